Context: an optimization exercise on an open-source flow, tuned for small area, a short achievable clock period and few clock cycles per item. The choices shown serve that exercise and are no tape-out recipe. At most, simulation tests tie the RTL to the original design; equivalence was not proved. Order is by start time. A run may have started before the one above it ended, and the first run may already hold edits. Not every run is shown, and edits may drop behaviour that the tests do not exercise. Only the layout flow was run in runs 1 to 5, 9 to 17, 19 to 21, 24, 25, 31 to 34 and 39; the RTL was not checked for function there. Power figures rest on the tool's default switching activity, not on a simulated workload.

===== flow/config.mk =====
export PLATFORM = sky130hd
export DESIGN_NAME = krnl_maxpool
export DESIGN_NICKNAME = krnl_maxpool
export VERILOG_FILES = /design/flow/design.v
export SDC_FILE = /design/flow/constraint.sdc
export NUM_CORES = 4
export LEC_CHECK = 0
export CAP_MARGIN = 20
export CORE_MARGIN = 2
export CORE_UTILIZATION = 40
export SLEW_MARGIN = 20

===== flow/constraint.sdc =====
create_clock -name core_clock -period 3.8 [get_ports {ap_clk}]
set_input_delay 0.7600 -clock core_clock [delete_from_list [all_inputs] [get_ports {ap_clk}]]
set_output_delay 0.7600 -clock core_clock [all_outputs]
set_load 0.01 [all_outputs]

===== flow/design.v =====
package maxpool_pkg;
  localparam int DATA_WIDTH = 32;
  typedef logic signed [DATA_WIDTH-1:0] elem_t;   
  typedef logic [15:0] count_t;                    
  localparam int AXIL_ADDR_WIDTH = 6;
  localparam int AXIL_DATA_WIDTH = 32;
  typedef logic [AXIL_ADDR_WIDTH-1:0] axil_addr_t;
  typedef logic [AXIL_DATA_WIDTH-1:0] axil_data_t;
  localparam axil_addr_t ADDR_CTRL    = 6'h00;   
  localparam axil_addr_t ADDR_IER     = 6'h04;   
  localparam axil_addr_t ADDR_WINDOWS = 6'h10;   
  localparam int CTRL_START_BIT = 0;
  localparam int CTRL_DONE_BIT  = 1;
  localparam int CTRL_IDLE_BIT  = 2;
  typedef enum logic [1:0] {WR_IDLE, WR_RESP} axil_wr_state_e;
  typedef enum logic [1:0] {RD_IDLE, RD_DATA} axil_rd_state_e;
  typedef enum logic [1:0] {POOL_IDLE, POOL_RUN, POOL_HOLD} pool_state_e;
endpackage
`timescale 1ns/1ps
module maxpool_control_s_axi (
  input  logic                    ap_clk,
  input  logic                    areset,
  input  logic                    awvalid,
  output logic                    awready,
  input  maxpool_pkg::axil_addr_t awaddr,
  input  logic                    wvalid,
  output logic                    wready,
  input  maxpool_pkg::axil_data_t wdata,
  input  logic [3:0]              wstrb,
  output logic                    bvalid,
  input  logic                    bready,
  output logic [1:0]              bresp,
  input  logic                    arvalid,
  output logic                    arready,
  input  maxpool_pkg::axil_addr_t araddr,
  output logic                    rvalid,
  input  logic                    rready,
  output maxpool_pkg::axil_data_t rdata,
  output logic [1:0]              rresp,
  input  logic                    job_done,
  output logic                    job_start,
  output maxpool_pkg::count_t     job_windows,
  output logic                    interrupt
);
  maxpool_pkg::axil_wr_state_e wr_state;
  maxpool_pkg::axil_rd_state_e rd_state;
  logic                        wr_hs;        
  logic                        ar_hs;
  logic                        ctrl_rd;      
  logic                        start_req;
  logic                        ap_start;
  logic                        ap_start_r;
  logic                        ap_done;      
  logic                        ap_idle;
  logic                        ier;
  maxpool_pkg::axil_data_t     wmask;
  maxpool_pkg::axil_data_t     win_merged;
  maxpool_pkg::axil_data_t     ctrl_word;
  assign wr_hs   = (wr_state == maxpool_pkg::WR_IDLE) && awvalid && wvalid;
  assign awready = wr_hs;                                
  assign wready  = wr_hs;
  assign bvalid  = (wr_state == maxpool_pkg::WR_RESP);
  assign bresp   = 2'b00;                                
  always_ff @(posedge ap_clk) begin
    if (areset) begin
      wr_state <= maxpool_pkg::WR_IDLE;
    end else begin
      case (wr_state)
        maxpool_pkg::WR_IDLE: begin
          if (wr_hs) wr_state <= maxpool_pkg::WR_RESP;
        end
        maxpool_pkg::WR_RESP: begin
          if (bready) wr_state <= maxpool_pkg::WR_IDLE;   
        end
        default: wr_state <= maxpool_pkg::WR_IDLE;
      endcase
    end
  end
  assign wmask      = {{8{wstrb[3]}}, {8{wstrb[2]}}, {8{wstrb[1]}}, {8{wstrb[0]}}};
  assign win_merged = ({16'b0, job_windows} & ~wmask) | (wdata & wmask);
  assign start_req = wr_hs && (awaddr == maxpool_pkg::ADDR_CTRL) && wstrb[0] &&
                     wdata[maxpool_pkg::CTRL_START_BIT];
  always_ff @(posedge ap_clk) begin
    if (areset) begin
      ier         <= 1'b0;
      job_windows <= '0;
    end else if (wr_hs) begin
      if (awaddr == maxpool_pkg::ADDR_IER && wstrb[0]) ier <= wdata[0];
      if (awaddr == maxpool_pkg::ADDR_WINDOWS) begin
        job_windows <= win_merged[15:0];   
      end
    end
  end
  always_ff @(posedge ap_clk) begin
    if (areset) begin
      ap_start   <= 1'b0;
      ap_start_r <= 1'b0;
      job_start  <= 1'b0;
      ap_idle    <= 1'b1;
      ap_done    <= 1'b0;
    end else begin
      ap_start_r <= ap_start;
      job_start  <= ap_start & ~ap_start_r;   
      if (job_done) begin
        ap_start <= 1'b0;
      end else if (start_req && ap_idle && !ap_start) begin
        ap_start <= 1'b1;
      end
      if (job_done) ap_idle <= 1'b1;
      else if (job_start) ap_idle <= 1'b0;
      if (job_done) ap_done <= 1'b1;
      else if (ctrl_rd) ap_done <= 1'b0;
    end
  end
  assign interrupt = ier & ap_done;
  assign arready = (rd_state == maxpool_pkg::RD_IDLE);
  assign ar_hs   = arready && arvalid;
  assign rvalid  = (rd_state == maxpool_pkg::RD_DATA);
  assign rresp   = 2'b00;
  assign ctrl_rd = ar_hs && (araddr == maxpool_pkg::ADDR_CTRL);
  always_ff @(posedge ap_clk) begin
    if (areset) begin
      rd_state <= maxpool_pkg::RD_IDLE;
    end else begin
      case (rd_state)
        maxpool_pkg::RD_IDLE: begin
          if (ar_hs) rd_state <= maxpool_pkg::RD_DATA;
        end
        maxpool_pkg::RD_DATA: begin
          if (rready) rd_state <= maxpool_pkg::RD_IDLE;
        end
        default: rd_state <= maxpool_pkg::RD_IDLE;
      endcase
    end
  end
  always_comb begin
    ctrl_word                               = '0;
    ctrl_word[maxpool_pkg::CTRL_START_BIT]  = ap_start;
    ctrl_word[maxpool_pkg::CTRL_DONE_BIT]   = ap_done;
    ctrl_word[maxpool_pkg::CTRL_IDLE_BIT]   = ap_idle;
  end
  always_ff @(posedge ap_clk) begin
    if (ar_hs) begin
      case (araddr)
        maxpool_pkg::ADDR_CTRL:    rdata <= ctrl_word;
        maxpool_pkg::ADDR_IER:     rdata <= {31'b0, ier};
        maxpool_pkg::ADDR_WINDOWS: rdata <= {16'b0, job_windows};
        default:                   rdata <= '0;   
      endcase
    end
  end
endmodule
`timescale 1ns/1ps
module maxpool_window #(
  parameter int POOL_SIZE = 4
) (
  input  logic                ap_clk,
  input  logic                areset,
  input  logic                job_start,
  input  maxpool_pkg::count_t job_windows,
  input  logic                in_tvalid,
  output logic                in_tready,
  input  maxpool_pkg::elem_t  in_tdata,
  output logic                pool_tvalid,
  input  logic                pool_tready,
  output maxpool_pkg::elem_t  pool_tdata,
  output logic                job_done
);
  localparam int CNT_W = (POOL_SIZE > 1) ? $clog2(POOL_SIZE) : 1;
  maxpool_pkg::pool_state_e state;
  logic [CNT_W-1:0]         elem_cnt;    
  maxpool_pkg::count_t      win_cnt;     
  maxpool_pkg::count_t      win_total;   
  maxpool_pkg::elem_t       run_max;
  maxpool_pkg::elem_t       next_max;
  logic                     in_hs;
  logic                     last_elem;
  logic                     last_win;
  assign in_tready   = (state == maxpool_pkg::POOL_RUN);    
  assign in_hs       = in_tvalid && in_tready;
  assign last_elem   = (elem_cnt == CNT_W'(POOL_SIZE - 1));
  assign last_win    = (win_cnt == win_total - 16'd1);
  assign pool_tvalid = (state == maxpool_pkg::POOL_HOLD);
  assign pool_tdata  = run_max;
  assign next_max = (elem_cnt == '0 || in_tdata > run_max) ? in_tdata : run_max;
  always_ff @(posedge ap_clk) begin
    if (areset) begin
      state    <= maxpool_pkg::POOL_IDLE;
      elem_cnt <= '0;
      win_cnt  <= '0;
      job_done <= 1'b0;
    end else begin
      job_done <= 1'b0;   
      case (state)
        maxpool_pkg::POOL_IDLE: begin
          if (job_start) begin
            elem_cnt <= '0;
            win_cnt  <= '0;
            if (job_windows == '0) job_done <= 1'b1;   
            else state <= maxpool_pkg::POOL_RUN;
          end
        end
        maxpool_pkg::POOL_RUN: begin
          if (in_hs) begin
            if (last_elem) begin
              elem_cnt <= '0;
              state    <= maxpool_pkg::POOL_HOLD;    
            end else begin
              elem_cnt <= elem_cnt + 1'b1;
            end
          end
        end
        maxpool_pkg::POOL_HOLD: begin
          if (pool_tready) begin
            if (last_win) begin
              job_done <= 1'b1;
              state    <= maxpool_pkg::POOL_IDLE;
            end else begin
              win_cnt <= win_cnt + 16'd1;
              state   <= maxpool_pkg::POOL_RUN;
            end
          end
        end
        default: state <= maxpool_pkg::POOL_IDLE;
      endcase
    end
  end
  always_ff @(posedge ap_clk) begin
    if (in_hs) run_max <= next_max;
    if (job_start && state == maxpool_pkg::POOL_IDLE) win_total <= job_windows;
  end
endmodule
`timescale 1ns/1ps
module maxpool_out_fifo #(
  parameter int FIFO_DEPTH = 16
) (
  input  logic               ap_clk,
  input  logic               areset,
  input  logic               pool_tvalid,
  output logic               pool_tready,
  input  maxpool_pkg::elem_t pool_tdata,
  output logic               out_tvalid,
  input  logic               out_tready,
  output maxpool_pkg::elem_t out_tdata
);
  localparam int PTR_W = $clog2(FIFO_DEPTH);
  localparam int CNT_W = PTR_W + 1;
  maxpool_pkg::elem_t mem [FIFO_DEPTH];
  logic [PTR_W-1:0]   wr_ptr;
  logic [PTR_W-1:0]   rd_ptr;
  logic [PTR_W-1:0]   rd_ptr_nxt;
  logic [CNT_W-1:0]   count;       
  logic               wr_en;
  logic               rd_en;
  assign pool_tready = (count != CNT_W'(FIFO_DEPTH));   
  assign out_tvalid  = (count != '0);
  assign wr_en       = pool_tvalid && pool_tready;
  assign rd_en       = out_tvalid && out_tready;
  assign rd_ptr_nxt  = rd_ptr + 1'b1;                   
  always_ff @(posedge ap_clk) begin
    if (areset) begin
      wr_ptr <= '0;
      rd_ptr <= '0;
      count  <= '0;
    end else begin
      if (wr_en) wr_ptr <= wr_ptr + 1'b1;
      if (rd_en) rd_ptr <= rd_ptr_nxt;
      case ({wr_en, rd_en})
        2'b10:   count <= count + 1'b1;
        2'b01:   count <= count - 1'b1;
        default: count <= count;   
      endcase
    end
  end
  always_ff @(posedge ap_clk) begin
    if (wr_en) mem[wr_ptr] <= pool_tdata;
    if (wr_en && (count == '0 || (rd_en && count == CNT_W'(1)))) begin
      out_tdata <= pool_tdata;
    end else if (rd_en) begin
      out_tdata <= mem[rd_ptr_nxt];
    end
  end
endmodule
`timescale 1ns/1ps
module krnl_maxpool #(
  parameter int POOL_SIZE  = 4,    
  parameter int FIFO_DEPTH = 16
) (
  input  logic                    ap_clk,
  input  logic                    areset,
  input  logic                    s_axi_control_awvalid,
  output logic                    s_axi_control_awready,
  input  maxpool_pkg::axil_addr_t s_axi_control_awaddr,
  input  logic                    s_axi_control_wvalid,
  output logic                    s_axi_control_wready,
  input  maxpool_pkg::axil_data_t s_axi_control_wdata,
  input  logic [3:0]              s_axi_control_wstrb,
  output logic                    s_axi_control_bvalid,
  input  logic                    s_axi_control_bready,
  output logic [1:0]              s_axi_control_bresp,
  input  logic                    s_axi_control_arvalid,
  output logic                    s_axi_control_arready,
  input  maxpool_pkg::axil_addr_t s_axi_control_araddr,
  output logic                    s_axi_control_rvalid,
  input  logic                    s_axi_control_rready,
  output maxpool_pkg::axil_data_t s_axi_control_rdata,
  output logic [1:0]              s_axi_control_rresp,
  output logic                    interrupt,
  input  logic                    in_tvalid,
  output logic                    in_tready,
  input  maxpool_pkg::elem_t      in_tdata,
  output logic                    out_tvalid,
  input  logic                    out_tready,
  output maxpool_pkg::elem_t      out_tdata
);
  logic                job_start;
  logic                job_done;
  maxpool_pkg::count_t job_windows;
  logic                pool_tvalid;
  logic                pool_tready;
  maxpool_pkg::elem_t  pool_tdata;
  maxpool_control_s_axi u_control (
    .ap_clk      (ap_clk),
    .areset      (areset),
    .awvalid     (s_axi_control_awvalid),
    .awready     (s_axi_control_awready),
    .awaddr      (s_axi_control_awaddr),
    .wvalid      (s_axi_control_wvalid),
    .wready      (s_axi_control_wready),
    .wdata       (s_axi_control_wdata),
    .wstrb       (s_axi_control_wstrb),
    .bvalid      (s_axi_control_bvalid),
    .bready      (s_axi_control_bready),
    .bresp       (s_axi_control_bresp),
    .arvalid     (s_axi_control_arvalid),
    .arready     (s_axi_control_arready),
    .araddr      (s_axi_control_araddr),
    .rvalid      (s_axi_control_rvalid),
    .rready      (s_axi_control_rready),
    .rdata       (s_axi_control_rdata),
    .rresp       (s_axi_control_rresp),
    .job_done    (job_done),
    .job_start   (job_start),
    .job_windows (job_windows),
    .interrupt   (interrupt)
  );
  maxpool_window #(
    .POOL_SIZE (POOL_SIZE)
  ) u_window (
    .ap_clk      (ap_clk),
    .areset      (areset),
    .job_start   (job_start),
    .job_windows (job_windows),
    .in_tvalid   (in_tvalid),
    .in_tready   (in_tready),
    .in_tdata    (in_tdata),
    .pool_tvalid (pool_tvalid),
    .pool_tready (pool_tready),
    .pool_tdata  (pool_tdata),
    .job_done    (job_done)
  );
  maxpool_out_fifo #(
    .FIFO_DEPTH (FIFO_DEPTH)
  ) u_out_fifo (
    .ap_clk      (ap_clk),
    .areset      (areset),
    .pool_tvalid (pool_tvalid),
    .pool_tready (pool_tready),
    .pool_tdata  (pool_tdata),
    .out_tvalid  (out_tvalid),
    .out_tready  (out_tready),
    .out_tdata   (out_tdata)
  );
endmodule

===== flow/run.sh =====
#!/bin/bash
# synth_recipe.tcl (not shown) runs the flow's synth.tcl, then flattens the netlist and writes it again
# the make line also repeats each setting of config.mk as NAME=value (left out here)
make -C /OpenROAD-flow-scripts/flow DESIGN_CONFIG=/design/flow/config.mk WORK_HOME=/design/flow/orfs CLKGATE_MAP_FILE= SYNTH_SCRIPT=/design/flow/synth_recipe.tcl finish

==> results of run 1 <==
-- power breakdown --
| part | internal (mW) | total (mW) | switching, mW |
|---|---|---|---|
| logic | 1.54 | 2.78 | 1.24 |
| registers | 8.06 | 8.12 | 0.0528 |
| clock network | 3.77 | 6.56 | 2.79 |
| total | 13.4 | 17.5 | 4.08 |
-- critical path: cells and delay by family, from the launching register on --
kind	cells	cell delay, ns
and+or+nand+nor	4	1.35
buffers and inverters	1	0.32
DFF	1	0.52
AOI/OAI and AO/OA	3	1.13
-- synthesized netlist by cell type, drive strengths merged, types with 2 or more instances --
cell | instances | area [um2]
nand4 | 8 | 50.1
edfxtp | 608 | 18300
o22ai | 2 | 12.5
a2111oi | 4 | 53.8
a21o | 13 | 97.6
nand2b | 6 | 37.5
nor4 | 16 | 115
or4 | 15 | 116
dfxtp | 58 | 1160
inv | 53 | 199
or3 | 16 | 100
nor3b | 2 | 15.0
a41oi | 2 | 17.5
o31a | 2 | 17.5
nand3 | 15 | 75.1
mux4 | 160 | 3600
and3 | 6 | 37.5
nor4b | 4 | 35.0
nor3 | 9 | 45.0
o31ai | 6 | 45.0
xnor2 | 13 | 114
a31oi | 4 | 25.0
xor2 | 11 | 96.3
buf | 41 | 261
mux2i | 24 | 240
o21bai | 4 | 30.0
o21ai | 22 | 118
a21oi | 35 | 190
clkbuf | 40 | 150
mux2 | 32 | 360
or2 | 6 | 37.5
nor2 | 63 | 236
nand2 | 25 | 93.8
ha | 45 | 563
a211oi | 4 | 30.0
a22oi | 4 | 30.0
and2 | 16 | 100
nor2b | 11 | 68.8
nand3b | 4 | 30.0
o211ai | 3 | 27.5
o21a | 4 | 30.0
-- cell families after synthesis --
group                      Yosys count  share of synthesized area
adders and majority gates           45                     0.0208
muxes                              216                      0.156
DFF                                666                      0.719
xor gates and xnor gates            24                    0.00778
and+or+nand+nor                    224                     0.0448
buffers and inverters              134                     0.0226
AOI/OAI and AO/OA                  116                     0.0292
other                                1                   0.000139
-- how the worst min path moves through the flow --
stage                          from                  end  slack [ns]  cells after the start
6_report       u_control.ap_start_r  u_control.job_start        0.38                      1
4_1_cts        u_control.ap_start_r  u_control.job_start        0.39                      1
2_1_floorplan  u_control.ap_start_r  u_control.job_start        0.37                      1
3_3_place_gp   u_control.ap_start_r  u_control.job_start        0.37                      1
5_1_grt        u_control.ap_start_r  u_control.job_start        0.39                      1
3_5_place_dp   u_control.ap_start_r  u_control.job_start        0.38                      1
-- per-stage QoR --
step | std cells | util | hold WS (ns) | power, mW | instance area, um2
after global placement | 2422 | 0.445 | 0.374 | 11.1 | 29800
after floorplan | 1445 | - | 0.367 | 10.2 | 27100
after detailed placement | 2422 | 0.445 | 0.382 | 11.1 | 29800
after global routing | 2551 | 0.478 | 0.392 | 18.1 | 32100
final | 2551 | 0.478 | 0.384 | 17.5 | 32100
after CTS | 2551 | 0.478 | 0.387 | 17.7 | 32100
-- flip-flops by register name, summed over array words and instances (netlist names), 4 cells and up, named ones only --
register	cells
u_window.run_max	32
u_out_fifo.count	5
u_window.win_cnt	16
u_out_fifo.wr_ptr	4
u_out_fifo.mem	512
u_out_fifo.rd_ptr	4
u_out_fifo.out_tdata	32
u_control.rdata	16
u_window.win_total	16
-- final cells by class --
class                   instances  share of cell area
inverters                      53             0.00621
well taps                     873              0.0341
clock inverters                44              0.0110
flip-flops and latches        666               0.606
clock buffers                  85              0.0577
multi-input cells             645               0.226
repair buffers                185              0.0585
-- routing by layer --
layer / share of wire / GRT usage
met5: 0 / 0
met4: 0.021 / 0.0559
met3: 0.050 / 0.0281
met2: 0.50 / 0.301
met1: 0.43 / 0.234
==> results.py, run 1 <==
metrics = {
    "clock_network": {
        "cts_resized": 0,
        "cts_inserted_buffers": 71,
        "postCtsHoldBufs": 0,
        "post_cts_buffers": 0,
        "cts.sinks": 666,
        "clock_latency_ns": 0.62,
        "cts.reportedPaths.clkPinSlew_ns": 0.06,
        "clockRootBuffer": "clkbuf_16",
        "cts_tree": "done",
        "cts_buffer_depth": 3,
        "cts_htree_levels": 3,
    },
    "setup_path": {
        "end_kind": "flop",
        "reg2reg_depth": 8,
        "rr_endpoint": "u_window.win_cnt[3]",
        "path_cells": "or4_1 -> or3_1 -> a2111oi_0 -> o21ai_0 -> nor4_4 -> buf_4 -> nor4_1 -> o21a_1",
        "critPathRequiredTime_ns": 4.31,
        "r2r_slack_ns": 0.38,
        "cp-endpoint": "u_window.win_cnt[3]",
        "rr_startpoint": "u_window.win_total[2]",
        "crit_slowest_cell": "or4_1",
        "crit_type": "flop to flop",
        "critPathArrivalTime_ns": 3.93,
        "slowest_delay_ns": 0.62,
        "startpoint_type": "flop",
        "critPathMaxFanout": 31,
        "setup.worst_path.start": "u_window.win_total[2]",
    },
    "synth": {
        "synth_edf_count": 608,
        "syn_area_um2": 27000,
        "ys_ff_latch": 666,
        "avgSynthCellArea_um2": 18.9,
        "ys_seq_area_frac": 0.719,
        "syn_inst": 1426,
        "async_flop_share": 0,
        "yosys_warnings": 3,
        "yosysUniqueCellTypes": 61,
        "synthFlopType": "edfxtp_1",
    },
    "cells_and_area": {
        "antenna_cells": 0,
        "final_cell_mix": "edfxtp_1 (608), mux4_2 (160), clkdlybuf4s50_1 (125)",
        "multi_input_area_um2": 7260,
        "layout.area.seq_um2": 19400,
        "final_common_cell": "edfxtp_1",
        "final_layout_size_suffix_gt1_frac": 0.230,
        "final_nets": 1756,
        "num-fill-cells": 5585,
        "syn_to_final_growth_pct": 18.7,
    },
    "routing": {
        "drtAntennaViolNets": 0,
        "drc_errors": 0,
        "avgViaCountPerCell": 5.43,
        "vias": 13800,
        "drtIter0Drc": 879,
        "routed_wl_um": 61500,
        "dr.pass1.iters": 7,
        "wire_per_inst_um": 24.1,
    },
    "timing": {
        "worstMarginPinSlew_ns": 0.898,
        "skew_ns": 0.0246,
        "max_freq_mhz": 292,
        "period_minus_slack_ns": 3.42,
        "layout_setup_ws_ns": 0.381,
        "tns_ns": 0,
        "final_hold_viol_count": 0,
        "relSlewSlack": 0.401,
        "rsz0062_at_grt": "no",
        "finalCritPeriodShare": 0.900,
        "drv_slew": 0,
        "setup_viol": 0,
    },
    "hold_path": {
        "hp-class": "flop to flop",
    },
    "job": {
        "drv_cap": 0,
    },
    "pwr": {
        "powerDensity_nw_per_um2": 545,
        "power_leakage_nw": 10.3,
        "max-vdd-ir-drop_mv": 0.375,
    },
    "die": {
        "boundaryPins": 165,
        "core.rowCount": 95,
        "die-area_um2": 69600,
        "core_um2": 67000,
        "die_w_um": 264,
        "initial_utilization": 0.403,
        "die_height_um": 264,
    },
    "global_route": {
        "grt_pass1_vias": 14200,
        "antenna_found_initial": 0,
        "grt_overflow": 0,
        "track_usage": 0.177,
        "grt_max_degree": 98,
        "grt_pass1_wl_um": 90900,
    },
    "placed_design": {
        "io_buffers": 126,
        "dp.final_hpwl_um": 35000,
        "routabilityCongestion": 0.778,
        "pre_cts_ws_ns": 0.401,
    },
    "run_status": {
        "status": "timing/DRC/antenna clean",
    },
}
==> inputs of run 2 (changes only) <==
==> flow/design.v (replaced) <==
package maxpool_pkg;
  localparam int DATA_WIDTH = 32;
  typedef logic signed [DATA_WIDTH-1:0] elem_t;   
  typedef logic [15:0] count_t;                    
  localparam int AXIL_ADDR_WIDTH = 6;
  localparam int AXIL_DATA_WIDTH = 32;
  typedef logic [AXIL_ADDR_WIDTH-1:0] axil_addr_t;
  typedef logic [AXIL_DATA_WIDTH-1:0] axil_data_t;
  localparam axil_addr_t ADDR_CTRL    = 6'h00;   
  localparam axil_addr_t ADDR_IER     = 6'h04;   
  localparam axil_addr_t ADDR_WINDOWS = 6'h10;   
  localparam int CTRL_START_BIT = 0;
  localparam int CTRL_DONE_BIT  = 1;
  localparam int CTRL_IDLE_BIT  = 2;
endpackage
`timescale 1ns/1ps
module maxpool_control_s_axi (
  input  logic                    ap_clk,
  input  logic                    areset,
  input  logic                    awvalid,
  output logic                    awready,
  input  maxpool_pkg::axil_addr_t awaddr,
  input  logic                    wvalid,
  output logic                    wready,
  input  maxpool_pkg::axil_data_t wdata,
  input  logic [3:0]              wstrb,
  output logic                    bvalid,
  input  logic                    bready,
  output logic [1:0]              bresp,
  input  logic                    arvalid,
  output logic                    arready,
  input  maxpool_pkg::axil_addr_t araddr,
  output logic                    rvalid,
  input  logic                    rready,
  output maxpool_pkg::axil_data_t rdata,
  output logic [1:0]              rresp,
  input  logic                    job_done,     
  output logic                    job_start,    
  output maxpool_pkg::count_t     job_windows,
  output logic                    interrupt
);
  logic       wr_idle;      
  logic       rd_idle;      
  logic       wr_hs;        
  logic       ar_hs;
  logic       busy;         
  logic       done;         
  logic       ier;
  logic       ier_nxt;
  logic       done_nxt;
  logic [2:0] rd_lo;        
  logic       rd_win;       
  assign awready = wr_idle;
  assign wready  = wr_idle;
  assign bresp   = 2'b00;
  assign wr_hs   = wr_idle && awvalid && wvalid;
  always_ff @(posedge ap_clk) begin
    if (areset) begin
      wr_idle <= 1'b1;
      bvalid  <= 1'b0;
    end else if (wr_hs) begin
      wr_idle <= 1'b0;
      bvalid  <= 1'b1;
    end else if (bvalid && bready) begin
      wr_idle <= 1'b1;
      bvalid  <= 1'b0;
    end
  end
  always_ff @(posedge ap_clk) begin
    if (areset) begin
      job_windows <= '0;
    end else if (wr_hs && awaddr == maxpool_pkg::ADDR_WINDOWS) begin
      if (wstrb[0]) job_windows[7:0]  <= wdata[7:0];
      if (wstrb[1]) job_windows[15:8] <= wdata[15:8];
    end
  end
  assign ier_nxt  = (wr_hs && awaddr == maxpool_pkg::ADDR_IER && wstrb[0]) ? wdata[0] : ier;
  assign done_nxt = job_done || (done && !(ar_hs && araddr == maxpool_pkg::ADDR_CTRL));
  always_ff @(posedge ap_clk) begin
    if (areset) begin
      ier       <= 1'b0;
      done      <= 1'b0;
      busy      <= 1'b0;
      job_start <= 1'b0;
      interrupt <= 1'b0;
    end else begin
      ier       <= ier_nxt;
      done      <= done_nxt;
      interrupt <= ier_nxt && done_nxt;
      job_start <= wr_hs && awaddr == maxpool_pkg::ADDR_CTRL && wstrb[0] &&
                   wdata[maxpool_pkg::CTRL_START_BIT] && !busy;
      if (job_done) busy <= 1'b0;
      else if (job_start) busy <= 1'b1;
    end
  end
  assign arready = rd_idle;
  assign rresp   = 2'b00;
  assign ar_hs   = rd_idle && arvalid;
  always_ff @(posedge ap_clk) begin
    if (areset) begin
      rd_idle <= 1'b1;
      rvalid  <= 1'b0;
    end else if (ar_hs) begin
      rd_idle <= 1'b0;
      rvalid  <= 1'b1;
    end else if (rvalid && rready) begin
      rd_idle <= 1'b1;
      rvalid  <= 1'b0;
    end
  end
  always_ff @(posedge ap_clk) begin
    if (ar_hs) begin
      rd_win <= (araddr == maxpool_pkg::ADDR_WINDOWS);
      case (araddr)
        maxpool_pkg::ADDR_CTRL:    rd_lo <= {!busy && !job_start, done, busy || job_start};
        maxpool_pkg::ADDR_IER:     rd_lo <= {2'b00, ier};
        maxpool_pkg::ADDR_WINDOWS: rd_lo <= job_windows[2:0];
        default:                   rd_lo <= 3'b000;
      endcase
    end
  end
  assign rdata = {16'b0, job_windows[15:3] & {13{rd_win}}, rd_lo};
endmodule
`timescale 1ns/1ps
module maxpool_window (
  input  logic                ap_clk,
  input  logic                areset,
  input  logic                job_start,
  input  maxpool_pkg::count_t job_windows,
  input  logic                in_tvalid,
  output logic                in_tready,
  input  maxpool_pkg::elem_t  in_tdata,
  output logic                pool_tvalid,
  input  logic                pool_tready,    
  input  logic                pool_room_nxt,  
  output maxpool_pkg::elem_t  pool_tdata,
  output logic                job_done
);
  logic [17:0]        rem;         
  logic [17:0]        rem_nxt;
  logic               in_hs;
  logic               first;       
  logic               last_win;    
  logic               last_job;    
  logic               full_nxt;
  logic               hold_nxt;
  maxpool_pkg::elem_t run_max;
  assign in_hs    = in_tvalid && in_tready;
  assign first    = (rem[1:0] == 2'd0);
  assign last_win = (rem[1:0] == 2'd1);
  assign last_job = (rem == 18'd1);
  assign job_done = (in_hs && last_job) || (job_start && job_windows == '0);
  assign pool_tdata = run_max;
  always_comb begin
    rem_nxt = rem;
    if (job_start) rem_nxt = {job_windows, 2'b00};
    else if (in_hs) rem_nxt = rem - 18'd1;
  end
  assign full_nxt = (in_hs && last_win) || (pool_tvalid && !pool_tready);
  assign hold_nxt = full_nxt && !pool_room_nxt;
  always_ff @(posedge ap_clk) begin
    if (areset) begin
      rem         <= '0;
      pool_tvalid <= 1'b0;
      in_tready   <= 1'b0;
    end else begin
      rem         <= rem_nxt;
      pool_tvalid <= full_nxt;
      in_tready   <= (rem_nxt != '0) && !(rem_nxt[1:0] == 2'd0 && hold_nxt);
    end
  end
  always_ff @(posedge ap_clk) begin
    if (in_hs && (first || in_tdata > run_max)) run_max <= in_tdata;
  end
endmodule
`timescale 1ns/1ps
module maxpool_out_fifo #(
  parameter int FIFO_DEPTH = 16
) (
  input  logic               ap_clk,
  input  logic               areset,
  input  logic               pool_tvalid,
  output logic               pool_tready,    
  output logic               pool_room_nxt,  
  input  maxpool_pkg::elem_t pool_tdata,
  output logic               out_tvalid,
  input  logic               out_tready,
  output maxpool_pkg::elem_t out_tdata
);
  localparam int RING  = FIFO_DEPTH - 2;
  localparam int POS_W = $clog2(RING);
  localparam int CNT_W = $clog2(RING + 1);
  localparam logic [POS_W-1:0] LAST = POS_W'(RING - 1);
  maxpool_pkg::elem_t ring [RING];
  logic [CNT_W-1:0]   count;       
  logic [POS_W-1:0]   new_pos;     
  logic [POS_W-1:0]   old_pos;     
  logic [POS_W-1:0]   new_pos_inc;
  logic [POS_W-1:0]   old_pos_inc;
  logic               empty;
  logic               wr_en;
  logic               head_free;
  logic               take_ring;   
  logic               to_head;     
  logic               ring_wr;     
  assign empty       = (count == '0);
  assign pool_tready = empty || (count != CNT_W'(RING) && new_pos == '0);
  assign pool_room_nxt = empty ||
                         (wr_en && count < CNT_W'(RING - 1)) ||
                         (!wr_en && new_pos == LAST && count != CNT_W'(RING));
  assign wr_en       = pool_tvalid && pool_tready;
  assign head_free   = !out_tvalid || out_tready;
  assign take_ring   = head_free && !empty && (old_pos == LAST);
  assign to_head     = head_free && empty;
  assign ring_wr     = wr_en && !to_head;
  assign new_pos_inc = (new_pos == LAST) ? {POS_W{1'b0}} : new_pos + 1'b1;
  assign old_pos_inc = (old_pos == LAST) ? {POS_W{1'b0}} : old_pos + 1'b1;
  always_ff @(posedge ap_clk) begin
    if (areset) begin
      count      <= '0;
      new_pos    <= '0;
      old_pos    <= '0;
      out_tvalid <= 1'b0;
    end else begin
      case ({ring_wr, take_ring})
        2'b10:   count <= count + 1'b1;
        2'b01:   count <= count - 1'b1;
        default: count <= count;
      endcase
      new_pos <= ring_wr ? {POS_W{1'b0}} : new_pos_inc;
      if (ring_wr && (empty || (count == CNT_W'(1) && take_ring))) old_pos <= '0;
      else if (!take_ring) old_pos <= old_pos_inc;
      out_tvalid <= take_ring || (to_head && wr_en) || (out_tvalid && !out_tready);
    end
  end
  always_ff @(posedge ap_clk) begin
    ring[0] <= wr_en ? pool_tdata : ring[RING-1];
    for (int i = 1; i < RING; i++) ring[i] <= ring[i-1];
    if (head_free) out_tdata <= empty ? pool_tdata : ring[RING-1];
  end
endmodule
`timescale 1ns/1ps
module krnl_maxpool #(
  parameter int FIFO_DEPTH = 16    
) (
  input  logic                    ap_clk,
  input  logic                    areset,
  input  logic                    s_axi_control_awvalid,
  output logic                    s_axi_control_awready,
  input  maxpool_pkg::axil_addr_t s_axi_control_awaddr,
  input  logic                    s_axi_control_wvalid,
  output logic                    s_axi_control_wready,
  input  maxpool_pkg::axil_data_t s_axi_control_wdata,
  input  logic [3:0]              s_axi_control_wstrb,
  output logic                    s_axi_control_bvalid,
  input  logic                    s_axi_control_bready,
  output logic [1:0]              s_axi_control_bresp,
  input  logic                    s_axi_control_arvalid,
  output logic                    s_axi_control_arready,
  input  maxpool_pkg::axil_addr_t s_axi_control_araddr,
  output logic                    s_axi_control_rvalid,
  input  logic                    s_axi_control_rready,
  output maxpool_pkg::axil_data_t s_axi_control_rdata,
  output logic [1:0]              s_axi_control_rresp,
  output logic                    interrupt,
  input  logic                    in_tvalid,
  output logic                    in_tready,
  input  maxpool_pkg::elem_t      in_tdata,
  output logic                    out_tvalid,
  input  logic                    out_tready,
  output maxpool_pkg::elem_t      out_tdata
);
  logic                job_start;
  logic                job_done;
  maxpool_pkg::count_t job_windows;
  logic                pool_tvalid;
  logic                pool_tready;
  logic                pool_room_nxt;
  maxpool_pkg::elem_t  pool_tdata;
  maxpool_control_s_axi u_control (
    .ap_clk      (ap_clk),
    .areset      (areset),
    .awvalid     (s_axi_control_awvalid),
    .awready     (s_axi_control_awready),
    .awaddr      (s_axi_control_awaddr),
    .wvalid      (s_axi_control_wvalid),
    .wready      (s_axi_control_wready),
    .wdata       (s_axi_control_wdata),
    .wstrb       (s_axi_control_wstrb),
    .bvalid      (s_axi_control_bvalid),
    .bready      (s_axi_control_bready),
    .bresp       (s_axi_control_bresp),
    .arvalid     (s_axi_control_arvalid),
    .arready     (s_axi_control_arready),
    .araddr      (s_axi_control_araddr),
    .rvalid      (s_axi_control_rvalid),
    .rready      (s_axi_control_rready),
    .rdata       (s_axi_control_rdata),
    .rresp       (s_axi_control_rresp),
    .job_done    (job_done),
    .job_start   (job_start),
    .job_windows (job_windows),
    .interrupt   (interrupt)
  );
  maxpool_window u_window (
    .ap_clk        (ap_clk),
    .areset        (areset),
    .job_start     (job_start),
    .job_windows   (job_windows),
    .in_tvalid     (in_tvalid),
    .in_tready     (in_tready),
    .in_tdata      (in_tdata),
    .pool_tvalid   (pool_tvalid),
    .pool_tready   (pool_tready),
    .pool_room_nxt (pool_room_nxt),
    .pool_tdata    (pool_tdata),
    .job_done      (job_done)
  );
  maxpool_out_fifo #(
    .FIFO_DEPTH (FIFO_DEPTH)
  ) u_out_fifo (
    .ap_clk        (ap_clk),
    .areset        (areset),
    .pool_tvalid   (pool_tvalid),
    .pool_tready   (pool_tready),
    .pool_room_nxt (pool_room_nxt),
    .pool_tdata    (pool_tdata),
    .out_tvalid    (out_tvalid),
    .out_tready    (out_tready),
    .out_tdata     (out_tdata)
  );
endmodule
==> run 2 against run 1 <==
  * Combinational power shrank about 70%
  * Setup slack improved by 0.18 ns
  * Non-clock buffer count shrank 49
  * Worst hold slack lost 0.067 ns
  * Sequential share of layout area is 2.5 points higher
  * Utilization is 2.0 points higher
  * Critical path type is now primary input to flop
  * Critical endpoint is now u_window.run_max[25]
==> results.py, run 2 <==
metrics = {
    "timing": {
        "final_hold_viol_count": 0,
        "skew_ns": 0.0134,
        "period_minus_slack_ns": 3.24,
        "drv_slew": 0,
        "layout_setup_ws_ns": 0.564,
        "max_freq_mhz": 309,
        "rsz0062_at_grt": "no",
        "finalCritPeriodShare": 0.852,
        "tns_ns": 0,
        "setup_viol": 0,
        "worstMarginPinSlew_ns": 0.709,
        "relSlewSlack": 0.521,
    },
    "placed_design": {
        "io_buffers": 126,
        "place_area_um2": 17500,
        "routabilityCongestion": 0.752,
        "pre_cts_ws_ns": 0.0430,
        "dp.final_hpwl_um": 17200,
    },
    "synth": {
        "synth.largest_area_cell": "dfxtp_1",
        "avgSynthCellArea_um2": 14.0,
        "async_flop_share": 0,
        "synth_edf_count": 68,
        "yosysUniqueCellTypes": 57,
        "synth_commonest_cells": "dfxtp_1 (506), edfxtp_1 (68), nand2_1 (64)",
        "syn_inst": 1124,
        "syn_area_um2": 15700,
        "synth_top_cell_area_share": 0.644,
        "synth_most_common_cell": "dfxtp_1",
        "ys_seq_area_frac": 0.774,
        "synthFlopType": "dfxtp_1",
        "ys_ff_latch": 574,
        "yosys_warnings": 4,
        "synthTopCellsByArea": "dfxtp_1 (64%), edfxtp_1 (13%), ha_1 (3.3%)",
    },
    "clock_network": {
        "cts_htree_levels": 2,
        "clockRootBuffer": "clkbuf_16",
        "cts_tree": "done",
        "cts_inserted_buffers": 54,
        "cts.reportedPaths.clkPinSlew_ns": 0.06,
        "clock_latency_ns": 0.57,
        "cts_resized": 0,
        "postCtsHoldBufs": 0,
        "cts_buffer_depth": 3,
        "post_cts_buffers": 0,
        "cts.sinks": 574,
    },
    "global_route": {
        "grt_pass1_vias": 8255,
        "grt_pass1_wl_um": 43000,
        "grt_overflow": 0,
        "track_usage": 0.133,
        "antenna_found_initial": 3,
        "grt_max_degree": 64,
    },
    "setup_path": {
        "critPathArrivalTime_ns": 3.53,
        "end_kind": "flop",
        "path_cells": "clkdlybuf4s50_1 -> ha_1 -> a21oi_1 -> o21ai_0 -> a211oi_1 -> o31ai_1 -> or4_1 -> a31o_2 -> buf_4",
        "crit_slowest_cell": "or4_1",
        "startpoint_type": "primary input",
        "critPathMaxFanout": 20,
        "slowest_delay_ns": 0.54,
        "critPathRequiredTime_ns": 4.09,
        "crit_type": "primary input to flop",
    },
    "cells_and_area": {
        "largest_reg_flops": 448,
        "syn_to_final_growth_pct": 22.6,
        "design_area_um2": 19300,
        "final_common_cell": "dfxtp_1",
        "final_layout_size_suffix_gt1_frac": 0.100,
        "final_cell_mix": "dfxtp_1 (506), clkdlybuf4s50_1 (126), edfxtp_1 (68)",
        "multi_input_area_um2": 3210,
        "num-fill-cells": 3417,
        "final_nets": 1420,
        "layout.area.seq_um2": 12200,
        "top_register": "u_out_fifo.ring",
        "top_regs": "u_out_fifo.ring x448, u_out_fifo.out_tdata x32, u_window.run_max x32",
    },
    "die": {
        "core.rowCount": 72,
        "initial_utilization": 0.406,
        "core_um2": 38700,
        "boundaryPins": 165,
        "die_w_um": 202,
        "die_height_um": 202,
        "die-area_um2": 40900,
    },
    "routing": {
        "drc_errors": 0,
        "drtIter0Drc": 341,
        "routed_wl_um": 27200,
        "dr.pass1.iters": 4,
        "wire_per_inst_um": 14.6,
        "drtAntennaViolNets": 0,
        "avgViaCountPerCell": 4.41,
        "vias": 8172,
    },
    "job": {
        "drv_cap": 0,
    },
    "pwr": {
        "max-vdd-ir-drop_mv": 0.363,
        "power_leakage_nw": 7.69,
        "powerDensity_nw_per_um2": 657,
    },
    "run_status": {
        "status": "timing/DRC/antenna clean",
    },
    "hold_path": {
        "hp-class": "flop to flop",
    },
}
run 2: cell families after synthesis:
family | count (synthesis) | synth area share
other | 1 | 0.000238
xor gates and xnor gates | 17 | 0.00947
buffers and inverters | 92 | 0.0271
muxes | 58 | 0.0396
adders and majority gates | 42 | 0.0334
DFF | 574 | 0.774
AOI/OAI and AO/OA | 117 | 0.0446
and+or+nand+nor | 223 | 0.0715
run 2: path summary, 6_finish.rpt:
path              cells after the start  slack (ns)                     from                 endpoint
setup / recovery                      9        0.56             in_tdata[19]     u_window.run_max[25]
hold / removal                        0        0.32  u_out_fifo.ring[11][21]  u_out_fifo.ring[12][21]
setup reg to reg                      9        0.76     u_window.run_max[19]     u_window.run_max[25]
hold reg to reg                       0        0.32  u_out_fifo.ring[11][21]  u_out_fifo.ring[12][21]
run 2: layout make-up:
class	count	share of cell area
antenna	2	0.000260
clock buffer	84	0.0812
clock inverter	18	0.00882
inverter	46	0.00895
multi-input combinational	477	0.167
sequential	574	0.631
tap	518	0.0336
timing repair buffer	136	0.0693
run 2: routing by layer:
| layer | track usage | part of all wire |
|---|---|---|
| met5 | 0 | 0.00048 |
| met1 | 0.178 | 0.48 |
| met3 | 0.0324 | 0.050 |
| met2 | 0.209 | 0.44 |
| met4 | 0.0474 | 0.024 |
run 2: report_power, final:
part	total, mW	internal (mW)	switching [mW]
Combinational	0.842	0.411	0.431
Sequential	6.70	6.54	0.153
Clock	5.14	2.93	2.21
Total	12.7	9.89	2.79
run 2: through the flow:
| stage | std cells | util | hold WS [ns] | total power [mW] |
|---|---|---|---|---|
| after floorplan | 1143 | - | 0.310 | 7.30 |
| final | 1855 | 0.498 | 0.317 | 12.7 |
| after CTS | 1853 | 0.498 | 0.314 | 12.8 |
| after global routing | 1853 | 0.498 | 0.322 | 13.2 |
| after global placement | 1751 | 0.453 | 0.310 | 7.65 |
| after detailed placement | 1751 | 0.453 | 0.312 | 7.67 |
run 2: worst max-delay path: cells and delay by family:
kind | cells | cell delay, ns
compound gates | 5 | 1.19
simple gates | 1 | 0.54
buf+inv | 2 | 0.67
fa+ha+maj | 1 | 0.33
==> inputs of run 3 (changes only) <==
--- a/flow/config.mk
+++ b/flow/config.mk
@@ -8,4 +8,5 @@
 export CAP_MARGIN = 20
 export CORE_MARGIN = 2
 export CORE_UTILIZATION = 40
+export SETUP_SLACK_MARGIN = 1.5
 export SLEW_MARGIN = 20
==> run 3 against run 2 <==
  * Still clean
  * Synthesized cell count is the same
  * Critical endpoint is now u_window.run_max[23]
  * Wire length rose by 2.2%
  * Highest routed layer unchanged
  * Sequential share of layout area fell by 2.0 points
==> results.py, run 3 <==
metrics = {
    "run_status": {
        "status": "timing/DRC/antenna clean",
    },
    "setup_path": {
        "slowest_delay_ns": 0.50,
        "crit_type": "primary input to flop",
        "critPathArrivalTime_ns": 2.97,
        "reg2reg_depth": 8,
        "path_cells": "clkdlybuf4s50_1 -> ha_1 -> a21oi_1 -> o21ai_1 -> buf_4 -> a211oi_4 -> o31ai_4 -> or4_4 -> a31o_4",
        "r2r_slack_ns": 1.19,
        "crit_slowest_cell": "or4_4",
        "critPathRequiredTime_ns": 4.12,
        "rr_startpoint": "u_window.run_max[1]",
        "rr_endpoint": "u_window.run_max[23]",
        "startpoint_type": "primary input",
        "critPathMaxFanout": 8,
        "end_kind": "flop",
    },
    "pwr": {
        "clockPowerShare": 0.416,
        "p_seq_frac": 0.508,
        "pwr-share-comb": 0.077,
        "p_switching_mw": 2.91,
        "p_int_mw": 10.3,
        "max-vdd-ir-drop_mv": 0.430,
        "switching_share": 0.220,
        "power_leakage_nw": 8.02,
        "powerDensity_nw_per_um2": 661,
        "total_power_mw": 13.2,
    },
    "die": {
        "die_w_um": 202,
        "die_height_um": 202,
        "core_um2": 38700,
        "boundaryPins": 165,
        "core.rowCount": 72,
        "die-area_um2": 40900,
        "initial_utilization": 0.406,
    },
    "cells_and_area": {
        "num-fill-cells": 3343,
        "largest_reg_flops": 448,
        "top_regs": "u_out_fifo.ring x448, u_out_fifo.out_tdata x32, u_window.run_max x32",
        "final_layout_size_suffix_gt1_frac": 0.171,
        "layout.area.seq_um2": 12200,
        "final_common_cell": "dfxtp_1",
        "multi_input_area_um2": 3680,
        "syn_to_final_growth_pct": 26.8,
        "final_nets": 1434,
        "top_register": "u_out_fifo.ring",
        "final_util": 0.515,
        "final_cell_mix": "dfxtp_1 (503), clkdlybuf4s50_1 (73), edfxtp_1 (68)",
    },
    "synth": {
        "syn_inst": 1124,
        "synth_top_cell_area_share": 0.644,
        "synthTopCellsByArea": "dfxtp_1 (64%), edfxtp_1 (13%), ha_1 (3.3%)",
        "ys_ff_latch": 574,
        "syn_area_um2": 15700,
        "ys_seq_area_frac": 0.774,
        "yosysUniqueCellTypes": 57,
        "synth_most_common_cell": "dfxtp_1",
        "yosys_warnings": 4,
        "synth.largest_area_cell": "dfxtp_1",
        "synthFlopType": "dfxtp_1",
        "synth_commonest_cells": "dfxtp_1 (506), edfxtp_1 (68), nand2_1 (64)",
        "avgSynthCellArea_um2": 14.0,
        "synth_edf_count": 68,
        "async_flop_share": 0,
    },
    "timing": {
        "relSlewSlack": 0.466,
        "setup_viol": 0,
        "rsz0062_at_grt": "yes",
        "final_hold_viol_count": 0,
        "drv_slew": 0,
        "layout_setup_ws_ns": 1.15,
        "max_freq_mhz": 378,
        "skew_ns": 0.0273,
        "period_minus_slack_ns": 2.65,
        "tns_ns": 0,
        "finalCritPeriodShare": 0.697,
        "worstMarginPinSlew_ns": 0.797,
    },
    "global_route": {
        "grt_overflow": 0,
        "track_usage": 0.140,
        "grt_pass1_vias": 8412,
        "grt_pass1_wl_um": 45000,
        "antenna_found_initial": 1,
        "grt_max_degree": 45,
    },
    "routing": {
        "drtIter0Drc": 365,
        "drc_errors": 0,
        "avgViaCountPerCell": 4.42,
        "drtAntennaViolNets": 0,
        "routed_wl_um": 27800,
        "dr.pass1.iters": 4,
        "vias": 8257,
        "wire_per_inst_um": 14.9,
    },
    "clock_network": {
        "cts_buffer_depth": 3,
        "cts.sinks": 574,
        "clock_latency_ns": 0.60,
        "cts_tree": "done",
        "cts_inserted_buffers": 55,
        "clockRootBuffer": "clkbuf_16",
        "postCtsHoldBufs": 0,
        "cts_htree_levels": 2,
        "cts.reportedPaths.clkPinSlew_ns": 0.06,
    },
    "placed_design": {
        "pre_cts_ws_ns": 0.0205,
        "io_buffers": 126,
        "dp.final_hpwl_um": 16800,
        "routabilityCongestion": 0.795,
    },
    "hold_path": {
        "hp-class": "flop to flop",
        "hold_end": "u_out_fifo.ring[11][31]",
        "min_path_cells": 0,
        "hp-start": "u_out_fifo.ring[10][31]",
    },
    "job": {
        "drv_cap": 0,
    },
}
-- run 3: cell types whose count changed in the layout (fill, tap and decap cells not counted), moves of 8 or more --
cell             delta
dlygate4sd2_1      +36
ha_1               -15
ha_4               +13
clkdlybuf4s50_1    -53
clkbuf_1            -9
buf_6               +8
-- run 3: logic make-up (layout without fill, tap and decap cells) --
kind of cell / count (synthesis) / after routing / share of synthesized area
multiplexers: 58 / 58 / 0.0396
other: 1 / 21 / 0.000238
flip-flops: 574 / 574 / 0.774
adder cells (fa/ha/maj): 42 / 42 / 0.0334
AND/OR/NAND/NOR: 223 / 223 / 0.0715
AO/OA/AOI/OAI: 117 / 120 / 0.0446
XOR/XNOR: 17 / 17 / 0.00947
buffers and inverters: 92 / 295 / 0.0271
-- run 3: layer usage --
layer	wire length, um	share of wire	GRT usage	vias to the layer above
li1	-	-	-	4137
met1	13800	0.50	0.198	3928
met2	12000	0.43	0.209	148
met3	1390	0.050	0.0313	42
met4	544	0.020	0.0501	2
met5	11	0.00040	0	-
-- run 3: layout make-up --
type / instances / area share
clock buffers: 78 / 0.0789
well taps: 518 / 0.0325
repair buffers: 146 / 0.0691
flip-flops and latches: 574 / 0.611
multi-input cells: 480 / 0.185
diodes: 1 / 0.000125
inverters: 46 / 0.00885
clock inverters: 25 / 0.0151
-- run 3: through the flow --
step | instance area [um2] | std cells | hold WS, ns
3_3_place_gp | 17600 | 1753 | 0.310
2_1_floorplan | 15900 | 1143 | 0.310
4_1_cts | 19800 | 1865 | 0.309
5_1_grt | 19900 | 1867 | 0.312
6_report | 19900 | 1868 | 0.308
3_5_place_dp | 17600 | 1753 | 0.312
-- run 3: worst max-delay path by stage --
| stage | startpoint | endpoint | depth (start not counted) |
|---|---|---|---|
| after floorplan | in_tdata[1] | u_window.run_max[0] | 7 |
| after detailed placement | in_tdata[19] | u_window.run_max[25] | 9 |
| after CTS | u_window.run_max[1] | u_window.run_max[6] | 8 |
| after global placement | in_tdata[19] | u_window.run_max[25] | 9 |
| final | in_tdata[24] | u_window.run_max[23] | 9 |
| after global routing | u_window.run_max[1] | u_window.run_max[23] | 8 |
-- run 3: repair_timing --
| action | in CTS | in global routing |
|---|---|---|
| setup endpoints to repair | 61 | 49 |
| setup buffers | 6 | 2 |
| endpoints found under the hold margin | 0 | 0 |
| gates cloned | 3 | 0 |
| pin swaps | 39 | 5 |
| resized for setup | 130 | 49 |
-- run 3: critical path: cells and delay by family --
| kind | cells | cell delay [ns] |
|---|---|---|
| buf+inv | 2 | 0.59 |
| fa+ha+maj | 1 | 0.19 |
| compound gates | 5 | 0.92 |
| simple gates | 1 | 0.50 |
-- run 3: power by group through the flow --
stage	Sequential (mW)	Clock, mW	Combinational, mW
after global routing	6.73	5.89	1.11
after CTS	6.69	5.63	0.984
after global placement	6.81	0	0.847
after floorplan	6.80	0	0.504
after detailed placement	6.82	0	0.855
final	6.69	5.48	1.01
==> inputs of run 4 (changes only) <==
--- a/flow/config.mk
+++ b/flow/config.mk
@@ -5,8 +5,9 @@
 export SDC_FILE = /design/flow/constraint.sdc
 export NUM_CORES = 4
 export LEC_CHECK = 0
+export ABC_CLOCK_PERIOD_IN_PS = 1500
 export CAP_MARGIN = 20
 export CORE_MARGIN = 2
 export CORE_UTILIZATION = 40
-export SETUP_SLACK_MARGIN = 1.5
+export SETUP_SLACK_MARGIN = 2.0
 export SLEW_MARGIN = 20
==> run 4 against run 3 <==
  * Sequential power hardly changed
  * Non-clock buffer count increased by 68
  * Total power decreased by 0.56%
  * Still clean
  * Via count increased by 4.4%
  * Global-route usage is 0.51 points higher
  * Combinational power is about 20% higher
  * Final area grew 6.6%
  * Flip-flop and latch count unchanged
  * Register-to-register slack lost 0.15 ns
  * Sequential share of layout area down 3.7 points
  * Clock-buffer cell count down 3
==> results.py, run 4 <==
metrics = {
    "pwr": {
        "total_power_mw": 13.1,
        "powerDensity_nw_per_um2": 617,
        "power_leakage_nw": 8.71,
        "max-vdd-ir-drop_mv": 0.331,
    },
    "synth": {
        "synth_commonest_cells": "dfxtp_1 (506), edfxtp_1 (68), nand2_1 (64)",
        "syn_inst": 1124,
        "synth.largest_area_cell": "dfxtp_1",
        "synth_most_common_cell": "dfxtp_1",
        "synth_edf_count": 68,
        "synthAdderAreaFrac": 0.0334,
        "synthTopCellsByArea": "dfxtp_1 (64%), edfxtp_1 (13%), ha_1 (3.3%)",
        "synth-simple-area-share": 0.0715,
        "avgSynthCellArea_um2": 14.0,
        "syn_area_um2": 15700,
        "yosys_warnings": 4,
        "synthXorXnorAreaFrac": 0.00947,
        "yosysUniqueCellTypes": 57,
        "async_flop_share": 0,
        "synthFlopType": "dfxtp_1",
        "synth-compound-area-share": 0.0446,
        "ys_ff_latch": 574,
        "synth_comb_area_leader": "simple AND/OR/NAND/NOR gates",
        "ys_seq_area_frac": 0.774,
        "synth_top_cell_area_share": 0.644,
        "synth_mux_area_frac": 0.0396,
    },
    "global_route": {
        "antenna_found_initial": 1,
        "grt_pass1_vias": 8560,
        "grt_overflow": 0,
        "track_usage": 0.145,
        "grt_pass1_wl_um": 46200,
        "grt_max_degree": 41,
    },
    "routing": {
        "avgViaCountPerCell": 4.47,
        "drtIter0Drc": 376,
        "drtAntennaViolNets": 0,
        "wire_per_inst_um": 16.0,
        "drc_errors": 0,
        "vias": 8621,
        "routed_wl_um": 30800,
        "dr.pass1.iters": 4,
    },
    "timing": {
        "max_freq_mhz": 356,
        "tns_ns": 0,
        "period_minus_slack_ns": 2.81,
        "finalCritPeriodShare": 0.739,
        "worstMarginPinSlew_ns": 0.636,
        "setup_viol": 0,
        "relSlewSlack": 0.576,
        "drv_slew": 0,
        "skew_ns": 0.0226,
        "rsz0062_at_grt": "yes",
        "final_hold_viol_count": 0,
    },
    "die": {
        "boundaryPins": 165,
        "die-area_um2": 40900,
        "initial_utilization": 0.406,
        "core.rowCount": 72,
        "die_height_um": 202,
        "core_um2": 38700,
        "die_w_um": 202,
    },
    "cells_and_area": {
        "final_layout_size_suffix_gt1_frac": 0.304,
        "final_common_cell": "dfxtp_1",
        "antenna_cells": 0,
        "design_area_um2": 21300,
        "top_register": "u_out_fifo.ring",
        "final_cell_mix": "dfxtp_1 (489), edfxtp_1 (68), clkbuf_16 (64)",
        "top_regs": "u_out_fifo.ring x448, u_out_fifo.out_tdata x32, u_window.run_max x32",
        "largest_reg_flops": 448,
        "syn_to_final_growth_pct": 35.2,
        "final_util": 0.549,
        "final_nets": 1499,
    },
    "clock_network": {
        "postCtsHoldBufs": 0,
        "clockRootBuffer": "clkbuf_16",
        "cts_inserted_buffers": 54,
        "cts_buffer_depth": 3,
        "cts_tree": "done",
        "cts_htree_levels": 2,
        "cts.sinks": 574,
        "cts.reportedPaths.clkPinSlew_ns": 0.06,
        "clock_latency_ns": 0.59,
    },
    "setup_path": {
        "end_kind": "flop",
        "critPathMaxFanout": 9,
        "crit_type": "primary input to flop",
        "slowest_delay_ns": 0.57,
        "critPathArrivalTime_ns": 3.15,
        "crit_slowest_cell": "or4_4",
        "critPathRequiredTime_ns": 4.14,
        "startpoint_type": "primary input",
        "path_cells": "clkdlybuf4s50_1 -> ha_4 -> and4_1 -> nand2_1 -> nor3_1 -> buf_4 -> o311a_4 -> or4_4 -> a31o_4 -> buf_12",
    },
    "run_status": {
        "status": "timing/DRC/antenna clean",
    },
    "hold_path": {
        "hp-class": "flop to flop",
    },
    "job": {
        "drv_cap": 0,
    },
    "placed_design": {
        "routabilityCongestion": 0.765,
        "io_buffers": 126,
        "dp.final_hpwl_um": 16800,
        "place_area_um2": 17700,
    },
}
## run 4: cell counts after synthesis
No cell type changed its count.
## run 4: final cells by class
type | instances | area, um2
clock buffer | 75 | 1570
sequential | 574 | 12200
fill | 3209 | 17500
clock inverter | 25 | 191
inverter | 46 | 181
timing repair buffer | 214 | 2270
multi-input combinational | 478 | 4190
tap | 518 | 648
## run 4: cell families after synthesis
family	count (synthesis)
compound gates	117
simple gates	223
xor+xnor	17
mux	58
flops	574
fa+ha+maj	42
other cells	1
buf+inv	92
## run 4: through the flow
step | cells | hold slack (ns) | setup slack, ns
finish | 1930 | 0.319 | 0.990
global route | 1930 | 0.325 | 0.982
CTS | 1899 | 0.320 | 1.03
floorplan | 1143 | 0.310 | 1.05
detailed placement | 1750 | 0.312 | 0.106
global placement | 1750 | 0.310 | 0.119
## run 4: metal layers
layer  GRT usage  routed length, um  vias up
li1            -                  -     4255
met1       0.193              14200     4163
met2       0.231              14700      152
met3      0.0387               1370       49
met4      0.0417                568        2
met5           0                 12        -
## run 4: what timing repair did
item / CTS / global route
endpoints found under the setup margin: 188 / 169
cloned: 7 / 7
pin swaps: 43 / 50
setup buffers: 42 / 24
resized for setup: 359 / 186
## run 4: final timing paths
check	depth (start not counted)	slack, ns	end	start
min	0	0.32	u_out_fifo.ring[2][7]	u_out_fifo.ring[1][7]
min reg2reg	0	0.32	u_out_fifo.ring[2][7]	u_out_fifo.ring[1][7]
max	10	0.99	u_window.run_max[28]	in_tdata[17]
max reg2reg	9	1.04	u_window.run_max[28]	u_window.run_max[1]
## run 4: power by group
group          switching (mW)  internal (mW)
registers               0.160           6.54
clock network            2.21           2.98
logic                   0.593          0.616
## run 4: critical path: cells and delay by family
| kind | cells | cell delay [ns] |
|---|---|---|
| adders and majority gates | 1 | 0.23 |
| and+or+nand+nor | 4 | 0.87 |
| buffers and inverters | 3 | 0.86 |
| AOI/OAI and AO/OA | 2 | 0.42 |
==> inputs of run 5 (changes only) <==
--- a/flow/config.mk
+++ b/flow/config.mk
@@ -5,9 +5,9 @@
 export SDC_FILE = /design/flow/constraint.sdc
 export NUM_CORES = 4
 export LEC_CHECK = 0
-export ABC_CLOCK_PERIOD_IN_PS = 1500
+export ABC_CLOCK_PERIOD_IN_PS = 2200
 export CAP_MARGIN = 20
 export CORE_MARGIN = 2
 export CORE_UTILIZATION = 40
-export SETUP_SLACK_MARGIN = 2.0
+export SETUP_SLACK_MARGIN = 1.5
 export SLEW_MARGIN = 20
==> run 5 against run 4 <==
  * Clock power rose by 5.4%
  * Total power rose by 0.56%
  * Worst hold slack lost 0.010 ns
  * Setup slack improved by 0.16 ns
  * Die area stayed put
  * Still clean
  * Critical path depth fell by 1
  * Via count fell by 4.2%
  * First-iteration DRC count fell by 2.9%
  * Critical path type unchanged
  * Sequential share of layout area increased by 3.7 points
  * Wire length down 9.9%
==> results.py, run 5 <==
metrics = {
    "timing": {
        "rsz0062_at_grt": "yes",
        "max_freq_mhz": 378,
        "relSlewSlack": 0.466,
        "finalCritPeriodShare": 0.697,
        "whs_ns": 0.308,
        "skew_ns": 0.0273,
        "setup_viol": 0,
        "final_hold_viol_count": 0,
        "period_minus_slack_ns": 2.65,
        "drv_slew": 0,
        "worstMarginPinSlew_ns": 0.797,
        "tns_ns": 0,
    },
    "cells_and_area": {
        "top_register": "u_out_fifo.ring",
        "syn_to_final_growth_pct": 26.8,
        "design_area_um2": 19900,
        "multi_input_area_um2": 3680,
        "top_regs": "u_out_fifo.ring x448, u_out_fifo.out_tdata x32, u_window.run_max x32",
        "largest_reg_flops": 448,
        "final_cell_mix": "dfxtp_1 (503), clkdlybuf4s50_1 (73), edfxtp_1 (68)",
        "layout.area.seq_um2": 12200,
        "final_common_cell": "dfxtp_1",
        "final_layout_size_suffix_gt1_frac": 0.171,
        "num-fill-cells": 3343,
        "final_nets": 1434,
    },
    "synth": {
        "synth_commonest_cells": "dfxtp_1 (506), edfxtp_1 (68), nand2_1 (64)",
        "synth_comb_area_leader": "simple AND/OR/NAND/NOR gates",
        "avgSynthCellArea_um2": 14.0,
        "yosysUniqueCellTypes": 57,
        "ys_ff_latch": 574,
        "synthAdderAreaFrac": 0.0334,
        "async_flop_share": 0,
        "syn_inst": 1124,
        "synth_most_common_cell": "dfxtp_1",
        "synth.largest_area_cell": "dfxtp_1",
        "synth-simple-area-share": 0.0715,
        "synthFlopType": "dfxtp_1",
        "synthTopCellsByArea": "dfxtp_1 (64%), edfxtp_1 (13%), ha_1 (3.3%)",
        "synth_top_cell_area_share": 0.644,
        "ys_seq_area_frac": 0.774,
        "synthXorXnorAreaFrac": 0.00947,
        "synth-compound-area-share": 0.0446,
        "yosys_warnings": 4,
        "synth_mux_area_frac": 0.0396,
        "synth_edf_count": 68,
        "syn_area_um2": 15700,
    },
    "global_route": {
        "grt_pass1_vias": 8412,
        "grt_overflow": 0,
        "grt_max_degree": 45,
        "track_usage": 0.140,
        "grt_pass1_wl_um": 45000,
        "antenna_found_initial": 1,
    },
    "setup_path": {
        "critPathMaxFanout": 8,
        "rr_startpoint": "u_window.run_max[1]",
        "cp_top_family": "compound AO/OA/AOI/OAI gates",
        "r2r_slack_ns": 1.19,
        "critPathArrivalTime_ns": 2.97,
        "crit_slowest_cell": "or4_4",
        "crit_type": "primary input to flop",
        "cp_num_buf_inv": 2,
        "critPathRequiredTime_ns": 4.12,
        "end_kind": "flop",
        "path_cells": "clkdlybuf4s50_1 -> ha_1 -> a21oi_1 -> o21ai_1 -> buf_4 -> a211oi_4 -> o31ai_4 -> or4_4 -> a31o_4",
        "slowest_delay_ns": 0.50,
        "startpoint_type": "primary input",
        "reg2reg_depth": 8,
        "rr_endpoint": "u_window.run_max[23]",
    },
    "hold_path": {
        "hold_end": "u_out_fifo.ring[11][31]",
        "hp-class": "flop to flop",
        "hp-start": "u_out_fifo.ring[10][31]",
        "min_path_cells": 0,
    },
    "pwr": {
        "power_leakage_nw": 8.02,
        "max-vdd-ir-drop_mv": 0.430,
        "powerDensity_nw_per_um2": 661,
    },
    "die": {
        "die-area_um2": 40900,
        "core.rowCount": 72,
        "die_height_um": 202,
        "boundaryPins": 165,
        "core_um2": 38700,
        "die_w_um": 202,
        "initial_utilization": 0.406,
    },
    "clock_network": {
        "cts_tree": "done",
        "cts_inserted_buffers": 55,
        "cts.sinks": 574,
        "clockRootBuffer": "clkbuf_16",
        "cts_buffer_depth": 3,
        "cts.reportedPaths.clkPinSlew_ns": 0.06,
        "clock_latency_ns": 0.60,
        "cts_htree_levels": 2,
        "postCtsHoldBufs": 0,
    },
    "routing": {
        "drtAntennaViolNets": 0,
        "wire_per_inst_um": 14.9,
        "vias": 8257,
        "drtIter0Drc": 365,
        "routed_wl_um": 27800,
        "dr.pass1.iters": 4,
        "avgViaCountPerCell": 4.42,
        "drc_errors": 0,
    },
    "placed_design": {
        "place_area_um2": 17600,
        "dp.final_hpwl_um": 16800,
        "io_buffers": 126,
        "routabilityCongestion": 0.795,
    },
    "job": {
        "drv_cap": 0,
    },
    "run_status": {
        "status": "timing/DRC/antenna clean",
    },
}
## run 5: cells by family (layout without fill, tap and decap cells)
group,Yosys count,count (layout)
and+or+nand+nor,223,223
buffers and inverters,92,295
DFF,574,574
adders and majority gates,42,42
other,1,21
muxes,58,58
AOI/OAI and AO/OA,117,120
xor gates and xnor gates,17,17
## run 5: routing by layer
| layer | track usage | part of all wire |
|---|---|---|
| met1 | 0.198 | 0.50 |
| met2 | 0.209 | 0.43 |
| met3 | 0.0313 | 0.050 |
| met4 | 0.0501 | 0.020 |
| met5 | 0 | 0.00040 |
## run 5: how the worst max path moves through the flow
stage / startpoint / to / slack [ns] / cells past startpoint
5_1_grt: u_window.run_max[1] / u_window.run_max[23] / 1.11 / 8
3_3_place_gp: in_tdata[19] / u_window.run_max[25] / -0.002 / 9
4_1_cts: u_window.run_max[1] / u_window.run_max[6] / 1.18 / 8
3_5_place_dp: in_tdata[19] / u_window.run_max[25] / 0.02 / 9
2_1_floorplan: in_tdata[1] / u_window.run_max[0] / 1.05 / 7
6_report: in_tdata[24] / u_window.run_max[23] / 1.15 / 9
## run 5: metrics by stage
step	util	instances	power, mW	setup WS, ns
after floorplan	-	1143	7.30	1.05
after global placement	0.455	1753	7.66	-0.00221
after detailed placement	0.455	1753	7.67	0.0205
after CTS	0.512	1865	13.3	1.18
after global routing	0.515	1867	13.7	1.11
final	0.515	1868	13.2	1.15
## run 5: layout make-up
| type | instances | share of cell area |
|---|---|---|
| antenna | 1 | 0.000125 |
| sequential | 574 | 0.611 |
| clock buffer | 78 | 0.0789 |
| inverter | 46 | 0.00885 |
| tap | 518 | 0.0325 |
| multi-input combinational | 480 | 0.185 |
| clock inverter | 25 | 0.0151 |
| timing repair buffer | 146 | 0.0691 |
## run 5: what timing repair did
action                     CTS  global route
gates cloned                 3             0
pin swaps                   39             5
setup buffers                6             2
gates resized for setup    130            49
setup endpoints to repair   61            49
hold endpoints to repair     0             0
## run 5: power by group
part	leakage [nW]	internal [mW]	switching [mW]
registers	4.79	6.54	0.147
clock network	0.928	3.25	2.24
logic	2.30	0.488	0.523
==> inputs of run 6 (changes only) <==
--- a/flow/design.v
+++ b/flow/design.v
@@ -145,6 +145,36 @@
   logic               full_nxt;
   logic               hold_nxt;
   maxpool_pkg::elem_t run_max;
+  logic               gt;          
+  logic               load;
+  logic [31:0] a_u, b_u;
+  logic [31:0] g0, e0;
+  logic [15:0] g1, e1;
+  logic [7:0]  g2, e2;
+  logic [3:0]  g3, e3;
+  logic [1:0]  g4, e4;
+  assign a_u = {~in_tdata[31], in_tdata[30:0]};
+  assign b_u = {~run_max[31], run_max[30:0]};
+  assign g0  = a_u & ~b_u;
+  assign e0  = ~(a_u ^ b_u);
+  for (genvar i = 0; i < 16; i++) begin : g_l1
+    assign g1[i] = g0[2*i+1] | (e0[2*i+1] & g0[2*i]);
+    assign e1[i] = e0[2*i+1] & e0[2*i];
+  end
+  for (genvar i = 0; i < 8; i++) begin : g_l2
+    assign g2[i] = g1[2*i+1] | (e1[2*i+1] & g1[2*i]);
+    assign e2[i] = e1[2*i+1] & e1[2*i];
+  end
+  for (genvar i = 0; i < 4; i++) begin : g_l3
+    assign g3[i] = g2[2*i+1] | (e2[2*i+1] & g2[2*i]);
+    assign e3[i] = e2[2*i+1] & e2[2*i];
+  end
+  for (genvar i = 0; i < 2; i++) begin : g_l4
+    assign g4[i] = g3[2*i+1] | (e3[2*i+1] & g3[2*i]);
+    assign e4[i] = e3[2*i+1] & e3[2*i];
+  end
+  assign gt   = g4[1] | (e4[1] & g4[0]);
+  assign load = in_hs && (first || gt);
   assign in_hs    = in_tvalid && in_tready;
   assign first    = (rem[1:0] == 2'd0);
   assign last_win = (rem[1:0] == 2'd1);
@@ -170,7 +200,7 @@
     end
   end
   always_ff @(posedge ap_clk) begin
-    if (in_hs && (first || in_tdata > run_max)) run_max <= in_tdata;
+    if (load) run_max <= in_tdata;
   end
 endmodule
 `timescale 1ns/1ps
==> flow/config.mk (replaced) <==
export PLATFORM = sky130hd
export DESIGN_NAME = krnl_maxpool
export DESIGN_NICKNAME = krnl_maxpool
export VERILOG_FILES = /design/flow/design.v
export SDC_FILE = /design/flow/constraint.sdc
export NUM_CORES = 4
export LEC_CHECK = 0
export CAP_MARGIN = 20
export CORE_MARGIN = 2
export CORE_UTILIZATION = 60
export SETUP_SLACK_MARGIN = 2.0
export SLEW_MARGIN = 20
==> run 6 against run 5 <==
  * Largest power group unchanged
  * Non-clock buffer count rose by 44
  * Still clean
  * First-iteration DRC count rose by 62%
  * Via count rose by 4.0%
  * Sequential share of layout area fell by 0.68 points
  * Final area rose by 1.4%
  * Clock skew fell by 0.012 ns
==> results.py, run 6 <==
metrics = {
    "routing": {
        "avgViaCountPerCell": 4.93,
        "vias": 8585,
        "routed_wl_um": 28700,
        "drtIter0Drc": 593,
        "drtAntennaViolNets": 0,
        "wire_per_inst_um": 16.5,
        "dr.pass1.iters": 5,
        "drc_errors": 0,
    },
    "die": {
        "core_um2": 25800,
        "core.rowCount": 59,
        "die-area_um2": 27400,
        "initial_utilization": 0.606,
        "die_w_um": 166,
        "boundaryPins": 165,
        "die_height_um": 166,
    },
    "clock_network": {
        "cts_buffer_depth": 3,
        "cts_tree": "done",
        "cts.sinks": 574,
        "cts_htree_levels": 2,
        "clockRootBuffer": "clkbuf_16",
        "cts.reportedPaths.clkPinSlew_ns": 0.06,
        "clock_latency_ns": 0.56,
        "cts_inserted_buffers": 51,
    },
    "synth": {
        "synth_top_cell_area_share": 0.647,
        "yosysUniqueCellTypes": 63,
        "synth_edf_count": 68,
        "syn_inst": 1151,
        "ys_seq_area_frac": 0.777,
        "synthFlopType": "dfxtp_1",
        "yosys_warnings": 4,
        "async_flop_share": 0,
        "avgSynthCellArea_um2": 13.6,
        "ys_ff_latch": 574,
        "synth_most_common_cell": "dfxtp_1",
        "synthTopCellsByArea": "dfxtp_1 (65%), edfxtp_1 (13%), ha_1 (3.3%)",
        "synth_commonest_cells": "dfxtp_1 (506), nand2_1 (85), o21ai_0 (70)",
        "syn_area_um2": 15700,
        "synth.largest_area_cell": "dfxtp_1",
    },
    "cells_and_area": {
        "top_regs": "u_out_fifo.ring x448, u_out_fifo.out_tdata x32, u_window.run_max x32",
        "antenna_cells": 0,
        "top_register": "u_out_fifo.ring",
        "final_cell_mix": "dfxtp_1 (486), nand2_1 (78), edfxtp_1 (68)",
        "num-fill-cells": 1558,
        "final_nets": 1495,
        "final_layout_size_suffix_gt1_frac": 0.235,
        "largest_reg_flops": 448,
        "syn_to_final_growth_pct": 29.2,
        "final_common_cell": "dfxtp_1",
    },
    "global_route": {
        "gr-usage-met2": 0.332,
        "top_usage_layer": "met2",
        "met1_usage": 0.269,
        "grt_overflow": 0,
        "antenna_found_initial": 0,
        "grt_pass1_vias": 8628,
        "grt_max_degree": 64,
        "track_usage": 0.202,
        "grt_pass1_wl_um": 43200,
        "grt_util_met3": 0.0472,
    },
    "hold_path": {
        "hp-class": "flop to flop",
    },
    "pwr": {
        "max-vdd-ir-drop_mv": 0.561,
        "powerDensity_nw_per_um2": 645,
        "power_leakage_nw": 8.32,
    },
    "job": {
        "drv_cap": 0,
    },
    "setup_path": {
        "critPathMaxFanout": 8,
        "path_cells": "clkdlybuf4s15_1 -> ha_4 -> a21o_1 -> a21o_1 -> a21oi_2 -> nor3_2 -> o311ai_4 -> nand3_4 -> buf_12 -> buf_12",
        "critPathRequiredTime_ns": 4.11,
        "end_kind": "flop",
        "slowest_delay_ns": 0.37,
        "critPathArrivalTime_ns": 2.66,
        "crit_slowest_cell": "o311ai_4",
        "startpoint_type": "primary input",
        "crit_type": "primary input to flop",
    },
    "timing": {
        "max_freq_mhz": 425,
        "tns_ns": 0,
        "period_minus_slack_ns": 2.35,
        "layout_setup_ws_ns": 1.45,
        "final_hold_viol_count": 0,
        "worstMarginPinSlew_ns": 0.534,
        "drv_slew": 0,
        "skew_ns": 0.0154,
        "relSlewSlack": 0.644,
        "setup_viol": 0,
        "finalCritPeriodShare": 0.619,
        "rsz0062_at_grt": "yes",
    },
    "placed_design": {
        "io_buffers": 126,
        "dp.final_hpwl_um": 16000,
        "pre_cts_ws_ns": 0.418,
        "routabilityCongestion": 0.780,
    },
    "run_status": {
        "status": "timing/DRC/antenna clean",
    },
}
## run 6: changes by cell type after synthesis, sizes merged, moves of 6 or more
cell / previous run / this run
mux2: 34 / 3
nor2: 51 / 63
nor4: 14 / 8
nand2: 64 / 85
a21o: 2 / 12
a21oi: 33 / 26
o21ai: 45 / 70
## run 6: layout make-up
type	instances	area [um2]	area share
clock inverter	26	328	0.0162
multi-input combinational	500	3840	0.190
timing repair buffer	190	1740	0.0858
clock buffer	69	1500	0.0742
inverter	48	191	0.00946
tap	335	419	0.0207
sequential	574	12200	0.604
## run 6: logic make-up (layout without fill, tap and decap cells)
logic type / Yosys count / count (layout) / synth area share
AOI/OAI and AO/OA: 149 / 150 / 0.0574
other: 1 / 20 / 0.000239
and+or+nand+nor: 251 / 251 / 0.0805
DFF: 574 / 574 / 0.777
adders and majority gates: 41 / 41 / 0.0328
muxes: 25 / 25 / 0.0162
xor gates and xnor gates: 13 / 13 / 0.00727
buffers and inverters: 97 / 333 / 0.0284
## run 6: path summary, 6_finish.rpt
kind	start	slack (ns)	depth (start not counted)	to
worst max-delay path	in_tdata[5]	1.45	10	u_window.run_max[30]
worst min-delay path	u_out_fifo.ring[5][3]	0.32	0	u_out_fifo.ring[6][3]
worst max register to register	u_window.run_max[5]	1.46	10	u_window.run_max[30]
worst min register to register	u_out_fifo.ring[5][3]	0.32	0	u_out_fifo.ring[6][3]
## run 6: metal layers
metal / share of wire / up-vias
met5: 0 / -
met4: 0.016 / 0
met3: 0.051 / 40
met2: 0.49 / 186
met1: 0.45 / 4077
li1: - / 4282
## run 6: report_power, final
group | leakage, nW | switching, mW | internal, mW
combinational | 2.64 | 0.491 | 0.524
clock | 0.898 | 2.19 | 3.22
sequential | 4.78 | 0.146 | 6.49
total | 8.32 | 2.83 | 10.2
## run 6: critical path: cells and delay by family
family / cells / cell delay [ns]
buffers and inverters: 3 / 0.52
and+or+nand+nor: 2 / 0.22
adders and majority gates: 1 / 0.26
AOI/OAI and AO/OA: 4 / 0.89
## run 6: stage by stage
stage / cells / cell area [um2] / util / total power, mW / hold WS (ns)
floorplan: 1170 / 15900 / - / 7.18 / 0.310
global placement: 1590 / 17400 / 0.672 / 7.47 / 0.310
detailed placement: 1590 / 17400 / 0.672 / 7.50 / 0.312
CTS: 1724 / 19800 / 0.765 / 13.1 / 0.311
global route: 1742 / 20200 / 0.783 / 13.5 / 0.321
finish: 1742 / 20200 / 0.783 / 13.1 / 0.318
## run 6: what timing repair did
action                                  CTS  global route
setup buffers                            37            15
endpoints found under the hold margin     0             0
resized for setup                       327            79
hold buffers                              0             0
pin swaps                                54            42
endpoints found under the setup margin  212           149
gates cloned                              2             3
Testbench counts for the RTL of run 6, summed over its fixed seeds: cycles 8,364, items 2,035.
==> inputs of run 7 (changes only) <==
--- a/flow/config.mk
+++ b/flow/config.mk
@@ -7,6 +7,7 @@
 export LEC_CHECK = 0
 export CAP_MARGIN = 20
 export CORE_MARGIN = 2
-export CORE_UTILIZATION = 60
-export SETUP_SLACK_MARGIN = 2.0
+export CORE_UTILIZATION = 40
+export CTS_BUF_LIST = sky130_fd_sc_hd__clkbuf_4 sky130_fd_sc_hd__clkbuf_8
+export SETUP_SLACK_MARGIN = 1.5
 export SLEW_MARGIN = 20
==> run 7 against run 6 <==
  * Non-clock buffer count is 35 lower
  * Cell count grew 12%
  * Via count rose by 0.12%
  * Die area rose by 49%
  * Synthesized cell count unchanged
  * Maximum frequency grew 0.35%
  * Synthesized area unchanged
  * Flip-flop and latch count is the same
  * Largest cell class unchanged
==> results.py, run 7 <==
metrics = {
    "clock_network": {
        "cts_inserted_buffers": 87,
        "cts_htree_levels": 3,
        "postCtsHoldBufs": 0,
        "cts_tree": "done",
        "clock_latency_ns": 0.62,
        "clockRootBuffer": "clkbuf_8",
        "cts.sinks": 574,
        "cts_buffer_depth": 3,
        "cts.reportedPaths.clkPinSlew_ns": 0.07,
    },
    "routing": {
        "routed_wl_um": 27300,
        "dr.pass1.iters": 4,
        "drc_errors": 0,
        "drtIter0Drc": 282,
        "vias": 8595,
        "avgViaCountPerCell": 4.41,
        "wire_per_inst_um": 14.0,
        "drtAntennaViolNets": 0,
    },
    "timing": {
        "max_freq_mhz": 427,
        "period_minus_slack_ns": 2.34,
        "tns_ns": 0,
        "skew_ns": 0.0323,
        "setup_viol": 0,
        "drv_slew": 0,
        "rsz0062_at_grt": "yes",
        "relSlewSlack": 0.491,
        "finalCritPeriodShare": 0.617,
        "layout_setup_ws_ns": 1.46,
        "worstMarginPinSlew_ns": 0.753,
        "final_hold_viol_count": 0,
    },
    "pwr": {
        "clockPowerShare": 0.415,
        "power_leakage_nw": 8.22,
        "p_int_mw": 10.0,
        "max-vdd-ir-drop_mv": 0.385,
        "p_switching_mw": 2.82,
        "p_seq_frac": 0.516,
        "switching_share": 0.220,
        "powerDensity_nw_per_um2": 643,
        "pwr-share-comb": 0.069,
    },
    "synth": {
        "ys_ff_latch": 574,
        "synthTopCellsByArea": "dfxtp_1 (65%), edfxtp_1 (13%), ha_1 (3.3%)",
        "synth.largest_area_cell": "dfxtp_1",
        "synth_top_cell_area_share": 0.647,
        "yosys_warnings": 4,
        "syn_inst": 1151,
        "avgSynthCellArea_um2": 13.6,
        "syn_area_um2": 15700,
        "async_flop_share": 0,
        "synth_commonest_cells": "dfxtp_1 (506), nand2_1 (85), o21ai_0 (70)",
        "ys_seq_area_frac": 0.777,
        "synth_edf_count": 68,
        "yosysUniqueCellTypes": 63,
        "synth_most_common_cell": "dfxtp_1",
        "synthFlopType": "dfxtp_1",
    },
    "setup_path": {
        "setup.worst_path.start": "in_tdata[21]",
        "end_kind": "flop",
        "critPathArrivalTime_ns": 2.72,
        "r2r_slack_ns": 1.51,
        "rr_startpoint": "u_window.run_max[1]",
        "crit_type": "primary input to flop",
        "critPathMaxFanout": 8,
        "startpoint_type": "primary input",
        "critPathRequiredTime_ns": 4.18,
    },
    "cells_and_area": {
        "final_nets": 1495,
        "final_cell_mix": "dfxtp_1 (503), clkbuf_8 (106), nand2_1 (83)",
        "final_util": 0.517,
        "design_area_um2": 20000,
        "num-fill-cells": 3311,
        "top_regs": "u_out_fifo.ring x448, u_out_fifo.out_tdata x32, u_window.run_max x32",
        "final_layout_size_suffix_gt1_frac": 0.189,
        "largest_reg_flops": 448,
        "stdcell_count": 1950,
        "top_register": "u_out_fifo.ring",
        "syn_to_final_growth_pct": 27.5,
        "final_common_cell": "dfxtp_1",
        "antenna_cells": 0,
    },
    "run_status": {
        "status": "timing/DRC/antenna clean",
    },
    "die": {
        "die-area_um2": 40800,
        "core.rowCount": 72,
        "die_height_um": 202,
        "die_w_um": 202,
        "boundaryPins": 165,
        "core_um2": 38600,
        "initial_utilization": 0.405,
    },
    "job": {
        "drv_cap": 0,
    },
    "global_route": {
        "grt_overflow": 0,
        "antenna_found_initial": 0,
        "grt_max_degree": 64,
        "grt_pass1_wl_um": 43800,
        "track_usage": 0.136,
        "grt_pass1_vias": 8543,
    },
    "placed_design": {
        "dp_cells": 1772,
        "pre_cts_ws_ns": 0.404,
        "dp.final_hpwl_um": 16900,
        "routabilityCongestion": 0.805,
        "io_buffers": 126,
        "place_area_um2": 17600,
    },
    "hold_path": {
        "hp-class": "flop to flop",
        "hp-start": "u_out_fifo.ring[12][1]",
    },
}
==> run 7: worst paths after layout <==
path | to | cells past startpoint
setup / recovery | u_window.run_max[29] | 10
hold / removal | u_out_fifo.ring[13][1] | 0
setup reg to reg | u_window.run_max[29] | 10
hold reg to reg | u_out_fifo.ring[13][1] | 0
==> run 7: kinds of logic after synthesis <==
| kind of cell | share of synthesized area |
|---|---|
| compound gates | 0.0574 |
| xor+xnor | 0.00727 |
| fa+ha+maj | 0.0328 |
| buf+inv | 0.0284 |
| flops | 0.777 |
| mux | 0.0162 |
| other cells | 0.000239 |
| simple gates | 0.0805 |
==> run 7: layout make-up <==
cell class	count	area, um2	share of cell area
multi-input combinational	499	3410	0.171
clock buffer	132	1650	0.0828
tap	518	648	0.0325
timing repair buffer	155	1620	0.0813
inverter	48	184	0.00921
clock inverter	24	267	0.0133
sequential	574	12200	0.610
==> run 7: timing repair <==
action,in CTS,in global routing
setup buffers,11,7
endpoints found under the setup margin,81,63
gates resized for setup,146,31
cloned,4,0
pin swaps,16,12
==> run 7: worst max-delay path, stage by stage <==
cell and delay, ns:
clkdlybuf4s50_1 0.44, ha_1 0.32, a21o_1 0.18, a21o_1 0.18, a21oi_2 0.18, o21ai_0 0.13
nand2_1 0.12, nand3_4 0.11, buf_12 0.16, buf_12 0.13
==> run 7: power by group through the flow <==
stage | sequential, mW | clock (mW) | combinational [mW]
after global routing | 6.65 | 5.79 | 0.979
after CTS | 6.62 | 5.52 | 0.847
after global placement | 6.73 | 0 | 0.744
after floorplan | 6.73 | 0 | 0.450
final | 6.62 | 5.33 | 0.886
after detailed placement | 6.75 | 0 | 0.756
==> run 7: metrics by stage <==
step	power (mW)	hold slack [ns]
after floorplan	7.18	0.310
after global placement	7.48	0.310
after detailed placement	7.50	0.312
after CTS	13.0	0.290
after global routing	13.4	0.297
final	12.8	0.298
==> run 7: routing by layer <==
layer  up-vias  part of all wire  track usage
met4         0             0.032       0.0712
li1       4299                 -            -
met5         -                 0            0
met1      4031              0.48        0.180
met3        65             0.046       0.0351
met2       200              0.44        0.205
==> inputs of run 8 (changes only) <==
--- a/flow/config.mk
+++ b/flow/config.mk
@@ -8,6 +8,7 @@
 export CAP_MARGIN = 20
 export CORE_MARGIN = 2
 export CORE_UTILIZATION = 40
-export CTS_BUF_LIST = sky130_fd_sc_hd__clkbuf_4 sky130_fd_sc_hd__clkbuf_8
+export CTS_BUF_LIST = sky130_fd_sc_hd__clkbuf_2 sky130_fd_sc_hd__clkbuf_4
+export CTS_CLUSTER_SIZE = 40
 export SETUP_SLACK_MARGIN = 1.5
 export SLEW_MARGIN = 20
==> run 8 against run 7 <==
  * Highest routed layer unchanged
  * Clock power down 7.3%
  * Synthesized area unchanged
  * Utilization down 0.45 points
  * Sequential power about the same
  * Clock-buffer cell count up 79
==> results.py, run 8 <==
metrics = {
    "clock_network": {
        "cts_buffer_depth": 3,
        "clock_latency_ns": 0.80,
        "cts_tree": "done",
        "cts.reportedPaths.clkPinSlew_ns": 0.06,
        "cts_inserted_buffers": 143,
        "cts_htree_levels": 4,
        "cts.sinks": 574,
        "clockRootBuffer": "clkbuf_4",
        "postCtsHoldBufs": 0,
    },
    "routing": {
        "dr.pass1.iters": 4,
        "vias": 8838,
        "drc_errors": 0,
        "avgViaCountPerCell": 4.34,
        "drtIter0Drc": 301,
        "wire_per_inst_um": 13.6,
        "drtAntennaViolNets": 0,
        "routed_wl_um": 27700,
    },
    "placed_design": {
        "io_buffers": 126,
        "routabilityCongestion": 0.805,
        "place_area_um2": 17600,
        "dp.final_hpwl_um": 16900,
    },
    "setup_path": {
        "path_cells": "buf_6 -> buf_16 -> and2_4 -> buf_6",
        "slowest_delay_ns": 0.41,
        "r2r_slack_ns": 1.44,
        "crit_top_cell": "buf_6",
        "critPathRequiredTime_ns": 3.04,
        "critPathArrivalTime_ns": 1.72,
        "end_kind": "output port",
        "crit_slowest_cell": "edfxtp_1",
        "critPathMaxFanout": 6,
        "startpoint_type": "flop",
        "crit_type": "flop to output port",
    },
    "global_route": {
        "grt_max_degree": 64,
        "track_usage": 0.139,
        "grt_overflow": 0,
        "grt_pass1_wl_um": 45000,
        "antenna_found_initial": 1,
        "grt_pass1_vias": 9081,
    },
    "timing": {
        "skew_ns": 0.0503,
        "max_freq_mhz": 403,
        "worstMarginPinSlew_ns": 0.744,
        "finalCritPeriodShare": 0.654,
        "tns_ns": 0,
        "drv_slew": 0,
        "period_minus_slack_ns": 2.48,
        "setup_viol": 0,
        "relSlewSlack": 0.498,
        "final_hold_viol_count": 0,
        "whs_ns": 0.291,
        "rsz0062_at_grt": "yes",
    },
    "synth": {
        "syn_area_um2": 15700,
        "synth_commonest_cells": "dfxtp_1 (506), nand2_1 (85), o21ai_0 (70)",
        "synthFlopType": "dfxtp_1",
        "ys_seq_area_frac": 0.777,
        "yosysUniqueCellTypes": 63,
        "synth.largest_area_cell": "dfxtp_1",
        "yosys_warnings": 4,
        "async_flop_share": 0,
        "ys_ff_latch": 574,
        "synth_most_common_cell": "dfxtp_1",
        "synthTopCellsByArea": "dfxtp_1 (65%), edfxtp_1 (13%), ha_1 (3.3%)",
        "syn_inst": 1151,
        "avgSynthCellArea_um2": 13.6,
        "synth_edf_count": 68,
        "synth_top_cell_area_share": 0.647,
    },
    "cells_and_area": {
        "design_area_um2": 19800,
        "largest_reg_flops": 448,
        "final_cell_mix": "dfxtp_1 (501), clkbuf_4 (211), nand2_1 (83)",
        "final_layout_size_suffix_gt1_frac": 0.226,
        "final_common_cell": "dfxtp_1",
        "top_regs": "u_out_fifo.ring x448, u_out_fifo.out_tdata x32, u_window.run_max x32",
        "syn_to_final_growth_pct": 26.4,
        "top_register": "u_out_fifo.ring",
        "final_nets": 1547,
    },
    "die": {
        "boundaryPins": 165,
        "die_w_um": 202,
        "die_height_um": 202,
        "initial_utilization": 0.405,
        "core.rowCount": 72,
        "core_um2": 38600,
        "die-area_um2": 40800,
    },
    "pwr": {
        "power_leakage_nw": 8.15,
        "max-vdd-ir-drop_mv": 0.281,
        "powerDensity_nw_per_um2": 628,
    },
    "run_status": {
        "status": "timing/DRC/antenna clean",
    },
    "job": {
        "drv_cap": 0,
    },
    "hold_path": {
        "hp-class": "flop to flop",
    },
}
run 8: cell types whose count changed in the layout (fill, tap and decap cells not counted), moves of 3 or more:
| cell | delta |
|---|---|
| clkbuf_4 | +185 |
| clkbuf_8 | -106 |
| clkinv_1 | +19 |
| dlygate4sd2_1 | -14 |
| clkdlybuf4s15_1 | +13 |
| clkinv_2 | -9 |
| dlymetal6s2s_1 | -9 |
| buf_4 | -4 |
| clkdlybuf4s50_1 | +4 |
| clkinv_4 | +4 |
| a21oi_1 | +3 |
| a21oi_2 | -3 |
| buf_2 | +3 |
| clkdlybuf4s15_2 | +3 |
run 8: final cells by class:
type                    instances  area (um2)
diodes                          1        2.50
clock buffers                 211        1580
clock inverters                33         216
fillers                      3397       18900
inverters                      48         184
multi-input cells             499        3410
flip-flops and latches        574       12200
well taps                     518         648
repair buffers                151        1570
run 8: per-stage QoR:
stage	setup WS [ns]	std cells	total power, mW	util
after floorplan	1.30	1170	7.18	-
after global placement	0.413	1772	7.48	0.454
after detailed placement	0.404	1772	7.50	0.454
after CTS	1.23	2028	12.6	0.507
after global routing	1.19	2035	13.1	0.512
final	1.32	2035	12.4	0.512
run 8: critical path: cells and delay by family, from the launching register on:
kind                   cells  cell delay (ns)
and+or+nand+nor            1             0.15
DFF                        1             0.41
buffers and inverters      3             0.39
run 8: path summary, 6_finish.rpt:
path	start	to	cells after the start
min	u_out_fifo.ring[9][10]	u_out_fifo.ring[10][10]	0
max reg2reg	u_window.run_max[5]	u_window.run_max[19]	10
max	u_control.rd_win	s_axi_control_rdata[4]	4
min reg2reg	u_out_fifo.ring[9][10]	u_out_fifo.ring[10][10]	0
run 8: cells by family (layout without fill, tap and decap cells):
logic type / count (synthesis) / in the layout / synth area share
AND/OR/NAND/NOR: 251 / 251 / 0.0805
other: 1 / 21 / 0.000239
buffers and inverters: 97 / 443 / 0.0284
flip-flops: 574 / 574 / 0.777
multiplexers: 25 / 25 / 0.0162
adder cells (fa/ha/maj): 41 / 41 / 0.0328
XOR/XNOR: 13 / 13 / 0.00727
AO/OA/AOI/OAI: 149 / 149 / 0.0574
run 8: layer usage:
layer / vias up / wire, um / global-route usage
li1: 4463 / - / -
met1: 4140 / 13100 / 0.177
met2: 183 / 12700 / 0.211
met3: 52 / 1240 / 0.0450
met4: 0 / 656 / 0.0746
met5: - / 0 / 0
run 8: report_power, final:
part | internal [mW] | switching (mW) | total [mW] | leakage [nW]
logic | 0.437 | 0.438 | 0.875 | 2.31
clock network | 2.68 | 2.26 | 4.94 | 1.07
registers | 6.48 | 0.134 | 6.62 | 4.78
run 8: repair_timing:
action | 4_1_cts | 5_1_grt
pin swaps | 6 | 10
endpoints found under the setup margin | 92 | 68
gates resized for setup | 156 | 44
setup buffers | 9 | 5
cloned | 3 | 1
==> inputs of run 9 (changes only) <==
--- a/flow/design.v
+++ b/flow/design.v
@@ -231,8 +231,6 @@
   logic               wr_en;
   logic               head_free;
   logic               take_ring;   
-  logic               to_head;     
-  logic               ring_wr;     
   assign empty       = (count == '0);
   assign pool_tready = empty || (count != CNT_W'(RING) && new_pos == '0);
   assign pool_room_nxt = empty ||
@@ -240,9 +238,7 @@
                          (!wr_en && new_pos == LAST && count != CNT_W'(RING));
   assign wr_en       = pool_tvalid && pool_tready;
   assign head_free   = !out_tvalid || out_tready;
-  assign take_ring   = head_free && !empty && (old_pos == LAST);
-  assign to_head     = head_free && empty;
-  assign ring_wr     = wr_en && !to_head;
+  assign take_ring   = head_free && !empty && (old_pos == '0);
   assign new_pos_inc = (new_pos == LAST) ? {POS_W{1'b0}} : new_pos + 1'b1;
   assign old_pos_inc = (old_pos == LAST) ? {POS_W{1'b0}} : old_pos + 1'b1;
   always_ff @(posedge ap_clk) begin
@@ -252,21 +248,21 @@
       old_pos    <= '0;
       out_tvalid <= 1'b0;
     end else begin
-      case ({ring_wr, take_ring})
+      case ({wr_en, take_ring})
         2'b10:   count <= count + 1'b1;
         2'b01:   count <= count - 1'b1;
         default: count <= count;
       endcase
-      new_pos <= ring_wr ? {POS_W{1'b0}} : new_pos_inc;
-      if (ring_wr && (empty || (count == CNT_W'(1) && take_ring))) old_pos <= '0;
+      new_pos <= wr_en ? {POS_W{1'b0}} : new_pos_inc;
+      if (wr_en && (empty || (count == CNT_W'(1) && take_ring))) old_pos <= '0;
       else if (!take_ring) old_pos <= old_pos_inc;
-      out_tvalid <= take_ring || (to_head && wr_en) || (out_tvalid && !out_tready);
+      out_tvalid <= take_ring || (out_tvalid && !out_tready);
     end
   end
   always_ff @(posedge ap_clk) begin
     ring[0] <= wr_en ? pool_tdata : ring[RING-1];
     for (int i = 1; i < RING; i++) ring[i] <= ring[i-1];
-    if (head_free) out_tdata <= empty ? pool_tdata : ring[RING-1];
+    if (head_free) out_tdata <= ring[0];
   end
 endmodule
 `timescale 1ns/1ps
--- a/flow/config.mk
+++ b/flow/config.mk
@@ -8,7 +8,5 @@
 export CAP_MARGIN = 20
 export CORE_MARGIN = 2
 export CORE_UTILIZATION = 40
-export CTS_BUF_LIST = sky130_fd_sc_hd__clkbuf_2 sky130_fd_sc_hd__clkbuf_4
-export CTS_CLUSTER_SIZE = 40
 export SETUP_SLACK_MARGIN = 1.5
 export SLEW_MARGIN = 20
==> run 9 against run 8 <==
  * Register-to-register slack got worse by 0.35 ns
  * Setup slack got worse by 0.26 ns
  * Highest routed layer unchanged
  * Critical path type is now primary input to flop
  * Critical path depth increased by 5
  * Cell count decreased by 11%
  * Largest cell class unchanged
  * Synthesized area decreased by 2.7%
  * Clock power increased by 12%
  * Flip-flop and latch count unchanged
==> results.py, run 9 <==
metrics = {
    "run_status": {
        "status": "timing/DRC/antenna clean",
    },
    "global_route": {
        "grt_pass1_wl_um": 39600,
        "antenna_found_initial": 0,
        "grt_overflow": 0,
        "grt_max_degree": 55,
        "grt_pass1_vias": 7618,
        "track_usage": 0.130,
    },
    "routing": {
        "routed_wl_um": 25300,
        "vias": 7805,
        "drtAntennaViolNets": 0,
        "wire_per_inst_um": 13.9,
        "avgViaCountPerCell": 4.29,
        "dr.pass1.iters": 4,
        "drtIter0Drc": 322,
        "drc_errors": 0,
    },
    "cells_and_area": {
        "final_layout_size_suffix_gt1_frac": 0.127,
        "final_common_cell": "dfxtp_1",
        "final_cell_mix": "dfxtp_1 (506), nand2_1 (85), clkdlybuf4s50_1 (85)",
        "largest_reg_flops": 448,
        "final_nets": 1393,
        "final_util": 0.514,
        "design_area_um2": 19300,
        "num-fill-cells": 3167,
        "syn_to_final_growth_pct": 26.8,
        "top_regs": "u_out_fifo.ring x448, u_out_fifo.out_tdata x32, u_window.run_max x32",
        "antenna_cells": 0,
        "top_register": "u_out_fifo.ring",
    },
    "setup_path": {
        "path_cells": "clkdlybuf4s50_1 -> ha_1 -> a21o_1 -> a221o_1 -> a21oi_2 -> o41ai_4 -> a211o_4 -> buf_12 -> clkbuf_16",
        "critPathArrivalTime_ns": 3.09,
        "slowest_delay_ns": 0.45,
        "critPathMaxFanout": 6,
        "crit_type": "primary input to flop",
        "cp_num_buf_inv": 3,
        "rr_startpoint": "u_window.run_max[13]",
        "r2r_slack_ns": 1.09,
        "end_kind": "flop",
        "rr_endpoint": "u_window.run_max[8]",
        "startpoint_type": "primary input",
        "crit_slowest_cell": "clkdlybuf4s50_1",
        "reg2reg_depth": 11,
        "critPathRequiredTime_ns": 4.15,
        "cp_top_family": "compound AO/OA/AOI/OAI gates",
    },
    "pwr": {
        "max-vdd-ir-drop_mv": 0.415,
        "power_leakage_nw": 7.98,
        "total_power_mw": 13.6,
        "powerDensity_nw_per_um2": 705,
    },
    "clock_network": {
        "clock_latency_ns": 0.58,
        "cts_inserted_buffers": 54,
        "cts.sinks": 574,
        "cts_buffer_depth": 3,
        "cts.reportedPaths.clkPinSlew_ns": 0.06,
        "cts_htree_levels": 2,
        "postCtsHoldBufs": 0,
        "cts_tree": "done",
        "clockRootBuffer": "clkbuf_16",
    },
    "synth": {
        "synth_top_cell_area_share": 0.665,
        "synth.largest_area_cell": "dfxtp_1",
        "yosys_warnings": 4,
        "synthTopCellsByArea": "dfxtp_1 (66%), edfxtp_1 (13%), ha_1 (3.3%)",
        "avgSynthCellArea_um2": 14.0,
        "synth_edf_count": 68,
        "syn_area_um2": 15200,
        "synth_most_common_cell": "dfxtp_1",
        "ys_seq_area_frac": 0.799,
        "synth_commonest_cells": "dfxtp_1 (506), nand2_1 (85), edfxtp_1 (68)",
        "async_flop_share": 0,
        "yosysUniqueCellTypes": 57,
        "synthFlopType": "dfxtp_1",
        "ys_ff_latch": 574,
        "syn_inst": 1086,
    },
    "timing": {
        "rsz0062_at_grt": "yes",
        "skew_ns": 0.0193,
        "finalCritPeriodShare": 0.721,
        "setup_viol": 0,
        "relSlewSlack": 0.599,
        "worstMarginPinSlew_ns": 0.602,
        "period_minus_slack_ns": 2.74,
        "drv_slew": 0,
        "max_freq_mhz": 365,
        "tns_ns": 0,
        "final_hold_viol_count": 0,
    },
    "placed_design": {
        "routabilityCongestion": 0.812,
        "place_area_um2": 17100,
        "io_buffers": 126,
        "dp.final_hpwl_um": 15600,
    },
    "hold_path": {
        "hp-start": "u_out_fifo.ring[7][11]",
        "hp-class": "flop to flop",
        "hold_end": "u_out_fifo.ring[8][11]",
        "min_path_cells": 0,
    },
    "die": {
        "core_um2": 37600,
        "boundaryPins": 165,
        "die_w_um": 199,
        "die-area_um2": 39700,
        "die_height_um": 199,
        "initial_utilization": 0.406,
        "core.rowCount": 71,
    },
    "job": {
        "drv_cap": 0,
    },
}
[run 9: cell types whose count changed after synthesis, sizes merged, moves of 4 or more]
| cell | before | now |
|---|---|---|
| xnor2 | 6 | 11 |
| mux2i | 22 | 9 |
| nand4 | 10 | 6 |
| clkbuf | 23 | 19 |
| o21ai | 70 | 43 |
| inv | 48 | 43 |
| a21oi | 26 | 50 |
| nor2 | 63 | 49 |
| a31oi | 8 | 0 |
[run 9: cell type report]
cell class                 instances  area [um2]  area share
inverter                          43         161     0.00835
sequential                       574       12200       0.630
multi-input combinational        444        2930       0.152
clock inverter                    28         303      0.0157
tap                              511         639      0.0331
timing repair buffer             147        1530      0.0791
clock buffer                      74        1590      0.0824
[run 9: worst max path at each step]
stage	startpoint	to	slack, ns	cells past startpoint
2_1_floorplan	in_tdata[13]	u_window.run_max[0]	1.08	8
3_3_place_gp	in_tdata[1]	u_window.run_max[8]	0.16	10
3_5_place_dp	in_tdata[1]	u_window.run_max[1]	0.14	10
4_1_cts	u_window.run_max[13]	u_window.run_max[19]	1.07	10
5_1_grt	u_window.run_max[13]	u_window.run_max[19]	1.02	10
6_report	in_tdata[15]	u_window.run_max[8]	1.06	9
[run 9: power breakdown]
group / total [mW] / switching (mW) / leakage [nW] / internal (mW)
Combinational: 1.24 / 0.634 / 2.22 / 0.601
Clock: 5.52 / 2.23 / 0.930 / 3.29
Sequential: 6.87 / 0.203 / 4.83 / 6.67
[run 9: per-layer routing]
metal,GRT usage,vias up,part of all wire
met5,0,-,0
met4,0.0511,0,0.023
met3,0.0422,46,0.055
met2,0.190,167,0.43
met1,0.180,3631,0.49
li1,-,3961,-
[run 9: stage by stage]
step / setup WS, ns / hold slack [ns] / std cells
2_1_floorplan: 1.08 / 0.310 / 1105
3_3_place_gp: 0.162 / 0.310 / 1704
3_5_place_dp: 0.135 / 0.312 / 1704
4_1_cts: 1.07 / 0.313 / 1817
5_1_grt: 1.02 / 0.316 / 1821
6_report: 1.06 / 0.316 / 1821
[run 9: timing repair]
action | 4_1_cts | 5_1_grt
endpoints found under the setup margin | 70 | 51
cloned | 2 | 1
resized for setup | 86 | 49
endpoints found under the hold margin | 0 | 0
setup buffers | 9 | 3
pin swaps | 9 | 4
[run 9: cells by family (layout without fill, tap and decap cells)]
family                     count (synthesis)  count (layout)  share of synthesized area
AOI/OAI and AO/OA                        128             128                     0.0499
buffers and inverters                     87             292                     0.0274
muxes                                     11              11                    0.00739
and+or+nand+nor                          227             227                     0.0732
adders and majority gates                 40              40                     0.0328
other                                      1              20                   0.000246
xor gates and xnor gates                  18              18                     0.0103
DFF                                      574             574                      0.799
==> inputs of run 10 (changes only) <==
--- a/flow/config.mk
+++ b/flow/config.mk
@@ -8,5 +8,5 @@
 export CAP_MARGIN = 20
 export CORE_MARGIN = 2
 export CORE_UTILIZATION = 40
-export SETUP_SLACK_MARGIN = 1.5
+export SETUP_SLACK_MARGIN = 1.0
 export SLEW_MARGIN = 20
==> run 10 against run 9 <==
  * Largest cell class unchanged
  * Via count decreased by 0.60%
  * Combinational power is 9% lower
  * Non-clock buffer count shrank 11
  * Critical path type unchanged
  * Still clean
  * Synthesized area stayed put
==> results.py, run 10 <==
metrics = {
    "global_route": {
        "grt_max_degree": 65,
        "antenna_found_initial": 0,
        "grt_overflow": 0,
        "grt_pass1_vias": 7472,
        "grt_pass1_wl_um": 38000,
        "track_usage": 0.123,
    },
    "synth": {
        "synth_edf_count": 68,
        "ys_seq_area_frac": 0.799,
        "async_flop_share": 0,
        "syn_area_um2": 15200,
        "synth_commonest_cells": "dfxtp_1 (506), nand2_1 (85), edfxtp_1 (68)",
        "synth.largest_area_cell": "dfxtp_1",
        "syn_inst": 1086,
        "avgSynthCellArea_um2": 14.0,
        "synth_most_common_cell": "dfxtp_1",
        "synth_top_cell_area_share": 0.665,
        "synthFlopType": "dfxtp_1",
        "yosysUniqueCellTypes": 57,
        "yosys_warnings": 4,
        "synthTopCellsByArea": "dfxtp_1 (66%), edfxtp_1 (13%), ha_1 (3.3%)",
        "ys_ff_latch": 574,
    },
    "cells_and_area": {
        "syn_to_final_growth_pct": 24.7,
        "final_common_cell": "dfxtp_1",
        "top_register": "u_out_fifo.ring",
        "final_layout_size_suffix_gt1_frac": 0.0924,
        "largest_reg_flops": 448,
        "final_cell_mix": "dfxtp_1 (506), clkdlybuf4s50_1 (122), nand2_1 (85)",
        "final_nets": 1382,
        "top_regs": "u_out_fifo.ring x448, u_out_fifo.out_tdata x32, u_window.run_max x32",
        "antenna_cells": 0,
        "num-fill-cells": 3289,
    },
    "routing": {
        "drtIter0Drc": 252,
        "wire_per_inst_um": 13.5,
        "wl_met1_um": 12200,
        "drtAntennaViolNets": 0,
        "dr.pass1.iters": 4,
        "wl_met3_um": 1470,
        "routed_wl_um": 24400,
        "maxUsedRoutingLayer": "met4",
        "dr_wl_met2_um": 10000,
        "avgViaCountPerCell": 4.29,
        "vias": 7758,
        "drc_errors": 0,
    },
    "pwr": {
        "clockPowerShare": 0.399,
        "switching_share": 0.224,
        "power_leakage_nw": 7.66,
        "pwr-share-comb": 0.085,
        "powerDensity_nw_per_um2": 701,
        "max-vdd-ir-drop_mv": 0.406,
        "p_switching_mw": 2.99,
        "total_power_mw": 13.3,
        "p_seq_frac": 0.516,
        "p_int_mw": 10.3,
    },
    "setup_path": {
        "cp_num_buf_inv": 2,
        "cp_num_cells": 10,
        "critPathRequiredTime_ns": 4.13,
        "cp-endpoint": "u_window.run_max[18]",
        "crit_slowest_cell": "clkdlybuf4s50_1",
        "rr_endpoint": "u_window.run_max[18]",
        "end_kind": "flop",
        "rr_startpoint": "u_window.run_max[13]",
        "slowest_delay_ns": 0.53,
        "r2r_slack_ns": 1.09,
        "critPathArrivalTime_ns": 3.10,
        "setup.worst_path.start": "in_tdata[9]",
        "startpoint_type": "primary input",
        "reg2reg_depth": 10,
        "critPathMaxFanout": 6,
        "path_cells": "clkdlybuf4s50_1 -> ha_4 -> a21o_1 -> a21o_1 -> a21oi_2 -> o31ai_1 -> a21oi_2 -> o41ai_4 -> a211o_4 -> clkbuf_16",
        "crit_type": "primary input to flop",
        "cp_top_family": "compound AO/OA/AOI/OAI gates",
    },
    "die": {
        "core_um2": 37600,
        "core.rowCount": 71,
        "die_w_um": 199,
        "boundaryPins": 165,
        "die-area_um2": 39700,
        "initial_utilization": 0.406,
        "die_height_um": 199,
    },
    "timing": {
        "setup_viol": 0,
        "final_hold_viol_count": 0,
        "finalCritPeriodShare": 0.730,
        "rsz0062_at_grt": "no",
        "skew_ns": 0.0115,
        "max_freq_mhz": 361,
        "period_minus_slack_ns": 2.77,
        "relSlewSlack": 0.483,
        "drv_slew": 0,
        "worstMarginPinSlew_ns": 0.773,
        "tns_ns": 0,
    },
    "placed_design": {
        "io_buffers": 126,
        "dp.final_hpwl_um": 15300,
        "routabilityCongestion": 0.814,
    },
    "clock_network": {
        "cts_htree_levels": 2,
        "clockRootBuffer": "clkbuf_16",
        "cts_buffer_depth": 3,
        "cts.sinks": 574,
        "cts_inserted_buffers": 54,
        "cts_tree": "done",
        "cts.reportedPaths.clkPinSlew_ns": 0.06,
        "clock_latency_ns": 0.57,
    },
    "hold_path": {
        "hp-start": "u_out_fifo.ring[12][22]",
        "hp-class": "flop to flop",
    },
    "run_status": {
        "status": "timing/DRC/antenna clean",
    },
    "job": {
        "drv_cap": 0,
    },
}
## run 10: cell families after synthesis
logic type               count (synthesis)  share of synthesized area
AO/OA/AOI/OAI                          128                     0.0499
XOR/XNOR                                18                     0.0103
adder cells (fa/ha/maj)                 40                     0.0328
buffers and inverters                   87                     0.0274
flip-flops                             574                      0.799
multiplexers                            11                    0.00739
other                                    1                   0.000246
AND/OR/NAND/NOR                        227                     0.0732
## run 10: area by class of cell
class | instances | area, um2 | share of cell area
flip-flops and latches | 574 | 12200 | 0.640
multi-input cells | 444 | 2820 | 0.148
clock buffers | 77 | 1580 | 0.0831
repair buffers | 136 | 1400 | 0.0735
well taps | 511 | 639 | 0.0336
clock inverters | 24 | 241 | 0.0127
inverters | 43 | 161 | 0.00849
## run 10: power groups by stage
stage / logic [mW] / clock network, mW / registers, mW
after detailed placement: 1.09 / 0 / 7.00
final: 1.13 / 5.32 / 6.87
after global placement: 1.08 / 0 / 6.98
after global routing: 1.26 / 5.72 / 6.92
after floorplan: 0.625 / 0 / 6.98
after CTS: 1.11 / 5.48 / 6.88
## run 10: how the worst min path moves through the flow
| stage | to | slack [ns] | depth (start not counted) |
|---|---|---|---|
| CTS | u_out_fifo.ring[13][22] | 0.32 | 0 |
| global route | u_out_fifo.ring[3][31] | 0.32 | 0 |
| floorplan | u_out_fifo.ring[10][0] | 0.31 | 0 |
| finish | u_out_fifo.ring[13][22] | 0.32 | 0 |
| global placement | u_out_fifo.ring[4][22] | 0.31 | 0 |
| detailed placement | u_out_fifo.ring[10][2] | 0.31 | 0 |
## run 10: metrics by stage
step                      instances  instance area (um2)  hold WS [ns]  setup WS [ns]   util
final                          1809                19000         0.316           1.03  0.506
after global routing           1809                19000         0.322           1.00  0.506
after CTS                      1805                18900         0.316           1.01  0.503
after detailed placement       1704                17000         0.312          0.126  0.454
after global placement         1704                17000         0.310          0.177  0.454
after floorplan                1105                15300         0.310           1.02      -
## run 10: per-layer routing
layer,vias up,GRT usage
met4,0,0.0536
met5,-,0
met3,51,0.0346
li1,3926,-
met1,3602,0.173
met2,179,0.176
## run 10: repair_timing
| action | 4_1_cts | 5_1_grt |
|---|---|---|
| hold buffers | 0 | 0 |
| resized for setup | 5 | 10 |
| endpoints found under the setup margin | 32 | 32 |
| pin swaps | 2 | 9 |
| cloned | 0 | 3 |
| setup buffers | 0 | 1 |
==> inputs of run 11 (changes only) <==
--- a/flow/config.mk
+++ b/flow/config.mk
@@ -5,8 +5,9 @@
 export SDC_FILE = /design/flow/constraint.sdc
 export NUM_CORES = 4
 export LEC_CHECK = 0
+export ABC_CLOCK_PERIOD_IN_PS = 1200
 export CAP_MARGIN = 20
 export CORE_MARGIN = 2
 export CORE_UTILIZATION = 40
-export SETUP_SLACK_MARGIN = 1.0
+export SETUP_SLACK_MARGIN = 1.5
 export SLEW_MARGIN = 20
==> run 11 against run 10 <==
  * Critical endpoint is now u_window.run_max[8]
  * Global-route usage increased by 0.75 points
  * Die area unchanged
  * Setup slack improved by 0.032 ns
  * Critical path type unchanged
  * Clock power increased by 4%
  * Synthesized cell count unchanged
  * Flip-flop and latch count unchanged
==> results.py, run 11 <==
metrics = {
    "cells_and_area": {
        "multi_input_area_um2": 2930,
        "final_util": 0.514,
        "final_nets": 1393,
        "stdcell_count": 1821,
        "layout.area.seq_um2": 12200,
        "top_register": "u_out_fifo.ring",
        "syn_to_final_growth_pct": 26.8,
        "num-fill-cells": 3167,
        "final_cell_mix": "dfxtp_1 (506), nand2_1 (85), clkdlybuf4s50_1 (85)",
        "largest_reg_flops": 448,
        "final_layout_size_suffix_gt1_frac": 0.127,
        "antenna_cells": 0,
        "top_regs": "u_out_fifo.ring x448, u_out_fifo.out_tdata x32, u_window.run_max x32",
        "final_common_cell": "dfxtp_1",
    },
    "placed_design": {
        "dp_cells": 1704,
        "dp.final_hpwl_um": 15600,
        "routabilityCongestion": 0.812,
        "io_buffers": 126,
    },
    "synth": {
        "synth_most_common_cell": "dfxtp_1",
        "yosys_warnings": 4,
        "syn_inst": 1086,
        "synth-simple-area-share": 0.0732,
        "synth_commonest_cells": "dfxtp_1 (506), nand2_1 (85), edfxtp_1 (68)",
        "synthTopCellsByArea": "dfxtp_1 (66%), edfxtp_1 (13%), ha_1 (3.3%)",
        "ys_seq_area_frac": 0.799,
        "yosysUniqueCellTypes": 57,
        "ys_ff_latch": 574,
        "synth_top_cell_area_share": 0.665,
        "synth-compound-area-share": 0.0499,
        "synth.largest_area_cell": "dfxtp_1",
        "synth_edf_count": 68,
        "synthAdderAreaFrac": 0.0328,
        "syn_area_um2": 15200,
        "synthFlopType": "dfxtp_1",
        "synth_mux_area_frac": 0.00739,
        "avgSynthCellArea_um2": 14.0,
        "async_flop_share": 0,
        "synthXorXnorAreaFrac": 0.0103,
        "synth_comb_area_leader": "simple AND/OR/NAND/NOR gates",
    },
    "routing": {
        "drtIter0Drc": 322,
        "vias": 7805,
        "maxUsedRoutingLayer": "met4",
        "drtAntennaViolNets": 0,
        "routed_wl_um": 25300,
        "wire_per_inst_um": 13.9,
        "wl_met3_um": 1400,
        "wl_met1_um": 12500,
        "dr_wl_met2_um": 10900,
        "drc_errors": 0,
        "dr.pass1.iters": 4,
        "avgViaCountPerCell": 4.29,
    },
    "die": {
        "die_height_um": 199,
        "die-area_um2": 39700,
        "die_w_um": 199,
        "boundaryPins": 165,
        "core.rowCount": 71,
        "core_um2": 37600,
        "initial_utilization": 0.406,
    },
    "clock_network": {
        "clockRootBuffer": "clkbuf_16",
        "cts.sinks": 574,
        "cts_buffer_depth": 3,
        "cts_tree": "done",
        "cts_inserted_buffers": 54,
        "cts.reportedPaths.clkPinSlew_ns": 0.06,
        "clock_latency_ns": 0.58,
        "postCtsHoldBufs": 0,
        "cts_htree_levels": 2,
    },
    "timing": {
        "finalCritPeriodShare": 0.721,
        "drv_slew": 0,
        "skew_ns": 0.0193,
        "max_freq_mhz": 365,
        "whs_ns": 0.316,
        "final_hold_viol_count": 0,
        "period_minus_slack_ns": 2.74,
        "setup_viol": 0,
        "worstMarginPinSlew_ns": 0.602,
        "relSlewSlack": 0.599,
        "tns_ns": 0,
        "rsz0062_at_grt": "yes",
    },
    "setup_path": {
        "crit_slowest_cell": "clkdlybuf4s50_1",
        "cp_top_family": "compound AO/OA/AOI/OAI gates",
        "slowest_delay_ns": 0.45,
        "critPathMaxFanout": 6,
        "critPathRequiredTime_ns": 4.15,
        "rr_startpoint": "u_window.run_max[13]",
        "crit_type": "primary input to flop",
        "critPathArrivalTime_ns": 3.09,
        "end_kind": "flop",
        "cp_num_buf_inv": 3,
        "setup.worst_path.start": "in_tdata[15]",
        "path_cells": "clkdlybuf4s50_1 -> ha_1 -> a21o_1 -> a221o_1 -> a21oi_2 -> o41ai_4 -> a211o_4 -> buf_12 -> clkbuf_16",
        "startpoint_type": "primary input",
    },
    "run_status": {
        "status": "timing/DRC/antenna clean",
    },
    "global_route": {
        "grt_overflow": 0,
        "grt_pass1_wl_um": 39600,
        "antenna_found_initial": 0,
        "grt_max_degree": 55,
        "track_usage": 0.130,
        "grt_pass1_vias": 7618,
    },
    "pwr": {
        "max-vdd-ir-drop_mv": 0.415,
        "powerDensity_nw_per_um2": 705,
        "power_leakage_nw": 7.98,
    },
    "hold_path": {
        "hp-class": "flop to flop",
        "hp-start": "u_out_fifo.ring[7][11]",
    },
    "job": {
        "drv_cap": 0,
    },
}
==> run 11: power breakdown <==
group / switching (mW) / internal (mW)
combinational: 0.634 / 0.601
clock: 2.23 / 3.29
sequential: 0.203 / 6.67
==> run 11: final timing paths <==
path	endpoint	slack, ns	cells past startpoint
max	u_window.run_max[8]	1.06	9
min	u_out_fifo.ring[8][11]	0.32	0
max reg2reg	u_window.run_max[8]	1.09	11
min reg2reg	u_out_fifo.ring[8][11]	0.32	0
==> run 11: area by class of cell <==
type,instances,share of cell area
flip-flops and latches,574,0.630
multi-input cells,444,0.152
clock buffers,74,0.0824
repair buffers,147,0.0791
well taps,511,0.0331
clock inverters,28,0.0157
inverters,43,0.00835
==> run 11: layer usage <==
metal  track usage  up-vias
li1              -     3961
met1         0.180     3631
met2         0.190      167
met3        0.0422       46
met4        0.0511        0
met5             0        -
==> run 11: what timing repair did <==
action,CTS,global route
endpoints found under the setup margin,70,51
endpoints found under the hold margin,0,0
resized for setup,86,49
pin swaps,9,4
cloned,2,1
setup buffers,9,3
==> run 11: metrics by stage <==
stage / power, mW / setup WS [ns] / area (um2)
floorplan: 7.62 / 1.08 / 15400
global placement: 8.08 / 0.162 / 17100
detailed placement: 8.11 / 0.135 / 17100
CTS: 13.8 / 1.07 / 19200
global route: 14.2 / 1.02 / 19300
finish: 13.6 / 1.06 / 19300
==> run 11: kinds of logic after synthesis <==
family	Yosys count
xor gates and xnor gates	18
DFF	574
and+or+nand+nor	227
adders and majority gates	40
other	1
muxes	11
buffers and inverters	87
AOI/OAI and AO/OA	128
==> run 11: worst register-to-register path, cell delays in order (launching register included) <==
cell,delay (ns)
edfxtp_1,0.37
inv_2,0.09
ha_4,0.20
a21o_1,0.15
a21o_1,0.15
a21o_1,0.16
a221o_1,0.32
a21oi_2,0.18
o41ai_4,0.13
a211o_4,0.41
buf_12,0.16
clkbuf_16,0.15
==> inputs of run 12 (changes only) <==
--- a/flow/config.mk
+++ b/flow/config.mk
@@ -5,7 +5,7 @@
 export SDC_FILE = /design/flow/constraint.sdc
 export NUM_CORES = 4
 export LEC_CHECK = 0
-export ABC_CLOCK_PERIOD_IN_PS = 1200
+export ABC_CLOCK_PERIOD_IN_PS = 1800
 export CAP_MARGIN = 20
 export CORE_MARGIN = 2
 export CORE_UTILIZATION = 40
==> run 12 against run 11 <==
  * Still clean
  * Utilization did not move
  * Critical path depth did not move
  * Clock power barely moved
  * Largest cell class unchanged
  * Clock-buffer cell count did not move
  * Cell count did not move
  * Register-to-register slack barely moved
  * Via count did not move
  * Sequential share of layout area did not move
  * Global-route usage did not move
==> results.py, run 12 <==
metrics = {
    "pwr": {
        "p_seq_frac": 0.504,
        "p_switching_mw": 3.06,
        "powerDensity_nw_per_um2": 705,
        "clockPowerShare": 0.405,
        "pwr-share-comb": 0.091,
        "p_int_mw": 10.6,
        "max-vdd-ir-drop_mv": 0.415,
        "power_leakage_nw": 7.98,
        "switching_share": 0.225,
    },
    "global_route": {
        "grt_overflow": 0,
        "track_usage": 0.130,
        "grt_pass1_vias": 7618,
        "antenna_found_initial": 0,
        "grt_pass1_wl_um": 39600,
        "grt_max_degree": 55,
    },
    "setup_path": {
        "crit_type": "primary input to flop",
        "rr_startpoint": "u_window.run_max[13]",
        "end_kind": "flop",
        "critPathArrivalTime_ns": 3.09,
        "startpoint_type": "primary input",
        "setup.worst_path.start": "in_tdata[15]",
        "critPathRequiredTime_ns": 4.15,
        "reg2reg_depth": 11,
        "critPathMaxFanout": 6,
    },
    "timing": {
        "rsz0062_at_grt": "yes",
        "setup_viol": 0,
        "layout_setup_ws_ns": 1.06,
        "final_hold_viol_count": 0,
        "worstMarginPinSlew_ns": 0.602,
        "drv_slew": 0,
        "max_freq_mhz": 365,
        "skew_ns": 0.0193,
        "tns_ns": 0,
        "period_minus_slack_ns": 2.74,
        "finalCritPeriodShare": 0.721,
        "relSlewSlack": 0.599,
    },
    "synth": {
        "synth.largest_area_cell": "dfxtp_1",
        "ys_seq_area_frac": 0.799,
        "ys_ff_latch": 574,
        "syn_area_um2": 15200,
        "synth_most_common_cell": "dfxtp_1",
        "synth_edf_count": 68,
        "synth_top_cell_area_share": 0.665,
        "synthFlopType": "dfxtp_1",
        "syn_inst": 1086,
        "async_flop_share": 0,
        "synthTopCellsByArea": "dfxtp_1 (66%), edfxtp_1 (13%), ha_1 (3.3%)",
        "yosysUniqueCellTypes": 57,
        "avgSynthCellArea_um2": 14.0,
        "yosys_warnings": 4,
        "synth_commonest_cells": "dfxtp_1 (506), nand2_1 (85), edfxtp_1 (68)",
    },
    "placed_design": {
        "io_buffers": 126,
        "routabilityCongestion": 0.812,
        "place_area_um2": 17100,
        "pre_cts_ws_ns": 0.135,
        "dp.final_hpwl_um": 15600,
    },
    "cells_and_area": {
        "syn_to_final_growth_pct": 26.8,
        "top_regs": "u_out_fifo.ring x448, u_out_fifo.out_tdata x32, u_window.run_max x32",
        "final_cell_mix": "dfxtp_1 (506), nand2_1 (85), clkdlybuf4s50_1 (85)",
        "antenna_cells": 0,
        "largest_reg_flops": 448,
        "design_area_um2": 19300,
        "top_register": "u_out_fifo.ring",
        "final_common_cell": "dfxtp_1",
        "final_layout_size_suffix_gt1_frac": 0.127,
        "final_nets": 1393,
    },
    "routing": {
        "routed_wl_um": 25300,
        "wire_per_inst_um": 13.9,
        "vias": 7805,
        "dr.pass1.iters": 4,
        "drc_errors": 0,
        "drtIter0Drc": 322,
        "avgViaCountPerCell": 4.29,
        "drtAntennaViolNets": 0,
    },
    "clock_network": {
        "cts.reportedPaths.clkPinSlew_ns": 0.06,
        "cts_htree_levels": 2,
        "cts.sinks": 574,
        "postCtsHoldBufs": 0,
        "cts_tree": "done",
        "cts_buffer_depth": 3,
        "cts_inserted_buffers": 54,
        "clock_latency_ns": 0.58,
        "clockRootBuffer": "clkbuf_16",
    },
    "die": {
        "core_um2": 37600,
        "die_height_um": 199,
        "core.rowCount": 71,
        "die-area_um2": 39700,
        "die_w_um": 199,
        "initial_utilization": 0.406,
        "boundaryPins": 165,
    },
    "run_status": {
        "status": "timing/DRC/antenna clean",
    },
    "hold_path": {
        "min_path_cells": 0,
        "hp-class": "flop to flop",
        "hp-start": "u_out_fifo.ring[7][11]",
    },
    "job": {
        "drv_cap": 0,
    },
}
[run 12: cell counts after synthesis]
Identical to the previous run, type by type.
[run 12: metal layers]
layer  vias to the layer above  track usage  share of wire
li1                       3961            -              -
met1                      3631        0.180           0.49
met2                       167        0.190           0.43
met3                        46       0.0422          0.055
met4                         0       0.0511          0.023
met5                         -            0              0
[run 12: power groups by stage]
stage          Combinational (mW)  Clock (mW)  Sequential [mW]
2_1_floorplan               0.637           0             6.98
3_3_place_gp                 1.09           0             6.98
3_5_place_dp                 1.11           0             7.00
4_1_cts                      1.20        5.69             6.87
5_1_grt                      1.36        5.96             6.92
6_report                     1.24        5.52             6.87
[run 12: critical path, cell delays in order]
cell and delay [ns]:
clkdlybuf4s50_1 0.45, ha_1 0.32, a21o_1 0.19, a221o_1 0.32
a21oi_2 0.18, o41ai_4 0.13, a211o_4 0.41, buf_12 0.15
clkbuf_16 0.15
[run 12: what timing repair did]
action,in CTS,in global routing
gates cloned,2,1
gates resized for setup,86,49
pin swaps,9,4
setup buffers,9,3
setup endpoints to repair,70,51
[run 12: cell families after synthesis]
family,after synthesis,share of synthesized area
flip-flops,574,0.799
AND/OR/NAND/NOR,227,0.0732
AO/OA/AOI/OAI,128,0.0499
buffers and inverters,87,0.0274
adder cells (fa/ha/maj),40,0.0328
XOR/XNOR,18,0.0103
multiplexers,11,0.00739
other,1,0.000246
[run 12: metrics by stage]
step / power, mW / std cells / hold WS [ns] / utilization
final: 13.6 / 1821 / 0.316 / 0.514
after global routing: 14.2 / 1821 / 0.316 / 0.514
after CTS: 13.8 / 1817 / 0.313 / 0.510
after detailed placement: 8.11 / 1704 / 0.312 / 0.454
after global placement: 8.08 / 1704 / 0.310 / 0.454
after floorplan: 7.62 / 1105 / 0.310 / -
[run 12: layout make-up]
type | count | area, um2
flip-flops and latches | 574 | 12200
clock inverters | 28 | 303
well taps | 511 | 639
repair buffers | 147 | 1530
multi-input cells | 444 | 2930
inverters | 43 | 161
fillers | 3167 | 18300
clock buffers | 74 | 1590
[run 12: final timing paths]
| check | end | slack (ns) |
|---|---|---|
| min reg2reg | u_out_fifo.ring[8][11] | 0.32 |
| min | u_out_fifo.ring[8][11] | 0.32 |
| max | u_window.run_max[8] | 1.06 |
| max reg2reg | u_window.run_max[8] | 1.09 |
==> inputs of run 13 (changes only) <==
--- a/flow/config.mk
+++ b/flow/config.mk
@@ -5,7 +5,7 @@
 export SDC_FILE = /design/flow/constraint.sdc
 export NUM_CORES = 4
 export LEC_CHECK = 0
-export ABC_CLOCK_PERIOD_IN_PS = 1800
+export ABC_CLOCK_PERIOD_IN_PS = 300
 export CAP_MARGIN = 20
 export CORE_MARGIN = 2
 export CORE_UTILIZATION = 40
==> run 13 against run 12 <==
  * Critical path type unchanged
  * Synthesized cell count did not move
  * Clock skew did not move
  * Via count did not move
  * Final area did not move
  * Maximum frequency did not move
  * Sequential power barely moved
  * Critical endpoint unchanged
  * Utilization did not move
  * Die area did not move
  * Synthesized area did not move
  * Clock power barely moved
==> results.py, run 13 <==
metrics = {
    "run_status": {
        "status": "timing/DRC/antenna clean",
    },
    "placed_design": {
        "pre_cts_ws_ns": 0.135,
        "routabilityCongestion": 0.812,
        "io_buffers": 126,
        "dp_cells": 1704,
        "dp.final_hpwl_um": 15600,
    },
    "timing": {
        "worstMarginPinSlew_ns": 0.602,
        "final_hold_viol_count": 0,
        "skew_ns": 0.0193,
        "setup_viol": 0,
        "relSlewSlack": 0.599,
        "drv_slew": 0,
        "tns_ns": 0,
        "rsz0062_at_grt": "yes",
        "layout_setup_ws_ns": 1.06,
        "max_freq_mhz": 365,
        "finalCritPeriodShare": 0.721,
        "period_minus_slack_ns": 2.74,
    },
    "clock_network": {
        "cts_tree": "done",
        "postCtsHoldBufs": 0,
        "clock_latency_ns": 0.58,
        "clockRootBuffer": "clkbuf_16",
        "cts.reportedPaths.clkPinSlew_ns": 0.06,
        "cts.sinks": 574,
        "cts_htree_levels": 2,
        "cts_buffer_depth": 3,
        "cts_inserted_buffers": 54,
    },
    "routing": {
        "routed_wl_um": 25300,
        "dr.pass1.iters": 4,
        "drtAntennaViolNets": 0,
        "drtIter0Drc": 322,
        "avgViaCountPerCell": 4.29,
        "wire_per_inst_um": 13.9,
        "vias": 7805,
        "drc_errors": 0,
    },
    "cells_and_area": {
        "final_cell_mix": "dfxtp_1 (506), nand2_1 (85), clkdlybuf4s50_1 (85)",
        "syn_to_final_growth_pct": 26.8,
        "final_common_cell": "dfxtp_1",
        "largest_reg_flops": 448,
        "top_register": "u_out_fifo.ring",
        "top_regs": "u_out_fifo.ring x448, u_out_fifo.out_tdata x32, u_window.run_max x32",
        "stdcell_count": 1821,
        "final_layout_size_suffix_gt1_frac": 0.127,
        "antenna_cells": 0,
        "layout.area.seq_um2": 12200,
        "final_nets": 1393,
        "multi_input_area_um2": 2930,
        "num-fill-cells": 3167,
    },
    "pwr": {
        "p_switching_mw": 3.06,
        "switching_share": 0.225,
        "power_leakage_nw": 7.98,
        "pwr-share-comb": 0.091,
        "clockPowerShare": 0.405,
        "p_int_mw": 10.6,
        "p_seq_frac": 0.504,
        "powerDensity_nw_per_um2": 705,
        "max-vdd-ir-drop_mv": 0.415,
    },
    "setup_path": {
        "crit_type": "primary input to flop",
        "critPathArrivalTime_ns": 3.09,
        "critPathMaxFanout": 6,
        "crit_slowest_cell": "clkdlybuf4s50_1",
        "end_kind": "flop",
        "cp_top_family": "compound AO/OA/AOI/OAI gates",
        "slowest_delay_ns": 0.45,
        "critPathRequiredTime_ns": 4.15,
        "startpoint_type": "primary input",
        "path_cells": "clkdlybuf4s50_1 -> ha_1 -> a21o_1 -> a221o_1 -> a21oi_2 -> o41ai_4 -> a211o_4 -> buf_12 -> clkbuf_16",
        "cp_num_buf_inv": 3,
    },
    "die": {
        "die_w_um": 199,
        "die-area_um2": 39700,
        "core.rowCount": 71,
        "core_um2": 37600,
        "die_height_um": 199,
        "initial_utilization": 0.406,
        "boundaryPins": 165,
    },
    "global_route": {
        "grt_pass1_vias": 7618,
        "grt_max_degree": 55,
        "antenna_found_initial": 0,
        "track_usage": 0.130,
        "grt_pass1_wl_um": 39600,
        "grt_overflow": 0,
    },
    "synth": {
        "synth_edf_count": 68,
        "synth_most_common_cell": "dfxtp_1",
        "async_flop_share": 0,
        "synth_commonest_cells": "dfxtp_1 (506), nand2_1 (85), edfxtp_1 (68)",
        "ys_ff_latch": 574,
        "ys_seq_area_frac": 0.799,
        "synth.largest_area_cell": "dfxtp_1",
        "syn_inst": 1086,
        "syn_area_um2": 15200,
        "synthTopCellsByArea": "dfxtp_1 (66%), edfxtp_1 (13%), ha_1 (3.3%)",
        "synthFlopType": "dfxtp_1",
        "yosys_warnings": 4,
        "synth_top_cell_area_share": 0.665,
        "avgSynthCellArea_um2": 14.0,
        "yosysUniqueCellTypes": 57,
    },
    "hold_path": {
        "hp-class": "flop to flop",
    },
    "job": {
        "drv_cap": 0,
    },
}
run 13: worst paths after layout:
kind                          startpoint                      to  slack (ns)  cells past startpoint
setup / recovery            in_tdata[15]     u_window.run_max[8]        1.06                      9
hold / removal    u_out_fifo.ring[7][11]  u_out_fifo.ring[8][11]        0.32                      0
setup reg to reg    u_window.run_max[13]     u_window.run_max[8]        1.09                     11
hold reg to reg   u_out_fifo.ring[7][11]  u_out_fifo.ring[8][11]        0.32                      0
run 13: final cells by class:
cell class	count	area share
tap	511	0.0331
multi-input combinational	444	0.152
sequential	574	0.630
timing repair buffer	147	0.0791
clock buffer	74	0.0824
inverter	43	0.00835
clock inverter	28	0.0157
run 13: timing repair:
action                                  4_1_cts  5_1_grt
hold endpoints to repair                      0        0
endpoints found under the setup margin       70       51
pin swaps                                     9        4
gates resized for setup                      86       49
cloned                                        2        1
setup buffers                                 9        3
run 13: logic make-up after synthesis:
group / count (synthesis) / share of synthesized area
XOR/XNOR: 18 / 0.0103
other: 1 / 0.000246
buffers and inverters: 87 / 0.0274
flip-flops: 574 / 0.799
AND/OR/NAND/NOR: 227 / 0.0732
adder cells (fa/ha/maj): 40 / 0.0328
AO/OA/AOI/OAI: 128 / 0.0499
multiplexers: 11 / 0.00739
run 13: power groups by stage:
stage	Clock, mW	Sequential [mW]	Combinational (mW)
4_1_cts	5.69	6.87	1.20
3_5_place_dp	0	7.00	1.11
6_report	5.52	6.87	1.24
5_1_grt	5.96	6.92	1.36
2_1_floorplan	0	6.98	0.637
3_3_place_gp	0	6.98	1.09
run 13: layer usage:
metal	part of all wire	vias to the layer above	track usage	wire, um
met1	0.49	3631	0.180	12500
met3	0.055	46	0.0422	1400
li1	-	3961	-	-
met5	0	-	0	0
met2	0.43	167	0.190	10900
met4	0.023	0	0.0511	573
run 13: per-stage QoR:
step                hold slack (ns)  cell area [um2]  utilization  total power [mW]
floorplan                     0.310            15400            -              7.62
global placement              0.310            17100        0.454              8.08
detailed placement            0.312            17100        0.454              8.11
CTS                           0.313            19200        0.510              13.8
global route                  0.316            19300        0.514              14.2
finish                        0.316            19300        0.514              13.6
==> inputs of run 14 (changes only) <==
--- a/flow/config.mk
+++ b/flow/config.mk
@@ -5,7 +5,7 @@
 export SDC_FILE = /design/flow/constraint.sdc
 export NUM_CORES = 4
 export LEC_CHECK = 0
-export ABC_CLOCK_PERIOD_IN_PS = 300
+export ABC_CLOCK_PERIOD_IN_PS = 700
 export CAP_MARGIN = 20
 export CORE_MARGIN = 2
 export CORE_UTILIZATION = 40
==> run 14 against run 13 <==
  * Still clean
  * Clock power about the same
  * Total power stayed put
  * Utilization unchanged
  * Wire length is the same
  * Critical path depth unchanged
  * Clock-buffer cell count did not move
  * Final area unchanged
  * Critical path type unchanged
  * Critical endpoint unchanged
  * Largest cell class unchanged
==> results.py, run 14 <==
metrics = {
    "cells_and_area": {
        "stdcell_count": 1821,
        "antenna_cells": 0,
        "multi_input_area_um2": 2930,
        "final_cell_mix": "dfxtp_1 (506), nand2_1 (85), clkdlybuf4s50_1 (85)",
        "top_regs": "u_out_fifo.ring x448, u_out_fifo.out_tdata x32, u_window.run_max x32",
        "layout.area.seq_um2": 12200,
        "final_nets": 1393,
        "final_common_cell": "dfxtp_1",
        "syn_to_final_growth_pct": 26.8,
        "num-fill-cells": 3167,
        "final_layout_size_suffix_gt1_frac": 0.127,
        "top_register": "u_out_fifo.ring",
        "design_area_um2": 19300,
        "largest_reg_flops": 448,
        "final_util": 0.514,
    },
    "clock_network": {
        "cts_htree_levels": 2,
        "cts.reportedPaths.clkPinSlew_ns": 0.06,
        "cts.sinks": 574,
        "clock_latency_ns": 0.58,
        "clockRootBuffer": "clkbuf_16",
        "cts_inserted_buffers": 54,
        "cts_buffer_depth": 3,
        "cts_tree": "done",
    },
    "global_route": {
        "grt_pass1_vias": 7618,
        "grt_max_degree": 55,
        "antenna_found_initial": 0,
        "track_usage": 0.130,
        "grt_overflow": 0,
        "grt_pass1_wl_um": 39600,
    },
    "timing": {
        "final_hold_viol_count": 0,
        "period_minus_slack_ns": 2.74,
        "rsz0062_at_grt": "yes",
        "worstMarginPinSlew_ns": 0.602,
        "max_freq_mhz": 365,
        "tns_ns": 0,
        "finalCritPeriodShare": 0.721,
        "setup_viol": 0,
        "relSlewSlack": 0.599,
        "drv_slew": 0,
        "skew_ns": 0.0193,
    },
    "synth": {
        "async_flop_share": 0,
        "ys_ff_latch": 574,
        "syn_inst": 1086,
        "synth_most_common_cell": "dfxtp_1",
        "yosysUniqueCellTypes": 57,
        "avgSynthCellArea_um2": 14.0,
        "syn_area_um2": 15200,
        "synth.largest_area_cell": "dfxtp_1",
        "synth_top_cell_area_share": 0.665,
        "synth_commonest_cells": "dfxtp_1 (506), nand2_1 (85), edfxtp_1 (68)",
        "ys_seq_area_frac": 0.799,
        "yosys_warnings": 4,
        "synth_edf_count": 68,
        "synthTopCellsByArea": "dfxtp_1 (66%), edfxtp_1 (13%), ha_1 (3.3%)",
        "synthFlopType": "dfxtp_1",
    },
    "routing": {
        "vias": 7805,
        "avgViaCountPerCell": 4.29,
        "dr.pass1.iters": 4,
        "drtIter0Drc": 322,
        "drtAntennaViolNets": 0,
        "wire_per_inst_um": 13.9,
        "routed_wl_um": 25300,
        "drc_errors": 0,
    },
    "setup_path": {
        "critPathMaxFanout": 6,
        "critPathRequiredTime_ns": 4.15,
        "startpoint_type": "primary input",
        "rr_startpoint": "u_window.run_max[13]",
        "path_cells": "clkdlybuf4s50_1 -> ha_1 -> a21o_1 -> a221o_1 -> a21oi_2 -> o41ai_4 -> a211o_4 -> buf_12 -> clkbuf_16",
        "crit_type": "primary input to flop",
        "cp_top_family": "compound AO/OA/AOI/OAI gates",
        "end_kind": "flop",
        "slowest_delay_ns": 0.45,
        "critPathArrivalTime_ns": 3.09,
        "crit_slowest_cell": "clkdlybuf4s50_1",
        "setup.worst_path.start": "in_tdata[15]",
        "cp_num_buf_inv": 3,
    },
    "pwr": {
        "power_leakage_nw": 7.98,
        "powerDensity_nw_per_um2": 705,
        "max-vdd-ir-drop_mv": 0.415,
    },
    "die": {
        "core.rowCount": 71,
        "boundaryPins": 165,
        "core_um2": 37600,
        "initial_utilization": 0.406,
        "die_height_um": 199,
        "die-area_um2": 39700,
        "die_w_um": 199,
    },
    "placed_design": {
        "io_buffers": 126,
        "dp_cells": 1704,
        "routabilityCongestion": 0.812,
        "dp.final_hpwl_um": 15600,
        "place_area_um2": 17100,
    },
    "hold_path": {
        "hp-class": "flop to flop",
        "hp-start": "u_out_fifo.ring[7][11]",
    },
    "job": {
        "drv_cap": 0,
    },
    "run_status": {
        "status": "timing/DRC/antenna clean",
    },
}
run 14: area by class of cell:
cell class,instances,share of cell area
well taps,511,0.0331
repair buffers,147,0.0791
inverters,43,0.00835
clock buffers,74,0.0824
flip-flops and latches,574,0.630
clock inverters,28,0.0157
multi-input cells,444,0.152
run 14: final timing paths:
check | endpoint | slack (ns) | cells after the start
setup / recovery | u_window.run_max[8] | 1.06 | 9
hold / removal | u_out_fifo.ring[8][11] | 0.32 | 0
setup reg to reg | u_window.run_max[8] | 1.09 | 11
hold reg to reg | u_out_fifo.ring[8][11] | 0.32 | 0
run 14: routing by layer:
layer,vias up,global-route usage,share of wire
li1,3961,-,-
met1,3631,0.180,0.49
met2,167,0.190,0.43
met3,46,0.0422,0.055
met4,0,0.0511,0.023
met5,-,0,0
run 14: cells by family after synthesis:
| logic type | Yosys count | synth area share |
|---|---|---|
| simple gates | 227 | 0.0732 |
| compound gates | 128 | 0.0499 |
| mux | 11 | 0.00739 |
| fa+ha+maj | 40 | 0.0328 |
| other cells | 1 | 0.000246 |
| xor+xnor | 18 | 0.0103 |
| flops | 574 | 0.799 |
| buf+inv | 87 | 0.0274 |
run 14: report_power, final:
group / switching (mW) / internal, mW / total (mW)
logic: 0.634 / 0.601 / 1.24
registers: 0.203 / 6.67 / 6.87
clock network: 2.23 / 3.29 / 5.52
total: 3.06 / 10.6 / 13.6
run 14: timing repair:
action | CTS | global route
cloned | 2 | 1
setup endpoints to repair | 70 | 51
pin swaps | 9 | 4
gates resized for setup | 86 | 49
hold buffers | 0 | 0
setup buffers | 9 | 3
run 14: worst register-to-register path, cell delays in order (launching register included):
cell and delay (ns):
edfxtp_1 0.37, inv_2 0.09, ha_4 0.20, a21o_1 0.15, a21o_1 0.15, a21o_1 0.16, a221o_1 0.32, a21oi_2 0.18
o41ai_4 0.13, a211o_4 0.41, buf_12 0.16, clkbuf_16 0.15
run 14: through the flow:
stage	hold WS, ns	power, mW	setup WS (ns)
2_1_floorplan	0.310	7.62	1.08
3_3_place_gp	0.310	8.08	0.162
3_5_place_dp	0.312	8.11	0.135
4_1_cts	0.313	13.8	1.07
5_1_grt	0.316	14.2	1.02
6_report	0.316	13.6	1.06
==> inputs of run 15 (changes only) <==
==> flow/flow/run.sh (new file) <==
#!/bin/bash
# The standard layout, with the port buffers made from buf_4 cells instead of
# the default delay buffers. Make's full output goes to standard_flow.log.
set -euo pipefail
export BUFFER_PORTS_ARGS="-buffer_cell sky130_fd_sc_hd__buf_4"
bash standard.sh > standard_flow.log 2>&1
==> flow/standard.sh (new file) <==
#!/bin/bash
# synth_recipe.tcl (not shown) runs the flow's synth.tcl, then flattens the netlist and writes it again
# the make line also repeats each setting of config.mk as NAME=value (left out here)
make -C /OpenROAD-flow-scripts/flow DESIGN_CONFIG=/design/flow/config.mk WORK_HOME=/design/flow/orfs CLKGATE_MAP_FILE= SYNTH_SCRIPT=/design/flow/synth_recipe.tcl "${@:-finish}"
--- a/flow/config.mk
+++ b/flow/config.mk
@@ -5,7 +5,6 @@
 export SDC_FILE = /design/flow/constraint.sdc
 export NUM_CORES = 4
 export LEC_CHECK = 0
-export ABC_CLOCK_PERIOD_IN_PS = 700
 export CAP_MARGIN = 20
 export CORE_MARGIN = 2
 export CORE_UTILIZATION = 40
removed: flow/run.sh
==> run 15 against run 14 <==
  * Clock skew is 0.0081 ns lower
  * Clock-buffer cell count is 6 higher
  * Critical path depth is 1 higher
  * Critical endpoint is now u_window.run_max[19]
  * Highest routed layer unchanged
==> results.py, run 15 <==
metrics = {
    "timing": {
        "tns_ns": 0,
        "rsz0062_at_grt": "yes",
        "whs_ns": 0.319,
        "finalCritPeriodShare": 0.685,
        "period_minus_slack_ns": 2.60,
        "drv_slew": 0,
        "max_freq_mhz": 384,
        "skew_ns": 0.0112,
        "relSlewSlack": 0.466,
        "final_hold_viol_count": 0,
        "setup_viol": 0,
        "worstMarginPinSlew_ns": 0.796,
    },
    "cells_and_area": {
        "syn_to_final_growth_pct": 22.9,
        "largest_reg_flops": 448,
        "final_common_cell": "dfxtp_1",
        "final_nets": 1385,
        "final_layout_size_suffix_gt1_frac": 0.194,
        "antenna_cells": 0,
        "final_cell_mix": "dfxtp_1 (506), buf_4 (133), nand2_1 (85)",
        "top_regs": "u_out_fifo.ring x448, u_out_fifo.out_tdata x32, u_window.run_max x32",
        "top_register": "u_out_fifo.ring",
    },
    "setup_path": {
        "cp_top_family": "compound AO/OA/AOI/OAI gates",
        "path_cells": "inv_2 -> ha_4 -> a21o_1 -> a21o_1 -> a21o_1 -> a221o_1 -> a21oi_2 -> o41ai_1 -> buf_4 -> a211o_4",
        "startpoint_type": "flop",
        "reg2reg_depth": 10,
        "critPathRequiredTime_ns": 4.10,
        "critPathArrivalTime_ns": 2.90,
        "cp_num_buf_inv": 2,
        "critPathMaxFanout": 8,
        "slowest_delay_ns": 0.42,
        "crit_slowest_cell": "a211o_4",
        "crit_top_cell": "a21o_1",
        "cp_num_cells": 10,
        "end_kind": "flop",
        "crit_type": "flop to flop",
    },
    "synth": {
        "avgSynthCellArea_um2": 14.0,
        "yosysUniqueCellTypes": 57,
        "synth.largest_area_cell": "dfxtp_1",
        "synth_edf_count": 68,
        "synth_commonest_cells": "dfxtp_1 (506), nand2_1 (85), edfxtp_1 (68)",
        "syn_area_um2": 15200,
        "synthFlopType": "dfxtp_1",
        "synth_most_common_cell": "dfxtp_1",
        "synthTopCellsByArea": "dfxtp_1 (66%), edfxtp_1 (13%), ha_1 (3.3%)",
        "synth_top_cell_area_share": 0.665,
        "ys_seq_area_frac": 0.799,
        "async_flop_share": 0,
        "syn_inst": 1086,
        "yosys_warnings": 4,
        "ys_ff_latch": 574,
    },
    "pwr": {
        "p_switching_mw": 2.98,
        "clockPowerShare": 0.400,
        "powerDensity_nw_per_um2": 711,
        "p_int_mw": 10.3,
        "switching_share": 0.224,
        "pwr-share-comb": 0.084,
        "power_leakage_nw": 7.81,
        "p_seq_frac": 0.516,
        "max-vdd-ir-drop_mv": 0.332,
    },
    "die": {
        "initial_utilization": 0.406,
        "boundaryPins": 165,
        "core_um2": 37600,
        "die-area_um2": 39700,
        "die_w_um": 199,
        "die_height_um": 199,
        "core.rowCount": 71,
    },
    "routing": {
        "routed_wl_um": 25300,
        "drtIter0Drc": 314,
        "vias": 7771,
        "dr.pass1.iters": 4,
        "wire_per_inst_um": 14.0,
        "drtAntennaViolNets": 0,
        "avgViaCountPerCell": 4.30,
        "drc_errors": 0,
    },
    "global_route": {
        "antenna_found_initial": 0,
        "grt_pass1_wl_um": 39400,
        "grt_pass1_vias": 7512,
        "grt_max_degree": 53,
        "track_usage": 0.130,
        "grt_overflow": 0,
    },
    "clock_network": {
        "cts.reportedPaths.clkPinSlew_ns": 0.06,
        "clock_latency_ns": 0.57,
        "postCtsHoldBufs": 0,
        "cts_htree_levels": 2,
        "clockRootBuffer": "clkbuf_16",
        "cts.sinks": 574,
        "cts_buffer_depth": 3,
        "cts_tree": "done",
        "cts_inserted_buffers": 54,
    },
    "hold_path": {
        "min_path_cells": 0,
        "hp-class": "flop to flop",
    },
    "placed_design": {
        "routabilityCongestion": 0.807,
        "io_buffers": 126,
        "dp.final_hpwl_um": 15200,
    },
    "job": {
        "drv_cap": 0,
    },
    "run_status": {
        "status": "timing/DRC/antenna clean",
    },
}
-- run 15: power by group through the flow --
stage | Combinational (mW) | Sequential [mW] | Clock, mW
after floorplan | 0.637 | 6.98 | 0
after CTS | 1.10 | 6.88 | 5.49
after detailed placement | 1.04 | 7.00 | 0
after global placement | 1.03 | 6.99 | 0
final | 1.12 | 6.87 | 5.33
after global routing | 1.26 | 6.92 | 5.75
-- run 15: what timing repair did --
action,in CTS,in global routing
cloned,3,0
gates resized for setup,10,9
pin swaps,4,2
endpoints found under the setup margin,47,46
setup buffers,4,2
-- run 15: area by class of cell --
| type | count | area [um2] |
|---|---|---|
| Fill cell | 3266 | 18800 |
| Sequential cell | 574 | 12200 |
| Multi-Input combinational cell | 447 | 2910 |
| Clock buffer | 80 | 1620 |
| Timing Repair Buffer | 136 | 1040 |
| Tap cell | 511 | 639 |
| Clock inverter | 18 | 193 |
| Inverter | 43 | 161 |
-- run 15: logic make-up (layout without fill, tap and decap cells) --
logic type	Yosys count	count (layout)	synth area share
flops	574	574	0.799
compound gates	128	131	0.0499
simple gates	227	227	0.0732
mux	11	11	0.00739
other cells	1	20	0.000246
xor+xnor	18	18	0.0103
buf+inv	87	277	0.0274
fa+ha+maj	40	40	0.0328
-- run 15: worst paths after layout --
kind	startpoint	to	slack, ns
worst max-delay path	u_window.run_max[13]	u_window.run_max[19]	1.20
worst min-delay path	u_out_fifo.ring[7][23]	u_out_fifo.ring[8][23]	0.32
worst max register to register	u_window.run_max[13]	u_window.run_max[19]	1.20
worst min register to register	u_out_fifo.ring[7][23]	u_out_fifo.ring[8][23]	0.32
-- run 15: per-layer routing --
metal / vias up / routed length, um / part of all wire / global-route usage
li1: 3953 / - / - / -
met1: 3615 / 12800 / 0.50 / 0.183
met2: 166 / 10600 / 0.42 / 0.188
met3: 37 / 1380 / 0.055 / 0.0388
met4: 0 / 544 / 0.021 / 0.0462
met5: - / 0 / 0 / 0
-- run 15: metrics by stage --
step	instance area [um2]	total power, mW	worst slack (ns)	std cells	util
2_1_floorplan	15400	7.62	1.08	1105	-
3_3_place_gp	16700	8.01	0.349	1702	0.445
3_5_place_dp	16700	8.05	0.345	1702	0.445
4_1_cts	18700	13.5	1.20	1807	0.497
5_1_grt	18700	13.9	1.10	1809	0.499
6_report	18700	13.3	1.20	1809	0.499
==> inputs of run 16 (changes only) <==
==> flow/run.sh (new file) <==
#!/bin/bash
# synth_recipe.tcl (not shown) runs the flow's synth.tcl, then flattens the netlist and writes it again
# the make line also repeats each setting of config.mk as NAME=value (left out here)
make -C /OpenROAD-flow-scripts/flow DESIGN_CONFIG=/design/flow/config.mk WORK_HOME=/design/flow/orfs CLKGATE_MAP_FILE= SYNTH_SCRIPT=/design/flow/synth_recipe.tcl finish
--- a/flow/config.mk
+++ b/flow/config.mk
@@ -8,5 +8,7 @@
 export CAP_MARGIN = 20
 export CORE_MARGIN = 2
 export CORE_UTILIZATION = 40
+export CTS_CLUSTER_DIAMETER = 100
+export CTS_CLUSTER_SIZE = 28
 export SETUP_SLACK_MARGIN = 1.5
 export SLEW_MARGIN = 20
removed: flow/flow/run.sh
removed: flow/standard.sh
==> run 16 against run 15 <==
  * First-iteration DRC count is 4.8% lower
  * Still clean on timing, DRC and antenna
  * Clock power is 45% lower
  * Utilization fell by 1.6 points
  * Wire length fell by 3.3%
  * Critical path depth shrank 1
  * Clock skew increased by 0.0043 ns
  * Largest cell class unchanged
  * Sequential share of layout area up 2.2 points
  * Setup slack lost 0.17 ns
==> results.py, run 16 <==
metrics = {
    "run_status": {
        "status": "timing/DRC/antenna clean",
    },
    "setup_path": {
        "path_cells": "clkdlybuf4s50_1 -> ha_1 -> a21o_1 -> a221o_1 -> a21oi_2 -> o41ai_4 -> a211o_4 -> buf_12 -> buf_12",
        "critPathArrivalTime_ns": 3.10,
        "cp_top_family": "compound AO/OA/AOI/OAI gates",
        "crit_slowest_cell": "clkdlybuf4s50_1",
        "end_kind": "flop",
        "crit_top_cell": "buf_12",
        "slowest_delay_ns": 0.44,
        "critPathRequiredTime_ns": 4.13,
        "startpoint_type": "primary input",
        "crit_type": "primary input to flop",
        "critPathMaxFanout": 6,
        "cp_num_buf_inv": 3,
    },
    "timing": {
        "drv_slew": 0,
        "finalCritPeriodShare": 0.731,
        "rsz0062_at_grt": "yes",
        "max_freq_mhz": 360,
        "worstMarginPinSlew_ns": 0.575,
        "tns_ns": 0,
        "skew_ns": 0.0155,
        "setup_viol": 0,
        "final_hold_viol_count": 0,
        "period_minus_slack_ns": 2.78,
        "relSlewSlack": 0.613,
    },
    "synth": {
        "syn_area_um2": 15200,
        "avgSynthCellArea_um2": 14.0,
        "synth_edf_count": 68,
        "synthFlopType": "dfxtp_1",
        "synth_most_common_cell": "dfxtp_1",
        "synth.largest_area_cell": "dfxtp_1",
        "synthTopCellsByArea": "dfxtp_1 (66%), edfxtp_1 (13%), ha_1 (3.3%)",
        "synth_top_cell_area_share": 0.665,
        "syn_inst": 1086,
        "synth_commonest_cells": "dfxtp_1 (506), nand2_1 (85), edfxtp_1 (68)",
        "ys_ff_latch": 574,
        "yosys_warnings": 4,
        "ys_seq_area_frac": 0.799,
        "async_flop_share": 0,
        "yosysUniqueCellTypes": 57,
    },
    "pwr": {
        "powerDensity_nw_per_um2": 610,
        "max-vdd-ir-drop_mv": 0.387,
        "p_seq_frac": 0.620,
        "power_leakage_nw": 7.30,
        "clockPowerShare": 0.266,
        "pwr-share-comb": 0.114,
        "p_switching_mw": 2.59,
        "switching_share": 0.234,
        "p_int_mw": 8.48,
        "total_power_mw": 11.1,
    },
    "cells_and_area": {
        "largest_reg_flops": 448,
        "num-fill-cells": 3289,
        "final_cell_mix": "dfxtp_1 (504), clkdlybuf4s50_1 (94), nand2_1 (85)",
        "top_regs": "u_out_fifo.ring x448, u_out_fifo.out_tdata x32, u_window.run_max x32",
        "final_nets": 1362,
        "design_area_um2": 18100,
        "top_register": "u_out_fifo.ring",
        "multi_input_area_um2": 2940,
        "stdcell_count": 1757,
        "final_common_cell": "dfxtp_1",
        "antenna_cells": 0,
        "final_layout_size_suffix_gt1_frac": 0.0843,
        "layout.area.seq_um2": 12200,
        "syn_to_final_growth_pct": 19.0,
    },
    "clock_network": {
        "cts_inserted_buffers": 24,
        "clock_latency_ns": 0.56,
        "clockRootBuffer": "clkbuf_16",
        "cts_tree": "done",
        "postCtsHoldBufs": 0,
        "cts_buffer_depth": 3,
        "cts.reportedPaths.clkPinSlew_ns": 0.10,
        "cts.sinks": 574,
        "cts_htree_levels": 1,
    },
    "placed_design": {
        "place_area_um2": 17100,
        "io_buffers": 126,
        "routabilityCongestion": 0.812,
        "dp.final_hpwl_um": 15600,
        "dp_cells": 1704,
    },
    "global_route": {
        "grt_pass1_vias": 7254,
        "grt_overflow": 0,
        "grt_pass1_wl_um": 38200,
        "track_usage": 0.123,
        "antenna_found_initial": 0,
        "grt_max_degree": 55,
    },
    "hold_path": {
        "hp-class": "flop to flop",
    },
    "die": {
        "die_height_um": 199,
        "die_w_um": 199,
        "core.rowCount": 71,
        "die-area_um2": 39700,
        "initial_utilization": 0.406,
        "boundaryPins": 165,
        "core_um2": 37600,
    },
    "job": {
        "drv_cap": 0,
    },
    "routing": {
        "avgViaCountPerCell": 4.31,
        "routed_wl_um": 24500,
        "dr.pass1.iters": 4,
        "vias": 7578,
        "wire_per_inst_um": 13.9,
        "drtIter0Drc": 299,
        "drc_errors": 0,
        "drtAntennaViolNets": 0,
    },
}
## run 16: cell counts after synthesis
Identical to the previous run, type by type.
## run 16: layout make-up
cell class / instances / area share
clock buffers: 36 / 0.0356
clock inverters: 3 / 0.00186
inverters: 43 / 0.00890
multi-input cells: 444 / 0.162
flip-flops and latches: 574 / 0.671
well taps: 511 / 0.0353
repair buffers: 146 / 0.0849
## run 16: power groups by stage
| stage | Clock (mW) | Combinational (mW) | Sequential (mW) |
|---|---|---|---|
| 2_1_floorplan | 0 | 0.637 | 6.98 |
| 3_3_place_gp | 0 | 1.09 | 6.98 |
| 3_5_place_dp | 0 | 1.11 | 7.00 |
| 4_1_cts | 3.06 | 1.23 | 6.87 |
| 5_1_grt | 3.28 | 1.39 | 6.92 |
| 6_report | 2.95 | 1.26 | 6.86 |
## run 16: cell families (layout without fill, tap and decap cells)
| logic type | after synthesis | count (layout) | synth area share |
|---|---|---|---|
| AOI/OAI and AO/OA | 128 | 128 | 0.0499 |
| buffers and inverters | 87 | 228 | 0.0274 |
| DFF | 574 | 574 | 0.799 |
| xor gates and xnor gates | 18 | 18 | 0.0103 |
| other | 1 | 20 | 0.000246 |
| adders and majority gates | 40 | 40 | 0.0328 |
| muxes | 11 | 11 | 0.00739 |
| and+or+nand+nor | 227 | 227 | 0.0732 |
## run 16: per-layer routing
metal / up-vias / global-route usage / routed length [um] / part of all wire
li1: 3848 / - / - / -
met1: 3574 / 0.178 / 12500 / 0.51
met2: 129 / 0.188 / 10500 / 0.43
met3: 27 / 0.0250 / 1090 / 0.044
met4: 0 / 0.0304 / 473 / 0.019
met5: - / 0 / 0 / 0
## run 16: final timing paths
path | startpoint | endpoint | slack, ns | cells past startpoint
setup / recovery | in_tdata[15] | u_window.run_max[5] | 1.02 | 9
hold / removal | u_out_fifo.ring[7][11] | u_out_fifo.ring[8][11] | 0.32 | 0
setup reg to reg | u_window.run_max[13] | u_window.run_max[5] | 1.05 | 11
hold reg to reg | u_out_fifo.ring[7][11] | u_out_fifo.ring[8][11] | 0.32 | 0
## run 16: through the flow
stage / utilization / worst slack, ns / hold slack, ns
6_report: 0.483 / 1.02 / 0.323
5_1_grt: 0.483 / 0.988 / 0.329
4_1_cts: 0.480 / 1.05 / 0.319
3_5_place_dp: 0.454 / 0.135 / 0.312
3_3_place_gp: 0.454 / 0.162 / 0.310
2_1_floorplan: - / 1.08 / 0.310
## run 16: what timing repair did
item                       4_1_cts  5_1_grt
setup endpoints to repair       67       57
setup buffers                    9        2
gates resized for setup         71       56
cloned                           3        0
pin swaps                       10       11
==> inputs of run 17 (changes only) <==
--- a/flow/design.v
+++ b/flow/design.v
@@ -144,43 +144,19 @@
   logic               last_job;    
   logic               full_nxt;
   logic               hold_nxt;
-  maxpool_pkg::elem_t run_max;
-  logic               gt;          
-  logic               load;
-  logic [31:0] a_u, b_u;
-  logic [31:0] g0, e0;
-  logic [15:0] g1, e1;
-  logic [7:0]  g2, e2;
-  logic [3:0]  g3, e3;
-  logic [1:0]  g4, e4;
-  assign a_u = {~in_tdata[31], in_tdata[30:0]};
-  assign b_u = {~run_max[31], run_max[30:0]};
-  assign g0  = a_u & ~b_u;
-  assign e0  = ~(a_u ^ b_u);
-  for (genvar i = 0; i < 16; i++) begin : g_l1
-    assign g1[i] = g0[2*i+1] | (e0[2*i+1] & g0[2*i]);
-    assign e1[i] = e0[2*i+1] & e0[2*i];
-  end
-  for (genvar i = 0; i < 8; i++) begin : g_l2
-    assign g2[i] = g1[2*i+1] | (e1[2*i+1] & g1[2*i]);
-    assign e2[i] = e1[2*i+1] & e1[2*i];
-  end
-  for (genvar i = 0; i < 4; i++) begin : g_l3
-    assign g3[i] = g2[2*i+1] | (e2[2*i+1] & g2[2*i]);
-    assign e3[i] = e2[2*i+1] & e2[2*i];
-  end
-  for (genvar i = 0; i < 2; i++) begin : g_l4
-    assign g4[i] = g3[2*i+1] | (e3[2*i+1] & g3[2*i]);
-    assign e4[i] = e3[2*i+1] & e3[2*i];
-  end
-  assign gt   = g4[1] | (e4[1] & g4[0]);
-  assign load = in_hs && (first || gt);
+  maxpool_pkg::elem_t last;        
+  maxpool_pkg::elem_t prev;        
+  logic               sel;         
+  logic               gt_last;     
+  logic               gt_prev;     
+  assign gt_last = $signed(in_tdata) > $signed(last);
+  assign gt_prev = $signed(in_tdata) > $signed(prev);
   assign in_hs    = in_tvalid && in_tready;
   assign first    = (rem[1:0] == 2'd0);
   assign last_win = (rem[1:0] == 2'd1);
   assign last_job = (rem == 18'd1);
   assign job_done = (in_hs && last_job) || (job_start && job_windows == '0);
-  assign pool_tdata = run_max;
+  assign pool_tdata = sel ? last : prev;
   always_comb begin
     rem_nxt = rem;
     if (job_start) rem_nxt = {job_windows, 2'b00};
@@ -200,7 +176,11 @@
     end
   end
   always_ff @(posedge ap_clk) begin
-    if (load) run_max <= in_tdata;
+    if (in_hs) begin
+      last <= in_tdata;
+      prev <= sel ? last : prev;
+      sel  <= first || (sel ? gt_last : gt_prev);
+    end
   end
 endmodule
 `timescale 1ns/1ps
==> flow/flow/run.sh (new file) <==
#!/bin/bash
# The standard layout, with the port buffers made from buf_4 cells instead of
# the default delay buffers. Make's full output goes to standard_flow.log.
set -euo pipefail
export BUFFER_PORTS_ARGS="-buffer_cell sky130_fd_sc_hd__buf_4"
bash standard.sh > standard_flow.log 2>&1
==> flow/standard.sh (new file) <==
#!/bin/bash
# synth_recipe.tcl (not shown) runs the flow's synth.tcl, then flattens the netlist and writes it again
# the make line also repeats each setting of config.mk as NAME=value (left out here)
make -C /OpenROAD-flow-scripts/flow DESIGN_CONFIG=/design/flow/config.mk WORK_HOME=/design/flow/orfs CLKGATE_MAP_FILE= SYNTH_SCRIPT=/design/flow/synth_recipe.tcl "${@:-finish}"
--- a/flow/config.mk
+++ b/flow/config.mk
@@ -8,7 +8,5 @@
 export CAP_MARGIN = 20
 export CORE_MARGIN = 2
 export CORE_UTILIZATION = 40
-export CTS_CLUSTER_DIAMETER = 100
-export CTS_CLUSTER_SIZE = 28
 export SETUP_SLACK_MARGIN = 1.5
 export SLEW_MARGIN = 20
removed: flow/run.sh
==> run 17 against run 16 <==
  * Clock skew grew 0.010 ns
  * Maximum frequency rose by 14%
  * Combinational power hardly changed
  * Synthesized area rose by 14%
  * Clock power up 92%
  * Critical endpoint is now u_window.sel
  * Highest routed layer is now met5
==> results.py, run 17 <==
metrics = {
    "setup_path": {
        "crit_type": "flop to flop",
        "end_kind": "flop",
        "crit_top_cell": "a21oi_2",
        "cp_top_family": "simple AND/OR/NAND/NOR gates",
        "critPathRequiredTime_ns": 4.14,
        "slowest_delay_ns": 0.53,
        "reg2reg_depth": 9,
        "startpoint_type": "flop",
        "rr_startpoint": "u_window.last[13]",
        "critPathArrivalTime_ns": 2.79,
        "cp_num_buf_inv": 1,
        "r2r_slack_ns": 1.35,
        "path_cells": "inv_1 -> ha_4 -> nand4_1 -> or2_4 -> a21oi_2 -> or4b_4 -> a21oi_2 -> mux2i_1 -> or4_1",
        "crit_slowest_cell": "or4b_4",
        "rr_endpoint": "u_window.sel",
        "critPathMaxFanout": 3,
    },
    "cells_and_area": {
        "final_cell_mix": "dfxtp_1 (502), buf_4 (144), edfxtp_1 (101)",
        "stdcell_count": 2068,
        "antenna_cells": 0,
        "largest_reg_flops": 448,
        "layout.area.seq_um2": 13200,
        "final_common_cell": "dfxtp_1",
        "final_util": 0.497,
        "top_register": "u_out_fifo.ring",
        "final_layout_size_suffix_gt1_frac": 0.220,
        "multi_input_area_um2": 4110,
        "final_nets": 1600,
        "num-fill-cells": 3775,
        "syn_to_final_growth_pct": 22.6,
    },
    "routing": {
        "avgViaCountPerCell": 4.35,
        "vias": 9006,
        "wire_per_inst_um": 14.4,
        "drtIter0Drc": 402,
        "drc_errors": 0,
        "dr.pass1.iters": 5,
        "routed_wl_um": 29800,
        "drtAntennaViolNets": 0,
    },
    "die": {
        "die_w_um": 213,
        "core_um2": 43000,
        "initial_utilization": 0.405,
        "core.rowCount": 76,
        "die-area_um2": 45200,
        "die_height_um": 213,
        "boundaryPins": 165,
    },
    "placed_design": {
        "routabilityCongestion": 0.780,
        "dp_cells": 1950,
        "dp.final_hpwl_um": 19300,
        "io_buffers": 126,
    },
    "hold_path": {
        "hp-start": "u_out_fifo.ring[8][31]",
        "min_path_cells": 0,
        "hp-class": "flop to flop",
        "hold_end": "u_out_fifo.ring[9][31]",
    },
    "synth": {
        "synth_edf_count": 101,
        "synth_most_common_cell": "dfxtp_1",
        "yosys_warnings": 4,
        "ys_seq_area_frac": 0.756,
        "yosysUniqueCellTypes": 65,
        "ys_ff_latch": 607,
        "syn_area_um2": 17400,
        "synth_commonest_cells": "dfxtp_1 (506), edfxtp_1 (101), inv_1 (80)",
        "synthFlopType": "dfxtp_1",
        "async_flop_share": 0,
        "synth.largest_area_cell": "dfxtp_1",
        "synth_top_cell_area_share": 0.582,
        "avgSynthCellArea_um2": 13.8,
        "syn_inst": 1258,
        "synthTopCellsByArea": "dfxtp_1 (58%), edfxtp_1 (17%), ha_1 (5.3%)",
    },
    "clock_network": {
        "clock_latency_ns": 0.61,
        "cts_inserted_buffers": 57,
        "cts.sinks": 607,
        "cts.reportedPaths.clkPinSlew_ns": 0.06,
        "cts_tree": "done",
        "clockRootBuffer": "clkbuf_16",
        "cts_htree_levels": 2,
        "cts_buffer_depth": 3,
    },
    "global_route": {
        "met1_usage": 0.183,
        "grt_util_met3": 0.0350,
        "antenna_found_initial": 2,
        "track_usage": 0.135,
        "grt_overflow": 0,
        "gr-usage-met2": 0.208,
        "grt_pass1_vias": 9225,
        "top_usage_layer": "met2",
        "grt_pass1_wl_um": 47700,
        "grt_max_degree": 69,
    },
    "timing": {
        "relSlewSlack": 0.387,
        "skew_ns": 0.0256,
        "max_freq_mhz": 409,
        "setup_viol": 0,
        "rsz0062_at_grt": "yes",
        "period_minus_slack_ns": 2.45,
        "tns_ns": 0,
        "drv_slew": 0,
        "whs_ns": 0.310,
        "final_hold_viol_count": 0,
        "worstMarginPinSlew_ns": 0.919,
        "finalCritPeriodShare": 0.643,
    },
    "job": {
        "drv_cap": 0,
    },
    "pwr": {
        "powerDensity_nw_per_um2": 665,
        "power_leakage_nw": 9.03,
        "total_power_mw": 14.2,
        "max-vdd-ir-drop_mv": 0.431,
    },
    "run_status": {
        "status": "timing/DRC/antenna clean",
    },
}
run 17: changes by cell type in the layout (fill, tap and decap cells not counted), sizes merged, moves of 19 or more:
cell	change
clkdlybuf4s50	-94
edfxtp	+33
clkbuf	+46
nand2	-19
ha	+34
inv	+39
mux2	+31
buf	+117
run 17: through the flow:
stage | instance area [um2] | setup WS (ns)
floorplan | 17700 | 1.18
finish | 21400 | 1.35
global placement | 19100 | 0.796
global route | 21400 | 1.26
detailed placement | 19100 | 0.705
CTS | 21100 | 1.32
run 17: final cells by class:
class,instances,share of cell area
timing repair buffer,146,0.0515
clock inverter,19,0.00896
multi-input combinational,544,0.192
sequential,607,0.616
tap,585,0.0343
inverter,81,0.0145
clock buffer,86,0.0821
run 17: logic make-up after synthesis:
| group | synth area share |
|---|---|
| flip-flops | 0.756 |
| AO/OA/AOI/OAI | 0.0444 |
| adder cells (fa/ha/maj) | 0.0532 |
| AND/OR/NAND/NOR | 0.0685 |
| buffers and inverters | 0.0320 |
| XOR/XNOR | 0.00956 |
| multiplexers | 0.0363 |
| other | 0.000215 |
run 17: how the worst max path moves through the flow:
stage | slack [ns] | end | cells after the start | start
after detailed placement | 0.70 | u_window.sel | 9 | in_tdata[31]
after global placement | 0.80 | u_window.sel | 9 | in_tdata[31]
after global routing | 1.26 | u_window.sel | 9 | u_window.last[31]
after CTS | 1.32 | u_window.sel | 9 | u_window.last[14]
after floorplan | 1.18 | u_window.sel | 8 | in_tdata[1]
final | 1.35 | u_window.sel | 9 | u_window.last[13]
run 17: worst reg2reg max path: cells and delay by family (launching register included):
family | cells | cell delay [ns]
AO/OA/AOI/OAI | 2 | 0.18
adder cells (fa/ha/maj) | 1 | 0.20
buffers and inverters | 1 | 0.10
flip-flops | 1 | 0.39
multiplexers | 1 | 0.08
AND/OR/NAND/NOR | 4 | 1.22
run 17: report_power, final:
part | total, mW | internal [mW] | leakage, nW | switching (mW)
Sequential | 7.28 | 7.07 | 5.13 | 0.208
Clock | 5.65 | 3.28 | 0.950 | 2.37
Combinational | 1.29 | 0.596 | 2.95 | 0.691
Total | 14.2 | 10.9 | 9.03 | 3.27
run 17: what timing repair did:
item	CTS	global route
setup buffers	2	11
endpoints found under the setup margin	33	29
gates resized for setup	13	30
hold buffers	0	0
pin swaps	5	9
run 17: per-layer routing:
metal  share of wire  vias to the layer above
met5         0.00064                        -
met4           0.024                        4
met3           0.049                       54
met2            0.44                      153
met1            0.48                     4222
li1                -                     4573
==> inputs of run 18 (changes only) <==
==> flow/design.v: back to that of run 6 <==
==> flow/run.sh (new file) <==
#!/bin/bash
# synth_recipe.tcl (not shown) runs the flow's synth.tcl, then flattens the netlist and writes it again
# the make line also repeats each setting of config.mk as NAME=value (left out here)
make -C /OpenROAD-flow-scripts/flow DESIGN_CONFIG=/design/flow/config.mk WORK_HOME=/design/flow/orfs CLKGATE_MAP_FILE= SYNTH_SCRIPT=/design/flow/synth_recipe.tcl finish
removed: flow/flow/run.sh
removed: flow/standard.sh
==> run 18 against run 17 <==
  * Utilization up 2.1 points
  * Clock skew down 0.016 ns
  * Maximum frequency up 4.5%
  * Register-to-register slack better by 0.14 ns
  * Worst hold slack better by 0.010 ns
  * First-iteration DRC count down 32%
  * Via count down 6.9%
  * Wire length down 8.9%
  * Combinational power down 29%
  * Global-route usage down 0.13 points
  * Sequential share of layout area down 0.81 points
  * Final area down 6.3%
  * Critical path type is now primary input to flop
  * Largest cell class unchanged
==> results.py, run 18 <==
metrics = {
    "run_status": {
        "status": "timing/DRC/antenna clean",
    },
    "die": {
        "boundaryPins": 165,
        "core.rowCount": 72,
        "core_um2": 38600,
        "die-area_um2": 40800,
        "die_height_um": 202,
        "die_w_um": 202,
        "initial_utilization": 0.405,
    },
    "job": {
        "drv_cap": 0,
    },
    "setup_path": {
        "cp_top_family": "compound AO/OA/AOI/OAI gates",
        "critPathArrivalTime_ns": 2.69,
        "rr_endpoint": "u_window.run_max[22]",
        "critPathMaxFanout": 6,
        "rr_startpoint": "u_window.run_max[1]",
        "slowest_delay_ns": 0.36,
        "path_cells": "dlygate4sd2_1 -> ha_4 -> a21o_1 -> a21o_1 -> a21oi_2 -> nor3_2 -> o311ai_4 -> nand3_4 -> buf_12 -> buf_12",
        "startpoint_type": "primary input",
        "crit_type": "primary input to flop",
        "end_kind": "flop",
        "crit_slowest_cell": "o311ai_4",
        "reg2reg_depth": 10,
        "cp_num_buf_inv": 3,
        "critPathRequiredTime_ns": 4.15,
        "r2r_slack_ns": 1.49,
    },
    "timing": {
        "relSlewSlack": 0.564,
        "skew_ns": 0.00980,
        "drv_slew": 0,
        "period_minus_slack_ns": 2.34,
        "max_freq_mhz": 427,
        "tns_ns": 0,
        "worstMarginPinSlew_ns": 0.654,
        "rsz0062_at_grt": "yes",
        "whs_ns": 0.320,
        "layout_setup_ws_ns": 1.46,
        "finalCritPeriodShare": 0.616,
        "setup_viol": 0,
        "final_hold_viol_count": 0,
    },
    "synth": {
        "ys_ff_latch": 574,
        "synth_most_common_cell": "dfxtp_1",
        "yosys_warnings": 4,
        "synth.largest_area_cell": "dfxtp_1",
        "async_flop_share": 0,
        "ys_seq_area_frac": 0.777,
        "avgSynthCellArea_um2": 13.6,
        "syn_inst": 1151,
        "syn_area_um2": 15700,
        "synth_commonest_cells": "dfxtp_1 (506), nand2_1 (85), o21ai_0 (70)",
        "synth_edf_count": 68,
        "synthTopCellsByArea": "dfxtp_1 (65%), edfxtp_1 (13%), ha_1 (3.3%)",
        "yosysUniqueCellTypes": 63,
        "synthFlopType": "dfxtp_1",
        "synth_top_cell_area_share": 0.647,
    },
    "pwr": {
        "power_leakage_nw": 8.10,
        "p_int_mw": 10.3,
        "switching_share": 0.211,
        "pwr-share-comb": 0.070,
        "powerDensity_nw_per_um2": 655,
        "clockPowerShare": 0.425,
        "max-vdd-ir-drop_mv": 0.334,
        "p_seq_frac": 0.505,
        "p_switching_mw": 2.77,
    },
    "routing": {
        "avgViaCountPerCell": 4.43,
        "drtAntennaViolNets": 0,
        "wire_per_inst_um": 14.4,
        "dr.pass1.iters": 4,
        "drc_errors": 0,
        "vias": 8382,
        "routed_wl_um": 27200,
        "drtIter0Drc": 274,
    },
    "hold_path": {
        "min_path_cells": 0,
        "hp-class": "flop to flop",
        "hp-start": "u_out_fifo.ring[9][10]",
        "hold_end": "u_out_fifo.ring[10][10]",
    },
    "cells_and_area": {
        "final_nets": 1460,
        "stdcell_count": 1891,
        "final_cell_mix": "dfxtp_1 (503), clkdlybuf4s50_1 (83), nand2_1 (82)",
        "final_layout_size_suffix_gt1_frac": 0.147,
        "top_regs": "u_out_fifo.ring x448, u_out_fifo.out_tdata x32, u_window.run_max x32",
        "top_register": "u_out_fifo.ring",
        "syn_to_final_growth_pct": 27.8,
        "final_common_cell": "dfxtp_1",
        "largest_reg_flops": 448,
        "num-fill-cells": 3269,
    },
    "global_route": {
        "antenna_found_initial": 1,
        "grt_pass1_vias": 8207,
        "track_usage": 0.134,
        "grt_max_degree": 64,
        "grt_overflow": 0,
        "grt_pass1_wl_um": 43200,
    },
    "placed_design": {
        "io_buffers": 126,
        "dp_cells": 1772,
        "dp.final_hpwl_um": 16900,
        "pre_cts_ws_ns": 0.404,
        "routabilityCongestion": 0.805,
    },
    "clock_network": {
        "clock_latency_ns": 0.58,
        "cts_htree_levels": 2,
        "clockRootBuffer": "clkbuf_16",
        "postCtsHoldBufs": 0,
        "cts_inserted_buffers": 54,
        "cts_buffer_depth": 3,
        "cts_tree": "done",
        "cts.reportedPaths.clkPinSlew_ns": 0.07,
        "cts.sinks": 574,
    },
}
## run 18: changes by cell type after synthesis, sizes merged, moves of 9 or more
cell,previous run,this run
a21o,3,12
a21oi,49,26
mux2,33,3
o21ai,50,70
nand2,66,85
ha,74,41
inv,80,48
edfxtp,101,68
## run 18: per-layer routing
| layer | routed length, um | vias up | GRT usage |
|---|---|---|---|
| met3 | 1300 | 49 | 0.0369 |
| met2 | 12300 | 165 | 0.207 |
| li1 | - | 4211 | - |
| met5 | 0 | - | 0 |
| met1 | 12900 | 3957 | 0.180 |
| met4 | 663 | 0 | 0.0481 |
## run 18: repair_timing
item                                    in CTS  in global routing
gates cloned                                 3                  3
resized for setup                           86                 72
endpoints found under the setup margin      58                 67
pin swaps                                   23                 10
setup buffers                                9                  5
## run 18: cell families after synthesis
group / share of synthesized area
adder cells (fa/ha/maj): 0.0328
buffers and inverters: 0.0284
AO/OA/AOI/OAI: 0.0574
multiplexers: 0.0162
other: 0.000239
flip-flops: 0.777
XOR/XNOR: 0.00727
AND/OR/NAND/NOR: 0.0805
## run 18: area by class of cell
| cell class | count | area (um2) | share of cell area |
|---|---|---|---|
| inverter | 48 | 184 | 0.00919 |
| timing repair buffer | 152 | 1620 | 0.0807 |
| sequential | 574 | 12200 | 0.608 |
| tap | 518 | 648 | 0.0324 |
| antenna | 1 | 2.50 | 0.000125 |
| clock inverter | 21 | 314 | 0.0157 |
| multi-input combinational | 500 | 3490 | 0.175 |
| clock buffer | 77 | 1580 | 0.0791 |
## run 18: per-stage QoR
stage	utilization	total power, mW	cell area, um2
after global placement	0.454	7.48	17600
after CTS	0.512	13.2	19800
final	0.518	13.1	20000
after global routing	0.518	13.7	20000
after detailed placement	0.454	7.50	17600
after floorplan	-	7.18	15900
## run 18: worst max path at each step
stage,startpoint,endpoint,slack [ns],cells past startpoint
detailed placement,in_tdata[5],u_window.run_max[5],0.40,9
global placement,in_tdata[5],u_window.run_max[5],0.41,9
finish,in_tdata[5],u_window.run_max[22],1.46,10
floorplan,out_tready,u_out_fifo.count[3],1.30,9
global route,u_window.run_max[5],u_window.run_max[22],1.40,10
CTS,u_control.rd_win,s_axi_control_rdata[9],1.42,3
## run 18: power groups by stage
| stage | clock, mW | sequential [mW] | combinational [mW] |
|---|---|---|---|
| after floorplan | 0 | 6.73 | 0.450 |
| after global placement | 0 | 6.73 | 0.744 |
| after detailed placement | 0 | 6.75 | 0.756 |
| after CTS | 5.73 | 6.62 | 0.863 |
| after global routing | 6.00 | 6.65 | 1.00 |
| final | 5.57 | 6.62 | 0.912 |
## run 18: worst reg2reg max path: cells and delay by family, from the launching register on
kind | cells | cell delay [ns]
buffers and inverters | 3 | 0.41
adders and majority gates | 1 | 0.19
and+or+nand+nor | 2 | 0.30
AOI/OAI and AO/OA | 4 | 0.77
DFF | 1 | 0.38
Testbench counts for the RTL of run 18, summed over its fixed seeds: cycles 8,364, items 2,035.
==> inputs of run 19 (changes only) <==
--- a/flow/design.v
+++ b/flow/design.v
@@ -144,43 +144,19 @@
   logic               last_job;    
   logic               full_nxt;
   logic               hold_nxt;
-  maxpool_pkg::elem_t run_max;
-  logic               gt;          
-  logic               load;
-  logic [31:0] a_u, b_u;
-  logic [31:0] g0, e0;
-  logic [15:0] g1, e1;
-  logic [7:0]  g2, e2;
-  logic [3:0]  g3, e3;
-  logic [1:0]  g4, e4;
-  assign a_u = {~in_tdata[31], in_tdata[30:0]};
-  assign b_u = {~run_max[31], run_max[30:0]};
-  assign g0  = a_u & ~b_u;
-  assign e0  = ~(a_u ^ b_u);
-  for (genvar i = 0; i < 16; i++) begin : g_l1
-    assign g1[i] = g0[2*i+1] | (e0[2*i+1] & g0[2*i]);
-    assign e1[i] = e0[2*i+1] & e0[2*i];
-  end
-  for (genvar i = 0; i < 8; i++) begin : g_l2
-    assign g2[i] = g1[2*i+1] | (e1[2*i+1] & g1[2*i]);
-    assign e2[i] = e1[2*i+1] & e1[2*i];
-  end
-  for (genvar i = 0; i < 4; i++) begin : g_l3
-    assign g3[i] = g2[2*i+1] | (e2[2*i+1] & g2[2*i]);
-    assign e3[i] = e2[2*i+1] & e2[2*i];
-  end
-  for (genvar i = 0; i < 2; i++) begin : g_l4
-    assign g4[i] = g3[2*i+1] | (e3[2*i+1] & g3[2*i]);
-    assign e4[i] = e3[2*i+1] & e3[2*i];
-  end
-  assign gt   = g4[1] | (e4[1] & g4[0]);
-  assign load = in_hs && (first || gt);
+  maxpool_pkg::elem_t last;        
+  maxpool_pkg::elem_t prev;        
+  logic               sel;         
+  logic               gt_last;     
+  logic               gt_prev;     
+  maxpool_gt u_gt_last (.a(in_tdata), .b(last), .gt(gt_last));
+  maxpool_gt u_gt_prev (.a(in_tdata), .b(prev), .gt(gt_prev));
   assign in_hs    = in_tvalid && in_tready;
   assign first    = (rem[1:0] == 2'd0);
   assign last_win = (rem[1:0] == 2'd1);
   assign last_job = (rem == 18'd1);
   assign job_done = (in_hs && last_job) || (job_start && job_windows == '0);
-  assign pool_tdata = run_max;
+  assign pool_tdata = sel ? last : prev;
   always_comb begin
     rem_nxt = rem;
     if (job_start) rem_nxt = {job_windows, 2'b00};
@@ -200,8 +176,45 @@
     end
   end
   always_ff @(posedge ap_clk) begin
-    if (load) run_max <= in_tdata;
+    if (in_hs) begin
+      last <= in_tdata;
+      prev <= sel ? last : prev;
+      sel  <= first || (sel ? gt_last : gt_prev);
+    end
+  end
+endmodule
+module maxpool_gt (
+  input  maxpool_pkg::elem_t a,
+  input  maxpool_pkg::elem_t b,
+  output logic               gt
+);
+  logic [31:0] a_u, b_u;
+  logic [31:0] g0, e0;
+  logic [15:0] g1, e1;
+  logic [7:0]  g2, e2;
+  logic [3:0]  g3, e3;
+  logic [1:0]  g4, e4;
+  assign a_u = {~a[31], a[30:0]};
+  assign b_u = {~b[31], b[30:0]};
+  assign g0  = a_u & ~b_u;
+  assign e0  = ~(a_u ^ b_u);
+  for (genvar i = 0; i < 16; i++) begin : g_l1
+    assign g1[i] = g0[2*i+1] | (e0[2*i+1] & g0[2*i]);
+    assign e1[i] = e0[2*i+1] & e0[2*i];
+  end
+  for (genvar i = 0; i < 8; i++) begin : g_l2
+    assign g2[i] = g1[2*i+1] | (e1[2*i+1] & g1[2*i]);
+    assign e2[i] = e1[2*i+1] & e1[2*i];
+  end
+  for (genvar i = 0; i < 4; i++) begin : g_l3
+    assign g3[i] = g2[2*i+1] | (e2[2*i+1] & g2[2*i]);
+    assign e3[i] = e2[2*i+1] & e2[2*i];
+  end
+  for (genvar i = 0; i < 2; i++) begin : g_l4
+    assign g4[i] = g3[2*i+1] | (e3[2*i+1] & g3[2*i]);
+    assign e4[i] = e3[2*i+1] & e3[2*i];
   end
+  assign gt = g4[1] | (e4[1] & g4[0]);
 endmodule
 `timescale 1ns/1ps
 module maxpool_out_fifo #(
@@ -231,8 +244,6 @@
   logic               wr_en;
   logic               head_free;
   logic               take_ring;   
-  logic               to_head;     
-  logic               ring_wr;     
   assign empty       = (count == '0);
   assign pool_tready = empty || (count != CNT_W'(RING) && new_pos == '0);
   assign pool_room_nxt = empty ||
@@ -240,9 +251,7 @@
                          (!wr_en && new_pos == LAST && count != CNT_W'(RING));
   assign wr_en       = pool_tvalid && pool_tready;
   assign head_free   = !out_tvalid || out_tready;
-  assign take_ring   = head_free && !empty && (old_pos == LAST);
-  assign to_head     = head_free && empty;
-  assign ring_wr     = wr_en && !to_head;
+  assign take_ring   = head_free && !empty && (old_pos == '0);
   assign new_pos_inc = (new_pos == LAST) ? {POS_W{1'b0}} : new_pos + 1'b1;
   assign old_pos_inc = (old_pos == LAST) ? {POS_W{1'b0}} : old_pos + 1'b1;
   always_ff @(posedge ap_clk) begin
@@ -252,21 +261,21 @@
       old_pos    <= '0;
       out_tvalid <= 1'b0;
     end else begin
-      case ({ring_wr, take_ring})
+      case ({wr_en, take_ring})
         2'b10:   count <= count + 1'b1;
         2'b01:   count <= count - 1'b1;
         default: count <= count;
       endcase
-      new_pos <= ring_wr ? {POS_W{1'b0}} : new_pos_inc;
-      if (ring_wr && (empty || (count == CNT_W'(1) && take_ring))) old_pos <= '0;
+      new_pos <= wr_en ? {POS_W{1'b0}} : new_pos_inc;
+      if (wr_en && (empty || (count == CNT_W'(1) && take_ring))) old_pos <= '0;
       else if (!take_ring) old_pos <= old_pos_inc;
-      out_tvalid <= take_ring || (to_head && wr_en) || (out_tvalid && !out_tready);
+      out_tvalid <= take_ring || (out_tvalid && !out_tready);
     end
   end
   always_ff @(posedge ap_clk) begin
     ring[0] <= wr_en ? pool_tdata : ring[RING-1];
     for (int i = 1; i < RING; i++) ring[i] <= ring[i-1];
-    if (head_free) out_tdata <= empty ? pool_tdata : ring[RING-1];
+    if (head_free) out_tdata <= ring[0];
   end
 endmodule
 `timescale 1ns/1ps
==> flow/flow/run.sh (new file) <==
#!/bin/bash
# The standard layout, with the port buffers made from buf_4 cells instead of
# the default delay buffers. Make's full output goes to standard_flow.log.
set -euo pipefail
export BUFFER_PORTS_ARGS="-buffer_cell sky130_fd_sc_hd__buf_4"
bash standard.sh > standard_flow.log 2>&1
==> flow/standard.sh (new file) <==
#!/bin/bash
# synth_recipe.tcl (not shown) runs the flow's synth.tcl, then flattens the netlist and writes it again
# the make line also repeats each setting of config.mk as NAME=value (left out here)
make -C /OpenROAD-flow-scripts/flow DESIGN_CONFIG=/design/flow/config.mk WORK_HOME=/design/flow/orfs CLKGATE_MAP_FILE= SYNTH_SCRIPT=/design/flow/synth_recipe.tcl "${@:-finish}"
removed: flow/run.sh
==> run 19 against run 18 <==
  * Still clean on timing, DRC and antenna
  * Die area is 11% higher
  * Worst hold slack worse by 0.011 ns
  * Register-to-register slack better by 0.04 ns
  * Critical path depth is 1 lower
  * Global-route usage is 0.28 points lower
  * Cell count is 8.8% higher
  * Combinational power is 41% higher
  * Synthesized area is 11% higher
  * Flip-flop and latch count is 33 higher
  * Synthesized cell count is 8.4% higher
  * Clock skew is 0.028 ns higher
  * Clock power is 1% higher
  * Critical endpoint is now u_window.in_tready
  * Largest cell class unchanged
==> results.py, run 19 <==
metrics = {
    "die": {
        "die_w_um": 213,
        "core.rowCount": 76,
        "core_um2": 43100,
        "boundaryPins": 165,
        "die_height_um": 213,
        "initial_utilization": 0.405,
        "die-area_um2": 45300,
    },
    "clock_network": {
        "cts.sinks": 607,
        "cts_inserted_buffers": 57,
        "cts.reportedPaths.clkPinSlew_ns": 0.06,
        "cts_tree": "done",
        "clock_latency_ns": 0.62,
        "clockRootBuffer": "clkbuf_16",
        "postCtsHoldBufs": 0,
        "cts_htree_levels": 2,
        "cts_buffer_depth": 3,
    },
    "timing": {
        "worstMarginPinSlew_ns": 0.668,
        "finalCritPeriodShare": 0.597,
        "rsz0062_at_grt": "yes",
        "period_minus_slack_ns": 2.27,
        "final_hold_viol_count": 0,
        "max_freq_mhz": 441,
        "whs_ns": 0.309,
        "tns_ns": 0,
        "relSlewSlack": 0.555,
        "skew_ns": 0.0383,
        "setup_viol": 0,
        "drv_slew": 0,
    },
    "synth": {
        "synth.largest_area_cell": "dfxtp_1",
        "synth_commonest_cells": "dfxtp_1 (506), edfxtp_1 (101), inv_1 (75)",
        "syn_inst": 1248,
        "async_flop_share": 0,
        "synthTopCellsByArea": "dfxtp_1 (58%), edfxtp_1 (17%), ha_1 (5.2%)",
        "yosys_warnings": 4,
        "yosysUniqueCellTypes": 64,
        "synthFlopType": "dfxtp_1",
        "ys_seq_area_frac": 0.755,
        "synth_most_common_cell": "dfxtp_1",
        "avgSynthCellArea_um2": 14.0,
        "syn_area_um2": 17400,
        "synth_edf_count": 101,
        "synth_top_cell_area_share": 0.581,
        "ys_ff_latch": 607,
    },
    "hold_path": {
        "hp-class": "flop to flop",
    },
    "routing": {
        "avgViaCountPerCell": 4.37,
        "drtAntennaViolNets": 0,
        "wire_per_inst_um": 14.1,
        "drtIter0Drc": 368,
        "vias": 8984,
        "dr.pass1.iters": 4,
        "drc_errors": 0,
        "routed_wl_um": 29000,
    },
    "global_route": {
        "grt_max_degree": 45,
        "grt_pass1_wl_um": 46000,
        "grt_overflow": 0,
        "track_usage": 0.131,
        "grt_pass1_vias": 8960,
        "antenna_found_initial": 4,
    },
    "setup_path": {
        "startpoint_type": "flop",
        "critPathMaxFanout": 4,
        "critPathArrivalTime_ns": 2.71,
        "crit_type": "flop to flop",
        "critPathRequiredTime_ns": 4.24,
        "end_kind": "flop",
    },
    "cells_and_area": {
        "final_layout_size_suffix_gt1_frac": 0.199,
        "final_common_cell": "dfxtp_1",
        "final_nets": 1584,
        "syn_to_final_growth_pct": 21.0,
        "final_util": 0.490,
        "num-fill-cells": 3785,
        "final_cell_mix": "dfxtp_1 (503), buf_4 (139), edfxtp_1 (101)",
        "top_register": "u_out_fifo.ring",
        "stdcell_count": 2058,
        "largest_reg_flops": 448,
    },
    "placed_design": {
        "dp_cells": 1940,
        "io_buffers": 126,
        "routabilityCongestion": 0.833,
        "dp.final_hpwl_um": 18900,
    },
    "pwr": {
        "max-vdd-ir-drop_mv": 0.426,
        "total_power_mw": 14.3,
        "power_leakage_nw": 9.02,
        "powerDensity_nw_per_um2": 676,
    },
    "job": {
        "drv_cap": 0,
    },
    "run_status": {
        "status": "timing/DRC/antenna clean",
    },
}
[run 19: cells by family after synthesis]
kind of cell,after synthesis,synth area share
AOI/OAI and AO/OA,136,0.0481
xor gates and xnor gates,19,0.00954
adders and majority gates,72,0.0516
buffers and inverters,120,0.0305
DFF,607,0.755
muxes,58,0.0357
other,1,0.000215
and+or+nand+nor,235,0.0696
[run 19: layout make-up]
type | count | area (um2) | area share
Timing Repair Buffer | 141 | 1070 | 0.0507
Inverter | 76 | 294 | 0.0139
Clock buffer | 92 | 1770 | 0.0841
Tap cell | 585 | 732 | 0.0347
Clock inverter | 16 | 159 | 0.00753
Multi-Input combinational cell | 540 | 3890 | 0.185
Antenna cell | 1 | 2.50 | 0.000119
Sequential cell | 607 | 13200 | 0.624
[run 19: metal layers]
layer,GRT usage,vias to the layer above,part of all wire
li1,-,4546,-
met1,0.171,4196,0.47
met2,0.203,171,0.44
met3,0.0354,65,0.057
met4,0.0610,6,0.031
met5,0,-,0.0012
[run 19: repair_timing]
item	4_1_cts	5_1_grt
setup buffers	3	5
endpoints found under the setup margin	4	4
pin swaps	5	8
gates resized for setup	11	12
[run 19: critical path, cell delays in order, from the launching register on]
cell and delay, ns:
dfxtp_4 0.35, inv_4 0.06, ha_4 0.15, or4b_4 0.49, nor4_4 0.26, xnor2_2 0.15, o2111a_1 0.21, nand4_1 0.11
nor4_2 0.20, a41oi_2 0.15
[run 19: final timing paths]
check,startpoint,end,slack (ns),depth (start not counted)
setup / recovery,u_window.rem[1],u_window.in_tready,1.53,9
hold / removal,u_out_fifo.ring[2][2],u_out_fifo.ring[3][2],0.31,0
hold reg to reg,u_out_fifo.ring[2][2],u_out_fifo.ring[3][2],0.31,0
setup reg to reg,u_window.rem[1],u_window.in_tready,1.53,9
[run 19: power by group]
part	internal [mW]	switching [mW]	leakage, nW
Clock	3.29	2.34	0.953
Combinational	0.601	0.688	2.92
Sequential	7.12	0.219	5.14
Total	11.0	3.25	9.02
[run 19: metrics by stage]
| step | worst slack [ns] | cell area (um2) |
|---|---|---|
| detailed placement | 0.964 | 19000 |
| CTS | 1.46 | 21000 |
| global placement | 1.03 | 19000 |
| global route | 1.44 | 21100 |
| floorplan | 1.43 | 17500 |
| finish | 1.53 | 21100 |
==> inputs of run 20 (changes only) <==
==> flow/design.v: back to that of run 9 <==
--- a/flow/config.mk
+++ b/flow/config.mk
@@ -8,5 +8,7 @@
 export CAP_MARGIN = 20
 export CORE_MARGIN = 2
 export CORE_UTILIZATION = 40
+export CTS_CLUSTER_DIAMETER = 100
+export CTS_CLUSTER_SIZE = 28
 export SETUP_SLACK_MARGIN = 1.5
 export SLEW_MARGIN = 20
==> run 20 against run 19 <==
  * Still clean
  * Sequential share of layout area grew 6.6 points
  * Clock skew decreased by 0.019 ns
  * Setup slack lost 0.33 ns
  * First-iteration DRC count shrank 6.8%
  * Clock power down 47%
  * Synthesized cell count is 13% lower
  * Global-route usage fell by 0.98 points
  * Critical path type unchanged
  * Critical endpoint is now u_window.run_max[16]
==> results.py, run 20 <==
metrics = {
    "timing": {
        "final_hold_viol_count": 0,
        "max_freq_mhz": 385,
        "worstMarginPinSlew_ns": 1.33,
        "skew_ns": 0.0191,
        "rsz0062_at_grt": "yes",
        "relSlewSlack": 0.108,
        "setup_viol": 0,
        "finalCritPeriodShare": 0.684,
        "period_minus_slack_ns": 2.60,
        "drv_slew": 0,
        "whs_ns": 0.323,
        "tns_ns": 0,
    },
    "synth": {
        "synth_most_common_cell": "dfxtp_1",
        "synth-compound-area-share": 0.0499,
        "synth-simple-area-share": 0.0732,
        "synth_commonest_cells": "dfxtp_1 (506), nand2_1 (85), edfxtp_1 (68)",
        "synth_mux_area_frac": 0.00739,
        "ys_ff_latch": 574,
        "synth_comb_area_leader": "simple AND/OR/NAND/NOR gates",
        "synth.largest_area_cell": "dfxtp_1",
        "syn_inst": 1086,
        "synthTopCellsByArea": "dfxtp_1 (66%), edfxtp_1 (13%), ha_1 (3.3%)",
        "synthFlopType": "dfxtp_1",
        "synth_top_cell_area_share": 0.665,
        "syn_area_um2": 15200,
        "ys_seq_area_frac": 0.799,
        "async_flop_share": 0,
        "synthAdderAreaFrac": 0.0328,
        "synth_edf_count": 68,
        "yosys_warnings": 4,
        "synthXorXnorAreaFrac": 0.0103,
        "yosysUniqueCellTypes": 57,
        "avgSynthCellArea_um2": 14.0,
    },
    "die": {
        "die-area_um2": 39700,
        "core.rowCount": 71,
        "die_height_um": 199,
        "core_um2": 37600,
        "die_w_um": 199,
        "initial_utilization": 0.406,
        "boundaryPins": 165,
    },
    "setup_path": {
        "critPathArrivalTime_ns": 2.88,
        "r2r_slack_ns": 1.20,
        "rr_startpoint": "u_window.run_max[13]",
        "cp-endpoint": "u_window.run_max[16]",
        "end_kind": "flop",
        "critPathMaxFanout": 8,
        "rr_endpoint": "u_window.run_max[16]",
        "setup.worst_path.start": "u_window.run_max[13]",
        "startpoint_type": "flop",
        "critPathRequiredTime_ns": 4.08,
        "reg2reg_depth": 10,
        "crit_type": "flop to flop",
    },
    "global_route": {
        "grt_pass1_wl_um": 37700,
        "grt_pass1_vias": 7159,
        "grt_max_degree": 53,
        "grt_overflow": 0,
        "track_usage": 0.121,
        "antenna_found_initial": 0,
    },
    "cells_and_area": {
        "top_regs": "u_out_fifo.ring x448, u_out_fifo.out_tdata x32, u_window.run_max x32",
        "largest_reg_flops": 448,
        "stdcell_count": 1753,
        "num-fill-cells": 3346,
        "final_common_cell": "dfxtp_1",
        "top_register": "u_out_fifo.ring",
        "final_layout_size_suffix_gt1_frac": 0.155,
        "layout.area.seq_um2": 12200,
        "antenna_cells": 0,
        "multi_input_area_um2": 2900,
        "final_nets": 1355,
        "syn_to_final_growth_pct": 15.7,
        "final_cell_mix": "dfxtp_1 (506), buf_4 (133), nand2_1 (85)",
        "design_area_um2": 17600,
    },
    "hold_path": {
        "min_path_cells": 0,
        "hp-class": "flop to flop",
    },
    "routing": {
        "vias": 7559,
        "routed_wl_um": 24300,
        "drtIter0Drc": 343,
        "wire_per_inst_um": 13.9,
        "drtAntennaViolNets": 0,
        "avgViaCountPerCell": 4.31,
        "drc_errors": 0,
        "dr.pass1.iters": 8,
    },
    "clock_network": {
        "cts.sinks": 574,
        "cts.reportedPaths.clkPinSlew_ns": 0.10,
        "cts_tree": "done",
        "cts_inserted_buffers": 24,
        "clock_latency_ns": 0.56,
        "cts_htree_levels": 1,
        "clockRootBuffer": "clkbuf_16",
        "cts_buffer_depth": 3,
    },
    "placed_design": {
        "io_buffers": 126,
        "routabilityCongestion": 0.807,
        "dp.final_hpwl_um": 15200,
        "place_area_um2": 16700,
        "dp_cells": 1702,
    },
    "pwr": {
        "powerDensity_nw_per_um2": 623,
        "clockPowerShare": 0.273,
        "pwr-share-comb": 0.102,
        "p_seq_frac": 0.625,
        "p_switching_mw": 2.53,
        "p_int_mw": 8.45,
        "power_leakage_nw": 7.25,
        "total_power_mw": 11.0,
        "switching_share": 0.230,
        "max-vdd-ir-drop_mv": 0.365,
    },
    "job": {
        "drv_cap": 0,
    },
    "run_status": {
        "status": "timing/DRC/antenna clean",
    },
}
-- run 20: power by group through the flow --
stage | registers, mW | logic [mW] | clock network, mW
finish | 6.86 | 1.12 | 3.00
global route | 6.92 | 1.26 | 3.34
CTS | 6.87 | 1.09 | 3.13
detailed placement | 7.00 | 1.04 | 0
global placement | 6.99 | 1.03 | 0
floorplan | 6.98 | 0.637 | 0
-- run 20: final cells by class --
type / instances / area share
inverters: 43 / 0.00915
flip-flops and latches: 574 / 0.690
clock buffers: 41 / 0.0401
multi-input cells: 447 / 0.165
clock inverters: 1 / 0.000638
repair buffers: 136 / 0.0592
well taps: 511 / 0.0363
-- run 20: per-layer routing --
metal,GRT usage,vias to the layer above,wire (um)
met2,0.184,137,10400
met3,0.0201,33,1030
met4,0.0359,0,601
li1,-,3841,-
met5,0,-,0
met1,0.178,3548,12300
-- run 20: cell families after synthesis --
| logic type | after synthesis |
|---|---|
| AO/OA/AOI/OAI | 128 |
| XOR/XNOR | 18 |
| adder cells (fa/ha/maj) | 40 |
| buffers and inverters | 87 |
| flip-flops | 574 |
| multiplexers | 11 |
| other | 1 |
| AND/OR/NAND/NOR | 227 |
-- run 20: worst max-delay path, cell delays in order (launching register included) --
cell	delay, ns
edfxtp_1	0.39
inv_2	0.09
ha_4	0.20
a21o_1	0.15
a21o_1	0.15
a21o_1	0.16
a221o_1	0.34
a21oi_2	0.14
o41ai_1	0.09
buf_4	0.19
a211o_4	0.43
-- run 20: how the worst min path moves through the flow --
stage,startpoint,end,slack (ns)
3_3_place_gp,u_out_fifo.ring[9][23],u_out_fifo.ring[10][23],0.31
4_1_cts,u_out_fifo.ring[8][16],u_out_fifo.ring[9][16],0.32
2_1_floorplan,u_out_fifo.ring[9][0],u_out_fifo.ring[10][0],0.31
5_1_grt,u_out_fifo.ring[8][16],u_out_fifo.ring[9][16],0.33
6_report,u_out_fifo.ring[8][16],u_out_fifo.ring[9][16],0.32
3_5_place_dp,u_out_fifo.ring[3][2],u_out_fifo.ring[4][2],0.31
-- run 20: timing repair --
item                       4_1_cts  5_1_grt
cloned                           3        0
pin swaps                        3        2
hold buffers                     0        0
setup buffers                    4        2
setup endpoints to repair       48       47
gates resized for setup          8       12
-- run 20: per-stage QoR --
stage / worst slack, ns / utilization
after floorplan: 1.08 / -
after global placement: 0.349 / 0.445
after detailed placement: 0.345 / 0.445
after CTS: 1.20 / 0.467
after global routing: 1.10 / 0.469
final: 1.20 / 0.469
==> inputs of run 21 (changes only) <==
==> flow/design.v: back to that of run 19 <==
==> run 21 against run 20 <==
  * Still clean on timing, DRC and antenna
  * Worst hold slack better by 0.0010 ns
  * Sequential power is 6.7% higher
  * Utilization fell by 0.84 points
  * Clock power rose by 4%
  * Combinational power grew 13%
  * Final area up 13%
  * Non-clock buffer count is 2 higher
  * Synthesized area up 14%
  * Clock-buffer cell count rose by 2
  * Total power grew 6.8%
  * Via count grew 16%
  * Critical path type unchanged
  * Largest cell class unchanged
  * Largest power group unchanged
  * Highest routed layer is now met5
==> results.py, run 21 <==
metrics = {
    "timing": {
        "skew_ns": 0.0140,
        "tns_ns": 0,
        "drv_slew": 0,
        "max_freq_mhz": 442,
        "rsz0062_at_grt": "yes",
        "worstMarginPinSlew_ns": 0.663,
        "setup_viol": 0,
        "final_hold_viol_count": 0,
        "period_minus_slack_ns": 2.26,
        "finalCritPeriodShare": 0.595,
        "relSlewSlack": 0.558,
    },
    "pwr": {
        "p_seq_frac": 0.624,
        "power_leakage_nw": 8.40,
        "powerDensity_nw_per_um2": 591,
        "p_switching_mw": 2.75,
        "clockPowerShare": 0.267,
        "pwr-share-comb": 0.109,
        "switching_share": 0.234,
        "p_int_mw": 8.98,
        "max-vdd-ir-drop_mv": 0.425,
    },
    "clock_network": {
        "clock_latency_ns": 0.58,
        "cts.reportedPaths.clkPinSlew_ns": 0.11,
        "cts.sinks": 607,
        "postCtsHoldBufs": 0,
        "cts_tree": "done",
        "cts_htree_levels": 1,
        "clockRootBuffer": "clkbuf_16",
        "cts_buffer_depth": 3,
        "cts_inserted_buffers": 25,
    },
    "synth": {
        "synth.largest_area_cell": "dfxtp_1",
        "ys_seq_area_frac": 0.755,
        "synth_most_common_cell": "dfxtp_1",
        "yosys_warnings": 4,
        "syn_area_um2": 17400,
        "yosysUniqueCellTypes": 64,
        "async_flop_share": 0,
        "avgSynthCellArea_um2": 14.0,
        "synth_top_cell_area_share": 0.581,
        "ys_ff_latch": 607,
        "syn_inst": 1248,
        "synth_commonest_cells": "dfxtp_1 (506), edfxtp_1 (101), inv_1 (75)",
        "synthTopCellsByArea": "dfxtp_1 (58%), edfxtp_1 (17%), ha_1 (5.2%)",
        "synthFlopType": "dfxtp_1",
        "synth_edf_count": 101,
    },
    "die": {
        "die_w_um": 213,
        "die_height_um": 213,
        "initial_utilization": 0.405,
        "core_um2": 43100,
        "boundaryPins": 165,
        "core.rowCount": 76,
        "die-area_um2": 45300,
    },
    "cells_and_area": {
        "largest_reg_flops": 448,
        "final_cell_mix": "dfxtp_1 (502), buf_4 (135), edfxtp_1 (101)",
        "final_nets": 1549,
        "final_layout_size_suffix_gt1_frac": 0.165,
        "top_register": "u_out_fifo.ring",
        "final_util": 0.461,
        "syn_to_final_growth_pct": 13.9,
        "final_common_cell": "dfxtp_1",
    },
    "global_route": {
        "grt_overflow": 0,
        "track_usage": 0.124,
        "grt_pass1_vias": 8516,
        "antenna_found_initial": 4,
        "grt_max_degree": 45,
        "grt_pass1_wl_um": 44400,
    },
    "routing": {
        "drtIter0Drc": 394,
        "drtAntennaViolNets": 0,
        "routed_wl_um": 28200,
        "avgViaCountPerCell": 4.38,
        "wire_per_inst_um": 14.2,
        "vias": 8735,
        "drc_errors": 0,
        "dr.pass1.iters": 4,
    },
    "hold_path": {
        "min_path_cells": 0,
        "hp-class": "flop to flop",
        "hold_end": "u_out_fifo.ring[13][9]",
        "hp-start": "u_out_fifo.ring[12][9]",
    },
    "setup_path": {
        "startpoint_type": "flop",
        "critPathMaxFanout": 6,
        "rr_endpoint": "u_window.in_tready",
        "r2r_slack_ns": 1.54,
        "critPathArrivalTime_ns": 2.72,
        "rr_startpoint": "u_window.rem[1]",
        "crit_type": "flop to flop",
        "critPathRequiredTime_ns": 4.26,
        "reg2reg_depth": 9,
        "end_kind": "flop",
    },
    "job": {
        "drv_cap": 0,
    },
    "run_status": {
        "status": "timing/DRC/antenna clean",
    },
    "placed_design": {
        "io_buffers": 126,
        "routabilityCongestion": 0.833,
        "dp.final_hpwl_um": 18900,
    },
}
[run 21: changes by cell type after synthesis, sizes merged, moves of 8 or more]
cell,previous run,this run
mux2i,9,24
edfxtp,68,101
ha,40,72
inv,43,75
nand2,85,62
a21oi,50,42
mux2,2,34
nor2,49,69
[run 21: per-layer routing]
layer,wire length (um),track usage,vias up,part of all wire
met4,532,0.0326,6,0.019
met2,12600,0.200,131,0.45
met3,1340,0.0259,42,0.047
met5,40,0,-,0.0014
met1,13700,0.171,4109,0.48
li1,-,-,4447,-
[run 21: cells by family (layout without fill, tap and decap cells)]
family                   after synthesis  count (layout)  share of synthesized area
AND/OR/NAND/NOR                      235             235                     0.0696
multiplexers                          58              58                     0.0357
flip-flops                           607             607                      0.755
adder cells (fa/ha/maj)               72              72                     0.0516
XOR/XNOR                              19              19                    0.00954
buffers and inverters                120             260                     0.0305
other                                  1              21                   0.000215
AO/OA/AOI/OAI                        136             136                     0.0481
[run 21: how the worst max path moves through the flow]
stage	from	to	slack (ns)	cells after the start
after floorplan	in_tvalid	u_window.in_tready	1.43	7
after global placement	in_tdata[17]	u_window.sel	1.03	9
after detailed placement	in_tdata[17]	u_window.sel	0.96	9
after CTS	u_window.rem[1]	u_window.in_tready	1.45	9
after global routing	u_window.rem[1]	u_window.in_tready	1.41	9
final	u_window.rem[1]	u_window.in_tready	1.54	9
[run 21: critical path: stages, from the launching register on]
cell      delay [ns]
dfxtp_2         0.37
inv_2           0.11
ha_4            0.16
or4b_4          0.49
nor4_4          0.18
xnor2_2         0.15
o2111a_1        0.20
nand4_1         0.12
nor4_2          0.21
a41oi_2         0.15
[run 21: cell type report]
type / count / area (um2)
Antenna cell: 1 / 2.50
Inverter: 76 / 289
Clock buffer: 43 / 703
Fill cell: 3894 / 23200
Timing Repair Buffer: 138 / 1040
Multi-Input combinational cell: 540 / 3900
Sequential cell: 607 / 13200
Clock inverter: 3 / 18.8
Tap cell: 585 / 732
[run 21: stage by stage]
step                cells  cell area, um2  hold WS, ns  setup WS, ns  power (mW)
floorplan            1267           17500        0.310          1.43        8.20
global placement     1940           19000        0.310          1.03        8.65
detailed placement   1940           19000        0.312         0.964        8.69
CTS                  1989           19800        0.324          1.45        11.9
global route         1992           19900        0.328          1.41        12.3
finish               1993           19900        0.324          1.54        11.7
[run 21: what timing repair did]
action | 4_1_cts | 5_1_grt
gates resized for setup | 12 | 10
setup buffers | 3 | 2
pin swaps | 5 | 3
setup endpoints to repair | 6 | 17
endpoints found under the hold margin | 0 | 0
[run 21: power by group through the flow]
stage	combinational (mW)	sequential [mW]	clock, mW
CTS	1.25	7.34	3.26
floorplan	0.749	7.45	0
detailed placement	1.21	7.48	0
finish	1.27	7.32	3.13
global placement	1.19	7.46	0
global route	1.44	7.39	3.47
==> inputs of run 22 (changes only) <==
--- a/flow/design.v
+++ b/flow/design.v
@@ -48,8 +48,7 @@
   logic       ier;
   logic       ier_nxt;
   logic       done_nxt;
-  logic [2:0] rd_lo;        
-  logic       rd_win;       
+  logic [15:0] rd_data;     
   assign awready = wr_idle;
   assign wready  = wr_idle;
   assign bresp   = 2'b00;
@@ -110,16 +109,15 @@
   end
   always_ff @(posedge ap_clk) begin
     if (ar_hs) begin
-      rd_win <= (araddr == maxpool_pkg::ADDR_WINDOWS);
       case (araddr)
-        maxpool_pkg::ADDR_CTRL:    rd_lo <= {!busy && !job_start, done, busy || job_start};
-        maxpool_pkg::ADDR_IER:     rd_lo <= {2'b00, ier};
-        maxpool_pkg::ADDR_WINDOWS: rd_lo <= job_windows[2:0];
-        default:                   rd_lo <= 3'b000;
+        maxpool_pkg::ADDR_CTRL:    rd_data <= {13'b0, !busy && !job_start, done, busy || job_start};
+        maxpool_pkg::ADDR_IER:     rd_data <= {15'b0, ier};
+        maxpool_pkg::ADDR_WINDOWS: rd_data <= job_windows;
+        default:                   rd_data <= '0;
       endcase
     end
   end
-  assign rdata = {16'b0, job_windows[15:3] & {13{rd_win}}, rd_lo};
+  assign rdata = {16'b0, rd_data};
 endmodule
 `timescale 1ns/1ps
 module maxpool_window (
@@ -144,6 +142,8 @@
   logic               last_job;    
   logic               full_nxt;
   logic               hold_nxt;
+  logic               more_nxt;    
+  logic               first_nxt;   
   maxpool_pkg::elem_t last;        
   maxpool_pkg::elem_t prev;        
   logic               sel;         
@@ -162,6 +162,8 @@
     if (job_start) rem_nxt = {job_windows, 2'b00};
     else if (in_hs) rem_nxt = rem - 18'd1;
   end
+  assign more_nxt  = job_start ? (job_windows != '0) : in_hs ? !last_job : (rem != '0);
+  assign first_nxt = job_start || (in_hs ? last_win : first);
   assign full_nxt = (in_hs && last_win) || (pool_tvalid && !pool_tready);
   assign hold_nxt = full_nxt && !pool_room_nxt;
   always_ff @(posedge ap_clk) begin
@@ -172,7 +174,7 @@
     end else begin
       rem         <= rem_nxt;
       pool_tvalid <= full_nxt;
-      in_tready   <= (rem_nxt != '0) && !(rem_nxt[1:0] == 2'd0 && hold_nxt);
+      in_tready   <= more_nxt && !(first_nxt && hold_nxt);
     end
   end
   always_ff @(posedge ap_clk) begin
--- a/flow/config.mk
+++ b/flow/config.mk
@@ -8,7 +8,7 @@
 export CAP_MARGIN = 20
 export CORE_MARGIN = 2
 export CORE_UTILIZATION = 40
-export CTS_CLUSTER_DIAMETER = 100
-export CTS_CLUSTER_SIZE = 28
+export CTS_CLUSTER_DIAMETER = 90
+export CTS_CLUSTER_SIZE = 34
 export SETUP_SLACK_MARGIN = 1.5
 export SLEW_MARGIN = 20
==> run 22 against run 21 <==
  * Sequential share of layout area grew 0.93 points
  * Critical path depth fell by 1
  * Synthesized area grew 1.3%
  * Clock-buffer cell count decreased by 8
  * Combinational power increased by 27%
  * Synthesized cell count decreased by 0.88%
  * Wire length down 3.7%
  * Utilization decreased by 0.33 points
  * Global-route usage shrank 0.70 points
  * Cell count down 0.60%
  * Die area rose by 1.3%
  * Highest routed layer is now met4
==> results.py, run 22 <==
metrics = {
    "setup_path": {
        "critPathArrivalTime_ns": 2.68,
        "crit_type": "flop to flop",
        "critPathMaxFanout": 6,
        "critPathRequiredTime_ns": 4.31,
        "end_kind": "flop",
        "startpoint_type": "flop",
    },
    "synth": {
        "yosys_warnings": 4,
        "synthTopCellsByArea": "dfxtp_1 (57%), edfxtp_1 (19%), ha_1 (5.1%)",
        "synth.largest_area_cell": "dfxtp_1",
        "ys_ff_latch": 619,
        "synth_commonest_cells": "dfxtp_1 (506), edfxtp_1 (113), inv_1 (75)",
        "synth_top_cell_area_share": 0.573,
        "async_flop_share": 0,
        "synth_edf_count": 113,
        "syn_area_um2": 17700,
        "ys_seq_area_frac": 0.765,
        "synth_most_common_cell": "dfxtp_1",
        "synthFlopType": "dfxtp_1",
        "avgSynthCellArea_um2": 14.3,
        "yosysUniqueCellTypes": 59,
        "syn_inst": 1237,
    },
    "timing": {
        "layout_setup_ws_ns": 1.63,
        "worstMarginPinSlew_ns": 0.792,
        "skew_ns": 0.0378,
        "finalCritPeriodShare": 0.570,
        "relSlewSlack": 0.472,
        "drv_slew": 0,
        "max_freq_mhz": 462,
        "setup_viol": 0,
        "period_minus_slack_ns": 2.17,
        "tns_ns": 0,
        "rsz0062_at_grt": "yes",
        "final_hold_viol_count": 0,
    },
    "die": {
        "core_um2": 43900,
        "die_w_um": 214,
        "boundaryPins": 165,
        "die_height_um": 214,
        "die-area_um2": 45900,
        "core.rowCount": 77,
        "initial_utilization": 0.402,
    },
    "routing": {
        "drtAntennaViolNets": 0,
        "routed_wl_um": 27200,
        "vias": 8657,
        "drc_errors": 0,
        "drtIter0Drc": 427,
        "avgViaCountPerCell": 4.37,
        "wire_per_inst_um": 13.7,
        "dr.pass1.iters": 4,
    },
    "cells_and_area": {
        "final_nets": 1530,
        "syn_to_final_growth_pct": 13.8,
        "stdcell_count": 1981,
        "largest_reg_flops": 448,
        "top_register": "u_out_fifo.ring",
        "final_layout_size_suffix_gt1_frac": 0.161,
        "final_common_cell": "dfxtp_1",
        "final_cell_mix": "dfxtp_1 (506), buf_4 (130), edfxtp_1 (113)",
    },
    "global_route": {
        "track_usage": 0.117,
        "grt_overflow": 0,
        "grt_pass1_vias": 8435,
        "grt_util_met3": 0.0295,
        "gr-usage-met2": 0.185,
        "top_usage_layer": "met2",
        "met1_usage": 0.163,
        "grt_max_degree": 53,
        "grt_pass1_wl_um": 43700,
        "antenna_found_initial": 0,
    },
    "placed_design": {
        "dp_cells": 1934,
        "io_buffers": 126,
        "routabilityCongestion": 0.774,
        "pre_cts_ws_ns": 1.11,
        "dp.final_hpwl_um": 18000,
    },
    "clock_network": {
        "cts_inserted_buffers": 25,
        "cts.reportedPaths.clkPinSlew_ns": 0.11,
        "cts_htree_levels": 1,
        "clockRootBuffer": "clkbuf_16",
        "cts_buffer_depth": 3,
        "clock_latency_ns": 0.61,
        "post_cts_buffers": 0,
        "postCtsHoldBufs": 0,
        "cts.sinks": 619,
        "cts_resized": 1,
        "cts_tree": "done",
    },
    "run_status": {
        "status": "timing/DRC/antenna clean",
    },
    "job": {
        "drv_cap": 0,
    },
    "pwr": {
        "max-vdd-ir-drop_mv": 0.424,
        "power_leakage_nw": 8.41,
        "powerDensity_nw_per_um2": 636,
    },
    "hold_path": {
        "hp-class": "flop to flop",
    },
}
==> run 22: cell count changes in the layout (fill, tap and decap cells not counted), moves of 4 or more <==
cell | before | now
a21o_1 | 14 | 8
nand3_1 | 16 | 12
o21a_1 | 7 | 3
nand2_1 | 60 | 65
nor2_1 | 68 | 59
edfxtp_1 | 101 | 113
clkbuf_1 | 17 | 10
a211oi_1 | 3 | 14
dfxtp_1 | 502 | 506
buf_4 | 135 | 130
mux2i_1 | 24 | 19
o211a_1 | 4 | 0
==> run 22: worst max-delay path: stages, from the launching register on <==
cell	delay, ns
dfxtp_1	0.36
inv_1	0.13
ha_1	0.17
nor3b_4	0.24
a31oi_1	0.09
nand2b_2	0.20
ha_1	0.38
or3_1	0.39
a21oi_1	0.13
==> run 22: kinds of logic (layout without fill, tap and decap cells) <==
group / count (synthesis) / count (layout) / share of synthesized area
DFF: 619 / 619 / 0.765
muxes: 53 / 53 / 0.0324
adders and majority gates: 72 / 72 / 0.0510
buffers and inverters: 120 / 252 / 0.0302
xor gates and xnor gates: 19 / 19 / 0.00941
other: 1 / 21 / 0.000212
and+or+nand+nor: 225 / 225 / 0.0680
AOI/OAI and AO/OA: 128 / 128 / 0.0437
==> run 22: through the flow <==
step	total power [mW]	hold slack, ns	cell area [um2]	utilization
5_1_grt	13.4	0.306	20100	0.458
3_3_place_gp	9.50	0.310	19300	0.438
6_report	12.8	0.319	20100	0.458
3_5_place_dp	9.56	0.312	19300	0.438
4_1_cts	13.0	0.304	20100	0.457
2_1_floorplan	8.96	0.310	17800	-
==> run 22: power breakdown <==
part | internal [mW] | leakage [nW] | total [mW] | switching (mW)
Clock | 1.34 | 0.402 | 3.39 | 2.05
Combinational | 0.720 | 2.77 | 1.61 | 0.889
Sequential | 7.46 | 5.24 | 7.78 | 0.323
Total | 9.52 | 8.41 | 12.8 | 3.26
==> run 22: layout make-up <==
cell class	instances	area, um2
diodes	1	2.50
inverters	75	285
clock buffers	35	663
clock inverters	11	175
well taps	592	741
multi-input cells	517	3730
repair buffers	131	990
fillers	3987	23800
flip-flops and latches	619	13500
==> run 22: final timing paths <==
path,slack [ns],to,startpoint,cells after the start
worst max register to register,1.63,u_out_fifo.count[2],u_out_fifo.count[0],8
worst min-delay path,0.32,u_out_fifo.ring[3][19],u_out_fifo.ring[2][19],0
worst max-delay path,1.63,u_out_fifo.count[2],u_out_fifo.count[0],8
worst min register to register,0.32,u_out_fifo.ring[3][19],u_out_fifo.ring[2][19],0
==> run 22: layer usage <==
| layer | part of all wire | wire length [um] | vias to the layer above |
|---|---|---|---|
| met4 | 0.021 | 571 | 0 |
| met3 | 0.054 | 1450 | 44 |
| met5 | 0 | 0 | - |
| met2 | 0.44 | 11800 | 142 |
| li1 | - | - | 4406 |
| met1 | 0.49 | 13300 | 4065 |
Testbench counts for the RTL of run 22, summed over its fixed seeds: cycles 8,364, items 2,035.
==> inputs of run 23 (changes only) <==
--- a/flow/config.mk
+++ b/flow/config.mk
@@ -8,7 +8,7 @@
 export CAP_MARGIN = 20
 export CORE_MARGIN = 2
 export CORE_UTILIZATION = 40
-export CTS_CLUSTER_DIAMETER = 90
-export CTS_CLUSTER_SIZE = 34
+export CTS_CLUSTER_DIAMETER = 100
+export CTS_CLUSTER_SIZE = 28
 export SETUP_SLACK_MARGIN = 1.5
 export SLEW_MARGIN = 20
==> run 23 against run 22 <==
  * Clock skew decreased by 0.021 ns
  * Still clean
  * Final area decreased by 0.19%
  * Critical path type unchanged
  * Non-clock buffer count increased by 1
==> results.py, run 23 <==
metrics = {
    "run_status": {
        "status": "timing/DRC/antenna clean",
    },
    "die": {
        "die_w_um": 214,
        "core_um2": 43900,
        "die-area_um2": 45900,
        "core.rowCount": 77,
        "die_height_um": 214,
        "boundaryPins": 165,
        "initial_utilization": 0.402,
    },
    "routing": {
        "avgViaCountPerCell": 4.35,
        "routed_wl_um": 27400,
        "drtIter0Drc": 424,
        "drtAntennaViolNets": 0,
        "wire_per_inst_um": 13.8,
        "drc_errors": 0,
        "dr.pass1.iters": 4,
        "vias": 8629,
    },
    "pwr": {
        "power_leakage_nw": 8.39,
        "powerDensity_nw_per_um2": 632,
        "max-vdd-ir-drop_mv": 0.382,
    },
    "timing": {
        "tns_ns": 0,
        "whs_ns": 0.323,
        "drv_slew": 0,
        "worstMarginPinSlew_ns": 0.775,
        "relSlewSlack": 0.483,
        "rsz0062_at_grt": "no",
        "period_minus_slack_ns": 2.16,
        "skew_ns": 0.0167,
        "final_hold_viol_count": 0,
        "setup_viol": 0,
        "max_freq_mhz": 464,
        "finalCritPeriodShare": 0.567,
    },
    "clock_network": {
        "cts_inserted_buffers": 26,
        "cts_buffer_depth": 3,
        "clockRootBuffer": "clkbuf_16",
        "clock_latency_ns": 0.58,
        "cts_htree_levels": 1,
        "cts.reportedPaths.clkPinSlew_ns": 0.10,
        "cts_tree": "done",
        "cts.sinks": 619,
    },
    "cells_and_area": {
        "final_nets": 1532,
        "final_cell_mix": "dfxtp_1 (505), buf_4 (130), edfxtp_1 (113)",
        "final_layout_size_suffix_gt1_frac": 0.158,
        "syn_to_final_growth_pct": 13.5,
        "top_register": "u_out_fifo.ring",
        "final_common_cell": "dfxtp_1",
        "num-fill-cells": 3995,
        "largest_reg_flops": 448,
    },
    "placed_design": {
        "dp.final_hpwl_um": 18000,
        "io_buffers": 126,
        "routabilityCongestion": 0.774,
    },
    "setup_path": {
        "startpoint_type": "flop",
        "crit_type": "flop to flop",
        "end_kind": "flop",
        "critPathMaxFanout": 3,
        "critPathRequiredTime_ns": 4.13,
        "critPathArrivalTime_ns": 2.48,
    },
    "hold_path": {
        "hp-class": "flop to flop",
    },
    "synth": {
        "async_flop_share": 0,
        "synth_commonest_cells": "dfxtp_1 (506), edfxtp_1 (113), inv_1 (75)",
        "avgSynthCellArea_um2": 14.3,
        "synthTopCellsByArea": "dfxtp_1 (57%), edfxtp_1 (19%), ha_1 (5.1%)",
        "synthFlopType": "dfxtp_1",
        "synth_edf_count": 113,
        "ys_seq_area_frac": 0.765,
        "ys_ff_latch": 619,
        "synth_most_common_cell": "dfxtp_1",
        "syn_inst": 1237,
        "yosysUniqueCellTypes": 59,
        "yosys_warnings": 4,
        "synth.largest_area_cell": "dfxtp_1",
        "synth_top_cell_area_share": 0.573,
        "syn_area_um2": 17700,
    },
    "global_route": {
        "antenna_found_initial": 0,
        "track_usage": 0.117,
        "grt_pass1_vias": 8430,
        "grt_max_degree": 53,
        "grt_pass1_wl_um": 43700,
        "grt_overflow": 0,
    },
    "job": {
        "drv_cap": 0,
    },
}
run 23: per-layer routing:
layer / routed length [um] / GRT usage / vias to the layer above / share of wire
met3: 1550 / 0.0274 / 39 / 0.057
li1: - / - / 4405 / -
met4: 654 / 0.0347 / 0 / 0.024
met1: 13400 / 0.163 / 4038 / 0.49
met2: 11800 / 0.183 / 147 / 0.43
met5: 0 / 0 / - / 0
run 23: timing repair:
item / CTS / global route
resized for setup: 1 / 5
setup buffers: 0 / 1
hold buffers: 0 / 0
hold endpoints to repair: 0 / 0
gates cloned: 0 / 0
endpoints found under the setup margin: 32 / 33
run 23: stage by stage:
stage	instances	area, um2	power [mW]	setup slack [ns]	utilization
global placement	1934	19300	9.50	1.08	0.438
finish	1983	20100	12.7	1.64	0.457
floorplan	1256	17800	8.96	1.42	-
global route	1982	20100	13.4	1.50	0.457
CTS	1981	20000	12.8	1.56	0.456
detailed placement	1934	19300	9.56	1.11	0.438
run 23: cell type report:
class | instances | area [um2] | share of cell area
clock inverters | 2 | 27.5 | 0.00137
flip-flops and latches | 619 | 13500 | 0.674
well taps | 592 | 741 | 0.0369
diodes | 1 | 2.50 | 0.000125
clock buffers | 45 | 753 | 0.0375
repair buffers | 132 | 1000 | 0.0501
inverters | 75 | 285 | 0.0142
multi-input cells | 517 | 3730 | 0.186
run 23: power breakdown:
group	switching [mW]	leakage (nW)	total, mW	internal (mW)
clock	1.89	0.373	3.28	1.38
sequential	0.317	5.24	7.78	7.46
combinational	0.892	2.77	1.62	0.727
total	3.10	8.39	12.7	9.57
run 23: critical path, stage by stage, from the launching register on:
cell and delay (ns):
edfxtp_1 0.38, inv_1 0.09, ha_1 0.24, a21oi_1 0.14, o21ai_0 0.11, a221oi_1 0.60, o311ai_0 0.19, a2bb2oi_1 0.17
run 23: cells by family (layout without fill, tap and decap cells):
group	after synthesis	after routing	share of synthesized area
DFF	619	619	0.765
adders and majority gates	72	72	0.0510
AOI/OAI and AO/OA	128	128	0.0437
other	1	21	0.000212
muxes	53	53	0.0324
xor gates and xnor gates	19	19	0.00941
buffers and inverters	120	254	0.0302
and+or+nand+nor	225	225	0.0680
run 23: path summary, 6_finish.rpt:
| check | depth (start not counted) | slack, ns | endpoint | from |
|---|---|---|---|---|
| worst max-delay path | 7 | 1.64 | u_window.sel | u_window.prev[11] |
| worst min-delay path | 0 | 0.32 | u_out_fifo.ring[4][23] | u_out_fifo.ring[3][23] |
| worst max register to register | 7 | 1.64 | u_window.sel | u_window.prev[11] |
| worst min register to register | 0 | 0.32 | u_out_fifo.ring[4][23] | u_out_fifo.ring[3][23] |
==> inputs of run 24 (changes only) <==
--- a/flow/design.v
+++ b/flow/design.v
@@ -140,10 +140,13 @@
   logic               first;       
   logic               last_win;    
   logic               last_job;    
-  logic               full_nxt;
-  logic               hold_nxt;
   logic               more_nxt;    
   logic               first_nxt;   
+  logic               done_win;    
+  logic               fold;        
+  logic               wr_en;       
+  logic               res_nxt;
+  logic               done_nxt;
   maxpool_pkg::elem_t last;        
   maxpool_pkg::elem_t prev;        
   logic               sel;         
@@ -156,7 +159,11 @@
   assign last_win = (rem[1:0] == 2'd1);
   assign last_job = (rem == 18'd1);
   assign job_done = (in_hs && last_job) || (job_start && job_windows == '0);
-  assign pool_tdata = sel ? last : prev;
+  assign pool_tdata = prev;
+  assign wr_en      = pool_tvalid && pool_tready;
+  assign fold       = done_win && (!pool_tvalid || pool_tready);
+  assign res_nxt    = fold || (pool_tvalid && !pool_tready);
+  assign done_nxt   = (in_hs && last_win) || (done_win && !fold);
   always_comb begin
     rem_nxt = rem;
     if (job_start) rem_nxt = {job_windows, 2'b00};
@@ -164,25 +171,24 @@
   end
   assign more_nxt  = job_start ? (job_windows != '0) : in_hs ? !last_job : (rem != '0);
   assign first_nxt = job_start || (in_hs ? last_win : first);
-  assign full_nxt = (in_hs && last_win) || (pool_tvalid && !pool_tready);
-  assign hold_nxt = full_nxt && !pool_room_nxt;
   always_ff @(posedge ap_clk) begin
     if (areset) begin
       rem         <= '0;
+      done_win    <= 1'b0;
       pool_tvalid <= 1'b0;
       in_tready   <= 1'b0;
     end else begin
       rem         <= rem_nxt;
-      pool_tvalid <= full_nxt;
-      in_tready   <= more_nxt && !(first_nxt && hold_nxt);
+      done_win    <= done_nxt;
+      pool_tvalid <= res_nxt;
+      in_tready   <= more_nxt && !(res_nxt && !pool_room_nxt && (done_nxt || !first_nxt));
     end
   end
   always_ff @(posedge ap_clk) begin
-    if (in_hs) begin
-      last <= in_tdata;
-      prev <= sel ? last : prev;
-      sel  <= first || (sel ? gt_last : gt_prev);
-    end
+    if (in_hs) last <= in_tdata;
+    if ((in_hs || fold) && sel) prev <= last;
+    if (in_hs) sel <= first || (sel ? gt_last : gt_prev);
+    else if (fold) sel <= 1'b0;
   end
 endmodule
 module maxpool_gt (
==> run 24 against run 23 <==
  * Still clean
  * Wire length up 3.5%
  * Combinational power down 18%
  * Sequential share of layout area up 1.1 points
  * Utilization up 0.44 points
  * Worst hold slack worse by 0.0061 ns
  * First-iteration DRC count down 18%
  * Cell count down 0.10%
  * Critical path type unchanged
  * Clock skew up 0.0052 ns
  * Register-to-register slack worse by 0.18 ns
  * Synthesized cell count down 0.32%
==> results.py, run 24 <==
metrics = {
    "routing": {
        "wire_per_inst_um": 14.3,
        "avgViaCountPerCell": 4.34,
        "drc_errors": 0,
        "drtIter0Drc": 346,
        "dr.pass1.iters": 4,
        "vias": 8594,
        "routed_wl_um": 28400,
        "drtAntennaViolNets": 0,
    },
    "synth": {
        "async_flop_share": 0,
        "yosysUniqueCellTypes": 50,
        "avgSynthCellArea_um2": 14.0,
        "synthFlopType": "dfxtp_1",
        "synth_top_cell_area_share": 0.588,
        "synth.largest_area_cell": "dfxtp_1",
        "synth_commonest_cells": "dfxtp_1 (507), edfxtp_1 (113), nand2_1 (98)",
        "synth_most_common_cell": "dfxtp_1",
        "ys_ff_latch": 620,
        "synthTopCellsByArea": "dfxtp_1 (59%), edfxtp_1 (20%), ha_1 (5.1%)",
        "syn_area_um2": 17300,
        "syn_inst": 1233,
        "ys_seq_area_frac": 0.784,
        "yosys_warnings": 4,
        "synth_edf_count": 113,
    },
    "run_status": {
        "status": "timing/DRC/antenna clean",
    },
    "setup_path": {
        "path_cells": "ha_4 -> and4_1 -> nand4_1 -> or4_4 -> nor4_4 -> a211oi_2 -> a211oi_1",
        "cp_num_cells": 7,
        "startpoint_type": "flop",
        "setup.worst_path.start": "u_window.prev[31]",
        "critPathArrivalTime_ns": 2.74,
        "rr_startpoint": "u_window.prev[31]",
        "cp_top_family": "simple AND/OR/NAND/NOR gates",
        "critPathMaxFanout": 2,
        "slowest_delay_ns": 0.50,
        "cp-endpoint": "u_window.sel",
        "rr_endpoint": "u_window.sel",
        "reg2reg_depth": 7,
        "end_kind": "flop",
        "crit_type": "flop to flop",
        "critPathRequiredTime_ns": 4.20,
        "cp_num_buf_inv": 0,
        "crit_slowest_cell": "or4_4",
        "r2r_slack_ns": 1.46,
    },
    "clock_network": {
        "clockRootBuffer": "clkbuf_16",
        "cts_buffer_depth": 3,
        "cts_inserted_buffers": 26,
        "cts_tree": "done",
        "cts_htree_levels": 1,
        "cts.sinks": 620,
        "clock_latency_ns": 0.58,
        "cts.reportedPaths.clkPinSlew_ns": 0.11,
        "postCtsHoldBufs": 0,
    },
    "timing": {
        "relSlewSlack": 0.519,
        "worstMarginPinSlew_ns": 0.721,
        "drv_slew": 0,
        "period_minus_slack_ns": 2.34,
        "max_freq_mhz": 428,
        "tns_ns": 0,
        "skew_ns": 0.0219,
        "setup_viol": 0,
        "finalCritPeriodShare": 0.615,
        "rsz0062_at_grt": "yes",
        "final_hold_viol_count": 0,
    },
    "cells_and_area": {
        "final_layout_size_suffix_gt1_frac": 0.137,
        "antenna_cells": 0,
        "final_util": 0.461,
        "stdcell_count": 1981,
        "final_nets": 1536,
        "syn_to_final_growth_pct": 14.5,
        "final_common_cell": "dfxtp_1",
        "final_cell_mix": "dfxtp_1 (506), buf_4 (136), edfxtp_1 (113)",
        "largest_reg_flops": 448,
        "top_register": "u_out_fifo.ring",
    },
    "die": {
        "core.rowCount": 76,
        "die_w_um": 212,
        "core_um2": 42900,
        "initial_utilization": 0.403,
        "die-area_um2": 44800,
        "die_height_um": 212,
        "boundaryPins": 165,
    },
    "job": {
        "drv_cap": 0,
    },
    "placed_design": {
        "io_buffers": 126,
        "dp.final_hpwl_um": 19000,
        "routabilityCongestion": 0.797,
        "dp_cells": 1928,
    },
    "global_route": {
        "grt_max_degree": 54,
        "grt_pass1_wl_um": 44800,
        "grt_overflow": 0,
        "grt_pass1_vias": 8454,
        "track_usage": 0.127,
        "antenna_found_initial": 0,
    },
    "pwr": {
        "total_power_mw": 12.1,
        "max-vdd-ir-drop_mv": 0.286,
        "power_leakage_nw": 8.02,
        "powerDensity_nw_per_um2": 611,
    },
    "hold_path": {
        "hp-class": "flop to flop",
    },
}
-- run 24: changes by cell type after synthesis, sizes merged, moves of 4 or more --
cell	before	now
a21o	8	4
o21ai	43	52
a211oi	16	11
a21oi	39	56
mux2i	19	10
nor2	59	52
nand4	14	6
nand2	66	99
nor4	9	16
mux2	34	2
nor2b	2	8
-- run 24: logic make-up after synthesis --
family	after synthesis	share of synthesized area
DFF	620	0.784
and+or+nand+nor	253	0.0714
AOI/OAI and AO/OA	137	0.0447
buffers and inverters	118	0.0302
adders and majority gates	71	0.0514
xor gates and xnor gates	21	0.0107
muxes	12	0.00710
other	1	0.000217
-- run 24: layout make-up --
class	count	area, um2
fill	3802	23100
timing repair buffer	137	1040
tap	585	732
clock inverter	2	32.5
multi-input combinational	514	3380
inverter	77	305
sequential	620	13500
clock buffer	46	747
-- run 24: worst min-delay path by stage --
stage               slack, ns  cells past startpoint                      end                    start
finish                   0.32                      0   u_out_fifo.ring[2][31]   u_out_fifo.ring[1][31]
global route             0.32                      0   u_out_fifo.ring[2][31]   u_out_fifo.ring[1][31]
CTS                      0.32                      0   u_out_fifo.ring[2][31]   u_out_fifo.ring[1][31]
detailed placement       0.31                      0  u_out_fifo.ring[13][17]  u_out_fifo.ring[12][17]
global placement         0.31                      0  u_out_fifo.ring[11][16]  u_out_fifo.ring[10][16]
floorplan                0.31                      0   u_out_fifo.ring[10][0]    u_out_fifo.ring[9][0]
-- run 24: routing by layer --
metal	up-vias	part of all wire	global-route usage
li1	4363	-	-
met2	153	0.44	0.197
met4	0	0.014	0.0294
met5	-	0	0
met3	30	0.048	0.0254
met1	4048	0.50	0.183
-- run 24: where the power goes --
part	leakage [nW]	total [mW]	internal (mW)	switching (mW)
combinational	2.39	1.33	0.587	0.746
clock	0.369	3.29	1.37	1.92
sequential	5.27	7.47	7.24	0.226
total	8.02	12.1	9.20	2.89
-- run 24: timing repair --
action | CTS | global route
setup buffers | 4 | 1
endpoints found under the setup margin | 41 | 36
gates resized for setup | 8 | 5
gates cloned | 0 | 0
pin swaps | 2 | 1
-- run 24: worst reg2reg max path, cell delays in order (launching register included) --
cell and delay (ns):
edfxtp_1 0.46, ha_4 0.30, and4_1 0.20, nand4_1 0.20, or4_4 0.50, nor4_4 0.16, a211oi_2 0.11, a211oi_1 0.24
-- run 24: metrics by stage --
step                      instance area [um2]  hold WS [ns]  setup WS (ns)
final                                   19800         0.317           1.46
after detailed placement                18900         0.312          0.896
after CTS                               19700         0.322           1.43
after global placement                  18900         0.310          0.921
after global routing                    19800         0.324           1.40
after floorplan                         17400         0.310           1.44
==> inputs of run 25 (changes only) <==
--- a/flow/design.v
+++ b/flow/design.v
@@ -186,9 +186,8 @@
   end
   always_ff @(posedge ap_clk) begin
     if (in_hs) last <= in_tdata;
-    if ((in_hs || fold) && sel) prev <= last;
+    if (sel && (fold || (in_hs && !first))) prev <= last;
     if (in_hs) sel <= first || (sel ? gt_last : gt_prev);
-    else if (fold) sel <= 1'b0;
   end
 endmodule
 module maxpool_gt (
==> run 25 against run 24 <==
  * Still clean
  * Global-route usage is essentially flat
  * Sequential share of layout area grew 0.45 points
  * Non-clock buffer count shrank 1
  * Clock power is essentially flat
  * Utilization shrank 0.19 points
  * Register-to-register slack gained 0.13 ns
  * Total power grew 0.69%
  * Cell count shrank 2.0%
  * Wire length grew 0.19%
  * Maximum frequency grew 5.9%
  * Largest cell class unchanged
==> results.py, run 25 <==
metrics = {
    "timing": {
        "finalCritPeriodShare": 0.581,
        "relSlewSlack": 0.565,
        "skew_ns": 0.0262,
        "setup_viol": 0,
        "tns_ns": 0,
        "worstMarginPinSlew_ns": 0.652,
        "max_freq_mhz": 453,
        "period_minus_slack_ns": 2.21,
        "rsz0062_at_grt": "yes",
        "final_hold_viol_count": 0,
        "drv_slew": 0,
    },
    "routing": {
        "wire_per_inst_um": 14.6,
        "avgViaCountPerCell": 4.43,
        "vias": 8590,
        "drtIter0Drc": 479,
        "drc_errors": 0,
        "routed_wl_um": 28400,
        "drtAntennaViolNets": 0,
        "dr.pass1.iters": 4,
    },
    "synth": {
        "ys_seq_area_frac": 0.785,
        "synth_most_common_cell": "dfxtp_1",
        "synth_top_cell_area_share": 0.589,
        "synthFlopType": "dfxtp_1",
        "syn_area_um2": 17200,
        "synth_edf_count": 113,
        "synth.largest_area_cell": "dfxtp_1",
        "synthTopCellsByArea": "dfxtp_1 (59%), edfxtp_1 (20%), ha_1 (5.2%)",
        "avgSynthCellArea_um2": 14.0,
        "synth_commonest_cells": "dfxtp_1 (507), edfxtp_1 (113), nand2_1 (107)",
        "yosysUniqueCellTypes": 50,
        "ys_ff_latch": 620,
        "async_flop_share": 0,
        "yosys_warnings": 4,
        "syn_inst": 1233,
    },
    "clock_network": {
        "cts_inserted_buffers": 26,
        "clock_latency_ns": 0.58,
        "postCtsHoldBufs": 0,
        "cts_tree": "done",
        "clockRootBuffer": "clkbuf_16",
        "cts.reportedPaths.clkPinSlew_ns": 0.11,
        "cts_htree_levels": 1,
        "cts_buffer_depth": 3,
        "cts.sinks": 620,
    },
    "placed_design": {
        "io_buffers": 126,
        "dp.final_hpwl_um": 18700,
        "routabilityCongestion": 0.745,
        "dp_cells": 1887,
    },
    "die": {
        "boundaryPins": 165,
        "die_w_um": 212,
        "die-area_um2": 44800,
        "initial_utilization": 0.403,
        "die_height_um": 212,
        "core_um2": 42800,
        "core.rowCount": 76,
    },
    "global_route": {
        "grt_max_degree": 56,
        "grt_overflow": 0,
        "track_usage": 0.127,
        "grt_pass1_wl_um": 44600,
        "antenna_found_initial": 0,
        "grt_pass1_vias": 8465,
    },
    "setup_path": {
        "crit_type": "flop to flop",
        "crit_slowest_cell": "dfxtp_2",
        "path_cells": "inv_1 -> ha_1 -> nor3b_4 -> a31oi_2 -> nor2b_4 -> inv_8 -> ha_2 -> or3_1 -> a21oi_1",
        "cp_top_family": "simple AND/OR/NAND/NOR gates",
        "end_kind": "flop",
        "critPathRequiredTime_ns": 4.32,
        "startpoint_type": "flop",
        "cp_num_buf_inv": 2,
        "slowest_delay_ns": 0.38,
        "critPathArrivalTime_ns": 2.73,
        "critPathMaxFanout": 17,
    },
    "cells_and_area": {
        "final_nets": 1535,
        "final_util": 0.459,
        "final_layout_size_suffix_gt1_frac": 0.135,
        "antenna_cells": 0,
        "syn_to_final_growth_pct": 14.0,
        "stdcell_count": 1941,
        "final_cell_mix": "dfxtp_1 (504), buf_4 (134), edfxtp_1 (113)",
        "final_common_cell": "dfxtp_1",
        "top_register": "u_out_fifo.ring",
        "largest_reg_flops": 448,
        "num-fill-cells": 3838,
    },
    "pwr": {
        "p_seq_frac": 0.618,
        "total_power_mw": 12.2,
        "power_leakage_nw": 8.08,
        "pwr-share-comb": 0.115,
        "max-vdd-ir-drop_mv": 0.368,
        "powerDensity_nw_per_um2": 619,
        "p_switching_mw": 2.93,
        "p_int_mw": 9.24,
        "clockPowerShare": 0.268,
        "switching_share": 0.241,
    },
    "job": {
        "drv_cap": 0,
    },
    "run_status": {
        "status": "timing/DRC/antenna clean",
    },
    "hold_path": {
        "hp-class": "flop to flop",
    },
}
## run 25: worst reg2reg max path, stage by stage (launching register included)
cell	delay (ns)
dfxtp_2	0.38
inv_1	0.08
ha_1	0.24
nor3b_4	0.17
a31oi_2	0.22
nor2b_4	0.09
inv_8	0.13
ha_2	0.33
or3_1	0.37
a21oi_1	0.13
## run 25: layer usage
metal | vias to the layer above | GRT usage | wire [um]
li1 | 4363 | - | -
met4 | 0 | 0.0299 | 583
met1 | 4070 | 0.177 | 13800
met2 | 129 | 0.204 | 12800
met5 | - | 0 | 0
met3 | 28 | 0.0234 | 1230
## run 25: through the flow
stage / instance area (um2) / worst slack [ns] / hold WS, ns
after floorplan: 17300 / 1.47 / 0.310
after global placement: 18700 / 0.969 / 0.310
after detailed placement: 18700 / 0.965 / 0.312
after CTS: 19600 / 1.44 / 0.311
after global routing: 19700 / 1.45 / 0.313
final: 19700 / 1.59 / 0.311
## run 25: path summary, 6_finish.rpt
path	slack (ns)	from	depth (start not counted)	end
max	1.59	u_out_fifo.count[0]	9	u_out_fifo.count[2]
max reg2reg	1.59	u_out_fifo.count[0]	9	u_out_fifo.count[2]
min	0.31	u_out_fifo.ring[2][24]	0	u_out_fifo.ring[3][24]
min reg2reg	0.31	u_out_fifo.ring[2][24]	0	u_out_fifo.ring[3][24]
## run 25: area by class of cell
class,count,area [um2],area share
clock inverter,2,46.3,0.00236
inverter,75,293,0.0149
multi-input combinational,515,3310,0.168
clock buffer,46,726,0.0369
timing repair buffer,136,1050,0.0532
tap,546,683,0.0348
sequential,620,13500,0.689
timing repair inverter,1,6.26,0.000318
## run 25: logic make-up after synthesis
logic type	synth area share
other	0.000217
buffers and inverters	0.0312
DFF	0.785
muxes	0.00523
AOI/OAI and AO/OA	0.0464
and+or+nand+nor	0.0697
adders and majority gates	0.0515
xor gates and xnor gates	0.0102
## run 25: repair_timing
action / in CTS / in global routing
setup endpoints to repair: 56 / 9
pin swaps: 1 / 3
setup buffers: 4 / 1
cloned: 1 / 0
gates resized for setup: 13 / 8
## run 25: power groups by stage
| stage | clock network, mW | logic [mW] | registers (mW) |
|---|---|---|---|
| 2_1_floorplan | 0 | 0.833 | 7.63 |
| 3_3_place_gp | 0 | 1.28 | 7.64 |
| 3_5_place_dp | 0 | 1.31 | 7.67 |
| 4_1_cts | 3.39 | 1.39 | 7.52 |
| 5_1_grt | 3.62 | 1.58 | 7.58 |
| 6_report | 3.26 | 1.40 | 7.52 |
==> inputs of run 26 (changes only) <==
--- a/flow/design.v
+++ b/flow/design.v
@@ -140,13 +140,10 @@
   logic               first;       
   logic               last_win;    
   logic               last_job;    
+  logic               full_nxt;
+  logic               hold_nxt;
   logic               more_nxt;    
   logic               first_nxt;   
-  logic               done_win;    
-  logic               fold;        
-  logic               wr_en;       
-  logic               res_nxt;
-  logic               done_nxt;
   maxpool_pkg::elem_t last;        
   maxpool_pkg::elem_t prev;        
   logic               sel;         
@@ -159,11 +156,7 @@
   assign last_win = (rem[1:0] == 2'd1);
   assign last_job = (rem == 18'd1);
   assign job_done = (in_hs && last_job) || (job_start && job_windows == '0);
-  assign pool_tdata = prev;
-  assign wr_en      = pool_tvalid && pool_tready;
-  assign fold       = done_win && (!pool_tvalid || pool_tready);
-  assign res_nxt    = fold || (pool_tvalid && !pool_tready);
-  assign done_nxt   = (in_hs && last_win) || (done_win && !fold);
+  assign pool_tdata = sel ? last : prev;
   always_comb begin
     rem_nxt = rem;
     if (job_start) rem_nxt = {job_windows, 2'b00};
@@ -171,23 +164,25 @@
   end
   assign more_nxt  = job_start ? (job_windows != '0) : in_hs ? !last_job : (rem != '0);
   assign first_nxt = job_start || (in_hs ? last_win : first);
+  assign full_nxt = (in_hs && last_win) || (pool_tvalid && !pool_tready);
+  assign hold_nxt = full_nxt && !pool_room_nxt;
   always_ff @(posedge ap_clk) begin
     if (areset) begin
       rem         <= '0;
-      done_win    <= 1'b0;
       pool_tvalid <= 1'b0;
       in_tready   <= 1'b0;
     end else begin
       rem         <= rem_nxt;
-      done_win    <= done_nxt;
-      pool_tvalid <= res_nxt;
-      in_tready   <= more_nxt && !(res_nxt && !pool_room_nxt && (done_nxt || !first_nxt));
+      pool_tvalid <= full_nxt;
+      in_tready   <= more_nxt && !(first_nxt && hold_nxt);
     end
   end
   always_ff @(posedge ap_clk) begin
-    if (in_hs) last <= in_tdata;
-    if (sel && (fold || (in_hs && !first))) prev <= last;
-    if (in_hs) sel <= first || (sel ? gt_last : gt_prev);
+    if (in_hs) begin
+      last <= in_tdata;
+      prev <= sel ? last : prev;
+      sel  <= first || (sel ? gt_last : gt_prev);
+    end
   end
 endmodule
 module maxpool_gt (
==> flow/flow/run.sh (replaced) <==
#!/bin/bash
# The standard layout, with the port buffers made from buf_2 cells instead of
# the default delay buffers. Make's full output goes to standard_flow.log.
set -euo pipefail
export BUFFER_PORTS_ARGS="-buffer_cell sky130_fd_sc_hd__buf_2"
bash standard.sh > standard_flow.log 2>&1
==> run 26 against run 25 <==
  * Non-clock buffer count shrank 5
  * Clock skew shrank 0.0020 ns
  * Largest cell class unchanged
  * Highest routed layer is now met5
  * Sequential power rose by 3.6%
  * Setup slack improved by 0.032 ns
  * Critical path type unchanged
  * Clock power rose by 2%
  * Wire length decreased by 3.0%
  * Flip-flop and latch count down 1
==> results.py, run 26 <==
metrics = {
    "setup_path": {
        "rr_startpoint": "u_window.prev[11]",
        "r2r_slack_ns": 1.62,
        "critPathArrivalTime_ns": 2.51,
        "startpoint_type": "flop",
        "reg2reg_depth": 7,
        "critPathRequiredTime_ns": 4.13,
        "rr_endpoint": "u_window.sel",
        "critPathMaxFanout": 3,
        "end_kind": "flop",
        "crit_type": "flop to flop",
    },
    "synth": {
        "synth_most_common_cell": "dfxtp_1",
        "async_flop_share": 0,
        "synthTopCellsByArea": "dfxtp_1 (57%), edfxtp_1 (19%), ha_1 (5.1%)",
        "synth_top_cell_area_share": 0.573,
        "synth_edf_count": 113,
        "ys_seq_area_frac": 0.765,
        "syn_area_um2": 17700,
        "synth.largest_area_cell": "dfxtp_1",
        "synthFlopType": "dfxtp_1",
        "syn_inst": 1237,
        "yosys_warnings": 4,
        "avgSynthCellArea_um2": 14.3,
        "synth_commonest_cells": "dfxtp_1 (506), edfxtp_1 (113), inv_1 (75)",
        "ys_ff_latch": 619,
        "yosysUniqueCellTypes": 59,
    },
    "pwr": {
        "power_leakage_nw": 8.32,
        "p_seq_frac": 0.616,
        "pwr-share-comb": 0.122,
        "switching_share": 0.248,
        "clockPowerShare": 0.262,
        "p_switching_mw": 3.14,
        "powerDensity_nw_per_um2": 639,
        "p_int_mw": 9.51,
        "max-vdd-ir-drop_mv": 0.463,
    },
    "global_route": {
        "antenna_found_initial": 8,
        "track_usage": 0.118,
        "grt_pass1_vias": 8461,
        "grt_max_degree": 67,
        "grt_pass1_wl_um": 43900,
        "grt_overflow": 0,
    },
    "routing": {
        "routed_wl_um": 27600,
        "dr.pass1.iters": 4,
        "wire_per_inst_um": 13.9,
        "drc_errors": 0,
        "drtAntennaViolNets": 0,
        "vias": 8623,
        "drtIter0Drc": 452,
        "avgViaCountPerCell": 4.34,
    },
    "die": {
        "die_height_um": 214,
        "boundaryPins": 165,
        "die_w_um": 214,
        "initial_utilization": 0.402,
        "core_um2": 43900,
        "die-area_um2": 45900,
        "core.rowCount": 77,
    },
    "timing": {
        "setup_viol": 0,
        "layout_setup_ws_ns": 1.62,
        "final_hold_viol_count": 0,
        "rsz0062_at_grt": "no",
        "period_minus_slack_ns": 2.18,
        "max_freq_mhz": 459,
        "relSlewSlack": 0.327,
        "worstMarginPinSlew_ns": 1.01,
        "finalCritPeriodShare": 0.573,
        "drv_slew": 0,
        "whs_ns": 0.321,
        "tns_ns": 0,
        "skew_ns": 0.0242,
    },
    "run_status": {
        "status": "timing/DRC/antenna clean",
    },
    "hold_path": {
        "hp-start": "u_out_fifo.ring[10][19]",
        "hp-class": "flop to flop",
        "hold_end": "u_out_fifo.ring[11][19]",
        "min_path_cells": 0,
    },
    "cells_and_area": {
        "stdcell_count": 1985,
        "final_util": 0.450,
        "largest_reg_flops": 448,
        "final_nets": 1531,
        "final_cell_mix": "dfxtp_1 (504), buf_2 (126), edfxtp_1 (113)",
        "final_common_cell": "dfxtp_1",
        "top_register": "u_out_fifo.ring",
        "final_layout_size_suffix_gt1_frac": 0.160,
        "syn_to_final_growth_pct": 11.9,
    },
    "clock_network": {
        "cts_buffer_depth": 3,
        "cts_htree_levels": 1,
        "clock_latency_ns": 0.60,
        "clockRootBuffer": "clkbuf_16",
        "cts.reportedPaths.clkPinSlew_ns": 0.11,
        "cts_tree": "done",
        "cts.sinks": 619,
        "postCtsHoldBufs": 0,
        "cts_inserted_buffers": 26,
    },
    "placed_design": {
        "pre_cts_ws_ns": 1.08,
        "io_buffers": 126,
        "dp.final_hpwl_um": 18000,
        "dp_cells": 1934,
        "routabilityCongestion": 0.755,
    },
    "job": {
        "drv_cap": 0,
    },
}
==> run 26: cell count changes after synthesis, moves of 4 or more <==
| cell | delta |
|---|---|
| a211oi_1 | +4 |
| and4_1 | +4 |
| a21oi_1 | -18 |
| mux2_2 | +34 |
| nor3_1 | -4 |
| mux2i_1 | +10 |
| nand2_1 | -41 |
| nor4_1 | -8 |
| nor2_1 | +5 |
==> run 26: how the worst max path moves through the flow <==
stage | startpoint | to | slack (ns) | cells after the start
final | u_window.prev[11] | u_window.sel | 1.62 | 7
after global placement | in_tdata[11] | u_window.sel | 1.07 | 7
after global routing | u_window.last[2] | u_window.sel | 1.52 | 7
after CTS | u_window.prev[11] | u_window.sel | 1.56 | 7
after floorplan | in_tvalid | u_control.done | 1.42 | 6
after detailed placement | in_tdata[11] | u_window.sel | 1.08 | 7
==> run 26: area by class of cell <==
class,count,area [um2]
fill,3970,24100
inverter,75,285
antenna,3,7.51
clock inverter,3,55.1
multi-input combinational,517,3730
tap,592,741
clock buffer,45,753
timing repair buffer,131,687
sequential,619,13500
==> run 26: kinds of logic (layout without fill, tap and decap cells) <==
family | count (synthesis) | count (layout) | share of synthesized area
flip-flops | 619 | 619 | 0.765
AND/OR/NAND/NOR | 225 | 225 | 0.0680
AO/OA/AOI/OAI | 128 | 128 | 0.0437
buffers and inverters | 120 | 254 | 0.0302
adder cells (fa/ha/maj) | 72 | 72 | 0.0510
multiplexers | 53 | 53 | 0.0324
XOR/XNOR | 19 | 19 | 0.00941
other | 1 | 23 | 0.000212
==> run 26: routing by layer <==
metal  vias to the layer above  global-route usage  routed length, um
li1                       4421                   -                  -
met1                      3998               0.164              13800
met2                       143               0.188              11800
met3                        51              0.0285               1280
met4                        10              0.0287                576
met5                         -                   0                 62
==> run 26: power groups by stage <==
| stage | Clock, mW | Sequential, mW | Combinational, mW |
|---|---|---|---|
| floorplan | 0 | 7.88 | 1.07 |
| global route | 3.68 | 7.87 | 1.76 |
| global placement | 0 | 7.91 | 1.52 |
| finish | 3.31 | 7.79 | 1.55 |
| CTS | 3.44 | 7.80 | 1.56 |
| detailed placement | 0 | 7.94 | 1.55 |
==> run 26: critical path, stage by stage (launching register included) <==
cell and delay [ns]:
edfxtp_1 0.39, inv_1 0.08, ha_1 0.25, a21oi_1 0.16, o21ai_0 0.12, a221oi_1 0.55
o311ai_0 0.19, a2bb2oi_1 0.17
==> run 26: metrics by stage <==
stage / total power, mW / instance area [um2]
global placement: 9.43 / 19000
floorplan: 8.96 / 17800
CTS: 12.8 / 19800
detailed placement: 9.49 / 19000
finish: 12.6 / 19800
global route: 13.3 / 19800
==> run 26: timing repair <==
item                                    4_1_cts  5_1_grt
endpoints found under the hold margin         0        0
gates resized for setup                       1        6
setup buffers                                 0        0
endpoints found under the setup margin       32       31
pin swaps                                     0        0
Testbench counts for the RTL of run 26, summed over its fixed seeds: cycles 8,364, items 2,035.
==> inputs of run 27 (changes only) <==
==> flow/flow/run.sh (replaced) <==
#!/bin/bash
# The standard layout, with the port buffers made from buf_4 cells instead of
# the default delay buffers. Make's full output goes to standard_flow.log.
set -euo pipefail
export BUFFER_PORTS_ARGS="-buffer_cell sky130_fd_sc_hd__buf_4"
bash standard.sh > standard_flow.log 2>&1
--- a/flow/config.mk
+++ b/flow/config.mk
@@ -7,7 +7,7 @@
 export LEC_CHECK = 0
 export CAP_MARGIN = 20
 export CORE_MARGIN = 2
-export CORE_UTILIZATION = 40
+export CORE_UTILIZATION = 60
 export CTS_CLUSTER_DIAMETER = 100
 export CTS_CLUSTER_SIZE = 28
 export SETUP_SLACK_MARGIN = 1.5
==> run 27 against run 26 <==
  * Still clean on timing, DRC and antenna
  * Setup slack gained 0.011 ns
  * Synthesized area stayed put
  * Clock-buffer cell count up 1
  * Non-clock buffer count stayed put
  * Final area is 0.10% higher
  * Worst hold slack got worse by 0.013 ns
  * Clock skew rose by 0.0072 ns
  * Register-to-register slack hardly changed
  * Largest power group unchanged
==> results.py, run 27 <==
metrics = {
    "run_status": {
        "status": "timing/DRC/antenna clean",
    },
    "setup_path": {
        "crit_slowest_cell": "dfxtp_1",
        "crit_type": "flop to flop",
        "startpoint_type": "flop",
        "rr_endpoint": "u_out_fifo.count[2]",
        "reg2reg_depth": 8,
        "critPathMaxFanout": 6,
        "end_kind": "flop",
        "crit_top_cell": "ha_1",
        "r2r_slack_ns": 1.63,
        "path_cells": "inv_1 -> ha_1 -> nor3b_4 -> a31oi_1 -> nand2b_2 -> ha_1 -> or3_1 -> a21oi_1",
        "slowest_delay_ns": 0.41,
        "critPathRequiredTime_ns": 4.29,
        "rr_startpoint": "u_out_fifo.count[0]",
        "critPathArrivalTime_ns": 2.66,
    },
    "synth": {
        "ys_seq_area_frac": 0.765,
        "ys_ff_latch": 619,
        "synth_edf_count": 113,
        "yosys_warnings": 4,
        "syn_area_um2": 17700,
        "synth_top_cell_area_share": 0.573,
        "syn_inst": 1237,
        "synthTopCellsByArea": "dfxtp_1 (57%), edfxtp_1 (19%), ha_1 (5.1%)",
        "synthFlopType": "dfxtp_1",
        "async_flop_share": 0,
        "avgSynthCellArea_um2": 14.3,
        "yosysUniqueCellTypes": 59,
        "synth.largest_area_cell": "dfxtp_1",
        "synth_most_common_cell": "dfxtp_1",
        "synth_commonest_cells": "dfxtp_1 (506), edfxtp_1 (113), inv_1 (75)",
    },
    "placed_design": {
        "pre_cts_ws_ns": 1.11,
        "dp.final_hpwl_um": 17300,
        "routabilityCongestion": 0.799,
        "io_buffers": 126,
    },
    "routing": {
        "avgViaCountPerCell": 4.87,
        "wire_per_inst_um": 14.7,
        "dr.pass1.iters": 4,
        "drc_errors": 0,
        "routed_wl_um": 26100,
        "drtIter0Drc": 505,
        "drtAntennaViolNets": 0,
        "vias": 8650,
    },
    "cells_and_area": {
        "largest_reg_flops": 448,
        "num-fill-cells": 2086,
        "final_nets": 1531,
        "final_layout_size_suffix_gt1_frac": 0.155,
        "top_register": "u_out_fifo.ring",
        "final_common_cell": "dfxtp_1",
        "multi_input_area_um2": 3730,
        "layout.area.seq_um2": 13500,
        "final_cell_mix": "dfxtp_1 (506), buf_4 (128), edfxtp_1 (113)",
        "syn_to_final_growth_pct": 12.1,
    },
    "timing": {
        "skew_ns": 0.0314,
        "layout_setup_ws_ns": 1.63,
        "tns_ns": 0,
        "setup_viol": 0,
        "finalCritPeriodShare": 0.570,
        "max_freq_mhz": 462,
        "drv_slew": 0,
        "rsz0062_at_grt": "no",
        "final_hold_viol_count": 0,
        "period_minus_slack_ns": 2.17,
        "relSlewSlack": 0.460,
        "worstMarginPinSlew_ns": 0.810,
    },
    "die": {
        "die-area_um2": 30800,
        "die_height_um": 176,
        "core_um2": 28900,
        "boundaryPins": 165,
        "die_w_um": 176,
        "core.rowCount": 62,
        "initial_utilization": 0.613,
    },
    "global_route": {
        "grt_overflow": 0,
        "grt_pass1_wl_um": 42200,
        "grt_max_degree": 53,
        "track_usage": 0.171,
        "grt_pass1_vias": 8418,
        "antenna_found_initial": 1,
    },
    "pwr": {
        "max-vdd-ir-drop_mv": 0.551,
        "powerDensity_nw_per_um2": 636,
        "power_leakage_nw": 8.38,
    },
    "clock_network": {
        "cts.sinks": 619,
        "cts.reportedPaths.clkPinSlew_ns": 0.10,
        "clockRootBuffer": "clkbuf_16",
        "postCtsHoldBufs": 0,
        "clock_latency_ns": 0.56,
        "cts_tree": "done",
        "cts_htree_levels": 1,
        "cts_inserted_buffers": 26,
        "cts_buffer_depth": 3,
    },
    "hold_path": {
        "hold_end": "u_out_fifo.ring[4][22]",
        "hp-start": "u_out_fifo.ring[3][22]",
        "min_path_cells": 0,
        "hp-class": "flop to flop",
    },
    "job": {
        "drv_cap": 0,
    },
}
## run 27: cell counts after synthesis
No cell type changed its count.
## run 27: worst max path at each step
stage | cells after the start | from | slack [ns] | to
6_report | 8 | u_out_fifo.count[0] | 1.63 | u_out_fifo.count[2]
5_1_grt | 8 | u_out_fifo.count[0] | 1.50 | u_out_fifo.count[2]
4_1_cts | 8 | u_out_fifo.count[0] | 1.59 | u_out_fifo.count[2]
3_5_place_dp | 7 | in_tdata[11] | 1.11 | u_window.sel
3_3_place_gp | 7 | in_tdata[9] | 1.14 | u_window.sel
2_1_floorplan | 6 | in_tvalid | 1.42 | u_control.done
## run 27: routing by layer
layer | share of wire | track usage
met5 | 0 | 0
met4 | 0.015 | 0.0320
met3 | 0.049 | 0.0331
met2 | 0.44 | 0.277
met1 | 0.49 | 0.243
## run 27: repair_timing
item | CTS | global route
setup buffers | 0 | 1
gates cloned | 0 | 0
endpoints found under the setup margin | 1 | 8
gates resized for setup | 1 | 3
## run 27: final cells by class
type | count | share of cell area
Inverter | 75 | 0.0144
Antenna cell | 1 | 0.000126
Clock buffer | 46 | 0.0366
Tap cell | 384 | 0.0243
Clock inverter | 2 | 0.00234
Sequential cell | 619 | 0.683
Timing Repair Buffer | 131 | 0.0511
Multi-Input combinational cell | 517 | 0.188
## run 27: cells by family after synthesis
| kind of cell | after synthesis | share of synthesized area |
|---|---|---|
| AOI/OAI and AO/OA | 128 | 0.0437 |
| xor gates and xnor gates | 19 | 0.00941 |
| adders and majority gates | 72 | 0.0510 |
| buffers and inverters | 120 | 0.0302 |
| DFF | 619 | 0.765 |
| muxes | 53 | 0.0324 |
| other | 1 | 0.000212 |
| and+or+nand+nor | 225 | 0.0680 |
## run 27: worst max-delay path, delay by kind of cell, from the launching register on
kind	cells	cell delay [ns]
flops	1	0.41
buf+inv	1	0.12
compound gates	2	0.31
simple gates	3	0.72
fa+ha+maj	2	0.54
## run 27: stage by stage
| stage | cell area (um2) | power, mW | util | instances | hold slack, ns |
|---|---|---|---|---|---|
| 6_report | 19800 | 12.6 | 0.686 | 1775 | 0.308 |
| 5_1_grt | 19800 | 13.2 | 0.686 | 1774 | 0.312 |
| 4_1_cts | 19800 | 12.7 | 0.686 | 1773 | 0.310 |
| 3_5_place_dp | 19000 | 9.55 | 0.659 | 1725 | 0.312 |
| 3_3_place_gp | 19000 | 9.49 | 0.659 | 1725 | 0.310 |
| 2_1_floorplan | 17800 | 8.96 | - | 1256 | 0.310 |
## run 27: report_power, final
| part | internal [mW] | switching (mW) |
|---|---|---|
| logic | 0.742 | 0.891 |
| registers | 7.46 | 0.323 |
| clock network | 1.33 | 1.85 |
==> inputs of run 28 (changes only) <==
--- a/flow/config.mk
+++ b/flow/config.mk
@@ -7,8 +7,8 @@
 export LEC_CHECK = 0
 export CAP_MARGIN = 20
 export CORE_MARGIN = 2
-export CORE_UTILIZATION = 60
+export CORE_UTILIZATION = 40
 export CTS_CLUSTER_DIAMETER = 100
 export CTS_CLUSTER_SIZE = 28
-export SETUP_SLACK_MARGIN = 1.5
+export SETUP_SLACK_MARGIN = 2.1
 export SLEW_MARGIN = 20
==> run 28 against run 27 <==
  * Clock skew decreased by 0.0055 ns
  * Total power increased by 5.3%
  * Via count increased by 3.9%
  * Utilization decreased by 20 points
  * Clock power increased by 3%
  * Largest power group unchanged
==> results.py, run 28 <==
metrics = {
    "timing": {
        "drv_slew": 0,
        "worstMarginPinSlew_ns": 0.666,
        "setup_viol": 0,
        "tns_ns": 0,
        "relSlewSlack": 0.556,
        "finalCritPeriodShare": 0.525,
        "final_hold_viol_count": 0,
        "max_freq_mhz": 501,
        "skew_ns": 0.0258,
        "period_minus_slack_ns": 1.99,
        "layout_setup_ws_ns": 1.81,
        "rsz0062_at_grt": "yes",
    },
    "setup_path": {
        "setup.worst_path.start": "u_window.prev[23]",
        "r2r_slack_ns": 1.81,
        "startpoint_type": "flop",
        "critPathRequiredTime_ns": 4.26,
        "rr_endpoint": "u_window.sel",
        "reg2reg_depth": 7,
        "crit_type": "flop to flop",
        "critPathArrivalTime_ns": 2.45,
        "end_kind": "flop",
        "critPathMaxFanout": 3,
        "rr_startpoint": "u_window.prev[23]",
    },
    "die": {
        "initial_utilization": 0.402,
        "die_w_um": 214,
        "core.rowCount": 77,
        "die_height_um": 214,
        "core_um2": 43900,
        "boundaryPins": 165,
        "die-area_um2": 45900,
    },
    "synth": {
        "synth_mux_area_frac": 0.0324,
        "synth_most_common_cell": "dfxtp_1",
        "avgSynthCellArea_um2": 14.3,
        "yosysUniqueCellTypes": 59,
        "synthAdderAreaFrac": 0.0510,
        "ys_ff_latch": 619,
        "synth_comb_area_leader": "simple AND/OR/NAND/NOR gates",
        "synth_edf_count": 113,
        "synth.largest_area_cell": "dfxtp_1",
        "syn_area_um2": 17700,
        "syn_inst": 1237,
        "yosys_warnings": 4,
        "synth-compound-area-share": 0.0437,
        "synth_commonest_cells": "dfxtp_1 (506), edfxtp_1 (113), inv_1 (75)",
        "synthTopCellsByArea": "dfxtp_1 (57%), edfxtp_1 (19%), ha_1 (5.1%)",
        "async_flop_share": 0,
        "synthXorXnorAreaFrac": 0.00941,
        "synth-simple-area-share": 0.0680,
        "ys_seq_area_frac": 0.765,
        "synthFlopType": "dfxtp_1",
        "synth_top_cell_area_share": 0.573,
    },
    "cells_and_area": {
        "top_register": "u_out_fifo.ring",
        "final_cell_mix": "dfxtp_1 (489), edfxtp_1 (113), buf_4 (102)",
        "num-fill-cells": 3895,
        "stdcell_count": 2021,
        "final_layout_size_suffix_gt1_frac": 0.217,
        "final_common_cell": "dfxtp_1",
        "largest_reg_flops": 448,
        "final_nets": 1571,
        "design_area_um2": 21200,
        "syn_to_final_growth_pct": 19.9,
    },
    "clock_network": {
        "clock_latency_ns": 0.58,
        "cts_tree": "done",
        "cts.sinks": 619,
        "cts.reportedPaths.clkPinSlew_ns": 0.11,
        "cts_buffer_depth": 3,
        "clockRootBuffer": "clkbuf_16",
        "cts_inserted_buffers": 26,
        "cts_htree_levels": 1,
        "postCtsHoldBufs": 0,
    },
    "pwr": {
        "max-vdd-ir-drop_mv": 0.384,
        "p_seq_frac": 0.588,
        "pwr-share-comb": 0.164,
        "p_switching_mw": 3.35,
        "power_leakage_nw": 8.84,
        "clockPowerShare": 0.248,
        "powerDensity_nw_per_um2": 627,
        "p_int_mw": 9.93,
        "switching_share": 0.252,
    },
    "global_route": {
        "top_usage_layer": "met2",
        "grt_max_degree": 67,
        "track_usage": 0.130,
        "gr-usage-met2": 0.208,
        "antenna_found_initial": 1,
        "grt_pass1_wl_um": 47700,
        "grt_pass1_vias": 8993,
        "grt_overflow": 0,
        "met1_usage": 0.182,
        "grt_util_met3": 0.0210,
    },
    "routing": {
        "vias": 8989,
        "avgViaCountPerCell": 4.45,
        "drtAntennaViolNets": 0,
        "drtIter0Drc": 427,
        "routed_wl_um": 29900,
        "wire_per_inst_um": 14.8,
        "dr.pass1.iters": 4,
        "drc_errors": 0,
    },
    "placed_design": {
        "dp.final_hpwl_um": 18700,
        "io_buffers": 126,
        "dp_cells": 1935,
        "routabilityCongestion": 0.778,
        "place_area_um2": 19500,
        "pre_cts_ws_ns": 1.18,
    },
    "hold_path": {
        "hold_end": "u_out_fifo.ring[12][26]",
        "hp-start": "u_out_fifo.ring[11][26]",
        "hp-class": "flop to flop",
        "min_path_cells": 0,
    },
    "job": {
        "drv_cap": 0,
    },
    "run_status": {
        "status": "timing/DRC/antenna clean",
    },
}
run 28: power groups by stage:
stage               sequential [mW]  combinational [mW]  clock [mW]
floorplan                      7.90                1.22           0
global placement               7.93                1.72           0
detailed placement             7.95                1.76           0
CTS                            7.80                2.06        3.44
global route                   7.89                2.41        3.67
finish                         7.80                2.18        3.29
run 28: cell families (layout without fill, tap and decap cells):
| family | after synthesis | in the layout |
|---|---|---|
| xor+xnor | 19 | 19 |
| simple gates | 225 | 225 |
| flops | 619 | 619 |
| fa+ha+maj | 72 | 72 |
| mux | 53 | 53 |
| compound gates | 128 | 128 |
| buf+inv | 120 | 292 |
| other cells | 1 | 21 |
run 28: final cells by class:
cell class | instances | area, um2 | area share
repair buffers | 170 | 1660 | 0.0781
multi-input cells | 517 | 4150 | 0.196
repair inverters | 1 | 5.00 | 0.000236
clock buffers | 44 | 739 | 0.0349
well taps | 592 | 741 | 0.0350
clock inverters | 2 | 46.3 | 0.00219
inverters | 75 | 294 | 0.0139
flip-flops and latches | 619 | 13600 | 0.640
diodes | 1 | 2.50 | 0.000118
run 28: how the worst max path moves through the flow:
stage	end	slack, ns	cells past startpoint
global placement	u_window.sel	1.20	7
detailed placement	u_window.sel	1.18	7
floorplan	u_control.interrupt	1.43	6
CTS	out_tdata[31]	1.77	1
finish	u_window.sel	1.81	7
global route	u_window.sel	1.72	7
run 28: per-layer routing:
layer | wire (um) | part of all wire
met1 | 14500 | 0.49
met2 | 13700 | 0.46
met3 | 1070 | 0.036
met4 | 637 | 0.021
met5 | 0 | 0
run 28: timing repair:
item                                   CTS  global route
setup endpoints to repair              201           110
setup buffers                           28             6
endpoints found under the hold margin    0             0
pin swaps                                9             8
cloned                                   4             1
gates resized for setup                 86            43
run 28: through the flow:
| stage | util | power (mW) | hold slack, ns |
|---|---|---|---|
| 5_1_grt | 0.482 | 14.0 | 0.314 |
| 2_1_floorplan | - | 9.11 | 0.310 |
| 6_report | 0.482 | 13.3 | 0.320 |
| 3_5_place_dp | 0.444 | 9.71 | 0.312 |
| 3_3_place_gp | 0.444 | 9.65 | 0.310 |
| 4_1_cts | 0.476 | 13.3 | 0.310 |
run 28: critical path: stages (launching register included):
cell and delay (ns):
edfxtp_1 0.34, inv_1 0.07, ha_4 0.28, nand4_1 0.17
or3_1 0.43, or3_1 0.32, o22ai_1 0.12, a2bb2oi_1 0.16
==> inputs of run 29 (changes only) <==
--- a/flow/config.mk
+++ b/flow/config.mk
@@ -10,5 +10,5 @@
 export CORE_UTILIZATION = 40
 export CTS_CLUSTER_DIAMETER = 100
 export CTS_CLUSTER_SIZE = 28
-export SETUP_SLACK_MARGIN = 2.1
+export SETUP_SLACK_MARGIN = 2.5
 export SLEW_MARGIN = 20
==> run 29 against run 28 <==
  * Synthesized area unchanged
  * Clock power about the same
  * Via count up 1.3%
  * Largest power group unchanged
  * Still clean
  * Global-route usage up 0.21 points
  * Utilization up 1.1 points
  * Sequential share of layout area down 1.4 points
==> results.py, run 29 <==
metrics = {
    "synth": {
        "synth_most_common_cell": "dfxtp_1",
        "ys_ff_latch": 619,
        "avgSynthCellArea_um2": 14.3,
        "synthFlopType": "dfxtp_1",
        "yosysUniqueCellTypes": 59,
        "yosys_warnings": 4,
        "synth_top_cell_area_share": 0.573,
        "ys_seq_area_frac": 0.765,
        "async_flop_share": 0,
        "synth_commonest_cells": "dfxtp_1 (506), edfxtp_1 (113), inv_1 (75)",
        "synthTopCellsByArea": "dfxtp_1 (57%), edfxtp_1 (19%), ha_1 (5.1%)",
        "synth_edf_count": 113,
        "syn_inst": 1237,
        "syn_area_um2": 17700,
        "synth.largest_area_cell": "dfxtp_1",
    },
    "setup_path": {
        "crit_top_cell": "or3_4",
        "r2r_slack_ns": 1.74,
        "crit_slowest_cell": "or3_4",
        "critPathArrivalTime_ns": 2.50,
        "path_cells": "inv_2 -> ha_4 -> nand4_1 -> or3_4 -> or3_4 -> o22ai_2 -> a2bb2oi_2",
        "cp_num_buf_inv": 1,
        "cp_top_family": "simple AND/OR/NAND/NOR gates",
        "crit_type": "flop to flop",
        "slowest_delay_ns": 0.45,
        "startpoint_type": "flop",
        "end_kind": "flop",
        "critPathRequiredTime_ns": 4.24,
        "critPathMaxFanout": 2,
    },
    "pwr": {
        "p_switching_mw": 3.49,
        "max-vdd-ir-drop_mv": 0.403,
        "p_seq_frac": 0.571,
        "pwr-share-comb": 0.188,
        "power_leakage_nw": 9.02,
        "powerDensity_nw_per_um2": 632,
        "total_power_mw": 13.7,
        "clockPowerShare": 0.242,
        "p_int_mw": 10.2,
        "switching_share": 0.255,
    },
    "timing": {
        "skew_ns": 0.0219,
        "max_freq_mhz": 486,
        "tns_ns": 0,
        "drv_slew": 0,
        "finalCritPeriodShare": 0.541,
        "final_hold_viol_count": 0,
        "setup_viol": 0,
        "rsz0062_at_grt": "yes",
        "period_minus_slack_ns": 2.06,
    },
    "clock_network": {
        "clock_latency_ns": 0.59,
        "clockRootBuffer": "clkbuf_16",
        "cts.sinks": 619,
        "cts_buffer_depth": 3,
        "cts_htree_levels": 1,
        "cts.reportedPaths.clkPinSlew_ns": 0.10,
        "cts_inserted_buffers": 26,
        "cts_tree": "done",
        "postCtsHoldBufs": 0,
    },
    "global_route": {
        "grt_overflow": 0,
        "track_usage": 0.132,
        "antenna_found_initial": 2,
        "grt_max_degree": 53,
        "grt_pass1_wl_um": 48500,
        "grt_pass1_vias": 9155,
    },
    "job": {
        "drv_cap": 0,
    },
    "cells_and_area": {
        "top_register": "u_out_fifo.ring",
        "final_layout_size_suffix_gt1_frac": 0.248,
        "final_common_cell": "dfxtp_1",
        "final_nets": 1592,
        "syn_to_final_growth_pct": 22.6,
        "largest_reg_flops": 448,
        "final_cell_mix": "dfxtp_1 (485), edfxtp_1 (113), buf_4 (103)",
    },
    "die": {
        "initial_utilization": 0.402,
        "boundaryPins": 165,
        "core_um2": 43900,
        "die_height_um": 214,
        "core.rowCount": 77,
        "die-area_um2": 45900,
        "die_w_um": 214,
    },
    "routing": {
        "wire_per_inst_um": 15.1,
        "routed_wl_um": 30900,
        "avgViaCountPerCell": 4.45,
        "drtIter0Drc": 400,
        "drc_errors": 0,
        "drtAntennaViolNets": 0,
        "vias": 9105,
        "dr.pass1.iters": 4,
    },
    "run_status": {
        "status": "timing/DRC/antenna clean",
    },
    "placed_design": {
        "dp.final_hpwl_um": 18900,
        "io_buffers": 126,
        "routabilityCongestion": 0.756,
    },
    "hold_path": {
        "hp-class": "flop to flop",
    },
}
run 29: cell counts after synthesis:
Identical to the previous run, type by type.
run 29: layout make-up:
cell class | count | area (um2)
Clock inverter | 4 | 35.0
Sequential cell | 619 | 13600
Fill cell | 3850 | 22300
Antenna cell | 1 | 2.50
Multi-Input combinational cell | 517 | 4270
Tap cell | 592 | 741
Timing Repair inverter | 2 | 15.0
Clock buffer | 44 | 749
Inverter | 75 | 294
Timing Repair Buffer | 190 | 2000
run 29: what timing repair did:
| action | 4_1_cts | 5_1_grt |
|---|---|---|
| setup buffers | 38 | 13 |
| setup endpoints to repair | 286 | 235 |
| cloned | 6 | 2 |
| pin swaps | 31 | 20 |
| gates resized for setup | 122 | 60 |
run 29: worst paths after layout:
kind / start / endpoint / cells after the start
worst max-delay path: u_window.prev[20] / u_window.sel / 7
worst min-delay path: u_out_fifo.ring[9][14] / u_out_fifo.ring[10][14] / 0
worst max register to register: u_window.prev[20] / u_window.sel / 7
worst min register to register: u_out_fifo.ring[9][14] / u_out_fifo.ring[10][14] / 0
run 29: cell families after synthesis:
logic type                 synth area share
buffers and inverters                0.0302
muxes                                0.0324
adders and majority gates            0.0510
AOI/OAI and AO/OA                    0.0437
and+or+nand+nor                      0.0680
DFF                                   0.765
xor gates and xnor gates            0.00941
other                              0.000212
run 29: power groups by stage:
| stage | Combinational [mW] | Clock [mW] | Sequential (mW) |
|---|---|---|---|
| after floorplan | 1.23 | 0 | 7.90 |
| after global placement | 1.77 | 0 | 7.91 |
| after detailed placement | 1.81 | 0 | 7.93 |
| after CTS | 2.30 | 3.45 | 7.82 |
| after global routing | 2.81 | 3.65 | 7.89 |
| final | 2.57 | 3.31 | 7.81 |
run 29: worst register-to-register path, delay by kind of cell (launching register included):
kind / cells / cell delay, ns
compound gates: 2 / 0.28
fa+ha+maj: 1 / 0.25
buf+inv: 1 / 0.05
flops: 1 / 0.37
simple gates: 3 / 0.98
run 29: routing by layer:
metal / track usage / up-vias / routed length (um)
met2: 0.216 / 105 / 14400
met5: 0 / - / 9
met1: 0.181 / 4405 / 14600
li1: - / 4547 / -
met4: 0.0375 / 2 / 856
met3: 0.0224 / 46 / 1000
run 29: through the flow:
stage | instance area [um2] | setup WS, ns | hold WS, ns | util | cells
after floorplan | 18100 | 1.43 | 0.310 | - | 1256
after global placement | 19600 | 1.25 | 0.310 | 0.445 | 1936
after detailed placement | 19600 | 1.21 | 0.312 | 0.445 | 1936
after CTS | 21300 | 1.74 | 0.290 | 0.484 | 2028
after global routing | 21700 | 1.66 | 0.303 | 0.493 | 2044
final | 21700 | 1.74 | 0.326 | 0.493 | 2044
==> inputs of run 30 (changes only) <==
--- a/flow/config.mk
+++ b/flow/config.mk
@@ -10,5 +10,5 @@
 export CORE_UTILIZATION = 40
 export CTS_CLUSTER_DIAMETER = 100
 export CTS_CLUSTER_SIZE = 28
-export SETUP_SLACK_MARGIN = 2.5
+export SETUP_SLACK_MARGIN = 1.8
 export SLEW_MARGIN = 20
==> run 30 against run 29 <==
  * Maximum frequency up 1.7%
  * Critical endpoint unchanged
  * Still clean on timing, DRC and antenna
  * Largest cell class unchanged
  * Synthesized area unchanged
  * Worst hold slack worse by 0.012 ns
  * Combinational power down about 30%
  * Highest routed layer unchanged
  * Setup slack better by 0.035 ns
==> results.py, run 30 <==
metrics = {
    "timing": {
        "tns_ns": 0,
        "max_freq_mhz": 495,
        "setup_viol": 0,
        "final_hold_viol_count": 0,
        "period_minus_slack_ns": 2.02,
        "rsz0062_at_grt": "yes",
        "finalCritPeriodShare": 0.532,
        "relSlewSlack": 0.472,
        "skew_ns": 0.0190,
        "whs_ns": 0.314,
        "drv_slew": 0,
        "worstMarginPinSlew_ns": 0.792,
    },
    "cells_and_area": {
        "final_nets": 1544,
        "top_register": "u_out_fifo.ring",
        "final_common_cell": "dfxtp_1",
        "final_layout_size_suffix_gt1_frac": 0.183,
        "final_util": 0.464,
        "syn_to_final_growth_pct": 15.3,
        "num-fill-cells": 3916,
        "stdcell_count": 1995,
        "largest_reg_flops": 448,
        "final_cell_mix": "dfxtp_1 (502), buf_4 (140), edfxtp_1 (113)",
    },
    "setup_path": {
        "cp_top_family": "compound AO/OA/AOI/OAI gates",
        "critPathRequiredTime_ns": 4.15,
        "startpoint_type": "flop",
        "r2r_slack_ns": 1.78,
        "end_kind": "flop",
        "reg2reg_depth": 7,
        "path_cells": "inv_1 -> ha_1 -> and3_1 -> o21a_1 -> a221o_1 -> a211oi_1 -> a2bb2oi_2",
        "slowest_delay_ns": 0.39,
        "crit_slowest_cell": "edfxtp_1",
        "critPathArrivalTime_ns": 2.37,
        "cp_num_buf_inv": 1,
        "cp_num_cells": 7,
        "crit_type": "flop to flop",
        "critPathMaxFanout": 2,
    },
    "synth": {
        "ys_seq_area_frac": 0.765,
        "synthAdderAreaFrac": 0.0510,
        "ys_ff_latch": 619,
        "synth_mux_area_frac": 0.0324,
        "synthFlopType": "dfxtp_1",
        "synthXorXnorAreaFrac": 0.00941,
        "synth-compound-area-share": 0.0437,
        "synth_edf_count": 113,
        "avgSynthCellArea_um2": 14.3,
        "async_flop_share": 0,
        "syn_area_um2": 17700,
        "synth_comb_area_leader": "simple AND/OR/NAND/NOR gates",
        "synth_top_cell_area_share": 0.573,
        "yosysUniqueCellTypes": 59,
        "synth-simple-area-share": 0.0680,
        "syn_inst": 1237,
        "synth_commonest_cells": "dfxtp_1 (506), edfxtp_1 (113), inv_1 (75)",
        "yosys_warnings": 4,
        "synth.largest_area_cell": "dfxtp_1",
        "synth_most_common_cell": "dfxtp_1",
        "synthTopCellsByArea": "dfxtp_1 (57%), edfxtp_1 (19%), ha_1 (5.1%)",
    },
    "global_route": {
        "grt_max_degree": 53,
        "grt_overflow": 0,
        "grt_pass1_wl_um": 45600,
        "grt_pass1_vias": 8618,
        "top_usage_layer": "met2",
        "track_usage": 0.122,
        "gr-usage-met2": 0.185,
        "antenna_found_initial": 3,
        "grt_util_met3": 0.0326,
        "met1_usage": 0.173,
    },
    "placed_design": {
        "dp.final_hpwl_um": 18500,
        "routabilityCongestion": 0.770,
        "io_buffers": 126,
        "dp_cells": 1935,
    },
    "hold_path": {
        "min_path_cells": 0,
        "hp-class": "flop to flop",
    },
    "routing": {
        "drc_errors": 0,
        "drtAntennaViolNets": 0,
        "vias": 8745,
        "routed_wl_um": 28600,
        "drtIter0Drc": 411,
        "avgViaCountPerCell": 4.38,
        "wire_per_inst_um": 14.3,
        "dr.pass1.iters": 5,
    },
    "clock_network": {
        "cts_htree_levels": 1,
        "cts_inserted_buffers": 26,
        "cts.reportedPaths.clkPinSlew_ns": 0.11,
        "cts.sinks": 619,
        "postCtsHoldBufs": 0,
        "clockRootBuffer": "clkbuf_16",
        "cts_buffer_depth": 3,
        "clock_latency_ns": 0.59,
        "cts_tree": "done",
    },
    "die": {
        "core.rowCount": 77,
        "core_um2": 43900,
        "die-area_um2": 45900,
        "die_height_um": 214,
        "boundaryPins": 165,
        "die_w_um": 214,
        "initial_utilization": 0.402,
    },
    "job": {
        "drv_cap": 0,
    },
    "pwr": {
        "power_leakage_nw": 8.47,
        "total_power_mw": 12.8,
        "powerDensity_nw_per_um2": 629,
        "max-vdd-ir-drop_mv": 0.391,
    },
    "run_status": {
        "status": "timing/DRC/antenna clean",
    },
}
## run 30: cell count changes in the layout (fill, tap and decap cells not counted), moves of 5 or more
cell     change
dfxtp_1     +17
buf_16       -6
o21ai_0      +8
dfxtp_4      -5
o21ai_1      -8
dfxtp_2     -12
mux2_4      -32
inv_1        +6
buf_4       +37
buf_6       -64
inv_2        -5
buf_12      -11
mux2_2      +32
## run 30: what timing repair did
action	4_1_cts	5_1_grt
setup buffers	7	4
endpoints found under the setup margin	42	28
gates resized for setup	7	15
pin swaps	2	6
gates cloned	0	1
## run 30: area by class of cell
cell class                      instances  area [um2]  area share
Clock buffer                           43         714      0.0351
Antenna cell                            2        5.00    0.000246
Multi-Input combinational cell        517        3930       0.193
Clock inverter                          3        45.0     0.00221
Sequential cell                       619       13500       0.664
Timing Repair Buffer                  144        1130      0.0553
Tap cell                              592         741      0.0363
Inverter                               75         288      0.0141
## run 30: path summary, 6_finish.rpt
check | startpoint | end
setup / recovery | u_window.last[27] | u_window.sel
hold / removal | u_out_fifo.ring[5][0] | u_out_fifo.ring[6][0]
setup reg to reg | u_window.last[27] | u_window.sel
hold reg to reg | u_out_fifo.ring[5][0] | u_out_fifo.ring[6][0]
## run 30: metal layers
metal  part of all wire  wire [um]  vias to the layer above
met1               0.49      14100                     4112
met3              0.054       1530                       46
met2               0.43      12200                      153
met4              0.026        729                        2
met5            0.00056         16                        -
li1                   -          -                     4432
## run 30: through the flow
stage,setup slack [ns],cell area (um2)
4_1_cts,1.80,20200
5_1_grt,1.67,20400
6_report,1.78,20400
2_1_floorplan,1.42,17900
3_5_place_dp,1.22,19400
3_3_place_gp,1.20,19400
## run 30: cell families after synthesis
group | after synthesis
and+or+nand+nor | 225
adders and majority gates | 72
other | 1
buffers and inverters | 120
DFF | 619
muxes | 53
xor gates and xnor gates | 19
AOI/OAI and AO/OA | 128
## run 30: worst register-to-register path: cells and delay by family (launching register included)
| kind | cells | cell delay, ns |
|---|---|---|
| AO/OA/AOI/OAI | 4 | 0.87 |
| adder cells (fa/ha/maj) | 1 | 0.24 |
| buffers and inverters | 1 | 0.08 |
| flip-flops | 1 | 0.39 |
| AND/OR/NAND/NOR | 1 | 0.21 |
## run 30: power breakdown
group | total (mW) | internal, mW | switching [mW]
registers | 7.78 | 7.47 | 0.316
clock network | 3.23 | 1.33 | 1.91
logic | 1.79 | 0.825 | 0.967
total | 12.8 | 9.62 | 3.19
==> inputs of run 31 (changes only) <==
--- a/flow/design.v
+++ b/flow/design.v
@@ -140,10 +140,13 @@
   logic               first;       
   logic               last_win;    
   logic               last_job;    
-  logic               full_nxt;
-  logic               hold_nxt;
   logic               more_nxt;    
   logic               first_nxt;   
+  logic               done_win;    
+  logic               fold;        
+  logic               wr_en;       
+  logic               res_nxt;
+  logic               done_nxt;
   maxpool_pkg::elem_t last;        
   maxpool_pkg::elem_t prev;        
   logic               sel;         
@@ -156,7 +159,11 @@
   assign last_win = (rem[1:0] == 2'd1);
   assign last_job = (rem == 18'd1);
   assign job_done = (in_hs && last_job) || (job_start && job_windows == '0);
-  assign pool_tdata = sel ? last : prev;
+  assign pool_tdata = prev;
+  assign wr_en      = pool_tvalid && pool_tready;
+  assign fold       = done_win && (!pool_tvalid || pool_tready);
+  assign res_nxt    = fold || (pool_tvalid && !pool_tready);
+  assign done_nxt   = (in_hs && last_win) || (done_win && !fold);
   always_comb begin
     rem_nxt = rem;
     if (job_start) rem_nxt = {job_windows, 2'b00};
@@ -164,25 +171,23 @@
   end
   assign more_nxt  = job_start ? (job_windows != '0) : in_hs ? !last_job : (rem != '0);
   assign first_nxt = job_start || (in_hs ? last_win : first);
-  assign full_nxt = (in_hs && last_win) || (pool_tvalid && !pool_tready);
-  assign hold_nxt = full_nxt && !pool_room_nxt;
   always_ff @(posedge ap_clk) begin
     if (areset) begin
       rem         <= '0;
+      done_win    <= 1'b0;
       pool_tvalid <= 1'b0;
       in_tready   <= 1'b0;
     end else begin
       rem         <= rem_nxt;
-      pool_tvalid <= full_nxt;
-      in_tready   <= more_nxt && !(first_nxt && hold_nxt);
+      done_win    <= done_nxt;
+      pool_tvalid <= res_nxt;
+      in_tready   <= more_nxt && !(res_nxt && !pool_room_nxt && (done_nxt || !first_nxt));
     end
   end
   always_ff @(posedge ap_clk) begin
-    if (in_hs) begin
-      last <= in_tdata;
-      prev <= sel ? last : prev;
-      sel  <= first || (sel ? gt_last : gt_prev);
-    end
+    if (in_hs) last <= in_tdata;
+    if (sel && (fold || (in_hs && !first))) prev <= last;
+    if (in_hs) sel <= first || (sel ? gt_last : gt_prev);
   end
 endmodule
 module maxpool_gt (
==> run 31 against run 30 <==
  * Still clean
  * Synthesized area shrank 2.5%
  * Wire length shrank 0.88%
  * Setup slack lost 0.061 ns
  * Critical path type unchanged
  * Critical endpoint is now u_window.rem[17]
==> results.py, run 31 <==
metrics = {
    "routing": {
        "drtIter0Drc": 351,
        "dr.pass1.iters": 4,
        "wire_per_inst_um": 14.6,
        "drtAntennaViolNets": 0,
        "avgViaCountPerCell": 4.42,
        "vias": 8591,
        "routed_wl_um": 28300,
        "drc_errors": 0,
    },
    "clock_network": {
        "clock_latency_ns": 0.59,
        "cts_inserted_buffers": 26,
        "cts_tree": "done",
        "clockRootBuffer": "clkbuf_16",
        "cts.reportedPaths.clkPinSlew_ns": 0.11,
        "postCtsHoldBufs": 0,
        "cts.sinks": 620,
        "cts_buffer_depth": 3,
        "cts_htree_levels": 1,
    },
    "setup_path": {
        "rr_endpoint": "u_window.rem[17]",
        "startpoint_type": "flop",
        "critPathMaxFanout": 5,
        "rr_startpoint": "u_window.rem[5]",
        "end_kind": "flop",
        "critPathRequiredTime_ns": 4.29,
        "crit_type": "flop to flop",
        "critPathArrivalTime_ns": 2.57,
        "reg2reg_depth": 4,
        "r2r_slack_ns": 1.72,
    },
    "synth": {
        "syn_area_um2": 17200,
        "ys_seq_area_frac": 0.785,
        "synth.largest_area_cell": "dfxtp_1",
        "synth_commonest_cells": "dfxtp_1 (507), edfxtp_1 (113), nand2_1 (107)",
        "ys_ff_latch": 620,
        "synthTopCellsByArea": "dfxtp_1 (59%), edfxtp_1 (20%), ha_1 (5.2%)",
        "yosysUniqueCellTypes": 50,
        "yosys_warnings": 4,
        "synth_top_cell_area_share": 0.589,
        "synth_edf_count": 113,
        "syn_inst": 1233,
        "avgSynthCellArea_um2": 14.0,
        "async_flop_share": 0,
        "synthFlopType": "dfxtp_1",
        "synth_most_common_cell": "dfxtp_1",
    },
    "timing": {
        "finalCritPeriodShare": 0.548,
        "drv_slew": 0,
        "final_hold_viol_count": 0,
        "rsz0062_at_grt": "yes",
        "skew_ns": 0.0360,
        "max_freq_mhz": 480,
        "tns_ns": 0,
        "layout_setup_ws_ns": 1.72,
        "relSlewSlack": 0.561,
        "setup_viol": 0,
        "period_minus_slack_ns": 2.08,
        "worstMarginPinSlew_ns": 0.656,
    },
    "hold_path": {
        "hp-start": "u_out_fifo.ring[5][6]",
        "min_path_cells": 0,
        "hold_end": "u_out_fifo.ring[6][6]",
        "hp-class": "flop to flop",
    },
    "global_route": {
        "grt_pass1_vias": 8359,
        "gr-usage-met2": 0.202,
        "track_usage": 0.126,
        "antenna_found_initial": 0,
        "grt_max_degree": 63,
        "top_usage_layer": "met2",
        "grt_util_met3": 0.0221,
        "grt_overflow": 0,
        "met1_usage": 0.178,
        "grt_pass1_wl_um": 44300,
    },
    "cells_and_area": {
        "antenna_cells": 0,
        "syn_to_final_growth_pct": 15.4,
        "largest_reg_flops": 448,
        "final_common_cell": "dfxtp_1",
        "final_nets": 1539,
        "final_cell_mix": "dfxtp_1 (501), buf_4 (138), edfxtp_1 (113)",
        "top_register": "u_out_fifo.ring",
        "final_layout_size_suffix_gt1_frac": 0.159,
    },
    "placed_design": {
        "pre_cts_ws_ns": 1.30,
        "dp.final_hpwl_um": 18500,
        "io_buffers": 126,
        "routabilityCongestion": 0.758,
    },
    "die": {
        "boundaryPins": 165,
        "initial_utilization": 0.403,
        "core_um2": 42800,
        "die-area_um2": 44800,
        "die_w_um": 212,
        "die_height_um": 212,
        "core.rowCount": 76,
    },
    "pwr": {
        "powerDensity_nw_per_um2": 621,
        "power_leakage_nw": 8.15,
        "max-vdd-ir-drop_mv": 0.280,
    },
    "job": {
        "drv_cap": 0,
    },
    "run_status": {
        "status": "timing/DRC/antenna clean",
    },
}
[run 31: worst max path at each step]
| stage | endpoint | startpoint | cells past startpoint | slack (ns) |
|---|---|---|---|---|
| 5_1_grt | u_window.rem[15] | u_window.rem[5] | 6 | 1.65 |
| 3_5_place_dp | u_window.sel | in_tdata[30] | 8 | 1.30 |
| 4_1_cts | u_window.prev[13] | u_out_fifo.count[0] | 8 | 1.68 |
| 2_1_floorplan | u_window.rem[17] | u_window.rem[7] | 5 | 1.69 |
| 6_report | u_window.rem[17] | u_window.rem[5] | 4 | 1.72 |
| 3_3_place_gp | u_window.sel | in_tdata[30] | 8 | 1.30 |
[run 31: final cells by class]
cell class,count,area [um2]
Tap cell,546,683
Clock buffer,43,714
Multi-Input combinational cell,515,3500
Fill cell,3888,22900
Clock inverter,4,48.8
Inverter,75,293
Sequential cell,620,13600
Timing Repair Buffer,141,1100
[run 31: cells by family (layout without fill, tap and decap cells)]
| group | after synthesis | in the layout | synth area share |
|---|---|---|---|
| mux | 9 | 9 | 0.00523 |
| flops | 620 | 620 | 0.785 |
| other cells | 1 | 20 | 0.000217 |
| compound gates | 139 | 139 | 0.0464 |
| xor+xnor | 20 | 20 | 0.0102 |
| simple gates | 256 | 256 | 0.0697 |
| buf+inv | 117 | 263 | 0.0312 |
| fa+ha+maj | 71 | 71 | 0.0515 |
[run 31: stage by stage]
stage | hold WS [ns] | util | instance area [um2] | std cells | power, mW
global route | 0.307 | 0.465 | 19900 | 1944 | 13.0
CTS | 0.300 | 0.461 | 19700 | 1937 | 12.4
finish | 0.310 | 0.465 | 19900 | 1944 | 12.4
detailed placement | 0.312 | 0.440 | 18800 | 1886 | 9.05
global placement | 0.310 | 0.440 | 18800 | 1886 | 9.00
floorplan | 0.310 | - | 17500 | 1252 | 8.54
[run 31: worst max-delay path, cell delays in order (launching register included)]
cell,delay (ns)
dfxtp_2,0.36
or4_4,0.53
or4b_4,0.55
or3_1,0.38
a311oi_2,0.18
[run 31: power breakdown]
part           total [mW]  internal [mW]  switching [mW]
combinational        1.57          0.743           0.831
sequential           7.54           7.28           0.261
clock                3.24           1.33            1.92
total                12.4           9.35            3.01
[run 31: metal layers]
| metal | part of all wire | wire length [um] |
|---|---|---|
| met2 | 0.45 | 12800 |
| met5 | 0 | 0 |
| met3 | 0.036 | 1010 |
| met4 | 0.019 | 548 |
| met1 | 0.49 | 14000 |
[run 31: timing repair]
action / CTS / global route
setup endpoints to repair: 73 / 55
cloned: 1 / 0
setup buffers: 3 / 7
pin swaps: 4 / 12
gates resized for setup: 18 / 26
==> inputs of run 32 (changes only) <==
--- a/flow/design.v
+++ b/flow/design.v
@@ -48,7 +48,8 @@
   logic       ier;
   logic       ier_nxt;
   logic       done_nxt;
-  logic [15:0] rd_data;     
+  logic [2:0] rd_lo;        
+  logic       rd_win;       
   assign awready = wr_idle;
   assign wready  = wr_idle;
   assign bresp   = 2'b00;
@@ -109,15 +110,16 @@
   end
   always_ff @(posedge ap_clk) begin
     if (ar_hs) begin
+      rd_win <= (araddr == maxpool_pkg::ADDR_WINDOWS);
       case (araddr)
-        maxpool_pkg::ADDR_CTRL:    rd_data <= {13'b0, !busy && !job_start, done, busy || job_start};
-        maxpool_pkg::ADDR_IER:     rd_data <= {15'b0, ier};
-        maxpool_pkg::ADDR_WINDOWS: rd_data <= job_windows;
-        default:                   rd_data <= '0;
+        maxpool_pkg::ADDR_CTRL:    rd_lo <= {!busy && !job_start, done, busy || job_start};
+        maxpool_pkg::ADDR_IER:     rd_lo <= {2'b00, ier};
+        maxpool_pkg::ADDR_WINDOWS: rd_lo <= job_windows[2:0];
+        default:                   rd_lo <= 3'b000;
       endcase
     end
   end
-  assign rdata = {16'b0, rd_data};
+  assign rdata = {16'b0, job_windows[15:3] & {13{rd_win}}, rd_lo};
 endmodule
 `timescale 1ns/1ps
 module maxpool_window (
@@ -140,13 +142,10 @@
   logic               first;       
   logic               last_win;    
   logic               last_job;    
+  logic               full_nxt;
+  logic               hold_nxt;
   logic               more_nxt;    
   logic               first_nxt;   
-  logic               done_win;    
-  logic               fold;        
-  logic               wr_en;       
-  logic               res_nxt;
-  logic               done_nxt;
   maxpool_pkg::elem_t last;        
   maxpool_pkg::elem_t prev;        
   logic               sel;         
@@ -159,11 +158,7 @@
   assign last_win = (rem[1:0] == 2'd1);
   assign last_job = (rem == 18'd1);
   assign job_done = (in_hs && last_job) || (job_start && job_windows == '0);
-  assign pool_tdata = prev;
-  assign wr_en      = pool_tvalid && pool_tready;
-  assign fold       = done_win && (!pool_tvalid || pool_tready);
-  assign res_nxt    = fold || (pool_tvalid && !pool_tready);
-  assign done_nxt   = (in_hs && last_win) || (done_win && !fold);
+  assign pool_tdata = sel ? last : prev;
   always_comb begin
     rem_nxt = rem;
     if (job_start) rem_nxt = {job_windows, 2'b00};
@@ -171,23 +166,25 @@
   end
   assign more_nxt  = job_start ? (job_windows != '0) : in_hs ? !last_job : (rem != '0);
   assign first_nxt = job_start || (in_hs ? last_win : first);
+  assign full_nxt = (in_hs && last_win) || (pool_tvalid && !pool_tready);
+  assign hold_nxt = full_nxt && !pool_room_nxt;
   always_ff @(posedge ap_clk) begin
     if (areset) begin
       rem         <= '0;
-      done_win    <= 1'b0;
       pool_tvalid <= 1'b0;
       in_tready   <= 1'b0;
     end else begin
       rem         <= rem_nxt;
-      done_win    <= done_nxt;
-      pool_tvalid <= res_nxt;
-      in_tready   <= more_nxt && !(res_nxt && !pool_room_nxt && (done_nxt || !first_nxt));
+      pool_tvalid <= full_nxt;
+      in_tready   <= more_nxt && !(first_nxt && hold_nxt);
     end
   end
   always_ff @(posedge ap_clk) begin
-    if (in_hs) last <= in_tdata;
-    if (sel && (fold || (in_hs && !first))) prev <= last;
-    if (in_hs) sel <= first || (sel ? gt_last : gt_prev);
+    if (in_hs) begin
+      last <= in_tdata;
+      prev <= sel ? last : prev;
+      sel  <= first || (sel ? gt_last : gt_prev);
+    end
   end
 endmodule
 module maxpool_gt (
==> run 32 against run 31 <==
  * First-iteration DRC count rose by 0.85%
  * Largest cell class unchanged
  * Sequential power rose by 0.9%
  * Final area rose by 1.9%
  * Critical path type is now flop to output port
==> results.py, run 32 <==
metrics = {
    "cells_and_area": {
        "final_layout_size_suffix_gt1_frac": 0.214,
        "num-fill-cells": 3776,
        "layout.area.seq_um2": 13200,
        "final_common_cell": "dfxtp_1",
        "largest_reg_flops": 448,
        "final_cell_mix": "dfxtp_1 (499), buf_4 (137), edfxtp_1 (101)",
        "syn_to_final_growth_pct": 17.5,
        "multi_input_area_um2": 4140,
        "final_nets": 1549,
        "top_register": "u_out_fifo.ring",
    },
    "routing": {
        "wl_met3_um": 1280,
        "drtIter0Drc": 354,
        "wl_met1_um": 13600,
        "dr.pass1.iters": 5,
        "dr_wl_met2_um": 12900,
        "maxUsedRoutingLayer": "met5",
        "routed_wl_um": 28200,
        "avgViaCountPerCell": 4.48,
        "wire_per_inst_um": 14.4,
        "drtAntennaViolNets": 0,
        "drc_errors": 0,
        "vias": 8756,
    },
    "synth": {
        "synthTopCellsByArea": "dfxtp_1 (59%), edfxtp_1 (18%), ha_1 (5.2%)",
        "synth_edf_count": 101,
        "async_flop_share": 0,
        "synth_most_common_cell": "dfxtp_1",
        "synth_top_cell_area_share": 0.587,
        "ys_seq_area_frac": 0.763,
        "syn_area_um2": 17300,
        "synth.largest_area_cell": "dfxtp_1",
        "syn_inst": 1230,
        "synthFlopType": "dfxtp_1",
        "ys_ff_latch": 607,
        "yosysUniqueCellTypes": 55,
        "yosys_warnings": 4,
        "synth_commonest_cells": "dfxtp_1 (506), edfxtp_1 (101), inv_1 (77)",
        "avgSynthCellArea_um2": 14.0,
    },
    "pwr": {
        "pwr-share-comb": 0.155,
        "switching_share": 0.249,
        "max-vdd-ir-drop_mv": 0.392,
        "p_switching_mw": 3.16,
        "power_leakage_nw": 8.46,
        "p_seq_frac": 0.600,
        "p_int_mw": 9.53,
        "powerDensity_nw_per_um2": 626,
        "total_power_mw": 12.7,
        "clockPowerShare": 0.245,
    },
    "timing": {
        "setup_viol": 0,
        "rsz0062_at_grt": "yes",
        "tns_ns": 0,
        "period_minus_slack_ns": 2.19,
        "drv_slew": 0,
        "finalCritPeriodShare": 0.575,
        "max_freq_mhz": 457,
        "skew_ns": 0.0239,
        "final_hold_viol_count": 0,
        "worstMarginPinSlew_ns": 0.703,
        "relSlewSlack": 0.531,
    },
    "die": {
        "core.rowCount": 76,
        "boundaryPins": 165,
        "die_height_um": 212,
        "die_w_um": 212,
        "core_um2": 42800,
        "initial_utilization": 0.403,
        "die-area_um2": 44800,
    },
    "clock_network": {
        "cts.sinks": 607,
        "cts.reportedPaths.clkPinSlew_ns": 0.10,
        "cts_buffer_depth": 3,
        "cts_inserted_buffers": 25,
        "cts_tree": "done",
        "clock_latency_ns": 0.59,
        "cts_htree_levels": 1,
        "clockRootBuffer": "clkbuf_16",
    },
    "setup_path": {
        "startpoint_type": "flop",
        "crit_type": "flop to output port",
        "critPathMaxFanout": 7,
        "critPathArrivalTime_ns": 1.43,
        "critPathRequiredTime_ns": 3.04,
        "end_kind": "output port",
    },
    "placed_design": {
        "io_buffers": 126,
        "routabilityCongestion": 0.764,
        "dp.final_hpwl_um": 18700,
    },
    "global_route": {
        "grt_max_degree": 52,
        "track_usage": 0.124,
        "grt_pass1_wl_um": 44000,
        "grt_overflow": 0,
        "antenna_found_initial": 4,
        "grt_pass1_vias": 8501,
    },
    "run_status": {
        "status": "timing/DRC/antenna clean",
    },
    "hold_path": {
        "hp-class": "flop to flop",
    },
    "job": {
        "drv_cap": 0,
    },
}
-- run 32: logic make-up (layout without fill, tap and decap cells) --
family,after synthesis,in the layout,share of synthesized area
flops,607,607,0.763
simple gates,229,229,0.0660
compound gates,124,124,0.0427
buf+inv,121,277,0.0309
fa+ha+maj,72,72,0.0522
mux,56,56,0.0350
xor+xnor,20,20,0.0102
other cells,1,23,0.000217
-- run 32: worst max-delay path, stage by stage, from the launching register on --
cell,delay [ns]
edfxtp_1,0.43
buf_6,0.16
and2_4,0.15
buf_6,0.11
-- run 32: timing repair --
action	in CTS	in global routing
hold endpoints to repair	0	0
hold buffers	0	0
setup endpoints to repair	67	52
pin swaps	6	14
setup buffers	11	13
gates resized for setup	12	55
-- run 32: final timing paths --
kind	to	from	depth (start not counted)	slack [ns]
setup / recovery	s_axi_control_rdata[10]	u_control.rd_win	3	1.61
setup reg to reg	u_window.rem[10]	u_window.rem[3]	4	1.66
hold / removal	u_out_fifo.ring[9][20]	u_out_fifo.ring[8][20]	0	0.33
hold reg to reg	u_out_fifo.ring[9][20]	u_out_fifo.ring[8][20]	0	0.33
-- run 32: power by group through the flow --
stage	registers, mW	clock network (mW)	logic, mW
2_1_floorplan	7.71	0	1.12
3_3_place_gp	7.73	0	1.65
3_5_place_dp	7.76	0	1.70
4_1_cts	7.61	3.25	1.85
5_1_grt	7.69	3.47	2.19
6_report	7.61	3.11	1.96
-- run 32: area by class of cell --
class / instances / area share
antenna: 3 / 0.000370
clock buffer: 42 / 0.0340
clock inverter: 2 / 0.00154
inverter: 79 / 0.0154
multi-input combinational: 521 / 0.204
sequential: 607 / 0.650
tap: 546 / 0.0337
timing repair buffer: 154 / 0.0606
-- run 32: layer usage --
layer	vias up	track usage
met1	4169	0.167
li1	4411	-
met4	2	0.0270
met5	-	0
met2	142	0.203
met3	32	0.0286
-- run 32: per-stage QoR --
step	cells	hold WS, ns	setup slack [ns]	cell area, um2	util
after floorplan	1249	0.310	1.53	17700	-
after global placement	1883	0.310	1.38	19100	0.447
after detailed placement	1883	0.312	1.35	19100	0.447
after CTS	1938	0.325	1.59	20000	0.467
after global routing	1951	0.332	1.54	20300	0.474
final	1954	0.326	1.61	20300	0.474
==> inputs of run 33 (changes only) <==
==> flow/design.v: back to that of run 9 <==
==> run 33 against run 32 <==
  * Final area shrank 11%
  * Synthesized cell count fell by 12%
  * Critical path depth is 8 higher
  * Synthesized area fell by 12%
  * Setup slack lost 0.49 ns
  * Clock power fell by 5%
  * Combinational power down 37%
  * Utilization is 0.43 points higher
  * Critical path type is now flop to flop
  * Critical endpoint is now u_window.run_max[14]
  * Largest power group unchanged
  * Highest routed layer is now met4
==> results.py, run 33 <==
metrics = {
    "timing": {
        "max_freq_mhz": 373,
        "finalCritPeriodShare": 0.705,
        "drv_slew": 0,
        "skew_ns": 0.0238,
        "worstMarginPinSlew_ns": 0.618,
        "rsz0062_at_grt": "yes",
        "period_minus_slack_ns": 2.68,
        "tns_ns": 0,
        "setup_viol": 0,
        "final_hold_viol_count": 0,
        "relSlewSlack": 0.588,
    },
    "die": {
        "core_um2": 37600,
        "die-area_um2": 39700,
        "die_w_um": 199,
        "boundaryPins": 165,
        "core.rowCount": 71,
        "initial_utilization": 0.406,
        "die_height_um": 199,
    },
    "synth": {
        "yosys_warnings": 4,
        "ys_ff_latch": 574,
        "synth_edf_count": 68,
        "synth.largest_area_cell": "dfxtp_1",
        "synth_commonest_cells": "dfxtp_1 (506), nand2_1 (85), edfxtp_1 (68)",
        "syn_inst": 1086,
        "synth_most_common_cell": "dfxtp_1",
        "ys_seq_area_frac": 0.799,
        "synthFlopType": "dfxtp_1",
        "avgSynthCellArea_um2": 14.0,
        "async_flop_share": 0,
        "synthTopCellsByArea": "dfxtp_1 (66%), edfxtp_1 (13%), ha_1 (3.3%)",
        "syn_area_um2": 15200,
        "yosysUniqueCellTypes": 57,
        "synth_top_cell_area_share": 0.665,
    },
    "routing": {
        "drtIter0Drc": 436,
        "drtAntennaViolNets": 0,
        "wire_per_inst_um": 13.9,
        "dr.pass1.iters": 4,
        "avgViaCountPerCell": 4.26,
        "drc_errors": 0,
        "vias": 7501,
        "routed_wl_um": 24500,
    },
    "cells_and_area": {
        "final_cell_mix": "dfxtp_1 (497), buf_4 (123), nand2_1 (84)",
        "antenna_cells": 0,
        "top_regs": "u_out_fifo.ring x448, u_out_fifo.out_tdata x32, u_window.run_max x32",
        "final_util": 0.478,
        "top_register": "u_out_fifo.ring",
        "syn_to_final_growth_pct": 17.8,
        "final_nets": 1361,
        "largest_reg_flops": 448,
        "final_layout_size_suffix_gt1_frac": 0.193,
        "final_common_cell": "dfxtp_1",
    },
    "setup_path": {
        "cp_top_family": "compound AO/OA/AOI/OAI gates",
        "cp_num_buf_inv": 3,
        "crit_slowest_cell": "edfxtp_1",
        "crit_top_cell": "a21o_1",
        "slowest_delay_ns": 0.39,
        "critPathMaxFanout": 12,
        "critPathRequiredTime_ns": 4.11,
        "crit_type": "flop to flop",
        "end_kind": "flop",
        "critPathArrivalTime_ns": 2.99,
        "path_cells": "inv_2 -> ha_4 -> a21o_1 -> a21o_1 -> a21o_1 -> a221o_1 -> a21oi_2 -> o41ai_1 -> buf_4 -> a211o_4 -> buf_12",
        "r2r_slack_ns": 1.12,
        "startpoint_type": "flop",
    },
    "pwr": {
        "p_int_mw": 8.52,
        "p_switching_mw": 2.58,
        "powerDensity_nw_per_um2": 618,
        "p_seq_frac": 0.621,
        "clockPowerShare": 0.267,
        "switching_share": 0.232,
        "power_leakage_nw": 7.34,
        "total_power_mw": 11.1,
        "pwr-share-comb": 0.112,
        "max-vdd-ir-drop_mv": 0.306,
    },
    "clock_network": {
        "cts.sinks": 574,
        "cts_buffer_depth": 3,
        "clockRootBuffer": "clkbuf_16",
        "cts_htree_levels": 1,
        "cts_tree": "done",
        "cts_inserted_buffers": 24,
        "postCtsHoldBufs": 0,
        "clock_latency_ns": 0.56,
        "cts.reportedPaths.clkPinSlew_ns": 0.11,
    },
    "global_route": {
        "grt_pass1_wl_um": 38600,
        "antenna_found_initial": 0,
        "grt_max_degree": 45,
        "grt_pass1_vias": 7376,
        "grt_overflow": 0,
        "track_usage": 0.125,
    },
    "run_status": {
        "status": "timing/DRC/antenna clean",
    },
    "hold_path": {
        "hp-class": "flop to flop",
    },
    "job": {
        "drv_cap": 0,
    },
    "placed_design": {
        "io_buffers": 126,
        "routabilityCongestion": 0.766,
        "dp.final_hpwl_um": 15800,
    },
}
[run 33: cell types whose count changed after synthesis, sizes merged, moves of 13 or more]
cell | before | now
nor2 | 70 | 49
edfxtp | 101 | 68
ha | 72 | 40
mux2 | 35 | 2
a21oi | 37 | 50
inv | 78 | 43
a211oi | 21 | 1
nand2 | 62 | 85
[run 33: layer usage]
metal	share of wire	up-vias	global-route usage	wire length, um
met5	0	-	0	0
met4	0.020	0	0.0337	499
met3	0.042	27	0.0223	1020
met2	0.44	130	0.193	10700
met1	0.50	3482	0.181	12300
li1	-	3862	-	-
[run 33: layout make-up]
cell class                 count  area [um2]
fill                        3300       19600
sequential                   574       12200
multi-input combinational    444        3040
clock inverter                 2        16.3
inverter                      43         164
clock buffer                  40         682
tap                          511         639
timing repair buffer         145        1230
[run 33: cells by family (layout without fill, tap and decap cells)]
group | Yosys count | in the layout | synth area share
compound gates | 128 | 128 | 0.0499
buf+inv | 87 | 230 | 0.0274
fa+ha+maj | 40 | 40 | 0.0328
mux | 11 | 11 | 0.00739
flops | 574 | 574 | 0.799
simple gates | 227 | 227 | 0.0732
xor+xnor | 18 | 18 | 0.0103
other cells | 1 | 20 | 0.000246
[run 33: power by group through the flow]
stage / combinational, mW / sequential [mW] / clock, mW
after floorplan: 0.694 / 6.98 / 0
after global placement: 1.09 / 7.00 / 0
after detailed placement: 1.11 / 7.02 / 0
after CTS: 1.19 / 6.88 / 3.10
after global routing: 1.38 / 6.96 / 3.31
final: 1.24 / 6.89 / 2.96
[run 33: timing repair]
action                                  4_1_cts  5_1_grt
setup buffers                                 8        2
resized for setup                            45       35
cloned                                        2        0
endpoints found under the setup margin       59       59
pin swaps                                     1       13
[run 33: through the flow]
step	hold slack [ns]	setup WS (ns)	cell area, um2	cells
floorplan	0.310	1.08	15400	1105
global placement	0.310	0.698	16800	1705
detailed placement	0.312	0.691	16800	1705
CTS	0.322	1.10	17800	1757
global route	0.322	1.03	18000	1759
finish	0.320	1.12	18000	1759
[run 33: final timing paths]
check                           from                      end  cells past startpoint
max             u_window.run_max[13]     u_window.run_max[14]                     11
min          u_out_fifo.ring[11][28]  u_out_fifo.ring[12][28]                      0
max reg2reg     u_window.run_max[13]     u_window.run_max[14]                     11
min reg2reg  u_out_fifo.ring[11][28]  u_out_fifo.ring[12][28]                      0
==> inputs of run 34 (changes only) <==
--- a/flow/config.mk
+++ b/flow/config.mk
@@ -10,5 +10,5 @@
 export CORE_UTILIZATION = 40
 export CTS_CLUSTER_DIAMETER = 100
 export CTS_CLUSTER_SIZE = 28
-export SETUP_SLACK_MARGIN = 1.8
+export SETUP_SLACK_MARGIN = 2.1
 export SLEW_MARGIN = 20
==> run 34 against run 33 <==
  * Clock-buffer cell count grew 1
  * Largest power group unchanged
  * Sequential power is essentially flat
  * Total power grew 4.7%
==> results.py, run 34 <==
metrics = {
    "die": {
        "die_w_um": 199,
        "die_height_um": 199,
        "core.rowCount": 71,
        "die-area_um2": 39700,
        "initial_utilization": 0.406,
        "boundaryPins": 165,
        "core_um2": 37600,
    },
    "clock_network": {
        "cts_buffer_depth": 3,
        "cts_htree_levels": 1,
        "clock_latency_ns": 0.56,
        "cts_inserted_buffers": 24,
        "cts_tree": "done",
        "cts.reportedPaths.clkPinSlew_ns": 0.10,
        "cts.sinks": 574,
        "postCtsHoldBufs": 0,
        "clockRootBuffer": "clkbuf_16",
    },
    "cells_and_area": {
        "syn_to_final_growth_pct": 25.5,
        "final_cell_mix": "dfxtp_1 (485), buf_4 (118), edfxtp_1 (68)",
        "num-fill-cells": 3161,
        "top_regs": "u_out_fifo.ring x448, u_out_fifo.out_tdata x32, u_window.run_max x32",
        "final_nets": 1408,
        "largest_reg_flops": 448,
        "final_common_cell": "dfxtp_1",
        "final_layout_size_suffix_gt1_frac": 0.280,
        "top_register": "u_out_fifo.ring",
    },
    "synth": {
        "synth_edf_count": 68,
        "synth_most_common_cell": "dfxtp_1",
        "synth.largest_area_cell": "dfxtp_1",
        "async_flop_share": 0,
        "ys_seq_area_frac": 0.799,
        "ys_ff_latch": 574,
        "synth_commonest_cells": "dfxtp_1 (506), nand2_1 (85), edfxtp_1 (68)",
        "synth_top_cell_area_share": 0.665,
        "synthFlopType": "dfxtp_1",
        "synthTopCellsByArea": "dfxtp_1 (66%), edfxtp_1 (13%), ha_1 (3.3%)",
        "yosys_warnings": 4,
        "avgSynthCellArea_um2": 14.0,
        "yosysUniqueCellTypes": 57,
        "syn_inst": 1086,
        "syn_area_um2": 15200,
    },
    "hold_path": {
        "hp-start": "u_out_fifo.ring[6][2]",
        "hp-class": "flop to flop",
        "min_path_cells": 0,
        "hold_end": "u_out_fifo.ring[7][2]",
    },
    "routing": {
        "dr.pass1.iters": 5,
        "avgViaCountPerCell": 4.36,
        "drc_errors": 0,
        "vias": 7880,
        "drtIter0Drc": 299,
        "routed_wl_um": 27100,
        "drtAntennaViolNets": 0,
        "wire_per_inst_um": 15.0,
    },
    "setup_path": {
        "reg2reg_depth": 10,
        "rr_endpoint": "u_window.run_max[4]",
        "rr_startpoint": "u_window.run_max[13]",
        "startpoint_type": "flop",
        "crit_type": "flop to flop",
        "end_kind": "flop",
        "critPathRequiredTime_ns": 4.10,
        "r2r_slack_ns": 1.27,
        "critPathArrivalTime_ns": 2.84,
        "critPathMaxFanout": 18,
    },
    "pwr": {
        "powerDensity_nw_per_um2": 607,
        "max-vdd-ir-drop_mv": 0.309,
        "p_seq_frac": 0.595,
        "p_int_mw": 8.84,
        "p_switching_mw": 2.78,
        "clockPowerShare": 0.261,
        "power_leakage_nw": 7.82,
        "total_power_mw": 11.6,
        "pwr-share-comb": 0.144,
        "switching_share": 0.239,
    },
    "timing": {
        "rsz0062_at_grt": "yes",
        "final_hold_viol_count": 0,
        "setup_viol": 0,
        "tns_ns": 0,
        "finalCritPeriodShare": 0.667,
        "max_freq_mhz": 395,
        "drv_slew": 0,
        "period_minus_slack_ns": 2.53,
        "relSlewSlack": 0.582,
        "skew_ns": 0.0249,
        "worstMarginPinSlew_ns": 0.618,
    },
    "placed_design": {
        "dp.final_hpwl_um": 15700,
        "routabilityCongestion": 0.793,
        "io_buffers": 126,
    },
    "global_route": {
        "grt_pass1_vias": 7574,
        "antenna_found_initial": 4,
        "grt_overflow": 0,
        "grt_max_degree": 45,
        "track_usage": 0.131,
        "grt_pass1_wl_um": 40500,
    },
    "job": {
        "drv_cap": 0,
    },
    "run_status": {
        "status": "timing/DRC/antenna clean",
    },
}
## run 34: cell count changes in the layout (fill, tap and decap cells not counted), sizes merged
cell,change
buf,+46
bufbuf,-1
clkbuf,+3
clkinv,-1
diode,+1
## run 34: final cells by class
type | instances | area [um2] | area share
Timing Repair Buffer | 192 | 1950 | 0.102
Multi-Input combinational cell | 444 | 3450 | 0.180
Sequential cell | 574 | 12200 | 0.638
Inverter | 43 | 166 | 0.00870
Clock inverter | 1 | 11.3 | 0.000589
Clock buffer | 41 | 707 | 0.0369
Antenna cell | 1 | 2.50 | 0.000131
Tap cell | 511 | 639 | 0.0334
## run 34: cell families after synthesis
logic type      Yosys count  synth area share
compound gates          128            0.0499
flops                   574             0.799
other cells               1          0.000246
xor+xnor                 18            0.0103
buf+inv                  87            0.0274
fa+ha+maj                40            0.0328
simple gates            227            0.0732
mux                      11           0.00739
## run 34: worst max path at each step
stage          slack (ns)                  from  cells past startpoint              endpoint
5_1_grt              1.19  u_window.run_max[13]                     10   u_window.run_max[4]
4_1_cts              1.28  u_window.run_max[13]                     10  u_window.run_max[10]
3_3_place_gp         0.57           in_tdata[1]                     10  u_window.run_max[19]
6_report             1.27  u_window.run_max[13]                     10   u_window.run_max[4]
2_1_floorplan        1.08          in_tdata[13]                      8   u_window.run_max[0]
3_5_place_dp         0.57           in_tdata[1]                     10  u_window.run_max[19]
## run 34: per-layer routing
metal | part of all wire | wire length (um) | GRT usage | vias to the layer above
met5 | 0.0015 | 40 | 0 | -
met4 | 0.015 | 414 | 0.0279 | 6
met3 | 0.061 | 1650 | 0.0344 | 39
met2 | 0.45 | 12200 | 0.212 | 165
met1 | 0.47 | 12800 | 0.178 | 3712
li1 | - | - | - | 3958
## run 34: critical path, stage by stage (launching register included)
cell      delay (ns)
edfxtp_1        0.39
inv_2           0.09
ha_4            0.20
a21o_1          0.15
a21o_1          0.14
a21o_1          0.17
a221o_1         0.32
a21oi_2         0.14
o41ai_2         0.11
a211o_2         0.36
buf_12          0.18
## run 34: power by group through the flow
| stage | Sequential, mW | Clock [mW] | Combinational, mW |
|---|---|---|---|
| after global placement | 6.99 | 0 | 1.10 |
| after floorplan | 6.99 | 0 | 0.708 |
| after CTS | 6.90 | 3.14 | 1.43 |
| after global routing | 6.97 | 3.36 | 1.82 |
| after detailed placement | 7.01 | 0 | 1.12 |
| final | 6.91 | 3.03 | 1.67 |
## run 34: timing repair
item | in CTS | in global routing
setup buffers | 31 | 20
pin swaps | 22 | 45
gates resized for setup | 152 | 121
setup endpoints to repair | 154 | 161
cloned | 7 | 2
## run 34: stage by stage
stage	cell area (um2)	utilization	std cells	hold WS, ns	setup slack [ns]
global placement	16800	0.448	1704	0.310	0.566
detailed placement	16800	0.448	1704	0.312	0.568
finish	19100	0.509	1807	0.319	1.27
global route	19100	0.509	1806	0.328	1.19
CTS	18500	0.492	1784	0.321	1.28
floorplan	15500	-	1105	0.310	1.08
==> inputs of run 35 (changes only) <==
==> flow/design.v: back to that of run 22 <==
==> flow/flow/run.sh (replaced) <==
#!/bin/bash
# The standard layout, with the port buffers made from buf_2 cells instead of
# the default delay buffers. Make's full output goes to standard_flow.log.
set -euo pipefail
export BUFFER_PORTS_ARGS="-buffer_cell sky130_fd_sc_hd__buf_2"
bash standard.sh > standard_flow.log 2>&1
--- a/flow/config.mk
+++ b/flow/config.mk
@@ -10,5 +10,5 @@
 export CORE_UTILIZATION = 40
 export CTS_CLUSTER_DIAMETER = 100
 export CTS_CLUSTER_SIZE = 28
-export SETUP_SLACK_MARGIN = 2.1
+export SETUP_SLACK_MARGIN = 1.8
 export SLEW_MARGIN = 20
==> run 35 against run 34 <==
  * Clock skew down 0.0011 ns
  * First-iteration DRC count up 39%
  * Global-route usage down 0.95 points
  * Sequential share of layout area rose by 3.5 points
  * Critical path depth shrank 4
  * Utilization shrank 5.2 points
  * Maximum frequency increased by 27%
  * Synthesized area increased by 16%
  * Synthesized cell count is 14% higher
==> results.py, run 35 <==
metrics = {
    "pwr": {
        "max-vdd-ir-drop_mv": 0.534,
        "powerDensity_nw_per_um2": 633,
        "power_leakage_nw": 8.39,
        "total_power_mw": 12.7,
    },
    "die": {
        "core.rowCount": 77,
        "die_w_um": 214,
        "die_height_um": 214,
        "core_um2": 43900,
        "die-area_um2": 45900,
        "boundaryPins": 165,
        "initial_utilization": 0.402,
    },
    "routing": {
        "wl_met1_um": 14400,
        "vias": 8700,
        "drtIter0Drc": 417,
        "drc_errors": 0,
        "dr.pass1.iters": 6,
        "maxUsedRoutingLayer": "met5",
        "wire_per_inst_um": 14.3,
        "routed_wl_um": 28600,
        "dr_wl_met2_um": 12200,
        "drtAntennaViolNets": 0,
        "wl_met3_um": 1190,
        "avgViaCountPerCell": 4.37,
    },
    "global_route": {
        "grt_pass1_wl_um": 45500,
        "track_usage": 0.122,
        "grt_pass1_vias": 8585,
        "grt_max_degree": 53,
        "grt_overflow": 0,
        "antenna_found_initial": 4,
    },
    "synth": {
        "synthTopCellsByArea": "dfxtp_1 (57%), edfxtp_1 (19%), ha_1 (5.1%)",
        "ys_seq_area_frac": 0.765,
        "yosysUniqueCellTypes": 59,
        "avgSynthCellArea_um2": 14.3,
        "syn_inst": 1237,
        "synth_top_cell_area_share": 0.573,
        "synth.largest_area_cell": "dfxtp_1",
        "synth_most_common_cell": "dfxtp_1",
        "synthFlopType": "dfxtp_1",
        "yosys_warnings": 4,
        "syn_area_um2": 17700,
        "synth_commonest_cells": "dfxtp_1 (506), edfxtp_1 (113), inv_1 (75)",
        "async_flop_share": 0,
        "synth_edf_count": 113,
        "ys_ff_latch": 619,
    },
    "cells_and_area": {
        "layout.area.seq_um2": 13500,
        "final_nets": 1542,
        "top_register": "u_out_fifo.ring",
        "syn_to_final_growth_pct": 13.7,
        "multi_input_area_um2": 3970,
        "num-fill-cells": 3958,
        "largest_reg_flops": 448,
        "final_cell_mix": "dfxtp_1 (503), buf_2 (126), edfxtp_1 (113)",
        "final_layout_size_suffix_gt1_frac": 0.184,
        "final_common_cell": "dfxtp_1",
    },
    "setup_path": {
        "setup.worst_path.start": "u_window.prev[31]",
        "crit_type": "flop to flop",
        "critPathRequiredTime_ns": 4.25,
        "rr_endpoint": "u_window.sel",
        "rr_startpoint": "u_window.prev[31]",
        "crit_slowest_cell": "edfxtp_1",
        "cp_top_family": "simple AND/OR/NAND/NOR gates",
        "critPathArrivalTime_ns": 2.44,
        "path_cells": "ha_4 -> nand4_1 -> or3_4 -> or3_4 -> o22ai_2 -> a2bb2oi_2",
        "critPathMaxFanout": 2,
        "crit_top_cell": "or3_4",
        "startpoint_type": "flop",
        "end_kind": "flop",
        "r2r_slack_ns": 1.81,
        "slowest_delay_ns": 0.44,
        "cp_num_buf_inv": 0,
        "reg2reg_depth": 6,
    },
    "clock_network": {
        "cts_inserted_buffers": 26,
        "cts.sinks": 619,
        "cts.reportedPaths.clkPinSlew_ns": 0.11,
        "clock_latency_ns": 0.58,
        "cts_htree_levels": 1,
        "cts_buffer_depth": 3,
        "clockRootBuffer": "clkbuf_16",
        "cts_tree": "done",
    },
    "timing": {
        "max_freq_mhz": 503,
        "rsz0062_at_grt": "yes",
        "tns_ns": 0,
        "finalCritPeriodShare": 0.523,
        "final_hold_viol_count": 0,
        "relSlewSlack": 0.306,
        "drv_slew": 0,
        "setup_viol": 0,
        "skew_ns": 0.0238,
        "whs_ns": 0.311,
        "worstMarginPinSlew_ns": 1.04,
        "period_minus_slack_ns": 1.99,
    },
    "hold_path": {
        "hp-start": "u_out_fifo.ring[3][4]",
        "hold_end": "u_out_fifo.ring[4][4]",
        "hp-class": "flop to flop",
        "min_path_cells": 0,
    },
    "placed_design": {
        "io_buffers": 126,
        "dp.final_hpwl_um": 18400,
        "routabilityCongestion": 0.761,
    },
    "run_status": {
        "status": "timing/DRC/antenna clean",
    },
    "job": {
        "drv_cap": 0,
    },
}
[run 35: cell types whose count changed after synthesis, sizes merged, moves of 6 or more]
cell	before	now
edfxtp	68	113
ha	40	72
inv	43	75
mux2	2	34
nand2	85	66
a211oi	1	16
a21oi	50	39
mux2i	9	19
nor2	49	59
nand4	6	14
and2	20	14
nand3	9	15
[run 35: kinds of logic after synthesis]
logic type               Yosys count  synth area share
AND/OR/NAND/NOR                  225            0.0680
adder cells (fa/ha/maj)           72            0.0510
buffers and inverters            120            0.0302
multiplexers                      53            0.0324
flip-flops                       619             0.765
other                              1          0.000212
XOR/XNOR                          19           0.00941
AO/OA/AOI/OAI                    128            0.0437
[run 35: how the worst max path moves through the flow]
| stage | depth (start not counted) | slack, ns | to |
|---|---|---|---|
| finish | 6 | 1.81 | u_window.sel |
| global route | 7 | 1.74 | u_window.sel |
| CTS | 3 | 1.80 | u_out_fifo.ring[0][0] |
| detailed placement | 7 | 1.22 | u_window.sel |
| global placement | 7 | 1.20 | u_window.sel |
| floorplan | 6 | 1.42 | u_control.done |
[run 35: layout make-up]
class                           instances  share of cell area
Antenna cell                            1            0.000124
Sequential cell                       619               0.673
Inverter                               75              0.0142
Clock inverter                          2             0.00230
Clock buffer                           45              0.0359
Tap cell                              592              0.0368
Timing Repair Buffer                  142              0.0396
Multi-Input combinational cell        517               0.198
[run 35: timing repair]
item / in CTS / in global routing
hold buffers: 0 / 0
gates cloned: 0 / 1
hold endpoints to repair: 0 / 0
setup buffers: 5 / 5
resized for setup: 9 / 22
endpoints found under the setup margin: 42 / 40
pin swaps: 2 / 7
[run 35: power breakdown]
| part | total, mW | internal, mW | switching, mW |
|---|---|---|---|
| Clock | 3.22 | 1.33 | 1.89 |
| Sequential | 7.78 | 7.47 | 0.312 |
| Combinational | 1.72 | 0.750 | 0.973 |
[run 35: routing by layer]
| metal | vias to the layer above | global-route usage |
|---|---|---|
| met1 | 4073 | 0.175 |
| met5 | - | 0 |
| li1 | 4429 | - |
| met4 | 8 | 0.0322 |
| met3 | 44 | 0.0271 |
| met2 | 146 | 0.187 |
[run 35: stage by stage]
stage | std cells | util | worst slack, ns | area, um2
after floorplan | 1256 | - | 1.42 | 17900
after global placement | 1934 | 0.434 | 1.20 | 19100
after detailed placement | 1934 | 0.434 | 1.22 | 19100
after CTS | 1986 | 0.453 | 1.80 | 19900
after global routing | 1992 | 0.458 | 1.74 | 20100
final | 1993 | 0.458 | 1.81 | 20100
Testbench counts for the RTL of run 35, summed over its fixed seeds: cycles 8,364, items 2,035.
==> inputs of run 36 (changes only) <==
==> flow/flow/run.sh (replaced) <==
#!/bin/bash
# The standard layout, with the port buffers made from buf_4 cells instead of
# the default delay buffers. Make's full output goes to standard_flow.log.
set -euo pipefail
export BUFFER_PORTS_ARGS="-buffer_cell sky130_fd_sc_hd__buf_4"
bash standard.sh > standard_flow.log 2>&1
--- a/flow/config.mk
+++ b/flow/config.mk
@@ -10,5 +10,6 @@
 export CORE_UTILIZATION = 40
 export CTS_CLUSTER_DIAMETER = 100
 export CTS_CLUSTER_SIZE = 28
+export PLACE_DENSITY = 0.8
 export SETUP_SLACK_MARGIN = 1.8
 export SLEW_MARGIN = 20
==> run 36 against run 35 <==
  * Still clean
  * Clock-buffer cell count is 2 lower
  * Register-to-register slack worse by 0.08 ns
  * Flip-flop and latch count stayed put
  * Sequential share of layout area is 0.65 points lower
  * Clock power hardly changed
  * Utilization is 0.44 points higher
  * Final area is 0.95% higher
  * Total power is 0.84% higher
  * First-iteration DRC count is 24% higher
  * Largest power group unchanged
  * Highest routed layer unchanged
==> results.py, run 36 <==
metrics = {
    "run_status": {
        "status": "timing/DRC/antenna clean",
    },
    "synth": {
        "syn_inst": 1237,
        "ys_seq_area_frac": 0.765,
        "ys_ff_latch": 619,
        "synth_top_cell_area_share": 0.573,
        "async_flop_share": 0,
        "synth.largest_area_cell": "dfxtp_1",
        "syn_area_um2": 17700,
        "synthFlopType": "dfxtp_1",
        "synth_most_common_cell": "dfxtp_1",
        "synthTopCellsByArea": "dfxtp_1 (57%), edfxtp_1 (19%), ha_1 (5.1%)",
        "synth_edf_count": 113,
        "yosysUniqueCellTypes": 59,
        "synth_commonest_cells": "dfxtp_1 (506), edfxtp_1 (113), inv_1 (75)",
        "yosys_warnings": 4,
        "avgSynthCellArea_um2": 14.3,
    },
    "routing": {
        "drtAntennaViolNets": 0,
        "wire_per_inst_um": 15.2,
        "avgViaCountPerCell": 4.50,
        "vias": 8941,
        "drc_errors": 0,
        "drtIter0Drc": 518,
        "routed_wl_um": 30200,
        "dr.pass1.iters": 5,
    },
    "timing": {
        "tns_ns": 0,
        "setup_viol": 0,
        "final_hold_viol_count": 0,
        "rsz0062_at_grt": "yes",
        "period_minus_slack_ns": 2.07,
        "drv_slew": 0,
        "max_freq_mhz": 484,
        "whs_ns": 0.325,
        "relSlewSlack": 0.389,
        "finalCritPeriodShare": 0.544,
        "skew_ns": 0.0388,
        "worstMarginPinSlew_ns": 0.917,
    },
    "setup_path": {
        "startpoint_type": "flop",
        "r2r_slack_ns": 1.73,
        "reg2reg_depth": 6,
        "rr_endpoint": "u_window.sel",
        "end_kind": "flop",
        "critPathMaxFanout": 2,
        "crit_type": "flop to flop",
        "critPathArrivalTime_ns": 2.53,
        "critPathRequiredTime_ns": 4.26,
        "rr_startpoint": "u_window.prev[31]",
    },
    "placed_design": {
        "routabilityCongestion": 0.808,
        "io_buffers": 126,
        "dp_cells": 1933,
        "dp.final_hpwl_um": 19700,
    },
    "cells_and_area": {
        "final_nets": 1539,
        "final_cell_mix": "dfxtp_1 (503), buf_4 (133), edfxtp_1 (113)",
        "antenna_cells": 0,
        "syn_to_final_growth_pct": 14.8,
        "final_layout_size_suffix_gt1_frac": 0.177,
        "final_common_cell": "dfxtp_1",
        "top_register": "u_out_fifo.ring",
        "largest_reg_flops": 448,
        "stdcell_count": 1989,
    },
    "hold_path": {
        "hp-class": "flop to flop",
        "min_path_cells": 0,
        "hp-start": "u_out_fifo.ring[12][19]",
        "hold_end": "u_out_fifo.ring[13][19]",
    },
    "global_route": {
        "grt_pass1_vias": 9054,
        "grt_overflow": 0,
        "antenna_found_initial": 2,
        "track_usage": 0.127,
        "grt_pass1_wl_um": 47300,
        "grt_max_degree": 67,
    },
    "die": {
        "initial_utilization": 0.402,
        "die_w_um": 214,
        "core.rowCount": 77,
        "die-area_um2": 45900,
        "boundaryPins": 165,
        "die_height_um": 214,
        "core_um2": 43900,
    },
    "clock_network": {
        "cts_tree": "done",
        "cts.sinks": 619,
        "clock_latency_ns": 0.61,
        "clockRootBuffer": "clkbuf_16",
        "cts_htree_levels": 1,
        "cts_buffer_depth": 3,
        "cts_inserted_buffers": 26,
        "cts.reportedPaths.clkPinSlew_ns": 0.11,
    },
    "pwr": {
        "powerDensity_nw_per_um2": 632,
        "power_leakage_nw": 8.44,
        "max-vdd-ir-drop_mv": 0.456,
    },
    "job": {
        "drv_cap": 0,
    },
}
-- run 36: cell type report --
cell class	instances	area, um2
clock buffers	43	714
clock inverters	4	63.8
fillers	3831	23600
inverters	75	290
multi-input cells	517	3860
flip-flops and latches	619	13500
well taps	592	741
repair buffers	139	1090
-- run 36: metal layers --
layer | vias to the layer above | track usage | part of all wire
met1 | 4264 | 0.171 | 0.47
li1 | 4429 | - | -
met4 | 4 | 0.0322 | 0.023
met3 | 45 | 0.0306 | 0.055
met5 | - | 0 | 0.00066
met2 | 199 | 0.207 | 0.45
-- run 36: worst max-delay path: stages, from the launching register on --
cell	delay, ns
edfxtp_1	0.45
ha_4	0.30
nand4_1	0.15
or3_4	0.41
or3_1	0.31
o22ai_1	0.12
a2bb2oi_1	0.18
-- run 36: worst max path at each step --
stage | start | to | slack, ns | depth (start not counted)
6_report | u_window.prev[31] | u_window.sel | 1.73 | 6
5_1_grt | u_window.prev[30] | u_window.sel | 1.66 | 7
4_1_cts | u_out_fifo.out_tdata[20] | out_tdata[20] | 1.77 | 1
3_5_place_dp | in_tdata[5] | u_window.sel | 1.13 | 7
3_3_place_gp | in_tdata[2] | u_window.sel | 1.21 | 7
2_1_floorplan | in_tvalid | u_control.done | 1.42 | 6
-- run 36: cell families (layout without fill, tap and decap cells) --
group | count (synthesis) | after routing | share of synthesized area
AOI/OAI and AO/OA | 128 | 128 | 0.0437
xor gates and xnor gates | 19 | 19 | 0.00941
adders and majority gates | 72 | 72 | 0.0510
buffers and inverters | 120 | 261 | 0.0302
DFF | 619 | 619 | 0.765
muxes | 53 | 53 | 0.0324
other | 1 | 20 | 0.000212
and+or+nand+nor | 225 | 225 | 0.0680
-- run 36: power by group --
part | switching, mW | total [mW] | internal [mW]
Clock | 1.90 | 3.23 | 1.33
Sequential | 0.342 | 7.81 | 7.47
Combinational | 0.988 | 1.79 | 0.802
-- run 36: repair_timing --
action / 4_1_cts / 5_1_grt
setup endpoints to repair: 47 / 43
gates cloned: 0 / 1
pin swaps: 2 / 4
hold buffers: 0 / 0
setup buffers: 3 / 5
gates resized for setup: 10 / 10
-- run 36: through the flow --
stage	worst slack, ns	util	power [mW]	area, um2
3_5_place_dp	1.13	0.440	9.66	19300
6_report	1.73	0.462	12.8	20300
5_1_grt	1.66	0.462	13.4	20300
3_3_place_gp	1.21	0.440	9.55	19300
2_1_floorplan	1.42	-	9.03	17900
4_1_cts	1.77	0.460	12.9	20200
==> inputs of run 37 (changes only) <==
--- a/flow/design.v
+++ b/flow/design.v
@@ -147,6 +147,10 @@
   maxpool_pkg::elem_t last;        
   maxpool_pkg::elem_t prev;        
   logic               sel;         
+  logic               last_first;  
+  logic               last_gt_l;   
+  logic               last_gt_p;   
+  logic               sel_old;     
   logic               gt_last;     
   logic               gt_prev;     
   maxpool_gt u_gt_last (.a(in_tdata), .b(last), .gt(gt_last));
@@ -156,6 +160,7 @@
   assign last_win = (rem[1:0] == 2'd1);
   assign last_job = (rem == 18'd1);
   assign job_done = (in_hs && last_job) || (job_start && job_windows == '0);
+  assign sel        = last_first || (sel_old ? last_gt_l : last_gt_p);
   assign pool_tdata = sel ? last : prev;
   always_comb begin
     rem_nxt = rem;
@@ -179,9 +184,12 @@
   end
   always_ff @(posedge ap_clk) begin
     if (in_hs) begin
-      last <= in_tdata;
-      prev <= sel ? last : prev;
-      sel  <= first || (sel ? gt_last : gt_prev);
+      last       <= in_tdata;
+      prev       <= sel ? last : prev;
+      sel_old    <= sel;
+      last_first <= first;
+      last_gt_l  <= gt_last;
+      last_gt_p  <= gt_prev;
     end
   end
 endmodule
--- a/flow/config.mk
+++ b/flow/config.mk
@@ -10,6 +10,5 @@
 export CORE_UTILIZATION = 40
 export CTS_CLUSTER_DIAMETER = 100
 export CTS_CLUSTER_SIZE = 28
-export PLACE_DENSITY = 0.8
 export SETUP_SLACK_MARGIN = 1.8
 export SLEW_MARGIN = 20
==> run 37 against run 36 <==
  * Flip-flop and latch count is 3 higher
  * Non-clock buffer count is 5 higher
  * Total power is 4.0% higher
  * Combinational power is 5% higher
  * Die area is 0.43% higher
  * Clock power hardly changed
  * Critical path depth is 4 higher
  * Clock skew is 0.0069 ns lower
  * Cell count is 0.80% higher
  * Synthesized area is 0.43% higher
  * Final area is 1.1% higher
  * Sequential share of layout area is 0.25 points lower
  * Critical path type unchanged
  * Largest cell class unchanged
==> results.py, run 37 <==
metrics = {
    "run_status": {
        "status": "timing/DRC/antenna clean",
    },
    "placed_design": {
        "io_buffers": 126,
        "pre_cts_ws_ns": 1.33,
        "routabilityCongestion": 0.770,
        "dp.final_hpwl_um": 19000,
        "place_area_um2": 19500,
        "dp_cells": 1946,
    },
    "global_route": {
        "grt_overflow": 0,
        "grt_max_degree": 70,
        "antenna_found_initial": 5,
        "grt_pass1_wl_um": 45900,
        "grt_pass1_vias": 8759,
        "track_usage": 0.123,
    },
    "synth": {
        "ys_seq_area_frac": 0.767,
        "avgSynthCellArea_um2": 14.3,
        "syn_inst": 1241,
        "ys_ff_latch": 622,
        "yosys_warnings": 4,
        "syn_area_um2": 17800,
        "synthFlopType": "dfxtp_1",
        "synth_commonest_cells": "dfxtp_1 (506), edfxtp_1 (116), inv_1 (79)",
        "synth_most_common_cell": "dfxtp_1",
        "synth.largest_area_cell": "dfxtp_1",
        "synthTopCellsByArea": "dfxtp_1 (57%), edfxtp_1 (20%), ha_1 (5.0%)",
        "async_flop_share": 0,
        "synth_top_cell_area_share": 0.571,
        "yosysUniqueCellTypes": 54,
        "synth_edf_count": 116,
    },
    "pwr": {
        "max-vdd-ir-drop_mv": 0.383,
        "power_leakage_nw": 8.51,
        "total_power_mw": 13.4,
        "powerDensity_nw_per_um2": 651,
    },
    "timing": {
        "skew_ns": 0.0319,
        "max_freq_mhz": 518,
        "period_minus_slack_ns": 1.93,
        "relSlewSlack": 0.371,
        "finalCritPeriodShare": 0.508,
        "worstMarginPinSlew_ns": 0.944,
        "setup_viol": 0,
        "layout_setup_ws_ns": 1.87,
        "tns_ns": 0,
        "drv_slew": 0,
        "final_hold_viol_count": 0,
        "whs_ns": 0.321,
        "rsz0062_at_grt": "no",
    },
    "routing": {
        "dr.pass1.iters": 4,
        "drtIter0Drc": 409,
        "avgViaCountPerCell": 4.40,
        "routed_wl_um": 28300,
        "drtAntennaViolNets": 0,
        "wire_per_inst_um": 14.1,
        "drc_errors": 0,
        "vias": 8829,
    },
    "die": {
        "die-area_um2": 46100,
        "die_height_um": 215,
        "core_um2": 44000,
        "die_w_um": 215,
        "boundaryPins": 165,
        "core.rowCount": 77,
        "initial_utilization": 0.403,
    },
    "hold_path": {
        "min_path_cells": 0,
        "hp-class": "flop to flop",
    },
    "setup_path": {
        "critPathArrivalTime_ns": 2.40,
        "critPathMaxFanout": 4,
        "startpoint_type": "flop",
        "critPathRequiredTime_ns": 4.27,
        "reg2reg_depth": 10,
        "end_kind": "flop",
        "crit_type": "flop to flop",
    },
    "clock_network": {
        "cts.reportedPaths.clkPinSlew_ns": 0.11,
        "cts_tree": "done",
        "cts_inserted_buffers": 26,
        "clockRootBuffer": "clkbuf_16",
        "clock_latency_ns": 0.59,
        "postCtsHoldBufs": 0,
        "cts.sinks": 622,
        "cts_htree_levels": 1,
        "cts_buffer_depth": 3,
    },
    "cells_and_area": {
        "top_register": "u_out_fifo.ring",
        "final_util": 0.466,
        "stdcell_count": 2005,
        "largest_reg_flops": 448,
        "final_nets": 1552,
        "final_common_cell": "dfxtp_1",
        "final_cell_mix": "dfxtp_1 (500), buf_4 (140), edfxtp_1 (116)",
        "syn_to_final_growth_pct": 15.5,
        "final_layout_size_suffix_gt1_frac": 0.182,
        "design_area_um2": 20500,
    },
    "job": {
        "drv_cap": 0,
    },
}
[run 37: cell count changes after synthesis, sizes merged, moves of 4 or more]
cell / change
nand2: -10
clkbuf: -5
a211oi: -4
inv: +4
nor3: +4
nor4: +4
o21ai: +4
[run 37: worst max-delay path, cell delays in order, from the launching register on]
cell and delay (ns):
dfxtp_2 0.36, inv_2 0.06, ha_2 0.17, and3_4 0.19, a2bb2oi_4 0.17, buf_4 0.15, ha_4 0.17, nand4b_1 0.19
a21oi_2 0.17, xnor2_1 0.13, nor2_1 0.05
[run 37: what timing repair did]
| item | in CTS | in global routing |
|---|---|---|
| resized for setup | 12 | 21 |
| endpoints found under the hold margin | 0 | 0 |
| setup endpoints to repair | 52 | 11 |
| pin swaps | 5 | 5 |
| setup buffers | 8 | 2 |
[run 37: path summary, 6_finish.rpt]
| kind | startpoint | to | slack, ns |
|---|---|---|---|
| worst min register to register | u_out_fifo.ring[4][12] | u_out_fifo.ring[5][12] | 0.32 |
| worst min-delay path | u_out_fifo.ring[4][12] | u_out_fifo.ring[5][12] | 0.32 |
| worst max register to register | u_out_fifo.count[0] | u_out_fifo.count[3] | 1.87 |
| worst max-delay path | u_out_fifo.count[0] | u_out_fifo.count[3] | 1.87 |
[run 37: cell type report]
class | instances | area (um2)
Inverter | 79 | 300
Timing Repair Buffer | 144 | 1100
Multi-Input combinational cell | 519 | 3970
Clock buffer | 44 | 739
Clock inverter | 2 | 27.5
Fill cell | 3981 | 23500
Sequential cell | 622 | 13600
Tap cell | 592 | 741
Antenna cell | 3 | 7.51
[run 37: per-layer routing]
metal	up-vias	routed length, um	global-route usage
li1	4472	-	-
met1	4199	14000	0.173
met2	114	12400	0.189
met3	40	1240	0.0260
met4	4	659	0.0407
met5	-	27	0
[run 37: power by group]
part           switching (mW)  internal (mW)  total (mW)
Clock                    1.89           1.36        3.25
Sequential              0.401           7.82        8.22
Combinational            1.01          0.874        1.88
Total                    3.30           10.1        13.4
[run 37: cell families (layout without fill, tap and decap cells)]
logic type                 after synthesis  in the layout  share of synthesized area
AOI/OAI and AO/OA                      127            127                     0.0438
other                                    1             23                   0.000211
xor gates and xnor gates                18             18                    0.00888
and+or+nand+nor                        227            227                     0.0665
adders and majority gates               71             71                     0.0500
DFF                                    622            622                      0.767
muxes                                   56             56                     0.0340
buffers and inverters                  119            269                     0.0298
Testbench counts for the RTL of run 37, summed over its fixed seeds: cycles 8,364, items 2,035.
==> inputs of run 38 (changes only) <==
==> flow/flow/run.sh (replaced) <==
#!/bin/bash
# The standard layout, with the port buffers made from buf_2 cells instead of
# the default delay buffers. Make's full output goes to standard_flow.log.
set -euo pipefail
export BUFFER_PORTS_ARGS="-buffer_cell sky130_fd_sc_hd__buf_2"
bash standard.sh > standard_flow.log 2>&1
==> run 38 against run 37 <==
  * Total power shrank 0.79%
  * First-iteration DRC count fell by 4.4%
  * Via count decreased by 0.84%
  * Flip-flop and latch count unchanged
  * Critical endpoint is now out_tdata[13]
==> results.py, run 38 <==
metrics = {
    "pwr": {
        "powerDensity_nw_per_um2": 658,
        "max-vdd-ir-drop_mv": 0.400,
        "power_leakage_nw": 8.40,
    },
    "cells_and_area": {
        "design_area_um2": 20100,
        "final_common_cell": "dfxtp_1",
        "final_layout_size_suffix_gt1_frac": 0.172,
        "top_register": "u_out_fifo.ring",
        "final_nets": 1546,
        "largest_reg_flops": 448,
        "final_cell_mix": "dfxtp_1 (502), buf_2 (126), edfxtp_1 (116)",
        "syn_to_final_growth_pct": 13.3,
    },
    "hold_path": {
        "hp-class": "flop to flop",
        "hold_end": "u_out_fifo.ring[10][8]",
        "min_path_cells": 0,
        "hp-start": "u_out_fifo.ring[9][8]",
    },
    "die": {
        "die_height_um": 215,
        "boundaryPins": 165,
        "core_um2": 44000,
        "core.rowCount": 77,
        "die_w_um": 215,
        "die-area_um2": 46100,
        "initial_utilization": 0.403,
    },
    "synth": {
        "syn_inst": 1241,
        "synthFlopType": "dfxtp_1",
        "synth_edf_count": 116,
        "yosysUniqueCellTypes": 54,
        "synth_top_cell_area_share": 0.571,
        "synthXorXnorAreaFrac": 0.00888,
        "syn_area_um2": 17800,
        "synth-compound-area-share": 0.0438,
        "synth_comb_area_leader": "simple AND/OR/NAND/NOR gates",
        "avgSynthCellArea_um2": 14.3,
        "ys_ff_latch": 622,
        "yosys_warnings": 4,
        "synth-simple-area-share": 0.0665,
        "synth_commonest_cells": "dfxtp_1 (506), edfxtp_1 (116), inv_1 (79)",
        "ys_seq_area_frac": 0.767,
        "synthTopCellsByArea": "dfxtp_1 (57%), edfxtp_1 (20%), ha_1 (5.0%)",
        "synth_most_common_cell": "dfxtp_1",
        "async_flop_share": 0,
        "synthAdderAreaFrac": 0.0500,
        "synth_mux_area_frac": 0.0340,
        "synth.largest_area_cell": "dfxtp_1",
    },
    "global_route": {
        "grt_pass1_wl_um": 45500,
        "track_usage": 0.122,
        "grt_overflow": 0,
        "grt_pass1_vias": 8749,
        "grt_max_degree": 70,
        "antenna_found_initial": 5,
    },
    "routing": {
        "drc_errors": 0,
        "dr.pass1.iters": 4,
        "drtIter0Drc": 391,
        "wire_per_inst_um": 14.1,
        "drtAntennaViolNets": 0,
        "avgViaCountPerCell": 4.38,
        "vias": 8755,
        "routed_wl_um": 28200,
    },
    "setup_path": {
        "rr_endpoint": "u_out_fifo.ring[0][9]",
        "crit_type": "flop to output port",
        "cp_num_buf_inv": 1,
        "path_cells": "buf_2",
        "crit_slowest_cell": "edfxtp_1",
        "startpoint_type": "flop",
        "end_kind": "output port",
        "reg2reg_depth": 6,
        "critPathRequiredTime_ns": 3.04,
        "rr_startpoint": "u_out_fifo.count[1]",
        "critPathArrivalTime_ns": 1.18,
        "slowest_delay_ns": 0.43,
        "r2r_slack_ns": 1.87,
        "critPathMaxFanout": 1,
        "cp_top_family": "flip-flops",
    },
    "clock_network": {
        "clock_latency_ns": 0.59,
        "cts_buffer_depth": 3,
        "clockRootBuffer": "clkbuf_16",
        "cts_htree_levels": 1,
        "cts_inserted_buffers": 26,
        "cts_tree": "done",
        "cts.reportedPaths.clkPinSlew_ns": 0.10,
        "cts.sinks": 622,
    },
    "timing": {
        "period_minus_slack_ns": 1.94,
        "setup_viol": 0,
        "rsz0062_at_grt": "yes",
        "finalCritPeriodShare": 0.510,
        "skew_ns": 0.0200,
        "final_hold_viol_count": 0,
        "max_freq_mhz": 516,
        "drv_slew": 0,
        "tns_ns": 0,
        "worstMarginPinSlew_ns": 0.939,
        "relSlewSlack": 0.374,
    },
    "run_status": {
        "status": "timing/DRC/antenna clean",
    },
    "placed_design": {
        "routabilityCongestion": 0.791,
        "dp.final_hpwl_um": 18800,
        "io_buffers": 126,
        "place_area_um2": 19200,
    },
    "job": {
        "drv_cap": 0,
    },
}
==> run 38: cell counts after synthesis <==
Identical to the previous run, type by type.
==> run 38: cell type report <==
class                           count  area, um2
Antenna cell                        2       5.00
Clock buffer                       45        753
Clock inverter                      2       32.5
Fill cell                        3987      23900
Inverter                           79        300
Multi-Input combinational cell    519       3930
Sequential cell                   622      13600
Tap cell                          592        741
Timing Repair Buffer              138        737
==> run 38: repair_timing <==
item / in CTS / in global routing
setup buffers: 5 / 0
hold buffers: 0 / 0
hold endpoints to repair: 0 / 0
pin swaps: 2 / 2
gates resized for setup: 8 / 15
endpoints found under the setup margin: 44 / 14
==> run 38: kinds of logic after synthesis <==
family	count (synthesis)
flops	622
simple gates	227
compound gates	127
buf+inv	119
fa+ha+maj	71
mux	56
xor+xnor	18
other cells	1
==> run 38: per-stage QoR <==
step / setup WS (ns) / power (mW) / utilization / hold slack [ns] / cells
finish: 1.86 / 13.2 / 0.457 / 0.323 / 1999
global route: 1.77 / 14.0 / 0.457 / 0.325 / 1997
CTS: 1.81 / 13.4 / 0.456 / 0.314 / 1997
detailed placement: 1.23 / 10.1 / 0.436 / 0.312 / 1945
global placement: 1.24 / 10.0 / 0.436 / 0.310 / 1945
floorplan: 1.34 / 9.44 / - / 0.310 / 1260
==> run 38: power by group <==
| part | switching [mW] | internal, mW | leakage, nW | total [mW] |
|---|---|---|---|---|
| clock network | 1.91 | 1.38 | 0.374 | 3.29 |
| logic | 0.989 | 0.751 | 2.73 | 1.74 |
| registers | 0.395 | 7.82 | 5.29 | 8.21 |
| total | 3.29 | 9.95 | 8.40 | 13.2 |
==> run 38: routing by layer <==
layer	vias up	track usage	routed length (um)
met1	4164	0.172	14000
met4	4	0.0324	432
li1	4449	-	-
met3	34	0.0261	1220
met2	104	0.192	12500
met5	-	0	33
==> run 38: worst max path at each step <==
stage / startpoint / end / slack [ns] / cells past startpoint
3_3_place_gp: in_tdata[2] / u_window.last_gt_p / 1.24 / 7
2_1_floorplan: in_tvalid / u_window.in_tready / 1.34 / 6
6_report: u_out_fifo.out_tdata[13] / out_tdata[13] / 1.86 / 1
3_5_place_dp: in_tdata[2] / u_window.last_gt_p / 1.23 / 7
5_1_grt: u_window.last[19] / u_window.last_gt_l / 1.77 / 7
4_1_cts: u_out_fifo.count[1] / u_out_fifo.ring[0][9] / 1.81 / 6
==> inputs of run 39 (changes only) <==
--- a/flow/design.v
+++ b/flow/design.v
@@ -254,8 +254,12 @@
   logic               wr_en;
   logic               head_free;
   logic               take_ring;   
-  assign empty       = (count == '0);
-  assign pool_tready = empty || (count != CNT_W'(RING) && new_pos == '0);
+  logic               empty_nxt;
+  logic               full_nxt;
+  logic               ready_nxt;
+  assign empty_nxt   = (count == '0 || (count == CNT_W'(1) && take_ring)) && !wr_en;
+  assign full_nxt    = (count == CNT_W'(RING) || (count == CNT_W'(RING - 1) && wr_en)) && !take_ring;
+  assign ready_nxt   = empty_nxt || (!full_nxt && (wr_en || new_pos == LAST));
   assign pool_room_nxt = empty ||
                          (wr_en && count < CNT_W'(RING - 1)) ||
                          (!wr_en && new_pos == LAST && count != CNT_W'(RING));
@@ -267,6 +271,8 @@
   always_ff @(posedge ap_clk) begin
     if (areset) begin
       count      <= '0;
+      empty      <= 1'b1;
+      pool_tready <= 1'b1;
       new_pos    <= '0;
       old_pos    <= '0;
       out_tvalid <= 1'b0;
@@ -276,6 +282,8 @@
         2'b01:   count <= count - 1'b1;
         default: count <= count;
       endcase
+      empty   <= empty_nxt;
+      pool_tready <= ready_nxt;
       new_pos <= wr_en ? {POS_W{1'b0}} : new_pos_inc;
       if (wr_en && (empty || (count == CNT_W'(1) && take_ring))) old_pos <= '0;
       else if (!take_ring) old_pos <= old_pos_inc;
==> run 39 against run 38 <==
  * First-iteration DRC count is 7.9% lower
  * Total power is 5.0% lower
  * Clock skew is 0.0044 ns lower
  * Via count is 2.2% higher
  * Flip-flop and latch count is 2 higher
  * Setup slack worse by 0.048 ns
  * Cell count is 1.9% higher
  * Critical path depth is 6 higher
  * Clock-buffer cell count is 1 higher
  * Clock power hardly changed
  * Synthesized area is 0.36% higher
  * Non-clock buffer count is 1 lower
  * Critical endpoint is now u_window.rem[14]
==> results.py, run 39 <==
metrics = {
    "routing": {
        "drtAntennaViolNets": 0,
        "dr.pass1.iters": 4,
        "wire_per_inst_um": 14.4,
        "drtIter0Drc": 360,
        "routed_wl_um": 29300,
        "vias": 8946,
        "avgViaCountPerCell": 4.39,
        "drc_errors": 0,
    },
    "synth": {
        "syn_inst": 1281,
        "syn_area_um2": 17800,
        "synth_commonest_cells": "dfxtp_1 (508), nand2_1 (124), edfxtp_1 (116)",
        "synth_top_cell_area_share": 0.571,
        "synth_mux_area_frac": 0.0305,
        "synthXorXnorAreaFrac": 0.00983,
        "ys_seq_area_frac": 0.766,
        "async_flop_share": 0,
        "synth-simple-area-share": 0.0783,
        "synth_comb_area_leader": "simple AND/OR/NAND/NOR gates",
        "synthFlopType": "dfxtp_1",
        "synthAdderAreaFrac": 0.0506,
        "ys_ff_latch": 624,
        "synth.largest_area_cell": "dfxtp_1",
        "yosys_warnings": 4,
        "synth_most_common_cell": "dfxtp_1",
        "avgSynthCellArea_um2": 13.9,
        "synthTopCellsByArea": "dfxtp_1 (57%), edfxtp_1 (20%), ha_1 (5.1%)",
        "synth_edf_count": 116,
        "yosysUniqueCellTypes": 55,
        "synth-compound-area-share": 0.0341,
    },
    "die": {
        "initial_utilization": 0.404,
        "die_height_um": 215,
        "die-area_um2": 46200,
        "core.rowCount": 77,
        "die_w_um": 215,
        "boundaryPins": 165,
        "core_um2": 44100,
    },
    "timing": {
        "skew_ns": 0.0156,
        "setup_viol": 0,
        "final_hold_viol_count": 0,
        "worstMarginPinSlew_ns": 0.736,
        "period_minus_slack_ns": 1.99,
        "max_freq_mhz": 503,
        "rsz0062_at_grt": "yes",
        "relSlewSlack": 0.508,
        "drv_slew": 0,
        "tns_ns": 0,
        "finalCritPeriodShare": 0.523,
    },
    "cells_and_area": {
        "final_cell_mix": "dfxtp_1 (507), buf_2 (126), nand2_1 (123)",
        "layout.area.seq_um2": 13700,
        "largest_reg_flops": 448,
        "top_register": "u_out_fifo.ring",
        "syn_to_final_growth_pct": 13.1,
        "final_common_cell": "dfxtp_1",
        "final_layout_size_suffix_gt1_frac": 0.146,
        "num-fill-cells": 4026,
        "multi_input_area_um2": 3950,
        "final_nets": 1583,
        "design_area_um2": 20200,
    },
    "placed_design": {
        "place_area_um2": 19300,
        "routabilityCongestion": 0.745,
        "dp.final_hpwl_um": 19200,
        "io_buffers": 126,
    },
    "global_route": {
        "grt_overflow": 0,
        "grt_pass1_wl_um": 47400,
        "antenna_found_initial": 2,
        "grt_max_degree": 39,
        "grt_pass1_vias": 8952,
        "track_usage": 0.127,
    },
    "clock_network": {
        "cts_buffer_depth": 3,
        "cts.sinks": 624,
        "cts_tree": "done",
        "clock_latency_ns": 0.57,
        "cts_htree_levels": 1,
        "clockRootBuffer": "clkbuf_16",
        "postCtsHoldBufs": 0,
        "cts_inserted_buffers": 26,
        "cts.reportedPaths.clkPinSlew_ns": 0.11,
    },
    "job": {
        "drv_cap": 0,
    },
    "setup_path": {
        "critPathArrivalTime_ns": 2.48,
        "r2r_slack_ns": 1.81,
        "end_kind": "flop",
        "crit_type": "flop to flop",
        "startpoint_type": "flop",
        "critPathRequiredTime_ns": 4.29,
        "critPathMaxFanout": 7,
    },
    "pwr": {
        "power_leakage_nw": 8.42,
        "powerDensity_nw_per_um2": 625,
        "max-vdd-ir-drop_mv": 0.296,
    },
    "run_status": {
        "status": "timing/DRC/antenna clean",
    },
    "hold_path": {
        "hp-class": "flop to flop",
    },
}
-- run 39: changes by cell type after synthesis, sizes merged, moves of 3 or more --
cell / previous run / this run
mux2: 34 / 2
nand2: 56 / 125
inv: 79 / 76
mux2i: 22 / 52
o21ai: 47 / 14
-- run 39: cell families (layout without fill, tap and decap cells) --
family | Yosys count | in the layout
flip-flops | 624 | 624
AND/OR/NAND/NOR | 293 | 293
buffers and inverters | 121 | 263
AO/OA/AOI/OAI | 96 | 96
adder cells (fa/ha/maj) | 72 | 72
multiplexers | 54 | 54
XOR/XNOR | 20 | 20
other | 1 | 22
-- run 39: area by class of cell --
| type | count | share of cell area |
|---|---|---|
| clock buffer | 46 | 0.0371 |
| inverter | 78 | 0.0148 |
| timing repair buffer | 137 | 0.0366 |
| tap | 592 | 0.0367 |
| antenna | 2 | 0.000248 |
| clock inverter | 2 | 0.00124 |
| multi-input combinational | 555 | 0.196 |
| sequential | 624 | 0.678 |
-- run 39: where the power goes --
| group | switching [mW] | total (mW) | internal (mW) |
|---|---|---|---|
| Clock | 1.90 | 3.26 | 1.36 |
| Combinational | 0.866 | 1.52 | 0.651 |
| Sequential | 0.287 | 7.81 | 7.52 |
| Total | 3.05 | 12.6 | 9.54 |
-- run 39: final timing paths --
check,start,to,depth (start not counted)
setup / recovery,u_window.rem[0],u_window.rem[14],7
setup reg to reg,u_window.rem[0],u_window.rem[14],7
hold / removal,u_out_fifo.ring[7][27],u_out_fifo.ring[8][27],0
hold reg to reg,u_out_fifo.ring[7][27],u_out_fifo.ring[8][27],0
-- run 39: critical path, cell delays in order (launching register included) --
cell and delay [ns]:
dfxtp_1 0.35, inv_1 0.10, ha_1 0.27, and3_4 0.29, nand3_2 0.10, or4_1 0.43
xor2_1 0.16, a211oi_1 0.23
-- run 39: what timing repair did --
action | 4_1_cts | 5_1_grt
hold endpoints to repair | 0 | 0
resized for setup | 7 | 10
pin swaps | 1 | 2
setup buffers | 1 | 2
endpoints found under the setup margin | 20 | 23
-- run 39: metrics by stage --
stage               std cells  total power [mW]  setup slack, ns  hold slack (ns)  utilization
finish                   2036              12.6             1.81            0.315        0.457
floorplan                1300              8.92             1.61            0.310            -
global placement         1983              9.36             1.20            0.310        0.437
detailed placement       1983              9.41             1.19            0.312        0.437
CTS                      2032              12.7             1.75            0.323        0.455
global route             2034              13.2             1.67            0.320        0.457
-- run 39: routing by layer --
layer / global-route usage / wire [um] / up-vias / share of wire
met5: 0 / 13 / - / 0.00044
met4: 0.0329 / 555 / 2 / 0.019
met3: 0.0251 / 1420 / 37 / 0.048
met2: 0.199 / 12800 / 156 / 0.44
met1: 0.180 / 14500 / 4221 / 0.50
li1: - / - / 4530 / -
==> inputs of run 40 (changes only) <==
--- a/flow/design.v
+++ b/flow/design.v
@@ -254,12 +254,8 @@
   logic               wr_en;
   logic               head_free;
   logic               take_ring;   
-  logic               empty_nxt;
-  logic               full_nxt;
-  logic               ready_nxt;
-  assign empty_nxt   = (count == '0 || (count == CNT_W'(1) && take_ring)) && !wr_en;
-  assign full_nxt    = (count == CNT_W'(RING) || (count == CNT_W'(RING - 1) && wr_en)) && !take_ring;
-  assign ready_nxt   = empty_nxt || (!full_nxt && (wr_en || new_pos == LAST));
+  assign empty       = (count == '0);
+  assign pool_tready = empty || (count != CNT_W'(RING) && new_pos == '0);
   assign pool_room_nxt = empty ||
                          (wr_en && count < CNT_W'(RING - 1)) ||
                          (!wr_en && new_pos == LAST && count != CNT_W'(RING));
@@ -271,8 +267,6 @@
   always_ff @(posedge ap_clk) begin
     if (areset) begin
       count      <= '0;
-      empty      <= 1'b1;
-      pool_tready <= 1'b1;
       new_pos    <= '0;
       old_pos    <= '0;
       out_tvalid <= 1'b0;
@@ -282,8 +276,6 @@
         2'b01:   count <= count - 1'b1;
         default: count <= count;
       endcase
-      empty   <= empty_nxt;
-      pool_tready <= ready_nxt;
       new_pos <= wr_en ? {POS_W{1'b0}} : new_pos_inc;
       if (wr_en && (empty || (count == CNT_W'(1) && take_ring))) old_pos <= '0;
       else if (!take_ring) old_pos <= old_pos_inc;
--- a/flow/config.mk
+++ b/flow/config.mk
@@ -10,5 +10,5 @@
 export CORE_UTILIZATION = 40
 export CTS_CLUSTER_DIAMETER = 100
 export CTS_CLUSTER_SIZE = 28
-export SETUP_SLACK_MARGIN = 1.8
+export SETUP_SLACK_MARGIN = 2.0
 export SLEW_MARGIN = 20
==> run 40 against run 39 <==
  * Still clean
  * Synthesized area fell by 0.36%
  * Sequential share of layout area fell by 2.6 points
  * Maximum frequency rose by 1.3%
  * Total power rose by 8.8%
  * Cell count rose by 0.69%
  * Register-to-register slack improved by 0.06 ns
  * Global-route usage rose by 0.22 points
  * Synthesized cell count fell by 3.1%
  * Clock-buffer cell count fell by 1
  * Highest routed layer unchanged
==> results.py, run 40 <==
metrics = {
    "die": {
        "die_height_um": 215,
        "die_w_um": 215,
        "boundaryPins": 165,
        "core_um2": 44000,
        "initial_utilization": 0.403,
        "core.rowCount": 77,
        "die-area_um2": 46100,
    },
    "setup_path": {
        "critPathArrivalTime_ns": 1.20,
        "path_cells": "buf_2",
        "slowest_delay_ns": 0.45,
        "cp_num_buf_inv": 1,
        "critPathMaxFanout": 1,
        "crit_type": "flop to output port",
        "cp_top_family": "flip-flops",
        "cp_num_cells": 1,
        "startpoint_type": "flop",
        "end_kind": "output port",
        "reg2reg_depth": 10,
        "critPathRequiredTime_ns": 3.04,
        "crit_slowest_cell": "edfxtp_1",
    },
    "synth": {
        "synth_top_cell_area_share": 0.571,
        "synth_edf_count": 116,
        "yosys_warnings": 4,
        "ys_seq_area_frac": 0.767,
        "yosysUniqueCellTypes": 54,
        "syn_inst": 1241,
        "synth.largest_area_cell": "dfxtp_1",
        "syn_area_um2": 17800,
        "ys_ff_latch": 622,
        "synthTopCellsByArea": "dfxtp_1 (57%), edfxtp_1 (20%), ha_1 (5.0%)",
        "synth_commonest_cells": "dfxtp_1 (506), edfxtp_1 (116), inv_1 (79)",
        "synthFlopType": "dfxtp_1",
        "synth_most_common_cell": "dfxtp_1",
        "avgSynthCellArea_um2": 14.3,
        "async_flop_share": 0,
    },
    "timing": {
        "drv_slew": 0,
        "worstMarginPinSlew_ns": 0.685,
        "setup_viol": 0,
        "period_minus_slack_ns": 1.96,
        "layout_setup_ws_ns": 1.84,
        "finalCritPeriodShare": 0.516,
        "relSlewSlack": 0.541,
        "final_hold_viol_count": 0,
        "max_freq_mhz": 510,
        "rsz0062_at_grt": "yes",
        "skew_ns": 0.0209,
        "tns_ns": 0,
    },
    "global_route": {
        "track_usage": 0.129,
        "grt_pass1_vias": 8908,
        "grt_max_degree": 48,
        "grt_pass1_wl_um": 47300,
        "antenna_found_initial": 9,
        "grt_overflow": 0,
    },
    "clock_network": {
        "cts.sinks": 622,
        "clock_latency_ns": 0.59,
        "cts_htree_levels": 1,
        "cts_tree": "done",
        "postCtsHoldBufs": 0,
        "clockRootBuffer": "clkbuf_16",
        "cts.reportedPaths.clkPinSlew_ns": 0.10,
        "cts_buffer_depth": 3,
        "cts_inserted_buffers": 26,
    },
    "routing": {
        "drc_errors": 0,
        "wire_per_inst_um": 14.9,
        "drtIter0Drc": 402,
        "drtAntennaViolNets": 0,
        "dr.pass1.iters": 4,
        "routed_wl_um": 30500,
        "avgViaCountPerCell": 4.44,
        "vias": 9101,
    },
    "pwr": {
        "powerDensity_nw_per_um2": 654,
        "max-vdd-ir-drop_mv": 0.438,
        "power_leakage_nw": 8.76,
    },
    "hold_path": {
        "hp-class": "flop to flop",
        "min_path_cells": 0,
    },
    "cells_and_area": {
        "multi_input_area_um2": 4230,
        "final_nets": 1594,
        "largest_reg_flops": 448,
        "top_register": "u_out_fifo.ring",
        "final_layout_size_suffix_gt1_frac": 0.231,
        "layout.area.seq_um2": 13600,
        "final_cell_mix": "dfxtp_1 (493), buf_2 (118), edfxtp_1 (116)",
        "final_common_cell": "dfxtp_1",
        "syn_to_final_growth_pct": 18.0,
        "num-fill-cells": 3884,
    },
    "placed_design": {
        "dp.final_hpwl_um": 19100,
        "routabilityCongestion": 0.779,
        "pre_cts_ws_ns": 1.24,
        "io_buffers": 126,
    },
    "run_status": {
        "status": "timing/DRC/antenna clean",
    },
    "job": {
        "drv_cap": 0,
    },
}
## run 40: final cells by class
cell class,count,area share
Sequential cell,622,0.651
Multi-Input combinational cell,520,0.202
Timing Repair Buffer,183,0.0593
Tap cell,592,0.0354
Clock buffer,45,0.0345
Inverter,79,0.0148
Clock inverter,3,0.00203
Timing Repair inverter,2,0.000478
Antenna cell,4,0.000478
## run 40: worst paths after layout
kind	from	endpoint	slack [ns]
max	u_out_fifo.out_tdata[14]	out_tdata[14]	1.84
min	u_out_fifo.ring[5][28]	u_out_fifo.ring[6][28]	0.33
max reg2reg	u_out_fifo.count[0]	u_out_fifo.count[3]	1.87
min reg2reg	u_out_fifo.ring[5][28]	u_out_fifo.ring[6][28]	0.33
## run 40: power by group
group / leakage [nW] / internal, mW / total [mW] / switching, mW
Combinational: 3.11 / 1.04 / 2.19 / 1.15
Clock: 0.364 / 1.33 / 3.27 / 1.93
Sequential: 5.29 / 7.82 / 8.24 / 0.422
## run 40: what timing repair did
| item | in CTS | in global routing |
|---|---|---|
| setup buffers | 26 | 20 |
| gates resized for setup | 69 | 57 |
| endpoints found under the setup margin | 188 | 123 |
| pin swaps | 15 | 22 |
| cloned | 4 | 1 |
## run 40: through the flow
step                      total power [mW]  utilization  hold slack (ns)  instance area [um2]  instances
after floorplan                       9.44            -            0.310                18000       1260
after global placement                10.0        0.437            0.310                19200       1947
after detailed placement              10.1        0.437            0.312                19200       1947
after CTS                             13.6        0.466            0.307                20500       2025
after global routing                  14.4        0.476            0.326                20900       2048
final                                 13.7        0.476            0.325                20900       2050
## run 40: routing by layer
layer  vias up  part of all wire  GRT usage  wire length [um]
met5         -            0.0014          0                44
met4         6             0.022     0.0405               658
met3        45             0.042     0.0257              1290
met2       129              0.45      0.204             13600
met1      4354              0.49      0.179             14900
li1       4567                 -          -                 -
## run 40: cell families after synthesis
group	after synthesis	synth area share
AO/OA/AOI/OAI	127	0.0438
XOR/XNOR	18	0.00888
adder cells (fa/ha/maj)	71	0.0500
buffers and inverters	119	0.0298
flip-flops	622	0.767
multiplexers	56	0.0340
other	1	0.000211
AND/OR/NAND/NOR	227	0.0665
Testbench counts for the RTL of run 40, summed over its fixed seeds: cycles 8,364, items 2,035.
==> inputs of run 41 (changes only) <==
--- a/flow/config.mk
+++ b/flow/config.mk
@@ -8,7 +8,7 @@
 export CAP_MARGIN = 20
 export CORE_MARGIN = 2
 export CORE_UTILIZATION = 40
-export CTS_CLUSTER_DIAMETER = 100
-export CTS_CLUSTER_SIZE = 28
-export SETUP_SLACK_MARGIN = 2.0
+export CTS_CLUSTER_DIAMETER = 80
+export CTS_CLUSTER_SIZE = 36
+export SETUP_SLACK_MARGIN = 1.8
 export SLEW_MARGIN = 20
==> run 41 against run 40 <==
  * Flip-flop and latch count unchanged
  * Synthesized area unchanged
  * Die area unchanged
  * Critical path type is now flop to flop
  * Critical endpoint is now u_out_fifo.count[2]
  * Largest power group unchanged
==> results.py, run 41 <==
metrics = {
    "timing": {
        "finalCritPeriodShare": 0.515,
        "relSlewSlack": 0.363,
        "skew_ns": 0.0298,
        "tns_ns": 0,
        "rsz0062_at_grt": "yes",
        "layout_setup_ws_ns": 1.84,
        "period_minus_slack_ns": 1.96,
        "worstMarginPinSlew_ns": 0.955,
        "whs_ns": 0.325,
        "drv_slew": 0,
        "setup_viol": 0,
        "final_hold_viol_count": 0,
        "max_freq_mhz": 511,
    },
    "clock_network": {
        "cts_htree_levels": 1,
        "clock_latency_ns": 0.61,
        "cts.reportedPaths.clkPinSlew_ns": 0.11,
        "postCtsHoldBufs": 0,
        "cts_tree": "done",
        "clockRootBuffer": "clkbuf_16",
        "cts.sinks": 622,
        "cts_inserted_buffers": 26,
        "cts_buffer_depth": 3,
    },
    "synth": {
        "ys_ff_latch": 622,
        "synthTopCellsByArea": "dfxtp_1 (57%), edfxtp_1 (20%), ha_1 (5.0%)",
        "synth_commonest_cells": "dfxtp_1 (506), edfxtp_1 (116), inv_1 (79)",
        "ys_seq_area_frac": 0.767,
        "async_flop_share": 0,
        "synth_most_common_cell": "dfxtp_1",
        "avgSynthCellArea_um2": 14.3,
        "synth.largest_area_cell": "dfxtp_1",
        "syn_inst": 1241,
        "yosys_warnings": 4,
        "synth_edf_count": 116,
        "synthFlopType": "dfxtp_1",
        "synth_top_cell_area_share": 0.571,
        "yosysUniqueCellTypes": 54,
        "syn_area_um2": 17800,
    },
    "die": {
        "core_um2": 44000,
        "die_w_um": 215,
        "die_height_um": 215,
        "die-area_um2": 46100,
        "initial_utilization": 0.403,
        "boundaryPins": 165,
        "core.rowCount": 77,
    },
    "global_route": {
        "grt_overflow": 0,
        "antenna_found_initial": 5,
        "track_usage": 0.124,
        "grt_max_degree": 70,
        "grt_pass1_vias": 8713,
        "grt_pass1_wl_um": 45700,
    },
    "setup_path": {
        "critPathMaxFanout": 6,
        "startpoint_type": "flop",
        "end_kind": "flop",
        "crit_top_cell": "ha_4",
        "critPathRequiredTime_ns": 4.32,
        "critPathArrivalTime_ns": 2.48,
        "crit_type": "flop to flop",
        "path_cells": "inv_2 -> ha_4 -> nor3b_4 -> a2bb2oi_4 -> buf_4 -> ha_4 -> or3_1 -> a21oi_2",
        "crit_slowest_cell": "or3_1",
        "slowest_delay_ns": 0.39,
    },
    "pwr": {
        "p_seq_frac": 0.605,
        "total_power_mw": 13.6,
        "max-vdd-ir-drop_mv": 0.418,
        "switching_share": 0.264,
        "power_leakage_nw": 8.47,
        "clockPowerShare": 0.267,
        "powerDensity_nw_per_um2": 669,
        "p_switching_mw": 3.59,
        "pwr-share-comb": 0.129,
        "p_int_mw": 10.0,
    },
    "run_status": {
        "status": "timing/DRC/antenna clean",
    },
    "hold_path": {
        "hp-class": "flop to flop",
    },
    "cells_and_area": {
        "top_register": "u_out_fifo.ring",
        "final_layout_size_suffix_gt1_frac": 0.182,
        "final_common_cell": "dfxtp_1",
        "largest_reg_flops": 448,
        "final_nets": 1546,
        "final_cell_mix": "dfxtp_1 (503), buf_2 (126), edfxtp_1 (116)",
        "syn_to_final_growth_pct": 14.5,
        "final_util": 0.461,
    },
    "routing": {
        "wire_per_inst_um": 14.2,
        "vias": 8801,
        "drtIter0Drc": 418,
        "dr.pass1.iters": 4,
        "avgViaCountPerCell": 4.40,
        "drtAntennaViolNets": 0,
        "routed_wl_um": 28500,
        "drc_errors": 0,
    },
    "placed_design": {
        "pre_cts_ws_ns": 1.23,
        "routabilityCongestion": 0.791,
        "io_buffers": 126,
        "dp.final_hpwl_um": 18800,
    },
    "job": {
        "drv_cap": 0,
    },
}
## run 41: final cells by class
type	instances	area [um2]
clock buffer	33	677
antenna	2	5.00
inverter	79	300
sequential	622	13600
tap	592	741
multi-input combinational	519	3970
timing repair buffer	138	737
clock inverter	15	270
fill	3974	23700
## run 41: worst paths after layout
check	from	end	slack (ns)	cells past startpoint
max	u_out_fifo.count[1]	u_out_fifo.count[2]	1.84	8
min	u_out_fifo.ring[8][17]	u_out_fifo.ring[9][17]	0.33	0
max reg2reg	u_out_fifo.count[1]	u_out_fifo.count[2]	1.84	8
min reg2reg	u_out_fifo.ring[8][17]	u_out_fifo.ring[9][17]	0.33	0
## run 41: critical path: cells and delay by family (launching register included)
family	cells	cell delay, ns
and+or+nand+nor	2	0.65
AOI/OAI and AO/OA	2	0.21
DFF	1	0.37
buffers and inverters	2	0.25
adders and majority gates	2	0.41
## run 41: what timing repair did
action                     in CTS  in global routing
setup endpoints to repair      40                 27
pin swaps                       1                  3
resized for setup               7                 20
setup buffers                   4                  1
## run 41: logic make-up after synthesis
| logic type | synth area share |
|---|---|
| flip-flops | 0.767 |
| AND/OR/NAND/NOR | 0.0665 |
| AO/OA/AOI/OAI | 0.0438 |
| buffers and inverters | 0.0298 |
| adder cells (fa/ha/maj) | 0.0500 |
| multiplexers | 0.0340 |
| XOR/XNOR | 0.00888 |
| other | 0.000211 |
## run 41: metrics by stage
stage,std cells,area [um2]
final,2000,20300
after global routing,1998,20300
after CTS,1997,20200
after detailed placement,1945,19200
after global placement,1945,19200
after floorplan,1260,18000
## run 41: per-layer routing
layer  up-vias  global-route usage  routed length [um]
met1      4201               0.173               14000
met5         -                   0                  33
met3        34              0.0275                1290
met2       107               0.194               12700
li1       4455                   -                   -
met4         4              0.0336                 503
## run 41: power by group through the flow
stage / clock network [mW] / logic [mW] / registers (mW)
5_1_grt: 3.98 / 1.98 / 8.34
3_3_place_gp: 0 / 1.68 / 8.33
3_5_place_dp: 0 / 1.71 / 8.36
2_1_floorplan: 0 / 1.15 / 8.30
4_1_cts: 3.76 / 1.74 / 8.23
6_report: 3.62 / 1.75 / 8.21
==> inputs of run 42 (changes only) <==
--- a/flow/config.mk
+++ b/flow/config.mk
@@ -8,7 +8,7 @@
 export CAP_MARGIN = 20
 export CORE_MARGIN = 2
 export CORE_UTILIZATION = 40
-export CTS_CLUSTER_DIAMETER = 80
-export CTS_CLUSTER_SIZE = 36
-export SETUP_SLACK_MARGIN = 1.8
+export CTS_CLUSTER_DIAMETER = 100
+export CTS_CLUSTER_SIZE = 28
+export SETUP_SLACK_MARGIN = 1.6
 export SLEW_MARGIN = 20
==> run 42 against run 41 <==
  * Still clean on timing, DRC and antenna
  * Non-clock buffer count down 4
  * Clock power shrank 9.7%
  * Cell count decreased by 0.20%
  * Synthesized area stayed put
  * Utilization is 0.96 points lower
  * Setup slack got worse by 0.12 ns
  * Global-route usage fell by 0.23 points
  * Register-to-register slack worse by 0.09 ns
  * Sequential share of layout area rose by 1.4 points
  * Clock skew decreased by 0.0073 ns
  * Largest power group unchanged
==> results.py, run 42 <==
metrics = {
    "cells_and_area": {
        "largest_reg_flops": 448,
        "final_common_cell": "dfxtp_1",
        "syn_to_final_growth_pct": 12.1,
        "final_util": 0.452,
        "final_nets": 1543,
        "stdcell_count": 1996,
        "final_layout_size_suffix_gt1_frac": 0.155,
        "top_register": "u_out_fifo.ring",
        "design_area_um2": 19900,
        "final_cell_mix": "dfxtp_1 (504), buf_2 (126), edfxtp_1 (116)",
    },
    "pwr": {
        "p_seq_frac": 0.625,
        "power_leakage_nw": 8.35,
        "max-vdd-ir-drop_mv": 0.480,
        "p_switching_mw": 3.30,
        "pwr-share-comb": 0.127,
        "total_power_mw": 13.1,
        "switching_share": 0.251,
        "p_int_mw": 9.84,
        "clockPowerShare": 0.249,
        "powerDensity_nw_per_um2": 661,
    },
    "hold_path": {
        "hp-class": "flop to flop",
        "min_path_cells": 0,
    },
    "synth": {
        "synth.largest_area_cell": "dfxtp_1",
        "async_flop_share": 0,
        "synth_commonest_cells": "dfxtp_1 (506), edfxtp_1 (116), inv_1 (79)",
        "avgSynthCellArea_um2": 14.3,
        "yosysUniqueCellTypes": 54,
        "synth_mux_area_frac": 0.0340,
        "synth-simple-area-share": 0.0665,
        "syn_inst": 1241,
        "synth-compound-area-share": 0.0438,
        "synth_comb_area_leader": "simple AND/OR/NAND/NOR gates",
        "synthXorXnorAreaFrac": 0.00888,
        "synth_top_cell_area_share": 0.571,
        "synth_most_common_cell": "dfxtp_1",
        "syn_area_um2": 17800,
        "synth_edf_count": 116,
        "ys_ff_latch": 622,
        "synthTopCellsByArea": "dfxtp_1 (57%), edfxtp_1 (20%), ha_1 (5.0%)",
        "synthFlopType": "dfxtp_1",
        "synthAdderAreaFrac": 0.0500,
        "ys_seq_area_frac": 0.767,
        "yosys_warnings": 4,
    },
    "setup_path": {
        "end_kind": "output port",
        "cp-endpoint": "in_tready",
        "cp_num_cells": 1,
        "startpoint_type": "flop",
        "cp_num_buf_inv": 1,
        "setup.worst_path.start": "u_window.in_tready",
        "crit_type": "flop to output port",
        "slowest_delay_ns": 0.52,
        "cp_top_family": "flip-flops",
        "path_cells": "buf_2",
        "rr_startpoint": "u_window.last[19]",
        "critPathRequiredTime_ns": 3.04,
        "reg2reg_depth": 7,
        "critPathArrivalTime_ns": 1.32,
        "critPathMaxFanout": 6,
        "rr_endpoint": "u_window.last_gt_l",
        "crit_slowest_cell": "dfxtp_1",
        "r2r_slack_ns": 1.75,
    },
    "timing": {
        "rsz0062_at_grt": "yes",
        "worstMarginPinSlew_ns": 0.951,
        "drv_slew": 0,
        "setup_viol": 0,
        "tns_ns": 0,
        "final_hold_viol_count": 0,
        "layout_setup_ws_ns": 1.72,
        "period_minus_slack_ns": 2.08,
        "max_freq_mhz": 481,
        "relSlewSlack": 0.366,
        "finalCritPeriodShare": 0.547,
        "skew_ns": 0.0225,
        "whs_ns": 0.314,
    },
    "routing": {
        "dr.pass1.iters": 4,
        "routed_wl_um": 28700,
        "avgViaCountPerCell": 4.36,
        "vias": 8700,
        "drtIter0Drc": 343,
        "drtAntennaViolNets": 0,
        "drc_errors": 0,
        "wire_per_inst_um": 14.4,
    },
    "clock_network": {
        "clockRootBuffer": "clkbuf_16",
        "cts_htree_levels": 1,
        "clock_latency_ns": 0.60,
        "cts_tree": "done",
        "cts_buffer_depth": 3,
        "cts_inserted_buffers": 26,
        "cts.sinks": 622,
        "cts.reportedPaths.clkPinSlew_ns": 0.11,
        "postCtsHoldBufs": 0,
    },
    "placed_design": {
        "place_area_um2": 19000,
        "io_buffers": 126,
        "dp_cells": 1944,
        "dp.final_hpwl_um": 18700,
        "routabilityCongestion": 0.778,
        "pre_cts_ws_ns": 0.996,
    },
    "global_route": {
        "antenna_found_initial": 8,
        "track_usage": 0.121,
        "grt_pass1_vias": 8740,
        "grt_max_degree": 69,
        "grt_pass1_wl_um": 45100,
        "grt_overflow": 0,
    },
    "run_status": {
        "status": "timing/DRC/antenna clean",
    },
    "die": {
        "initial_utilization": 0.403,
        "core.rowCount": 77,
        "boundaryPins": 165,
        "die_height_um": 215,
        "core_um2": 44000,
        "die-area_um2": 46100,
        "die_w_um": 215,
    },
    "job": {
        "drv_cap": 0,
    },
}
run 42: worst min path at each step:
| stage | startpoint | end | slack [ns] |
|---|---|---|---|
| 2_1_floorplan | u_out_fifo.ring[9][0] | u_out_fifo.ring[10][0] | 0.31 |
| 6_report | u_out_fifo.ring[3][25] | u_out_fifo.ring[4][25] | 0.31 |
| 4_1_cts | in_tdata[31] | u_window.last[31] | 0.30 |
| 3_3_place_gp | u_out_fifo.ring[8][31] | u_out_fifo.ring[9][31] | 0.31 |
| 3_5_place_dp | u_out_fifo.ring[10][12] | u_out_fifo.ring[11][12] | 0.31 |
| 5_1_grt | in_tdata[31] | u_window.last[31] | 0.31 |
run 42: timing repair:
item | CTS | global route
resized for setup | 2 | 8
gates cloned | 0 | 1
endpoints found under the setup margin | 26 | 7
pin swaps | 1 | 1
setup buffers | 2 | 0
run 42: routing by layer:
metal / GRT usage / wire [um]
met5: 0 / 43
met1: 0.170 / 14500
met4: 0.0285 / 583
met2: 0.192 / 12600
met3: 0.0262 / 1010
run 42: final cells by class:
| class | count | area (um2) |
|---|---|---|
| Fill cell | 4003 | 24100 |
| Sequential cell | 622 | 13600 |
| Multi-Input combinational cell | 520 | 3760 |
| Tap cell | 592 | 741 |
| Clock buffer | 45 | 722 |
| Timing Repair Buffer | 134 | 691 |
| Inverter | 79 | 300 |
| Clock inverter | 2 | 60.1 |
| Antenna cell | 2 | 5.00 |
run 42: cells by family (layout without fill, tap and decap cells):
logic type,after synthesis,after routing
flops,622,622
simple gates,227,228
compound gates,127,127
buf+inv,119,260
fa+ha+maj,71,71
mux,56,56
xor+xnor,18,18
other cells,1,22
run 42: power by group through the flow:
| stage | sequential (mW) | clock, mW | combinational, mW |
|---|---|---|---|
| detailed placement | 8.36 | 0 | 1.65 |
| global placement | 8.32 | 0 | 1.62 |
| floorplan | 8.30 | 0 | 1.10 |
| CTS | 8.22 | 3.41 | 1.67 |
| finish | 8.21 | 3.27 | 1.66 |
| global route | 8.33 | 3.62 | 1.88 |
==> inputs of run 43 (changes only) <==
--- a/flow/config.mk
+++ b/flow/config.mk
@@ -10,5 +10,5 @@
 export CORE_UTILIZATION = 40
 export CTS_CLUSTER_DIAMETER = 100
 export CTS_CLUSTER_SIZE = 28
-export SETUP_SLACK_MARGIN = 1.6
+export SETUP_SLACK_MARGIN = 1.7
 export SLEW_MARGIN = 20
==> run 43 against run 42 <==
  * Synthesized cell count stayed put
  * Via count is 1.8% higher
  * Maximum frequency is 3.8% higher
  * Critical path depth is 6 higher
  * Cell count is 0.15% higher
==> results.py, run 43 <==
metrics = {
    "hold_path": {
        "hp-class": "flop to flop",
        "min_path_cells": 0,
        "hold_end": "u_out_fifo.ring[12][13]",
        "hp-start": "u_out_fifo.ring[11][13]",
    },
    "run_status": {
        "status": "timing/DRC/antenna clean",
    },
    "synth": {
        "ys_ff_latch": 622,
        "syn_area_um2": 17800,
        "yosysUniqueCellTypes": 54,
        "yosys_warnings": 4,
        "synth_top_cell_area_share": 0.571,
        "syn_inst": 1241,
        "avgSynthCellArea_um2": 14.3,
        "synth_edf_count": 116,
        "synth_commonest_cells": "dfxtp_1 (506), edfxtp_1 (116), inv_1 (79)",
        "synth_most_common_cell": "dfxtp_1",
        "synth.largest_area_cell": "dfxtp_1",
        "ys_seq_area_frac": 0.767,
        "synthTopCellsByArea": "dfxtp_1 (57%), edfxtp_1 (20%), ha_1 (5.0%)",
        "async_flop_share": 0,
        "synthFlopType": "dfxtp_1",
    },
    "routing": {
        "avgViaCountPerCell": 4.43,
        "dr.pass1.iters": 7,
        "drtIter0Drc": 438,
        "drc_errors": 0,
        "wire_per_inst_um": 14.3,
        "vias": 8853,
        "drtAntennaViolNets": 0,
        "routed_wl_um": 28600,
    },
    "setup_path": {
        "end_kind": "flop",
        "rr_endpoint": "u_out_fifo.count[2]",
        "startpoint_type": "flop",
        "path_cells": "inv_1 -> ha_1 -> nor3b_4 -> a2bb2oi_4 -> ha_4 -> or3_1 -> a21oi_1",
        "cp_num_cells": 7,
        "reg2reg_depth": 7,
        "cp_top_family": "simple AND/OR/NAND/NOR gates",
        "rr_startpoint": "u_out_fifo.count[0]",
        "critPathRequiredTime_ns": 4.33,
        "cp_num_buf_inv": 1,
        "r2r_slack_ns": 1.80,
        "critPathArrivalTime_ns": 2.53,
        "crit_slowest_cell": "dfxtp_1",
        "slowest_delay_ns": 0.40,
        "critPathMaxFanout": 6,
        "crit_type": "flop to flop",
    },
    "placed_design": {
        "io_buffers": 126,
        "dp_cells": 1946,
        "dp.final_hpwl_um": 18700,
        "routabilityCongestion": 0.771,
    },
    "timing": {
        "tns_ns": 0,
        "rsz0062_at_grt": "yes",
        "relSlewSlack": 0.361,
        "final_hold_viol_count": 0,
        "max_freq_mhz": 499,
        "setup_viol": 0,
        "period_minus_slack_ns": 2.00,
        "finalCritPeriodShare": 0.527,
        "worstMarginPinSlew_ns": 0.958,
        "drv_slew": 0,
        "skew_ns": 0.0283,
    },
    "die": {
        "core.rowCount": 77,
        "core_um2": 44000,
        "initial_utilization": 0.403,
        "die_height_um": 215,
        "die_w_um": 215,
        "die-area_um2": 46100,
        "boundaryPins": 165,
    },
    "pwr": {
        "power_leakage_nw": 8.38,
        "powerDensity_nw_per_um2": 661,
        "max-vdd-ir-drop_mv": 0.445,
    },
    "cells_and_area": {
        "final_nets": 1545,
        "syn_to_final_growth_pct": 12.4,
        "top_register": "u_out_fifo.ring",
        "stdcell_count": 1999,
        "final_cell_mix": "dfxtp_1 (504), buf_2 (126), edfxtp_1 (116)",
        "largest_reg_flops": 448,
        "final_common_cell": "dfxtp_1",
        "final_layout_size_suffix_gt1_frac": 0.159,
    },
    "global_route": {
        "grt_overflow": 0,
        "grt_util_met3": 0.0211,
        "gr-usage-met2": 0.194,
        "grt_pass1_wl_um": 45500,
        "grt_pass1_vias": 8638,
        "antenna_found_initial": 1,
        "met1_usage": 0.174,
        "top_usage_layer": "met2",
        "track_usage": 0.122,
        "grt_max_degree": 70,
    },
    "clock_network": {
        "cts.reportedPaths.clkPinSlew_ns": 0.11,
        "cts_tree": "done",
        "cts_buffer_depth": 3,
        "cts_inserted_buffers": 26,
        "cts_htree_levels": 1,
        "postCtsHoldBufs": 0,
        "clock_latency_ns": 0.59,
        "clockRootBuffer": "clkbuf_16",
        "cts.sinks": 622,
    },
    "job": {
        "drv_cap": 0,
    },
}
run 43: stage by stage:
step | util | hold slack, ns | cell area, um2 | power, mW | setup slack (ns)
after CTS | 0.452 | 0.317 | 19900 | 13.3 | 1.72
final | 0.453 | 0.317 | 19900 | 13.2 | 1.80
after global placement | 0.434 | 0.310 | 19100 | 9.99 | 1.24
after global routing | 0.453 | 0.328 | 19900 | 13.9 | 1.64
after floorplan | - | 0.310 | 17900 | 9.42 | 1.34
after detailed placement | 0.434 | 0.312 | 19100 | 10.1 | 1.21
run 43: layout make-up:
type	instances	area (um2)
fill	3970	24100
sequential	622	13600
multi-input combinational	520	3790
tap	592	741
timing repair buffer	136	731
clock buffer	45	722
inverter	79	300
clock inverter	3	41.3
antenna	2	5.00
run 43: routing by layer:
metal / part of all wire / wire (um)
met4: 0.022 / 630
met3: 0.030 / 863
met1: 0.50 / 14200
met5: 0 / 0
met2: 0.45 / 12900
run 43: worst register-to-register path, delay by kind of cell, from the launching register on:
kind / cells / cell delay [ns]
buffers and inverters: 1 / 0.10
DFF: 1 / 0.40
AOI/OAI and AO/OA: 2 / 0.37
adders and majority gates: 2 / 0.52
and+or+nand+nor: 2 / 0.56
run 43: worst max-delay path by stage:
stage	startpoint	end	slack, ns
global placement	in_tdata[17]	u_window.last_gt_p	1.24
CTS	u_window.prev[18]	u_window.last_gt_p	1.72
global route	u_window.prev[22]	u_window.last_gt_p	1.64
detailed placement	in_tdata[17]	u_window.last_gt_p	1.21
floorplan	in_tvalid	u_window.in_tready	1.34
finish	u_out_fifo.count[0]	u_out_fifo.count[2]	1.80
run 43: kinds of logic (layout without fill, tap and decap cells):
group | Yosys count | after routing | synth area share
adder cells (fa/ha/maj) | 71 | 71 | 0.0500
other | 1 | 22 | 0.000211
multiplexers | 56 | 56 | 0.0340
AND/OR/NAND/NOR | 227 | 227 | 0.0665
flip-flops | 622 | 622 | 0.767
AO/OA/AOI/OAI | 127 | 128 | 0.0438
buffers and inverters | 119 | 263 | 0.0298
XOR/XNOR | 18 | 18 | 0.00888
run 43: repair_timing:
| action | 4_1_cts | 5_1_grt |
|---|---|---|
| gates cloned | 1 | 0 |
| resized for setup | 3 | 8 |
| setup buffers | 2 | 0 |
| endpoints found under the hold margin | 0 | 0 |
| setup endpoints to repair | 33 | 35 |
| pin swaps | 1 | 0 |
run 43: where the power goes:
part	internal [mW]	switching, mW
clock network	1.33	1.92
logic	0.726	0.989
registers	7.82	0.404
total	9.87	3.31
==> inputs of run 44 (changes only) <==
--- a/flow/design.v
+++ b/flow/design.v
@@ -140,10 +140,13 @@
   logic               first;       
   logic               last_win;    
   logic               last_job;    
-  logic               full_nxt;
-  logic               hold_nxt;
   logic               more_nxt;    
   logic               first_nxt;   
+  logic               done_win;    
+  logic               fold;        
+  logic               wr_en;       
+  logic               res_nxt;
+  logic               done_nxt;
   maxpool_pkg::elem_t last;        
   maxpool_pkg::elem_t prev;        
   logic               sel;         
@@ -161,7 +164,11 @@
   assign last_job = (rem == 18'd1);
   assign job_done = (in_hs && last_job) || (job_start && job_windows == '0);
   assign sel        = last_first || (sel_old ? last_gt_l : last_gt_p);
-  assign pool_tdata = sel ? last : prev;
+  assign pool_tdata = prev;
+  assign wr_en      = pool_tvalid && pool_tready;
+  assign fold       = done_win && (!pool_tvalid || pool_tready);
+  assign res_nxt    = fold || (pool_tvalid && !pool_tready);
+  assign done_nxt   = (in_hs && last_win) || (done_win && !fold);
   always_comb begin
     rem_nxt = rem;
     if (job_start) rem_nxt = {job_windows, 2'b00};
@@ -169,23 +176,23 @@
   end
   assign more_nxt  = job_start ? (job_windows != '0) : in_hs ? !last_job : (rem != '0);
   assign first_nxt = job_start || (in_hs ? last_win : first);
-  assign full_nxt = (in_hs && last_win) || (pool_tvalid && !pool_tready);
-  assign hold_nxt = full_nxt && !pool_room_nxt;
   always_ff @(posedge ap_clk) begin
     if (areset) begin
       rem         <= '0;
+      done_win    <= 1'b0;
       pool_tvalid <= 1'b0;
       in_tready   <= 1'b0;
     end else begin
       rem         <= rem_nxt;
-      pool_tvalid <= full_nxt;
-      in_tready   <= more_nxt && !(first_nxt && hold_nxt);
+      done_win    <= done_nxt;
+      pool_tvalid <= res_nxt;
+      in_tready   <= more_nxt && !(res_nxt && !pool_room_nxt && (done_nxt || !first_nxt));
     end
   end
   always_ff @(posedge ap_clk) begin
+    if (in_hs) last <= in_tdata;
+    if (sel && (fold || (in_hs && !first))) prev <= last;
     if (in_hs) begin
-      last       <= in_tdata;
-      prev       <= sel ? last : prev;
       sel_old    <= sel;
       last_first <= first;
       last_gt_l  <= gt_last;
--- a/flow/config.mk
+++ b/flow/config.mk
@@ -10,5 +10,5 @@
 export CORE_UTILIZATION = 40
 export CTS_CLUSTER_DIAMETER = 100
 export CTS_CLUSTER_SIZE = 28
-export SETUP_SLACK_MARGIN = 1.7
+export SETUP_SLACK_MARGIN = 1.8
 export SLEW_MARGIN = 20
==> run 44 against run 43 <==
  * Still clean on timing, DRC and antenna
  * Worst hold slack gained 0.0019 ns
  * Clock power barely moved
  * Clock skew shrank 0.0063 ns
  * Critical path type unchanged
  * Largest power group unchanged
==> results.py, run 44 <==
metrics = {
    "clock_network": {
        "clock_latency_ns": 0.59,
        "cts.reportedPaths.clkPinSlew_ns": 0.11,
        "cts.sinks": 623,
        "cts_htree_levels": 1,
        "cts_buffer_depth": 3,
        "clockRootBuffer": "clkbuf_16",
        "cts_inserted_buffers": 26,
        "cts_tree": "done",
    },
    "pwr": {
        "powerDensity_nw_per_um2": 631,
        "total_power_mw": 12.6,
        "max-vdd-ir-drop_mv": 0.371,
        "power_leakage_nw": 8.27,
    },
    "setup_path": {
        "critPathRequiredTime_ns": 4.30,
        "critPathMaxFanout": 6,
        "end_kind": "flop",
        "crit_type": "flop to flop",
        "critPathArrivalTime_ns": 2.45,
        "startpoint_type": "flop",
    },
    "die": {
        "die-area_um2": 45300,
        "die_height_um": 213,
        "boundaryPins": 165,
        "core.rowCount": 76,
        "core_um2": 43100,
        "die_w_um": 213,
        "initial_utilization": 0.405,
    },
    "synth": {
        "avgSynthCellArea_um2": 14.4,
        "synthTopCellsByArea": "dfxtp_1 (58%), edfxtp_1 (20%), ha_1 (5.1%)",
        "synthFlopType": "dfxtp_1",
        "synth_most_common_cell": "dfxtp_1",
        "synth_top_cell_area_share": 0.581,
        "syn_inst": 1209,
        "yosys_warnings": 4,
        "yosysUniqueCellTypes": 65,
        "synth.largest_area_cell": "dfxtp_1",
        "ys_seq_area_frac": 0.781,
        "ys_ff_latch": 623,
        "syn_area_um2": 17500,
        "async_flop_share": 0,
        "synth_edf_count": 116,
        "synth_commonest_cells": "dfxtp_1 (507), edfxtp_1 (116), inv_1 (79)",
    },
    "global_route": {
        "grt_pass1_vias": 8742,
        "grt_overflow": 0,
        "grt_pass1_wl_um": 45800,
        "grt_max_degree": 54,
        "antenna_found_initial": 8,
        "track_usage": 0.129,
    },
    "timing": {
        "drv_slew": 0,
        "skew_ns": 0.0220,
        "setup_viol": 0,
        "final_hold_viol_count": 0,
        "period_minus_slack_ns": 1.94,
        "relSlewSlack": 0.332,
        "max_freq_mhz": 515,
        "tns_ns": 0,
        "finalCritPeriodShare": 0.511,
        "rsz0062_at_grt": "yes",
        "worstMarginPinSlew_ns": 1.00,
    },
    "cells_and_area": {
        "final_util": 0.464,
        "final_nets": 1522,
        "design_area_um2": 20000,
        "final_cell_mix": "dfxtp_1 (502), buf_2 (126), edfxtp_1 (116)",
        "top_register": "u_out_fifo.ring",
        "final_layout_size_suffix_gt1_frac": 0.177,
        "syn_to_final_growth_pct": 14.5,
        "num-fill-cells": 3826,
        "largest_reg_flops": 448,
        "final_common_cell": "dfxtp_1",
    },
    "routing": {
        "routed_wl_um": 28900,
        "drc_errors": 0,
        "dr.pass1.iters": 4,
        "drtAntennaViolNets": 0,
        "vias": 8535,
        "avgViaCountPerCell": 4.33,
        "drtIter0Drc": 400,
        "wire_per_inst_um": 14.7,
    },
    "placed_design": {
        "place_area_um2": 18900,
        "dp.final_hpwl_um": 18600,
        "routabilityCongestion": 0.774,
        "io_buffers": 126,
    },
    "run_status": {
        "status": "timing/DRC/antenna clean",
    },
    "job": {
        "drv_cap": 0,
    },
    "hold_path": {
        "hp-class": "flop to flop",
    },
}
[run 44: cell count changes after synthesis, sizes merged, moves of 3 or more]
cell	before	now
nor3b	1	4
nor3	16	13
mux2	34	2
o31ai	1	4
a21oi	40	36
o21ai	47	41
a211oi	12	17
nand4	16	13
nor4	13	8
and3	7	3
nor2b	4	7
[run 44: power by group]
group          switching, mW  leakage (nW)  internal, mW  total (mW)
clock network           1.92         0.360          1.33        3.25
registers              0.280          5.30          7.46        7.74
logic                  0.889          2.61         0.723        1.61
total                   3.09          8.27          9.51        12.6
[run 44: metrics by stage]
step / std cells / hold slack, ns / worst slack (ns)
finish: 1969 / 0.319 / 1.86
global route: 1967 / 0.316 / 1.74
CTS: 1962 / 0.301 / 1.80
detailed placement: 1903 / 0.312 / 1.12
global placement: 1903 / 0.311 / 1.14
floorplan: 1228 / 0.310 / 1.71
[run 44: worst max-delay path, stage by stage (launching register included)]
cell and delay [ns]:
dfxtp_2 0.36, inv_1 0.10, ha_4 0.16, nor4bb_4 0.23, a22oi_2 0.09, buf_4 0.17, ha_4 0.27, or3_1 0.36
a21oi_1 0.12
[run 44: final timing paths]
| path | endpoint | from | slack [ns] | cells past startpoint |
|---|---|---|---|---|
| setup / recovery | u_out_fifo.count[2] | u_out_fifo.new_pos[0] | 1.86 | 8 |
| hold reg to reg | u_out_fifo.ring[5][29] | u_out_fifo.ring[4][29] | 0.32 | 0 |
| setup reg to reg | u_out_fifo.count[2] | u_out_fifo.new_pos[0] | 1.86 | 8 |
| hold / removal | u_out_fifo.ring[5][29] | u_out_fifo.ring[4][29] | 0.32 | 0 |
[run 44: cell type report]
type | instances | area [um2] | share of cell area
timing repair buffer | 146 | 838 | 0.0419
clock buffer | 44 | 718 | 0.0359
multi-input combinational | 485 | 3690 | 0.185
clock inverter | 3 | 41.3 | 0.00207
tap | 585 | 732 | 0.0366
inverter | 80 | 317 | 0.0158
sequential | 623 | 13600 | 0.683
antenna | 3 | 7.51 | 0.000376
[run 44: metal layers]
| metal | global-route usage | wire (um) |
|---|---|---|
| met4 | 0.0374 | 722 |
| met1 | 0.173 | 13600 |
| met3 | 0.0291 | 1370 |
| met2 | 0.210 | 13100 |
| met5 | 0 | 47 |
[run 44: kinds of logic (layout without fill, tap and decap cells)]
group / Yosys count / count (layout) / share of synthesized area
buf+inv: 121 / 273 / 0.0307
simple gates: 217 / 218 / 0.0660
mux: 23 / 23 / 0.0133
other cells: 1 / 23 / 0.000215
flops: 623 / 623 / 0.781
xor+xnor: 18 / 18 / 0.00903
compound gates: 134 / 134 / 0.0486
fa+ha+maj: 72 / 72 / 0.0514
[run 44: what timing repair did]
item | in CTS | in global routing
hold endpoints to repair | 0 | 0
hold buffers | 0 | 0
resized for setup | 23 | 24
setup buffers | 10 | 4
setup endpoints to repair | 60 | 48
gates cloned | 2 | 0
pin swaps | 5 | 9
Testbench counts for the RTL of run 44, summed over its fixed seeds: cycles 8,372, items 2,035.
==> inputs of run 45 (changes only) <==
--- a/flow/config.mk
+++ b/flow/config.mk
@@ -8,7 +8,8 @@
 export CAP_MARGIN = 20
 export CORE_MARGIN = 2
 export CORE_UTILIZATION = 40
-export CTS_CLUSTER_DIAMETER = 100
-export CTS_CLUSTER_SIZE = 28
+export CTS_BUF_LIST = sky130_fd_sc_hd__clkbuf_8
+export CTS_CLUSTER_DIAMETER = 70
+export CTS_CLUSTER_SIZE = 18
 export SETUP_SLACK_MARGIN = 1.8
 export SLEW_MARGIN = 20
==> run 45 against run 44 <==
  * Total power shrank 1.3%
  * Critical endpoint is now out_tdata[22]
  * Largest cell class unchanged
  * Die area is the same
  * Flip-flop and latch count is the same
  * Largest power group unchanged
  * Register-to-register slack is essentially flat
  * Cell count grew 1.4%
  * Highest routed layer unchanged
  * Non-clock buffer count grew 3
  * Setup slack lost 0.017 ns
  * Clock-buffer cell count is the same
==> results.py, run 45 <==
metrics = {
    "synth": {
        "avgSynthCellArea_um2": 14.4,
        "ys_seq_area_frac": 0.781,
        "syn_inst": 1209,
        "synth_edf_count": 116,
        "yosysUniqueCellTypes": 65,
        "synth_top_cell_area_share": 0.581,
        "async_flop_share": 0,
        "synthFlopType": "dfxtp_1",
        "synth_commonest_cells": "dfxtp_1 (507), edfxtp_1 (116), inv_1 (79)",
        "synthTopCellsByArea": "dfxtp_1 (58%), edfxtp_1 (20%), ha_1 (5.1%)",
        "ys_ff_latch": 623,
        "yosys_warnings": 4,
        "syn_area_um2": 17500,
        "synth.largest_area_cell": "dfxtp_1",
        "synth_most_common_cell": "dfxtp_1",
    },
    "routing": {
        "drc_errors": 0,
        "wire_per_inst_um": 14.7,
        "avgViaCountPerCell": 4.32,
        "maxUsedRoutingLayer": "met5",
        "routed_wl_um": 29400,
        "wl_met1_um": 13800,
        "vias": 8631,
        "dr_wl_met2_um": 13200,
        "drtIter0Drc": 384,
        "dr.pass1.iters": 4,
        "drtAntennaViolNets": 0,
        "wl_met3_um": 1570,
    },
    "global_route": {
        "grt_pass1_vias": 8898,
        "grt_pass1_wl_um": 46100,
        "grt_overflow": 0,
        "grt_max_degree": 54,
        "antenna_found_initial": 8,
        "track_usage": 0.131,
    },
    "clock_network": {
        "cts_inserted_buffers": 41,
        "clockRootBuffer": "clkbuf_8",
        "cts.sinks": 623,
        "postCtsHoldBufs": 0,
        "cts_buffer_depth": 3,
        "cts_htree_levels": 2,
        "clock_latency_ns": 0.62,
        "cts_tree": "done",
        "cts.reportedPaths.clkPinSlew_ns": 0.11,
    },
    "die": {
        "die-area_um2": 45300,
        "die_w_um": 213,
        "boundaryPins": 165,
        "die_height_um": 213,
        "core.rowCount": 76,
        "core_um2": 43100,
        "initial_utilization": 0.405,
    },
    "placed_design": {
        "routabilityCongestion": 0.774,
        "pre_cts_ws_ns": 1.12,
        "io_buffers": 126,
        "dp.final_hpwl_um": 18600,
    },
    "setup_path": {
        "reg2reg_depth": 7,
        "cp_num_buf_inv": 1,
        "critPathMaxFanout": 1,
        "startpoint_type": "flop",
        "crit_slowest_cell": "edfxtp_1",
        "path_cells": "buf_2",
        "cp_top_family": "flip-flops",
        "crit_type": "flop to output port",
        "critPathArrivalTime_ns": 1.20,
        "r2r_slack_ns": 1.85,
        "rr_startpoint": "u_window.last[2]",
        "end_kind": "output port",
        "rr_endpoint": "u_window.last_gt_l",
        "critPathRequiredTime_ns": 3.04,
        "slowest_delay_ns": 0.43,
    },
    "timing": {
        "worstMarginPinSlew_ns": 1.03,
        "period_minus_slack_ns": 1.96,
        "layout_setup_ws_ns": 1.84,
        "relSlewSlack": 0.316,
        "rsz0062_at_grt": "yes",
        "finalCritPeriodShare": 0.516,
        "tns_ns": 0,
        "drv_slew": 0,
        "final_hold_viol_count": 0,
        "skew_ns": 0.0310,
        "setup_viol": 0,
        "max_freq_mhz": 510,
    },
    "cells_and_area": {
        "top_register": "u_out_fifo.ring",
        "final_util": 0.464,
        "final_nets": 1540,
        "final_cell_mix": "dfxtp_1 (502), buf_2 (126), edfxtp_1 (116)",
        "final_common_cell": "dfxtp_1",
        "largest_reg_flops": 448,
        "syn_to_final_growth_pct": 14.6,
        "final_layout_size_suffix_gt1_frac": 0.188,
    },
    "job": {
        "drv_cap": 0,
    },
    "pwr": {
        "power_leakage_nw": 8.38,
        "powerDensity_nw_per_um2": 622,
        "max-vdd-ir-drop_mv": 0.295,
    },
    "hold_path": {
        "hold_end": "u_control.job_start",
        "hp-class": "primary input to flop",
        "hp-start": "s_axi_control_awaddr[4]",
        "min_path_cells": 2,
    },
    "run_status": {
        "status": "timing/DRC/antenna clean",
    },
}
-- run 45: cell count changes in the layout (fill, tap and decap cells not counted), moves of 3 or more --
cell       change
buf_12         +3
clkbuf_1      -18
clkbuf_16     -25
clkbuf_8      +44
inv_1         +24
-- run 45: through the flow --
step,cell area (um2),hold slack [ns],power (mW),instances
2_1_floorplan,17700,0.310,8.82,1228
3_3_place_gp,18900,0.311,9.29,1903
3_5_place_dp,18900,0.312,9.33,1903
4_1_cts,19800,0.251,12.6,1987
5_1_grt,20000,0.269,13.1,1995
6_report,20000,0.316,12.4,1996
-- run 45: metal layers --
layer  global-route usage  vias up
li1                     -     4388
met1                0.170     4027
met2                0.210      149
met3               0.0400       59
met4               0.0415        8
met5                    0        -
-- run 45: worst max path at each step --
stage | startpoint | endpoint | slack, ns | depth (start not counted)
finish | u_out_fifo.out_tdata[22] | out_tdata[22] | 1.84 | 1
global route | u_out_fifo.out_tdata[22] | out_tdata[22] | 1.72 | 1
CTS | u_out_fifo.out_tdata[22] | out_tdata[22] | 1.74 | 1
detailed placement | in_tdata[2] | u_window.last_gt_p | 1.12 | 7
global placement | in_tdata[2] | u_window.last_gt_p | 1.14 | 7
floorplan | out_tready | u_out_fifo.count[2] | 1.71 | 5
-- run 45: cell families (layout without fill, tap and decap cells) --
| family | count (synthesis) | count (layout) | synth area share |
|---|---|---|---|
| xor+xnor | 18 | 18 | 0.00903 |
| other cells | 1 | 22 | 0.000215 |
| compound gates | 134 | 134 | 0.0486 |
| buf+inv | 121 | 301 | 0.0307 |
| mux | 23 | 23 | 0.0133 |
| flops | 623 | 623 | 0.781 |
| simple gates | 217 | 218 | 0.0660 |
| fa+ha+maj | 72 | 72 | 0.0514 |
-- run 45: where the power goes --
part	leakage, nW	total, mW	internal (mW)	switching [mW]
clock	0.454	3.06	1.09	1.97
combinational	2.63	1.64	0.756	0.888
sequential	5.30	7.74	7.46	0.279
total	8.38	12.4	9.31	3.13
-- run 45: final cells by class --
| cell class | count | area (um2) |
|---|---|---|
| Inverter | 80 | 327 |
| Timing Repair Buffer | 149 | 891 |
| Clock buffer | 44 | 606 |
| Clock inverter | 28 | 124 |
| Sequential cell | 623 | 13600 |
| Fill cell | 3859 | 23100 |
| Multi-Input combinational cell | 485 | 3680 |
| Antenna cell | 2 | 5.00 |
| Tap cell | 585 | 732 |
-- run 45: timing repair --
item	CTS	global route
gates cloned	1	1
resized for setup	25	17
setup endpoints to repair	68	60
setup buffers	11	6
pin swaps	5	10

## what the ideal ports hide
The results above use ideal ports. As a check the final layouts listed here were re-extracted and re-timed, cells and wires unchanged. Step 1 sets driving cells, clkbuf_16 on the clock port and buf_2 on the other inputs (assumed; they add their load-dependent delay and slew). Step 2 moves the port delays by t, midway between the first and last clock arrival at a register: inputs arrive t later, outputs are due t later. That takes back most of the time a late clock gives input paths. Three values: ideal, step 1, step 2; two values: the first two.
run	shift t [ns]	slack for setup (ns)	worst hold slack (ns)	worst register clock-pin slew, ns
run 1	0.667	0.381 / 0.381 / 0.381	0.384 / 0.384 / 0.384	0.06 / 0.06
run 2	0.617	0.564 / 0.590 / -0.027	0.317 / 0.317 / 0.317	0.07 / 0.07
run 3	0.640	1.153 / 1.173 / 0.533	0.308 / 0.308 / 0.308	0.07 / 0.07
run 4	0.629	0.990 / 1.014 / 0.384	0.319 / 0.319 / 0.319	0.07 / 0.07
run 5	0.640	1.153 / 1.173 / 0.533	0.308 / 0.308 / 0.308	0.07 / 0.07
run 6	0.601	1.448 / 1.430 / 0.878	0.318 / 0.318 / 0.318	0.07 / 0.07
run 7	0.656	1.456 / 1.426 / 0.817	0.298 / 0.298 / 0.298	0.07 / 0.07
run 8	0.815	1.316 / 1.270 / 0.578	0.291 / 0.291 / 0.291	0.07 / 0.07
run 9	0.627	1.060 / 1.087 / 0.460	0.316 / 0.316 / 0.316	0.06 / 0.06
run 10	0.612	1.027 / 1.052 / 0.440	0.316 / 0.316 / 0.316	0.07 / 0.07
run 11	0.627	1.060 / 1.087 / 0.460	0.316 / 0.316 / 0.316	0.06 / 0.06
run 12	0.627	1.060 / 1.087 / 0.460	0.316 / 0.316 / 0.316	0.06 / 0.06
run 13	0.627	1.060 / 1.087 / 0.460	0.316 / 0.316 / 0.316	0.06 / 0.06
run 14	0.627	1.060 / 1.087 / 0.460	0.316 / 0.316 / 0.316	0.06 / 0.06
run 15	0.615	1.195 / 1.195 / 0.750	0.319 / 0.319 / 0.319	0.06 / 0.06
run 16	0.600	1.022 / 1.047 / 0.448	0.323 / 0.323 / 0.323	0.11 / 0.11
run 17	0.643	1.355 / 1.355 / 0.851	0.310 / 0.310 / 0.310	0.06 / 0.06
run 18	0.622	1.460 / 1.455 / 0.856	0.320 / 0.320 / 0.320	0.07 / 0.07
run 19	0.653	1.532 / 1.532 / 1.121	0.309 / 0.309 / 0.309	0.07 / 0.07
run 20	0.597	1.203 / 1.203 / 0.712	0.323 / 0.323 / 0.323	0.11 / 0.11
run 21	0.625	1.538 / 1.538 / 1.109	0.324 / 0.324 / 0.324	0.11 / 0.11
run 22	0.636	1.634 / 1.634 / 1.189	0.319 / 0.319 / 0.319	0.12 / 0.12
run 23	0.619	1.644 / 1.644 / 1.145	0.323 / 0.323 / 0.323	0.11 / 0.11
run 24	0.625	1.461 / 1.461 / 1.000	0.317 / 0.317 / 0.317	0.12 / 0.12
run 25	0.623	1.591 / 1.591 / 1.191	0.311 / 0.311 / 0.311	0.11 / 0.11
run 26	0.641	1.623 / 1.623 / 1.128	0.321 / 0.321 / 0.321	0.11 / 0.11
run 27	0.601	1.634 / 1.634 / 1.222	0.308 / 0.308 / 0.308	0.11 / 0.11
run 28	0.629	1.806 / 1.792 / 1.280	0.320 / 0.320 / 0.320	0.11 / 0.11
run 29	0.629	1.744 / 1.744 / 1.220	0.326 / 0.307 / 0.326	0.11 / 0.11
run 30	0.629	1.779 / 1.779 / 1.229	0.314 / 0.314 / 0.314	0.11 / 0.11
run 31	0.625	1.718 / 1.718 / 1.331	0.310 / 0.310 / 0.310	0.11 / 0.11
run 32	0.625	1.614 / 1.564 / 1.166	0.326 / 0.326 / 0.326	0.11 / 0.11
run 33	0.599	1.119 / 1.119 / 0.683	0.320 / 0.320 / 0.320	0.11 / 0.11
run 34	0.599	1.267 / 1.267 / 0.812	0.319 / 0.319 / 0.319	0.11 / 0.11
run 35	0.619	1.812 / 1.812 / 1.314	0.311 / 0.311 / 0.311	0.11 / 0.11
run 36	0.637	1.733 / 1.733 / 1.237	0.325 / 0.325 / 0.325	0.11 / 0.11
run 37	0.628	1.871 / 1.826 / 1.448	0.321 / 0.320 / 0.321	0.11 / 0.11
run 38	0.634	1.861 / 1.809 / 1.412	0.323 / 0.323 / 0.323	0.11 / 0.11
run 39	0.615	1.813 / 1.808 / 1.326	0.315 / 0.315 / 0.315	0.12 / 0.12
run 40	0.633	1.839 / 1.786 / 1.448	0.325 / 0.308 / 0.325	0.12 / 0.12
run 41	0.651	1.844 / 1.798 / 1.441	0.325 / 0.305 / 0.325	0.12 / 0.12
run 42	0.635	1.720 / 1.670 / 1.234	0.314 / 0.314 / 0.314	0.11 / 0.11
run 43	0.630	1.797 / 1.769 / 1.308	0.317 / 0.317 / 0.317	0.11 / 0.11
run 44	0.632	1.857 / 1.816 / 1.330	0.319 / 0.308 / 0.319	0.12 / 0.12
run 45	0.653	1.840 / 1.792 / 1.344	0.316 / 0.296 / 0.318	0.11 / 0.11
With both steps, setup timing fails in run 2, where it was met with ideal ports. For run 8, which loses most, drivers alone change the setup slack by -0.046 ns; drivers and shift together by -0.738 ns.
